From an optimization exercise on the open Yosys and OpenROAD flow, aimed at small area, a short achievable clock period and few clock cycles; shortcuts taken in it are not production practice.
At most, simulation tests tie the RTL to the original design; equivalence was not proved.
Order is by start time. A run may have started before the one above it ended, and the first run may already hold edits.
The series may have gaps, and a smaller design here may also do less where the tests do not look.
The RTL of runs 3, 4, 6, 8 to 15, 17, 18 and 20 was laid out without a check of its function.

--- design/flow/run.sh ---
#!/bin/bash
# synth_recipe.tcl (not shown) runs the flow's synth.tcl, then flattens the netlist and writes it again
# the make line also repeats each setting of config.mk as NAME=value (left out here)
make -C /OpenROAD-flow-scripts/flow DESIGN_CONFIG=/design/flow/config.mk WORK_HOME=/design/flow/orfs CLKGATE_MAP_FILE= SYNTH_SCRIPT=/design/flow/synth_recipe.tcl finish
--- design/flow/design.v ---
`timescale 1ns / 1ps
package scph_pkg;
	localparam int COORD_BITS       = 16;
	localparam int IDX_BITS         = 4;
	localparam int CFG_BITS         = 5;
	localparam int MAX_VERTICES_DEF = 16;
	localparam int unsigned MIN_POLY_VERTICES = 3;
	localparam int OPW   = COORD_BITS + 2;
	localparam int PRODW = 2 * OPW;
	localparam int CRW   = PRODW + 1;
	localparam logic OP_WRITE = 1'b0;
	localparam logic OP_QUERY = 1'b1;
	typedef struct packed {
		logic                         op;
		logic [IDX_BITS-1:0]          vertex_index;
		logic signed [COORD_BITS-1:0] coord_x;
		logic signed [COORD_BITS-1:0] coord_y;
		logic signed [COORD_BITS-1:0] dir_x;
		logic signed [COORD_BITS-1:0] dir_y;
	} req_t;
	typedef struct packed {
		logic hit;
		logic endpoint_inside;
	} rsp_t;
	typedef struct packed {
		logic signed [COORD_BITS-1:0] x;
		logic signed [COORD_BITS-1:0] y;
	} vtx_t;
	typedef enum logic [2:0] {
		ST_IDLE,
		ST_LOAD0,
		ST_LOAD1,
		ST_EDGE,
		ST_DRAIN,
		ST_FIN
	} state_t;
	typedef enum logic [2:0] {
		XOP_IN_O,
		XOP_IN_E,
		XOP_DEN,
		XOP_N1,
		XOP_N2
	} xop_t;
endpackage
`timescale 1ns / 1ps
module segment_convex_polygon_hit #(
	parameter int MAX_VERTICES = scph_pkg::MAX_VERTICES_DEF
) (
	input  logic                          clk,
	input  logic                          arst_n,
	input  logic                          req_valid,
	output logic                          req_stall,
	input  scph_pkg::req_t                req,
	output logic                          rsp_valid,
	input  logic                          rsp_stall,
	output scph_pkg::rsp_t                rsp,
	input  logic                          cfg_valid,
	output logic                          cfg_ready,
	input  logic [scph_pkg::CFG_BITS-1:0] cfg_data
);
	localparam int AW    = $clog2(MAX_VERTICES);
	localparam int CW    = $clog2(MAX_VERTICES + 1);
	localparam int CB    = scph_pkg::COORD_BITS;
	localparam int OPW   = scph_pkg::OPW;
	localparam int PRODW = scph_pkg::PRODW;
	localparam int CRW   = scph_pkg::CRW;
	localparam int IB    = scph_pkg::IDX_BITS;
	localparam int FB    = scph_pkg::CFG_BITS;
	localparam int LW    = ((CW > FB) ? ((CW > IB) ? CW : IB) : ((FB > IB) ? FB : IB)) + 1;
	function automatic logic signed [OPW-1:0] sx(input logic signed [CB-1:0] v);
		sx = {{(OPW-CB){v[CB-1]}}, v};
	endfunction
	function automatic logic in_unit(input logic signed [CRW-1:0] num,
	                                 input logic signed [CRW-1:0] den);
		logic pos;
		pos = !den[CRW-1] && (den != '0);
		if (pos) begin
			in_unit = !num[CRW-1] && (num <= den);
		end else begin
			in_unit = (num[CRW-1] || (num == '0)) && (num >= den);
		end
	endfunction
	scph_pkg::state_t state_q, state_d;
	scph_pkg::xop_t   step_q;
	logic [CW-1:0]    edge_q;
	logic [CW-1:0]    n_q;
	logic             qry_q;
	logic [FB-1:0]    vcount_q;
	logic signed [OPW-1:0] px_q, py_q, ex_q, ey_q, dx_q, dy_q;
	scph_pkg::vtx_t        v0_q, vi_q, vj_q, rd_q;
	logic [2*CB-1:0]       mem [MAX_VERTICES];
	logic signed [OPW-1:0]   ax_s1, ay_s1, bx_s1, by_s1;
	logic signed [PRODW-1:0] p1_s2, p2_s2;
	logic signed [CRW-1:0]   cr_s3;
	logic signed [CRW-1:0]   den_q;
	scph_pkg::xop_t          tag_s1, tag_s2, tag_s3;
	logic                    v_s1, v_s2, v_s3;
	logic neg_o_q, neg_e_q, cross_q, den_nz_q, n1ok_q;
	logic rsp_valid_q;
	scph_pkg::rsp_t rsp_q;
	logic [LW-1:0] vcount_w, n_used_w, slot_w, next_w, n_w;
	logic [CW-1:0] n_used;
	logic          req_acc, rsp_free, last_edge, next_rd_ok, pipe_busy, slot_ok;
	logic          mem_we, mem_re, issue, rsp_load;
	logic [AW-1:0] rd_addr;
	logic signed [OPW-1:0] ax_d, ay_d, bx_d, by_d;
	logic signed [OPW-1:0] vix, viy, vjx, vjy, d2x, d2y, sxv, syv;
	logic          in_poly;
	assign cfg_ready = 1'b1;
	assign rsp_valid = rsp_valid_q;
	assign rsp       = rsp_q;
	assign vcount_w = LW'(vcount_q);
	assign n_used_w = (vcount_w > LW'(MAX_VERTICES)) ? LW'(MAX_VERTICES) : vcount_w;
	assign n_used   = n_used_w[CW-1:0];
	assign slot_w   = LW'(req.vertex_index);
	assign slot_ok  = slot_w < LW'(MAX_VERTICES);
	assign n_w      = LW'(n_q);
	assign next_w   = LW'(edge_q) + LW'(2);
	assign req_acc    = req_valid && !req_stall;
	assign rsp_free   = !rsp_valid_q || !rsp_stall;
	assign last_edge  = edge_q == (n_q - CW'(1));
	assign next_rd_ok = next_w < n_w;
	assign pipe_busy  = v_s1 || v_s2 || v_s3;
	always_comb begin
		state_d = state_q;
		unique case (state_q)
			scph_pkg::ST_IDLE: begin
				if (req_acc) begin
					if (req.op == scph_pkg::OP_QUERY && n_used != '0) begin
						state_d = scph_pkg::ST_LOAD0;
					end else begin
						state_d = scph_pkg::ST_FIN;
					end
				end
			end
			scph_pkg::ST_LOAD0: begin
				state_d = (n_q == CW'(1)) ? scph_pkg::ST_EDGE : scph_pkg::ST_LOAD1;
			end
			scph_pkg::ST_LOAD1: state_d = scph_pkg::ST_EDGE;
			scph_pkg::ST_EDGE: begin
				if (step_q == scph_pkg::XOP_N2 && last_edge) begin
					state_d = scph_pkg::ST_DRAIN;
				end
			end
			scph_pkg::ST_DRAIN: begin
				if (!pipe_busy) begin
					state_d = scph_pkg::ST_FIN;
				end
			end
			scph_pkg::ST_FIN: begin
				if (rsp_free) begin
					state_d = scph_pkg::ST_IDLE;
				end
			end
			default: state_d = scph_pkg::ST_IDLE;
		endcase
	end
	always_comb begin
		req_stall = 1'b1;
		mem_we    = 1'b0;
		mem_re    = 1'b0;
		rd_addr   = '0;
		issue     = 1'b0;
		rsp_load  = 1'b0;
		unique case (state_q)
			scph_pkg::ST_IDLE: begin
				req_stall = 1'b0;
				mem_we    = req_acc && req.op == scph_pkg::OP_WRITE && slot_ok;
				mem_re    = req_acc && req.op == scph_pkg::OP_QUERY && n_used != '0;
			end
			scph_pkg::ST_LOAD0: begin
				mem_re  = n_q != CW'(1);
				rd_addr = AW'(1);
			end
			scph_pkg::ST_LOAD1: ;
			scph_pkg::ST_EDGE: begin
				issue   = 1'b1;
				mem_re  = step_q == scph_pkg::XOP_IN_O && next_rd_ok;
				rd_addr = next_w[AW-1:0];
			end
			scph_pkg::ST_DRAIN: ;
			scph_pkg::ST_FIN: rsp_load = rsp_free;
			default: ;
		endcase
	end
	always_ff @(posedge clk) begin
		if (mem_we) begin
			mem[slot_w[AW-1:0]] <= {req.coord_x, req.coord_y};
		end
		if (mem_re) begin
			rd_q <= mem[rd_addr];
		end
	end
	always_comb begin
		vix = sx(vi_q.x);
		viy = sx(vi_q.y);
		vjx = sx(vj_q.x);
		vjy = sx(vj_q.y);
		d2x = vjx - vix;
		d2y = vjy - viy;
		sxv = px_q - vix;
		syv = py_q - viy;
		unique case (step_q)
			scph_pkg::XOP_IN_O: begin
				ax_d = vix - px_q;
				ay_d = viy - py_q;
				bx_d = vjx - px_q;
				by_d = vjy - py_q;
			end
			scph_pkg::XOP_IN_E: begin
				ax_d = vix - ex_q;
				ay_d = viy - ey_q;
				bx_d = vjx - ex_q;
				by_d = vjy - ey_q;
			end
			scph_pkg::XOP_DEN: begin
				ax_d = dx_q;
				ay_d = dy_q;
				bx_d = d2x;
				by_d = d2y;
			end
			scph_pkg::XOP_N1: begin
				ax_d = d2x;
				ay_d = d2y;
				bx_d = sxv;
				by_d = syv;
			end
			scph_pkg::XOP_N2: begin
				ax_d = dx_q;
				ay_d = dy_q;
				bx_d = sxv;
				by_d = syv;
			end
			default: begin
				ax_d = '0;
				ay_d = '0;
				bx_d = '0;
				by_d = '0;
			end
		endcase
	end
	always_ff @(posedge clk) begin
		if (req_acc) begin
			px_q <= sx(req.coord_x);
			py_q <= sx(req.coord_y);
			dx_q <= sx(req.dir_x);
			dy_q <= sx(req.dir_y);
			ex_q <= sx(req.coord_x) + sx(req.dir_x);
			ey_q <= sx(req.coord_y) + sx(req.dir_y);
		end
		if (state_q == scph_pkg::ST_LOAD0) begin
			v0_q <= rd_q;
			vi_q <= rd_q;
			if (n_q == CW'(1)) begin
				vj_q <= rd_q;
			end
		end else if (state_q == scph_pkg::ST_LOAD1) begin
			vj_q <= rd_q;
		end else if (issue && step_q == scph_pkg::XOP_N2 && !last_edge) begin
			vi_q <= vj_q;
			vj_q <= ((edge_q + CW'(1)) == (n_q - CW'(1))) ? v0_q : rd_q;
		end
		ax_s1 <= ax_d;
		ay_s1 <= ay_d;
		bx_s1 <= bx_d;
		by_s1 <= by_d;
		p1_s2 <= PRODW'(ax_s1) * PRODW'(by_s1);
		p2_s2 <= PRODW'(bx_s1) * PRODW'(ay_s1);
		cr_s3 <= CRW'(p1_s2) - CRW'(p2_s2);
		if (v_s3 && tag_s3 == scph_pkg::XOP_DEN) begin
			den_q <= cr_s3;
		end
	end
	assign in_poly = qry_q && (n_w >= LW'(scph_pkg::MIN_POLY_VERTICES)) &&
	                 (!neg_o_q || !neg_e_q);
	always_ff @(posedge clk or negedge arst_n) begin
		if (!arst_n) begin
			state_q     <= scph_pkg::ST_IDLE;
			step_q      <= scph_pkg::XOP_IN_O;
			edge_q      <= '0;
			n_q         <= '0;
			qry_q       <= 1'b0;
			vcount_q    <= '0;
			v_s1        <= 1'b0;
			v_s2        <= 1'b0;
			v_s3        <= 1'b0;
			tag_s1      <= scph_pkg::XOP_IN_O;
			tag_s2      <= scph_pkg::XOP_IN_O;
			tag_s3      <= scph_pkg::XOP_IN_O;
			neg_o_q     <= 1'b0;
			neg_e_q     <= 1'b0;
			cross_q     <= 1'b0;
			den_nz_q    <= 1'b0;
			n1ok_q      <= 1'b0;
			rsp_valid_q <= 1'b0;
			rsp_q       <= '0;
		end else begin
			state_q <= state_d;
			if (cfg_valid && cfg_ready) begin
				vcount_q <= cfg_data;
			end
			if (req_acc) begin
				n_q     <= n_used;
				qry_q   <= req.op == scph_pkg::OP_QUERY;
				edge_q  <= '0;
				step_q  <= scph_pkg::XOP_IN_O;
				neg_o_q <= 1'b0;
				neg_e_q <= 1'b0;
				cross_q <= 1'b0;
			end
			if (issue) begin
				unique case (step_q)
					scph_pkg::XOP_IN_O: step_q <= scph_pkg::XOP_IN_E;
					scph_pkg::XOP_IN_E: step_q <= scph_pkg::XOP_DEN;
					scph_pkg::XOP_DEN:  step_q <= scph_pkg::XOP_N1;
					scph_pkg::XOP_N1:   step_q <= scph_pkg::XOP_N2;
					scph_pkg::XOP_N2: begin
						step_q <= scph_pkg::XOP_IN_O;
						edge_q <= edge_q + CW'(1);
					end
					default: step_q <= scph_pkg::XOP_IN_O;
				endcase
			end
			v_s1   <= issue;
			tag_s1 <= step_q;
			v_s2   <= v_s1;
			tag_s2 <= tag_s1;
			v_s3   <= v_s2;
			tag_s3 <= tag_s2;
			if (v_s3) begin
				unique case (tag_s3)
					scph_pkg::XOP_IN_O: if (cr_s3[CRW-1]) neg_o_q <= 1'b1;
					scph_pkg::XOP_IN_E: if (cr_s3[CRW-1]) neg_e_q <= 1'b1;
					scph_pkg::XOP_DEN:  den_nz_q <= cr_s3 != '0;
					scph_pkg::XOP_N1:   n1ok_q <= in_unit(cr_s3, den_q);
					scph_pkg::XOP_N2: begin
						if (den_nz_q && n1ok_q && in_unit(cr_s3, den_q)) begin
							cross_q <= 1'b1;
						end
					end
					default: ;
				endcase
			end
			if (rsp_load) begin
				rsp_valid_q           <= 1'b1;
				rsp_q.endpoint_inside <= in_poly;
				rsp_q.hit             <= in_poly || cross_q;
			end else if (rsp_valid_q && !rsp_stall) begin
				rsp_valid_q <= 1'b0;
			end
		end
	end
endmodule
--- design/flow/constraint.sdc ---
create_clock -name core_clock -period 7.5 [get_ports {clk}]
set_input_delay 1.5000 -clock core_clock [delete_from_list [all_inputs] [get_ports {clk}]]
set_output_delay 1.5000 -clock core_clock [all_outputs]
set_load 0.01 [all_outputs]
--- design/flow/config.mk ---
export PLATFORM = sky130hd
export DESIGN_NAME = segment_convex_polygon_hit
export DESIGN_NICKNAME = segment_convex_polygon_hit
export VERILOG_FILES = /design/flow/design.v
export SDC_FILE = /design/flow/constraint.sdc
export NUM_CORES = 4
export LEC_CHECK = 0
export CAP_MARGIN = 20
export CORE_MARGIN = 2
export CORE_UTILIZATION = 40
export SLEW_MARGIN = 20
==> flow_metrics.env, run 1 <==
export IMPL_ant_nets=0
export IMPL_fp_dieW_um=430
export IMPL_min_period_ns=7.01
export IMPL_antenna_found_initial=10
export IMPL_io_pins=84
export IMPL_grt_max_degree=108
export IMPL_core_region_area_mm2=0.180
export IMPL_n_fill_cell=16600
export IMPL_synth_edff_count=775
export IMPL_vias=46700
export IMPL_slew_viol_final=0
export IMPL_via_per_inst=5.25
export IMPL_multiInputGateArea_mm2=0.0403
export IMPL_routed_wl_mm=187
export IMPL_seqCellArea_mm2=0.0279
export IMPL_worstPathArrival_ns=7.61
export IMPL_synth_seq_area_share_pct=38.5
export IMPL_wl_per_cell_um=21.0
export IMPL_track_usage_pct=20.2
export IMPL_status="finished clean"
export IMPL_path_clk_slew_ns=0.06
export IMPL_max_slew_margin_pct=26.5
export IMPL_die_area_mm2=0.185
export IMPL_synth_seq_cells=998
export IMPL_fin_skew_ns=0.0989
export IMPL_syn_num_nets=7580
export IMPL_grt_pass1_wl_mm=289
export IMPL_crit_fanout=18
export IMPL_start_util_pct=40.2
export IMPL_synth_area_mm2=0.0725
export IMPL_routabilityCongestion=0.906
export IMPL_post_cts_resize_count=0
export IMPL_path_class="reg -> reg"
export IMPL_synth_area_per_cell_um2=11.5
export IMPL_htreeDepth=3
export IMPL_io_buffers=82
export IMPL_setup_violations=0
export IMPL_synth_distinct_cells=103
export IMPL_rsz0062_at_grt="false"
export IMPL_required_ns=8.10
export IMPL_cts_tree="done"
export IMPL_cts_root_buffer="clkbuf_16"
export IMPL_final_nets=7670
export IMPL_cp_start_kind="flip-flop"
export IMPL_tightestPinTransition_ns=1.09
export IMPL_syn_to_final_growth_pct=10.5
export IMPL_cap_violations=0
export IMPL_synthArstFlopShare_pct=4.21
export IMPL_ctsHoldBuffers=0
export IMPL_first_pass_iters=7
export IMPL_design_area_mm2=0.0801
export IMPL_rows=156
export IMPL_netlist_instances=6331
export IMPL_ys_warn_count=1
export IMPL_post_route_period_util_pct=93.4
export IMPL_hold_violations=0
export IMPL_dpl_cell_area_mm2=0.0765
export IMPL_post_cts_repair_setup_buffers=0
export IMPL_cts_sinks=998
export IMPL_synth_ff_type="edfxtp_1"
export IMPL_drive_above_1_share_pct=8.40
export IMPL_grt_pass1_vias=48700
export IMPL_end_kind="flip-flop"
export IMPL_cts_buffers=108
export IMPL_clk_latency_ns=0.79
export IMPL_clockBufferDepth=3
export IMPL_hpwl_mm=143
export IMPL_hp_class="reg -> reg"
export IMPL_grt_overflow_total=0
export IMPL_die_height_um=430
export IMPL_setup_tns_ns=0
export IMPL_drt_initial_drc_count=2923
export IMPL_drc=0
export IMPL_clock_fmax_mhz=143
[sequential cells by signal, indices dropped and copies added (netlist names), 17 cells and up]
| name | count |
|---|---|
| v0_q | 32 |
| vj_q | 32 |
| ax_s1 | 18 |
| ey_q | 17 |
| p2_s2 | 36 |
| bx_s1 | 18 |
| rd_q | 32 |
| p1_s2 | 36 |
| den_q | 37 |
| by_s1 | 18 |
| ay_s1 | 18 |
| vi_q | 32 |
| mem | 512 |
| ex_q | 17 |
| cr_s3 | 37 |
[worst paths after layout]
path,from,endpoint,slack (ns),depth (start not counted)
max,bx_s1[17],p2_s2[35],0.49,20
min,tag_s1[0],tag_s2[0],0.35,0
max reg2reg,bx_s1[17],p2_s2[35],0.49,20
min reg2reg,tag_s1[0],tag_s2[0],0.35,0
max in group asynchronous,arst_n,step_q[0],5.95,1
min in group asynchronous,arst_n,rsp_valid_q,0.89,1
[cells in the mapped netlist (all sizes together) (13+ instances only)]
library cell	number	share of area, %
a21oi	231	1.6
a31oi	55	0.50
edfxtp	775	32
mux2	72	1.1
buf	42	0.25
xor2	84	1.0
nor2b	44	0.38
nand2b	55	0.47
o211ai	24	0.25
o22ai	28	0.24
nand4	25	0.22
nor2	253	1.3
clkbuf	158	0.82
a221oi	14	0.18
dfrtp	42	1.4
a211oi	57	0.59
o21ai	191	1.3
mux2i	13	0.18
or2	15	0.13
mux4	135	4.2
and3	22	0.19
o21bai	39	0.40
o31ai	17	0.20
nor4	27	0.24
ha	497	8.6
nand2	503	2.6
a211o	13	0.16
a22oi	21	0.22
and2	368	3.2
o21a	60	0.62
nand3	48	0.33
o41ai	14	0.19
or3	13	0.11
xnor2	204	2.5
nor3	67	0.46
inv	989	5.1
a21o	106	1.1
fa	673	19
dfxtp	181	5.0
[area by class of cell]
cell class,instances,area share (%)
clock buffer,146,3.68
multi-input combinational,4141,50.3
timing repair buffer,181,2.00
tap,2370,3.70
clock inverter,56,0.775
sequential,998,34.9
inverter,991,4.65
antenna,8,0.0250
[cells in the final DEF (no fill, tap or decap), types with 25 or more instances in the layout]
cell type        Yosys  layout
ha_1               497     497
edfxtp_1           775     775
xnor2_1            204     204
dfxtp_1            181     181
a21o_1             106     106
dfrtp_1             42      41
nand3_1             48      48
xor2_1              84      84
nor3_1              67      61
nor2b_1             44      44
nand4_1             25      25
and2_1             365     365
nor4_1              26      26
o21ai_0            165     163
a21oi_1            230     228
fa_1               673     673
buf_4                1      96
a31oi_1             54      54
mux2_2              72      72
nor2_1             253     239
o22ai_1             28      28
nand2_1            503     501
mux4_2             135     135
clkbuf_16            0     111
clkbuf_1           158      31
a211oi_1            57      57
clkdlybuf4s50_1      0      81
o21a_1              59      59
inv_1              989     988
o21bai_1            39      39
nand2b_1            55      55
[critical path: stages (launching register included)]
cell and delay (ns):
dfxtp_1 0.76, nand2_1 0.27, fa_1 0.60, inv_1 0.14
fa_1 0.87, fa_1 0.53, fa_1 0.52, fa_1 0.49
inv_1 0.04, fa_1 0.47, inv_1 0.04, ha_1 0.35
a21o_1 0.19, a21oi_1 0.18, nand2_1 0.06, or4_1 0.43
a31o_2 0.29, a221oi_2 0.23, nor2b_1 0.10, o41ai_2 0.24
xnor2_1 0.11
[metrics by stage]
step / utilization (%) / instances / hold slack [ns] / setup WS (ns)
after detailed placement: 42.4 / 8680 / 0.336 / 0.444
after floorplan: - / 6331 / 0.331 / 1.08
after CTS: 44.4 / 8882 / 0.351 / 0.466
after global placement: 42.4 / 8680 / 0.334 / 0.603
after global routing: 44.4 / 8883 / 0.356 / 0.170
final: 44.4 / 8891 / 0.348 / 0.491
[logic make-up after synthesis]
kind of cell	after synthesis	synth area share, %
compound gates	983	9.04
xor+xnor	288	3.48
fa+ha+maj	1170	27.2
buf+inv	1192	6.22
flops	998	38.5
mux	220	5.49
other cells	1	0.00517
simple gates	1479	10.1
[layer usage]
metal	vias up	share of wire (%)	GRT usage, %
met4	6	3.2	6.40
met1	23700	43	26.7
met2	1046	49	34.9
met5	-	0.022	0
met3	265	4.2	2.19
li1	21700	-	-
Testbench counts, summed over its fixed seeds: cycles 201,424.
Power of run 1 is left out: the tool's default activity adds up to more than one toggle a clock period on the data nets, which glitch-free logic cannot reach.
==> inputs of run 2 (changes only) <==
==> design/flow/design.v (replaced) <==
`timescale 1ns / 1ps
package scph_pkg;
	localparam int COORD_BITS       = 16;
	localparam int IDX_BITS         = 4;
	localparam int CFG_BITS         = 5;
	localparam int MAX_VERTICES_DEF = 16;
	localparam int unsigned MIN_POLY_VERTICES = 3;
	localparam int OPW   = COORD_BITS + 2;
	localparam int PRODW = 2 * OPW;
	localparam int CRW   = PRODW + 1;
	localparam logic OP_WRITE = 1'b0;
	localparam logic OP_QUERY = 1'b1;
	typedef struct packed {
		logic                         op;
		logic [IDX_BITS-1:0]          vertex_index;
		logic signed [COORD_BITS-1:0] coord_x;
		logic signed [COORD_BITS-1:0] coord_y;
		logic signed [COORD_BITS-1:0] dir_x;
		logic signed [COORD_BITS-1:0] dir_y;
	} req_t;
	typedef struct packed {
		logic hit;
		logic endpoint_inside;
	} rsp_t;
	typedef struct packed {
		logic signed [COORD_BITS-1:0] x;
		logic signed [COORD_BITS-1:0] y;
	} vtx_t;
	typedef enum logic [2:0] {
		ST_IDLE,
		ST_LOAD0,
		ST_LOAD1,
		ST_EDGE,
		ST_DRAIN,
		ST_FIN
	} state_t;
	typedef enum logic [2:0] {
		XOP_IN_O,
		XOP_IN_E,
		XOP_DEN,
		XOP_N1,
		XOP_N2
	} xop_t;
endpackage
`timescale 1ns / 1ps
module segment_convex_polygon_hit #(
	parameter int MAX_VERTICES = scph_pkg::MAX_VERTICES_DEF
) (
	input  logic                          clk,
	input  logic                          arst_n,
	input  logic                          req_valid,
	output logic                          req_stall,
	input  scph_pkg::req_t                req,
	output logic                          rsp_valid,
	input  logic                          rsp_stall,
	output scph_pkg::rsp_t                rsp,
	input  logic                          cfg_valid,
	output logic                          cfg_ready,
	input  logic [scph_pkg::CFG_BITS-1:0] cfg_data
);
	localparam int CB    = scph_pkg::COORD_BITS;
	localparam int WB    = CB + 1;           
	localparam int SB    = 2 * WB + 1;       
	localparam int UB    = CB + WB + 1;      
	localparam int EB    = SB + 2;           
	localparam int DEPTH = 8;                
	logic [scph_pkg::CFG_BITS-1:0] vcount_q;
	logic                          stall_q;
	logic                          acc;
	logic [4:0]                    n_used;
	assign cfg_ready = 1'b1;
	assign req_stall = stall_q;
	assign acc       = req_valid && !stall_q;
	assign n_used    = (vcount_q > 5'd16) ? 5'd16 : vcount_q;
	logic [2*CB-1:0] mem [16];
	always_ff @(posedge clk) begin
		if (acc && req.op == scph_pkg::OP_WRITE) begin
			mem[req.vertex_index] <= {req.coord_x, req.coord_y};
		end
	end
	logic          f_v, f_q, f_first, f_last, f_n3;
	logic [3:0]    f_k, f_kl;
	logic signed [CB-1:0] ox_q, oy_q, dx_q, dy_q;
	logic          nf_v, nf_q, nf_first, nf_last;
	logic          q_new;
	assign q_new = req.op == scph_pkg::OP_QUERY && n_used >= 5'd2;
	always_comb begin
		nf_v     = 1'b0;
		nf_q     = 1'b0;
		nf_first = 1'b0;
		nf_last  = 1'b0;
		if (f_v && f_q && !f_last) begin
			nf_v     = 1'b1;
			nf_q     = 1'b1;
			nf_last  = (f_k + 4'd1) == f_kl;
		end else if (acc) begin
			nf_v     = 1'b1;
			nf_q     = q_new;
			nf_first = 1'b1;
			nf_last  = !q_new;
		end
	end
	always_ff @(posedge clk) begin
		if (acc && req.op == scph_pkg::OP_QUERY) begin
			ox_q <= req.coord_x;
			oy_q <= req.coord_y;
			dx_q <= req.dir_x;
			dy_q <= req.dir_y;
		end
	end
	logic [2*CB-1:0]       f_vtx;
	logic signed [CB-1:0]  f_vx, f_vy;
	logic signed [WB-1:0]  f_x, f_y;
	assign f_vtx = mem[f_k];
	assign f_vx  = f_vtx[2*CB-1:CB];
	assign f_vy  = f_vtx[CB-1:0];
	assign f_x   = WB'(f_vx) - WB'(ox_q);
	assign f_y   = WB'(f_vy) - WB'(oy_q);
	logic                 m_v, m_q, m_first, m_last, m_n3;
	logic signed [WB-1:0] m_x, m_y, p_x, p_y, h_x, h_y;
	logic signed [CB-1:0] mdx, mdy;
	logic                 w_v, w_wrap, w_n3;     
	always_ff @(posedge clk) begin
		m_x <= f_x;
		m_y <= f_y;
		if (f_v && f_q && f_first) begin
			mdx <= dx_q;
			mdy <= dy_q;
		end
		p_x <= m_x;
		p_y <= m_y;
		if (m_q && m_first) begin
			h_x <= m_x;
			h_y <= m_y;
		end
	end
	logic signed [WB-1:0] a_x, a_y, b_x, b_y;
	logic signed [SB-1:0] m_s;
	logic signed [UB-1:0] m_u;
	always_comb begin
		a_x = p_x;
		a_y = p_y;
		if (w_wrap) begin
			b_x = h_x;
			b_y = h_y;
		end else begin
			b_x = m_x;
			b_y = m_y;
		end
		m_s = SB'(a_x) * SB'(b_y) - SB'(b_x) * SB'(a_y);
		m_u = UB'(mdx) * UB'(m_y) - UB'(mdy) * UB'(m_x);
	end
	logic                 c_v, c_q, c_first, c_edge, c_wrap, c_n3;
	logic signed [SB-1:0] c_s;
	logic signed [UB-1:0] c_u, c_up, c_uh;
	logic                 c_uneg, c_uzero;
	logic                 c_upneg, c_upzero, c_uhneg, c_uhzero;
	logic                 out_o_q, out_e_q, hit_q;
	always_ff @(posedge clk) begin
		c_s  <= m_s;
		c_u  <= m_u;
		c_up <= c_u;
		c_upneg  <= c_uneg;
		c_upzero <= c_uzero;
		if (c_q && c_first) begin
			c_uhneg  <= c_uneg;
			c_uhzero <= c_uzero;
			c_uh     <= c_u;
		end
	end
	assign c_uneg  = c_u[UB-1];
	assign c_uzero = c_u == '0;
	logic signed [UB-1:0] cb_u;
	logic                 cb_neg, cb_zero;
	logic signed [EB-1:0] c_e;
	logic                 s_neg, s_pos, e_neg, e_pos, ua_le, ua_ge, ub_le, ub_ge, both0, crs;
	always_comb begin
		if (c_wrap) begin
			cb_u    = c_uh;
			cb_neg  = c_uhneg;
			cb_zero = c_uhzero;
		end else begin
			cb_u    = c_u;
			cb_neg  = c_uneg;
			cb_zero = c_uzero;
		end
		c_e   = EB'(c_s) + EB'(c_up) - EB'(cb_u);
		s_neg = c_s[SB-1];
		s_pos = !c_s[SB-1] && (c_s != '0);
		e_neg = c_e[EB-1];
		e_pos = !c_e[EB-1] && (c_e != '0);
		ua_le = c_upneg || c_upzero;
		ua_ge = !c_upneg;
		ub_le = cb_neg || cb_zero;
		ub_ge = !cb_neg;
		both0 = c_upzero && cb_zero;
		crs   = !both0 && ((ua_le && ub_ge && !s_neg && !e_pos) ||
		                   (ua_ge && ub_le && !s_pos && !e_neg));
	end
	logic [1:0]       fifo_d [DEPTH];
	logic [DEPTH-1:0] fifo_v;
	logic [3:0]       inflight_q;
	logic             push, pop;
	logic [1:0]       push_d;
	logic             res_ins, res_hit;
	assign res_ins = c_n3 && (!(out_o_q || s_neg) || !(out_e_q || e_neg));
	assign res_hit = res_ins || hit_q || crs;
	assign push    = c_v;
	assign push_d  = c_wrap ? {res_hit, res_ins} : 2'b00;
	assign pop     = fifo_v[0] && !rsp_stall;
	assign rsp_valid = fifo_v[0];
	assign rsp       = fifo_d[0];
	always_ff @(posedge clk) begin
		for (int i = 0; i < DEPTH; i++) begin
			if (pop) begin
				if (push && fifo_v[i] && (i == DEPTH - 1 || !fifo_v[(i + 1) % DEPTH])) begin
					fifo_d[i] <= push_d;
				end else if (i < DEPTH - 1) begin
					fifo_d[i] <= fifo_d[(i + 1) % DEPTH];
				end
			end else if (push && !fifo_v[i] && (i == 0 || fifo_v[(i + DEPTH - 1) % DEPTH])) begin
				fifo_d[i] <= push_d;
			end
		end
	end
	always_ff @(posedge clk or negedge arst_n) begin
		if (!arst_n) begin
			vcount_q   <= '0;
			stall_q    <= 1'b0;
			f_v        <= 1'b0;
			f_q        <= 1'b0;
			f_first    <= 1'b0;
			f_last     <= 1'b0;
			f_n3       <= 1'b0;
			f_k        <= '0;
			f_kl       <= '0;
			m_v        <= 1'b0;
			m_q        <= 1'b0;
			m_first    <= 1'b0;
			m_last     <= 1'b0;
			m_n3       <= 1'b0;
			w_v        <= 1'b0;
			w_wrap     <= 1'b0;
			w_n3       <= 1'b0;
			c_v        <= 1'b0;
			c_q        <= 1'b0;
			c_first    <= 1'b0;
			c_edge     <= 1'b0;
			c_wrap     <= 1'b0;
			c_n3       <= 1'b0;
			out_o_q    <= 1'b0;
			out_e_q    <= 1'b0;
			hit_q      <= 1'b0;
			fifo_v     <= '0;
			inflight_q <= '0;
		end else begin
			if (cfg_valid) begin
				vcount_q <= cfg_data;
			end
			f_v     <= nf_v;
			f_q     <= nf_q;
			f_first <= nf_first;
			f_last  <= nf_last;
			if (f_v && f_q && !f_last) begin
				f_k <= f_k + 4'd1;
			end else begin
				f_k  <= '0;
				f_kl <= 4'(n_used - 5'd1);
				f_n3 <= n_used >= 5'd3;
			end
			m_v     <= f_v && f_last;
			m_q     <= f_v && f_q;
			m_first <= f_first;
			m_last  <= f_last;
			m_n3    <= f_n3;
			w_v     <= m_v;
			w_wrap  <= m_q && m_last;
			w_n3    <= m_n3;
			c_v     <= w_v;
			c_q     <= m_q;
			c_first <= m_first;
			c_edge  <= (m_q && !m_first) || w_wrap;
			c_wrap  <= w_wrap;
			c_n3    <= w_n3;
			if (c_q && c_first) begin
				out_o_q <= 1'b0;
				out_e_q <= 1'b0;
				hit_q   <= 1'b0;
			end else if (c_edge) begin
				out_o_q <= out_o_q || s_neg;
				out_e_q <= out_e_q || e_neg;
				hit_q   <= hit_q || crs;
			end
			if (pop) begin
				fifo_v <= push ? fifo_v : (fifo_v >> 1);
			end else if (push) begin
				fifo_v <= {fifo_v[DEPTH-2:0], 1'b1};
			end
			inflight_q <= inflight_q + 4'(acc) - 4'(pop);
			stall_q    <= (nf_v && nf_q && !nf_last) ||
			              ((inflight_q + 4'(acc) - 4'(pop)) >= 4'(DEPTH - 1));
		end
	end
endmodule
==> run 2 against run 1 <==
The layout now fails its checks (setup timing); final cell count up 15%; critical path type unchanged; die area up 10%; wire length up 15%.
==> flow_metrics.env, run 2 <==
export IMPL_status="finished with violations"
export IMPL_violations="setup timing"
export IMPL_path_delay_family="adder cells"
export IMPL_min_period_ns=7.78
export IMPL_start_util_pct=40.1
export IMPL_synth_distinct_cells=78
export IMPL_path_class="reg -> reg"
export IMPL_hp_class="reg -> reg"
export IMPL_synthTopCellsByCount="inv_1, fa_1, edfxtp_1"
export IMPL_via_per_inst=4.97
export IMPL_multiInputGateArea_mm2=0.0486
export IMPL_synth_ff_type="edfxtp_1"
export IMPL_end_kind="flip-flop"
export IMPL_worst_path_most_repeated_cell="fa_1"
export IMPL_drt_initial_drc_count=3756
export IMPL_final_nets=9247
export IMPL_synth_seq_cells=913
export IMPL_synth_seq_area_share_pct=31.8
export IMPL_cts_root_buffer="clkbuf_16"
export IMPL_syn_to_final_growth_pct=15.2
export IMPL_drive_above_1_share_pct=14.3
export IMPL_ctsHoldBuffers=0
export IMPL_setup_violations=15
export IMPL_clk_latency_ns=0.75
export IMPL_grt_overflow_total=0
export IMPL_hold_violations=0
export IMPL_track_usage_pct=21.6
export IMPL_worstPathArrival_ns=8.44
export IMPL_layout_commonest_cell="inv_1"
export IMPL_die_height_um=451
export IMPL_ys_warn_count=2
export IMPL_post_route_period_util_pct=104
export IMPL_fin_skew_ns=0.103
export IMPL_routabilityCongestion=0.930
export IMPL_antenna_found_initial=16
export IMPL_place_ws_ns=-0.657
export IMPL_slowest_stage="fa_1"
export IMPL_cts_tree="done"
export IMPL_routed_wl_mm=216
export IMPL_worst_path_buf_inv=5
export IMPL_slew_viol_final=0
export IMPL_clockBufferDepth=3
export IMPL_netlist_instances=6982
export IMPL_cp_depth=25
export IMPL_fp_dieW_um=451
export IMPL_io_buffers=82
export IMPL_grt_max_degree=58
export IMPL_rrSetupSlack_ns=-0.28
export IMPL_first_pass_iters=7
export IMPL_n_fill_cell=18100
export IMPL_largest_reg_flops=512
export IMPL_io_pins=84
export IMPL_rsz0062_at_grt="true"
export IMPL_fin_util_pct=46.2
export IMPL_synthArstFlopShare_pct=5.26
export IMPL_core_region_area_mm2=0.199
export IMPL_cp_slowest_stage_delay_ns=0.63
export IMPL_cp_start_kind="flip-flop"
export IMPL_yosysTopAreaCellShare_pct=32.9
export IMPL_instances_no_fill=10200
export IMPL_yosysTopAreaCell="fa_1"
export IMPL_hold_depth=0
export IMPL_required_ns=8.16
export IMPL_synth_area_mm2=0.0800
export IMPL_vias=50700
export IMPL_cts_sinks=913
export IMPL_cap_violations=0
export IMPL_cts_buffers=99
export IMPL_final_cell_mix="inv_1, fa_1, edfxtp_1"
export IMPL_max_slew_margin_pct=21.7
export IMPL_synth_most_common_cell="inv_1"
export IMPL_placedCellCount=9965
export IMPL_wl_per_cell_um=21.1
export IMPL_hpwl_mm=172
export IMPL_fin_ws_ns=-0.281
export IMPL_seqCellArea_mm2=0.0255
export IMPL_rows=164
export IMPL_synth_area_per_cell_um2=11.5
export IMPL_syn_num_nets=8769
export IMPL_htreeDepth=3
export IMPL_grt_pass1_vias=54700
export IMPL_synth_edff_count=693
export IMPL_clock_fmax_mhz=129
export IMPL_die_area_mm2=0.204
export IMPL_drc=0
export IMPL_synth_top_cells_by_area="fa_1, edfxtp_1, inv_1"
export IMPL_grt_pass1_wl_mm=333
export IMPL_ant_nets=0
export IMPL_crit_fanout=11
export IMPL_tightestPinTransition_ns=1.16
export IMPL_reg2reg_depth=25
export IMPL_path_clk_slew_ns=0.07
[run 2: cell count changes after synthesis, sizes merged, moves of 95 or more]
cell | before | now
ha | 497 | 392
mux2i | 13 | 123
nor2 | 253 | 140
xnor2 | 204 | 103
and2 | 368 | 463
inv | 989 | 1576
fa | 673 | 1316
nand2 | 503 | 643
[run 2: layout make-up]
class / count / area share [%]
sequential: 913 / 27.7
antenna: 8 / 0.0217
multi-input combinational: 4261 / 52.8
timing repair buffer: 608 / 5.94
clock buffer: 118 / 2.79
tap: 2656 / 3.61
clock inverter: 65 / 0.759
inverter: 1577 / 6.43
[run 2: logic make-up (layout without fill, tap and decap cells)]
kind of cell / count (synthesis) / count (layout) / share of synthesized area [%]
AO/OA/AOI/OAI: 536 / 536 / 4.36
XOR/XNOR: 134 / 134 / 1.47
adder cells (fa/ha/maj): 1708 / 1708 / 39.1
buffers and inverters: 1808 / 2368 / 8.50
flip-flops: 913 / 913 / 31.8
multiplexers: 290 / 290 / 4.79
other: 1 / 9 / 0.00469
AND/OR/NAND/NOR: 1592 / 1592 / 9.97
[run 2: worst paths after layout]
check / start / endpoint
min: c_u[4] / c_up[4]
min in group asynchronous: arst_n / inflight_q[1]
max in group asynchronous: arst_n / c_wrap
min reg2reg: c_u[4] / c_up[4]
max: w_wrap / c_s[33]
max reg2reg: w_wrap / c_s[33]
[run 2: through the flow]
step	area, um^2	setup TNS [ns]	hold slack, ns
floorplan	80200	0	0.331
global placement	87500	-6.87	0.334
detailed placement	87500	-8.58	0.335
CTS	91600	-3.09	0.328
global route	92100	-5.99	0.346
finish	92100	-2.11	0.321
[run 2: timing repair]
item                                    4_1_cts  5_1_grt
endpoints found under the setup margin       25       26
pin swaps                                   120       84
hold endpoints to repair                      0        0
cloned                                        2        1
gates resized for setup                     153      107
setup buffers                                31       19
[run 2: per-layer routing]
layer  up-vias  global-route usage (%)  wire length [um]
met5         -                       0                77
met4        12                    7.56              8430
met3       292                    2.66             11900
met2      1345                    36.1            105000
met1     26300                    28.9             90500
li1      22800                       -                 -
Testbench counts for the RTL of run 2, summed over its fixed seeds: cycles 36,999.
Power of run 2 is left out for the same reason.
==> inputs of run 3 (changes only) <==
--- a/design/flow/design.v
+++ b/design/flow/design.v
@@ -60,10 +60,17 @@
 );
 	localparam int CB    = scph_pkg::COORD_BITS;
 	localparam int WB    = CB + 1;           
-	localparam int SB    = 2 * WB + 1;       
-	localparam int UB    = CB + WB + 1;      
-	localparam int EB    = SB + 2;           
+	localparam int UB    = CB + WB;          
+	localparam int XW    = 36;               
 	localparam int DEPTH = 8;                
+	function automatic logic [17:0] brow(input logic [16:0] x, input logic one, input logic two,
+	                                     input logic neg);
+		logic [17:0] m;
+		logic [17:0] r;
+		m    = ({18{one}} & {x[16], x}) | ({18{two}} & {x, 1'b0});
+		r    = m ^ {18{neg}};
+		brow = {~r[17], r[16:0]};
+	endfunction
 	logic [scph_pkg::CFG_BITS-1:0] vcount_q;
 	logic                          stall_q;
 	logic                          acc;
@@ -135,8 +142,7 @@
 		end
 	end
 	logic signed [WB-1:0] a_x, a_y, b_x, b_y;
-	logic signed [SB-1:0] m_s;
-	logic signed [UB-1:0] m_u;
+	logic [XW-1:0]        m_s0, m_s1, m_u0, m_u1;
 	always_comb begin
 		a_x = p_x;
 		a_y = p_y;
@@ -147,48 +153,263 @@
 			b_x = m_x;
 			b_y = m_y;
 		end
-		m_s = SB'(a_x) * SB'(b_y) - SB'(b_x) * SB'(a_y);
-		m_u = UB'(mdx) * UB'(m_y) - UB'(mdy) * UB'(m_x);
 	end
+	logic sb_o0, sb_t0, sb_n0, sb_o1, sb_t1, sb_n1, sb_o2, sb_t2, sb_n2, sb_o3, sb_t3, sb_n3, sb_o4, sb_t4, sb_n4, sb_o5, sb_t5, sb_n5, sb_o6, sb_t6, sb_n6, sb_o7, sb_t7, sb_n7, sb_o8, sb_t8, sb_n8;
+	logic sa_o0, sa_t0, sa_n0, sa_o1, sa_t1, sa_n1, sa_o2, sa_t2, sa_n2, sa_o3, sa_t3, sa_n3, sa_o4, sa_t4, sa_n4, sa_o5, sa_t5, sa_n5, sa_o6, sa_t6, sa_n6, sa_o7, sa_t7, sa_n7, sa_o8, sa_t8, sa_n8;
+	logic [17:0] sr_p0, sr_p1, sr_p2, sr_p3, sr_p4, sr_p5, sr_p6, sr_p7, sr_p8, sr_n0, sr_n1, sr_n2, sr_n3, sr_n4, sr_n5, sr_n6, sr_n7, sr_n8;
+	logic [35:0] st_l1_0, st_l1_1, st_l1_2, st_l1_3, st_l1_4, st_l1_5, st_l1_6, st_l1_7, st_l1_8, st_l1_9, st_l1_10, st_l1_11, st_l2_0, st_l2_1, st_l2_2, st_l2_3, st_l2_4, st_l2_5, st_l2_6, st_l2_7, st_l3_0, st_l3_1, st_l3_2, st_l3_3, st_l3_4, st_l3_5, st_l4_0, st_l4_1, st_l4_2, st_l4_3, st_l5_0, st_l5_1, st_l6_0, st_l6_1;
+	assign sb_o0 = b_y[0] ^ 1'b0;
+	assign sb_t0 = (b_y[1] & !b_y[0] & !1'b0) | (!b_y[1] & b_y[0] & 1'b0);
+	assign sb_n0 = b_y[1];
+	assign sb_o1 = b_y[2] ^ b_y[1];
+	assign sb_t1 = (b_y[3] & !b_y[2] & !b_y[1]) | (!b_y[3] & b_y[2] & b_y[1]);
+	assign sb_n1 = b_y[3];
+	assign sb_o2 = b_y[4] ^ b_y[3];
+	assign sb_t2 = (b_y[5] & !b_y[4] & !b_y[3]) | (!b_y[5] & b_y[4] & b_y[3]);
+	assign sb_n2 = b_y[5];
+	assign sb_o3 = b_y[6] ^ b_y[5];
+	assign sb_t3 = (b_y[7] & !b_y[6] & !b_y[5]) | (!b_y[7] & b_y[6] & b_y[5]);
+	assign sb_n3 = b_y[7];
+	assign sb_o4 = b_y[8] ^ b_y[7];
+	assign sb_t4 = (b_y[9] & !b_y[8] & !b_y[7]) | (!b_y[9] & b_y[8] & b_y[7]);
+	assign sb_n4 = b_y[9];
+	assign sb_o5 = b_y[10] ^ b_y[9];
+	assign sb_t5 = (b_y[11] & !b_y[10] & !b_y[9]) | (!b_y[11] & b_y[10] & b_y[9]);
+	assign sb_n5 = b_y[11];
+	assign sb_o6 = b_y[12] ^ b_y[11];
+	assign sb_t6 = (b_y[13] & !b_y[12] & !b_y[11]) | (!b_y[13] & b_y[12] & b_y[11]);
+	assign sb_n6 = b_y[13];
+	assign sb_o7 = b_y[14] ^ b_y[13];
+	assign sb_t7 = (b_y[15] & !b_y[14] & !b_y[13]) | (!b_y[15] & b_y[14] & b_y[13]);
+	assign sb_n7 = b_y[15];
+	assign sb_o8 = b_y[16] ^ b_y[15];
+	assign sb_t8 = (b_y[16] & !b_y[16] & !b_y[15]) | (!b_y[16] & b_y[16] & b_y[15]);
+	assign sb_n8 = b_y[16];
+	assign sa_o0 = a_y[0] ^ 1'b0;
+	assign sa_t0 = (a_y[1] & !a_y[0] & !1'b0) | (!a_y[1] & a_y[0] & 1'b0);
+	assign sa_n0 = !a_y[1];
+	assign sa_o1 = a_y[2] ^ a_y[1];
+	assign sa_t1 = (a_y[3] & !a_y[2] & !a_y[1]) | (!a_y[3] & a_y[2] & a_y[1]);
+	assign sa_n1 = !a_y[3];
+	assign sa_o2 = a_y[4] ^ a_y[3];
+	assign sa_t2 = (a_y[5] & !a_y[4] & !a_y[3]) | (!a_y[5] & a_y[4] & a_y[3]);
+	assign sa_n2 = !a_y[5];
+	assign sa_o3 = a_y[6] ^ a_y[5];
+	assign sa_t3 = (a_y[7] & !a_y[6] & !a_y[5]) | (!a_y[7] & a_y[6] & a_y[5]);
+	assign sa_n3 = !a_y[7];
+	assign sa_o4 = a_y[8] ^ a_y[7];
+	assign sa_t4 = (a_y[9] & !a_y[8] & !a_y[7]) | (!a_y[9] & a_y[8] & a_y[7]);
+	assign sa_n4 = !a_y[9];
+	assign sa_o5 = a_y[10] ^ a_y[9];
+	assign sa_t5 = (a_y[11] & !a_y[10] & !a_y[9]) | (!a_y[11] & a_y[10] & a_y[9]);
+	assign sa_n5 = !a_y[11];
+	assign sa_o6 = a_y[12] ^ a_y[11];
+	assign sa_t6 = (a_y[13] & !a_y[12] & !a_y[11]) | (!a_y[13] & a_y[12] & a_y[11]);
+	assign sa_n6 = !a_y[13];
+	assign sa_o7 = a_y[14] ^ a_y[13];
+	assign sa_t7 = (a_y[15] & !a_y[14] & !a_y[13]) | (!a_y[15] & a_y[14] & a_y[13]);
+	assign sa_n7 = !a_y[15];
+	assign sa_o8 = a_y[16] ^ a_y[15];
+	assign sa_t8 = (a_y[16] & !a_y[16] & !a_y[15]) | (!a_y[16] & a_y[16] & a_y[15]);
+	assign sa_n8 = !a_y[16];
+	assign sr_p0 = brow(a_x, sb_o0, sb_t0, sb_n0);
+	assign sr_p1 = brow(a_x, sb_o1, sb_t1, sb_n1);
+	assign sr_p2 = brow(a_x, sb_o2, sb_t2, sb_n2);
+	assign sr_p3 = brow(a_x, sb_o3, sb_t3, sb_n3);
+	assign sr_p4 = brow(a_x, sb_o4, sb_t4, sb_n4);
+	assign sr_p5 = brow(a_x, sb_o5, sb_t5, sb_n5);
+	assign sr_p6 = brow(a_x, sb_o6, sb_t6, sb_n6);
+	assign sr_p7 = brow(a_x, sb_o7, sb_t7, sb_n7);
+	assign sr_p8 = brow(a_x, sb_o8, sb_t8, sb_n8);
+	assign sr_n0 = brow(b_x, sa_o0, sa_t0, sa_n0);
+	assign sr_n1 = brow(b_x, sa_o1, sa_t1, sa_n1);
+	assign sr_n2 = brow(b_x, sa_o2, sa_t2, sa_n2);
+	assign sr_n3 = brow(b_x, sa_o3, sa_t3, sa_n3);
+	assign sr_n4 = brow(b_x, sa_o4, sa_t4, sa_n4);
+	assign sr_n5 = brow(b_x, sa_o5, sa_t5, sa_n5);
+	assign sr_n6 = brow(b_x, sa_o6, sa_t6, sa_n6);
+	assign sr_n7 = brow(b_x, sa_o7, sa_t7, sa_n7);
+	assign sr_n8 = brow(b_x, sa_o8, sa_t8, sa_n8);
+	assign st_l1_0 = (36'(sr_p0) << 0) ^ ((36'(sr_p1) << 2) | (36'(sb_n0) << 0)) ^ ((36'(sr_p2) << 4) | (36'(sb_n1) << 2));
+	assign st_l1_1 = (((36'(sr_p0) << 0) & ((36'(sr_p1) << 2) | (36'(sb_n0) << 0))) | ((36'(sr_p0) << 0) & ((36'(sr_p2) << 4) | (36'(sb_n1) << 2))) | (((36'(sr_p1) << 2) | (36'(sb_n0) << 0)) & ((36'(sr_p2) << 4) | (36'(sb_n1) << 2)))) << 1;
+	assign st_l1_2 = ((36'(sr_p3) << 6) | (36'(sb_n2) << 4)) ^ ((36'(sr_p4) << 8) | (36'(sb_n3) << 6)) ^ ((36'(sr_p5) << 10) | (36'(sb_n4) << 8));
+	assign st_l1_3 = ((((36'(sr_p3) << 6) | (36'(sb_n2) << 4)) & ((36'(sr_p4) << 8) | (36'(sb_n3) << 6))) | (((36'(sr_p3) << 6) | (36'(sb_n2) << 4)) & ((36'(sr_p5) << 10) | (36'(sb_n4) << 8))) | (((36'(sr_p4) << 8) | (36'(sb_n3) << 6)) & ((36'(sr_p5) << 10) | (36'(sb_n4) << 8)))) << 1;
+	assign st_l1_4 = ((36'(sr_p6) << 12) | (36'(sb_n5) << 10)) ^ ((36'(sr_p7) << 14) | (36'(sb_n6) << 12)) ^ ((36'(sr_p8) << 16) | (36'(sb_n7) << 14));
+	assign st_l1_5 = ((((36'(sr_p6) << 12) | (36'(sb_n5) << 10)) & ((36'(sr_p7) << 14) | (36'(sb_n6) << 12))) | (((36'(sr_p6) << 12) | (36'(sb_n5) << 10)) & ((36'(sr_p8) << 16) | (36'(sb_n7) << 14))) | (((36'(sr_p7) << 14) | (36'(sb_n6) << 12)) & ((36'(sr_p8) << 16) | (36'(sb_n7) << 14)))) << 1;
+	assign st_l1_6 = (36'(sr_n0) << 0) ^ ((36'(sr_n1) << 2) | (36'(sa_n0) << 0)) ^ ((36'(sr_n2) << 4) | (36'(sa_n1) << 2));
+	assign st_l1_7 = (((36'(sr_n0) << 0) & ((36'(sr_n1) << 2) | (36'(sa_n0) << 0))) | ((36'(sr_n0) << 0) & ((36'(sr_n2) << 4) | (36'(sa_n1) << 2))) | (((36'(sr_n1) << 2) | (36'(sa_n0) << 0)) & ((36'(sr_n2) << 4) | (36'(sa_n1) << 2)))) << 1;
+	assign st_l1_8 = ((36'(sr_n3) << 6) | (36'(sa_n2) << 4)) ^ ((36'(sr_n4) << 8) | (36'(sa_n3) << 6)) ^ ((36'(sr_n5) << 10) | (36'(sa_n4) << 8));
+	assign st_l1_9 = ((((36'(sr_n3) << 6) | (36'(sa_n2) << 4)) & ((36'(sr_n4) << 8) | (36'(sa_n3) << 6))) | (((36'(sr_n3) << 6) | (36'(sa_n2) << 4)) & ((36'(sr_n5) << 10) | (36'(sa_n4) << 8))) | (((36'(sr_n4) << 8) | (36'(sa_n3) << 6)) & ((36'(sr_n5) << 10) | (36'(sa_n4) << 8)))) << 1;
+	assign st_l1_10 = ((36'(sr_n6) << 12) | (36'(sa_n5) << 10)) ^ ((36'(sr_n7) << 14) | (36'(sa_n6) << 12)) ^ ((36'(sr_n8) << 16) | (36'(sa_n7) << 14));
+	assign st_l1_11 = ((((36'(sr_n6) << 12) | (36'(sa_n5) << 10)) & ((36'(sr_n7) << 14) | (36'(sa_n6) << 12))) | (((36'(sr_n6) << 12) | (36'(sa_n5) << 10)) & ((36'(sr_n8) << 16) | (36'(sa_n7) << 14))) | (((36'(sr_n7) << 14) | (36'(sa_n6) << 12)) & ((36'(sr_n8) << 16) | (36'(sa_n7) << 14)))) << 1;
+	assign st_l2_0 = st_l1_0 ^ st_l1_1 ^ st_l1_2;
+	assign st_l2_1 = ((st_l1_0 & st_l1_1) | (st_l1_0 & st_l1_2) | (st_l1_1 & st_l1_2)) << 1;
+	assign st_l2_2 = st_l1_3 ^ st_l1_4 ^ st_l1_5;
+	assign st_l2_3 = ((st_l1_3 & st_l1_4) | (st_l1_3 & st_l1_5) | (st_l1_4 & st_l1_5)) << 1;
+	assign st_l2_4 = st_l1_6 ^ st_l1_7 ^ st_l1_8;
+	assign st_l2_5 = ((st_l1_6 & st_l1_7) | (st_l1_6 & st_l1_8) | (st_l1_7 & st_l1_8)) << 1;
+	assign st_l2_6 = st_l1_9 ^ st_l1_10 ^ st_l1_11;
+	assign st_l2_7 = ((st_l1_9 & st_l1_10) | (st_l1_9 & st_l1_11) | (st_l1_10 & st_l1_11)) << 1;
+	assign st_l3_0 = st_l2_0 ^ st_l2_1 ^ st_l2_2;
+	assign st_l3_1 = ((st_l2_0 & st_l2_1) | (st_l2_0 & st_l2_2) | (st_l2_1 & st_l2_2)) << 1;
+	assign st_l3_2 = st_l2_3 ^ st_l2_4 ^ st_l2_5;
+	assign st_l3_3 = ((st_l2_3 & st_l2_4) | (st_l2_3 & st_l2_5) | (st_l2_4 & st_l2_5)) << 1;
+	assign st_l3_4 = st_l2_6 ^ st_l2_7 ^ (36'haaaac0000 | (36'(sb_n8 ^ sa_n8) << 16) | (36'(sb_n8 & sa_n8) << 17));
+	assign st_l3_5 = ((st_l2_6 & st_l2_7) | (st_l2_6 & (36'haaaac0000 | (36'(sb_n8 ^ sa_n8) << 16) | (36'(sb_n8 & sa_n8) << 17))) | (st_l2_7 & (36'haaaac0000 | (36'(sb_n8 ^ sa_n8) << 16) | (36'(sb_n8 & sa_n8) << 17)))) << 1;
+	assign st_l4_0 = st_l3_0 ^ st_l3_1 ^ st_l3_2;
+	assign st_l4_1 = ((st_l3_0 & st_l3_1) | (st_l3_0 & st_l3_2) | (st_l3_1 & st_l3_2)) << 1;
+	assign st_l4_2 = st_l3_3 ^ st_l3_4 ^ st_l3_5;
+	assign st_l4_3 = ((st_l3_3 & st_l3_4) | (st_l3_3 & st_l3_5) | (st_l3_4 & st_l3_5)) << 1;
+	assign st_l5_0 = st_l4_0 ^ st_l4_1 ^ st_l4_2;
+	assign st_l5_1 = ((st_l4_0 & st_l4_1) | (st_l4_0 & st_l4_2) | (st_l4_1 & st_l4_2)) << 1;
+	assign st_l6_0 = st_l5_0 ^ st_l5_1 ^ st_l4_3;
+	assign st_l6_1 = ((st_l5_0 & st_l5_1) | (st_l5_0 & st_l4_3) | (st_l5_1 & st_l4_3)) << 1;
+	assign m_s0 = st_l6_0;
+	assign m_s1 = st_l6_1;
+	logic ux_o0, ux_t0, ux_n0, ux_o1, ux_t1, ux_n1, ux_o2, ux_t2, ux_n2, ux_o3, ux_t3, ux_n3, ux_o4, ux_t4, ux_n4, ux_o5, ux_t5, ux_n5, ux_o6, ux_t6, ux_n6, ux_o7, ux_t7, ux_n7;
+	logic uy_o0, uy_t0, uy_n0, uy_o1, uy_t1, uy_n1, uy_o2, uy_t2, uy_n2, uy_o3, uy_t3, uy_n3, uy_o4, uy_t4, uy_n4, uy_o5, uy_t5, uy_n5, uy_o6, uy_t6, uy_n6, uy_o7, uy_t7, uy_n7;
+	logic [17:0] ur_p0, ur_p1, ur_p2, ur_p3, ur_p4, ur_p5, ur_p6, ur_p7, ur_n0, ur_n1, ur_n2, ur_n3, ur_n4, ur_n5, ur_n6, ur_n7;
+	logic [35:0] ut_l1_0, ut_l1_1, ut_l1_2, ut_l1_3, ut_l1_4, ut_l1_5, ut_l1_6, ut_l1_7, ut_l1_8, ut_l1_9, ut_l2_0, ut_l2_1, ut_l2_2, ut_l2_3, ut_l2_4, ut_l2_5, ut_l2_6, ut_l2_7, ut_l3_0, ut_l3_1, ut_l3_2, ut_l3_3, ut_l4_0, ut_l4_1, ut_l4_2, ut_l4_3, ut_l5_0, ut_l5_1, ut_l6_0, ut_l6_1;
+	assign ux_o0 = mdx[0] ^ 1'b0;
+	assign ux_t0 = (mdx[1] & !mdx[0] & !1'b0) | (!mdx[1] & mdx[0] & 1'b0);
+	assign ux_n0 = mdx[1];
+	assign ux_o1 = mdx[2] ^ mdx[1];
+	assign ux_t1 = (mdx[3] & !mdx[2] & !mdx[1]) | (!mdx[3] & mdx[2] & mdx[1]);
+	assign ux_n1 = mdx[3];
+	assign ux_o2 = mdx[4] ^ mdx[3];
+	assign ux_t2 = (mdx[5] & !mdx[4] & !mdx[3]) | (!mdx[5] & mdx[4] & mdx[3]);
+	assign ux_n2 = mdx[5];
+	assign ux_o3 = mdx[6] ^ mdx[5];
+	assign ux_t3 = (mdx[7] & !mdx[6] & !mdx[5]) | (!mdx[7] & mdx[6] & mdx[5]);
+	assign ux_n3 = mdx[7];
+	assign ux_o4 = mdx[8] ^ mdx[7];
+	assign ux_t4 = (mdx[9] & !mdx[8] & !mdx[7]) | (!mdx[9] & mdx[8] & mdx[7]);
+	assign ux_n4 = mdx[9];
+	assign ux_o5 = mdx[10] ^ mdx[9];
+	assign ux_t5 = (mdx[11] & !mdx[10] & !mdx[9]) | (!mdx[11] & mdx[10] & mdx[9]);
+	assign ux_n5 = mdx[11];
+	assign ux_o6 = mdx[12] ^ mdx[11];
+	assign ux_t6 = (mdx[13] & !mdx[12] & !mdx[11]) | (!mdx[13] & mdx[12] & mdx[11]);
+	assign ux_n6 = mdx[13];
+	assign ux_o7 = mdx[14] ^ mdx[13];
+	assign ux_t7 = (mdx[15] & !mdx[14] & !mdx[13]) | (!mdx[15] & mdx[14] & mdx[13]);
+	assign ux_n7 = mdx[15];
+	assign uy_o0 = mdy[0] ^ 1'b0;
+	assign uy_t0 = (mdy[1] & !mdy[0] & !1'b0) | (!mdy[1] & mdy[0] & 1'b0);
+	assign uy_n0 = !mdy[1];
+	assign uy_o1 = mdy[2] ^ mdy[1];
+	assign uy_t1 = (mdy[3] & !mdy[2] & !mdy[1]) | (!mdy[3] & mdy[2] & mdy[1]);
+	assign uy_n1 = !mdy[3];
+	assign uy_o2 = mdy[4] ^ mdy[3];
+	assign uy_t2 = (mdy[5] & !mdy[4] & !mdy[3]) | (!mdy[5] & mdy[4] & mdy[3]);
+	assign uy_n2 = !mdy[5];
+	assign uy_o3 = mdy[6] ^ mdy[5];
+	assign uy_t3 = (mdy[7] & !mdy[6] & !mdy[5]) | (!mdy[7] & mdy[6] & mdy[5]);
+	assign uy_n3 = !mdy[7];
+	assign uy_o4 = mdy[8] ^ mdy[7];
+	assign uy_t4 = (mdy[9] & !mdy[8] & !mdy[7]) | (!mdy[9] & mdy[8] & mdy[7]);
+	assign uy_n4 = !mdy[9];
+	assign uy_o5 = mdy[10] ^ mdy[9];
+	assign uy_t5 = (mdy[11] & !mdy[10] & !mdy[9]) | (!mdy[11] & mdy[10] & mdy[9]);
+	assign uy_n5 = !mdy[11];
+	assign uy_o6 = mdy[12] ^ mdy[11];
+	assign uy_t6 = (mdy[13] & !mdy[12] & !mdy[11]) | (!mdy[13] & mdy[12] & mdy[11]);
+	assign uy_n6 = !mdy[13];
+	assign uy_o7 = mdy[14] ^ mdy[13];
+	assign uy_t7 = (mdy[15] & !mdy[14] & !mdy[13]) | (!mdy[15] & mdy[14] & mdy[13]);
+	assign uy_n7 = !mdy[15];
+	assign ur_p0 = brow(m_y, ux_o0, ux_t0, ux_n0);
+	assign ur_p1 = brow(m_y, ux_o1, ux_t1, ux_n1);
+	assign ur_p2 = brow(m_y, ux_o2, ux_t2, ux_n2);
+	assign ur_p3 = brow(m_y, ux_o3, ux_t3, ux_n3);
+	assign ur_p4 = brow(m_y, ux_o4, ux_t4, ux_n4);
+	assign ur_p5 = brow(m_y, ux_o5, ux_t5, ux_n5);
+	assign ur_p6 = brow(m_y, ux_o6, ux_t6, ux_n6);
+	assign ur_p7 = brow(m_y, ux_o7, ux_t7, ux_n7);
+	assign ur_n0 = brow(m_x, uy_o0, uy_t0, uy_n0);
+	assign ur_n1 = brow(m_x, uy_o1, uy_t1, uy_n1);
+	assign ur_n2 = brow(m_x, uy_o2, uy_t2, uy_n2);
+	assign ur_n3 = brow(m_x, uy_o3, uy_t3, uy_n3);
+	assign ur_n4 = brow(m_x, uy_o4, uy_t4, uy_n4);
+	assign ur_n5 = brow(m_x, uy_o5, uy_t5, uy_n5);
+	assign ur_n6 = brow(m_x, uy_o6, uy_t6, uy_n6);
+	assign ur_n7 = brow(m_x, uy_o7, uy_t7, uy_n7);
+	assign ut_l1_0 = (36'(ur_p0) << 0) ^ ((36'(ur_p1) << 2) | (36'(ux_n0) << 0)) ^ ((36'(ur_p2) << 4) | (36'(ux_n1) << 2));
+	assign ut_l1_1 = (((36'(ur_p0) << 0) & ((36'(ur_p1) << 2) | (36'(ux_n0) << 0))) | ((36'(ur_p0) << 0) & ((36'(ur_p2) << 4) | (36'(ux_n1) << 2))) | (((36'(ur_p1) << 2) | (36'(ux_n0) << 0)) & ((36'(ur_p2) << 4) | (36'(ux_n1) << 2)))) << 1;
+	assign ut_l1_2 = ((36'(ur_p3) << 6) | (36'(ux_n2) << 4)) ^ ((36'(ur_p4) << 8) | (36'(ux_n3) << 6)) ^ ((36'(ur_p5) << 10) | (36'(ux_n4) << 8));
+	assign ut_l1_3 = ((((36'(ur_p3) << 6) | (36'(ux_n2) << 4)) & ((36'(ur_p4) << 8) | (36'(ux_n3) << 6))) | (((36'(ur_p3) << 6) | (36'(ux_n2) << 4)) & ((36'(ur_p5) << 10) | (36'(ux_n4) << 8))) | (((36'(ur_p4) << 8) | (36'(ux_n3) << 6)) & ((36'(ur_p5) << 10) | (36'(ux_n4) << 8)))) << 1;
+	assign ut_l1_4 = ((36'(ur_p6) << 12) | (36'(ux_n5) << 10)) ^ ((36'(ur_p7) << 14) | (36'(ux_n6) << 12)) ^ (36'(ur_n0) << 0);
+	assign ut_l1_5 = ((((36'(ur_p6) << 12) | (36'(ux_n5) << 10)) & ((36'(ur_p7) << 14) | (36'(ux_n6) << 12))) | (((36'(ur_p6) << 12) | (36'(ux_n5) << 10)) & (36'(ur_n0) << 0)) | (((36'(ur_p7) << 14) | (36'(ux_n6) << 12)) & (36'(ur_n0) << 0))) << 1;
+	assign ut_l1_6 = ((36'(ur_n1) << 2) | (36'(uy_n0) << 0)) ^ ((36'(ur_n2) << 4) | (36'(uy_n1) << 2)) ^ ((36'(ur_n3) << 6) | (36'(uy_n2) << 4));
+	assign ut_l1_7 = ((((36'(ur_n1) << 2) | (36'(uy_n0) << 0)) & ((36'(ur_n2) << 4) | (36'(uy_n1) << 2))) | (((36'(ur_n1) << 2) | (36'(uy_n0) << 0)) & ((36'(ur_n3) << 6) | (36'(uy_n2) << 4))) | (((36'(ur_n2) << 4) | (36'(uy_n1) << 2)) & ((36'(ur_n3) << 6) | (36'(uy_n2) << 4)))) << 1;
+	assign ut_l1_8 = ((36'(ur_n4) << 8) | (36'(uy_n3) << 6)) ^ ((36'(ur_n5) << 10) | (36'(uy_n4) << 8)) ^ ((36'(ur_n6) << 12) | (36'(uy_n5) << 10));
+	assign ut_l1_9 = ((((36'(ur_n4) << 8) | (36'(uy_n3) << 6)) & ((36'(ur_n5) << 10) | (36'(uy_n4) << 8))) | (((36'(ur_n4) << 8) | (36'(uy_n3) << 6)) & ((36'(ur_n6) << 12) | (36'(uy_n5) << 10))) | (((36'(ur_n5) << 10) | (36'(uy_n4) << 8)) & ((36'(ur_n6) << 12) | (36'(uy_n5) << 10)))) << 1;
+	assign ut_l2_0 = ut_l1_0 ^ ut_l1_1 ^ ut_l1_2;
+	assign ut_l2_1 = ((ut_l1_0 & ut_l1_1) | (ut_l1_0 & ut_l1_2) | (ut_l1_1 & ut_l1_2)) << 1;
+	assign ut_l2_2 = ut_l1_3 ^ ut_l1_4 ^ ut_l1_5;
+	assign ut_l2_3 = ((ut_l1_3 & ut_l1_4) | (ut_l1_3 & ut_l1_5) | (ut_l1_4 & ut_l1_5)) << 1;
+	assign ut_l2_4 = ut_l1_6 ^ ut_l1_7 ^ ut_l1_8;
+	assign ut_l2_5 = ((ut_l1_6 & ut_l1_7) | (ut_l1_6 & ut_l1_8) | (ut_l1_7 & ut_l1_8)) << 1;
+	assign ut_l2_6 = ut_l1_9 ^ ((36'(ur_n7) << 14) | (36'(uy_n6) << 12)) ^ (36'heaaac0000 | (36'(ux_n7 ^ uy_n7) << 14) | (36'(ux_n7 & uy_n7) << 15));
+	assign ut_l2_7 = ((ut_l1_9 & ((36'(ur_n7) << 14) | (36'(uy_n6) << 12))) | (ut_l1_9 & (36'heaaac0000 | (36'(ux_n7 ^ uy_n7) << 14) | (36'(ux_n7 & uy_n7) << 15))) | (((36'(ur_n7) << 14) | (36'(uy_n6) << 12)) & (36'heaaac0000 | (36'(ux_n7 ^ uy_n7) << 14) | (36'(ux_n7 & uy_n7) << 15)))) << 1;
+	assign ut_l3_0 = ut_l2_0 ^ ut_l2_1 ^ ut_l2_2;
+	assign ut_l3_1 = ((ut_l2_0 & ut_l2_1) | (ut_l2_0 & ut_l2_2) | (ut_l2_1 & ut_l2_2)) << 1;
+	assign ut_l3_2 = ut_l2_3 ^ ut_l2_4 ^ ut_l2_5;
+	assign ut_l3_3 = ((ut_l2_3 & ut_l2_4) | (ut_l2_3 & ut_l2_5) | (ut_l2_4 & ut_l2_5)) << 1;
+	assign ut_l4_0 = ut_l3_0 ^ ut_l3_1 ^ ut_l3_2;
+	assign ut_l4_1 = ((ut_l3_0 & ut_l3_1) | (ut_l3_0 & ut_l3_2) | (ut_l3_1 & ut_l3_2)) << 1;
+	assign ut_l4_2 = ut_l3_3 ^ ut_l2_6 ^ ut_l2_7;
+	assign ut_l4_3 = ((ut_l3_3 & ut_l2_6) | (ut_l3_3 & ut_l2_7) | (ut_l2_6 & ut_l2_7)) << 1;
+	assign ut_l5_0 = ut_l4_0 ^ ut_l4_1 ^ ut_l4_2;
+	assign ut_l5_1 = ((ut_l4_0 & ut_l4_1) | (ut_l4_0 & ut_l4_2) | (ut_l4_1 & ut_l4_2)) << 1;
+	assign ut_l6_0 = ut_l5_0 ^ ut_l5_1 ^ ut_l4_3;
+	assign ut_l6_1 = ((ut_l5_0 & ut_l5_1) | (ut_l5_0 & ut_l4_3) | (ut_l5_1 & ut_l4_3)) << 1;
+	assign m_u0 = ut_l6_0;
+	assign m_u1 = ut_l6_1;
 	logic                 c_v, c_q, c_first, c_edge, c_wrap, c_n3;
-	logic signed [SB-1:0] c_s;
-	logic signed [UB-1:0] c_u, c_up, c_uh;
-	logic                 c_uneg, c_uzero;
+	logic [XW-1:0]        c_s0, c_s1, c_u0, c_u1;
+	logic signed [UB-1:0] c_up, c_uh;
 	logic                 c_upneg, c_upzero, c_uhneg, c_uhzero;
 	logic                 out_o_q, out_e_q, hit_q;
+	logic [XW-1:0]        c_s, c_u, c_e, ub0, ub1;
+	logic                 c_uneg, c_uzero;
+	logic                 cb_neg, cb_zero;
+	logic                 s_neg, s_pos, e_neg, e_pos, ua_le, ua_ge, ub_le, ub_ge, both0, crs;
 	always_ff @(posedge clk) begin
-		c_s  <= m_s;
-		c_u  <= m_u;
-		c_up <= c_u;
+		c_s0 <= m_s0;
+		c_s1 <= m_s1;
+		c_u0 <= m_u0;
+		c_u1 <= m_u1;
+		c_up     <= c_u[UB-1:0];
 		c_upneg  <= c_uneg;
 		c_upzero <= c_uzero;
 		if (c_q && c_first) begin
+			c_uh     <= c_u[UB-1:0];
 			c_uhneg  <= c_uneg;
 			c_uhzero <= c_uzero;
-			c_uh     <= c_u;
 		end
 	end
-	assign c_uneg  = c_u[UB-1];
-	assign c_uzero = c_u == '0;
-	logic signed [UB-1:0] cb_u;
-	logic                 cb_neg, cb_zero;
-	logic signed [EB-1:0] c_e;
-	logic                 s_neg, s_pos, e_neg, e_pos, ua_le, ua_ge, ub_le, ub_ge, both0, crs;
 	always_comb begin
+		c_s     = c_s0 + c_s1;
+		c_u     = c_u0 + c_u1;
+		c_uneg  = c_u[XW-1];
+		c_uzero = c_u == '0;
 		if (c_wrap) begin
-			cb_u    = c_uh;
+			ub0     = XW'(c_uh);
+			ub1     = '0;
 			cb_neg  = c_uhneg;
 			cb_zero = c_uhzero;
 		end else begin
-			cb_u    = c_u;
+			ub0     = c_u0;
+			ub1     = c_u1;
 			cb_neg  = c_uneg;
 			cb_zero = c_uzero;
 		end
-		c_e   = EB'(c_s) + EB'(c_up) - EB'(cb_u);
-		s_neg = c_s[SB-1];
-		s_pos = !c_s[SB-1] && (c_s != '0);
-		e_neg = c_e[EB-1];
-		e_pos = !c_e[EB-1] && (c_e != '0);
+		c_e   = c_s0 + c_s1 + XW'(c_up) - ub0 - ub1;
+		s_neg = c_s[XW-1];
+		s_pos = !c_s[XW-1] && (c_s != '0);
+		e_neg = c_e[XW-1];
+		e_pos = !c_e[XW-1] && (c_e != '0);
 		ua_le = c_upneg || c_upzero;
 		ua_ge = !c_upneg;
 		ub_le = cb_neg || cb_zero;
==> run 3 against run 2 <==
The run now finishes clean; count of clock-buffer cells in the layout up 19; critical path depth up 1; maximum frequency up 12%; sequential cell count up 66; final area down 9.2%; critical path type unchanged; clock skew up 0.022 ns; final cell count down 0.78%; worst hold slack better by 0.016 ns; wire length up 12%; largest cell class unchanged.
==> flow_metrics.env, run 3 <==
export IMPL_worstPathArrival_ns=7.54
export IMPL_fin_util_pct=43.9
export IMPL_vias=59900
export IMPL_hold_depth=0
export IMPL_routabilityCongestion=0.955
export IMPL_hold_violations=0
export IMPL_grt_max_degree=83
export IMPL_synthTopCellsByCount="nand2_1, inv_1, edfxtp_1"
export IMPL_netlist_instances=7832
export IMPL_wl_met3_mm=19.6
export IMPL_seqCellArea_mm2=0.0268
export IMPL_final_nets=8546
export IMPL_slew_viol_final=0
export IMPL_routed_wl_mm=241
export IMPL_cts_sinks=979
export IMPL_multiInputGateArea_mm2=0.0448
export IMPL_hpwl_mm=176
export IMPL_max_slew_margin_pct=22.9
export IMPL_die_area_mm2=0.196
export IMPL_required_ns=8.07
export IMPL_yosysTopAreaCell="edfxtp_1"
export IMPL_ant_nets=0
export IMPL_largest_reg_flops=512
export IMPL_cts_buffers=105
export IMPL_die_height_um=443
export IMPL_post_route_period_util_pct=92.9
export IMPL_antenna_found_initial=19
export IMPL_layout_commonest_cell="nand2_1"
export IMPL_rr_endpoint="fifo_d[2][1]"
export IMPL_antennaDiodeCount=0
export IMPL_synth_area_mm2=0.0769
export IMPL_synth_top_cells_by_area="edfxtp_1, fa_1, dfxtp_1"
export IMPL_htreeDepth=3
export IMPL_slowest_stage="o311ai_0"
export IMPL_cts_tree="done"
export IMPL_fp_dieW_um=443
export IMPL_synth_most_common_cell="nand2_1"
export IMPL_syn_num_nets=8856
export IMPL_io_buffers=82
export IMPL_r2r_start="c_s0[3]"
export IMPL_wl_met2_mm=112
export IMPL_cp_start_kind="flip-flop"
export IMPL_status="finished clean"
export IMPL_fin_skew_ns=0.125
export IMPL_min_period_ns=6.97
export IMPL_path_class="reg -> reg"
export IMPL_end_kind="flip-flop"
export IMPL_dpl_cell_area_mm2=0.0799
export IMPL_tightestPinTransition_ns=1.12
export IMPL_rsz0062_at_grt="false"
export IMPL_hold_end="m_n3"
export IMPL_crit_fanout=10
export IMPL_n_fill_cell=18100
export IMPL_crit_start="c_s0[3]"
export IMPL_setup_violations=0
export IMPL_cts_root_buffer="clkbuf_16"
export IMPL_drive_above_1_share_pct=9.30
export IMPL_clock_fmax_mhz=144
export IMPL_path_delay_family="simple AND/OR/NAND/NOR gates"
export IMPL_clockBufferDepth=3
export IMPL_fin_worst_hold_slack_ns=0.337
export IMPL_clk_latency_ns=0.80
export IMPL_synth_edff_count=693
export IMPL_track_usage_pct=24.2
export IMPL_design_area_mm2=0.0837
export IMPL_wl_per_cell_um=23.8
export IMPL_hold_start="f_n3"
export IMPL_rrSetupSlack_ns=0.53
export IMPL_drt_initial_drc_count=7040
export IMPL_met1Wirelength_mm=102
export IMPL_routed_top_layer="met5"
export IMPL_drc=0
export IMPL_first_pass_iters=6
export IMPL_synth_seq_cells=979
export IMPL_io_pins=84
export IMPL_final_cell_mix="nand2_1, inv_1, edfxtp_1"
export IMPL_via_per_inst=5.92
export IMPL_synth_distinct_cells=105
export IMPL_yosysTopAreaCellShare_pct=27.1
export IMPL_cp_slowest_stage_delay_ns=0.50
export IMPL_grt_pass1_wl_mm=364
export IMPL_grt_overflow_total=0
export IMPL_worst_path_buf_inv=5
export IMPL_reg2reg_depth=26
export IMPL_synth_area_per_cell_um2=9.82
export IMPL_post_cts_repair_setup_buffers=0
export IMPL_grt_pass1_vias=57500
export IMPL_core_region_area_mm2=0.191
export IMPL_synth_ff_type="edfxtp_1"
export IMPL_ys_warn_count=2
export IMPL_setup_tns_ns=0
export IMPL_start_util_pct=40.4
export IMPL_cap_violations=0
export IMPL_path_clk_slew_ns=0.06
export IMPL_syn_to_final_growth_pct=8.77
export IMPL_synth_seq_area_share_pct=34.8
export IMPL_rows=160
export IMPL_hp_class="reg -> reg"
export IMPL_synthArstFlopShare_pct=4.90
-- run 3: changes by cell type after synthesis, moves of 251 or more --
cell,change
a21oi_1,+509
clkbuf_1,+367
nor2_1,+539
inv_1,-819
fa_1,-740
o21ai_0,+251
and2_1,-399
-- run 3: worst max path at each step --
| stage | endpoint | slack [ns] | depth (start not counted) |
|---|---|---|---|
| 6_report | fifo_d[2][1] | 0.53 | 26 |
| 5_1_grt | fifo_d[4][1] | 0.05 | 24 |
| 4_1_cts | fifo_d[2][1] | 0.50 | 24 |
| 3_5_place_dp | fifo_d[2][1] | 0.52 | 26 |
| 3_3_place_gp | fifo_d[5][1] | 0.31 | 26 |
| 2_1_floorplan | c_s0[14] | 1.67 | 18 |
-- run 3: worst reg2reg max path, stage by stage (launching register included) --
cell and delay [ns]:
dfxtp_1 0.32, ha_1 0.18, inv_1 0.06, fa_1 0.39
nand2b_1 0.22, a211oi_4 0.33, buf_4 0.20, a21oi_1 0.08
o311ai_0 0.50, a31oi_1 0.18, and2_1 0.24, fa_1 0.49
ha_1 0.49, inv_1 0.09, and4_1 0.21, nor4_2 0.39
buf_4 0.18, nand4b_1 0.08, a2111oi_0 0.28, nand4_1 0.16
nor4_1 0.44, nand4_1 0.24, o21ai_0 0.32, nand3_1 0.19
a31oi_4 0.22, buf_12 0.17, mux2_2 0.17
-- run 3: layer usage --
layer	up-vias	global-route usage (%)
met1	29900	33.7
met3	377	3.68
met4	8	7.65
met5	-	0
met2	2614	38.7
li1	27000	-
-- run 3: stage by stage --
step	setup WS, ns	std cells
3_3_place_gp	0.314	9926
4_1_cts	0.495	10100
2_1_floorplan	1.67	7832
3_5_place_dp	0.515	9926
5_1_grt	0.0550	10100
6_report	0.533	10100
-- run 3: timing repair --
item                       CTS  global route
hold buffers                 0             0
gates resized for setup      0             2
setup endpoints to repair    0             8
-- run 3: final cells by class --
cell class,instances,area share (%)
inverter,763,3.42
clock inverter,63,1.01
timing repair buffer,272,2.69
multi-input combinational,5401,53.6
sequential,979,32.0
clock buffer,137,3.48
tap,2511,3.76
-- run 3: kinds of logic after synthesis --
logic type | share of synthesized area [%]
adders and majority gates | 22.2
buffers and inverters | 7.12
and+or+nand+nor | 10.6
xor gates and xnor gates | 1.56
AOI/OAI and AO/OA | 15.8
DFF | 34.8
other | 0.00488
muxes | 7.90
Power of run 3 is left out for the same reason.
==> inputs of run 4 (changes only) <==
--- a/design/flow/config.mk
+++ b/design/flow/config.mk
@@ -5,7 +5,9 @@
 export SDC_FILE = /design/flow/constraint.sdc
 export NUM_CORES = 4
 export LEC_CHECK = 0
+export ABC_CLOCK_PERIOD_IN_PS = 3000
 export CAP_MARGIN = 20
 export CORE_MARGIN = 2
 export CORE_UTILIZATION = 40
+export SETUP_SLACK_MARGIN = 3.5
 export SLEW_MARGIN = 20
==> run 4 against run 3 <==
Synthesized cell count is the same; die area is the same; setup slack gained 1.1 ns; core utilization grew 7.5 points; critical endpoint is now fifo_d[1][1]; final cell count grew 6.8%; global-route usage grew 2.1 points; via count grew 8.5%; critical path depth shrank 1; sequential share of layout area shrank 4.6 points; worst hold slack gained 0.011 ns; still clean on timing, DRC and antenna.
==> flow_metrics.env, run 4 <==
export IMPL_status="finished clean"
export IMPL_cts_root_buffer="clkbuf_16"
export IMPL_synth_seq_cells=979
export IMPL_antenna_found_initial=19
export IMPL_die_area_mm2=0.196
export IMPL_netlist_instances=7832
export IMPL_cts_sinks=979
export IMPL_final_cell_mix="nand2_1, edfxtp_1, nor2_1"
export IMPL_routabilityCongestion=0.951
export IMPL_tightestPinTransition_ns=1.11
export IMPL_required_ns=8.10
export IMPL_syn_num_nets=8856
export IMPL_worstPathArrival_ns=6.44
export IMPL_synthArstFlopShare_pct=4.90
export IMPL_cp_slowest_stage_delay_ns=0.45
export IMPL_min_period_ns=5.83
export IMPL_crit_fanout=8
export IMPL_cts_buffers=102
export IMPL_core_region_area_mm2=0.191
export IMPL_synth_seq_area_share_pct=34.8
export IMPL_io_buffers=82
export IMPL_slew_viol_final=0
export IMPL_track_usage_pct=26.3
export IMPL_grt_pass1_wl_mm=394
export IMPL_layout_commonest_cell="nand2_1"
export IMPL_via_per_inst=6.01
export IMPL_cp_start_kind="flip-flop"
export IMPL_drt_initial_drc_count=7461
export IMPL_hp_class="reg -> reg"
export IMPL_setup_violations=0
export IMPL_clock_fmax_mhz=171
export IMPL_yosysTopAreaCellShare_pct=27.1
export IMPL_rsz0062_at_grt="true"
export IMPL_post_route_period_util_pct=77.8
export IMPL_worst_path_buf_inv=5
export IMPL_hpwl_mm=172
export IMPL_fp_dieW_um=443
export IMPL_start_util_pct=40.4
export IMPL_dpl_cell_area_mm2=0.0814
export IMPL_io_pins=84
export IMPL_setup_tns_ns=0
export IMPL_design_area_mm2=0.0979
export IMPL_routed_wl_mm=271
export IMPL_synth_distinct_cells=105
export IMPL_wl_per_cell_um=25.0
export IMPL_final_nets=9237
export IMPL_synth_most_common_cell="nand2_1"
export IMPL_grt_pass1_vias=61500
export IMPL_grt_max_degree=86
export IMPL_synth_top_cells_by_area="edfxtp_1, fa_1, dfxtp_1"
export IMPL_clk_latency_ns=0.76
export IMPL_grt_overflow_total=0
export IMPL_path_class="reg -> reg"
export IMPL_cap_violations=0
export IMPL_path_delay_family="compound AO/OA/AOI/OAI gates"
export IMPL_drive_above_1_share_pct=30.3
export IMPL_ant_nets=0
export IMPL_largest_reg_flops=512
export IMPL_cts_tree="done"
export IMPL_hold_violations=0
export IMPL_slowest_stage="fa_2"
export IMPL_synth_ff_type="edfxtp_1"
export IMPL_end_kind="flip-flop"
export IMPL_clockBufferDepth=3
export IMPL_synthTopCellsByCount="nand2_1, inv_1, edfxtp_1"
export IMPL_drc=0
export IMPL_ys_warn_count=2
export IMPL_yosysTopAreaCell="edfxtp_1"
export IMPL_first_pass_iters=8
export IMPL_vias=65000
export IMPL_die_height_um=443
export IMPL_synth_area_mm2=0.0769
export IMPL_fin_skew_ns=0.0500
export IMPL_htreeDepth=3
export IMPL_syn_to_final_growth_pct=27.3
export IMPL_synth_area_per_cell_um2=9.82
export IMPL_rows=160
export IMPL_path_clk_slew_ns=0.06
export IMPL_max_slew_margin_pct=25.8
export IMPL_n_fill_cell=16400
export IMPL_synth_edff_count=693
run 4: cell counts after synthesis:
No cell type changed its count.
run 4: worst reg2reg max path: cells and delay by family (launching register included):
| kind | cells | cell delay (ns) |
|---|---|---|
| XOR/XNOR | 1 | 0.09 |
| AND/OR/NAND/NOR | 7 | 1.37 |
| flip-flops | 1 | 0.35 |
| adder cells (fa/ha/maj) | 4 | 1.25 |
| AO/OA/AOI/OAI | 7 | 1.81 |
| multiplexers | 1 | 0.17 |
| buffers and inverters | 5 | 0.69 |
run 4: per-layer routing:
metal  GRT usage, %  part of all wire, %  vias to the layer above
met5              0                0.054                        -
met4           10.7                  4.9                       22
met3           4.35                  9.6                      770
met2           40.8                   45                     3610
met1           36.6                   41                    32100
li1               -                    -                    28500
run 4: kinds of logic after synthesis:
kind of cell | Yosys count | synth area share (%)
fa+ha+maj | 1038 | 22.2
xor+xnor | 135 | 1.56
flops | 979 | 34.8
mux | 396 | 7.90
simple gates | 1905 | 10.6
compound gates | 1926 | 15.8
buf+inv | 1452 | 7.12
other cells | 1 | 0.00488
run 4: repair_timing:
item                                    in CTS  in global routing
pin swaps                                  385                378
gates cloned                                66                 14
endpoints found under the hold margin        0                  0
endpoints found under the setup margin     164                156
setup buffers                              463                180
hold buffers                                 0                  0
gates resized for setup                   1016                558
run 4: through the flow:
| stage | std cells | hold WS (ns) | worst slack [ns] | util (%) |
|---|---|---|---|---|
| after floorplan | 7832 | 0.331 | 2.09 | - |
| after global placement | 9896 | 0.336 | 0.424 | 42.7 |
| after detailed placement | 9897 | 0.336 | 0.300 | 42.7 |
| after CTS | 10600 | 0.348 | 1.64 | 49.2 |
| after global routing | 10800 | 0.360 | 1.40 | 51.4 |
| final | 10800 | 0.348 | 1.67 | 51.4 |
run 4: final cells by class:
type	instances	area, um^2	share of cell area [%]
Sequential cell	979	26900	27.4
Antenna cell	4	10.0	0.0102
Inverter	763	2910	2.97
Timing Repair Buffer	922	9950	10.2
Clock inverter	55	541	0.552
Timing Repair inverter	1	5.00	0.00511
Tap cell	2511	3140	3.21
Clock buffer	138	2810	2.87
Multi-Input combinational cell	5444	51700	52.8
run 4: path summary, 6_finish.rpt:
path	start	to	slack, ns	depth (start not counted)
max	c_s0[3]	fifo_d[1][1]	1.67	25
min	m_n3	w_n3	0.35	0
max reg2reg	c_s0[3]	fifo_d[1][1]	1.67	25
min reg2reg	m_n3	w_n3	0.35	0
max in group asynchronous	arst_n	f_k[0]	6.08	2
min in group asynchronous	arst_n	stall_q	0.89	2
Power of run 4 is left out for the same reason.
==> inputs of run 5 (changes only) <==
==> design/flow/design.v (replaced) <==
`timescale 1ns / 1ps
package scph_pkg;
	localparam int COORD_BITS       = 16;
	localparam int IDX_BITS         = 4;
	localparam int CFG_BITS         = 5;
	localparam int MAX_VERTICES_DEF = 16;
	localparam int unsigned MIN_POLY_VERTICES = 3;
	localparam int OPW   = COORD_BITS + 2;
	localparam int PRODW = 2 * OPW;
	localparam int CRW   = PRODW + 1;
	localparam logic OP_WRITE = 1'b0;
	localparam logic OP_QUERY = 1'b1;
	typedef struct packed {
		logic                         op;
		logic [IDX_BITS-1:0]          vertex_index;
		logic signed [COORD_BITS-1:0] coord_x;
		logic signed [COORD_BITS-1:0] coord_y;
		logic signed [COORD_BITS-1:0] dir_x;
		logic signed [COORD_BITS-1:0] dir_y;
	} req_t;
	typedef struct packed {
		logic hit;
		logic endpoint_inside;
	} rsp_t;
	typedef struct packed {
		logic signed [COORD_BITS-1:0] x;
		logic signed [COORD_BITS-1:0] y;
	} vtx_t;
	typedef enum logic [2:0] {
		ST_IDLE,
		ST_LOAD0,
		ST_LOAD1,
		ST_EDGE,
		ST_DRAIN,
		ST_FIN
	} state_t;
	typedef enum logic [2:0] {
		XOP_IN_O,
		XOP_IN_E,
		XOP_DEN,
		XOP_N1,
		XOP_N2
	} xop_t;
endpackage
`timescale 1ns / 1ps
module segment_convex_polygon_hit #(
	parameter int MAX_VERTICES = scph_pkg::MAX_VERTICES_DEF
) (
	input  logic                          clk,
	input  logic                          arst_n,
	input  logic                          req_valid,
	output logic                          req_stall,
	input  scph_pkg::req_t                req,
	output logic                          rsp_valid,
	input  logic                          rsp_stall,
	output scph_pkg::rsp_t                rsp,
	input  logic                          cfg_valid,
	output logic                          cfg_ready,
	input  logic [scph_pkg::CFG_BITS-1:0] cfg_data
);
	localparam int CB    = scph_pkg::COORD_BITS;
	localparam int WB    = CB + 1;           
	localparam int SB    = 2 * WB + 1;       
	localparam int UB    = CB + WB;          
	localparam int EB    = SB + 1;           
	localparam int DEPTH = 8;                
	function automatic logic [17:0] brow(input logic [16:0] x, input logic one, input logic two,
	                                     input logic neg);
		logic [17:0] m;
		case ({one, two})
			2'b10:   m = {x[16], x};
			2'b01:   m = {x, 1'b0};
			default: m = 18'd0;
		endcase
		if (neg) begin
			m = ~m;
		end
		brow = {~m[17], m[16:0]};
	endfunction
	logic [scph_pkg::CFG_BITS-1:0] vcount_q;
	logic                          stall_q;
	logic                          acc;
	logic [4:0]                    n_used;
	assign cfg_ready = 1'b1;
	assign req_stall = stall_q;
	assign acc       = req_valid && !stall_q;
	assign n_used    = (vcount_q > 5'd16) ? 5'd16 : vcount_q;
	logic [2*CB-1:0] mem [16];
	always_ff @(posedge clk) begin
		if (acc && req.op == scph_pkg::OP_WRITE) begin
			mem[req.vertex_index] <= {req.coord_x, req.coord_y};
		end
	end
	logic          f_v, f_q, f_first, f_last, f_n3;
	logic [3:0]    f_k, f_kl;
	logic signed [CB-1:0] ox_q, oy_q, dx_q, dy_q;
	logic          nf_v, nf_q, nf_first, nf_last;
	logic          q_new;
	assign q_new = req.op == scph_pkg::OP_QUERY && n_used >= 5'd2;
	always_comb begin
		nf_v     = 1'b0;
		nf_q     = 1'b0;
		nf_first = 1'b0;
		nf_last  = 1'b0;
		if (f_v && f_q && !f_last) begin
			nf_v     = 1'b1;
			nf_q     = 1'b1;
			nf_last  = (f_k + 4'd1) == f_kl;
		end else if (acc) begin
			nf_v     = 1'b1;
			nf_q     = q_new;
			nf_first = 1'b1;
			nf_last  = !q_new;
		end
	end
	always_ff @(posedge clk) begin
		if (acc && req.op == scph_pkg::OP_QUERY) begin
			ox_q <= req.coord_x;
			oy_q <= req.coord_y;
			dx_q <= req.dir_x;
			dy_q <= req.dir_y;
		end
	end
	logic [2*CB-1:0]       f_vtx;
	logic signed [CB-1:0]  f_vx, f_vy;
	logic signed [WB-1:0]  f_x, f_y;
	assign f_vtx = mem[f_k];
	assign f_vx  = f_vtx[2*CB-1:CB];
	assign f_vy  = f_vtx[CB-1:0];
	assign f_x   = WB'(f_vx) - WB'(ox_q);
	assign f_y   = WB'(f_vy) - WB'(oy_q);
	logic                 m_v, m_q, m_first, m_last, m_n3, m_wrap;
	logic                 r_v, r_q, r_n3;         
	logic signed [WB-1:0] m_x, m_y, a_x, a_y, b_x, b_y, h_x, h_y;
	logic signed [CB-1:0] mdx, mdy;
	always_ff @(posedge clk) begin
		m_x <= f_x;
		m_y <= f_y;
		if (m_q && m_last) begin
			b_x <= h_x;
			b_y <= h_y;
		end else begin
			b_x <= f_x;
			b_y <= f_y;
		end
		a_x <= m_x;
		a_y <= m_y;
		if (m_q && m_first) begin
			h_x <= m_x;
			h_y <= m_y;
		end
		if (f_v && f_q && f_first) begin
			mdx <= dx_q;
			mdy <= dy_q;
		end
	end
	logic [SB-2:0] m_s0, m_s1, m_s2, m_s3;
	logic [UB-1:0] m_u0, m_u1, m_u2, m_u3;
	logic sb_o0, sb_t0, sb_n0, sb_o1, sb_t1, sb_n1, sb_o2, sb_t2, sb_n2, sb_o3, sb_t3, sb_n3, sb_o4, sb_t4, sb_n4, sb_o5, sb_t5, sb_n5, sb_o6, sb_t6, sb_n6, sb_o7, sb_t7, sb_n7, sb_o8, sb_t8, sb_n8;
	assign sb_o0 = b_y[0] ^ 1'b0;
	assign sb_t0 = (b_y[1] & !b_y[0] & !1'b0) | (!b_y[1] & b_y[0] & 1'b0);
	assign sb_n0 = b_y[1];
	assign sb_o1 = b_y[2] ^ b_y[1];
	assign sb_t1 = (b_y[3] & !b_y[2] & !b_y[1]) | (!b_y[3] & b_y[2] & b_y[1]);
	assign sb_n1 = b_y[3];
	assign sb_o2 = b_y[4] ^ b_y[3];
	assign sb_t2 = (b_y[5] & !b_y[4] & !b_y[3]) | (!b_y[5] & b_y[4] & b_y[3]);
	assign sb_n2 = b_y[5];
	assign sb_o3 = b_y[6] ^ b_y[5];
	assign sb_t3 = (b_y[7] & !b_y[6] & !b_y[5]) | (!b_y[7] & b_y[6] & b_y[5]);
	assign sb_n3 = b_y[7];
	assign sb_o4 = b_y[8] ^ b_y[7];
	assign sb_t4 = (b_y[9] & !b_y[8] & !b_y[7]) | (!b_y[9] & b_y[8] & b_y[7]);
	assign sb_n4 = b_y[9];
	assign sb_o5 = b_y[10] ^ b_y[9];
	assign sb_t5 = (b_y[11] & !b_y[10] & !b_y[9]) | (!b_y[11] & b_y[10] & b_y[9]);
	assign sb_n5 = b_y[11];
	assign sb_o6 = b_y[12] ^ b_y[11];
	assign sb_t6 = (b_y[13] & !b_y[12] & !b_y[11]) | (!b_y[13] & b_y[12] & b_y[11]);
	assign sb_n6 = b_y[13];
	assign sb_o7 = b_y[14] ^ b_y[13];
	assign sb_t7 = (b_y[15] & !b_y[14] & !b_y[13]) | (!b_y[15] & b_y[14] & b_y[13]);
	assign sb_n7 = b_y[15];
	assign sb_o8 = b_y[16] ^ b_y[15];
	assign sb_t8 = (b_y[16] & !b_y[16] & !b_y[15]) | (!b_y[16] & b_y[16] & b_y[15]);
	assign sb_n8 = b_y[16];
	logic sa_o0, sa_t0, sa_n0, sa_o1, sa_t1, sa_n1, sa_o2, sa_t2, sa_n2, sa_o3, sa_t3, sa_n3, sa_o4, sa_t4, sa_n4, sa_o5, sa_t5, sa_n5, sa_o6, sa_t6, sa_n6, sa_o7, sa_t7, sa_n7, sa_o8, sa_t8, sa_n8;
	assign sa_o0 = a_y[0] ^ 1'b0;
	assign sa_t0 = (a_y[1] & !a_y[0] & !1'b0) | (!a_y[1] & a_y[0] & 1'b0);
	assign sa_n0 = !a_y[1];
	assign sa_o1 = a_y[2] ^ a_y[1];
	assign sa_t1 = (a_y[3] & !a_y[2] & !a_y[1]) | (!a_y[3] & a_y[2] & a_y[1]);
	assign sa_n1 = !a_y[3];
	assign sa_o2 = a_y[4] ^ a_y[3];
	assign sa_t2 = (a_y[5] & !a_y[4] & !a_y[3]) | (!a_y[5] & a_y[4] & a_y[3]);
	assign sa_n2 = !a_y[5];
	assign sa_o3 = a_y[6] ^ a_y[5];
	assign sa_t3 = (a_y[7] & !a_y[6] & !a_y[5]) | (!a_y[7] & a_y[6] & a_y[5]);
	assign sa_n3 = !a_y[7];
	assign sa_o4 = a_y[8] ^ a_y[7];
	assign sa_t4 = (a_y[9] & !a_y[8] & !a_y[7]) | (!a_y[9] & a_y[8] & a_y[7]);
	assign sa_n4 = !a_y[9];
	assign sa_o5 = a_y[10] ^ a_y[9];
	assign sa_t5 = (a_y[11] & !a_y[10] & !a_y[9]) | (!a_y[11] & a_y[10] & a_y[9]);
	assign sa_n5 = !a_y[11];
	assign sa_o6 = a_y[12] ^ a_y[11];
	assign sa_t6 = (a_y[13] & !a_y[12] & !a_y[11]) | (!a_y[13] & a_y[12] & a_y[11]);
	assign sa_n6 = !a_y[13];
	assign sa_o7 = a_y[14] ^ a_y[13];
	assign sa_t7 = (a_y[15] & !a_y[14] & !a_y[13]) | (!a_y[15] & a_y[14] & a_y[13]);
	assign sa_n7 = !a_y[15];
	assign sa_o8 = a_y[16] ^ a_y[15];
	assign sa_t8 = (a_y[16] & !a_y[16] & !a_y[15]) | (!a_y[16] & a_y[16] & a_y[15]);
	assign sa_n8 = !a_y[16];
	logic [17:0] sd_p0, sd_p1, sd_p2, sd_p3, sd_p4, sd_p5, sd_p6, sd_p7, sd_p8;
	assign sd_p0 = brow(a_x, sb_o0, sb_t0, sb_n0);
	assign sd_p1 = brow(a_x, sb_o1, sb_t1, sb_n1);
	assign sd_p2 = brow(a_x, sb_o2, sb_t2, sb_n2);
	assign sd_p3 = brow(a_x, sb_o3, sb_t3, sb_n3);
	assign sd_p4 = brow(a_x, sb_o4, sb_t4, sb_n4);
	assign sd_p5 = brow(a_x, sb_o5, sb_t5, sb_n5);
	assign sd_p6 = brow(a_x, sb_o6, sb_t6, sb_n6);
	assign sd_p7 = brow(a_x, sb_o7, sb_t7, sb_n7);
	assign sd_p8 = brow(a_x, sb_o8, sb_t8, sb_n8);
	logic [17:0] sd_n0, sd_n1, sd_n2, sd_n3, sd_n4, sd_n5, sd_n6, sd_n7, sd_n8;
	assign sd_n0 = brow(b_x, sa_o0, sa_t0, sa_n0);
	assign sd_n1 = brow(b_x, sa_o1, sa_t1, sa_n1);
	assign sd_n2 = brow(b_x, sa_o2, sa_t2, sa_n2);
	assign sd_n3 = brow(b_x, sa_o3, sa_t3, sa_n3);
	assign sd_n4 = brow(b_x, sa_o4, sa_t4, sa_n4);
	assign sd_n5 = brow(b_x, sa_o5, sa_t5, sa_n5);
	assign sd_n6 = brow(b_x, sa_o6, sa_t6, sa_n6);
	assign sd_n7 = brow(b_x, sa_o7, sa_t7, sa_n7);
	assign sd_n8 = brow(b_x, sa_o8, sa_t8, sa_n8);
	logic [34:0] sd_ta_l1_0, sd_ta_l1_1, sd_ta_l1_2, sd_ta_l1_3, sd_ta_l1_4, sd_ta_l1_5, sd_ta_l2_0, sd_ta_l2_1, sd_ta_l2_2, sd_ta_l2_3, sd_ta_l3_0, sd_ta_l3_1, sd_ta_l4_0, sd_ta_l4_1, sd_ta_l5_0, sd_ta_l5_1;
	assign sd_ta_l1_0 = (35'(sd_p0) << 0) ^ ((35'(sd_p1) << 2) | (35'(sb_n0) << 0)) ^ ((35'(sd_p2) << 4) | (35'(sb_n1) << 2));
	assign sd_ta_l1_1 = (((35'(sd_p0) << 0) & ((35'(sd_p1) << 2) | (35'(sb_n0) << 0))) | ((35'(sd_p0) << 0) & ((35'(sd_p2) << 4) | (35'(sb_n1) << 2))) | (((35'(sd_p1) << 2) | (35'(sb_n0) << 0)) & ((35'(sd_p2) << 4) | (35'(sb_n1) << 2)))) << 1;
	assign sd_ta_l1_2 = ((35'(sd_p3) << 6) | (35'(sb_n2) << 4)) ^ ((35'(sd_p4) << 8) | (35'(sb_n3) << 6)) ^ ((35'(sd_p5) << 10) | (35'(sb_n4) << 8));
	assign sd_ta_l1_3 = ((((35'(sd_p3) << 6) | (35'(sb_n2) << 4)) & ((35'(sd_p4) << 8) | (35'(sb_n3) << 6))) | (((35'(sd_p3) << 6) | (35'(sb_n2) << 4)) & ((35'(sd_p5) << 10) | (35'(sb_n4) << 8))) | (((35'(sd_p4) << 8) | (35'(sb_n3) << 6)) & ((35'(sd_p5) << 10) | (35'(sb_n4) << 8)))) << 1;
	assign sd_ta_l1_4 = ((35'(sd_p6) << 12) | (35'(sb_n5) << 10)) ^ ((35'(sd_p7) << 14) | (35'(sb_n6) << 12)) ^ ((35'(sd_p8) << 16) | (35'(sb_n7) << 14));
	assign sd_ta_l1_5 = ((((35'(sd_p6) << 12) | (35'(sb_n5) << 10)) & ((35'(sd_p7) << 14) | (35'(sb_n6) << 12))) | (((35'(sd_p6) << 12) | (35'(sb_n5) << 10)) & ((35'(sd_p8) << 16) | (35'(sb_n7) << 14))) | (((35'(sd_p7) << 14) | (35'(sb_n6) << 12)) & ((35'(sd_p8) << 16) | (35'(sb_n7) << 14)))) << 1;
	assign sd_ta_l2_0 = sd_ta_l1_0 ^ sd_ta_l1_1 ^ sd_ta_l1_2;
	assign sd_ta_l2_1 = ((sd_ta_l1_0 & sd_ta_l1_1) | (sd_ta_l1_0 & sd_ta_l1_2) | (sd_ta_l1_1 & sd_ta_l1_2)) << 1;
	assign sd_ta_l2_2 = sd_ta_l1_3 ^ sd_ta_l1_4 ^ sd_ta_l1_5;
	assign sd_ta_l2_3 = ((sd_ta_l1_3 & sd_ta_l1_4) | (sd_ta_l1_3 & sd_ta_l1_5) | (sd_ta_l1_4 & sd_ta_l1_5)) << 1;
	assign sd_ta_l3_0 = sd_ta_l2_0 ^ sd_ta_l2_1 ^ sd_ta_l2_2;
	assign sd_ta_l3_1 = ((sd_ta_l2_0 & sd_ta_l2_1) | (sd_ta_l2_0 & sd_ta_l2_2) | (sd_ta_l2_1 & sd_ta_l2_2)) << 1;
	assign sd_ta_l4_0 = sd_ta_l3_0 ^ sd_ta_l3_1 ^ sd_ta_l2_3;
	assign sd_ta_l4_1 = ((sd_ta_l3_0 & sd_ta_l3_1) | (sd_ta_l3_0 & sd_ta_l2_3) | (sd_ta_l3_1 & sd_ta_l2_3)) << 1;
	assign sd_ta_l5_0 = sd_ta_l4_0 ^ sd_ta_l4_1 ^ (35'h2aaac0000 | (35'(sb_n8 ^ sa_n8) << 16) | (35'(sb_n8 & sa_n8) << 17));
	assign sd_ta_l5_1 = ((sd_ta_l4_0 & sd_ta_l4_1) | (sd_ta_l4_0 & (35'h2aaac0000 | (35'(sb_n8 ^ sa_n8) << 16) | (35'(sb_n8 & sa_n8) << 17))) | (sd_ta_l4_1 & (35'h2aaac0000 | (35'(sb_n8 ^ sa_n8) << 16) | (35'(sb_n8 & sa_n8) << 17)))) << 1;
	logic [34:0] sd_tb_l1_0, sd_tb_l1_1, sd_tb_l1_2, sd_tb_l1_3, sd_tb_l1_4, sd_tb_l1_5, sd_tb_l2_0, sd_tb_l2_1, sd_tb_l2_2, sd_tb_l2_3, sd_tb_l3_0, sd_tb_l3_1, sd_tb_l4_0, sd_tb_l4_1;
	assign sd_tb_l1_0 = (35'(sd_n0) << 0) ^ ((35'(sd_n1) << 2) | (35'(sa_n0) << 0)) ^ ((35'(sd_n2) << 4) | (35'(sa_n1) << 2));
	assign sd_tb_l1_1 = (((35'(sd_n0) << 0) & ((35'(sd_n1) << 2) | (35'(sa_n0) << 0))) | ((35'(sd_n0) << 0) & ((35'(sd_n2) << 4) | (35'(sa_n1) << 2))) | (((35'(sd_n1) << 2) | (35'(sa_n0) << 0)) & ((35'(sd_n2) << 4) | (35'(sa_n1) << 2)))) << 1;
	assign sd_tb_l1_2 = ((35'(sd_n3) << 6) | (35'(sa_n2) << 4)) ^ ((35'(sd_n4) << 8) | (35'(sa_n3) << 6)) ^ ((35'(sd_n5) << 10) | (35'(sa_n4) << 8));
	assign sd_tb_l1_3 = ((((35'(sd_n3) << 6) | (35'(sa_n2) << 4)) & ((35'(sd_n4) << 8) | (35'(sa_n3) << 6))) | (((35'(sd_n3) << 6) | (35'(sa_n2) << 4)) & ((35'(sd_n5) << 10) | (35'(sa_n4) << 8))) | (((35'(sd_n4) << 8) | (35'(sa_n3) << 6)) & ((35'(sd_n5) << 10) | (35'(sa_n4) << 8)))) << 1;
	assign sd_tb_l1_4 = ((35'(sd_n6) << 12) | (35'(sa_n5) << 10)) ^ ((35'(sd_n7) << 14) | (35'(sa_n6) << 12)) ^ ((35'(sd_n8) << 16) | (35'(sa_n7) << 14));
	assign sd_tb_l1_5 = ((((35'(sd_n6) << 12) | (35'(sa_n5) << 10)) & ((35'(sd_n7) << 14) | (35'(sa_n6) << 12))) | (((35'(sd_n6) << 12) | (35'(sa_n5) << 10)) & ((35'(sd_n8) << 16) | (35'(sa_n7) << 14))) | (((35'(sd_n7) << 14) | (35'(sa_n6) << 12)) & ((35'(sd_n8) << 16) | (35'(sa_n7) << 14)))) << 1;
	assign sd_tb_l2_0 = sd_tb_l1_0 ^ sd_tb_l1_1 ^ sd_tb_l1_2;
	assign sd_tb_l2_1 = ((sd_tb_l1_0 & sd_tb_l1_1) | (sd_tb_l1_0 & sd_tb_l1_2) | (sd_tb_l1_1 & sd_tb_l1_2)) << 1;
	assign sd_tb_l2_2 = sd_tb_l1_3 ^ sd_tb_l1_4 ^ sd_tb_l1_5;
	assign sd_tb_l2_3 = ((sd_tb_l1_3 & sd_tb_l1_4) | (sd_tb_l1_3 & sd_tb_l1_5) | (sd_tb_l1_4 & sd_tb_l1_5)) << 1;
	assign sd_tb_l3_0 = sd_tb_l2_0 ^ sd_tb_l2_1 ^ sd_tb_l2_2;
	assign sd_tb_l3_1 = ((sd_tb_l2_0 & sd_tb_l2_1) | (sd_tb_l2_0 & sd_tb_l2_2) | (sd_tb_l2_1 & sd_tb_l2_2)) << 1;
	assign sd_tb_l4_0 = sd_tb_l3_0 ^ sd_tb_l3_1 ^ sd_tb_l2_3;
	assign sd_tb_l4_1 = ((sd_tb_l3_0 & sd_tb_l3_1) | (sd_tb_l3_0 & sd_tb_l2_3) | (sd_tb_l3_1 & sd_tb_l2_3)) << 1;
	assign m_s0 = sd_ta_l5_0;
	assign m_s1 = sd_ta_l5_1;
	assign m_s2 = sd_tb_l4_0;
	assign m_s3 = sd_tb_l4_1;
	logic ux_o0, ux_t0, ux_n0, ux_o1, ux_t1, ux_n1, ux_o2, ux_t2, ux_n2, ux_o3, ux_t3, ux_n3, ux_o4, ux_t4, ux_n4, ux_o5, ux_t5, ux_n5, ux_o6, ux_t6, ux_n6, ux_o7, ux_t7, ux_n7;
	assign ux_o0 = mdx[0] ^ 1'b0;
	assign ux_t0 = (mdx[1] & !mdx[0] & !1'b0) | (!mdx[1] & mdx[0] & 1'b0);
	assign ux_n0 = mdx[1];
	assign ux_o1 = mdx[2] ^ mdx[1];
	assign ux_t1 = (mdx[3] & !mdx[2] & !mdx[1]) | (!mdx[3] & mdx[2] & mdx[1]);
	assign ux_n1 = mdx[3];
	assign ux_o2 = mdx[4] ^ mdx[3];
	assign ux_t2 = (mdx[5] & !mdx[4] & !mdx[3]) | (!mdx[5] & mdx[4] & mdx[3]);
	assign ux_n2 = mdx[5];
	assign ux_o3 = mdx[6] ^ mdx[5];
	assign ux_t3 = (mdx[7] & !mdx[6] & !mdx[5]) | (!mdx[7] & mdx[6] & mdx[5]);
	assign ux_n3 = mdx[7];
	assign ux_o4 = mdx[8] ^ mdx[7];
	assign ux_t4 = (mdx[9] & !mdx[8] & !mdx[7]) | (!mdx[9] & mdx[8] & mdx[7]);
	assign ux_n4 = mdx[9];
	assign ux_o5 = mdx[10] ^ mdx[9];
	assign ux_t5 = (mdx[11] & !mdx[10] & !mdx[9]) | (!mdx[11] & mdx[10] & mdx[9]);
	assign ux_n5 = mdx[11];
	assign ux_o6 = mdx[12] ^ mdx[11];
	assign ux_t6 = (mdx[13] & !mdx[12] & !mdx[11]) | (!mdx[13] & mdx[12] & mdx[11]);
	assign ux_n6 = mdx[13];
	assign ux_o7 = mdx[14] ^ mdx[13];
	assign ux_t7 = (mdx[15] & !mdx[14] & !mdx[13]) | (!mdx[15] & mdx[14] & mdx[13]);
	assign ux_n7 = mdx[15];
	logic uy_o0, uy_t0, uy_n0, uy_o1, uy_t1, uy_n1, uy_o2, uy_t2, uy_n2, uy_o3, uy_t3, uy_n3, uy_o4, uy_t4, uy_n4, uy_o5, uy_t5, uy_n5, uy_o6, uy_t6, uy_n6, uy_o7, uy_t7, uy_n7;
	assign uy_o0 = mdy[0] ^ 1'b0;
	assign uy_t0 = (mdy[1] & !mdy[0] & !1'b0) | (!mdy[1] & mdy[0] & 1'b0);
	assign uy_n0 = !mdy[1];
	assign uy_o1 = mdy[2] ^ mdy[1];
	assign uy_t1 = (mdy[3] & !mdy[2] & !mdy[1]) | (!mdy[3] & mdy[2] & mdy[1]);
	assign uy_n1 = !mdy[3];
	assign uy_o2 = mdy[4] ^ mdy[3];
	assign uy_t2 = (mdy[5] & !mdy[4] & !mdy[3]) | (!mdy[5] & mdy[4] & mdy[3]);
	assign uy_n2 = !mdy[5];
	assign uy_o3 = mdy[6] ^ mdy[5];
	assign uy_t3 = (mdy[7] & !mdy[6] & !mdy[5]) | (!mdy[7] & mdy[6] & mdy[5]);
	assign uy_n3 = !mdy[7];
	assign uy_o4 = mdy[8] ^ mdy[7];
	assign uy_t4 = (mdy[9] & !mdy[8] & !mdy[7]) | (!mdy[9] & mdy[8] & mdy[7]);
	assign uy_n4 = !mdy[9];
	assign uy_o5 = mdy[10] ^ mdy[9];
	assign uy_t5 = (mdy[11] & !mdy[10] & !mdy[9]) | (!mdy[11] & mdy[10] & mdy[9]);
	assign uy_n5 = !mdy[11];
	assign uy_o6 = mdy[12] ^ mdy[11];
	assign uy_t6 = (mdy[13] & !mdy[12] & !mdy[11]) | (!mdy[13] & mdy[12] & mdy[11]);
	assign uy_n6 = !mdy[13];
	assign uy_o7 = mdy[14] ^ mdy[13];
	assign uy_t7 = (mdy[15] & !mdy[14] & !mdy[13]) | (!mdy[15] & mdy[14] & mdy[13]);
	assign uy_n7 = !mdy[15];
	logic [17:0] ud_p0, ud_p1, ud_p2, ud_p3, ud_p4, ud_p5, ud_p6, ud_p7;
	assign ud_p0 = brow(m_y, ux_o0, ux_t0, ux_n0);
	assign ud_p1 = brow(m_y, ux_o1, ux_t1, ux_n1);
	assign ud_p2 = brow(m_y, ux_o2, ux_t2, ux_n2);
	assign ud_p3 = brow(m_y, ux_o3, ux_t3, ux_n3);
	assign ud_p4 = brow(m_y, ux_o4, ux_t4, ux_n4);
	assign ud_p5 = brow(m_y, ux_o5, ux_t5, ux_n5);
	assign ud_p6 = brow(m_y, ux_o6, ux_t6, ux_n6);
	assign ud_p7 = brow(m_y, ux_o7, ux_t7, ux_n7);
	logic [17:0] ud_n0, ud_n1, ud_n2, ud_n3, ud_n4, ud_n5, ud_n6, ud_n7;
	assign ud_n0 = brow(m_x, uy_o0, uy_t0, uy_n0);
	assign ud_n1 = brow(m_x, uy_o1, uy_t1, uy_n1);
	assign ud_n2 = brow(m_x, uy_o2, uy_t2, uy_n2);
	assign ud_n3 = brow(m_x, uy_o3, uy_t3, uy_n3);
	assign ud_n4 = brow(m_x, uy_o4, uy_t4, uy_n4);
	assign ud_n5 = brow(m_x, uy_o5, uy_t5, uy_n5);
	assign ud_n6 = brow(m_x, uy_o6, uy_t6, uy_n6);
	assign ud_n7 = brow(m_x, uy_o7, uy_t7, uy_n7);
	logic [32:0] ud_ta_l1_0, ud_ta_l1_1, ud_ta_l1_2, ud_ta_l1_3, ud_ta_l1_4, ud_ta_l1_5, ud_ta_l2_0, ud_ta_l2_1, ud_ta_l2_2, ud_ta_l2_3, ud_ta_l3_0, ud_ta_l3_1, ud_ta_l4_0, ud_ta_l4_1;
	assign ud_ta_l1_0 = (33'(ud_p0) << 0) ^ ((33'(ud_p1) << 2) | (33'(ux_n0) << 0)) ^ ((33'(ud_p2) << 4) | (33'(ux_n1) << 2));
	assign ud_ta_l1_1 = (((33'(ud_p0) << 0) & ((33'(ud_p1) << 2) | (33'(ux_n0) << 0))) | ((33'(ud_p0) << 0) & ((33'(ud_p2) << 4) | (33'(ux_n1) << 2))) | (((33'(ud_p1) << 2) | (33'(ux_n0) << 0)) & ((33'(ud_p2) << 4) | (33'(ux_n1) << 2)))) << 1;
	assign ud_ta_l1_2 = ((33'(ud_p3) << 6) | (33'(ux_n2) << 4)) ^ ((33'(ud_p4) << 8) | (33'(ux_n3) << 6)) ^ ((33'(ud_p5) << 10) | (33'(ux_n4) << 8));
	assign ud_ta_l1_3 = ((((33'(ud_p3) << 6) | (33'(ux_n2) << 4)) & ((33'(ud_p4) << 8) | (33'(ux_n3) << 6))) | (((33'(ud_p3) << 6) | (33'(ux_n2) << 4)) & ((33'(ud_p5) << 10) | (33'(ux_n4) << 8))) | (((33'(ud_p4) << 8) | (33'(ux_n3) << 6)) & ((33'(ud_p5) << 10) | (33'(ux_n4) << 8)))) << 1;
	assign ud_ta_l1_4 = ((33'(ud_p6) << 12) | (33'(ux_n5) << 10)) ^ ((33'(ud_p7) << 14) | (33'(ux_n6) << 12)) ^ (33'haaac0000 | (33'(ux_n7 ^ uy_n7) << 14) | (33'(ux_n7 & uy_n7) << 15));
	assign ud_ta_l1_5 = ((((33'(ud_p6) << 12) | (33'(ux_n5) << 10)) & ((33'(ud_p7) << 14) | (33'(ux_n6) << 12))) | (((33'(ud_p6) << 12) | (33'(ux_n5) << 10)) & (33'haaac0000 | (33'(ux_n7 ^ uy_n7) << 14) | (33'(ux_n7 & uy_n7) << 15))) | (((33'(ud_p7) << 14) | (33'(ux_n6) << 12)) & (33'haaac0000 | (33'(ux_n7 ^ uy_n7) << 14) | (33'(ux_n7 & uy_n7) << 15)))) << 1;
	assign ud_ta_l2_0 = ud_ta_l1_0 ^ ud_ta_l1_1 ^ ud_ta_l1_2;
	assign ud_ta_l2_1 = ((ud_ta_l1_0 & ud_ta_l1_1) | (ud_ta_l1_0 & ud_ta_l1_2) | (ud_ta_l1_1 & ud_ta_l1_2)) << 1;
	assign ud_ta_l2_2 = ud_ta_l1_3 ^ ud_ta_l1_4 ^ ud_ta_l1_5;
	assign ud_ta_l2_3 = ((ud_ta_l1_3 & ud_ta_l1_4) | (ud_ta_l1_3 & ud_ta_l1_5) | (ud_ta_l1_4 & ud_ta_l1_5)) << 1;
	assign ud_ta_l3_0 = ud_ta_l2_0 ^ ud_ta_l2_1 ^ ud_ta_l2_2;
	assign ud_ta_l3_1 = ((ud_ta_l2_0 & ud_ta_l2_1) | (ud_ta_l2_0 & ud_ta_l2_2) | (ud_ta_l2_1 & ud_ta_l2_2)) << 1;
	assign ud_ta_l4_0 = ud_ta_l3_0 ^ ud_ta_l3_1 ^ ud_ta_l2_3;
	assign ud_ta_l4_1 = ((ud_ta_l3_0 & ud_ta_l3_1) | (ud_ta_l3_0 & ud_ta_l2_3) | (ud_ta_l3_1 & ud_ta_l2_3)) << 1;
	logic [32:0] ud_tb_l1_0, ud_tb_l1_1, ud_tb_l1_2, ud_tb_l1_3, ud_tb_l2_0, ud_tb_l2_1, ud_tb_l2_2, ud_tb_l2_3, ud_tb_l3_0, ud_tb_l3_1, ud_tb_l4_0, ud_tb_l4_1;
	assign ud_tb_l1_0 = (33'(ud_n0) << 0) ^ ((33'(ud_n1) << 2) | (33'(uy_n0) << 0)) ^ ((33'(ud_n2) << 4) | (33'(uy_n1) << 2));
	assign ud_tb_l1_1 = (((33'(ud_n0) << 0) & ((33'(ud_n1) << 2) | (33'(uy_n0) << 0))) | ((33'(ud_n0) << 0) & ((33'(ud_n2) << 4) | (33'(uy_n1) << 2))) | (((33'(ud_n1) << 2) | (33'(uy_n0) << 0)) & ((33'(ud_n2) << 4) | (33'(uy_n1) << 2)))) << 1;
	assign ud_tb_l1_2 = ((33'(ud_n3) << 6) | (33'(uy_n2) << 4)) ^ ((33'(ud_n4) << 8) | (33'(uy_n3) << 6)) ^ ((33'(ud_n5) << 10) | (33'(uy_n4) << 8));
	assign ud_tb_l1_3 = ((((33'(ud_n3) << 6) | (33'(uy_n2) << 4)) & ((33'(ud_n4) << 8) | (33'(uy_n3) << 6))) | (((33'(ud_n3) << 6) | (33'(uy_n2) << 4)) & ((33'(ud_n5) << 10) | (33'(uy_n4) << 8))) | (((33'(ud_n4) << 8) | (33'(uy_n3) << 6)) & ((33'(ud_n5) << 10) | (33'(uy_n4) << 8)))) << 1;
	assign ud_tb_l2_0 = ud_tb_l1_0 ^ ud_tb_l1_1 ^ ud_tb_l1_2;
	assign ud_tb_l2_1 = ((ud_tb_l1_0 & ud_tb_l1_1) | (ud_tb_l1_0 & ud_tb_l1_2) | (ud_tb_l1_1 & ud_tb_l1_2)) << 1;
	assign ud_tb_l2_2 = ud_tb_l1_3 ^ ((33'(ud_n6) << 12) | (33'(uy_n5) << 10)) ^ ((33'(ud_n7) << 14) | (33'(uy_n6) << 12));
	assign ud_tb_l2_3 = ((ud_tb_l1_3 & ((33'(ud_n6) << 12) | (33'(uy_n5) << 10))) | (ud_tb_l1_3 & ((33'(ud_n7) << 14) | (33'(uy_n6) << 12))) | (((33'(ud_n6) << 12) | (33'(uy_n5) << 10)) & ((33'(ud_n7) << 14) | (33'(uy_n6) << 12)))) << 1;
	assign ud_tb_l3_0 = ud_tb_l2_0 ^ ud_tb_l2_1 ^ ud_tb_l2_2;
	assign ud_tb_l3_1 = ((ud_tb_l2_0 & ud_tb_l2_1) | (ud_tb_l2_0 & ud_tb_l2_2) | (ud_tb_l2_1 & ud_tb_l2_2)) << 1;
	assign ud_tb_l4_0 = ud_tb_l3_0 ^ ud_tb_l3_1 ^ ud_tb_l2_3;
	assign ud_tb_l4_1 = ((ud_tb_l3_0 & ud_tb_l3_1) | (ud_tb_l3_0 & ud_tb_l2_3) | (ud_tb_l3_1 & ud_tb_l2_3)) << 1;
	assign m_u0 = ud_ta_l4_0;
	assign m_u1 = ud_ta_l4_1;
	assign m_u2 = ud_tb_l4_0;
	assign m_u3 = ud_tb_l4_1;
	logic                 c1_q, c1_first, c1_edge, c1_wrap, c1_rv, c1_rq, c1_n3;
	logic [SB-2:0]        c1_s0, c1_s1, c1_s2, c1_s3;
	logic [UB-1:0]        c1_u0, c1_u1, c1_u2, c1_u3;
	logic signed [SB-2:0] c1_s;
	logic signed [UB-1:0] c1_u;
	always_ff @(posedge clk) begin
		c1_s0 <= m_s0;
		c1_s1 <= m_s1;
		c1_s2 <= m_s2;
		c1_s3 <= m_s3;
		c1_u0 <= m_u0;
		c1_u1 <= m_u1;
		c1_u2 <= m_u2;
		c1_u3 <= m_u3;
	end
	assign c1_s = c1_s0 + c1_s1 + c1_s2 + c1_s3;
	assign c1_u = c1_u0 + c1_u1 + c1_u2 + c1_u3;
	logic                 c2_q, c2_first, c2_edge, c2_wrap, c2_rv, c2_rq, c2_n3;
	logic signed [SB-2:0] c2_s;
	logic signed [UB-1:0] c2_u, c2_up, c2_uh;
	logic                 c2_sneg, c2_szero, c2_uneg, c2_uzero;
	logic                 c2_upneg, c2_upzero, c2_uhneg, c2_uhzero;
	logic                 out_o_q, out_e_q, hit_q;
	always_ff @(posedge clk) begin
		c2_s      <= c1_s;
		c2_u      <= c1_u;
		c2_sneg   <= c1_s[SB-2];
		c2_szero  <= c1_s == '0;
		c2_uneg   <= c1_u[UB-1];
		c2_uzero  <= c1_u == '0;
		c2_up     <= c2_u;
		c2_upneg  <= c2_uneg;
		c2_upzero <= c2_uzero;
		if (c2_q && c2_first) begin
			c2_uh     <= c2_u;
			c2_uhneg  <= c2_uneg;
			c2_uhzero <= c2_uzero;
		end
	end
	logic signed [UB-1:0] ub;
	logic signed [EB-1:0] c2_e;
	logic                 ub_neg, ub_zero;
	logic                 s_neg, s_pos, e_neg, e_pos, ua_le, ua_ge, ub_le, ub_ge, both0, crs;
	always_comb begin
		if (c2_wrap) begin
			ub      = c2_uh;
			ub_neg  = c2_uhneg;
			ub_zero = c2_uhzero;
		end else begin
			ub      = c2_u;
			ub_neg  = c2_uneg;
			ub_zero = c2_uzero;
		end
		c2_e  = EB'(c2_s) + EB'(c2_up) - EB'(ub);
		s_neg = c2_sneg;
		s_pos = !c2_sneg && !c2_szero;
		e_neg = c2_e[EB-1];
		e_pos = !c2_e[EB-1] && (c2_e != '0);
		ua_le = c2_upneg || c2_upzero;
		ua_ge = !c2_upneg;
		ub_le = ub_neg || ub_zero;
		ub_ge = !ub_neg;
		both0 = c2_upzero && ub_zero;
		crs   = !both0 && ((ua_le && ub_ge && !s_neg && !e_pos) ||
		                   (ua_ge && ub_le && !s_pos && !e_neg));
	end
	logic [1:0]       fifo_d [DEPTH];
	logic [DEPTH-1:0] fifo_v;
	logic [3:0]       inflight_q;
	logic             push, pop;
	logic [1:0]       push_d;
	logic             res_ins, res_hit;
	assign res_ins = c2_n3 && (!(out_o_q || s_neg) || !(out_e_q || e_neg));
	assign res_hit = res_ins || hit_q || crs;
	assign push    = c2_rv;
	assign push_d  = c2_rq ? {res_hit, res_ins} : 2'b00;
	assign pop     = fifo_v[0] && !rsp_stall;
	assign rsp_valid = fifo_v[0];
	assign rsp       = fifo_d[0];
	always_ff @(posedge clk) begin
		for (int i = 0; i < DEPTH; i++) begin
			if (pop) begin
				if (push && fifo_v[i] && (i == DEPTH - 1 || !fifo_v[(i + 1) % DEPTH])) begin
					fifo_d[i] <= push_d;
				end else if (i < DEPTH - 1) begin
					fifo_d[i] <= fifo_d[(i + 1) % DEPTH];
				end
			end else if (push && !fifo_v[i] && (i == 0 || fifo_v[(i + DEPTH - 1) % DEPTH])) begin
				fifo_d[i] <= push_d;
			end
		end
	end
	always_ff @(posedge clk or negedge arst_n) begin
		if (!arst_n) begin
			vcount_q   <= '0;
			stall_q    <= 1'b0;
			f_v        <= 1'b0;
			f_q        <= 1'b0;
			f_first    <= 1'b0;
			f_last     <= 1'b0;
			f_n3       <= 1'b0;
			f_k        <= '0;
			f_kl       <= '0;
			m_v        <= 1'b0;
			m_q        <= 1'b0;
			m_first    <= 1'b0;
			m_last     <= 1'b0;
			m_n3       <= 1'b0;
			m_wrap     <= 1'b0;
			r_v        <= 1'b0;
			r_q        <= 1'b0;
			r_n3       <= 1'b0;
			c1_q       <= 1'b0;
			c1_first   <= 1'b0;
			c1_edge    <= 1'b0;
			c1_wrap    <= 1'b0;
			c1_rv      <= 1'b0;
			c1_rq      <= 1'b0;
			c1_n3      <= 1'b0;
			c2_q       <= 1'b0;
			c2_first   <= 1'b0;
			c2_edge    <= 1'b0;
			c2_wrap    <= 1'b0;
			c2_rv      <= 1'b0;
			c2_rq      <= 1'b0;
			c2_n3      <= 1'b0;
			out_o_q    <= 1'b0;
			out_e_q    <= 1'b0;
			hit_q      <= 1'b0;
			fifo_v     <= '0;
			inflight_q <= '0;
		end else begin
			if (cfg_valid) begin
				vcount_q <= cfg_data;
			end
			f_v     <= nf_v;
			f_q     <= nf_q;
			f_first <= nf_first;
			f_last  <= nf_last;
			if (f_v && f_q && !f_last) begin
				f_k <= f_k + 4'd1;
			end else begin
				f_k  <= '0;
				f_kl <= 4'(n_used - 5'd1);
				f_n3 <= n_used >= 5'd3;
			end
			m_v     <= f_v && f_last;
			m_q     <= f_v && f_q;
			m_first <= f_first;
			m_last  <= f_last;
			m_n3    <= f_n3;
			m_wrap  <= m_q && m_last;
			r_v     <= m_v;
			r_q     <= m_q && m_last;
			r_n3    <= m_n3;
			c1_q     <= m_q;
			c1_first <= m_first;
			c1_edge  <= (m_q && !m_first) || m_wrap;
			c1_wrap  <= m_wrap;
			c1_rv    <= r_v;
			c1_rq    <= r_q;
			c1_n3    <= r_n3;
			c2_q     <= c1_q;
			c2_first <= c1_first;
			c2_edge  <= c1_edge;
			c2_wrap  <= c1_wrap;
			c2_rv    <= c1_rv;
			c2_rq    <= c1_rq;
			c2_n3    <= c1_n3;
			if (c2_q && c2_first) begin
				out_o_q <= 1'b0;
				out_e_q <= 1'b0;
				hit_q   <= 1'b0;
			end else if (c2_edge) begin
				out_o_q <= out_o_q || s_neg;
				out_e_q <= out_e_q || e_neg;
				hit_q   <= hit_q || crs;
			end
			if (pop) begin
				fifo_v <= push ? fifo_v : (fifo_v >> 1);
			end else if (push) begin
				fifo_v <= {fifo_v[DEPTH-2:0], 1'b1};
			end
			inflight_q <= inflight_q + 4'(acc) - 4'(pop);
			stall_q    <= (nf_v && nf_q && !nf_last) ||
			              ((inflight_q + 4'(acc) - 4'(pop)) >= 4'(DEPTH - 1));
		end
	end
endmodule
--- a/design/flow/config.mk
+++ b/design/flow/config.mk
@@ -5,9 +5,7 @@
 export SDC_FILE = /design/flow/constraint.sdc
 export NUM_CORES = 4
 export LEC_CHECK = 0
-export ABC_CLOCK_PERIOD_IN_PS = 3000
 export CAP_MARGIN = 20
 export CORE_MARGIN = 2
 export CORE_UTILIZATION = 40
-export SETUP_SLACK_MARGIN = 3.5
 export SLEW_MARGIN = 20
==> run 5 against run 4 <==
Still clean; final area decreased by 15%; count of clock-buffer cells in the layout increased by 42; final cell count decreased by 15%; synthesized cell count decreased by 13%; synthesized area decreased by 1.6%; sequential cell count increased by 217; worst hold slack improved by 0.00078 ns; die area decreased by 1.6%; non-clock buffer count decreased by 745; via count decreased by 23%; wire length decreased by 24%; critical endpoint is now b_x[14].
==> flow_metrics.env, run 5 <==
export IMPL_slew_viol_final=0
export IMPL_end_kind="flip-flop"
export IMPL_die_area_mm2=0.193
export IMPL_ant_nets=0
export IMPL_synthArstFlopShare_pct=4.52
export IMPL_synth_seq_cells=1196
export IMPL_cts_buffers=134
export IMPL_yosysTopAreaCell="edfxtp_1"
export IMPL_cts_sinks=1196
export IMPL_drive_above_1_share_pct=7.78
export IMPL_instances_no_fill=9219
export IMPL_post_route_period_util_pct=74.3
export IMPL_start_util_pct=40.3
export IMPL_worstPathArrival_ns=6.30
export IMPL_max_slew_margin_pct=17.8
export IMPL_cap_violations=0
export IMPL_grt_overflow_total=0
export IMPL_cp_slowest_stage_delay_ns=0.99
export IMPL_required_ns=8.23
export IMPL_grt_max_degree=55
export IMPL_synth_most_common_cell="inv_1"
export IMPL_tightestPinTransition_ns=1.23
export IMPL_synth_seq_area_share_pct=41.1
export IMPL_worst_path_most_repeated_cell="o21ai_0"
export IMPL_die_height_um=439
export IMPL_drc=0
export IMPL_rsz0062_at_grt="false"
export IMPL_slowest_stage="nor2b_4"
export IMPL_fin_skew_ns=0.0689
export IMPL_design_area_mm2=0.0832
export IMPL_final_nets=7650
export IMPL_post_cts_repair_setup_buffers=0
export IMPL_hp_class="reg -> reg"
export IMPL_hpwl_mm=142
export IMPL_fp_dieW_um=439
export IMPL_min_period_ns=5.57
export IMPL_ctsHoldBuffers=0
export IMPL_cts_root_buffer="clkbuf_16"
export IMPL_status="finished clean"
export IMPL_placedCellCount=8972
export IMPL_synth_area_per_cell_um2=11.1
export IMPL_io_buffers=82
export IMPL_hold_violations=0
export IMPL_routabilityCongestion=0.933
export IMPL_rows=159
export IMPL_synth_distinct_cells=90
export IMPL_io_pins=84
export IMPL_crit_fanout=34
export IMPL_grt_pass1_vias=50700
export IMPL_track_usage_pct=21.2
export IMPL_drt_initial_drc_count=4800
export IMPL_netlist_instances=6800
export IMPL_clk_latency_ns=0.82
export IMPL_layout_commonest_cell="inv_1"
export IMPL_final_cell_mix="inv_1, edfxtp_1, fa_1"
export IMPL_synth_edff_count=692
export IMPL_clock_fmax_mhz=180
export IMPL_htreeDepth=4
export IMPL_first_pass_iters=6
export IMPL_via_per_inst=5.45
export IMPL_synth_area_mm2=0.0757
export IMPL_core_region_area_mm2=0.188
export IMPL_cp_start_kind="flip-flop"
export IMPL_fin_util_pct=44.3
export IMPL_setup_violations=0
export IMPL_ys_warn_count=2
export IMPL_wl_per_cell_um=22.2
export IMPL_syn_num_nets=7837
export IMPL_path_clk_slew_ns=0.06
export IMPL_dpl_cell_area_mm2=0.0786
export IMPL_path_cells="nor2b_4 > buf_4 > a221oi_1 > o21ai_0 > nand2_1 > ha_1 > nor2b_1 > o21ai_0 > a21boi_0 > o21ai_0 > a21boi_0 > o21a_1 > o31a_1 > o41ai_1 > o21ai_0 > o31ai_1"
export IMPL_antenna_found_initial=11
export IMPL_synthTopCellsByCount="inv_1, edfxtp_1, nor2_1"
export IMPL_setup_tns_ns=0
export IMPL_path_class="reg -> reg"
export IMPL_routed_wl_mm=205
export IMPL_syn_to_final_growth_pct=9.88
export IMPL_synth_top_cells_by_area="edfxtp_1, fa_1, dfxtp_1"
export IMPL_synth_ff_type="edfxtp_1"
export IMPL_largest_reg_flops=512
export IMPL_cts_tree="done"
export IMPL_clockBufferDepth=3
export IMPL_yosysTopAreaCellShare_pct=27.5
export IMPL_grt_pass1_wl_mm=312
export IMPL_post_cts_resize_count=0
export IMPL_vias=50200
run 5: kinds of logic (layout without fill, tap and decap cells):
logic type | Yosys count | count (layout) | share of synthesized area, %
multiplexers | 295 | 295 | 5.11
other | 1 | 3 | 0.00496
flip-flops | 1196 | 1196 | 41.1
buffers and inverters | 1235 | 1157 | 6.14
XOR/XNOR | 676 | 676 | 7.82
adder cells (fa/ha/maj) | 958 | 958 | 21.2
AND/OR/NAND/NOR | 1223 | 1223 | 7.49
AO/OA/AOI/OAI | 1216 | 1216 | 11.1
run 5: path summary, 6_finish.rpt:
check	from	cells past startpoint	slack (ns)	end
worst min register to register	c1_edge	0	0.35	c2_edge
min in group asynchronous	arst_n	1	0.88	hit_q
worst max register to register	f_k[2]	16	1.93	b_x[14]
worst min-delay path	c1_edge	0	0.35	c2_edge
max in group asynchronous	arst_n	1	5.90	f_k[0]
worst max-delay path	f_k[2]	16	1.93	b_x[14]
run 5: worst max-delay path, delay by kind of cell, from the launching register on:
family | cells | cell delay [ns]
compound gates | 11 | 2.56
fa+ha+maj | 1 | 0.32
buf+inv | 1 | 0.42
flops | 1 | 0.91
simple gates | 3 | 1.24
run 5: metrics by stage:
step / hold WS (ns) / setup slack [ns]
final: 0.349 / 1.93
after global routing: 0.355 / 1.43
after CTS: 0.351 / 1.94
after detailed placement: 0.338 / 2.01
after global placement: 0.333 / 2.02
after floorplan: 0.331 / 2.47
run 5: cell type report:
| cell class | count | area, um^2 |
|---|---|---|
| Multi-Input combinational cell | 4369 | 40000 |
| Antenna cell | 2 | 5.00 |
| Clock buffer | 180 | 3730 |
| Inverter | 735 | 2760 |
| Fill cell | 17300 | 105000 |
| Tap cell | 2495 | 3120 |
| Sequential cell | 1196 | 31200 |
| Timing Repair Buffer | 177 | 1540 |
| Clock inverter | 65 | 826 |
run 5: per-layer routing:
layer  up-vias  routed length, um  track usage [%]
met1     25100              86600             28.2
met3       380              13700             3.65
met5         -                 68                0
met2      1751              95700             33.8
met4        10               8900             9.25
li1      22900                  -                -
Testbench counts for the RTL of run 5, summed over its fixed seeds: cycles 37,007.
Power of run 5 is left out for the same reason.
## Run 6: large edit since run 5, in outline
design/flow/design.v: 559 -> 810 lines; modules unchanged: 0
  segment_convex_polygon_hit: edited, 514 -> 765 lines, not shown
--- a/design/flow/config.mk
+++ b/design/flow/config.mk
@@ -5,7 +5,9 @@
 export SDC_FILE = /design/flow/constraint.sdc
 export NUM_CORES = 4
 export LEC_CHECK = 0
+export ABC_CLOCK_PERIOD_IN_PS = 4000
 export CAP_MARGIN = 20
 export CORE_MARGIN = 2
 export CORE_UTILIZATION = 40
+export SETUP_SLACK_MARGIN = 3.0
 export SLEW_MARGIN = 20
==> run 6 against run 5 <==
Worst hold slack got worse by 0.0083 ns; clock skew decreased by 0.0016 ns; first-iteration DRC count up 92%; setup slack got worse by 1.6 ns; final cell count increased by 73%; sequential share of layout area fell by 12 points; wire length increased by 110%; critical path depth rose by 14; die area is 55% higher; via count increased by 80%; non-clock buffer count grew 570; count of clock-buffer cells in the layout is 31 higher; critical endpoint is now hit_q.
==> flow_metrics.env, run 6 <==
export IMPL_synth_area_per_cell_um2=9.94
export IMPL_ctsHoldBuffers=0
export IMPL_hpwl_mm=317
export IMPL_yosysTopAreaCellShare_pct=17.6
export IMPL_grt_overflow_total=0
export IMPL_post_route_period_util_pct=95.7
export IMPL_synthTopCellsByCount="inv_1, fa_1, nor2_1"
export IMPL_synth_seq_cells=1349
export IMPL_cts_root_buffer="clkbuf_16"
export IMPL_cap_violations=0
export IMPL_drc=0
export IMPL_synth_fa_ha_area_share_pct=27.0
export IMPL_synth_edff_count=692
export IMPL_clock_fmax_mhz=139
export IMPL_start_util_pct=40.2
export IMPL_multiInputGateArea_mm2=0.0787
export IMPL_die_area_mm2=0.299
export IMPL_via_per_inst=5.66
export IMPL_r2r_start="c2_sA[0]"
export IMPL_seqCellArea_mm2=0.0344
export IMPL_worst_path_buf_inv=2
export IMPL_synth_area_mm2=0.118
export IMPL_syn_num_nets=13900
export IMPL_path_class="reg -> reg"
export IMPL_hold_violations=0
export IMPL_ant_nets=0
export IMPL_io_pins=84
export IMPL_yosysTopAreaCell="edfxtp_1"
export IMPL_routabilityCongestion=0.982
export IMPL_cp_start_kind="flip-flop"
export IMPL_synthArstFlopShare_pct=4.37
export IMPL_cp_depth=30
export IMPL_fp_dieW_um=547
export IMPL_routed_wl_mm=426
export IMPL_met3_usage_pct=5.56
export IMPL_cts_buffers=157
export IMPL_grt_pass1_vias=90900
export IMPL_track_usage_pct=27.5
export IMPL_crit_fanout=5
export IMPL_crit_end="hit_q"
export IMPL_tightestPinTransition_ns=1.22
export IMPL_clockBufferDepth=4
export IMPL_htreeDepth=4
export IMPL_rrSetupSlack_ns=0.32
export IMPL_cts_tree="done"
export IMPL_antenna_found_initial=25
export IMPL_min_period_ns=7.18
export IMPL_first_pass_iters=7
export IMPL_grt_pass1_wl_mm=613
export IMPL_crit_start="c2_sA[0]"
export IMPL_fin_skew_ns=0.0672
export IMPL_grtUsageMet2_pct=43.2
export IMPL_synth_seq_area_share_pct=29.0
export IMPL_required_ns=8.22
export IMPL_hp_class="reg -> reg"
export IMPL_synth_comb_area_leader="adder cells"
export IMPL_vias=90500
export IMPL_cp_slowest_stage_delay_ns=0.48
export IMPL_final_nets=13900
export IMPL_synth_xor_area_share_pct=10.5
export IMPL_cts_sinks=1349
export IMPL_path_clk_slew_ns=0.06
export IMPL_wl_per_cell_um=26.6
export IMPL_syn_to_final_growth_pct=15.6
export IMPL_end_kind="flip-flop"
export IMPL_design_area_mm2=0.136
export IMPL_io_buffers=82
export IMPL_path_delay_family="compound AO/OA/AOI/OAI gates"
export IMPL_dpl_cell_area_mm2=0.125
export IMPL_hold_start="c1_uO0[1]"
export IMPL_grt_max_degree=61
export IMPL_use_met1_pct=35.0
export IMPL_post_synth_and_or_nand_nor_area_fraction_pct=8.78
export IMPL_synth_compound_area_share_pct=12.7
export IMPL_rows=199
export IMPL_netlist_instances=11900
export IMPL_largest_reg_flops=512
export IMPL_synthMuxAreaShare_pct=4.30
export IMPL_die_height_um=547
export IMPL_setup_violations=0
export IMPL_max_slew_margin_pct=17.9
export IMPL_drt_initial_drc_count=9237
export IMPL_slew_viol_final=0
export IMPL_rr_endpoint="hit_q"
export IMPL_core_region_area_mm2=0.294
export IMPL_synth_ff_type="edfxtp_1"
export IMPL_ys_warn_count=2
export IMPL_worstPathArrival_ns=7.90
export IMPL_synth_top_cells_by_area="edfxtp_1, fa_1, dfxtp_1"
export IMPL_status="finished clean"
export IMPL_top_usage_layer="met2"
export IMPL_slowest_stage="or4_1"
export IMPL_synth_most_common_cell="inv_1"
export IMPL_n_fill_cell=27000
export IMPL_reg2reg_depth=30
export IMPL_layout_commonest_cell="inv_1"
export IMPL_final_cell_mix="inv_1, nor2_1, xnor2_1"
export IMPL_synth_distinct_cells=89
export IMPL_rsz0062_at_grt="true"
export IMPL_clk_latency_ns=0.88
export IMPL_drive_above_1_share_pct=16.2
## run 6: final cells by class
cell class | count | share of cell area (%)
antenna | 13 | 0.0239
clock buffer | 211 | 3.20
clock inverter | 61 | 0.456
inverter | 1556 | 4.36
multi-input combinational | 8122 | 57.7
sequential | 1349 | 25.2
tap | 3919 | 3.60
timing repair buffer | 747 | 5.42
## run 6: repair_timing
action                     4_1_cts  5_1_grt
setup endpoints to repair      357      360
gates cloned                    15        3
pin swaps                      160      127
gates resized for setup        366      376
setup buffers                  180      170
## run 6: worst reg2reg max path, delay by kind of cell (launching register included)
| kind | cells | cell delay [ns] |
|---|---|---|
| AOI/OAI and AO/OA | 19 | 3.96 |
| adders and majority gates | 3 | 0.71 |
| buffers and inverters | 2 | 0.32 |
| DFF | 1 | 0.33 |
| and+or+nand+nor | 6 | 1.73 |
## run 6: routing by layer
metal	up-vias	part of all wire, %	wire [um]
li1	40000	-	-
met1	45000	40	168000
met2	4315	45	192000
met3	1067	8.4	35900
met4	8	6.9	29500
met5	-	0.013	56
## run 6: kinds of logic (layout without fill, tap and decap cells)
kind of cell | count (synthesis) | after routing
multiplexers | 332 | 332
adder cells (fa/ha/maj) | 1937 | 1937
buffers and inverters | 2391 | 2575
AO/OA/AOI/OAI | 2167 | 2167
AND/OR/NAND/NOR | 2268 | 2270
XOR/XNOR | 1415 | 1415
other | 1 | 14
flip-flops | 1349 | 1349
## run 6: worst min path at each step
stage,to,cells after the start
after CTS,c2_uO[2],0
final,c2_uO[1],0
after global routing,c2_uO[2],0
after detailed placement,c1_n3,0
after global placement,c2_rv,0
after floorplan,c2_uO[0],0
## run 6: metrics by stage
stage          util [%]  TNS [ns]  hold WS, ns  cells  setup WS, ns
3_5_place_dp       42.4    -0.625        0.339  15300        -0.199
3_3_place_gp       42.4    -0.916        0.332  15300        -0.129
6_report           46.4         0        0.341  16000         0.319
2_1_floorplan         -         0        0.324  11900          1.12
5_1_grt            46.4   -0.0593        0.352  16000       -0.0164
4_1_cts            45.3         0        0.334  15800         0.283
Power of run 6 is left out for the same reason.
==> inputs of run 7 (changes only) <==
==> design/flow/design.v: back to that of run 5 <==
==> run 7 against run 6 <==
Count of clock-buffer cells in the layout is 42 lower; sequential cell count decreased by 153; synthesized cell count decreased by 43%; die area decreased by 36%; worst hold slack better by 0.0078 ns.
==> flow_metrics.env, run 7 <==
export IMPL_tightestPinTransition_ns=1.19
export IMPL_cts_tree="done"
export IMPL_end_kind="flip-flop"
export IMPL_r2r_start="c2_wrap"
export IMPL_largest_reg_flops=512
export IMPL_htreeDepth=4
export IMPL_drc=0
export IMPL_rrSetupSlack_ns=3.00
export IMPL_drt_initial_drc_count=4458
export IMPL_reg2reg_depth=18
export IMPL_io_pins=84
export IMPL_placedCellCount=8959
export IMPL_vias=50900
export IMPL_synth_top_cells_by_area="edfxtp_1, fa_1, dfxtp_1"
export IMPL_hold_end="c2_q"
export IMPL_ant_nets=0
export IMPL_final_nets=7782
export IMPL_top_usage_layer="met2"
export IMPL_hold_depth=0
export IMPL_status="finished clean"
export IMPL_fp_dieW_um=439
export IMPL_grt_overflow_total=0
export IMPL_final_cell_mix="inv_1, edfxtp_1, fa_1"
export IMPL_hp_class="reg -> reg"
export IMPL_synth_seq_cells=1196
export IMPL_max_slew_margin_pct=20.4
export IMPL_setup_tns_ns=0
export IMPL_synth_edff_count=692
export IMPL_synth_ff_type="edfxtp_1"
export IMPL_drive_above_1_share_pct=12.8
export IMPL_clk_latency_ns=0.82
export IMPL_grt_pass1_vias=51400
export IMPL_layout_commonest_cell="inv_1"
export IMPL_wl_per_cell_um=22.2
export IMPL_hold_violations=0
export IMPL_seqCellArea_mm2=0.0312
export IMPL_io_buffers=82
export IMPL_start_util_pct=40.3
export IMPL_core_region_area_mm2=0.188
export IMPL_synthArstFlopShare_pct=4.52
export IMPL_netlist_instances=6800
export IMPL_slew_viol_final=0
export IMPL_synth_area_mm2=0.0757
export IMPL_via_per_inst=5.45
export IMPL_cts_root_buffer="clkbuf_16"
export IMPL_ys_warn_count=2
export IMPL_post_route_period_util_pct=59.9
export IMPL_worstPathArrival_ns=5.15
export IMPL_antenna_found_initial=8
export IMPL_setup_violations=0
export IMPL_cap_violations=0
export IMPL_rsz0062_at_grt="true"
export IMPL_die_height_um=439
export IMPL_grtUsageMet2_pct=35.2
export IMPL_cts_buffers=132
export IMPL_fin_skew_ns=0.0633
export IMPL_path_clk_slew_ns=0.06
export IMPL_first_pass_iters=6
export IMPL_required_ns=8.15
export IMPL_synthTopCellsByCount="inv_1, edfxtp_1, nor2_1"
export IMPL_clock_fmax_mhz=222
export IMPL_syn_to_final_growth_pct=13.8
export IMPL_min_period_ns=4.50
export IMPL_cts_sinks=1196
export IMPL_clockBufferDepth=3
export IMPL_synth_area_per_cell_um2=11.1
export IMPL_routabilityCongestion=0.922
export IMPL_instances_no_fill=9350
export IMPL_met3_usage_pct=4.36
export IMPL_dpl_cell_area_mm2=0.0785
export IMPL_yosysTopAreaCell="edfxtp_1"
export IMPL_design_area_mm2=0.0861
export IMPL_synth_seq_area_share_pct=41.1
export IMPL_ctsHoldBuffers=0
export IMPL_fin_worst_hold_slack_ns=0.348
export IMPL_grt_max_degree=55
export IMPL_synth_distinct_cells=90
export IMPL_yosysTopAreaCellShare_pct=27.5
export IMPL_hold_start="c1_q"
export IMPL_routed_wl_mm=207
export IMPL_die_area_mm2=0.193
export IMPL_use_met1_pct=27.3
export IMPL_crit_fanout=8
export IMPL_hpwl_mm=140
export IMPL_rows=159
export IMPL_grt_pass1_wl_mm=313
export IMPL_n_fill_cell=17100
export IMPL_cp_start_kind="flip-flop"
export IMPL_synth_most_common_cell="inv_1"
export IMPL_path_class="reg -> reg"
export IMPL_multiInputGateArea_mm2=0.0414
export IMPL_syn_num_nets=7837
export IMPL_track_usage_pct=21.2
export IMPL_rr_endpoint="fifo_d[0][1]"
[run 7: cell types whose count changed after synthesis, moves of 148 or more]
cell      delta
a22oi_1    -420
xor2_1     -246
inv_1      -811
nor2_1     -392
xnor2_1    -492
ha_1       -500
clkbuf_1   -263
nand2_1    -311
fa_1       -479
dfxtp_1    -148
[run 7: through the flow]
step / worst slack [ns] / utilization, %
global placement: 2.19 / 41.8
finish: 3.00 / 45.9
detailed placement: 2.10 / 41.8
global route: 2.88 / 45.9
floorplan: 2.93 / -
CTS: 2.95 / 45.0
[run 7: cell type report]
cell class,count,share of cell area [%]
well taps,2495,3.62
flip-flops and latches,1196,36.2
diodes,3,0.00871
inverters,735,3.24
clock inverters,72,0.988
repair buffers,310,3.62
clock buffers,169,4.21
multi-input cells,4370,48.1
[run 7: worst max path at each step]
stage	startpoint	end	depth (start not counted)	slack (ns)
after floorplan	b_y[9]	c1_s0[17]	18	2.93
after global placement	f_k[2]	b_x[14]	16	2.19
after detailed placement	f_k[2]	b_x[14]	16	2.10
after CTS	c1_u0[4]	c2_uzero	15	2.95
after global routing	c1_u0[4]	c2_uzero	15	2.88
final	c2_wrap	fifo_d[0][1]	18	3.00
[run 7: metal layers]
metal | vias up | routed length, um
li1 | 23200 | -
met1 | 25500 | 86000
met2 | 1770 | 99000
met3 | 408 | 14200
met4 | 8 | 8120
met5 | - | 57
[run 7: cell families after synthesis]
family | count (synthesis) | synth area share (%)
XOR/XNOR | 676 | 7.82
adder cells (fa/ha/maj) | 958 | 21.2
flip-flops | 1196 | 41.1
AND/OR/NAND/NOR | 1223 | 7.49
AO/OA/AOI/OAI | 1216 | 11.1
other | 1 | 0.00496
multiplexers | 295 | 5.11
buffers and inverters | 1235 | 6.14
[run 7: worst max-delay path, cell delays in order (launching register included)]
cell and delay, ns:
dfrtp_4 0.54, buf_6 0.14, buf_12 0.13, mux2_4 0.31, fa_1 0.51, inv_2 0.05, ha_4 0.29, and3_4 0.20
nand2_4 0.06, or4_1 0.47, o211ai_1 0.18, buf_4 0.16, o21a_4 0.15, mux2_4 0.31, a211oi_2 0.17, and4_4 0.31
a31oi_4 0.10, buf_12 0.16, a21oi_2 0.12
[run 7: timing repair]
item                                   CTS  global route
setup endpoints to repair              200           135
pin swaps                               27            46
setup buffers                           58            81
gates resized for setup                179           188
endpoints found under the hold margin    0             0
gates cloned                             4             4
Testbench counts for the RTL of run 7, summed over its fixed seeds: cycles 37,007.
Power of run 7 is left out for the same reason.
==> run 8: too many edits to list; what changed since run 7 <==
design/flow/design.v: 559 -> 866 lines; modules unchanged: 0
  segment_convex_polygon_hit: edited, 514 -> 821 lines, shown in part
==> module segment_convex_polygon_hit, changes in run 8, first 51 of 1078 lines <==
@@ -32,6 +32,12 @@
 		end
 		brow = {~m[17], m[16:0]};
 	endfunction
+	function automatic logic cs_zero35(input logic [SB-2:0] x, input logic [SB-2:0] y);
+		cs_zero35 = (x ^ y) == ((x | y) << 1);
+	endfunction
+	function automatic logic cs_zero33(input logic [UB-1:0] x, input logic [UB-1:0] y);
+		cs_zero33 = (x ^ y) == ((x | y) << 1);
+	endfunction
 	logic [scph_pkg::CFG_BITS-1:0] vcount_q;
 	logic                          stall_q;
 	logic                          acc;
@@ -46,8 +52,8 @@
 			mem[req.vertex_index] <= {req.coord_x, req.coord_y};
 		end
 	end
-	logic          f_v, f_q, f_first, f_last, f_n3;
-	logic [3:0]    f_k, f_kl;
+	logic          f_v, f_q, f_first, f_last, f_odd, f_n3;
+	logic [2:0]    f_k, f_kl;
 	logic signed [CB-1:0] ox_q, oy_q, dx_q, dy_q;
 	logic          nf_v, nf_q, nf_first, nf_last;
 	logic          q_new;
@@ -60,12 +66,12 @@
 		if (f_v && f_q && !f_last) begin
 			nf_v     = 1'b1;
 			nf_q     = 1'b1;
-			nf_last  = (f_k + 4'd1) == f_kl;
+			nf_last  = (f_k + 3'd1) == f_kl;
 		end else if (acc) begin
 			nf_v     = 1'b1;
 			nf_q     = q_new;
 			nf_first = 1'b1;
-			nf_last  = !q_new;
+			nf_last  = !q_new || n_used == 5'd2;
 		end
 	end
 	always_ff @(posedge clk) begin
@@ -76,318 +82,590 @@
 			dy_q <= req.dir_y;
 		end
 	end
-	logic [2*CB-1:0]       f_vtx;
-	logic signed [CB-1:0]  f_vx, f_vy;
-	logic signed [WB-1:0]  f_x, f_y;
-	assign f_vtx = mem[f_k];
-	assign f_vx  = f_vtx[2*CB-1:CB];
-	assign f_vy  = f_vtx[CB-1:0];
-	assign f_x   = WB'(f_vx) - WB'(ox_q);
-	assign f_y   = WB'(f_vy) - WB'(oy_q);
--- a/design/flow/config.mk
+++ b/design/flow/config.mk
@@ -5,9 +5,8 @@
 export SDC_FILE = /design/flow/constraint.sdc
 export NUM_CORES = 4
 export LEC_CHECK = 0
-export ABC_CLOCK_PERIOD_IN_PS = 4000
 export CAP_MARGIN = 20
 export CORE_MARGIN = 2
 export CORE_UTILIZATION = 40
-export SETUP_SLACK_MARGIN = 3.0
+export SETUP_SLACK_MARGIN = 3.7
 export SLEW_MARGIN = 20
==> run 8 against run 7 <==
Maximum frequency shrank 7.0%; final area increased by 70%; register-to-register slack worse by 0.34 ns; sequential cell count grew 262; critical endpoint is now c1_uE0[11].
==> flow_metrics.env, run 8 <==
export IMPL_status="finished clean"
export IMPL_dpl_cell_area_mm2=0.125
export IMPL_io_pins=84
export IMPL_wl_per_cell_um=27.4
export IMPL_synth_area_mm2=0.119
export IMPL_required_ns=8.23
export IMPL_cts_sinks=1458
export IMPL_final_cell_mix="inv_1, xnor2_1, nor2_1"
export IMPL_post_synth_and_or_nand_nor_area_fraction_pct=6.68
export IMPL_max_slew_margin_pct=21.6
export IMPL_htreeDepth=4
export IMPL_slew_viol_final=0
export IMPL_r2r_start="mdy[3]"
export IMPL_netlist_instances=11700
export IMPL_tightestPinTransition_ns=1.18
export IMPL_grt_max_degree=67
export IMPL_start_util_pct=40.2
export IMPL_synth_seq_cells=1458
export IMPL_n_fill_cell=26000
export IMPL_crit_fanout=8
export IMPL_slowest_stage="fa_2"
export IMPL_hold_violations=0
export IMPL_crit_start="mdy[3]"
export IMPL_drt_initial_drc_count=10300
export IMPL_routabilityCongestion=0.978
export IMPL_post_route_period_util_pct=64.5
export IMPL_rsz0062_at_grt="true"
export IMPL_antenna_found_initial=41
export IMPL_rows=200
export IMPL_synth_edff_count=692
export IMPL_rrSetupSlack_ns=2.66
export IMPL_design_area_mm2=0.147
export IMPL_synthTopCellsByCount="inv_1, fa_1, ha_1"
export IMPL_clockBufferDepth=4
export IMPL_path_clk_slew_ns=0.06
export IMPL_via_per_inst=5.60
export IMPL_synth_most_common_cell="inv_1"
export IMPL_reg2reg_depth=18
export IMPL_synth_top_cells_by_area="fa_1, edfxtp_1, dfxtp_1"
export IMPL_rr_endpoint="c1_uE0[11]"
export IMPL_cts_tree="done"
export IMPL_synth_ff_type="dfxtp_1"
export IMPL_synth_fa_ha_area_share_pct=29.3
export IMPL_clk_latency_ns=0.90
export IMPL_setup_tns_ns=0
export IMPL_ctsHoldBuffers=0
export IMPL_path_cells="buf_6 > buf_12 > nand3b_1 > o21a_1 > ha_4 > nor2b_4 > buf_12 > buf_12 > buf_4 > a22oi_2 > xor2_2 > fa_2 > fa_1 > inv_2 > fa_2 > fa_1 > inv_1 > fa_2"
export IMPL_synth_compound_area_share_pct=10.0
export IMPL_io_buffers=82
export IMPL_fp_dieW_um=550
export IMPL_setup_violations=0
export IMPL_syn_num_nets=13900
export IMPL_fin_skew_ns=0.0940
export IMPL_syn_to_final_growth_pct=22.9
export IMPL_worstPathArrival_ns=5.57
export IMPL_drc=0
export IMPL_first_pass_iters=8
export IMPL_grt_overflow_total=0
export IMPL_path_class="reg -> reg"
export IMPL_grt_pass1_vias=91700
export IMPL_synth_seq_area_share_pct=30.5
export IMPL_hold_depth=0
export IMPL_end_kind="flip-flop"
export IMPL_grt_pass1_wl_mm=635
export IMPL_layout_commonest_cell="inv_1"
export IMPL_cap_violations=0
export IMPL_cts_buffers=169
export IMPL_hpwl_mm=295
export IMPL_placedCellCount=15000
export IMPL_largest_reg_flops=512
export IMPL_yosysTopAreaCell="fa_1"
export IMPL_cp_start_kind="flip-flop"
export IMPL_drive_above_1_share_pct=25.7
export IMPL_vias=90400
export IMPL_cts_root_buffer="clkbuf_16"
export IMPL_ant_nets=0
export IMPL_synth_comb_area_leader="adder cells"
export IMPL_ys_warn_count=2
export IMPL_synth_xor_area_share_pct=10.8
export IMPL_synthMuxAreaShare_pct=3.88
export IMPL_yosysTopAreaCellShare_pct=19.2
export IMPL_synth_area_per_cell_um2=10.2
export IMPL_track_usage_pct=28.6
export IMPL_die_height_um=550
export IMPL_routed_wl_mm=442
export IMPL_instances_no_fill=16100
export IMPL_clock_fmax_mhz=207
export IMPL_synth_distinct_cells=77
export IMPL_final_nets=14200
export IMPL_fin_util_pct=49.4
export IMPL_die_area_mm2=0.303
export IMPL_crit_end="c1_uE0[11]"
export IMPL_core_region_area_mm2=0.297
export IMPL_synthArstFlopShare_pct=4.53
export IMPL_hp_class="reg -> reg"
export IMPL_min_period_ns=4.84
export IMPL_cp_slowest_stage_delay_ns=0.53
==> run 8: changes by cell type in the layout (fill, tap and decap cells not counted), moves of 230 or more <==
cell     delta
nor2_1    +312
inv_2     +300
ha_1      +404
xor2_1    +230
inv_1     +879
xnor2_1   +436
fa_2      +328
a22oi_2   +281
fa_1      +281
buf_4     +376
==> run 8: critical path, delay by kind of cell (launching register included) <==
family | cells | cell delay [ns]
adder cells (fa/ha/maj) | 6 | 2.57
buffers and inverters | 7 | 0.86
flip-flops | 1 | 0.45
AND/OR/NAND/NOR | 2 | 0.33
AO/OA/AOI/OAI | 2 | 0.29
XOR/XNOR | 1 | 0.21
==> run 8: routing by layer <==
metal  wire length, um  global-route usage, %
met2            190000                   43.0
met4             27700                   14.9
met5               202                      0
met3             52000                   8.68
met1            172000                   37.1
==> run 8: area by class of cell <==
type / count / area [um^2] / area share (%)
Antenna cell: 30 / 75.1 / 0.0511
Multi-Input combinational cell: 7421 / 80100 / 54.6
Clock inverter: 86 / 931 / 0.634
Clock buffer: 214 / 4620 / 3.14
Tap cell: 3939 / 4930 / 3.36
Inverter: 1933 / 7360 / 5.01
Timing Repair Buffer: 1056 / 12100 / 8.25
Sequential cell: 1458 / 36700 / 25.0
==> run 8: worst min path at each step <==
stage                   start          to  slack (ns)
finish              c2_uO[24]  c2_uOp[24]        0.34
detailed placement      c1_rq       c2_rq        0.33
global route        c2_uO[24]  c2_uOp[24]        0.34
global placement          m_v         r_v        0.33
floorplan            mo_y[11]    aA_y[11]        0.33
CTS                     c2_av       c3_av        0.34
==> run 8: repair_timing <==
| item | CTS | global route |
|---|---|---|
| cloned | 38 | 4 |
| gates resized for setup | 1151 | 646 |
| setup endpoints to repair | 466 | 365 |
| pin swaps | 589 | 537 |
| setup buffers | 595 | 171 |
==> run 8: cells by family after synthesis <==
logic type	after synthesis
AO/OA/AOI/OAI	1743
adder cells (fa/ha/maj)	2114
buffers and inverters	2786
flip-flops	1458
other	1
multiplexers	288
XOR/XNOR	1472
AND/OR/NAND/NOR	1801
==> run 8: per-stage QoR <==
stage,hold slack [ns],setup WS (ns)
3_3_place_gp,0.332,1.88
3_5_place_dp,0.335,1.78
5_1_grt,0.345,2.60
2_1_floorplan,0.329,2.89
6_report,0.341,2.66
4_1_cts,0.338,2.75
Power of run 8 is left out for the same reason.
==> inputs of run 9 (changes only) <==
--- a/design/flow/design.v
+++ b/design/flow/design.v
@@ -172,8 +172,8 @@
 			mdy <= dy_q;
 		end
 	end
-	logic [SB-2:0] m_sA0, m_sA1, m_sA2, m_sB0, m_sB1, m_sB2;
-	logic [UB-1:0] m_uE0, m_uE1, m_uE2, m_uO0, m_uO1, m_uO2;
+	logic [SB-2:0] m_sA0, m_sA1, m_sB0, m_sB1;
+	logic [UB-1:0] m_uE0, m_uE1, m_uO0, m_uO1;
 	logic sAb_o0, sAb_t0, sAb_n0, sAb_o1, sAb_t1, sAb_n1, sAb_o2, sAb_t2, sAb_n2, sAb_o3, sAb_t3, sAb_n3, sAb_o4, sAb_t4, sAb_n4, sAb_o5, sAb_t5, sAb_n5, sAb_o6, sAb_t6, sAb_n6, sAb_o7, sAb_t7, sAb_n7, sAb_o8, sAb_t8, sAb_n8;
 	assign sAb_o0 = bA_y[0] ^ 1'b0;
 	assign sAb_t0 = (bA_y[1] & !bA_y[0] & !1'b0) | (!bA_y[1] & bA_y[0] & 1'b0);
@@ -250,7 +250,7 @@
 	assign sAd_n6 = brow(bA_x, sAa_o6, sAa_t6, sAa_n6);
 	assign sAd_n7 = brow(bA_x, sAa_o7, sAa_t7, sAa_n7);
 	assign sAd_n8 = brow(bA_x, sAa_o8, sAa_t8, sAa_n8);
-	logic [34:0] sAd_t_l1_0, sAd_t_l1_1, sAd_t_l1_2, sAd_t_l1_3, sAd_t_l1_4, sAd_t_l1_5, sAd_t_l1_6, sAd_t_l1_7, sAd_t_l1_8, sAd_t_l1_9, sAd_t_l1_10, sAd_t_l1_11, sAd_t_l2_0, sAd_t_l2_1, sAd_t_l2_2, sAd_t_l2_3, sAd_t_l2_4, sAd_t_l2_5, sAd_t_l2_6, sAd_t_l2_7, sAd_t_l3_0, sAd_t_l3_1, sAd_t_l3_2, sAd_t_l3_3, sAd_t_l3_4, sAd_t_l3_5, sAd_t_l4_0, sAd_t_l4_1, sAd_t_l4_2, sAd_t_l4_3, sAd_t_l5_0, sAd_t_l5_1;
+	logic [34:0] sAd_t_l1_0, sAd_t_l1_1, sAd_t_l1_2, sAd_t_l1_3, sAd_t_l1_4, sAd_t_l1_5, sAd_t_l1_6, sAd_t_l1_7, sAd_t_l1_8, sAd_t_l1_9, sAd_t_l1_10, sAd_t_l1_11, sAd_t_l2_0, sAd_t_l2_1, sAd_t_l2_2, sAd_t_l2_3, sAd_t_l2_4, sAd_t_l2_5, sAd_t_l2_6, sAd_t_l2_7, sAd_t_l3_0, sAd_t_l3_1, sAd_t_l3_2, sAd_t_l3_3, sAd_t_l3_4, sAd_t_l3_5, sAd_t_l4_0, sAd_t_l4_1, sAd_t_l4_2, sAd_t_l4_3, sAd_t_l5_0, sAd_t_l5_1, sAd_t_l6_0, sAd_t_l6_1;
 	assign sAd_t_l1_0 = (35'(sAd_p0) << 0) ^ ((35'(sAd_p1) << 2) | (35'(sAb_n0) << 0)) ^ ((35'(sAd_p2) << 4) | (35'(sAb_n1) << 2));
 	assign sAd_t_l1_1 = (((35'(sAd_p0) << 0) & ((35'(sAd_p1) << 2) | (35'(sAb_n0) << 0))) | ((35'(sAd_p0) << 0) & ((35'(sAd_p2) << 4) | (35'(sAb_n1) << 2))) | (((35'(sAd_p1) << 2) | (35'(sAb_n0) << 0)) & ((35'(sAd_p2) << 4) | (35'(sAb_n1) << 2)))) << 1;
 	assign sAd_t_l1_2 = ((35'(sAd_p3) << 6) | (35'(sAb_n2) << 4)) ^ ((35'(sAd_p4) << 8) | (35'(sAb_n3) << 6)) ^ ((35'(sAd_p5) << 10) | (35'(sAb_n4) << 8));
@@ -283,9 +283,10 @@
 	assign sAd_t_l4_3 = ((sAd_t_l3_3 & sAd_t_l3_4) | (sAd_t_l3_3 & sAd_t_l3_5) | (sAd_t_l3_4 & sAd_t_l3_5)) << 1;
 	assign sAd_t_l5_0 = sAd_t_l4_0 ^ sAd_t_l4_1 ^ sAd_t_l4_2;
 	assign sAd_t_l5_1 = ((sAd_t_l4_0 & sAd_t_l4_1) | (sAd_t_l4_0 & sAd_t_l4_2) | (sAd_t_l4_1 & sAd_t_l4_2)) << 1;
-	assign m_sA0 = sAd_t_l5_0;
-	assign m_sA1 = sAd_t_l5_1;
-	assign m_sA2 = sAd_t_l4_3;
+	assign sAd_t_l6_0 = sAd_t_l5_0 ^ sAd_t_l5_1 ^ sAd_t_l4_3;
+	assign sAd_t_l6_1 = ((sAd_t_l5_0 & sAd_t_l5_1) | (sAd_t_l5_0 & sAd_t_l4_3) | (sAd_t_l5_1 & sAd_t_l4_3)) << 1;
+	assign m_sA0 = sAd_t_l6_0;
+	assign m_sA1 = sAd_t_l6_1;
 	logic sBb_o0, sBb_t0, sBb_n0, sBb_o1, sBb_t1, sBb_n1, sBb_o2, sBb_t2, sBb_n2, sBb_o3, sBb_t3, sBb_n3, sBb_o4, sBb_t4, sBb_n4, sBb_o5, sBb_t5, sBb_n5, sBb_o6, sBb_t6, sBb_n6, sBb_o7, sBb_t7, sBb_n7, sBb_o8, sBb_t8, sBb_n8;
 	assign sBb_o0 = bB_y[0] ^ 1'b0;
 	assign sBb_t0 = (bB_y[1] & !bB_y[0] & !1'b0) | (!bB_y[1] & bB_y[0] & 1'b0);
@@ -362,7 +363,7 @@
 	assign sBd_n6 = brow(bB_x, sBa_o6, sBa_t6, sBa_n6);
 	assign sBd_n7 = brow(bB_x, sBa_o7, sBa_t7, sBa_n7);
 	assign sBd_n8 = brow(bB_x, sBa_o8, sBa_t8, sBa_n8);
-	logic [34:0] sBd_t_l1_0, sBd_t_l1_1, sBd_t_l1_2, sBd_t_l1_3, sBd_t_l1_4, sBd_t_l1_5, sBd_t_l1_6, sBd_t_l1_7, sBd_t_l1_8, sBd_t_l1_9, sBd_t_l1_10, sBd_t_l1_11, sBd_t_l2_0, sBd_t_l2_1, sBd_t_l2_2, sBd_t_l2_3, sBd_t_l2_4, sBd_t_l2_5, sBd_t_l2_6, sBd_t_l2_7, sBd_t_l3_0, sBd_t_l3_1, sBd_t_l3_2, sBd_t_l3_3, sBd_t_l3_4, sBd_t_l3_5, sBd_t_l4_0, sBd_t_l4_1, sBd_t_l4_2, sBd_t_l4_3, sBd_t_l5_0, sBd_t_l5_1;
+	logic [34:0] sBd_t_l1_0, sBd_t_l1_1, sBd_t_l1_2, sBd_t_l1_3, sBd_t_l1_4, sBd_t_l1_5, sBd_t_l1_6, sBd_t_l1_7, sBd_t_l1_8, sBd_t_l1_9, sBd_t_l1_10, sBd_t_l1_11, sBd_t_l2_0, sBd_t_l2_1, sBd_t_l2_2, sBd_t_l2_3, sBd_t_l2_4, sBd_t_l2_5, sBd_t_l2_6, sBd_t_l2_7, sBd_t_l3_0, sBd_t_l3_1, sBd_t_l3_2, sBd_t_l3_3, sBd_t_l3_4, sBd_t_l3_5, sBd_t_l4_0, sBd_t_l4_1, sBd_t_l4_2, sBd_t_l4_3, sBd_t_l5_0, sBd_t_l5_1, sBd_t_l6_0, sBd_t_l6_1;
 	assign sBd_t_l1_0 = (35'(sBd_p0) << 0) ^ ((35'(sBd_p1) << 2) | (35'(sBb_n0) << 0)) ^ ((35'(sBd_p2) << 4) | (35'(sBb_n1) << 2));
 	assign sBd_t_l1_1 = (((35'(sBd_p0) << 0) & ((35'(sBd_p1) << 2) | (35'(sBb_n0) << 0))) | ((35'(sBd_p0) << 0) & ((35'(sBd_p2) << 4) | (35'(sBb_n1) << 2))) | (((35'(sBd_p1) << 2) | (35'(sBb_n0) << 0)) & ((35'(sBd_p2) << 4) | (35'(sBb_n1) << 2)))) << 1;
 	assign sBd_t_l1_2 = ((35'(sBd_p3) << 6) | (35'(sBb_n2) << 4)) ^ ((35'(sBd_p4) << 8) | (35'(sBb_n3) << 6)) ^ ((35'(sBd_p5) << 10) | (35'(sBb_n4) << 8));
@@ -395,9 +396,10 @@
 	assign sBd_t_l4_3 = ((sBd_t_l3_3 & sBd_t_l3_4) | (sBd_t_l3_3 & sBd_t_l3_5) | (sBd_t_l3_4 & sBd_t_l3_5)) << 1;
 	assign sBd_t_l5_0 = sBd_t_l4_0 ^ sBd_t_l4_1 ^ sBd_t_l4_2;
 	assign sBd_t_l5_1 = ((sBd_t_l4_0 & sBd_t_l4_1) | (sBd_t_l4_0 & sBd_t_l4_2) | (sBd_t_l4_1 & sBd_t_l4_2)) << 1;
-	assign m_sB0 = sBd_t_l5_0;
-	assign m_sB1 = sBd_t_l5_1;
-	assign m_sB2 = sBd_t_l4_3;
+	assign sBd_t_l6_0 = sBd_t_l5_0 ^ sBd_t_l5_1 ^ sBd_t_l4_3;
+	assign sBd_t_l6_1 = ((sBd_t_l5_0 & sBd_t_l5_1) | (sBd_t_l5_0 & sBd_t_l4_3) | (sBd_t_l5_1 & sBd_t_l4_3)) << 1;
+	assign m_sB0 = sBd_t_l6_0;
+	assign m_sB1 = sBd_t_l6_1;
 	logic uEx_o0, uEx_t0, uEx_n0, uEx_o1, uEx_t1, uEx_n1, uEx_o2, uEx_t2, uEx_n2, uEx_o3, uEx_t3, uEx_n3, uEx_o4, uEx_t4, uEx_n4, uEx_o5, uEx_t5, uEx_n5, uEx_o6, uEx_t6, uEx_n6, uEx_o7, uEx_t7, uEx_n7;
 	assign uEx_o0 = mdx[0] ^ 1'b0;
 	assign uEx_t0 = (mdx[1] & !mdx[0] & !1'b0) | (!mdx[1] & mdx[0] & 1'b0);
@@ -466,7 +468,7 @@
 	assign uEd_n5 = brow(me_x, uEy_o5, uEy_t5, uEy_n5);
 	assign uEd_n6 = brow(me_x, uEy_o6, uEy_t6, uEy_n6);
 	assign uEd_n7 = brow(me_x, uEy_o7, uEy_t7, uEy_n7);
-	logic [32:0] uEd_t_l1_0, uEd_t_l1_1, uEd_t_l1_2, uEd_t_l1_3, uEd_t_l1_4, uEd_t_l1_5, uEd_t_l1_6, uEd_t_l1_7, uEd_t_l1_8, uEd_t_l1_9, uEd_t_l2_0, uEd_t_l2_1, uEd_t_l2_2, uEd_t_l2_3, uEd_t_l2_4, uEd_t_l2_5, uEd_t_l2_6, uEd_t_l2_7, uEd_t_l3_0, uEd_t_l3_1, uEd_t_l3_2, uEd_t_l3_3, uEd_t_l4_0, uEd_t_l4_1, uEd_t_l4_2, uEd_t_l4_3, uEd_t_l5_0, uEd_t_l5_1;
+	logic [32:0] uEd_t_l1_0, uEd_t_l1_1, uEd_t_l1_2, uEd_t_l1_3, uEd_t_l1_4, uEd_t_l1_5, uEd_t_l1_6, uEd_t_l1_7, uEd_t_l1_8, uEd_t_l1_9, uEd_t_l2_0, uEd_t_l2_1, uEd_t_l2_2, uEd_t_l2_3, uEd_t_l2_4, uEd_t_l2_5, uEd_t_l2_6, uEd_t_l2_7, uEd_t_l3_0, uEd_t_l3_1, uEd_t_l3_2, uEd_t_l3_3, uEd_t_l4_0, uEd_t_l4_1, uEd_t_l4_2, uEd_t_l4_3, uEd_t_l5_0, uEd_t_l5_1, uEd_t_l6_0, uEd_t_l6_1;
 	assign uEd_t_l1_0 = (33'(uEd_p0) << 0) ^ ((33'(uEd_p1) << 2) | (33'(uEx_n0) << 0)) ^ ((33'(uEd_p2) << 4) | (33'(uEx_n1) << 2));
 	assign uEd_t_l1_1 = (((33'(uEd_p0) << 0) & ((33'(uEd_p1) << 2) | (33'(uEx_n0) << 0))) | ((33'(uEd_p0) << 0) & ((33'(uEd_p2) << 4) | (33'(uEx_n1) << 2))) | (((33'(uEd_p1) << 2) | (33'(uEx_n0) << 0)) & ((33'(uEd_p2) << 4) | (33'(uEx_n1) << 2)))) << 1;
 	assign uEd_t_l1_2 = ((33'(uEd_p3) << 6) | (33'(uEx_n2) << 4)) ^ ((33'(uEd_p4) << 8) | (33'(uEx_n3) << 6)) ^ ((33'(uEd_p5) << 10) | (33'(uEx_n4) << 8));
@@ -495,9 +497,10 @@
 	assign uEd_t_l4_3 = ((uEd_t_l3_3 & uEd_t_l2_6) | (uEd_t_l3_3 & uEd_t_l2_7) | (uEd_t_l2_6 & uEd_t_l2_7)) << 1;
 	assign uEd_t_l5_0 = uEd_t_l4_0 ^ uEd_t_l4_1 ^ uEd_t_l4_2;
 	assign uEd_t_l5_1 = ((uEd_t_l4_0 & uEd_t_l4_1) | (uEd_t_l4_0 & uEd_t_l4_2) | (uEd_t_l4_1 & uEd_t_l4_2)) << 1;
-	assign m_uE0 = uEd_t_l5_0;
-	assign m_uE1 = uEd_t_l5_1;
-	assign m_uE2 = uEd_t_l4_3;
+	assign uEd_t_l6_0 = uEd_t_l5_0 ^ uEd_t_l5_1 ^ uEd_t_l4_3;
+	assign uEd_t_l6_1 = ((uEd_t_l5_0 & uEd_t_l5_1) | (uEd_t_l5_0 & uEd_t_l4_3) | (uEd_t_l5_1 & uEd_t_l4_3)) << 1;
+	assign m_uE0 = uEd_t_l6_0;
+	assign m_uE1 = uEd_t_l6_1;
 	logic uOx_o0, uOx_t0, uOx_n0, uOx_o1, uOx_t1, uOx_n1, uOx_o2, uOx_t2, uOx_n2, uOx_o3, uOx_t3, uOx_n3, uOx_o4, uOx_t4, uOx_n4, uOx_o5, uOx_t5, uOx_n5, uOx_o6, uOx_t6, uOx_n6, uOx_o7, uOx_t7, uOx_n7;
 	assign uOx_o0 = mdx[0] ^ 1'b0;
 	assign uOx_t0 = (mdx[1] & !mdx[0] & !1'b0) | (!mdx[1] & mdx[0] & 1'b0);
@@ -566,7 +569,7 @@
 	assign uOd_n5 = brow(mo_x, uOy_o5, uOy_t5, uOy_n5);
 	assign uOd_n6 = brow(mo_x, uOy_o6, uOy_t6, uOy_n6);
 	assign uOd_n7 = brow(mo_x, uOy_o7, uOy_t7, uOy_n7);
-	logic [32:0] uOd_t_l1_0, uOd_t_l1_1, uOd_t_l1_2, uOd_t_l1_3, uOd_t_l1_4, uOd_t_l1_5, uOd_t_l1_6, uOd_t_l1_7, uOd_t_l1_8, uOd_t_l1_9, uOd_t_l2_0, uOd_t_l2_1, uOd_t_l2_2, uOd_t_l2_3, uOd_t_l2_4, uOd_t_l2_5, uOd_t_l2_6, uOd_t_l2_7, uOd_t_l3_0, uOd_t_l3_1, uOd_t_l3_2, uOd_t_l3_3, uOd_t_l4_0, uOd_t_l4_1, uOd_t_l4_2, uOd_t_l4_3, uOd_t_l5_0, uOd_t_l5_1;
+	logic [32:0] uOd_t_l1_0, uOd_t_l1_1, uOd_t_l1_2, uOd_t_l1_3, uOd_t_l1_4, uOd_t_l1_5, uOd_t_l1_6, uOd_t_l1_7, uOd_t_l1_8, uOd_t_l1_9, uOd_t_l2_0, uOd_t_l2_1, uOd_t_l2_2, uOd_t_l2_3, uOd_t_l2_4, uOd_t_l2_5, uOd_t_l2_6, uOd_t_l2_7, uOd_t_l3_0, uOd_t_l3_1, uOd_t_l3_2, uOd_t_l3_3, uOd_t_l4_0, uOd_t_l4_1, uOd_t_l4_2, uOd_t_l4_3, uOd_t_l5_0, uOd_t_l5_1, uOd_t_l6_0, uOd_t_l6_1;
 	assign uOd_t_l1_0 = (33'(uOd_p0) << 0) ^ ((33'(uOd_p1) << 2) | (33'(uOx_n0) << 0)) ^ ((33'(uOd_p2) << 4) | (33'(uOx_n1) << 2));
 	assign uOd_t_l1_1 = (((33'(uOd_p0) << 0) & ((33'(uOd_p1) << 2) | (33'(uOx_n0) << 0))) | ((33'(uOd_p0) << 0) & ((33'(uOd_p2) << 4) | (33'(uOx_n1) << 2))) | (((33'(uOd_p1) << 2) | (33'(uOx_n0) << 0)) & ((33'(uOd_p2) << 4) | (33'(uOx_n1) << 2)))) << 1;
 	assign uOd_t_l1_2 = ((33'(uOd_p3) << 6) | (33'(uOx_n2) << 4)) ^ ((33'(uOd_p4) << 8) | (33'(uOx_n3) << 6)) ^ ((33'(uOd_p5) << 10) | (33'(uOx_n4) << 8));
@@ -595,42 +598,29 @@
 	assign uOd_t_l4_3 = ((uOd_t_l3_3 & uOd_t_l2_6) | (uOd_t_l3_3 & uOd_t_l2_7) | (uOd_t_l2_6 & uOd_t_l2_7)) << 1;
 	assign uOd_t_l5_0 = uOd_t_l4_0 ^ uOd_t_l4_1 ^ uOd_t_l4_2;
 	assign uOd_t_l5_1 = ((uOd_t_l4_0 & uOd_t_l4_1) | (uOd_t_l4_0 & uOd_t_l4_2) | (uOd_t_l4_1 & uOd_t_l4_2)) << 1;
-	assign m_uO0 = uOd_t_l5_0;
-	assign m_uO1 = uOd_t_l5_1;
-	assign m_uO2 = uOd_t_l4_3;
+	assign uOd_t_l6_0 = uOd_t_l5_0 ^ uOd_t_l5_1 ^ uOd_t_l4_3;
+	assign uOd_t_l6_1 = ((uOd_t_l5_0 & uOd_t_l5_1) | (uOd_t_l5_0 & uOd_t_l4_3) | (uOd_t_l5_1 & uOd_t_l4_3)) << 1;
+	assign m_uO0 = uOd_t_l6_0;
+	assign m_uO1 = uOd_t_l6_1;
 	logic                 c1_q, c1_first, c1_av, c1_awrap, c1_bwrap, c1_rv, c1_rq, c1_n3;
-	logic [SB-2:0]        c1_sA0, c1_sA1, c1_sA2, c1_sB0, c1_sB1, c1_sB2;
-	logic [UB-1:0]        c1_uE0, c1_uE1, c1_uE2, c1_uO0, c1_uO1, c1_uO2;
-	logic [SB-2:0]        c1_sAx, c1_sAc, c1_sBx, c1_sBc;
-	logic [UB-1:0]        c1_uEx, c1_uEc, c1_uOx, c1_uOc;
+	logic [SB-2:0]        c1_sA0, c1_sA1, c1_sB0, c1_sB1;
+	logic [UB-1:0]        c1_uE0, c1_uE1, c1_uO0, c1_uO1;
 	logic signed [SB-2:0] c1_sA, c1_sB;
 	logic signed [UB-1:0] c1_uE, c1_uO;
 	always_ff @(posedge clk) begin
 		c1_sA0 <= m_sA0;
 		c1_sA1 <= m_sA1;
-		c1_sA2 <= m_sA2;
 		c1_sB0 <= m_sB0;
 		c1_sB1 <= m_sB1;
-		c1_sB2 <= m_sB2;
 		c1_uE0 <= m_uE0;
 		c1_uE1 <= m_uE1;
-		c1_uE2 <= m_uE2;
 		c1_uO0 <= m_uO0;
 		c1_uO1 <= m_uO1;
-		c1_uO2 <= m_uO2;
 	end
-	assign c1_sAx = c1_sA0 ^ c1_sA1 ^ c1_sA2;
-	assign c1_sAc = ((c1_sA0 & c1_sA1) | (c1_sA0 & c1_sA2) | (c1_sA1 & c1_sA2)) << 1;
-	assign c1_sBx = c1_sB0 ^ c1_sB1 ^ c1_sB2;
-	assign c1_sBc = ((c1_sB0 & c1_sB1) | (c1_sB0 & c1_sB2) | (c1_sB1 & c1_sB2)) << 1;
-	assign c1_uEx = c1_uE0 ^ c1_uE1 ^ c1_uE2;
-	assign c1_uEc = ((c1_uE0 & c1_uE1) | (c1_uE0 & c1_uE2) | (c1_uE1 & c1_uE2)) << 1;
-	assign c1_uOx = c1_uO0 ^ c1_uO1 ^ c1_uO2;
-	assign c1_uOc = ((c1_uO0 & c1_uO1) | (c1_uO0 & c1_uO2) | (c1_uO1 & c1_uO2)) << 1;
-	assign c1_sA  = c1_sAx + c1_sAc;
-	assign c1_sB  = c1_sBx + c1_sBc;
-	assign c1_uE  = c1_uEx + c1_uEc;
-	assign c1_uO  = c1_uOx + c1_uOc;
+	assign c1_sA = c1_sA0 + c1_sA1;
+	assign c1_sB = c1_sB0 + c1_sB1;
+	assign c1_uE = c1_uE0 + c1_uE1;
+	assign c1_uO = c1_uO0 + c1_uO1;
 	logic                 c2_q, c2_first, c2_av, c2_awrap, c2_bwrap, c2_rv, c2_rq, c2_n3;
 	logic signed [SB-2:0] c2_sA, c2_sB;
 	logic signed [UB-1:0] c2_uE, c2_uO, c2_uOp, c2_uH;
@@ -644,13 +634,13 @@
 		c2_uE      <= c1_uE;
 		c2_uO      <= c1_uO;
 		c2_sAneg   <= c1_sA[SB-2];
-		c2_sAzero  <= cs_zero35(c1_sAx, c1_sAc);
+		c2_sAzero  <= cs_zero35(c1_sA0, c1_sA1);
 		c2_sBneg   <= c1_sB[SB-2];
-		c2_sBzero  <= cs_zero35(c1_sBx, c1_sBc);
+		c2_sBzero  <= cs_zero35(c1_sB0, c1_sB1);
 		c2_uEneg   <= c1_uE[UB-1];
-		c2_uEzero  <= cs_zero33(c1_uEx, c1_uEc);
+		c2_uEzero  <= cs_zero33(c1_uE0, c1_uE1);
 		c2_uOneg   <= c1_uO[UB-1];
-		c2_uOzero  <= cs_zero33(c1_uOx, c1_uOc);
+		c2_uOzero  <= cs_zero33(c1_uO0, c1_uO1);
 		c2_uOp     <= c2_uO;
 		c2_uOpneg  <= c2_uOneg;
 		c2_uOpzero <= c2_uOzero;
--- a/design/flow/config.mk
+++ b/design/flow/config.mk
@@ -8,5 +8,5 @@
 export CAP_MARGIN = 20
 export CORE_MARGIN = 2
 export CORE_UTILIZATION = 40
-export SETUP_SLACK_MARGIN = 3.7
+export SETUP_SLACK_MARGIN = 3.0
 export SLEW_MARGIN = 20
==> run 9 against run 8 <==
Worst hold slack improved by 0.0039 ns; non-clock buffer count fell by 119; setup slack got worse by 0.40 ns; critical path type unchanged; via count is 3.2% lower; die area fell by 0.97%; sequential cell count down 96; sequential share of layout area down 0.48 points; final area decreased by 3.5%; register-to-register slack lost 0.40 ns; critical path depth did not move; first-iteration DRC count shrank 10%; still clean on timing, DRC and antenna.
==> flow_metrics.env, run 9 <==
export IMPL_synth_distinct_cells=85
export IMPL_synthTopCellsByCount="inv_1, fa_1, ha_1"
export IMPL_slowest_stage="fa_1"
export IMPL_hpwl_mm=292
export IMPL_vias=87500
export IMPL_io_pins=84
export IMPL_syn_num_nets=13900
export IMPL_slew_viol_final=0
export IMPL_yosysTopAreaCell="fa_1"
export IMPL_synth_edff_count=692
export IMPL_routabilityCongestion=0.951
export IMPL_grt_pass1_wl_mm=594
export IMPL_cp_slowest_stage_delay_ns=0.58
export IMPL_path_class="reg -> reg"
export IMPL_die_area_mm2=0.300
export IMPL_cts_root_buffer="clkbuf_16"
export IMPL_rsz0062_at_grt="true"
export IMPL_tightestPinTransition_ns=1.27
export IMPL_cts_buffers=158
export IMPL_path_clk_slew_ns=0.06
export IMPL_drive_above_1_share_pct=22.6
export IMPL_synth_area_per_cell_um2=10.1
export IMPL_grt_max_degree=67
export IMPL_rows=199
export IMPL_htreeDepth=4
export IMPL_clk_latency_ns=0.88
export IMPL_final_nets=14100
export IMPL_rrSetupSlack_ns=2.26
export IMPL_cap_violations=0
export IMPL_status="finished clean"
export IMPL_n_fill_cell=26100
export IMPL_syn_to_final_growth_pct=19.9
export IMPL_end_kind="flip-flop"
export IMPL_die_height_um=548
export IMPL_yosysTopAreaCellShare_pct=19.4
export IMPL_cts_tree="done"
export IMPL_synth_area_mm2=0.118
export IMPL_synth_seq_cells=1362
export IMPL_path_delay_family="adder cells"
export IMPL_hp_class="reg -> reg"
export IMPL_setup_violations=0
export IMPL_core_region_area_mm2=0.294
export IMPL_synth_top_cells_by_area="fa_1, edfxtp_1, ha_1"
export IMPL_post_route_period_util_pct=69.9
export IMPL_instances_no_fill=16000
export IMPL_clockBufferDepth=4
export IMPL_setup_tns_ns=0
export IMPL_clock_fmax_mhz=191
export IMPL_antenna_found_initial=34
export IMPL_ys_warn_count=2
export IMPL_crit_fanout=7
export IMPL_wl_per_cell_um=25.7
export IMPL_largest_reg_flops=512
export IMPL_worst_path_most_repeated_cell="fa_1"
export IMPL_grt_overflow_total=0
export IMPL_start_util_pct=40.2
export IMPL_synth_most_common_cell="inv_1"
export IMPL_ant_nets=0
export IMPL_fin_worst_hold_slack_ns=0.345
export IMPL_final_cell_mix="inv_1, xnor2_1, fa_1"
export IMPL_hold_violations=0
export IMPL_layout_commonest_cell="inv_1"
export IMPL_grt_pass1_vias=88700
export IMPL_synth_seq_area_share_pct=29.2
export IMPL_fp_dieW_um=548
export IMPL_cts_sinks=1362
export IMPL_path_cells="buf_6 > buf_6 > xor2_4 > buf_6 > ha_4 > buf_6 > nor2b_4 > nand2_2 > xnor2_2 > fa_1 > fa_1 > fa_1 > fa_1 > inv_1 > fa_1 > inv_1 > fa_2 > inv_1"
export IMPL_min_period_ns=5.24
export IMPL_routed_wl_mm=410
export IMPL_fin_skew_ns=0.0793
export IMPL_placedCellCount=15000
export IMPL_netlist_instances=11700
export IMPL_ctsHoldBuffers=0
export IMPL_synthArstFlopShare_pct=4.85
export IMPL_first_pass_iters=7
export IMPL_cp_start_kind="flip-flop"
export IMPL_worst_path_buf_inv=7
export IMPL_track_usage_pct=26.6
export IMPL_worstPathArrival_ns=5.96
export IMPL_drt_initial_drc_count=9237
export IMPL_max_slew_margin_pct=15.2
export IMPL_synth_ff_type="edfxtp_1"
export IMPL_io_buffers=82
export IMPL_required_ns=8.22
export IMPL_drc=0
export IMPL_via_per_inst=5.47
-- run 9: cell types whose count changed in the layout (fill, tap and decap cells not counted), sizes merged, moves of 21 or more --
cell   previous run  this run
xnor2           948       927
o21a             53        77
dfxtp           700       604
xor2            524       546
inv            1933      2065
buf             951       822
-- run 9: area by class of cell --
type,instances,area [um^2],area share (%)
tap,3919,4900,3.46
antenna,16,40.0,0.0282
timing repair inverter,1,8.76,0.00618
timing repair buffer,937,10300,7.27
clock inverter,79,731,0.515
multi-input combinational,7416,78900,55.6
clock buffer,198,4320,3.05
inverter,2057,7860,5.54
sequential,1362,34700,24.5
-- run 9: path summary, 6_finish.rpt --
check	from	endpoint	depth (start not counted)
setup / recovery	mdy[11]	c1_uE0[12]	18
hold / removal	c2_av	c3_av	0
setup reg to reg	mdy[11]	c1_uE0[12]	18
hold reg to reg	c2_av	c3_av	0
max in group asynchronous	arst_n	f_k[1]	1
min in group asynchronous	arst_n	fifo_v[6]	1
-- run 9: kinds of logic (layout without fill, tap and decap cells) --
kind of cell / after synthesis / after routing / synth area share [%]
xor+xnor: 1473 / 1473 / 10.9
buf+inv: 2911 / 3272 / 9.25
fa+ha+maj: 2114 / 2114 / 29.6
compound gates: 1746 / 1746 / 10.3
flops: 1362 / 1362 / 29.2
other cells: 1 / 17 / 0.00317
simple gates: 1781 / 1783 / 6.70
mux: 299 / 299 / 4.00
-- run 9: what timing repair did --
item	4_1_cts	5_1_grt
resized for setup	915	596
cloned	39	14
setup buffers	444	148
pin swaps	484	513
setup endpoints to repair	276	224
-- run 9: metrics by stage --
| stage | utilization [%] | area, um^2 | setup WS (ns) |
|---|---|---|---|
| 2_1_floorplan | - | 122000 | 2.51 |
| 3_3_place_gp | 42.2 | 124000 | 1.32 |
| 3_5_place_dp | 42.2 | 124000 | 1.28 |
| 4_1_cts | 46.9 | 138000 | 2.38 |
| 5_1_grt | 48.2 | 142000 | 2.16 |
| 6_report | 48.2 | 142000 | 2.26 |
-- run 9: metal layers --
layer	part of all wire, %	GRT usage [%]	vias up
li1	-	-	38300
met4	5.7	11.8	26
met2	44	41.2	4417
met3	10	6.49	1009
met1	40	35.2	43700
met5	0.092	0	-
-- run 9: worst reg2reg max path, stage by stage (launching register included) --
cell and delay, ns:
edfxtp_1 0.49, buf_6 0.18, buf_6 0.12, xor2_4 0.15, buf_6 0.13, ha_4 0.27, buf_6 0.16, nor2b_4 0.15
nand2_2 0.08, xnor2_2 0.17, fa_1 0.54, fa_1 0.58, fa_1 0.47, fa_1 0.52, inv_1 0.05, fa_1 0.48
inv_1 0.06, fa_2 0.52, inv_1 0.04
Power of run 9 is left out for the same reason.
--- run 10: outline of the changes from run 9 ---
design/flow/design.v: 856 -> 678 lines; modules unchanged: 0
  segment_convex_polygon_hit: edited, 811 -> 633 lines, shown in part
==> module segment_convex_polygon_hit, changes in run 10, first 48 of 697 lines <==
@@ -32,6 +32,24 @@
 		end
 		brow = {~m[17], m[16:0]};
 	endfunction
+	function automatic logic [26:0] benc17(input logic [16:0] y);
+		logic [18:0] w;
+		w = {y[16], y, 1'b0};
+		for (int k = 0; k < 9; k++) begin
+			benc17[3*k]   = w[2*k+1] ^ w[2*k];
+			benc17[3*k+1] = (w[2*k+2] & !w[2*k+1] & !w[2*k]) | (!w[2*k+2] & w[2*k+1] & w[2*k]);
+			benc17[3*k+2] = w[2*k+2];
+		end
+	endfunction
+	function automatic logic [23:0] benc16(input logic [15:0] y);
+		logic [16:0] w;
+		w = {y, 1'b0};
+		for (int k = 0; k < 8; k++) begin
+			benc16[3*k]   = w[2*k+1] ^ w[2*k];
+			benc16[3*k+1] = (w[2*k+2] & !w[2*k+1] & !w[2*k]) | (!w[2*k+2] & w[2*k+1] & w[2*k]);
+			benc16[3*k+2] = w[2*k+2];
+		end
+	endfunction
 	function automatic logic cs_zero35(input logic [SB-2:0] x, input logic [SB-2:0] y);
 		cs_zero35 = (x ^ y) == ((x | y) << 1);
 	endfunction
@@ -97,127 +115,77 @@
 	assign fo_y  = WB'(f_voy) - WB'(oy_q);
 	logic                 m_v, m_q, m_first, m_last, m_odd, m_n3, m_wrapa;
 	logic                 r_v, r_q, r_n3;         
-	logic signed [WB-1:0] me_x, me_y, mo_x, mo_y, aA_x, aA_y, bA_x, bA_y, bB_x, bB_y, h_x, h_y;
-	logic signed [CB-1:0] mdx, mdy;
+	logic signed [WB-1:0] me_x, me_y, mo_x, mo_y, aA_x, bA_x, bB_x, h_x;
+	logic [26:0]          me_yd, mo_yd, aA_yd, bA_yd, bB_yd, h_yd;    
+	logic [23:0]          mdxd, mdyd;                               
+	logic [26:0]          fe_yd, fo_yd;
+	assign fe_yd = benc17(fe_y);
+	assign fo_yd = benc17(fo_y);
 	always_ff @(posedge clk) begin
-		me_x <= fe_x;
-		me_y <= fe_y;
-		mo_x <= fo_x;
-		mo_y <= fo_y;
-		aA_x <= mo_x;
-		aA_y <= mo_y;
+		me_x  <= fe_x;
+		me_y  <= fe_y;
+		me_yd <= fe_yd;
+		mo_x  <= fo_x;
--- a/design/flow/config.mk
+++ b/design/flow/config.mk
@@ -8,5 +8,5 @@
 export CAP_MARGIN = 20
 export CORE_MARGIN = 2
 export CORE_UTILIZATION = 40
-export SETUP_SLACK_MARGIN = 3.0
+export SETUP_SLACK_MARGIN = 3.7
 export SLEW_MARGIN = 20
==> run 10 against run 9 <==
Via count rose by 1.7%; synthesized cell count fell by 1.1%; synthesized area increased by 2.3%.
==> flow_metrics.env, run 10 <==
export IMPL_status="finished clean"
export IMPL_ant_nets=0
export IMPL_routed_wl_mm=440
export IMPL_synth_most_common_cell="inv_1"
export IMPL_worstPathArrival_ns=5.14
export IMPL_synth_seq_area_share_pct=31.7
export IMPL_via_per_inst=5.60
export IMPL_fin_skew_ns=0.114
export IMPL_grt_max_degree=67
export IMPL_setup_tns_ns=0
export IMPL_synth_distinct_cells=84
export IMPL_vias=88900
export IMPL_die_area_mm2=0.307
export IMPL_track_usage_pct=27.9
export IMPL_path_class="reg -> reg"
export IMPL_synthTopCellsByCount="inv_1, fa_1, xnor2_1"
export IMPL_syn_to_final_growth_pct=19.7
export IMPL_layout_commonest_cell="inv_1"
export IMPL_dpl_cell_area_mm2=0.126
export IMPL_synth_comb_area_leader="adder cells"
export IMPL_io_pins=84
export IMPL_synth_edff_count=717
export IMPL_reg2reg_depth=14
export IMPL_drc=0
export IMPL_hold_depth=0
export IMPL_final_cell_mix="inv_1, xnor2_1, fa_1"
export IMPL_final_nets=14000
export IMPL_synth_xor_area_share_pct=11.2
export IMPL_r2r_start="mdxd[3]"
export IMPL_synth_area_mm2=0.121
export IMPL_hold_start="mo_yd[22]"
export IMPL_clockBufferDepth=4
export IMPL_design_area_mm2=0.145
export IMPL_post_route_period_util_pct=58.4
export IMPL_synthArstFlopShare_pct=4.28
export IMPL_rows=201
export IMPL_drt_initial_drc_count=10400
export IMPL_yosysTopAreaCellShare_pct=18.9
export IMPL_wl_met2_mm=182
export IMPL_routabilityCongestion=0.985
export IMPL_rsz0062_at_grt="true"
export IMPL_fp_dieW_um=554
export IMPL_min_period_ns=4.38
export IMPL_synth_seq_cells=1542
export IMPL_ys_warn_count=2
export IMPL_first_pass_iters=7
export IMPL_routed_top_layer="met5"
export IMPL_slew_viol_final=0
export IMPL_cp_start_kind="flip-flop"
export IMPL_max_slew_margin_pct=14.5
export IMPL_wl_per_cell_um=27.7
export IMPL_synth_ff_type="dfxtp_1"
export IMPL_largest_reg_flops=512
export IMPL_path_cells="inv_2 > ha_4 > nor2b_4 > buf_12 > buf_12 > a22oi_2 > xnor2_2 > fa_1 > inv_1 > fa_1 > fa_1 > fa_1 > inv_1 > fa_2"
export IMPL_syn_num_nets=13800
export IMPL_core_region_area_mm2=0.301
export IMPL_synthMuxAreaShare_pct=3.55
export IMPL_synth_fa_ha_area_share_pct=29.1
export IMPL_htreeDepth=4
export IMPL_clk_latency_ns=0.92
export IMPL_grt_pass1_wl_mm=628
export IMPL_path_clk_slew_ns=0.08
export IMPL_die_height_um=554
export IMPL_cts_sinks=1542
export IMPL_worst_path_most_repeated_cell="fa_1"
export IMPL_wl_met3_mm=52.5
export IMPL_rrSetupSlack_ns=3.12
export IMPL_crit_fanout=6
export IMPL_grt_overflow_total=0
export IMPL_hold_violations=0
export IMPL_post_synth_and_or_nand_nor_area_fraction_pct=6.38
export IMPL_start_util_pct=40.3
export IMPL_slowest_stage="fa_1"
export IMPL_cts_root_buffer="clkbuf_16"
export IMPL_cts_buffers=177
export IMPL_yosysTopAreaCell="fa_1"
export IMPL_synth_top_cells_by_area="fa_1, edfxtp_1, dfxtp_1"
export IMPL_cts_tree="done"
export IMPL_hold_end="aA_yd[22]"
export IMPL_netlist_instances=11600
export IMPL_hp_class="reg -> reg"
export IMPL_synth_compound_area_share_pct=9.82
export IMPL_cap_violations=0
export IMPL_antenna_found_initial=35
export IMPL_end_kind="flip-flop"
export IMPL_hpwl_mm=299
export IMPL_drive_above_1_share_pct=22.5
export IMPL_clock_fmax_mhz=228
export IMPL_met1Wirelength_mm=175
export IMPL_synth_area_per_cell_um2=10.5
export IMPL_setup_violations=0
export IMPL_grt_pass1_vias=90200
export IMPL_rr_endpoint="c1_uO0[12]"
export IMPL_io_buffers=82
export IMPL_required_ns=8.26
export IMPL_cp_slowest_stage_delay_ns=0.56
export IMPL_n_fill_cell=26700
export IMPL_tightestPinTransition_ns=1.27
[run 10: cell count changes after synthesis, moves of 39 or more]
cell     before   now
xor2_1      546   447
nor2_1      870   932
dfxtp_1     604   759
inv_1      2045  1815
a21oi_1     338   182
xnor2_1     927  1095
nand3_1      81    42
a22oi_1     897  1024
[run 10: critical path: cells and delay by family, from the launching register on]
| family | cells | cell delay, ns |
|---|---|---|
| xor gates and xnor gates | 1 | 0.18 |
| DFF | 1 | 0.43 |
| buffers and inverters | 5 | 0.49 |
| and+or+nand+nor | 1 | 0.29 |
| adders and majority gates | 6 | 2.81 |
| AOI/OAI and AO/OA | 1 | 0.08 |
[run 10: timing repair]
item / 4_1_cts / 5_1_grt
cloned: 35 / 7
setup buffers: 437 / 115
pin swaps: 407 / 402
endpoints found under the setup margin: 440 / 299
gates resized for setup: 1076 / 556
hold buffers: 0 / 0
[run 10: how the worst max path moves through the flow]
stage / to / depth (start not counted) / start
after floorplan: c1_uE0[16] / 13 / mdyd[7]
after global placement: c1_sA0[22] / 12 / bA_yd[22]
after detailed placement: bB_yd[22] / 12 / f_k[0]
after CTS: c1_uO0[20] / 15 / mdyd[19]
after global routing: c1_uE0[13] / 15 / mdyd[7]
final: c1_uO0[12] / 14 / mdxd[3]
[run 10: logic make-up after synthesis]
kind of cell	after synthesis
xor gates and xnor gates	1542
AOI/OAI and AO/OA	1669
buffers and inverters	2656
other	1
and+or+nand+nor	1765
DFF	1542
muxes	257
adders and majority gates	2131
[run 10: layout make-up]
class / count / area (um^2) / area share, %
clock inverter: 96 / 905 / 0.625
clock buffer: 217 / 4820 / 3.33
sequential: 1542 / 38700 / 26.7
inverter: 1833 / 6960 / 4.80
tap: 3958 / 4950 / 3.42
timing repair buffer: 850 / 9540 / 6.59
multi-input combinational: 7368 / 78900 / 54.5
antenna: 24 / 60.1 / 0.0415
[run 10: per-layer routing]
metal  GRT usage, %  up-vias
met5          0.641        -
met4           14.9       38
met3           8.71     1219
met2           40.6     5198
met1           36.9    44300
li1               -    38100
[run 10: stage by stage]
| step | worst slack, ns | hold WS [ns] | utilization, % | std cells |
|---|---|---|---|---|
| floorplan | 3.44 | 0.310 | - | 11600 |
| global placement | 2.22 | 0.314 | 42.1 | 15000 |
| detailed placement | 2.22 | 0.317 | 42.1 | 15000 |
| CTS | 3.21 | 0.319 | 47.0 | 15700 |
| global route | 3.07 | 0.325 | 48.2 | 15900 |
| finish | 3.12 | 0.313 | 48.2 | 15900 |
Power of run 10 is left out for the same reason.
==> inputs of run 11 (changes only) <==
==> design/flow/design.v (replaced) <==
`timescale 1ns / 1ps
package scph_pkg;
	localparam int COORD_BITS       = 16;
	localparam int IDX_BITS         = 4;
	localparam int CFG_BITS         = 5;
	localparam int MAX_VERTICES_DEF = 16;
	localparam int unsigned MIN_POLY_VERTICES = 3;
	localparam int OPW   = COORD_BITS + 2;
	localparam int PRODW = 2 * OPW;
	localparam int CRW   = PRODW + 1;
	localparam logic OP_WRITE = 1'b0;
	localparam logic OP_QUERY = 1'b1;
	typedef struct packed {
		logic                         op;
		logic [IDX_BITS-1:0]          vertex_index;
		logic signed [COORD_BITS-1:0] coord_x;
		logic signed [COORD_BITS-1:0] coord_y;
		logic signed [COORD_BITS-1:0] dir_x;
		logic signed [COORD_BITS-1:0] dir_y;
	} req_t;
	typedef struct packed {
		logic hit;
		logic endpoint_inside;
	} rsp_t;
	typedef struct packed {
		logic signed [COORD_BITS-1:0] x;
		logic signed [COORD_BITS-1:0] y;
	} vtx_t;
	typedef enum logic [2:0] {
		ST_IDLE,
		ST_LOAD0,
		ST_LOAD1,
		ST_EDGE,
		ST_DRAIN,
		ST_FIN
	} state_t;
	typedef enum logic [2:0] {
		XOP_IN_O,
		XOP_IN_E,
		XOP_DEN,
		XOP_N1,
		XOP_N2
	} xop_t;
endpackage
`timescale 1ns / 1ps
module segment_convex_polygon_hit #(
	parameter int MAX_VERTICES = scph_pkg::MAX_VERTICES_DEF
) (
	input  logic                          clk,
	input  logic                          arst_n,
	input  logic                          req_valid,
	output logic                          req_stall,
	input  scph_pkg::req_t                req,
	output logic                          rsp_valid,
	input  logic                          rsp_stall,
	output scph_pkg::rsp_t                rsp,
	input  logic                          cfg_valid,
	output logic                          cfg_ready,
	input  logic [scph_pkg::CFG_BITS-1:0] cfg_data
);
	localparam int CB    = scph_pkg::COORD_BITS;
	localparam int WB    = CB + 1;           
	localparam int SB    = 2 * WB + 1;       
	localparam int UB    = CB + WB;          
	localparam int EB    = SB + 1;           
	localparam int DEPTH = 8;                
	function automatic logic [17:0] brow(input logic [16:0] x, input logic one, input logic two,
	                                     input logic neg);
		logic [17:0] m;
		case ({one, two})
			2'b10:   m = {x[16], x};
			2'b01:   m = {x, 1'b0};
			default: m = 18'd0;
		endcase
		if (neg) begin
			m = ~m;
		end
		brow = {~m[17], m[16:0]};
	endfunction
	function automatic logic [26:0] benc17(input logic [16:0] y);
		logic [18:0] w;
		w = {y[16], y, 1'b0};
		for (int k = 0; k < 9; k++) begin
			benc17[3*k]   = w[2*k+1] ^ w[2*k];
			benc17[3*k+1] = (w[2*k+2] & !w[2*k+1] & !w[2*k]) | (!w[2*k+2] & w[2*k+1] & w[2*k]);
			benc17[3*k+2] = w[2*k+2];
		end
	endfunction
	function automatic logic [23:0] benc16(input logic [15:0] y);
		logic [16:0] w;
		w = {y, 1'b0};
		for (int k = 0; k < 8; k++) begin
			benc16[3*k]   = w[2*k+1] ^ w[2*k];
			benc16[3*k+1] = (w[2*k+2] & !w[2*k+1] & !w[2*k]) | (!w[2*k+2] & w[2*k+1] & w[2*k]);
			benc16[3*k+2] = w[2*k+2];
		end
	endfunction
	function automatic logic cs_zero35(input logic [SB-2:0] x, input logic [SB-2:0] y);
		cs_zero35 = (x ^ y) == ((x | y) << 1);
	endfunction
	function automatic logic cs_zero33(input logic [UB-1:0] x, input logic [UB-1:0] y);
		cs_zero33 = (x ^ y) == ((x | y) << 1);
	endfunction
	logic [scph_pkg::CFG_BITS-1:0] vcount_q;
	logic                          stall_q;
	logic                          acc;
	logic [4:0]                    n_used;
	assign cfg_ready = 1'b1;
	assign req_stall = stall_q;
	assign acc       = req_valid && !stall_q;
	assign n_used    = (vcount_q > 5'd16) ? 5'd16 : vcount_q;
	logic [2*CB-1:0] mem [16];
	logic            wr_v;
	logic [3:0]      wr_idx;
	logic [2*CB-1:0] wr_data;
	always_ff @(posedge clk) begin
		wr_idx  <= req.vertex_index;
		wr_data <= {req.coord_x, req.coord_y};
		if (wr_v) begin
			mem[wr_idx] <= wr_data;
		end
	end
	logic          f_v, f_q, f_first, f_last, f_n3;
	logic [3:0]    f_k, f_kl;
	logic signed [CB-1:0] ox_q, oy_q, dx_q, dy_q;
	logic          nf_v, nf_q, nf_first, nf_last;
	logic          q_new;
	assign q_new = req.op == scph_pkg::OP_QUERY && n_used >= 5'd2;
	always_comb begin
		nf_v     = 1'b0;
		nf_q     = 1'b0;
		nf_first = 1'b0;
		nf_last  = 1'b0;
		if (f_v && f_q && !f_last) begin
			nf_v     = 1'b1;
			nf_q     = 1'b1;
			nf_last  = (f_k + 4'd1) == f_kl;
		end else if (acc) begin
			nf_v     = 1'b1;
			nf_q     = q_new;
			nf_first = 1'b1;
			nf_last  = !q_new;
		end
	end
	always_ff @(posedge clk) begin
		if (acc && req.op == scph_pkg::OP_QUERY) begin
			ox_q <= req.coord_x;
			oy_q <= req.coord_y;
			dx_q <= req.dir_x;
			dy_q <= req.dir_y;
		end
	end
	logic [2*CB-1:0]       f_vtx;
	logic signed [CB-1:0]  f_vx, f_vy;
	logic signed [WB-1:0]  f_x, f_y;
	logic [26:0]           f_yd;
	assign f_vtx = mem[f_k];
	assign f_vx  = f_vtx[2*CB-1:CB];
	assign f_vy  = f_vtx[CB-1:0];
	assign f_x   = WB'(f_vx) - WB'(ox_q);
	assign f_y   = WB'(f_vy) - WB'(oy_q);
	assign f_yd  = benc17(f_y);
	logic                 m_v, m_q, m_first, m_last, m_n3, m_wrap;
	logic                 r_v, r_q, r_n3;         
	logic signed [WB-1:0] m_x, m_y, a_x, b_x, h_x;
	logic [26:0]          m_yd, a_yd, b_yd, h_yd;    
	logic [23:0]          mdxd, mdyd;                
	always_ff @(posedge clk) begin
		m_x  <= f_x;
		m_y  <= f_y;
		m_yd <= f_yd;
		a_x  <= m_x;
		a_yd <= m_yd;
		if (m_q && m_last) begin
			b_x  <= h_x;
			b_yd <= h_yd;
		end else begin
			b_x  <= f_x;
			b_yd <= f_yd;
		end
		if (f_v && f_q && f_first) begin
			h_x  <= f_x;
			h_yd <= f_yd;
			mdxd <= benc16(dx_q);
			mdyd <= benc16(dy_q);
		end
	end
	logic [SB-2:0] m_s0, m_s1, m_s2;
	logic [UB-1:0] m_u0, m_u1, m_u2;
	logic [17:0] sd_p0, sd_p1, sd_p2, sd_p3, sd_p4, sd_p5, sd_p6, sd_p7, sd_p8;
	assign sd_p0 = brow(a_x, b_yd[0], b_yd[1], b_yd[2]);
	assign sd_p1 = brow(a_x, b_yd[3], b_yd[4], b_yd[5]);
	assign sd_p2 = brow(a_x, b_yd[6], b_yd[7], b_yd[8]);
	assign sd_p3 = brow(a_x, b_yd[9], b_yd[10], b_yd[11]);
	assign sd_p4 = brow(a_x, b_yd[12], b_yd[13], b_yd[14]);
	assign sd_p5 = brow(a_x, b_yd[15], b_yd[16], b_yd[17]);
	assign sd_p6 = brow(a_x, b_yd[18], b_yd[19], b_yd[20]);
	assign sd_p7 = brow(a_x, b_yd[21], b_yd[22], b_yd[23]);
	assign sd_p8 = brow(a_x, b_yd[24], b_yd[25], b_yd[26]);
	logic [17:0] sd_n0, sd_n1, sd_n2, sd_n3, sd_n4, sd_n5, sd_n6, sd_n7, sd_n8;
	assign sd_n0 = brow(b_x, a_yd[0], a_yd[1], !a_yd[2]);
	assign sd_n1 = brow(b_x, a_yd[3], a_yd[4], !a_yd[5]);
	assign sd_n2 = brow(b_x, a_yd[6], a_yd[7], !a_yd[8]);
	assign sd_n3 = brow(b_x, a_yd[9], a_yd[10], !a_yd[11]);
	assign sd_n4 = brow(b_x, a_yd[12], a_yd[13], !a_yd[14]);
	assign sd_n5 = brow(b_x, a_yd[15], a_yd[16], !a_yd[17]);
	assign sd_n6 = brow(b_x, a_yd[18], a_yd[19], !a_yd[20]);
	assign sd_n7 = brow(b_x, a_yd[21], a_yd[22], !a_yd[23]);
	assign sd_n8 = brow(b_x, a_yd[24], a_yd[25], !a_yd[26]);
	logic [34:0] sd_t_l1_0, sd_t_l1_1, sd_t_l1_2, sd_t_l1_3, sd_t_l1_4, sd_t_l1_5, sd_t_l1_6, sd_t_l1_7, sd_t_l1_8, sd_t_l1_9, sd_t_l1_10, sd_t_l1_11, sd_t_l2_0, sd_t_l2_1, sd_t_l2_2, sd_t_l2_3, sd_t_l2_4, sd_t_l2_5, sd_t_l2_6, sd_t_l2_7, sd_t_l3_0, sd_t_l3_1, sd_t_l3_2, sd_t_l3_3, sd_t_l3_4, sd_t_l3_5, sd_t_l4_0, sd_t_l4_1, sd_t_l4_2, sd_t_l4_3, sd_t_l5_0, sd_t_l5_1;
	assign sd_t_l1_0 = (35'(sd_p0) << 0) ^ ((35'(sd_p1) << 2) | (35'(b_yd[2]) << 0)) ^ ((35'(sd_p2) << 4) | (35'(b_yd[5]) << 2));
	assign sd_t_l1_1 = (((35'(sd_p0) << 0) & ((35'(sd_p1) << 2) | (35'(b_yd[2]) << 0))) | ((35'(sd_p0) << 0) & ((35'(sd_p2) << 4) | (35'(b_yd[5]) << 2))) | (((35'(sd_p1) << 2) | (35'(b_yd[2]) << 0)) & ((35'(sd_p2) << 4) | (35'(b_yd[5]) << 2)))) << 1;
	assign sd_t_l1_2 = ((35'(sd_p3) << 6) | (35'(b_yd[8]) << 4)) ^ ((35'(sd_p4) << 8) | (35'(b_yd[11]) << 6)) ^ ((35'(sd_p5) << 10) | (35'(b_yd[14]) << 8));
	assign sd_t_l1_3 = ((((35'(sd_p3) << 6) | (35'(b_yd[8]) << 4)) & ((35'(sd_p4) << 8) | (35'(b_yd[11]) << 6))) | (((35'(sd_p3) << 6) | (35'(b_yd[8]) << 4)) & ((35'(sd_p5) << 10) | (35'(b_yd[14]) << 8))) | (((35'(sd_p4) << 8) | (35'(b_yd[11]) << 6)) & ((35'(sd_p5) << 10) | (35'(b_yd[14]) << 8)))) << 1;
	assign sd_t_l1_4 = ((35'(sd_p6) << 12) | (35'(b_yd[17]) << 10)) ^ ((35'(sd_p7) << 14) | (35'(b_yd[20]) << 12)) ^ ((35'(sd_p8) << 16) | (35'(b_yd[23]) << 14));
	assign sd_t_l1_5 = ((((35'(sd_p6) << 12) | (35'(b_yd[17]) << 10)) & ((35'(sd_p7) << 14) | (35'(b_yd[20]) << 12))) | (((35'(sd_p6) << 12) | (35'(b_yd[17]) << 10)) & ((35'(sd_p8) << 16) | (35'(b_yd[23]) << 14))) | (((35'(sd_p7) << 14) | (35'(b_yd[20]) << 12)) & ((35'(sd_p8) << 16) | (35'(b_yd[23]) << 14)))) << 1;
	assign sd_t_l1_6 = (35'(sd_n0) << 0) ^ ((35'(sd_n1) << 2) | (35'(!a_yd[2]) << 0)) ^ ((35'(sd_n2) << 4) | (35'(!a_yd[5]) << 2));
	assign sd_t_l1_7 = (((35'(sd_n0) << 0) & ((35'(sd_n1) << 2) | (35'(!a_yd[2]) << 0))) | ((35'(sd_n0) << 0) & ((35'(sd_n2) << 4) | (35'(!a_yd[5]) << 2))) | (((35'(sd_n1) << 2) | (35'(!a_yd[2]) << 0)) & ((35'(sd_n2) << 4) | (35'(!a_yd[5]) << 2)))) << 1;
	assign sd_t_l1_8 = ((35'(sd_n3) << 6) | (35'(!a_yd[8]) << 4)) ^ ((35'(sd_n4) << 8) | (35'(!a_yd[11]) << 6)) ^ ((35'(sd_n5) << 10) | (35'(!a_yd[14]) << 8));
	assign sd_t_l1_9 = ((((35'(sd_n3) << 6) | (35'(!a_yd[8]) << 4)) & ((35'(sd_n4) << 8) | (35'(!a_yd[11]) << 6))) | (((35'(sd_n3) << 6) | (35'(!a_yd[8]) << 4)) & ((35'(sd_n5) << 10) | (35'(!a_yd[14]) << 8))) | (((35'(sd_n4) << 8) | (35'(!a_yd[11]) << 6)) & ((35'(sd_n5) << 10) | (35'(!a_yd[14]) << 8)))) << 1;
	assign sd_t_l1_10 = ((35'(sd_n6) << 12) | (35'(!a_yd[17]) << 10)) ^ ((35'(sd_n7) << 14) | (35'(!a_yd[20]) << 12)) ^ ((35'(sd_n8) << 16) | (35'(!a_yd[23]) << 14));
	assign sd_t_l1_11 = ((((35'(sd_n6) << 12) | (35'(!a_yd[17]) << 10)) & ((35'(sd_n7) << 14) | (35'(!a_yd[20]) << 12))) | (((35'(sd_n6) << 12) | (35'(!a_yd[17]) << 10)) & ((35'(sd_n8) << 16) | (35'(!a_yd[23]) << 14))) | (((35'(sd_n7) << 14) | (35'(!a_yd[20]) << 12)) & ((35'(sd_n8) << 16) | (35'(!a_yd[23]) << 14)))) << 1;
	assign sd_t_l2_0 = sd_t_l1_0 ^ sd_t_l1_1 ^ sd_t_l1_2;
	assign sd_t_l2_1 = ((sd_t_l1_0 & sd_t_l1_1) | (sd_t_l1_0 & sd_t_l1_2) | (sd_t_l1_1 & sd_t_l1_2)) << 1;
	assign sd_t_l2_2 = sd_t_l1_3 ^ sd_t_l1_4 ^ sd_t_l1_5;
	assign sd_t_l2_3 = ((sd_t_l1_3 & sd_t_l1_4) | (sd_t_l1_3 & sd_t_l1_5) | (sd_t_l1_4 & sd_t_l1_5)) << 1;
	assign sd_t_l2_4 = sd_t_l1_6 ^ sd_t_l1_7 ^ sd_t_l1_8;
	assign sd_t_l2_5 = ((sd_t_l1_6 & sd_t_l1_7) | (sd_t_l1_6 & sd_t_l1_8) | (sd_t_l1_7 & sd_t_l1_8)) << 1;
	assign sd_t_l2_6 = sd_t_l1_9 ^ sd_t_l1_10 ^ sd_t_l1_11;
	assign sd_t_l2_7 = ((sd_t_l1_9 & sd_t_l1_10) | (sd_t_l1_9 & sd_t_l1_11) | (sd_t_l1_10 & sd_t_l1_11)) << 1;
	assign sd_t_l3_0 = sd_t_l2_0 ^ sd_t_l2_1 ^ sd_t_l2_2;
	assign sd_t_l3_1 = ((sd_t_l2_0 & sd_t_l2_1) | (sd_t_l2_0 & sd_t_l2_2) | (sd_t_l2_1 & sd_t_l2_2)) << 1;
	assign sd_t_l3_2 = sd_t_l2_3 ^ sd_t_l2_4 ^ sd_t_l2_5;
	assign sd_t_l3_3 = ((sd_t_l2_3 & sd_t_l2_4) | (sd_t_l2_3 & sd_t_l2_5) | (sd_t_l2_4 & sd_t_l2_5)) << 1;
	assign sd_t_l3_4 = sd_t_l2_6 ^ sd_t_l2_7 ^ (35'h2aaac0000 | (35'(b_yd[26] ^ !a_yd[26]) << 16) | (35'(b_yd[26] & !a_yd[26]) << 17));
	assign sd_t_l3_5 = ((sd_t_l2_6 & sd_t_l2_7) | (sd_t_l2_6 & (35'h2aaac0000 | (35'(b_yd[26] ^ !a_yd[26]) << 16) | (35'(b_yd[26] & !a_yd[26]) << 17))) | (sd_t_l2_7 & (35'h2aaac0000 | (35'(b_yd[26] ^ !a_yd[26]) << 16) | (35'(b_yd[26] & !a_yd[26]) << 17)))) << 1;
	assign sd_t_l4_0 = sd_t_l3_0 ^ sd_t_l3_1 ^ sd_t_l3_2;
	assign sd_t_l4_1 = ((sd_t_l3_0 & sd_t_l3_1) | (sd_t_l3_0 & sd_t_l3_2) | (sd_t_l3_1 & sd_t_l3_2)) << 1;
	assign sd_t_l4_2 = sd_t_l3_3 ^ sd_t_l3_4 ^ sd_t_l3_5;
	assign sd_t_l4_3 = ((sd_t_l3_3 & sd_t_l3_4) | (sd_t_l3_3 & sd_t_l3_5) | (sd_t_l3_4 & sd_t_l3_5)) << 1;
	assign sd_t_l5_0 = sd_t_l4_0 ^ sd_t_l4_1 ^ sd_t_l4_2;
	assign sd_t_l5_1 = ((sd_t_l4_0 & sd_t_l4_1) | (sd_t_l4_0 & sd_t_l4_2) | (sd_t_l4_1 & sd_t_l4_2)) << 1;
	assign m_s0 = sd_t_l5_0;
	assign m_s1 = sd_t_l5_1;
	assign m_s2 = sd_t_l4_3;
	logic [17:0] ud_p0, ud_p1, ud_p2, ud_p3, ud_p4, ud_p5, ud_p6, ud_p7;
	assign ud_p0 = brow(m_y, mdxd[0], mdxd[1], mdxd[2]);
	assign ud_p1 = brow(m_y, mdxd[3], mdxd[4], mdxd[5]);
	assign ud_p2 = brow(m_y, mdxd[6], mdxd[7], mdxd[8]);
	assign ud_p3 = brow(m_y, mdxd[9], mdxd[10], mdxd[11]);
	assign ud_p4 = brow(m_y, mdxd[12], mdxd[13], mdxd[14]);
	assign ud_p5 = brow(m_y, mdxd[15], mdxd[16], mdxd[17]);
	assign ud_p6 = brow(m_y, mdxd[18], mdxd[19], mdxd[20]);
	assign ud_p7 = brow(m_y, mdxd[21], mdxd[22], mdxd[23]);
	logic [17:0] ud_n0, ud_n1, ud_n2, ud_n3, ud_n4, ud_n5, ud_n6, ud_n7;
	assign ud_n0 = brow(m_x, mdyd[0], mdyd[1], !mdyd[2]);
	assign ud_n1 = brow(m_x, mdyd[3], mdyd[4], !mdyd[5]);
	assign ud_n2 = brow(m_x, mdyd[6], mdyd[7], !mdyd[8]);
	assign ud_n3 = brow(m_x, mdyd[9], mdyd[10], !mdyd[11]);
	assign ud_n4 = brow(m_x, mdyd[12], mdyd[13], !mdyd[14]);
	assign ud_n5 = brow(m_x, mdyd[15], mdyd[16], !mdyd[17]);
	assign ud_n6 = brow(m_x, mdyd[18], mdyd[19], !mdyd[20]);
	assign ud_n7 = brow(m_x, mdyd[21], mdyd[22], !mdyd[23]);
	logic [32:0] ud_t_l1_0, ud_t_l1_1, ud_t_l1_2, ud_t_l1_3, ud_t_l1_4, ud_t_l1_5, ud_t_l1_6, ud_t_l1_7, ud_t_l1_8, ud_t_l1_9, ud_t_l2_0, ud_t_l2_1, ud_t_l2_2, ud_t_l2_3, ud_t_l2_4, ud_t_l2_5, ud_t_l2_6, ud_t_l2_7, ud_t_l3_0, ud_t_l3_1, ud_t_l3_2, ud_t_l3_3, ud_t_l4_0, ud_t_l4_1, ud_t_l4_2, ud_t_l4_3, ud_t_l5_0, ud_t_l5_1;
	assign ud_t_l1_0 = (33'(ud_p0) << 0) ^ ((33'(ud_p1) << 2) | (33'(mdxd[2]) << 0)) ^ ((33'(ud_p2) << 4) | (33'(mdxd[5]) << 2));
	assign ud_t_l1_1 = (((33'(ud_p0) << 0) & ((33'(ud_p1) << 2) | (33'(mdxd[2]) << 0))) | ((33'(ud_p0) << 0) & ((33'(ud_p2) << 4) | (33'(mdxd[5]) << 2))) | (((33'(ud_p1) << 2) | (33'(mdxd[2]) << 0)) & ((33'(ud_p2) << 4) | (33'(mdxd[5]) << 2)))) << 1;
	assign ud_t_l1_2 = ((33'(ud_p3) << 6) | (33'(mdxd[8]) << 4)) ^ ((33'(ud_p4) << 8) | (33'(mdxd[11]) << 6)) ^ ((33'(ud_p5) << 10) | (33'(mdxd[14]) << 8));
	assign ud_t_l1_3 = ((((33'(ud_p3) << 6) | (33'(mdxd[8]) << 4)) & ((33'(ud_p4) << 8) | (33'(mdxd[11]) << 6))) | (((33'(ud_p3) << 6) | (33'(mdxd[8]) << 4)) & ((33'(ud_p5) << 10) | (33'(mdxd[14]) << 8))) | (((33'(ud_p4) << 8) | (33'(mdxd[11]) << 6)) & ((33'(ud_p5) << 10) | (33'(mdxd[14]) << 8)))) << 1;
	assign ud_t_l1_4 = ((33'(ud_p6) << 12) | (33'(mdxd[17]) << 10)) ^ ((33'(ud_p7) << 14) | (33'(mdxd[20]) << 12)) ^ (33'(ud_n0) << 0);
	assign ud_t_l1_5 = ((((33'(ud_p6) << 12) | (33'(mdxd[17]) << 10)) & ((33'(ud_p7) << 14) | (33'(mdxd[20]) << 12))) | (((33'(ud_p6) << 12) | (33'(mdxd[17]) << 10)) & (33'(ud_n0) << 0)) | (((33'(ud_p7) << 14) | (33'(mdxd[20]) << 12)) & (33'(ud_n0) << 0))) << 1;
	assign ud_t_l1_6 = ((33'(ud_n1) << 2) | (33'(!mdyd[2]) << 0)) ^ ((33'(ud_n2) << 4) | (33'(!mdyd[5]) << 2)) ^ ((33'(ud_n3) << 6) | (33'(!mdyd[8]) << 4));
	assign ud_t_l1_7 = ((((33'(ud_n1) << 2) | (33'(!mdyd[2]) << 0)) & ((33'(ud_n2) << 4) | (33'(!mdyd[5]) << 2))) | (((33'(ud_n1) << 2) | (33'(!mdyd[2]) << 0)) & ((33'(ud_n3) << 6) | (33'(!mdyd[8]) << 4))) | (((33'(ud_n2) << 4) | (33'(!mdyd[5]) << 2)) & ((33'(ud_n3) << 6) | (33'(!mdyd[8]) << 4)))) << 1;
	assign ud_t_l1_8 = ((33'(ud_n4) << 8) | (33'(!mdyd[11]) << 6)) ^ ((33'(ud_n5) << 10) | (33'(!mdyd[14]) << 8)) ^ ((33'(ud_n6) << 12) | (33'(!mdyd[17]) << 10));
	assign ud_t_l1_9 = ((((33'(ud_n4) << 8) | (33'(!mdyd[11]) << 6)) & ((33'(ud_n5) << 10) | (33'(!mdyd[14]) << 8))) | (((33'(ud_n4) << 8) | (33'(!mdyd[11]) << 6)) & ((33'(ud_n6) << 12) | (33'(!mdyd[17]) << 10))) | (((33'(ud_n5) << 10) | (33'(!mdyd[14]) << 8)) & ((33'(ud_n6) << 12) | (33'(!mdyd[17]) << 10)))) << 1;
	assign ud_t_l2_0 = ud_t_l1_0 ^ ud_t_l1_1 ^ ud_t_l1_2;
	assign ud_t_l2_1 = ((ud_t_l1_0 & ud_t_l1_1) | (ud_t_l1_0 & ud_t_l1_2) | (ud_t_l1_1 & ud_t_l1_2)) << 1;
	assign ud_t_l2_2 = ud_t_l1_3 ^ ud_t_l1_4 ^ ud_t_l1_5;
	assign ud_t_l2_3 = ((ud_t_l1_3 & ud_t_l1_4) | (ud_t_l1_3 & ud_t_l1_5) | (ud_t_l1_4 & ud_t_l1_5)) << 1;
	assign ud_t_l2_4 = ud_t_l1_6 ^ ud_t_l1_7 ^ ud_t_l1_8;
	assign ud_t_l2_5 = ((ud_t_l1_6 & ud_t_l1_7) | (ud_t_l1_6 & ud_t_l1_8) | (ud_t_l1_7 & ud_t_l1_8)) << 1;
	assign ud_t_l2_6 = ud_t_l1_9 ^ ((33'(ud_n7) << 14) | (33'(!mdyd[20]) << 12)) ^ (33'haaac0000 | (33'(mdxd[23] ^ !mdyd[23]) << 14) | (33'(mdxd[23] & !mdyd[23]) << 15));
	assign ud_t_l2_7 = ((ud_t_l1_9 & ((33'(ud_n7) << 14) | (33'(!mdyd[20]) << 12))) | (ud_t_l1_9 & (33'haaac0000 | (33'(mdxd[23] ^ !mdyd[23]) << 14) | (33'(mdxd[23] & !mdyd[23]) << 15))) | (((33'(ud_n7) << 14) | (33'(!mdyd[20]) << 12)) & (33'haaac0000 | (33'(mdxd[23] ^ !mdyd[23]) << 14) | (33'(mdxd[23] & !mdyd[23]) << 15)))) << 1;
	assign ud_t_l3_0 = ud_t_l2_0 ^ ud_t_l2_1 ^ ud_t_l2_2;
	assign ud_t_l3_1 = ((ud_t_l2_0 & ud_t_l2_1) | (ud_t_l2_0 & ud_t_l2_2) | (ud_t_l2_1 & ud_t_l2_2)) << 1;
	assign ud_t_l3_2 = ud_t_l2_3 ^ ud_t_l2_4 ^ ud_t_l2_5;
	assign ud_t_l3_3 = ((ud_t_l2_3 & ud_t_l2_4) | (ud_t_l2_3 & ud_t_l2_5) | (ud_t_l2_4 & ud_t_l2_5)) << 1;
	assign ud_t_l4_0 = ud_t_l3_0 ^ ud_t_l3_1 ^ ud_t_l3_2;
	assign ud_t_l4_1 = ((ud_t_l3_0 & ud_t_l3_1) | (ud_t_l3_0 & ud_t_l3_2) | (ud_t_l3_1 & ud_t_l3_2)) << 1;
	assign ud_t_l4_2 = ud_t_l3_3 ^ ud_t_l2_6 ^ ud_t_l2_7;
	assign ud_t_l4_3 = ((ud_t_l3_3 & ud_t_l2_6) | (ud_t_l3_3 & ud_t_l2_7) | (ud_t_l2_6 & ud_t_l2_7)) << 1;
	assign ud_t_l5_0 = ud_t_l4_0 ^ ud_t_l4_1 ^ ud_t_l4_2;
	assign ud_t_l5_1 = ((ud_t_l4_0 & ud_t_l4_1) | (ud_t_l4_0 & ud_t_l4_2) | (ud_t_l4_1 & ud_t_l4_2)) << 1;
	assign m_u0 = ud_t_l5_0;
	assign m_u1 = ud_t_l5_1;
	assign m_u2 = ud_t_l4_3;
	logic                 c1_q, c1_first, c1_edge, c1_wrap, c1_rv, c1_rq, c1_n3;
	logic [SB-2:0]        c1_s0, c1_s1, c1_s2, c1_sx, c1_sc;
	logic [UB-1:0]        c1_u0, c1_u1, c1_u2, c1_ux, c1_uc;
	logic signed [SB-2:0] c1_s;
	logic signed [UB-1:0] c1_u;
	always_ff @(posedge clk) begin
		c1_s0 <= m_s0;
		c1_s1 <= m_s1;
		c1_s2 <= m_s2;
		c1_u0 <= m_u0;
		c1_u1 <= m_u1;
		c1_u2 <= m_u2;
	end
	assign c1_sx = c1_s0 ^ c1_s1 ^ c1_s2;
	assign c1_sc = ((c1_s0 & c1_s1) | (c1_s0 & c1_s2) | (c1_s1 & c1_s2)) << 1;
	assign c1_ux = c1_u0 ^ c1_u1 ^ c1_u2;
	assign c1_uc = ((c1_u0 & c1_u1) | (c1_u0 & c1_u2) | (c1_u1 & c1_u2)) << 1;
	assign c1_s  = c1_sx + c1_sc;
	assign c1_u  = c1_ux + c1_uc;
	logic                 c2_q, c2_first, c2_edge, c2_wrap, c2_rv, c2_rq, c2_n3;
	logic signed [SB-2:0] c2_s;
	logic signed [UB-1:0] c2_u, c2_up, c2_uh;
	logic                 c2_sneg, c2_szero, c2_uneg, c2_uzero;
	logic                 c2_upneg, c2_upzero, c2_uhneg, c2_uhzero;
	logic                 out_o_q, out_e_q, hit_q;
	always_ff @(posedge clk) begin
		c2_s      <= c1_s;
		c2_u      <= c1_u;
		c2_sneg   <= c1_s[SB-2];
		c2_szero  <= cs_zero35(c1_sx, c1_sc);
		c2_uneg   <= c1_u[UB-1];
		c2_uzero  <= cs_zero33(c1_ux, c1_uc);
		c2_up     <= c2_u;
		c2_upneg  <= c2_uneg;
		c2_upzero <= c2_uzero;
		if (c2_q && c2_first) begin
			c2_uh     <= c2_u;
			c2_uhneg  <= c2_uneg;
			c2_uhzero <= c2_uzero;
		end
	end
	function automatic logic [2:0] edge_test(input logic signed [SB-2:0] s, input logic sneg,
	                                         input logic szero,
	                                         input logic signed [UB-1:0] ua, input logic uaneg,
	                                         input logic uazero,
	                                         input logic signed [UB-1:0] ub, input logic ubneg,
	                                         input logic ubzero);
		logic signed [EB-1:0] se, uae, ube;
		logic [EB-1:0] ex, ec, ev;
		logic spos, eneg, epos, crs, ezero;
		se    = s;
		uae   = ua;
		ube   = ub;
		ex    = se ^ uae ^ ~ube;
		ec    = ((se & uae) | (se & ~ube) | (uae & ~ube)) << 1;
		ev    = ex + ec + 1'b1;
		ezero = &(ex ^ ec);
		spos = !sneg && !szero;
		eneg = ev[EB-1];
		epos = !ev[EB-1] && !ezero;
		crs  = !(uazero && ubzero) &&
		       (((uaneg || uazero) && !ubneg && !sneg && !epos) ||
		        (!uaneg && (ubneg || ubzero) && !spos && !eneg));
		edge_test = {sneg, eneg, crs};
	endfunction
	logic [2:0] t_e, t_old;
	always_comb begin
		if (c2_wrap) begin
			t_e = edge_test(c2_s, c2_sneg, c2_szero, c2_up, c2_upneg, c2_upzero,
			                c2_uh, c2_uhneg, c2_uhzero);
		end else begin
			t_e = edge_test(c2_s, c2_sneg, c2_szero, c2_up, c2_upneg, c2_upzero,
			                c2_u, c2_uneg, c2_uzero);
		end
	end
	logic       c3_q, c3_first, c3_edge, c3_rv, c3_rq, c3_n3;
	logic [2:0] c3_t;
	always_ff @(posedge clk) begin
		c3_t <= t_e;
	end
	assign t_old = {out_o_q, out_e_q, hit_q} | c3_t;
	logic [1:0]       fifo_d [DEPTH];
	logic [DEPTH-1:0] fifo_v;
	logic [3:0]       inflight_q;
	logic             push, pop;
	logic [1:0]       push_d;
	logic             res_ins, res_hit;
	assign res_ins = c3_n3 && (!t_old[2] || !t_old[1]);
	assign res_hit = res_ins || t_old[0];
	assign push    = c3_rv;
	assign push_d  = c3_rq ? {res_hit, res_ins} : 2'b00;
	assign pop     = fifo_v[0] && !rsp_stall;
	logic full_next;
	always_comb begin
		if (inflight_q >= 4'(DEPTH + 1)) begin
			full_next = 1'b1;
		end else if (inflight_q == 4'(DEPTH)) begin
			full_next = acc || !pop;
		end else if (inflight_q == 4'(DEPTH - 1)) begin
			full_next = acc && !pop;
		end else begin
			full_next = 1'b0;
		end
	end
	assign rsp_valid = fifo_v[0];
	assign rsp       = fifo_d[0];
	always_ff @(posedge clk) begin
		for (int i = 0; i < DEPTH; i++) begin
			if (pop) begin
				if (push && fifo_v[i] && (i == DEPTH - 1 || !fifo_v[(i + 1) % DEPTH])) begin
					fifo_d[i] <= push_d;
				end else if (i < DEPTH - 1) begin
					fifo_d[i] <= fifo_d[(i + 1) % DEPTH];
				end
			end else if (push && !fifo_v[i] && (i == 0 || fifo_v[(i + DEPTH - 1) % DEPTH])) begin
				fifo_d[i] <= push_d;
			end
		end
	end
	always_ff @(posedge clk or negedge arst_n) begin
		if (!arst_n) begin
			vcount_q   <= '0;
			stall_q    <= 1'b0;
			wr_v       <= 1'b0;
			f_v        <= 1'b0;
			f_q        <= 1'b0;
			f_first    <= 1'b0;
			f_last     <= 1'b0;
			f_n3       <= 1'b0;
			f_k        <= '0;
			f_kl       <= '0;
			m_v        <= 1'b0;
			m_q        <= 1'b0;
			m_first    <= 1'b0;
			m_last     <= 1'b0;
			m_n3       <= 1'b0;
			m_wrap     <= 1'b0;
			r_v        <= 1'b0;
			r_q        <= 1'b0;
			r_n3       <= 1'b0;
			c1_q       <= 1'b0;
			c1_first   <= 1'b0;
			c1_edge    <= 1'b0;
			c1_wrap    <= 1'b0;
			c1_rv      <= 1'b0;
			c1_rq      <= 1'b0;
			c1_n3      <= 1'b0;
			c2_q       <= 1'b0;
			c2_first   <= 1'b0;
			c2_edge    <= 1'b0;
			c2_wrap    <= 1'b0;
			c2_rv      <= 1'b0;
			c2_rq      <= 1'b0;
			c2_n3      <= 1'b0;
			c3_q       <= 1'b0;
			c3_first   <= 1'b0;
			c3_edge    <= 1'b0;
			c3_rv      <= 1'b0;
			c3_rq      <= 1'b0;
			c3_n3      <= 1'b0;
			out_o_q    <= 1'b0;
			out_e_q    <= 1'b0;
			hit_q      <= 1'b0;
			fifo_v     <= '0;
			inflight_q <= '0;
		end else begin
			if (cfg_valid) begin
				vcount_q <= cfg_data;
			end
			wr_v <= acc && req.op == scph_pkg::OP_WRITE;
			f_v     <= nf_v;
			f_q     <= nf_q;
			f_first <= nf_first;
			f_last  <= nf_last;
			if (f_v && f_q && !f_last) begin
				f_k <= f_k + 4'd1;
			end else begin
				f_k  <= '0;
				f_kl <= 4'(n_used - 5'd1);
				f_n3 <= n_used >= 5'd3;
			end
			m_v     <= f_v && f_last;
			m_q     <= f_v && f_q;
			m_first <= f_first;
			m_last  <= f_last;
			m_n3    <= f_n3;
			m_wrap  <= m_q && m_last;
			r_v     <= m_v;
			r_q     <= m_q && m_last;
			r_n3    <= m_n3;
			c1_q     <= m_q;
			c1_first <= m_first;
			c1_edge  <= (m_q && !m_first) || m_wrap;
			c1_wrap  <= m_wrap;
			c1_rv    <= r_v;
			c1_rq    <= r_q;
			c1_n3    <= r_n3;
			c2_q     <= c1_q;
			c2_first <= c1_first;
			c2_edge  <= c1_edge;
			c2_wrap  <= c1_wrap;
			c2_rv    <= c1_rv;
			c2_rq    <= c1_rq;
			c2_n3    <= c1_n3;
			c3_q     <= c2_q;
			c3_first <= c2_first;
			c3_edge  <= c2_edge;
			c3_rv    <= c2_rv;
			c3_rq    <= c2_rq;
			c3_n3    <= c2_n3;
			if (c3_q && c3_first) begin
				{out_o_q, out_e_q, hit_q} <= 3'b000;
			end else if (c3_edge) begin
				{out_o_q, out_e_q, hit_q} <= {out_o_q, out_e_q, hit_q} | c3_t;
			end
			if (pop) begin
				fifo_v <= push ? fifo_v : (fifo_v >> 1);
			end else if (push) begin
				fifo_v <= {fifo_v[DEPTH-2:0], 1'b1};
			end
			inflight_q <= inflight_q + 4'(acc) - 4'(pop);
			stall_q    <= (nf_v && nf_q && !nf_last) || full_next;
		end
	end
endmodule
==> run 11 against run 10 <==
Sequential share of layout area up 8.5 points; count of clock-buffer cells in the layout decreased by 18; global-route usage fell by 6.5 points; final area down 37%; synthesized area down 36%; non-clock buffer count shrank 351; die area is 36% lower; worst hold slack better by 0.026 ns; first-iteration DRC count down 53%; still clean; register-to-register slack gained 0.12 ns; sequential cell count down 310.
==> flow_metrics.env, run 11 <==
export IMPL_cts_root_buffer="clkbuf_16"
export IMPL_start_util_pct=40.2
export IMPL_path_class="reg -> reg"
export IMPL_clock_fmax_mhz=235
export IMPL_cts_tree="done"
export IMPL_synth_area_mm2=0.0771
export IMPL_ys_warn_count=2
export IMPL_setup_tns_ns=0
export IMPL_layout_commonest_cell="inv_1"
export IMPL_synth_distinct_cells=83
export IMPL_yosysTopAreaCell="edfxtp_1"
export IMPL_drc=0
export IMPL_fp_dieW_um=443
export IMPL_netlist_instances=6621
export IMPL_vias=50400
export IMPL_first_pass_iters=7
export IMPL_rrSetupSlack_ns=3.24
export IMPL_die_area_mm2=0.196
export IMPL_synthArstFlopShare_pct=4.95
export IMPL_worstPathArrival_ns=4.99
export IMPL_worst_path_most_repeated_cell="fa_1"
export IMPL_n_fill_cell=16800
export IMPL_status="finished clean"
export IMPL_min_period_ns=4.26
export IMPL_io_pins=84
export IMPL_max_slew_margin_pct=32.3
export IMPL_wl_per_cell_um=22.6
export IMPL_io_buffers=82
export IMPL_grt_overflow_total=0
export IMPL_clockBufferDepth=3
export IMPL_largest_reg_flops=512
export IMPL_track_usage_pct=21.4
export IMPL_die_height_um=443
export IMPL_rows=161
export IMPL_rr_endpoint="c1_u0[10]"
export IMPL_end_kind="flip-flop"
export IMPL_clk_latency_ns=0.82
export IMPL_grt_pass1_vias=51900
export IMPL_synth_seq_cells=1232
export IMPL_crit_fanout=17
export IMPL_path_clk_slew_ns=0.06
export IMPL_tightestPinTransition_ns=1.01
export IMPL_synth_most_common_cell="inv_1"
export IMPL_syn_num_nets=7788
export IMPL_synthTopCellsByCount="inv_1, edfxtp_1, fa_1"
export IMPL_synth_edff_count=717
export IMPL_rsz0062_at_grt="true"
export IMPL_synth_ff_type="edfxtp_1"
export IMPL_yosysTopAreaCellShare_pct=27.9
export IMPL_via_per_inst=5.34
export IMPL_reg2reg_depth=10
export IMPL_post_route_period_util_pct=56.8
export IMPL_cts_buffers=136
export IMPL_antenna_found_initial=3
export IMPL_core_region_area_mm2=0.192
export IMPL_cts_sinks=1232
export IMPL_seqCellArea_mm2=0.0323
export IMPL_multiInputGateArea_mm2=0.0428
export IMPL_path_cells="a22oi_1 > nor2_1 > xor2_1 > fa_1 > inv_1 > fa_1 > fa_1 > fa_1 > inv_1 > fa_2"
export IMPL_hpwl_mm=144
export IMPL_drive_above_1_share_pct=22.0
export IMPL_cap_violations=0
export IMPL_hold_end="a_yd[10]"
export IMPL_routed_wl_mm=214
export IMPL_cp_slowest_stage_delay_ns=0.72
export IMPL_hold_depth=0
export IMPL_drt_initial_drc_count=4926
export IMPL_fin_skew_ns=0.0546
export IMPL_hold_violations=0
export IMPL_hp_class="reg -> reg"
export IMPL_slowest_stage="dfxtp_2"
export IMPL_final_nets=7976
export IMPL_r2r_start="m_y[9]"
export IMPL_synth_seq_area_share_pct=41.7
export IMPL_setup_violations=0
export IMPL_fin_worst_hold_slack_ns=0.339
export IMPL_cp_start_kind="flip-flop"
export IMPL_grt_pass1_wl_mm=321
export IMPL_synth_top_cells_by_area="edfxtp_1, fa_1, dfxtp_1"
export IMPL_required_ns=8.22
export IMPL_synth_area_per_cell_um2=11.6
export IMPL_ant_nets=0
export IMPL_hold_start="m_yd[10]"
export IMPL_final_cell_mix="inv_1, edfxtp_1, nor2_1"
export IMPL_htreeDepth=4
export IMPL_slew_viol_final=0
export IMPL_fin_util_pct=47.8
export IMPL_routabilityCongestion=0.895
export IMPL_grt_max_degree=65
export IMPL_syn_to_final_growth_pct=19.0
==> run 11: cell count changes after synthesis, sizes merged, moves of 46 or more <==
cell,delta
inv,-859
xnor2,-580
fa,-572
a22oi,-512
ha,-471
nor2,-372
clkbuf,-328
dfxtp,-305
nand2,-214
xor2,-180
a21oi,-76
mux2,-72
o21ai,-58
buf,-46
==> run 11: kinds of logic (layout without fill, tap and decap cells) <==
group	Yosys count	after routing	share of synthesized area, %
mux	205	205	5.30
compound gates	877	877	8.09
fa+ha+maj	1088	1088	23.2
xor+xnor	782	782	8.91
other cells	1	4	0.00486
simple gates	1014	1014	5.86
flops	1232	1232	41.7
buf+inv	1422	1724	6.93
==> run 11: layout make-up <==
type / count / area share, %
tap: 2526 / 3.44
sequential: 1232 / 35.2
multi-input combinational: 3967 / 46.7
antenna: 3 / 0.00818
clock inverter: 53 / 0.788
timing repair buffer: 499 / 5.72
clock buffer: 199 / 4.21
inverter: 973 / 4.01
==> run 11: per-stage QoR <==
| stage | area [um^2] | instances | setup slack [ns] |
|---|---|---|---|
| 6_report | 91800 | 9452 | 3.24 |
| 5_1_grt | 91800 | 9449 | 3.20 |
| 4_1_cts | 89700 | 9347 | 3.35 |
| 3_5_place_dp | 80700 | 8868 | 2.57 |
| 3_3_place_gp | 80700 | 8867 | 2.35 |
| 2_1_floorplan | 78500 | 6621 | 3.59 |
==> run 11: worst max path at each step <==
stage	depth (start not counted)	from	to	slack [ns]
3_5_place_dp	12	f_k[0]	b_x[14]	2.57
3_3_place_gp	13	f_k[0]	b_x[14]	2.35
6_report	10	m_y[9]	c1_u0[10]	3.24
2_1_floorplan	13	mdyd[7]	c1_u0[20]	3.59
4_1_cts	13	mdyd[7]	c1_u0[15]	3.35
5_1_grt	15	f_k[0]	b_yd[19]	3.20
==> run 11: what timing repair did <==
action                                 in CTS  in global routing
setup endpoints to repair                 223                163
endpoints found under the hold margin       0                  0
gates cloned                               18                  2
hold buffers                                0                  0
setup buffers                             209                100
resized for setup                         525                298
pin swaps                                 217                245
==> run 11: worst max-delay path: cells and delay by family (launching register included) <==
| family | cells | cell delay [ns] |
|---|---|---|
| fa+ha+maj | 5 | 2.49 |
| flops | 1 | 0.72 |
| simple gates | 1 | 0.29 |
| xor+xnor | 1 | 0.25 |
| buf+inv | 2 | 0.24 |
| compound gates | 1 | 0.18 |
==> run 11: routing by layer <==
layer / global-route usage, % / vias up / share of wire (%)
met5: 0 / - / 0
met4: 7.79 / 0 / 3.8
met3: 3.83 / 442 / 7.4
met2: 34.6 / 2057 / 47
met1: 28.9 / 25500 / 42
li1: - / 22500 / -
Power of run 11 is left out for the same reason.
==> inputs of run 12 (changes only) <==
--- a/design/flow/config.mk
+++ b/design/flow/config.mk
@@ -10,3 +10,4 @@
 export CORE_UTILIZATION = 40
 export SETUP_SLACK_MARGIN = 3.7
 export SLEW_MARGIN = 20
+export TNS_END_PERCENT = 5
==> run 12 against run 11 <==
Critical endpoint is now c1_u0[13]; setup slack improved by 0.083 ns; highest routed layer unchanged; synthesized cell count unchanged; sequential cell count unchanged; worst hold slack worse by 0.013 ns; still clean; wire length fell by 4.4%.
==> flow_metrics.env, run 12 <==
export IMPL_yosysTopAreaCellShare_pct=27.9
export IMPL_ys_warn_count=2
export IMPL_cts_buffers=135
export IMPL_ant_nets=0
export IMPL_routabilityCongestion=0.892
export IMPL_drt_initial_drc_count=4469
export IMPL_setup_violations=0
export IMPL_vias=49000
export IMPL_cp_slowest_stage_delay_ns=0.55
export IMPL_hpwl_mm=142
export IMPL_largest_reg_flops=512
export IMPL_clock_fmax_mhz=239
export IMPL_synth_seq_cells=1232
export IMPL_final_cell_mix="inv_1, edfxtp_1, fa_1"
export IMPL_grt_overflow_total=0
export IMPL_track_usage_pct=20.7
export IMPL_grt_pass1_vias=49600
export IMPL_synth_top_cells_by_area="edfxtp_1, fa_1, dfxtp_1"
export IMPL_place_ws_ns=2.39
export IMPL_fin_skew_ns=0.0307
export IMPL_path_clk_slew_ns=0.06
export IMPL_clockBufferDepth=3
export IMPL_first_pass_iters=6
export IMPL_layout_commonest_cell="inv_1"
export IMPL_wl_per_cell_um=22.0
export IMPL_antennaDiodeCount=0
export IMPL_via_per_inst=5.29
export IMPL_synth_ff_type="edfxtp_1"
export IMPL_hp_class="reg -> reg"
export IMPL_syn_num_nets=7788
export IMPL_htreeDepth=4
export IMPL_synth_most_common_cell="inv_1"
export IMPL_netlist_instances=6621
export IMPL_setup_tns_ns=0
export IMPL_drc=0
export IMPL_end_kind="flip-flop"
export IMPL_path_delay_family="adder cells"
export IMPL_worst_path_most_repeated_cell="fa_1"
export IMPL_cap_violations=0
export IMPL_synth_edff_count=717
export IMPL_synth_area_mm2=0.0771
export IMPL_rrSetupSlack_ns=3.32
export IMPL_clk_latency_ns=0.79
export IMPL_grt_pass1_wl_mm=309
export IMPL_fin_worst_hold_slack_ns=0.326
export IMPL_rsz0062_at_grt="true"
export IMPL_antenna_found_initial=4
export IMPL_post_route_period_util_pct=55.7
export IMPL_crit_fanout=7
export IMPL_fin_ws_ns=3.32
export IMPL_status="finished clean"
export IMPL_tightestPinTransition_ns=1.11
export IMPL_synth_distinct_cells=83
export IMPL_worstPathArrival_ns=4.83
export IMPL_path_cells="inv_1 > ha_4 > clkbuf_4 > buf_4 > a22oi_2 > nor2_1 > xnor2_1 > fa_1 > inv_1 > fa_1 > inv_1 > fa_1 > fa_1 > inv_1 > fa_1"
export IMPL_required_ns=8.15
export IMPL_grt_max_degree=62
export IMPL_cts_sinks=1232
export IMPL_die_area_mm2=0.196
export IMPL_routed_wl_mm=204
export IMPL_min_period_ns=4.18
export IMPL_cts_root_buffer="clkbuf_16"
export IMPL_die_height_um=443
export IMPL_synthArstFlopShare_pct=4.95
export IMPL_io_pins=84
export IMPL_syn_to_final_growth_pct=14.2
export IMPL_final_nets=7797
export IMPL_slew_viol_final=0
export IMPL_rows=161
export IMPL_slowest_stage="fa_1"
export IMPL_io_buffers=82
export IMPL_fp_dieW_um=443
export IMPL_start_util_pct=40.2
export IMPL_path_class="reg -> reg"
export IMPL_yosysTopAreaCell="edfxtp_1"
export IMPL_hold_violations=0
export IMPL_cts_tree="done"
export IMPL_max_slew_margin_pct=26.3
export IMPL_worst_path_buf_inv=6
export IMPL_core_region_area_mm2=0.192
export IMPL_fin_util_pct=45.9
export IMPL_synthTopCellsByCount="inv_1, edfxtp_1, fa_1"
export IMPL_synth_area_per_cell_um2=11.6
export IMPL_drive_above_1_share_pct=13.8
export IMPL_cp_start_kind="flip-flop"
export IMPL_synth_seq_area_share_pct=41.7
-- run 12: cell counts after synthesis --
Identical to the previous run, type by type.
-- run 12: layer usage --
metal  GRT usage (%)  share of wire, %  vias to the layer above
met1            28.5                43                    24800
met2            34.1                48                     1827
met4            5.91               2.6                        0
met5               0                 0                        -
li1                -                 -                    22100
met3            2.69               6.5                      301
-- run 12: repair_timing --
| item | CTS | global route |
|---|---|---|
| pin swaps | 27 | 70 |
| setup buffers | 78 | 71 |
| hold buffers | 0 | 0 |
| endpoints found under the hold margin | 0 | 0 |
| cloned | 9 | 3 |
| endpoints found under the setup margin | 218 | 176 |
| gates resized for setup | 190 | 112 |
-- run 12: metrics by stage --
| stage | cells | instance area [um^2] |
|---|---|---|
| after floorplan | 6621 | 78000 |
| after global placement | 8858 | 80400 |
| after detailed placement | 8858 | 80400 |
| after CTS | 9195 | 86900 |
| after global routing | 9269 | 88100 |
| final | 9269 | 88100 |
-- run 12: area by class of cell --
class	count	area [um^2]
Fill cell	17200	104000
Multi-Input combinational cell	3967	41100
Sequential cell	1232	32200
Clock buffer	186	3730
Inverter	973	3670
Timing Repair Buffer	321	3210
Tap cell	2526	3160
Clock inverter	64	938
-- run 12: path summary, 6_finish.rpt --
check | end | cells past startpoint | startpoint
worst max-delay path | c1_u0[13] | 15 | mdyd[19]
worst min-delay path | a_yd[24] | 0 | m_yd[24]
worst max register to register | c1_u0[13] | 15 | mdyd[19]
worst min register to register | a_yd[24] | 0 | m_yd[24]
max in group asynchronous | f_k[3] | 2 | arst_n
min in group asynchronous | c3_rv | 2 | arst_n
-- run 12: cells by family (layout without fill, tap and decap cells) --
kind of cell	count (synthesis)	count (layout)	share of synthesized area [%]
xor+xnor	782	782	8.91
flops	1232	1232	41.7
simple gates	1014	1014	5.86
buf+inv	1422	1544	6.93
other cells	1	1	0.00486
compound gates	877	877	8.09
mux	205	205	5.30
fa+ha+maj	1088	1088	23.2
Power of run 12 is left out for the same reason.
==> inputs of run 13 (changes only) <==
==> design/flow/design.v: back to that of run 10 <==
==> run 13 against run 12 <==
Still clean; clock skew increased by 0.092 ns; non-clock buffer count increased by 341; first-iteration DRC count rose by 140%; maximum frequency is 4.5% lower; setup slack got worse by 0.20 ns; wire length increased by 110%; core utilization grew 0.31 points; synthesized cell count is 75% higher; via count grew 77%; sequential share of layout area is 8.8 points lower; register-to-register slack lost 0.20 ns.
==> flow_metrics.env, run 13 <==
export IMPL_status="finished clean"
export IMPL_drc=0
export IMPL_path_cells="buf_4 > inv_6 > buf_4 > xnor2_1 > fa_1 > inv_1 > fa_1 > inv_1 > fa_1 > fa_1 > inv_1 > fa_1"
export IMPL_track_usage_pct=26.8
export IMPL_setup_tns_ns=0
export IMPL_syn_num_nets=13800
export IMPL_htreeDepth=4
export IMPL_drive_above_1_share_pct=13.7
export IMPL_rrSetupSlack_ns=3.12
export IMPL_ant_nets=0
export IMPL_fin_skew_ns=0.123
export IMPL_hold_depth=0
export IMPL_cp_slowest_stage_delay_ns=0.55
export IMPL_io_pins=84
export IMPL_post_route_period_util_pct=58.4
export IMPL_synth_area_per_cell_um2=10.5
export IMPL_cts_buffers=177
export IMPL_cap_violations=0
export IMPL_synth_seq_area_share_pct=31.7
export IMPL_syn_to_final_growth_pct=14.7
export IMPL_cts_tree="done"
export IMPL_slowest_stage="fa_1"
export IMPL_path_class="reg -> reg"
export IMPL_worst_path_most_repeated_cell="fa_1"
export IMPL_hold_violations=0
export IMPL_rows=201
export IMPL_hold_end="aA_yd[22]"
export IMPL_antenna_found_initial=27
export IMPL_layout_commonest_cell="inv_1"
export IMPL_worstPathArrival_ns=5.09
export IMPL_path_clk_slew_ns=0.06
export IMPL_hpwl_mm=296
export IMPL_ctsHoldBuffers=0
export IMPL_yosysTopAreaCell="fa_1"
export IMPL_cp_start_kind="flip-flop"
export IMPL_start_util_pct=40.3
export IMPL_synth_top_cells_by_area="fa_1, edfxtp_1, dfxtp_1"
export IMPL_die_height_um=554
export IMPL_ys_warn_count=2
export IMPL_die_area_mm2=0.307
export IMPL_final_cell_mix="inv_1, fa_1, xnor2_1"
export IMPL_final_nets=13800
export IMPL_clockBufferDepth=4
export IMPL_grt_max_degree=76
export IMPL_drt_initial_drc_count=10800
export IMPL_slew_viol_final=0
export IMPL_r2r_start="mdyd[14]"
export IMPL_fp_dieW_um=554
export IMPL_dpl_cell_area_mm2=0.125
export IMPL_core_region_area_mm2=0.301
export IMPL_routabilityCongestion=0.948
export IMPL_netlist_instances=11600
export IMPL_synthArstFlopShare_pct=4.28
export IMPL_n_fill_cell=27300
export IMPL_routed_wl_mm=424
export IMPL_cts_sinks=1542
export IMPL_synth_seq_cells=1542
export IMPL_synth_edff_count=717
export IMPL_tightestPinTransition_ns=1.20
export IMPL_placedCellCount=15000
export IMPL_synth_ff_type="dfxtp_1"
export IMPL_grt_pass1_vias=88800
export IMPL_yosysTopAreaCellShare_pct=18.9
export IMPL_max_slew_margin_pct=19.5
export IMPL_grt_pass1_wl_mm=607
export IMPL_wl_per_cell_um=27.0
export IMPL_end_kind="flip-flop"
export IMPL_hold_start="mo_yd[22]"
export IMPL_reg2reg_depth=12
export IMPL_largest_reg_flops=512
export IMPL_rsz0062_at_grt="true"
export IMPL_required_ns=8.21
export IMPL_synth_most_common_cell="inv_1"
export IMPL_fin_worst_hold_slack_ns=0.328
export IMPL_setup_violations=0
export IMPL_io_buffers=82
export IMPL_synthTopCellsByCount="inv_1, fa_1, xnor2_1"
export IMPL_hp_class="reg -> reg"
export IMPL_via_per_inst=5.53
export IMPL_grt_overflow_total=0
export IMPL_clk_latency_ns=0.92
export IMPL_rr_endpoint="c1_uE0[14]"
export IMPL_synth_distinct_cells=84
export IMPL_synth_area_mm2=0.121
export IMPL_first_pass_iters=9
export IMPL_vias=86900
export IMPL_clock_fmax_mhz=228
export IMPL_min_period_ns=4.38
export IMPL_crit_fanout=26
export IMPL_cts_root_buffer="clkbuf_16"
export IMPL_instances_no_fill=15700
export IMPL_design_area_mm2=0.139
[run 13: cell count changes in the layout (fill, tap and decap cells not counted), sizes merged, moves of 54 or more]
cell | previous run | this run
nor2 | 560 | 932
o21ai | 73 | 131
buf | 235 | 565
a22oi | 512 | 1024
a21oi | 107 | 183
ha | 515 | 986
inv | 972 | 1838
dfxtp | 454 | 759
xor2 | 267 | 447
nand2 | 178 | 392
clkbuf | 188 | 242
xnor2 | 515 | 1095
mux2 | 29 | 101
fa | 573 | 1145
[run 13: metal layers]
metal  routed length, um  part of all wire, %  vias to the layer above  GRT usage, %
li1                    -                    -                    37800             -
met1              174000                   41                    43200          36.5
met2              176000                   42                     4926          38.8
met3               48500                   11                      929          7.48
met4               25300                  6.0                       20          14.0
met5                 161                0.038                        -         0.234
[run 13: timing repair]
item / CTS / global route
pin swaps: 211 / 100
gates resized for setup: 619 / 127
cloned: 16 / 14
endpoints found under the setup margin: 450 / 330
setup buffers: 344 / 40
[run 13: cell families after synthesis]
| family | Yosys count | share of synthesized area [%] |
|---|---|---|
| buf+inv | 2656 | 8.24 |
| mux | 257 | 3.55 |
| other cells | 1 | 0.00310 |
| compound gates | 1669 | 9.82 |
| flops | 1542 | 31.7 |
| fa+ha+maj | 2131 | 29.1 |
| xor+xnor | 1542 | 11.2 |
| simple gates | 1765 | 6.38 |
[run 13: critical path: cells and delay by family, from the launching register on]
| kind | cells | cell delay, ns |
|---|---|---|
| buffers and inverters | 6 | 1.25 |
| xor gates and xnor gates | 1 | 0.11 |
| adders and majority gates | 5 | 2.51 |
| DFF | 1 | 0.37 |
[run 13: cell type report]
class	count	area [um^2]	share of cell area [%]
Sequential cell	1542	38600	27.8
Timing Repair Buffer	662	7170	5.17
Tap cell	3958	4950	3.57
Clock buffer	229	4940	3.56
Inverter	1833	6910	4.98
Multi-Input combinational cell	7370	75200	54.2
Antenna cell	26	65.1	0.0469
Clock inverter	90	930	0.670
[run 13: worst max-delay path by stage]
stage,from,endpoint,slack [ns],cells past startpoint
after global placement,bA_yd[21],c1_sA0[20],2.07,13
after global routing,mdyd[19],c1_uE0[22],3.06,15
after CTS,mdyd[19],c1_uE0[14],3.18,14
after detailed placement,f_k[0],bB_yd[22],2.24,14
final,mdyd[14],c1_uE0[14],3.12,12
after floorplan,req_valid,mem[3][0],2.91,4
[run 13: through the flow]
stage               util (%)  setup slack [ns]
floorplan                  -              2.91
detailed placement      41.7              2.24
finish                  46.2              3.12
global route            46.2              3.06
global placement        41.7              2.07
CTS                     45.8              3.18
Power of run 13 is left out for the same reason.
==> inputs of run 14 (changes only) <==
--- a/design/flow/design.v
+++ b/design/flow/design.v
@@ -110,13 +110,19 @@
 	assign acc       = req_valid && !stall_q;
 	assign n_used    = (vcount_q > 5'd16) ? 5'd16 : vcount_q;
 	logic [2*CB-1:0] mem [16];
+	logic            wr_v;
+	logic [3:0]      wr_idx;
+	logic [2*CB-1:0] wr_data;
 	always_ff @(posedge clk) begin
-		if (acc && req.op == scph_pkg::OP_WRITE) begin
-			mem[req.vertex_index] <= {req.coord_x, req.coord_y};
+		wr_idx  <= req.vertex_index;
+		wr_data <= {req.coord_x, req.coord_y};
+		if (wr_v) begin
+			mem[wr_idx] <= wr_data;
 		end
 	end
 	logic          f_v, f_q, f_first, f_last, f_odd, f_n3;
 	logic [2:0]    f_k, f_kl;
+	logic [7:0]    f_oh;           
 	logic signed [CB-1:0] ox_q, oy_q, dx_q, dy_q;
 	logic          nf_v, nf_q, nf_first, nf_last;
 	logic          q_new;
@@ -148,8 +154,14 @@
 	logic [2*CB-1:0]       f_ve, f_vo;
 	logic signed [CB-1:0]  f_vex, f_vey, f_vox, f_voy;
 	logic signed [WB-1:0]  fe_x, fe_y, fo_x, fo_y;
-	assign f_ve  = mem[{f_k, 1'b0}];
-	assign f_vo  = mem[{f_k, 1'b1}];
+	always_comb begin
+		f_ve = '0;
+		f_vo = '0;
+		for (int i = 0; i < 8; i++) begin
+			f_ve = f_ve | ({(2*CB){f_oh[i]}} & mem[2*i]);
+			f_vo = f_vo | ({(2*CB){f_oh[i]}} & mem[2*i+1]);
+		end
+	end
 	assign f_vex = f_ve[2*CB-1:CB];
 	assign f_vey = f_ve[CB-1:0];
 	assign f_vox = f_vo[2*CB-1:CB];
@@ -196,8 +208,6 @@
 			mdyd <= benc16(dy_q);
 		end
 	end
-	logic [SB-2:0] m_sA0, m_sA1, m_sA2, m_sB0, m_sB1, m_sB2;
-	logic [UB-1:0] m_uE0, m_uE1, m_uE2, m_uO0, m_uO1, m_uO2;
 	logic [17:0] sAd_p0, sAd_p1, sAd_p2, sAd_p3, sAd_p4, sAd_p5, sAd_p6, sAd_p7, sAd_p8;
 	assign sAd_p0 = brow(aA_x, bA_yd[0], bA_yd[1], bA_yd[2]);
 	assign sAd_p1 = brow(aA_x, bA_yd[3], bA_yd[4], bA_yd[5]);
@@ -218,7 +228,7 @@
 	assign sAd_n6 = brow(bA_x, aA_yd[18], aA_yd[19], !aA_yd[20]);
 	assign sAd_n7 = brow(bA_x, aA_yd[21], aA_yd[22], !aA_yd[23]);
 	assign sAd_n8 = brow(bA_x, aA_yd[24], aA_yd[25], !aA_yd[26]);
-	logic [34:0] sAd_t_l1_0, sAd_t_l1_1, sAd_t_l1_2, sAd_t_l1_3, sAd_t_l1_4, sAd_t_l1_5, sAd_t_l1_6, sAd_t_l1_7, sAd_t_l1_8, sAd_t_l1_9, sAd_t_l1_10, sAd_t_l1_11, sAd_t_l2_0, sAd_t_l2_1, sAd_t_l2_2, sAd_t_l2_3, sAd_t_l2_4, sAd_t_l2_5, sAd_t_l2_6, sAd_t_l2_7, sAd_t_l3_0, sAd_t_l3_1, sAd_t_l3_2, sAd_t_l3_3, sAd_t_l3_4, sAd_t_l3_5, sAd_t_l4_0, sAd_t_l4_1, sAd_t_l4_2, sAd_t_l4_3, sAd_t_l5_0, sAd_t_l5_1;
+	logic [34:0] sAd_t_l1_0, sAd_t_l1_1, sAd_t_l1_2, sAd_t_l1_3, sAd_t_l1_4, sAd_t_l1_5, sAd_t_l1_6, sAd_t_l1_7, sAd_t_l1_8, sAd_t_l1_9, sAd_t_l1_10, sAd_t_l1_11, sAd_t_l2_0, sAd_t_l2_1, sAd_t_l2_2, sAd_t_l2_3, sAd_t_l2_4, sAd_t_l2_5, sAd_t_l2_6, sAd_t_l2_7, sAd_t_l3_0, sAd_t_l3_1, sAd_t_l3_2, sAd_t_l3_3, sAd_t_l3_4, sAd_t_l3_5, sAd_t_l4_0, sAd_t_l4_1, sAd_t_l4_2, sAd_t_l4_3;
 	assign sAd_t_l1_0 = (35'(sAd_p0) << 0) ^ ((35'(sAd_p1) << 2) | (35'(bA_yd[2]) << 0)) ^ ((35'(sAd_p2) << 4) | (35'(bA_yd[5]) << 2));
 	assign sAd_t_l1_1 = (((35'(sAd_p0) << 0) & ((35'(sAd_p1) << 2) | (35'(bA_yd[2]) << 0))) | ((35'(sAd_p0) << 0) & ((35'(sAd_p2) << 4) | (35'(bA_yd[5]) << 2))) | (((35'(sAd_p1) << 2) | (35'(bA_yd[2]) << 0)) & ((35'(sAd_p2) << 4) | (35'(bA_yd[5]) << 2)))) << 1;
 	assign sAd_t_l1_2 = ((35'(sAd_p3) << 6) | (35'(bA_yd[8]) << 4)) ^ ((35'(sAd_p4) << 8) | (35'(bA_yd[11]) << 6)) ^ ((35'(sAd_p5) << 10) | (35'(bA_yd[14]) << 8));
@@ -249,11 +259,11 @@
 	assign sAd_t_l4_1 = ((sAd_t_l3_0 & sAd_t_l3_1) | (sAd_t_l3_0 & sAd_t_l3_2) | (sAd_t_l3_1 & sAd_t_l3_2)) << 1;
 	assign sAd_t_l4_2 = sAd_t_l3_3 ^ sAd_t_l3_4 ^ sAd_t_l3_5;
 	assign sAd_t_l4_3 = ((sAd_t_l3_3 & sAd_t_l3_4) | (sAd_t_l3_3 & sAd_t_l3_5) | (sAd_t_l3_4 & sAd_t_l3_5)) << 1;
-	assign sAd_t_l5_0 = sAd_t_l4_0 ^ sAd_t_l4_1 ^ sAd_t_l4_2;
-	assign sAd_t_l5_1 = ((sAd_t_l4_0 & sAd_t_l4_1) | (sAd_t_l4_0 & sAd_t_l4_2) | (sAd_t_l4_1 & sAd_t_l4_2)) << 1;
-	assign m_sA0 = sAd_t_l5_0;
-	assign m_sA1 = sAd_t_l5_1;
-	assign m_sA2 = sAd_t_l4_3;
+	logic [34:0] m_sA0, m_sA1, m_sA2, m_sA3;
+	assign m_sA0 = sAd_t_l4_0;
+	assign m_sA1 = sAd_t_l4_1;
+	assign m_sA2 = sAd_t_l4_2;
+	assign m_sA3 = sAd_t_l4_3;
 	logic [17:0] sBd_p0, sBd_p1, sBd_p2, sBd_p3, sBd_p4, sBd_p5, sBd_p6, sBd_p7, sBd_p8;
 	assign sBd_p0 = brow(me_x, bB_yd[0], bB_yd[1], bB_yd[2]);
 	assign sBd_p1 = brow(me_x, bB_yd[3], bB_yd[4], bB_yd[5]);
@@ -274,7 +284,7 @@
 	assign sBd_n6 = brow(bB_x, me_yd[18], me_yd[19], !me_yd[20]);
 	assign sBd_n7 = brow(bB_x, me_yd[21], me_yd[22], !me_yd[23]);
 	assign sBd_n8 = brow(bB_x, me_yd[24], me_yd[25], !me_yd[26]);
-	logic [34:0] sBd_t_l1_0, sBd_t_l1_1, sBd_t_l1_2, sBd_t_l1_3, sBd_t_l1_4, sBd_t_l1_5, sBd_t_l1_6, sBd_t_l1_7, sBd_t_l1_8, sBd_t_l1_9, sBd_t_l1_10, sBd_t_l1_11, sBd_t_l2_0, sBd_t_l2_1, sBd_t_l2_2, sBd_t_l2_3, sBd_t_l2_4, sBd_t_l2_5, sBd_t_l2_6, sBd_t_l2_7, sBd_t_l3_0, sBd_t_l3_1, sBd_t_l3_2, sBd_t_l3_3, sBd_t_l3_4, sBd_t_l3_5, sBd_t_l4_0, sBd_t_l4_1, sBd_t_l4_2, sBd_t_l4_3, sBd_t_l5_0, sBd_t_l5_1;
+	logic [34:0] sBd_t_l1_0, sBd_t_l1_1, sBd_t_l1_2, sBd_t_l1_3, sBd_t_l1_4, sBd_t_l1_5, sBd_t_l1_6, sBd_t_l1_7, sBd_t_l1_8, sBd_t_l1_9, sBd_t_l1_10, sBd_t_l1_11, sBd_t_l2_0, sBd_t_l2_1, sBd_t_l2_2, sBd_t_l2_3, sBd_t_l2_4, sBd_t_l2_5, sBd_t_l2_6, sBd_t_l2_7, sBd_t_l3_0, sBd_t_l3_1, sBd_t_l3_2, sBd_t_l3_3, sBd_t_l3_4, sBd_t_l3_5, sBd_t_l4_0, sBd_t_l4_1, sBd_t_l4_2, sBd_t_l4_3;
 	assign sBd_t_l1_0 = (35'(sBd_p0) << 0) ^ ((35'(sBd_p1) << 2) | (35'(bB_yd[2]) << 0)) ^ ((35'(sBd_p2) << 4) | (35'(bB_yd[5]) << 2));
 	assign sBd_t_l1_1 = (((35'(sBd_p0) << 0) & ((35'(sBd_p1) << 2) | (35'(bB_yd[2]) << 0))) | ((35'(sBd_p0) << 0) & ((35'(sBd_p2) << 4) | (35'(bB_yd[5]) << 2))) | (((35'(sBd_p1) << 2) | (35'(bB_yd[2]) << 0)) & ((35'(sBd_p2) << 4) | (35'(bB_yd[5]) << 2)))) << 1;
 	assign sBd_t_l1_2 = ((35'(sBd_p3) << 6) | (35'(bB_yd[8]) << 4)) ^ ((35'(sBd_p4) << 8) | (35'(bB_yd[11]) << 6)) ^ ((35'(sBd_p5) << 10) | (35'(bB_yd[14]) << 8));
@@ -305,11 +315,11 @@
 	assign sBd_t_l4_1 = ((sBd_t_l3_0 & sBd_t_l3_1) | (sBd_t_l3_0 & sBd_t_l3_2) | (sBd_t_l3_1 & sBd_t_l3_2)) << 1;
 	assign sBd_t_l4_2 = sBd_t_l3_3 ^ sBd_t_l3_4 ^ sBd_t_l3_5;
 	assign sBd_t_l4_3 = ((sBd_t_l3_3 & sBd_t_l3_4) | (sBd_t_l3_3 & sBd_t_l3_5) | (sBd_t_l3_4 & sBd_t_l3_5)) << 1;
-	assign sBd_t_l5_0 = sBd_t_l4_0 ^ sBd_t_l4_1 ^ sBd_t_l4_2;
-	assign sBd_t_l5_1 = ((sBd_t_l4_0 & sBd_t_l4_1) | (sBd_t_l4_0 & sBd_t_l4_2) | (sBd_t_l4_1 & sBd_t_l4_2)) << 1;
-	assign m_sB0 = sBd_t_l5_0;
-	assign m_sB1 = sBd_t_l5_1;
-	assign m_sB2 = sBd_t_l4_3;
+	logic [34:0] m_sB0, m_sB1, m_sB2, m_sB3;
+	assign m_sB0 = sBd_t_l4_0;
+	assign m_sB1 = sBd_t_l4_1;
+	assign m_sB2 = sBd_t_l4_2;
+	assign m_sB3 = sBd_t_l4_3;
 	logic [17:0] uEd_p0, uEd_p1, uEd_p2, uEd_p3, uEd_p4, uEd_p5, uEd_p6, uEd_p7;
 	assign uEd_p0 = brow(me_y, mdxd[0], mdxd[1], mdxd[2]);
 	assign uEd_p1 = brow(me_y, mdxd[3], mdxd[4], mdxd[5]);
@@ -328,7 +338,7 @@
 	assign uEd_n5 = brow(me_x, mdyd[15], mdyd[16], !mdyd[17]);
 	assign uEd_n6 = brow(me_x, mdyd[18], mdyd[19], !mdyd[20]);
 	assign uEd_n7 = brow(me_x, mdyd[21], mdyd[22], !mdyd[23]);
-	logic [32:0] uEd_t_l1_0, uEd_t_l1_1, uEd_t_l1_2, uEd_t_l1_3, uEd_t_l1_4, uEd_t_l1_5, uEd_t_l1_6, uEd_t_l1_7, uEd_t_l1_8, uEd_t_l1_9, uEd_t_l2_0, uEd_t_l2_1, uEd_t_l2_2, uEd_t_l2_3, uEd_t_l2_4, uEd_t_l2_5, uEd_t_l2_6, uEd_t_l2_7, uEd_t_l3_0, uEd_t_l3_1, uEd_t_l3_2, uEd_t_l3_3, uEd_t_l4_0, uEd_t_l4_1, uEd_t_l4_2, uEd_t_l4_3, uEd_t_l5_0, uEd_t_l5_1;
+	logic [32:0] uEd_t_l1_0, uEd_t_l1_1, uEd_t_l1_2, uEd_t_l1_3, uEd_t_l1_4, uEd_t_l1_5, uEd_t_l1_6, uEd_t_l1_7, uEd_t_l1_8, uEd_t_l1_9, uEd_t_l2_0, uEd_t_l2_1, uEd_t_l2_2, uEd_t_l2_3, uEd_t_l2_4, uEd_t_l2_5, uEd_t_l2_6, uEd_t_l2_7, uEd_t_l3_0, uEd_t_l3_1, uEd_t_l3_2, uEd_t_l3_3, uEd_t_l4_0, uEd_t_l4_1, uEd_t_l4_2, uEd_t_l4_3;
 	assign uEd_t_l1_0 = (33'(uEd_p0) << 0) ^ ((33'(uEd_p1) << 2) | (33'(mdxd[2]) << 0)) ^ ((33'(uEd_p2) << 4) | (33'(mdxd[5]) << 2));
 	assign uEd_t_l1_1 = (((33'(uEd_p0) << 0) & ((33'(uEd_p1) << 2) | (33'(mdxd[2]) << 0))) | ((33'(uEd_p0) << 0) & ((33'(uEd_p2) << 4) | (33'(mdxd[5]) << 2))) | (((33'(uEd_p1) << 2) | (33'(mdxd[2]) << 0)) & ((33'(uEd_p2) << 4) | (33'(mdxd[5]) << 2)))) << 1;
 	assign uEd_t_l1_2 = ((33'(uEd_p3) << 6) | (33'(mdxd[8]) << 4)) ^ ((33'(uEd_p4) << 8) | (33'(mdxd[11]) << 6)) ^ ((33'(uEd_p5) << 10) | (33'(mdxd[14]) << 8));
@@ -355,11 +365,11 @@
 	assign uEd_t_l4_1 = ((uEd_t_l3_0 & uEd_t_l3_1) | (uEd_t_l3_0 & uEd_t_l3_2) | (uEd_t_l3_1 & uEd_t_l3_2)) << 1;
 	assign uEd_t_l4_2 = uEd_t_l3_3 ^ uEd_t_l2_6 ^ uEd_t_l2_7;
 	assign uEd_t_l4_3 = ((uEd_t_l3_3 & uEd_t_l2_6) | (uEd_t_l3_3 & uEd_t_l2_7) | (uEd_t_l2_6 & uEd_t_l2_7)) << 1;
-	assign uEd_t_l5_0 = uEd_t_l4_0 ^ uEd_t_l4_1 ^ uEd_t_l4_2;
-	assign uEd_t_l5_1 = ((uEd_t_l4_0 & uEd_t_l4_1) | (uEd_t_l4_0 & uEd_t_l4_2) | (uEd_t_l4_1 & uEd_t_l4_2)) << 1;
-	assign m_uE0 = uEd_t_l5_0;
-	assign m_uE1 = uEd_t_l5_1;
-	assign m_uE2 = uEd_t_l4_3;
+	logic [32:0] m_uE0, m_uE1, m_uE2, m_uE3;
+	assign m_uE0 = uEd_t_l4_0;
+	assign m_uE1 = uEd_t_l4_1;
+	assign m_uE2 = uEd_t_l4_2;
+	assign m_uE3 = uEd_t_l4_3;
 	logic [17:0] uOd_p0, uOd_p1, uOd_p2, uOd_p3, uOd_p4, uOd_p5, uOd_p6, uOd_p7;
 	assign uOd_p0 = brow(mo_y, mdxd[0], mdxd[1], mdxd[2]);
 	assign uOd_p1 = brow(mo_y, mdxd[3], mdxd[4], mdxd[5]);
@@ -378,7 +388,7 @@
 	assign uOd_n5 = brow(mo_x, mdyd[15], mdyd[16], !mdyd[17]);
 	assign uOd_n6 = brow(mo_x, mdyd[18], mdyd[19], !mdyd[20]);
 	assign uOd_n7 = brow(mo_x, mdyd[21], mdyd[22], !mdyd[23]);
-	logic [32:0] uOd_t_l1_0, uOd_t_l1_1, uOd_t_l1_2, uOd_t_l1_3, uOd_t_l1_4, uOd_t_l1_5, uOd_t_l1_6, uOd_t_l1_7, uOd_t_l1_8, uOd_t_l1_9, uOd_t_l2_0, uOd_t_l2_1, uOd_t_l2_2, uOd_t_l2_3, uOd_t_l2_4, uOd_t_l2_5, uOd_t_l2_6, uOd_t_l2_7, uOd_t_l3_0, uOd_t_l3_1, uOd_t_l3_2, uOd_t_l3_3, uOd_t_l4_0, uOd_t_l4_1, uOd_t_l4_2, uOd_t_l4_3, uOd_t_l5_0, uOd_t_l5_1;
+	logic [32:0] uOd_t_l1_0, uOd_t_l1_1, uOd_t_l1_2, uOd_t_l1_3, uOd_t_l1_4, uOd_t_l1_5, uOd_t_l1_6, uOd_t_l1_7, uOd_t_l1_8, uOd_t_l1_9, uOd_t_l2_0, uOd_t_l2_1, uOd_t_l2_2, uOd_t_l2_3, uOd_t_l2_4, uOd_t_l2_5, uOd_t_l2_6, uOd_t_l2_7, uOd_t_l3_0, uOd_t_l3_1, uOd_t_l3_2, uOd_t_l3_3, uOd_t_l4_0, uOd_t_l4_1, uOd_t_l4_2, uOd_t_l4_3;
 	assign uOd_t_l1_0 = (33'(uOd_p0) << 0) ^ ((33'(uOd_p1) << 2) | (33'(mdxd[2]) << 0)) ^ ((33'(uOd_p2) << 4) | (33'(mdxd[5]) << 2));
 	assign uOd_t_l1_1 = (((33'(uOd_p0) << 0) & ((33'(uOd_p1) << 2) | (33'(mdxd[2]) << 0))) | ((33'(uOd_p0) << 0) & ((33'(uOd_p2) << 4) | (33'(mdxd[5]) << 2))) | (((33'(uOd_p1) << 2) | (33'(mdxd[2]) << 0)) & ((33'(uOd_p2) << 4) | (33'(mdxd[5]) << 2)))) << 1;
 	assign uOd_t_l1_2 = ((33'(uOd_p3) << 6) | (33'(mdxd[8]) << 4)) ^ ((33'(uOd_p4) << 8) | (33'(mdxd[11]) << 6)) ^ ((33'(uOd_p5) << 10) | (33'(mdxd[14]) << 8));
@@ -405,44 +415,76 @@
 	assign uOd_t_l4_1 = ((uOd_t_l3_0 & uOd_t_l3_1) | (uOd_t_l3_0 & uOd_t_l3_2) | (uOd_t_l3_1 & uOd_t_l3_2)) << 1;
 	assign uOd_t_l4_2 = uOd_t_l3_3 ^ uOd_t_l2_6 ^ uOd_t_l2_7;
 	assign uOd_t_l4_3 = ((uOd_t_l3_3 & uOd_t_l2_6) | (uOd_t_l3_3 & uOd_t_l2_7) | (uOd_t_l2_6 & uOd_t_l2_7)) << 1;
-	assign uOd_t_l5_0 = uOd_t_l4_0 ^ uOd_t_l4_1 ^ uOd_t_l4_2;
-	assign uOd_t_l5_1 = ((uOd_t_l4_0 & uOd_t_l4_1) | (uOd_t_l4_0 & uOd_t_l4_2) | (uOd_t_l4_1 & uOd_t_l4_2)) << 1;
-	assign m_uO0 = uOd_t_l5_0;
-	assign m_uO1 = uOd_t_l5_1;
-	assign m_uO2 = uOd_t_l4_3;
+	logic [32:0] m_uO0, m_uO1, m_uO2, m_uO3;
+	assign m_uO0 = uOd_t_l4_0;
+	assign m_uO1 = uOd_t_l4_1;
+	assign m_uO2 = uOd_t_l4_2;
+	assign m_uO3 = uOd_t_l4_3;
 	logic                 c1_q, c1_first, c1_av, c1_awrap, c1_bwrap, c1_rv, c1_rq, c1_n3;
-	logic [SB-2:0]        c1_sA0, c1_sA1, c1_sA2, c1_sB0, c1_sB1, c1_sB2;
-	logic [UB-1:0]        c1_uE0, c1_uE1, c1_uE2, c1_uO0, c1_uO1, c1_uO2;
-	logic [SB-2:0]        c1_sAx, c1_sAc, c1_sBx, c1_sBc;
-	logic [UB-1:0]        c1_uEx, c1_uEc, c1_uOx, c1_uOc;
-	logic signed [SB-2:0] c1_sA, c1_sB;
-	logic signed [UB-1:0] c1_uE, c1_uO;
+	logic [34:0] c1_sA0, c1_sA1, c1_sA2, c1_sA3, c1_sAx, c1_sAc;
+	logic signed [34:0] c1_sA;
 	always_ff @(posedge clk) begin
 		c1_sA0 <= m_sA0;
 		c1_sA1 <= m_sA1;
 		c1_sA2 <= m_sA2;
+		c1_sA3 <= m_sA3;
+	end
+	logic [34:0] c1_sAt_l1_0, c1_sAt_l1_1, c1_sAt_l2_0, c1_sAt_l2_1;
+	assign c1_sAt_l1_0 = c1_sA0 ^ c1_sA1 ^ c1_sA2;
+	assign c1_sAt_l1_1 = ((c1_sA0 & c1_sA1) | (c1_sA0 & c1_sA2) | (c1_sA1 & c1_sA2)) << 1;
+	assign c1_sAt_l2_0 = c1_sAt_l1_0 ^ c1_sAt_l1_1 ^ c1_sA3;
+	assign c1_sAt_l2_1 = ((c1_sAt_l1_0 & c1_sAt_l1_1) | (c1_sAt_l1_0 & c1_sA3) | (c1_sAt_l1_1 & c1_sA3)) << 1;
+	assign c1_sAx = c1_sAt_l2_0;
+	assign c1_sAc = c1_sAt_l2_1;
+	assign c1_sA = c1_sAx + c1_sAc;
+	logic [34:0] c1_sB0, c1_sB1, c1_sB2, c1_sB3, c1_sBx, c1_sBc;
+	logic signed [34:0] c1_sB;
+	always_ff @(posedge clk) begin
 		c1_sB0 <= m_sB0;
 		c1_sB1 <= m_sB1;
 		c1_sB2 <= m_sB2;
+		c1_sB3 <= m_sB3;
+	end
+	logic [34:0] c1_sBt_l1_0, c1_sBt_l1_1, c1_sBt_l2_0, c1_sBt_l2_1;
+	assign c1_sBt_l1_0 = c1_sB0 ^ c1_sB1 ^ c1_sB2;
+	assign c1_sBt_l1_1 = ((c1_sB0 & c1_sB1) | (c1_sB0 & c1_sB2) | (c1_sB1 & c1_sB2)) << 1;
+	assign c1_sBt_l2_0 = c1_sBt_l1_0 ^ c1_sBt_l1_1 ^ c1_sB3;
+	assign c1_sBt_l2_1 = ((c1_sBt_l1_0 & c1_sBt_l1_1) | (c1_sBt_l1_0 & c1_sB3) | (c1_sBt_l1_1 & c1_sB3)) << 1;
+	assign c1_sBx = c1_sBt_l2_0;
+	assign c1_sBc = c1_sBt_l2_1;
+	assign c1_sB = c1_sBx + c1_sBc;
+	logic [32:0] c1_uE0, c1_uE1, c1_uE2, c1_uE3, c1_uEx, c1_uEc;
+	logic signed [32:0] c1_uE;
+	always_ff @(posedge clk) begin
 		c1_uE0 <= m_uE0;
 		c1_uE1 <= m_uE1;
 		c1_uE2 <= m_uE2;
+		c1_uE3 <= m_uE3;
+	end
+	logic [32:0] c1_uEt_l1_0, c1_uEt_l1_1, c1_uEt_l2_0, c1_uEt_l2_1;
+	assign c1_uEt_l1_0 = c1_uE0 ^ c1_uE1 ^ c1_uE2;
+	assign c1_uEt_l1_1 = ((c1_uE0 & c1_uE1) | (c1_uE0 & c1_uE2) | (c1_uE1 & c1_uE2)) << 1;
+	assign c1_uEt_l2_0 = c1_uEt_l1_0 ^ c1_uEt_l1_1 ^ c1_uE3;
+	assign c1_uEt_l2_1 = ((c1_uEt_l1_0 & c1_uEt_l1_1) | (c1_uEt_l1_0 & c1_uE3) | (c1_uEt_l1_1 & c1_uE3)) << 1;
+	assign c1_uEx = c1_uEt_l2_0;
+	assign c1_uEc = c1_uEt_l2_1;
+	assign c1_uE = c1_uEx + c1_uEc;
+	logic [32:0] c1_uO0, c1_uO1, c1_uO2, c1_uO3, c1_uOx, c1_uOc;
+	logic signed [32:0] c1_uO;
+	always_ff @(posedge clk) begin
 		c1_uO0 <= m_uO0;
 		c1_uO1 <= m_uO1;
 		c1_uO2 <= m_uO2;
+		c1_uO3 <= m_uO3;
 	end
-	assign c1_sAx = c1_sA0 ^ c1_sA1 ^ c1_sA2;
-	assign c1_sAc = ((c1_sA0 & c1_sA1) | (c1_sA0 & c1_sA2) | (c1_sA1 & c1_sA2)) << 1;
-	assign c1_sBx = c1_sB0 ^ c1_sB1 ^ c1_sB2;
-	assign c1_sBc = ((c1_sB0 & c1_sB1) | (c1_sB0 & c1_sB2) | (c1_sB1 & c1_sB2)) << 1;
-	assign c1_uEx = c1_uE0 ^ c1_uE1 ^ c1_uE2;
-	assign c1_uEc = ((c1_uE0 & c1_uE1) | (c1_uE0 & c1_uE2) | (c1_uE1 & c1_uE2)) << 1;
-	assign c1_uOx = c1_uO0 ^ c1_uO1 ^ c1_uO2;
-	assign c1_uOc = ((c1_uO0 & c1_uO1) | (c1_uO0 & c1_uO2) | (c1_uO1 & c1_uO2)) << 1;
-	assign c1_sA  = c1_sAx + c1_sAc;
-	assign c1_sB  = c1_sBx + c1_sBc;
-	assign c1_uE  = c1_uEx + c1_uEc;
-	assign c1_uO  = c1_uOx + c1_uOc;
+	logic [32:0] c1_uOt_l1_0, c1_uOt_l1_1, c1_uOt_l2_0, c1_uOt_l2_1;
+	assign c1_uOt_l1_0 = c1_uO0 ^ c1_uO1 ^ c1_uO2;
+	assign c1_uOt_l1_1 = ((c1_uO0 & c1_uO1) | (c1_uO0 & c1_uO2) | (c1_uO1 & c1_uO2)) << 1;
+	assign c1_uOt_l2_0 = c1_uOt_l1_0 ^ c1_uOt_l1_1 ^ c1_uO3;
+	assign c1_uOt_l2_1 = ((c1_uOt_l1_0 & c1_uOt_l1_1) | (c1_uOt_l1_0 & c1_uO3) | (c1_uOt_l1_1 & c1_uO3)) << 1;
+	assign c1_uOx = c1_uOt_l2_0;
+	assign c1_uOc = c1_uOt_l2_1;
+	assign c1_uO = c1_uOx + c1_uOc;
 	logic                 c2_q, c2_first, c2_av, c2_awrap, c2_bwrap, c2_rv, c2_rq, c2_n3;
 	logic signed [SB-2:0] c2_sA, c2_sB;
 	logic signed [UB-1:0] c2_uE, c2_uO, c2_uOp, c2_uH;
@@ -566,6 +608,7 @@
 		if (!arst_n) begin
 			vcount_q   <= '0;
 			stall_q    <= 1'b0;
+			wr_v       <= 1'b0;
 			f_v        <= 1'b0;
 			f_q        <= 1'b0;
 			f_first    <= 1'b0;
@@ -573,6 +616,7 @@
 			f_odd      <= 1'b0;
 			f_n3       <= 1'b0;
 			f_k        <= '0;
+			f_oh       <= 8'd1;
 			f_kl       <= '0;
 			m_v        <= 1'b0;
 			m_q        <= 1'b0;
@@ -616,14 +660,17 @@
 			if (cfg_valid) begin
 				vcount_q <= cfg_data;
 			end
+			wr_v <= acc && req.op == scph_pkg::OP_WRITE;
 			f_v     <= nf_v;
 			f_q     <= nf_q;
 			f_first <= nf_first;
 			f_last  <= nf_last;
 			if (f_v && f_q && !f_last) begin
-				f_k <= f_k + 3'd1;
+				f_k  <= f_k + 3'd1;
+				f_oh <= {f_oh[6:0], 1'b0};
 			end else begin
 				f_k   <= '0;
+				f_oh  <= 8'd1;
 				f_kl  <= 3'((n_used - 5'd1) >> 1);
 				f_odd <= n_used[0];
 				f_n3  <= n_used >= 5'd3;
--- a/design/flow/config.mk
+++ b/design/flow/config.mk
@@ -8,6 +8,6 @@
 export CAP_MARGIN = 20
 export CORE_MARGIN = 2
 export CORE_UTILIZATION = 40
-export SETUP_SLACK_MARGIN = 3.7
+export SETUP_SLACK_MARGIN = 4.0
 export SLEW_MARGIN = 20
 export TNS_END_PERCENT = 5
==> run 14 against run 13 <==
Critical path depth up 1; setup slack better by 0.095 ns; sequential share of layout area grew 2.1 points; maximum frequency rose by 2.2%; critical endpoint is now c2_sA[33]; still clean; highest routed layer unchanged; final area up 0.92%; largest cell class unchanged; count of clock-buffer cells in the layout increased by 23; synthesized cell count increased by 0.34%; register-to-register slack gained 0.095 ns.
==> flow_metrics.env, run 14 <==
export IMPL_setup_violations=0
export IMPL_drt_initial_drc_count=11000
export IMPL_dpl_cell_area_mm2=0.127
export IMPL_slowest_stage="fa_1"
export IMPL_track_usage_pct=27.4
export IMPL_rows=202
export IMPL_synth_distinct_cells=81
export IMPL_routabilityCongestion=0.953
export IMPL_post_route_period_util_pct=57.1
export IMPL_antenna_found_initial=15
export IMPL_synth_top_cells_by_area="fa_1, edfxtp_1, dfxtp_1"
export IMPL_synth_most_common_cell="inv_1"
export IMPL_path_clk_slew_ns=0.06
export IMPL_grt_max_degree=58
export IMPL_synth_ff_type="dfxtp_1"
export IMPL_final_cell_mix="inv_1, a22oi_1, xnor2_1"
export IMPL_drc=0
export IMPL_htreeDepth=4
export IMPL_cts_tree="done"
export IMPL_rsz0062_at_grt="true"
export IMPL_cts_buffers=185
export IMPL_core_region_area_mm2=0.304
export IMPL_wl_per_cell_um=27.6
export IMPL_netlist_instances=11600
export IMPL_die_height_um=557
export IMPL_die_area_mm2=0.310
export IMPL_drive_above_1_share_pct=12.8
export IMPL_end_kind="flip-flop"
export IMPL_hp_class="reg -> reg"
export IMPL_required_ns=8.31
export IMPL_synth_area_per_cell_um2=10.5
export IMPL_n_fill_cell=27700
export IMPL_layout_commonest_cell="inv_1"
export IMPL_ctsHoldBuffers=0
export IMPL_grt_pass1_vias=87900
export IMPL_clock_fmax_mhz=233
export IMPL_cp_start_kind="flip-flop"
export IMPL_cts_root_buffer="clkbuf_16"
export IMPL_first_pass_iters=7
export IMPL_fin_skew_ns=0.116
export IMPL_io_pins=84
export IMPL_min_period_ns=4.28
export IMPL_yosysTopAreaCellShare_pct=18.8
export IMPL_synthTopCellsByCount="inv_1, a22oi_1, xnor2_1"
export IMPL_cp_slowest_stage_delay_ns=0.58
export IMPL_synth_area_mm2=0.122
export IMPL_syn_num_nets=13800
export IMPL_synthArstFlopShare_pct=4.40
export IMPL_syn_to_final_growth_pct=14.6
export IMPL_path_class="reg -> reg"
export IMPL_cap_violations=0
export IMPL_start_util_pct=40.3
export IMPL_path_cells="fa_1 > ha_4 > ha_4 > fa_2 > a211o_1 > a21oi_2 > a211oi_2 > o31ai_2 > a31oi_2 > o41a_1 > a221o_1 > or4_1 > nand3_1"
export IMPL_synth_seq_area_share_pct=34.1
export IMPL_hpwl_mm=306
export IMPL_status="finished clean"
export IMPL_max_slew_margin_pct=26.1
export IMPL_synth_seq_cells=1703
export IMPL_worstPathArrival_ns=5.09
export IMPL_tightestPinTransition_ns=1.11
export IMPL_via_per_inst=5.60
export IMPL_crit_fanout=5
export IMPL_ys_warn_count=2
export IMPL_grt_pass1_wl_mm=619
export IMPL_ant_nets=0
export IMPL_fin_worst_hold_slack_ns=0.327
export IMPL_grt_overflow_total=0
export IMPL_fp_dieW_um=557
export IMPL_final_nets=13700
export IMPL_io_buffers=82
export IMPL_slew_viol_final=0
export IMPL_setup_tns_ns=0
export IMPL_worst_path_most_repeated_cell="ha_4"
export IMPL_hold_violations=0
export IMPL_routed_wl_mm=436
export IMPL_cts_sinks=1703
export IMPL_clockBufferDepth=4
export IMPL_yosysTopAreaCell="fa_1"
export IMPL_design_area_mm2=0.140
export IMPL_synth_edff_count=717
export IMPL_clk_latency_ns=0.94
export IMPL_vias=88300
export IMPL_largest_reg_flops=512
==> run 14: cell count changes after synthesis, sizes merged, moves of 12 or more <==
cell / delta
a22oi: +258
clkbuf: +29
dfxtp: +152
inv: -235
mux2: -52
mux4: -128
nand2: -42
nand4: +63
nor2: -17
o21bai: -12
xnor2: +59
xor2: -68
==> run 14: layout make-up <==
cell class              instances  area [um^2]  share of cell area (%)
flip-flops and latches       1703        41900                    29.9
inverters                    1596         6000                    4.28
clock buffers                 252         5320                    3.80
repair buffers                595         6410                    4.57
diodes                          7         17.5                  0.0125
multi-input cells            7458        74400                    53.1
clock inverters                81          980                   0.699
well taps                    4080         5100                    3.64
==> run 14: kinds of logic after synthesis <==
family                     after synthesis  share of synthesized area, %
buffers and inverters                 2443                          7.51
adders and majority gates             2131                          28.8
AOI/OAI and AO/OA                     1943                          11.4
and+or+nand+nor                       1771                          6.48
DFF                                   1703                          34.1
xor gates and xnor gates              1533                          11.0
muxes                                   77                         0.681
other                                    1                       0.00307
==> run 14: repair_timing <==
| action | in CTS | in global routing |
|---|---|---|
| setup endpoints to repair | 555 | 504 |
| pin swaps | 110 | 160 |
| cloned | 27 | 8 |
| setup buffers | 152 | 145 |
| gates resized for setup | 299 | 530 |
==> run 14: path summary, 6_finish.rpt <==
| kind | start | endpoint | slack, ns | cells after the start |
|---|---|---|---|---|
| worst max-delay path | c1_sA0[3] | c2_sA[33] | 3.22 | 13 |
| worst min-delay path | mo_yd[6] | aA_yd[6] | 0.33 | 0 |
| worst max register to register | c1_sA0[3] | c2_sA[33] | 3.22 | 13 |
| worst min register to register | mo_yd[6] | aA_yd[6] | 0.33 | 0 |
| max in group asynchronous | arst_n | f_oh[2] | 5.70 | 2 |
| min in group asynchronous | arst_n | fifo_v[0] | 0.48 | 1 |
==> run 14: routing by layer <==
layer / global-route usage [%] / routed length, um / up-vias
met3: 8.03 / 51600 / 973
met5: 0 / 50 / -
met2: 39.9 / 182000 / 5171
met4: 13.9 / 26100 / 8
li1: - / - / 38200
met1: 36.8 / 176000 / 44000
==> run 14: worst max-delay path, delay by kind of cell (launching register included) <==
kind / cells / cell delay (ns)
compound gates: 7 / 1.95
fa+ha+maj: 4 / 1.30
flops: 1 / 0.32
simple gates: 2 / 0.61
==> run 14: through the flow <==
stage          utilization (%)  std cells  setup WS [ns]
6_report                  46.2      15800           3.22
5_1_grt                   46.2      15800           3.10
4_1_cts                   45.1      15600           3.24
3_5_place_dp              41.8      15100           2.89
3_3_place_gp              41.8      15100           2.95
2_1_floorplan                -      11600           3.61
Power of run 14 is left out for the same reason.
==> inputs of run 15 (changes only) <==
--- a/design/flow/config.mk
+++ b/design/flow/config.mk
@@ -7,7 +7,8 @@
 export LEC_CHECK = 0
 export CAP_MARGIN = 20
 export CORE_MARGIN = 2
-export CORE_UTILIZATION = 40
+export CORE_UTILIZATION = 55
+export PLACE_DENSITY = 0.65
 export SETUP_SLACK_MARGIN = 4.0
 export SLEW_MARGIN = 20
 export TNS_END_PERCENT = 5
==> run 15 against run 14 <==
Still clean on timing, DRC and antenna; sequential share of layout area grew 0.21 points; synthesized area is the same; core utilization grew 17 points; wire length fell by 1.0%; synthesized cell count did not move; critical path type unchanged; critical endpoint is now c1_uE0[19].
==> flow_metrics.env, run 15 <==
export IMPL_grt_overflow_total=0
export IMPL_grt_pass1_vias=87900
export IMPL_routed_wl_mm=432
export IMPL_routabilityCongestion=0.969
export IMPL_path_class="reg -> reg"
export IMPL_yosysTopAreaCellShare_pct=18.8
export IMPL_rrSetupSlack_ns=3.33
export IMPL_multiInputGateArea_mm2=0.0741
export IMPL_grt_pass1_wl_mm=613
export IMPL_fin_skew_ns=0.0785
export IMPL_rows=173
export IMPL_crit_start="mdyd[5]"
export IMPL_cts_buffers=183
export IMPL_vias=89300
export IMPL_met3_usage_pct=12.2
export IMPL_post_route_period_util_pct=55.6
export IMPL_setup_violations=0
export IMPL_status="finished clean"
export IMPL_synth_seq_cells=1703
export IMPL_syn_to_final_growth_pct=13.7
export IMPL_cts_root_buffer="clkbuf_16"
export IMPL_synth_distinct_cells=81
export IMPL_synth_area_per_cell_um2=10.5
export IMPL_track_usage_pct=37.5
export IMPL_cp_start_kind="flip-flop"
export IMPL_fp_dieW_um=475
export IMPL_hp_class="reg -> reg"
export IMPL_drive_above_1_share_pct=12.1
export IMPL_end_kind="flip-flop"
export IMPL_netlist_instances=11600
export IMPL_grt_max_degree=76
export IMPL_htreeDepth=4
export IMPL_start_util_pct=55.1
export IMPL_largest_reg_flops=512
export IMPL_io_buffers=82
export IMPL_synth_most_common_cell="inv_1"
export IMPL_synth_seq_area_share_pct=34.1
export IMPL_clock_fmax_mhz=240
export IMPL_cts_tree="done"
export IMPL_fin_ws_ns=3.33
export IMPL_use_met1_pct=51.8
export IMPL_ctsHoldBuffers=0
export IMPL_drc=0
export IMPL_final_cell_mix="inv_1, a22oi_1, xnor2_1"
export IMPL_drt_initial_drc_count=11800
export IMPL_tightestPinTransition_ns=1.21
export IMPL_clk_latency_ns=0.91
export IMPL_cts_sinks=1703
export IMPL_core_region_area_mm2=0.222
export IMPL_final_nets=13800
export IMPL_slew_viol_final=0
export IMPL_r2r_start="mdyd[5]"
export IMPL_yosysTopAreaCell="fa_1"
export IMPL_min_period_ns=4.17
export IMPL_reg2reg_depth=9
export IMPL_first_pass_iters=7
export IMPL_crit_end="c1_uE0[19]"
export IMPL_clockBufferDepth=3
export IMPL_top_usage_layer="met2"
export IMPL_synthArstFlopShare_pct=4.40
export IMPL_grtUsageMet2_pct=52.5
export IMPL_synth_area_mm2=0.122
export IMPL_rsz0062_at_grt="true"
export IMPL_synth_ff_type="dfxtp_1"
export IMPL_n_fill_cell=17900
export IMPL_synthTopCellsByCount="inv_1, a22oi_1, xnor2_1"
export IMPL_fin_worst_hold_slack_ns=0.330
export IMPL_die_area_mm2=0.226
export IMPL_ys_warn_count=2
export IMPL_antenna_found_initial=24
export IMPL_worstPathArrival_ns=4.89
export IMPL_synth_top_cells_by_area="fa_1, edfxtp_1, dfxtp_1"
export IMPL_layout_commonest_cell="inv_1"
export IMPL_seqCellArea_mm2=0.0418
export IMPL_io_pins=84
export IMPL_via_per_inst=6.06
export IMPL_path_clk_slew_ns=0.06
export IMPL_wl_per_cell_um=29.3
export IMPL_syn_num_nets=13800
export IMPL_hpwl_mm=299
export IMPL_cap_violations=0
export IMPL_place_ws_ns=2.82
export IMPL_rr_endpoint="c1_uE0[19]"
export IMPL_max_slew_margin_pct=18.4
export IMPL_hold_start="mo_yd[9]"
export IMPL_hold_violations=0
export IMPL_die_height_um=475
export IMPL_synth_edff_count=717
export IMPL_ant_nets=0
export IMPL_setup_tns_ns=0
export IMPL_required_ns=8.22
export IMPL_crit_fanout=15
[run 15: cell counts after synthesis]
No cell type changed its count.
[run 15: area by class of cell]
class | count | area share [%]
multi-input cells | 7462 | 53.3
flip-flops and latches | 1703 | 30.1
repair buffers | 634 | 4.84
inverters | 1596 | 4.32
clock buffers | 239 | 3.67
well taps | 2975 | 2.68
clock inverters | 100 | 1.01
diodes | 22 | 0.0396
[run 15: metal layers]
layer	vias up	part of all wire (%)
li1	38300	-
met1	44100	40
met2	5781	40
met3	1155	13
met4	6	6.4
met5	-	0.040
[run 15: kinds of logic (layout without fill, tap and decap cells)]
kind of cell / after synthesis / after routing / synth area share, %
compound gates: 1943 / 1943 / 11.4
xor+xnor: 1533 / 1533 / 11.0
buf+inv: 2443 / 2569 / 7.51
other cells: 1 / 23 / 0.00307
mux: 77 / 77 / 0.681
fa+ha+maj: 2131 / 2131 / 28.8
flops: 1703 / 1703 / 34.1
simple gates: 1771 / 1777 / 6.48
[run 15: what timing repair did]
item / CTS / global route
setup buffers: 198 / 154
resized for setup: 334 / 390
pin swaps: 96 / 116
endpoints found under the setup margin: 543 / 531
gates cloned: 26 / 12
[run 15: per-stage QoR]
stage	util (%)	cell area, um^2	cells
global route	62.7	139000	14700
global placement	56.5	125000	14000
floorplan	-	123000	11600
finish	62.7	139000	14700
detailed placement	56.5	125000	14000
CTS	61.4	136000	14500
[run 15: worst max-delay path, cell delays in order, from the launching register on]
cell and delay (ns):
edfxtp_1 0.45, clkinv_1 0.89, xnor2_1 0.46, fa_1 0.56, inv_1 0.07, fa_1 0.49, inv_1 0.07, fa_1 0.50
inv_1 0.06, fa_1 0.47
[run 15: worst min path at each step]
| stage | to | slack [ns] | cells past startpoint |
|---|---|---|---|
| final | aA_yd[9] | 0.33 | 0 |
| after global routing | aA_yd[10] | 0.33 | 0 |
| after CTS | aA_yd[9] | 0.33 | 0 |
| after detailed placement | aA_yd[9] | 0.32 | 0 |
| after global placement | aA_yd[10] | 0.31 | 0 |
| after floorplan | aA_yd[10] | 0.31 | 0 |
Power of run 15 is left out for the same reason.
==> inputs of run 16 (changes only) <==
==> design/flow/design.v (replaced) <==
`timescale 1ns / 1ps
package scph_pkg;
	localparam int COORD_BITS       = 16;
	localparam int IDX_BITS         = 4;
	localparam int CFG_BITS         = 5;
	localparam int MAX_VERTICES_DEF = 16;
	localparam int unsigned MIN_POLY_VERTICES = 3;
	localparam int OPW   = COORD_BITS + 2;
	localparam int PRODW = 2 * OPW;
	localparam int CRW   = PRODW + 1;
	localparam logic OP_WRITE = 1'b0;
	localparam logic OP_QUERY = 1'b1;
	typedef struct packed {
		logic                         op;
		logic [IDX_BITS-1:0]          vertex_index;
		logic signed [COORD_BITS-1:0] coord_x;
		logic signed [COORD_BITS-1:0] coord_y;
		logic signed [COORD_BITS-1:0] dir_x;
		logic signed [COORD_BITS-1:0] dir_y;
	} req_t;
	typedef struct packed {
		logic hit;
		logic endpoint_inside;
	} rsp_t;
	typedef struct packed {
		logic signed [COORD_BITS-1:0] x;
		logic signed [COORD_BITS-1:0] y;
	} vtx_t;
	typedef enum logic [2:0] {
		ST_IDLE,
		ST_LOAD0,
		ST_LOAD1,
		ST_EDGE,
		ST_DRAIN,
		ST_FIN
	} state_t;
	typedef enum logic [2:0] {
		XOP_IN_O,
		XOP_IN_E,
		XOP_DEN,
		XOP_N1,
		XOP_N2
	} xop_t;
endpackage
`timescale 1ns / 1ps
module segment_convex_polygon_hit #(
	parameter int MAX_VERTICES = scph_pkg::MAX_VERTICES_DEF
) (
	input  logic                          clk,
	input  logic                          arst_n,
	input  logic                          req_valid,
	output logic                          req_stall,
	input  scph_pkg::req_t                req,
	output logic                          rsp_valid,
	input  logic                          rsp_stall,
	output scph_pkg::rsp_t                rsp,
	input  logic                          cfg_valid,
	output logic                          cfg_ready,
	input  logic [scph_pkg::CFG_BITS-1:0] cfg_data
);
	localparam int CB    = scph_pkg::COORD_BITS;
	localparam int WB    = CB + 1;           
	localparam int SB    = 2 * WB + 1;       
	localparam int UB    = CB + WB;          
	localparam int EB    = SB + 1;           
	localparam int DEPTH = 8;                
	function automatic logic [17:0] brow(input logic [16:0] x, input logic one, input logic two,
	                                     input logic neg);
		logic [17:0] m;
		case ({one, two})
			2'b10:   m = {x[16], x};
			2'b01:   m = {x, 1'b0};
			default: m = 18'd0;
		endcase
		if (neg) begin
			m = ~m;
		end
		brow = {~m[17], m[16:0]};
	endfunction
	function automatic logic [26:0] benc17(input logic [16:0] y);
		logic [18:0] w;
		w = {y[16], y, 1'b0};
		for (int k = 0; k < 9; k++) begin
			benc17[3*k]   = w[2*k+1] ^ w[2*k];
			benc17[3*k+1] = (w[2*k+2] & !w[2*k+1] & !w[2*k]) | (!w[2*k+2] & w[2*k+1] & w[2*k]);
			benc17[3*k+2] = w[2*k+2];
		end
	endfunction
	function automatic logic [23:0] benc16(input logic [15:0] y);
		logic [16:0] w;
		w = {y, 1'b0};
		for (int k = 0; k < 8; k++) begin
			benc16[3*k]   = w[2*k+1] ^ w[2*k];
			benc16[3*k+1] = (w[2*k+2] & !w[2*k+1] & !w[2*k]) | (!w[2*k+2] & w[2*k+1] & w[2*k]);
			benc16[3*k+2] = w[2*k+2];
		end
	endfunction
	function automatic logic cs_zero35(input logic [SB-2:0] x, input logic [SB-2:0] y);
		cs_zero35 = (x ^ y) == ((x | y) << 1);
	endfunction
	function automatic logic cs_zero33(input logic [UB-1:0] x, input logic [UB-1:0] y);
		cs_zero33 = (x ^ y) == ((x | y) << 1);
	endfunction
	logic [scph_pkg::CFG_BITS-1:0] vcount_q;
	logic                          stall_q;
	logic                          acc;
	logic [4:0]                    n_used;
	assign cfg_ready = 1'b1;
	assign req_stall = stall_q;
	assign acc       = req_valid && !stall_q;
	assign n_used    = (vcount_q > 5'd16) ? 5'd16 : vcount_q;
	logic [2*CB-1:0] mem [16];
	logic            wr_v;
	logic [3:0]      wr_idx;
	logic [2*CB-1:0] wr_data;
	always_ff @(posedge clk) begin
		wr_idx  <= req.vertex_index;
		wr_data <= {req.coord_x, req.coord_y};
		if (wr_v) begin
			mem[wr_idx] <= wr_data;
		end
	end
	logic          f_v, f_q, f_first, f_last, f_n3;
	logic [3:0]    f_k, f_kl;
	logic [15:0]   f_oh;           
	logic signed [CB-1:0] ox_q, oy_q, dx_q, dy_q;
	logic          nf_v, nf_q, nf_first, nf_last;
	logic          q_new;
	assign q_new = req.op == scph_pkg::OP_QUERY && n_used >= 5'd2;
	always_comb begin
		nf_v     = 1'b0;
		nf_q     = 1'b0;
		nf_first = 1'b0;
		nf_last  = 1'b0;
		if (f_v && f_q && !f_last) begin
			nf_v     = 1'b1;
			nf_q     = 1'b1;
			nf_last  = (f_k + 4'd1) == f_kl;
		end else if (acc) begin
			nf_v     = 1'b1;
			nf_q     = q_new;
			nf_first = 1'b1;
			nf_last  = !q_new;
		end
	end
	always_ff @(posedge clk) begin
		if (acc && req.op == scph_pkg::OP_QUERY) begin
			ox_q <= req.coord_x;
			oy_q <= req.coord_y;
			dx_q <= req.dir_x;
			dy_q <= req.dir_y;
		end
	end
	logic [2*CB-1:0]       f_vtx;
	logic signed [CB-1:0]  f_vx, f_vy;
	logic signed [WB-1:0]  f_x, f_y;
	logic [26:0]           f_yd;
	always_comb begin
		f_vtx = '0;
		for (int i = 0; i < 16; i++) begin
			f_vtx = f_vtx | ({(2*CB){f_oh[i]}} & mem[i]);
		end
	end
	assign f_vx  = f_vtx[2*CB-1:CB];
	assign f_vy  = f_vtx[CB-1:0];
	assign f_x   = WB'(f_vx) - WB'(ox_q);
	assign f_y   = WB'(f_vy) - WB'(oy_q);
	assign f_yd  = benc17(f_y);
	logic                 m_v, m_q, m_first, m_last, m_n3, m_wrap;
	logic                 r_v, r_q, r_n3;         
	logic signed [WB-1:0] m_x, m_y, a_x, b_x, h_x;
	logic [26:0]          m_yd, a_yd, b_yd, h_yd;    
	logic [23:0]          mdxd, mdyd;                
	always_ff @(posedge clk) begin
		m_x  <= f_x;
		m_y  <= f_y;
		m_yd <= f_yd;
		a_x  <= m_x;
		a_yd <= m_yd;
		if (m_q && m_last) begin
			b_x  <= h_x;
			b_yd <= h_yd;
		end else begin
			b_x  <= f_x;
			b_yd <= f_yd;
		end
		if (f_v && f_q && f_first) begin
			h_x  <= f_x;
			h_yd <= f_yd;
			mdxd <= benc16(dx_q);
			mdyd <= benc16(dy_q);
		end
	end
	logic [17:0] sd_p0, sd_p1, sd_p2, sd_p3, sd_p4, sd_p5, sd_p6, sd_p7, sd_p8;
	assign sd_p0 = brow(a_x, b_yd[0], b_yd[1], b_yd[2]);
	assign sd_p1 = brow(a_x, b_yd[3], b_yd[4], b_yd[5]);
	assign sd_p2 = brow(a_x, b_yd[6], b_yd[7], b_yd[8]);
	assign sd_p3 = brow(a_x, b_yd[9], b_yd[10], b_yd[11]);
	assign sd_p4 = brow(a_x, b_yd[12], b_yd[13], b_yd[14]);
	assign sd_p5 = brow(a_x, b_yd[15], b_yd[16], b_yd[17]);
	assign sd_p6 = brow(a_x, b_yd[18], b_yd[19], b_yd[20]);
	assign sd_p7 = brow(a_x, b_yd[21], b_yd[22], b_yd[23]);
	assign sd_p8 = brow(a_x, b_yd[24], b_yd[25], b_yd[26]);
	logic [17:0] sd_n0, sd_n1, sd_n2, sd_n3, sd_n4, sd_n5, sd_n6, sd_n7, sd_n8;
	assign sd_n0 = brow(b_x, a_yd[0], a_yd[1], !a_yd[2]);
	assign sd_n1 = brow(b_x, a_yd[3], a_yd[4], !a_yd[5]);
	assign sd_n2 = brow(b_x, a_yd[6], a_yd[7], !a_yd[8]);
	assign sd_n3 = brow(b_x, a_yd[9], a_yd[10], !a_yd[11]);
	assign sd_n4 = brow(b_x, a_yd[12], a_yd[13], !a_yd[14]);
	assign sd_n5 = brow(b_x, a_yd[15], a_yd[16], !a_yd[17]);
	assign sd_n6 = brow(b_x, a_yd[18], a_yd[19], !a_yd[20]);
	assign sd_n7 = brow(b_x, a_yd[21], a_yd[22], !a_yd[23]);
	assign sd_n8 = brow(b_x, a_yd[24], a_yd[25], !a_yd[26]);
	logic [34:0] sd_t_l1_0, sd_t_l1_1, sd_t_l1_2, sd_t_l1_3, sd_t_l1_4, sd_t_l1_5, sd_t_l1_6, sd_t_l1_7, sd_t_l1_8, sd_t_l1_9, sd_t_l1_10, sd_t_l1_11, sd_t_l2_0, sd_t_l2_1, sd_t_l2_2, sd_t_l2_3, sd_t_l2_4, sd_t_l2_5, sd_t_l2_6, sd_t_l2_7, sd_t_l3_0, sd_t_l3_1, sd_t_l3_2, sd_t_l3_3, sd_t_l3_4, sd_t_l3_5, sd_t_l4_0, sd_t_l4_1, sd_t_l4_2, sd_t_l4_3;
	assign sd_t_l1_0 = (35'(sd_p0) << 0) ^ ((35'(sd_p1) << 2) | (35'(b_yd[2]) << 0)) ^ ((35'(sd_p2) << 4) | (35'(b_yd[5]) << 2));
	assign sd_t_l1_1 = (((35'(sd_p0) << 0) & ((35'(sd_p1) << 2) | (35'(b_yd[2]) << 0))) | ((35'(sd_p0) << 0) & ((35'(sd_p2) << 4) | (35'(b_yd[5]) << 2))) | (((35'(sd_p1) << 2) | (35'(b_yd[2]) << 0)) & ((35'(sd_p2) << 4) | (35'(b_yd[5]) << 2)))) << 1;
	assign sd_t_l1_2 = ((35'(sd_p3) << 6) | (35'(b_yd[8]) << 4)) ^ ((35'(sd_p4) << 8) | (35'(b_yd[11]) << 6)) ^ ((35'(sd_p5) << 10) | (35'(b_yd[14]) << 8));
	assign sd_t_l1_3 = ((((35'(sd_p3) << 6) | (35'(b_yd[8]) << 4)) & ((35'(sd_p4) << 8) | (35'(b_yd[11]) << 6))) | (((35'(sd_p3) << 6) | (35'(b_yd[8]) << 4)) & ((35'(sd_p5) << 10) | (35'(b_yd[14]) << 8))) | (((35'(sd_p4) << 8) | (35'(b_yd[11]) << 6)) & ((35'(sd_p5) << 10) | (35'(b_yd[14]) << 8)))) << 1;
	assign sd_t_l1_4 = ((35'(sd_p6) << 12) | (35'(b_yd[17]) << 10)) ^ ((35'(sd_p7) << 14) | (35'(b_yd[20]) << 12)) ^ ((35'(sd_p8) << 16) | (35'(b_yd[23]) << 14));
	assign sd_t_l1_5 = ((((35'(sd_p6) << 12) | (35'(b_yd[17]) << 10)) & ((35'(sd_p7) << 14) | (35'(b_yd[20]) << 12))) | (((35'(sd_p6) << 12) | (35'(b_yd[17]) << 10)) & ((35'(sd_p8) << 16) | (35'(b_yd[23]) << 14))) | (((35'(sd_p7) << 14) | (35'(b_yd[20]) << 12)) & ((35'(sd_p8) << 16) | (35'(b_yd[23]) << 14)))) << 1;
	assign sd_t_l1_6 = (35'(sd_n0) << 0) ^ ((35'(sd_n1) << 2) | (35'(!a_yd[2]) << 0)) ^ ((35'(sd_n2) << 4) | (35'(!a_yd[5]) << 2));
	assign sd_t_l1_7 = (((35'(sd_n0) << 0) & ((35'(sd_n1) << 2) | (35'(!a_yd[2]) << 0))) | ((35'(sd_n0) << 0) & ((35'(sd_n2) << 4) | (35'(!a_yd[5]) << 2))) | (((35'(sd_n1) << 2) | (35'(!a_yd[2]) << 0)) & ((35'(sd_n2) << 4) | (35'(!a_yd[5]) << 2)))) << 1;
	assign sd_t_l1_8 = ((35'(sd_n3) << 6) | (35'(!a_yd[8]) << 4)) ^ ((35'(sd_n4) << 8) | (35'(!a_yd[11]) << 6)) ^ ((35'(sd_n5) << 10) | (35'(!a_yd[14]) << 8));
	assign sd_t_l1_9 = ((((35'(sd_n3) << 6) | (35'(!a_yd[8]) << 4)) & ((35'(sd_n4) << 8) | (35'(!a_yd[11]) << 6))) | (((35'(sd_n3) << 6) | (35'(!a_yd[8]) << 4)) & ((35'(sd_n5) << 10) | (35'(!a_yd[14]) << 8))) | (((35'(sd_n4) << 8) | (35'(!a_yd[11]) << 6)) & ((35'(sd_n5) << 10) | (35'(!a_yd[14]) << 8)))) << 1;
	assign sd_t_l1_10 = ((35'(sd_n6) << 12) | (35'(!a_yd[17]) << 10)) ^ ((35'(sd_n7) << 14) | (35'(!a_yd[20]) << 12)) ^ ((35'(sd_n8) << 16) | (35'(!a_yd[23]) << 14));
	assign sd_t_l1_11 = ((((35'(sd_n6) << 12) | (35'(!a_yd[17]) << 10)) & ((35'(sd_n7) << 14) | (35'(!a_yd[20]) << 12))) | (((35'(sd_n6) << 12) | (35'(!a_yd[17]) << 10)) & ((35'(sd_n8) << 16) | (35'(!a_yd[23]) << 14))) | (((35'(sd_n7) << 14) | (35'(!a_yd[20]) << 12)) & ((35'(sd_n8) << 16) | (35'(!a_yd[23]) << 14)))) << 1;
	assign sd_t_l2_0 = sd_t_l1_0 ^ sd_t_l1_1 ^ sd_t_l1_2;
	assign sd_t_l2_1 = ((sd_t_l1_0 & sd_t_l1_1) | (sd_t_l1_0 & sd_t_l1_2) | (sd_t_l1_1 & sd_t_l1_2)) << 1;
	assign sd_t_l2_2 = sd_t_l1_3 ^ sd_t_l1_4 ^ sd_t_l1_5;
	assign sd_t_l2_3 = ((sd_t_l1_3 & sd_t_l1_4) | (sd_t_l1_3 & sd_t_l1_5) | (sd_t_l1_4 & sd_t_l1_5)) << 1;
	assign sd_t_l2_4 = sd_t_l1_6 ^ sd_t_l1_7 ^ sd_t_l1_8;
	assign sd_t_l2_5 = ((sd_t_l1_6 & sd_t_l1_7) | (sd_t_l1_6 & sd_t_l1_8) | (sd_t_l1_7 & sd_t_l1_8)) << 1;
	assign sd_t_l2_6 = sd_t_l1_9 ^ sd_t_l1_10 ^ sd_t_l1_11;
	assign sd_t_l2_7 = ((sd_t_l1_9 & sd_t_l1_10) | (sd_t_l1_9 & sd_t_l1_11) | (sd_t_l1_10 & sd_t_l1_11)) << 1;
	assign sd_t_l3_0 = sd_t_l2_0 ^ sd_t_l2_1 ^ sd_t_l2_2;
	assign sd_t_l3_1 = ((sd_t_l2_0 & sd_t_l2_1) | (sd_t_l2_0 & sd_t_l2_2) | (sd_t_l2_1 & sd_t_l2_2)) << 1;
	assign sd_t_l3_2 = sd_t_l2_3 ^ sd_t_l2_4 ^ sd_t_l2_5;
	assign sd_t_l3_3 = ((sd_t_l2_3 & sd_t_l2_4) | (sd_t_l2_3 & sd_t_l2_5) | (sd_t_l2_4 & sd_t_l2_5)) << 1;
	assign sd_t_l3_4 = sd_t_l2_6 ^ sd_t_l2_7 ^ (35'h2aaac0000 | (35'(b_yd[26] ^ !a_yd[26]) << 16) | (35'(b_yd[26] & !a_yd[26]) << 17));
	assign sd_t_l3_5 = ((sd_t_l2_6 & sd_t_l2_7) | (sd_t_l2_6 & (35'h2aaac0000 | (35'(b_yd[26] ^ !a_yd[26]) << 16) | (35'(b_yd[26] & !a_yd[26]) << 17))) | (sd_t_l2_7 & (35'h2aaac0000 | (35'(b_yd[26] ^ !a_yd[26]) << 16) | (35'(b_yd[26] & !a_yd[26]) << 17)))) << 1;
	assign sd_t_l4_0 = sd_t_l3_0 ^ sd_t_l3_1 ^ sd_t_l3_2;
	assign sd_t_l4_1 = ((sd_t_l3_0 & sd_t_l3_1) | (sd_t_l3_0 & sd_t_l3_2) | (sd_t_l3_1 & sd_t_l3_2)) << 1;
	assign sd_t_l4_2 = sd_t_l3_3 ^ sd_t_l3_4 ^ sd_t_l3_5;
	assign sd_t_l4_3 = ((sd_t_l3_3 & sd_t_l3_4) | (sd_t_l3_3 & sd_t_l3_5) | (sd_t_l3_4 & sd_t_l3_5)) << 1;
	logic [34:0] m_s0, m_s1, m_s2, m_s3;
	assign m_s0 = sd_t_l4_0;
	assign m_s1 = sd_t_l4_1;
	assign m_s2 = sd_t_l4_2;
	assign m_s3 = sd_t_l4_3;
	logic [17:0] ud_p0, ud_p1, ud_p2, ud_p3, ud_p4, ud_p5, ud_p6, ud_p7;
	assign ud_p0 = brow(m_y, mdxd[0], mdxd[1], mdxd[2]);
	assign ud_p1 = brow(m_y, mdxd[3], mdxd[4], mdxd[5]);
	assign ud_p2 = brow(m_y, mdxd[6], mdxd[7], mdxd[8]);
	assign ud_p3 = brow(m_y, mdxd[9], mdxd[10], mdxd[11]);
	assign ud_p4 = brow(m_y, mdxd[12], mdxd[13], mdxd[14]);
	assign ud_p5 = brow(m_y, mdxd[15], mdxd[16], mdxd[17]);
	assign ud_p6 = brow(m_y, mdxd[18], mdxd[19], mdxd[20]);
	assign ud_p7 = brow(m_y, mdxd[21], mdxd[22], mdxd[23]);
	logic [17:0] ud_n0, ud_n1, ud_n2, ud_n3, ud_n4, ud_n5, ud_n6, ud_n7;
	assign ud_n0 = brow(m_x, mdyd[0], mdyd[1], !mdyd[2]);
	assign ud_n1 = brow(m_x, mdyd[3], mdyd[4], !mdyd[5]);
	assign ud_n2 = brow(m_x, mdyd[6], mdyd[7], !mdyd[8]);
	assign ud_n3 = brow(m_x, mdyd[9], mdyd[10], !mdyd[11]);
	assign ud_n4 = brow(m_x, mdyd[12], mdyd[13], !mdyd[14]);
	assign ud_n5 = brow(m_x, mdyd[15], mdyd[16], !mdyd[17]);
	assign ud_n6 = brow(m_x, mdyd[18], mdyd[19], !mdyd[20]);
	assign ud_n7 = brow(m_x, mdyd[21], mdyd[22], !mdyd[23]);
	logic [32:0] ud_t_l1_0, ud_t_l1_1, ud_t_l1_2, ud_t_l1_3, ud_t_l1_4, ud_t_l1_5, ud_t_l1_6, ud_t_l1_7, ud_t_l1_8, ud_t_l1_9, ud_t_l2_0, ud_t_l2_1, ud_t_l2_2, ud_t_l2_3, ud_t_l2_4, ud_t_l2_5, ud_t_l2_6, ud_t_l2_7, ud_t_l3_0, ud_t_l3_1, ud_t_l3_2, ud_t_l3_3, ud_t_l4_0, ud_t_l4_1, ud_t_l4_2, ud_t_l4_3;
	assign ud_t_l1_0 = (33'(ud_p0) << 0) ^ ((33'(ud_p1) << 2) | (33'(mdxd[2]) << 0)) ^ ((33'(ud_p2) << 4) | (33'(mdxd[5]) << 2));
	assign ud_t_l1_1 = (((33'(ud_p0) << 0) & ((33'(ud_p1) << 2) | (33'(mdxd[2]) << 0))) | ((33'(ud_p0) << 0) & ((33'(ud_p2) << 4) | (33'(mdxd[5]) << 2))) | (((33'(ud_p1) << 2) | (33'(mdxd[2]) << 0)) & ((33'(ud_p2) << 4) | (33'(mdxd[5]) << 2)))) << 1;
	assign ud_t_l1_2 = ((33'(ud_p3) << 6) | (33'(mdxd[8]) << 4)) ^ ((33'(ud_p4) << 8) | (33'(mdxd[11]) << 6)) ^ ((33'(ud_p5) << 10) | (33'(mdxd[14]) << 8));
	assign ud_t_l1_3 = ((((33'(ud_p3) << 6) | (33'(mdxd[8]) << 4)) & ((33'(ud_p4) << 8) | (33'(mdxd[11]) << 6))) | (((33'(ud_p3) << 6) | (33'(mdxd[8]) << 4)) & ((33'(ud_p5) << 10) | (33'(mdxd[14]) << 8))) | (((33'(ud_p4) << 8) | (33'(mdxd[11]) << 6)) & ((33'(ud_p5) << 10) | (33'(mdxd[14]) << 8)))) << 1;
	assign ud_t_l1_4 = ((33'(ud_p6) << 12) | (33'(mdxd[17]) << 10)) ^ ((33'(ud_p7) << 14) | (33'(mdxd[20]) << 12)) ^ (33'(ud_n0) << 0);
	assign ud_t_l1_5 = ((((33'(ud_p6) << 12) | (33'(mdxd[17]) << 10)) & ((33'(ud_p7) << 14) | (33'(mdxd[20]) << 12))) | (((33'(ud_p6) << 12) | (33'(mdxd[17]) << 10)) & (33'(ud_n0) << 0)) | (((33'(ud_p7) << 14) | (33'(mdxd[20]) << 12)) & (33'(ud_n0) << 0))) << 1;
	assign ud_t_l1_6 = ((33'(ud_n1) << 2) | (33'(!mdyd[2]) << 0)) ^ ((33'(ud_n2) << 4) | (33'(!mdyd[5]) << 2)) ^ ((33'(ud_n3) << 6) | (33'(!mdyd[8]) << 4));
	assign ud_t_l1_7 = ((((33'(ud_n1) << 2) | (33'(!mdyd[2]) << 0)) & ((33'(ud_n2) << 4) | (33'(!mdyd[5]) << 2))) | (((33'(ud_n1) << 2) | (33'(!mdyd[2]) << 0)) & ((33'(ud_n3) << 6) | (33'(!mdyd[8]) << 4))) | (((33'(ud_n2) << 4) | (33'(!mdyd[5]) << 2)) & ((33'(ud_n3) << 6) | (33'(!mdyd[8]) << 4)))) << 1;
	assign ud_t_l1_8 = ((33'(ud_n4) << 8) | (33'(!mdyd[11]) << 6)) ^ ((33'(ud_n5) << 10) | (33'(!mdyd[14]) << 8)) ^ ((33'(ud_n6) << 12) | (33'(!mdyd[17]) << 10));
	assign ud_t_l1_9 = ((((33'(ud_n4) << 8) | (33'(!mdyd[11]) << 6)) & ((33'(ud_n5) << 10) | (33'(!mdyd[14]) << 8))) | (((33'(ud_n4) << 8) | (33'(!mdyd[11]) << 6)) & ((33'(ud_n6) << 12) | (33'(!mdyd[17]) << 10))) | (((33'(ud_n5) << 10) | (33'(!mdyd[14]) << 8)) & ((33'(ud_n6) << 12) | (33'(!mdyd[17]) << 10)))) << 1;
	assign ud_t_l2_0 = ud_t_l1_0 ^ ud_t_l1_1 ^ ud_t_l1_2;
	assign ud_t_l2_1 = ((ud_t_l1_0 & ud_t_l1_1) | (ud_t_l1_0 & ud_t_l1_2) | (ud_t_l1_1 & ud_t_l1_2)) << 1;
	assign ud_t_l2_2 = ud_t_l1_3 ^ ud_t_l1_4 ^ ud_t_l1_5;
	assign ud_t_l2_3 = ((ud_t_l1_3 & ud_t_l1_4) | (ud_t_l1_3 & ud_t_l1_5) | (ud_t_l1_4 & ud_t_l1_5)) << 1;
	assign ud_t_l2_4 = ud_t_l1_6 ^ ud_t_l1_7 ^ ud_t_l1_8;
	assign ud_t_l2_5 = ((ud_t_l1_6 & ud_t_l1_7) | (ud_t_l1_6 & ud_t_l1_8) | (ud_t_l1_7 & ud_t_l1_8)) << 1;
	assign ud_t_l2_6 = ud_t_l1_9 ^ ((33'(ud_n7) << 14) | (33'(!mdyd[20]) << 12)) ^ (33'haaac0000 | (33'(mdxd[23] ^ !mdyd[23]) << 14) | (33'(mdxd[23] & !mdyd[23]) << 15));
	assign ud_t_l2_7 = ((ud_t_l1_9 & ((33'(ud_n7) << 14) | (33'(!mdyd[20]) << 12))) | (ud_t_l1_9 & (33'haaac0000 | (33'(mdxd[23] ^ !mdyd[23]) << 14) | (33'(mdxd[23] & !mdyd[23]) << 15))) | (((33'(ud_n7) << 14) | (33'(!mdyd[20]) << 12)) & (33'haaac0000 | (33'(mdxd[23] ^ !mdyd[23]) << 14) | (33'(mdxd[23] & !mdyd[23]) << 15)))) << 1;
	assign ud_t_l3_0 = ud_t_l2_0 ^ ud_t_l2_1 ^ ud_t_l2_2;
	assign ud_t_l3_1 = ((ud_t_l2_0 & ud_t_l2_1) | (ud_t_l2_0 & ud_t_l2_2) | (ud_t_l2_1 & ud_t_l2_2)) << 1;
	assign ud_t_l3_2 = ud_t_l2_3 ^ ud_t_l2_4 ^ ud_t_l2_5;
	assign ud_t_l3_3 = ((ud_t_l2_3 & ud_t_l2_4) | (ud_t_l2_3 & ud_t_l2_5) | (ud_t_l2_4 & ud_t_l2_5)) << 1;
	assign ud_t_l4_0 = ud_t_l3_0 ^ ud_t_l3_1 ^ ud_t_l3_2;
	assign ud_t_l4_1 = ((ud_t_l3_0 & ud_t_l3_1) | (ud_t_l3_0 & ud_t_l3_2) | (ud_t_l3_1 & ud_t_l3_2)) << 1;
	assign ud_t_l4_2 = ud_t_l3_3 ^ ud_t_l2_6 ^ ud_t_l2_7;
	assign ud_t_l4_3 = ((ud_t_l3_3 & ud_t_l2_6) | (ud_t_l3_3 & ud_t_l2_7) | (ud_t_l2_6 & ud_t_l2_7)) << 1;
	logic [32:0] m_u0, m_u1, m_u2, m_u3;
	assign m_u0 = ud_t_l4_0;
	assign m_u1 = ud_t_l4_1;
	assign m_u2 = ud_t_l4_2;
	assign m_u3 = ud_t_l4_3;
	logic                 c1_q, c1_first, c1_edge, c1_wrap, c1_rv, c1_rq, c1_n3;
	logic [34:0] c1_s0, c1_s1, c1_s2, c1_s3, c1_sx, c1_sc;
	logic signed [34:0] c1_s;
	always_ff @(posedge clk) begin
		c1_s0 <= m_s0;
		c1_s1 <= m_s1;
		c1_s2 <= m_s2;
		c1_s3 <= m_s3;
	end
	logic [34:0] c1_st_l1_0, c1_st_l1_1, c1_st_l2_0, c1_st_l2_1;
	assign c1_st_l1_0 = c1_s0 ^ c1_s1 ^ c1_s2;
	assign c1_st_l1_1 = ((c1_s0 & c1_s1) | (c1_s0 & c1_s2) | (c1_s1 & c1_s2)) << 1;
	assign c1_st_l2_0 = c1_st_l1_0 ^ c1_st_l1_1 ^ c1_s3;
	assign c1_st_l2_1 = ((c1_st_l1_0 & c1_st_l1_1) | (c1_st_l1_0 & c1_s3) | (c1_st_l1_1 & c1_s3)) << 1;
	assign c1_sx = c1_st_l2_0;
	assign c1_sc = c1_st_l2_1;
	assign c1_s = c1_sx + c1_sc;
	logic [32:0] c1_u0, c1_u1, c1_u2, c1_u3, c1_ux, c1_uc;
	logic signed [32:0] c1_u;
	always_ff @(posedge clk) begin
		c1_u0 <= m_u0;
		c1_u1 <= m_u1;
		c1_u2 <= m_u2;
		c1_u3 <= m_u3;
	end
	logic [32:0] c1_ut_l1_0, c1_ut_l1_1, c1_ut_l2_0, c1_ut_l2_1;
	assign c1_ut_l1_0 = c1_u0 ^ c1_u1 ^ c1_u2;
	assign c1_ut_l1_1 = ((c1_u0 & c1_u1) | (c1_u0 & c1_u2) | (c1_u1 & c1_u2)) << 1;
	assign c1_ut_l2_0 = c1_ut_l1_0 ^ c1_ut_l1_1 ^ c1_u3;
	assign c1_ut_l2_1 = ((c1_ut_l1_0 & c1_ut_l1_1) | (c1_ut_l1_0 & c1_u3) | (c1_ut_l1_1 & c1_u3)) << 1;
	assign c1_ux = c1_ut_l2_0;
	assign c1_uc = c1_ut_l2_1;
	assign c1_u = c1_ux + c1_uc;
	logic                 c2_q, c2_first, c2_edge, c2_wrap, c2_rv, c2_rq, c2_n3;
	logic signed [SB-2:0] c2_s;
	logic signed [UB-1:0] c2_u, c2_up, c2_uh;
	logic                 c2_sneg, c2_szero, c2_uneg, c2_uzero;
	logic                 c2_upneg, c2_upzero, c2_uhneg, c2_uhzero;
	logic                 out_o_q, out_e_q, hit_q;
	always_ff @(posedge clk) begin
		c2_s      <= c1_s;
		c2_u      <= c1_u;
		c2_sneg   <= c1_s[SB-2];
		c2_szero  <= cs_zero35(c1_sx, c1_sc);
		c2_uneg   <= c1_u[UB-1];
		c2_uzero  <= cs_zero33(c1_ux, c1_uc);
		c2_up     <= c2_u;
		c2_upneg  <= c2_uneg;
		c2_upzero <= c2_uzero;
		if (c2_q && c2_first) begin
			c2_uh     <= c2_u;
			c2_uhneg  <= c2_uneg;
			c2_uhzero <= c2_uzero;
		end
	end
	function automatic logic [2:0] edge_test(input logic signed [SB-2:0] s, input logic sneg,
	                                         input logic szero,
	                                         input logic signed [UB-1:0] ua, input logic uaneg,
	                                         input logic uazero,
	                                         input logic signed [UB-1:0] ub, input logic ubneg,
	                                         input logic ubzero);
		logic signed [EB-1:0] se, uae, ube;
		logic [EB-1:0] ex, ec, ev;
		logic spos, eneg, epos, crs, ezero;
		se    = s;
		uae   = ua;
		ube   = ub;
		ex    = se ^ uae ^ ~ube;
		ec    = ((se & uae) | (se & ~ube) | (uae & ~ube)) << 1;
		ev    = ex + ec + 1'b1;
		ezero = &(ex ^ ec);
		spos = !sneg && !szero;
		eneg = ev[EB-1];
		epos = !ev[EB-1] && !ezero;
		crs  = !(uazero && ubzero) &&
		       (((uaneg || uazero) && !ubneg && !sneg && !epos) ||
		        (!uaneg && (ubneg || ubzero) && !spos && !eneg));
		edge_test = {sneg, eneg, crs};
	endfunction
	logic [2:0] t_e, t_old;
	always_comb begin
		if (c2_wrap) begin
			t_e = edge_test(c2_s, c2_sneg, c2_szero, c2_up, c2_upneg, c2_upzero,
			                c2_uh, c2_uhneg, c2_uhzero);
		end else begin
			t_e = edge_test(c2_s, c2_sneg, c2_szero, c2_up, c2_upneg, c2_upzero,
			                c2_u, c2_uneg, c2_uzero);
		end
	end
	logic       c3_q, c3_first, c3_edge, c3_rv, c3_rq, c3_n3;
	logic [2:0] c3_t;
	always_ff @(posedge clk) begin
		c3_t <= t_e;
	end
	assign t_old = {out_o_q, out_e_q, hit_q} | c3_t;
	logic [1:0]       fifo_d [DEPTH];
	logic [DEPTH-1:0] fifo_v;
	logic [3:0]       inflight_q;
	logic             push, pop;
	logic [1:0]       push_d;
	logic             res_ins, res_hit;
	assign res_ins = c3_n3 && (!t_old[2] || !t_old[1]);
	assign res_hit = res_ins || t_old[0];
	assign push    = c3_rv;
	assign push_d  = c3_rq ? {res_hit, res_ins} : 2'b00;
	assign pop     = fifo_v[0] && !rsp_stall;
	logic full_next;
	always_comb begin
		if (inflight_q >= 4'(DEPTH + 1)) begin
			full_next = 1'b1;
		end else if (inflight_q == 4'(DEPTH)) begin
			full_next = acc || !pop;
		end else if (inflight_q == 4'(DEPTH - 1)) begin
			full_next = acc && !pop;
		end else begin
			full_next = 1'b0;
		end
	end
	assign rsp_valid = fifo_v[0];
	assign rsp       = fifo_d[0];
	always_ff @(posedge clk) begin
		for (int i = 0; i < DEPTH; i++) begin
			if (pop) begin
				if (push && fifo_v[i] && (i == DEPTH - 1 || !fifo_v[(i + 1) % DEPTH])) begin
					fifo_d[i] <= push_d;
				end else if (i < DEPTH - 1) begin
					fifo_d[i] <= fifo_d[(i + 1) % DEPTH];
				end
			end else if (push && !fifo_v[i] && (i == 0 || fifo_v[(i + DEPTH - 1) % DEPTH])) begin
				fifo_d[i] <= push_d;
			end
		end
	end
	always_ff @(posedge clk or negedge arst_n) begin
		if (!arst_n) begin
			vcount_q   <= '0;
			stall_q    <= 1'b0;
			wr_v       <= 1'b0;
			f_v        <= 1'b0;
			f_q        <= 1'b0;
			f_first    <= 1'b0;
			f_last     <= 1'b0;
			f_n3       <= 1'b0;
			f_k        <= '0;
			f_oh       <= 16'd1;
			f_kl       <= '0;
			m_v        <= 1'b0;
			m_q        <= 1'b0;
			m_first    <= 1'b0;
			m_last     <= 1'b0;
			m_n3       <= 1'b0;
			m_wrap     <= 1'b0;
			r_v        <= 1'b0;
			r_q        <= 1'b0;
			r_n3       <= 1'b0;
			c1_q       <= 1'b0;
			c1_first   <= 1'b0;
			c1_edge    <= 1'b0;
			c1_wrap    <= 1'b0;
			c1_rv      <= 1'b0;
			c1_rq      <= 1'b0;
			c1_n3      <= 1'b0;
			c2_q       <= 1'b0;
			c2_first   <= 1'b0;
			c2_edge    <= 1'b0;
			c2_wrap    <= 1'b0;
			c2_rv      <= 1'b0;
			c2_rq      <= 1'b0;
			c2_n3      <= 1'b0;
			c3_q       <= 1'b0;
			c3_first   <= 1'b0;
			c3_edge    <= 1'b0;
			c3_rv      <= 1'b0;
			c3_rq      <= 1'b0;
			c3_n3      <= 1'b0;
			out_o_q    <= 1'b0;
			out_e_q    <= 1'b0;
			hit_q      <= 1'b0;
			fifo_v     <= '0;
			inflight_q <= '0;
		end else begin
			if (cfg_valid) begin
				vcount_q <= cfg_data;
			end
			wr_v <= acc && req.op == scph_pkg::OP_WRITE;
			f_v     <= nf_v;
			f_q     <= nf_q;
			f_first <= nf_first;
			f_last  <= nf_last;
			if (f_v && f_q && !f_last) begin
				f_k  <= f_k + 4'd1;
				f_oh <= {f_oh[14:0], 1'b0};
			end else begin
				f_k  <= '0;
				f_oh <= 16'd1;
				f_kl <= 4'(n_used - 5'd1);
				f_n3 <= n_used >= 5'd3;
			end
			m_v     <= f_v && f_last;
			m_q     <= f_v && f_q;
			m_first <= f_first;
			m_last  <= f_last;
			m_n3    <= f_n3;
			m_wrap  <= m_q && m_last;
			r_v     <= m_v;
			r_q     <= m_q && m_last;
			r_n3    <= m_n3;
			c1_q     <= m_q;
			c1_first <= m_first;
			c1_edge  <= (m_q && !m_first) || m_wrap;
			c1_wrap  <= m_wrap;
			c1_rv    <= r_v;
			c1_rq    <= r_q;
			c1_n3    <= r_n3;
			c2_q     <= c1_q;
			c2_first <= c1_first;
			c2_edge  <= c1_edge;
			c2_wrap  <= c1_wrap;
			c2_rv    <= c1_rv;
			c2_rq    <= c1_rq;
			c2_n3    <= c1_n3;
			c3_q     <= c2_q;
			c3_first <= c2_first;
			c3_edge  <= c2_edge;
			c3_rv    <= c2_rv;
			c3_rq    <= c2_rq;
			c3_n3    <= c2_n3;
			if (c3_q && c3_first) begin
				{out_o_q, out_e_q, hit_q} <= 3'b000;
			end else if (c3_edge) begin
				{out_o_q, out_e_q, hit_q} <= {out_o_q, out_e_q, hit_q} | c3_t;
			end
			if (pop) begin
				fifo_v <= push ? fifo_v : (fifo_v >> 1);
			end else if (push) begin
				fifo_v <= {fifo_v[DEPTH-2:0], 1'b1};
			end
			inflight_q <= inflight_q + 4'(acc) - 4'(pop);
			stall_q    <= (nf_v && nf_q && !nf_last) || full_next;
		end
	end
endmodule
--- a/design/flow/config.mk
+++ b/design/flow/config.mk
@@ -7,8 +7,7 @@
 export LEC_CHECK = 0
 export CAP_MARGIN = 20
 export CORE_MARGIN = 2
-export CORE_UTILIZATION = 55
-export PLACE_DENSITY = 0.65
+export CORE_UTILIZATION = 40
 export SETUP_SLACK_MARGIN = 4.0
 export SLEW_MARGIN = 20
 export TNS_END_PERCENT = 5
==> run 16 against run 15 <==
Global-route usage fell by 15 points; maximum frequency rose by 8.5%; final cell count fell by 37%; sequential cell count fell by 397; final area fell by 37%; first-iteration DRC count fell by 63%; critical path type unchanged; register-to-register slack improved by 0.33 ns; highest routed layer unchanged; non-clock buffer count fell by 347.
==> flow_metrics.env, run 16 <==
export IMPL_synth_seq_area_share_pct=43.8
export IMPL_hold_violations=0
export IMPL_die_area_mm2=0.196
export IMPL_vias=50000
export IMPL_path_clk_slew_ns=0.06
export IMPL_ant_nets=0
export IMPL_cts_buffers=140
export IMPL_synthMuxAreaShare_pct=0.728
export IMPL_synth_ff_type="edfxtp_1"
export IMPL_layout_commonest_cell="inv_1"
export IMPL_hpwl_mm=152
export IMPL_worstPathArrival_ns=4.46
export IMPL_grt_pass1_vias=50800
export IMPL_syn_num_nets=7879
export IMPL_routabilityCongestion=0.899
export IMPL_post_route_period_util_pct=51.2
export IMPL_final_cell_mix="inv_1, edfxtp_1, fa_1"
export IMPL_io_buffers=82
export IMPL_fin_skew_ns=0.0443
export IMPL_antenna_found_initial=3
export IMPL_synthArstFlopShare_pct=5.90
export IMPL_clk_latency_ns=0.82
export IMPL_grt_max_degree=78
export IMPL_htreeDepth=4
export IMPL_synth_area_per_cell_um2=11.5
export IMPL_max_slew_margin_pct=23.6
export IMPL_synth_distinct_cells=74
export IMPL_synth_xor_area_share_pct=8.89
export IMPL_synth_comb_area_leader="adder cells"
export IMPL_start_util_pct=40.1
export IMPL_cts_root_buffer="clkbuf_16"
export IMPL_hp_class="reg -> reg"
export IMPL_rows=161
export IMPL_tightestPinTransition_ns=1.14
export IMPL_syn_to_final_growth_pct=13.3
export IMPL_end_kind="flip-flop"
export IMPL_io_pins=84
export IMPL_drc=0
export IMPL_synth_most_common_cell="inv_1"
export IMPL_wl_per_cell_um=23.5
export IMPL_synth_top_cells_by_area="edfxtp_1, fa_1, dfxtp_1"
export IMPL_setup_tns_ns=0
export IMPL_setup_violations=0
export IMPL_first_pass_iters=6
export IMPL_grt_overflow_total=0
export IMPL_synth_fa_ha_area_share_pct=23.3
export IMPL_synth_compound_area_share_pct=10.9
export IMPL_track_usage_pct=22.1
export IMPL_slew_viol_final=0
export IMPL_synth_edff_count=717
export IMPL_cts_tree="done"
export IMPL_cts_sinks=1306
export IMPL_routed_wl_mm=219
export IMPL_synth_seq_cells=1306
export IMPL_yosysTopAreaCellShare_pct=27.9
export IMPL_yosysTopAreaCell="edfxtp_1"
export IMPL_grt_pass1_wl_mm=328
export IMPL_required_ns=8.12
export IMPL_clockBufferDepth=3
export IMPL_crit_fanout=17
export IMPL_min_period_ns=3.84
export IMPL_status="finished clean"
export IMPL_cp_start_kind="flip-flop"
export IMPL_fp_dieW_um=443
export IMPL_die_height_um=443
export IMPL_via_per_inst=5.37
export IMPL_clock_fmax_mhz=260
export IMPL_post_synth_and_or_nand_nor_area_fraction_pct=5.84
export IMPL_ys_warn_count=2
export IMPL_core_region_area_mm2=0.192
export IMPL_final_nets=7832
export IMPL_synth_area_mm2=0.0770
export IMPL_drive_above_1_share_pct=10.6
export IMPL_largest_reg_flops=512
export IMPL_drt_initial_drc_count=4392
export IMPL_rsz0062_at_grt="true"
export IMPL_path_class="reg -> reg"
export IMPL_synthTopCellsByCount="inv_1, edfxtp_1, fa_1"
export IMPL_cap_violations=0
export IMPL_netlist_instances=6711
-- run 16: worst paths after layout --
path                          start        end  slack, ns  cells past startpoint
setup reg to reg            a_x[14]  c1_s0[21]       3.66                      8
hold reg to reg            m_yd[24]   a_yd[24]       0.34                      0
setup / recovery            a_x[14]  c1_s0[21]       3.66                      8
min in group asynchronous    arst_n    f_oh[5]       0.75                      1
hold / removal             m_yd[24]   a_yd[24]       0.34                      0
max in group asynchronous    arst_n   f_oh[14]       6.18                      1
-- run 16: logic make-up (layout without fill, tap and decap cells) --
| kind of cell | count (synthesis) | in the layout |
|---|---|---|
| XOR/XNOR | 782 | 782 |
| buffers and inverters | 1365 | 1434 |
| adder cells (fa/ha/maj) | 1089 | 1089 |
| multiplexers | 52 | 52 |
| flip-flops | 1306 | 1306 |
| AND/OR/NAND/NOR | 994 | 994 |
| AO/OA/AOI/OAI | 1122 | 1122 |
| other | 1 | 3 |
-- run 16: routing by layer --
layer | track usage (%) | routed length, um
met1 | 30.4 | 94300
met2 | 35.1 | 100000
met3 | 4.29 | 16200
met4 | 7.16 | 7510
met5 | 0 | 12
-- run 16: final cells by class --
class                   count  area, um^2
fillers                 17300      105000
multi-input cells        4040       39400
flip-flops and latches   1306       33800
clock buffers             176        3800
inverters                 889        3340
well taps                2526        3160
repair buffers            287        2840
clock inverters            82        1030
diodes                      2        5.00
-- run 16: critical path: stages, from the launching register on --
cell	delay, ns
dfxtp_1	1.03
a22oi_1	0.20
nor2_1	0.16
xnor2_1	0.16
fa_1	0.48
fa_1	0.50
fa_1	0.52
inv_1	0.05
fa_1	0.55
-- run 16: metrics by stage --
stage / hold WS, ns / area, um^2 / utilization (%) / setup slack (ns) / cells
final: 0.341 / 87300 / 45.5 / 3.66 / 9308
after global routing: 0.335 / 87300 / 45.5 / 3.55 / 9306
after CTS: 0.336 / 86400 / 45.0 / 3.75 / 9268
after detailed placement: 0.326 / 80000 / 41.7 / 3.04 / 8925
after global placement: 0.323 / 80000 / 41.7 / 3.09 / 8925
after floorplan: 0.310 / 77200 / - / 3.86 / 6711
-- run 16: repair_timing --
action                     4_1_cts  5_1_grt
cloned                           5        1
pin swaps                       40       68
hold buffers                     0        0
setup endpoints to repair      257      251
setup buffers                   80       34
gates resized for setup        191      114
Testbench counts for the RTL of run 16, summed over its fixed seeds: cycles 37,015.
Power of run 16 is left out for the same reason.
==> inputs of run 17 (changes only) <==
--- a/design/flow/design.v
+++ b/design/flow/design.v
@@ -63,7 +63,7 @@
 	localparam int SB    = 2 * WB + 1;       
 	localparam int UB    = CB + WB;          
 	localparam int EB    = SB + 1;           
-	localparam int DEPTH = 8;                
+	localparam int DEPTH = 10;               
 	function automatic logic [17:0] brow(input logic [16:0] x, input logic one, input logic two,
 	                                     input logic neg);
 		logic [17:0] m;
@@ -152,20 +152,29 @@
 		end
 	end
 	logic [2*CB-1:0]       f_vtx;
-	logic signed [CB-1:0]  f_vx, f_vy;
-	logic signed [WB-1:0]  f_x, f_y;
-	logic [26:0]           f_yd;
 	always_comb begin
 		f_vtx = '0;
 		for (int i = 0; i < 16; i++) begin
 			f_vtx = f_vtx | ({(2*CB){f_oh[i]}} & mem[i]);
 		end
 	end
-	assign f_vx  = f_vtx[2*CB-1:CB];
-	assign f_vy  = f_vtx[CB-1:0];
-	assign f_x   = WB'(f_vx) - WB'(ox_q);
-	assign f_y   = WB'(f_vy) - WB'(oy_q);
-	assign f_yd  = benc17(f_y);
+	logic                  g_v, g_q, g_first, g_last, g_n3;
+	logic [2*CB-1:0]       g_vtx;
+	logic signed [CB-1:0]  g_ox, g_oy, g_vx, g_vy;
+	logic signed [WB-1:0]  f_x, f_y;
+	logic [26:0]           f_yd;
+	always_ff @(posedge clk) begin
+		g_vtx <= f_vtx;
+		if (f_v && f_q && f_first) begin
+			g_ox <= ox_q;
+			g_oy <= oy_q;
+		end
+	end
+	assign g_vx = g_vtx[2*CB-1:CB];
+	assign g_vy = g_vtx[CB-1:0];
+	assign f_x  = WB'(g_vx) - WB'(g_ox);
+	assign f_y  = WB'(g_vy) - WB'(g_oy);
+	assign f_yd = benc17(f_y);
 	logic                 m_v, m_q, m_first, m_last, m_n3, m_wrap;
 	logic                 r_v, r_q, r_n3;         
 	logic signed [WB-1:0] m_x, m_y, a_x, b_x, h_x;
@@ -184,7 +193,7 @@
 			b_x  <= f_x;
 			b_yd <= f_yd;
 		end
-		if (f_v && f_q && f_first) begin
+		if (g_v && g_q && g_first) begin
 			h_x  <= f_x;
 			h_yd <= f_yd;
 			mdxd <= benc16(dx_q);
@@ -211,7 +220,7 @@
 	assign sd_n6 = brow(b_x, a_yd[18], a_yd[19], !a_yd[20]);
 	assign sd_n7 = brow(b_x, a_yd[21], a_yd[22], !a_yd[23]);
 	assign sd_n8 = brow(b_x, a_yd[24], a_yd[25], !a_yd[26]);
-	logic [34:0] sd_t_l1_0, sd_t_l1_1, sd_t_l1_2, sd_t_l1_3, sd_t_l1_4, sd_t_l1_5, sd_t_l1_6, sd_t_l1_7, sd_t_l1_8, sd_t_l1_9, sd_t_l1_10, sd_t_l1_11, sd_t_l2_0, sd_t_l2_1, sd_t_l2_2, sd_t_l2_3, sd_t_l2_4, sd_t_l2_5, sd_t_l2_6, sd_t_l2_7, sd_t_l3_0, sd_t_l3_1, sd_t_l3_2, sd_t_l3_3, sd_t_l3_4, sd_t_l3_5, sd_t_l4_0, sd_t_l4_1, sd_t_l4_2, sd_t_l4_3;
+	logic [34:0] sd_t_l1_0, sd_t_l1_1, sd_t_l1_2, sd_t_l1_3, sd_t_l1_4, sd_t_l1_5, sd_t_l1_6, sd_t_l1_7, sd_t_l1_8, sd_t_l1_9, sd_t_l1_10, sd_t_l1_11, sd_t_l2_0, sd_t_l2_1, sd_t_l2_2, sd_t_l2_3, sd_t_l2_4, sd_t_l2_5, sd_t_l2_6, sd_t_l2_7, sd_t_l3_0, sd_t_l3_1, sd_t_l3_2, sd_t_l3_3, sd_t_l3_4, sd_t_l3_5;
 	assign sd_t_l1_0 = (35'(sd_p0) << 0) ^ ((35'(sd_p1) << 2) | (35'(b_yd[2]) << 0)) ^ ((35'(sd_p2) << 4) | (35'(b_yd[5]) << 2));
 	assign sd_t_l1_1 = (((35'(sd_p0) << 0) & ((35'(sd_p1) << 2) | (35'(b_yd[2]) << 0))) | ((35'(sd_p0) << 0) & ((35'(sd_p2) << 4) | (35'(b_yd[5]) << 2))) | (((35'(sd_p1) << 2) | (35'(b_yd[2]) << 0)) & ((35'(sd_p2) << 4) | (35'(b_yd[5]) << 2)))) << 1;
 	assign sd_t_l1_2 = ((35'(sd_p3) << 6) | (35'(b_yd[8]) << 4)) ^ ((35'(sd_p4) << 8) | (35'(b_yd[11]) << 6)) ^ ((35'(sd_p5) << 10) | (35'(b_yd[14]) << 8));
@@ -238,15 +247,13 @@
 	assign sd_t_l3_3 = ((sd_t_l2_3 & sd_t_l2_4) | (sd_t_l2_3 & sd_t_l2_5) | (sd_t_l2_4 & sd_t_l2_5)) << 1;
 	assign sd_t_l3_4 = sd_t_l2_6 ^ sd_t_l2_7 ^ (35'h2aaac0000 | (35'(b_yd[26] ^ !a_yd[26]) << 16) | (35'(b_yd[26] & !a_yd[26]) << 17));
 	assign sd_t_l3_5 = ((sd_t_l2_6 & sd_t_l2_7) | (sd_t_l2_6 & (35'h2aaac0000 | (35'(b_yd[26] ^ !a_yd[26]) << 16) | (35'(b_yd[26] & !a_yd[26]) << 17))) | (sd_t_l2_7 & (35'h2aaac0000 | (35'(b_yd[26] ^ !a_yd[26]) << 16) | (35'(b_yd[26] & !a_yd[26]) << 17)))) << 1;
-	assign sd_t_l4_0 = sd_t_l3_0 ^ sd_t_l3_1 ^ sd_t_l3_2;
-	assign sd_t_l4_1 = ((sd_t_l3_0 & sd_t_l3_1) | (sd_t_l3_0 & sd_t_l3_2) | (sd_t_l3_1 & sd_t_l3_2)) << 1;
-	assign sd_t_l4_2 = sd_t_l3_3 ^ sd_t_l3_4 ^ sd_t_l3_5;
-	assign sd_t_l4_3 = ((sd_t_l3_3 & sd_t_l3_4) | (sd_t_l3_3 & sd_t_l3_5) | (sd_t_l3_4 & sd_t_l3_5)) << 1;
-	logic [34:0] m_s0, m_s1, m_s2, m_s3;
-	assign m_s0 = sd_t_l4_0;
-	assign m_s1 = sd_t_l4_1;
-	assign m_s2 = sd_t_l4_2;
-	assign m_s3 = sd_t_l4_3;
+	logic [34:0] m_s0, m_s1, m_s2, m_s3, m_s4, m_s5;
+	assign m_s0 = sd_t_l3_0;
+	assign m_s1 = sd_t_l3_1;
+	assign m_s2 = sd_t_l3_2;
+	assign m_s3 = sd_t_l3_3;
+	assign m_s4 = sd_t_l3_4;
+	assign m_s5 = sd_t_l3_5;
 	logic [17:0] ud_p0, ud_p1, ud_p2, ud_p3, ud_p4, ud_p5, ud_p6, ud_p7;
 	assign ud_p0 = brow(m_y, mdxd[0], mdxd[1], mdxd[2]);
 	assign ud_p1 = brow(m_y, mdxd[3], mdxd[4], mdxd[5]);
@@ -265,7 +272,7 @@
 	assign ud_n5 = brow(m_x, mdyd[15], mdyd[16], !mdyd[17]);
 	assign ud_n6 = brow(m_x, mdyd[18], mdyd[19], !mdyd[20]);
 	assign ud_n7 = brow(m_x, mdyd[21], mdyd[22], !mdyd[23]);
-	logic [32:0] ud_t_l1_0, ud_t_l1_1, ud_t_l1_2, ud_t_l1_3, ud_t_l1_4, ud_t_l1_5, ud_t_l1_6, ud_t_l1_7, ud_t_l1_8, ud_t_l1_9, ud_t_l2_0, ud_t_l2_1, ud_t_l2_2, ud_t_l2_3, ud_t_l2_4, ud_t_l2_5, ud_t_l2_6, ud_t_l2_7, ud_t_l3_0, ud_t_l3_1, ud_t_l3_2, ud_t_l3_3, ud_t_l4_0, ud_t_l4_1, ud_t_l4_2, ud_t_l4_3;
+	logic [32:0] ud_t_l1_0, ud_t_l1_1, ud_t_l1_2, ud_t_l1_3, ud_t_l1_4, ud_t_l1_5, ud_t_l1_6, ud_t_l1_7, ud_t_l1_8, ud_t_l1_9, ud_t_l2_0, ud_t_l2_1, ud_t_l2_2, ud_t_l2_3, ud_t_l2_4, ud_t_l2_5, ud_t_l2_6, ud_t_l2_7, ud_t_l3_0, ud_t_l3_1, ud_t_l3_2, ud_t_l3_3;
 	assign ud_t_l1_0 = (33'(ud_p0) << 0) ^ ((33'(ud_p1) << 2) | (33'(mdxd[2]) << 0)) ^ ((33'(ud_p2) << 4) | (33'(mdxd[5]) << 2));
 	assign ud_t_l1_1 = (((33'(ud_p0) << 0) & ((33'(ud_p1) << 2) | (33'(mdxd[2]) << 0))) | ((33'(ud_p0) << 0) & ((33'(ud_p2) << 4) | (33'(mdxd[5]) << 2))) | (((33'(ud_p1) << 2) | (33'(mdxd[2]) << 0)) & ((33'(ud_p2) << 4) | (33'(mdxd[5]) << 2)))) << 1;
 	assign ud_t_l1_2 = ((33'(ud_p3) << 6) | (33'(mdxd[8]) << 4)) ^ ((33'(ud_p4) << 8) | (33'(mdxd[11]) << 6)) ^ ((33'(ud_p5) << 10) | (33'(mdxd[14]) << 8));
@@ -288,47 +295,62 @@
 	assign ud_t_l3_1 = ((ud_t_l2_0 & ud_t_l2_1) | (ud_t_l2_0 & ud_t_l2_2) | (ud_t_l2_1 & ud_t_l2_2)) << 1;
 	assign ud_t_l3_2 = ud_t_l2_3 ^ ud_t_l2_4 ^ ud_t_l2_5;
 	assign ud_t_l3_3 = ((ud_t_l2_3 & ud_t_l2_4) | (ud_t_l2_3 & ud_t_l2_5) | (ud_t_l2_4 & ud_t_l2_5)) << 1;
-	assign ud_t_l4_0 = ud_t_l3_0 ^ ud_t_l3_1 ^ ud_t_l3_2;
-	assign ud_t_l4_1 = ((ud_t_l3_0 & ud_t_l3_1) | (ud_t_l3_0 & ud_t_l3_2) | (ud_t_l3_1 & ud_t_l3_2)) << 1;
-	assign ud_t_l4_2 = ud_t_l3_3 ^ ud_t_l2_6 ^ ud_t_l2_7;
-	assign ud_t_l4_3 = ((ud_t_l3_3 & ud_t_l2_6) | (ud_t_l3_3 & ud_t_l2_7) | (ud_t_l2_6 & ud_t_l2_7)) << 1;
-	logic [32:0] m_u0, m_u1, m_u2, m_u3;
-	assign m_u0 = ud_t_l4_0;
-	assign m_u1 = ud_t_l4_1;
-	assign m_u2 = ud_t_l4_2;
-	assign m_u3 = ud_t_l4_3;
+	logic [32:0] m_u0, m_u1, m_u2, m_u3, m_u4, m_u5;
+	assign m_u0 = ud_t_l3_0;
+	assign m_u1 = ud_t_l3_1;
+	assign m_u2 = ud_t_l3_2;
+	assign m_u3 = ud_t_l3_3;
+	assign m_u4 = ud_t_l2_6;
+	assign m_u5 = ud_t_l2_7;
+	logic                 p_q, p_first, p_edge, p_wrap, p_rv, p_rq, p_n3;
 	logic                 c1_q, c1_first, c1_edge, c1_wrap, c1_rv, c1_rq, c1_n3;
-	logic [34:0] c1_s0, c1_s1, c1_s2, c1_s3, c1_sx, c1_sc;
+	logic [34:0] p_s0, p_s1, p_s2, p_s3, p_s4, p_s5, c1_s0, c1_s1, c1_sx, c1_sc;
 	logic signed [34:0] c1_s;
+	logic [34:0] p_st_l1_0, p_st_l1_1, p_st_l1_2, p_st_l1_3, p_st_l2_0, p_st_l2_1, p_st_l3_0, p_st_l3_1;
+	assign p_st_l1_0 = p_s0 ^ p_s1 ^ p_s2;
+	assign p_st_l1_1 = ((p_s0 & p_s1) | (p_s0 & p_s2) | (p_s1 & p_s2)) << 1;
+	assign p_st_l1_2 = p_s3 ^ p_s4 ^ p_s5;
+	assign p_st_l1_3 = ((p_s3 & p_s4) | (p_s3 & p_s5) | (p_s4 & p_s5)) << 1;
+	assign p_st_l2_0 = p_st_l1_0 ^ p_st_l1_1 ^ p_st_l1_2;
+	assign p_st_l2_1 = ((p_st_l1_0 & p_st_l1_1) | (p_st_l1_0 & p_st_l1_2) | (p_st_l1_1 & p_st_l1_2)) << 1;
+	assign p_st_l3_0 = p_st_l2_0 ^ p_st_l2_1 ^ p_st_l1_3;
+	assign p_st_l3_1 = ((p_st_l2_0 & p_st_l2_1) | (p_st_l2_0 & p_st_l1_3) | (p_st_l2_1 & p_st_l1_3)) << 1;
 	always_ff @(posedge clk) begin
-		c1_s0 <= m_s0;
-		c1_s1 <= m_s1;
-		c1_s2 <= m_s2;
-		c1_s3 <= m_s3;
-	end
-	logic [34:0] c1_st_l1_0, c1_st_l1_1, c1_st_l2_0, c1_st_l2_1;
-	assign c1_st_l1_0 = c1_s0 ^ c1_s1 ^ c1_s2;
-	assign c1_st_l1_1 = ((c1_s0 & c1_s1) | (c1_s0 & c1_s2) | (c1_s1 & c1_s2)) << 1;
-	assign c1_st_l2_0 = c1_st_l1_0 ^ c1_st_l1_1 ^ c1_s3;
-	assign c1_st_l2_1 = ((c1_st_l1_0 & c1_st_l1_1) | (c1_st_l1_0 & c1_s3) | (c1_st_l1_1 & c1_s3)) << 1;
-	assign c1_sx = c1_st_l2_0;
-	assign c1_sc = c1_st_l2_1;
+		p_s0 <= m_s0;
+		p_s1 <= m_s1;
+		p_s2 <= m_s2;
+		p_s3 <= m_s3;
+		p_s4 <= m_s4;
+		p_s5 <= m_s5;
+		c1_s0 <= p_st_l3_0;
+		c1_s1 <= p_st_l3_1;
+	end
+	assign c1_sx = c1_s0;
+	assign c1_sc = c1_s1;
 	assign c1_s = c1_sx + c1_sc;
-	logic [32:0] c1_u0, c1_u1, c1_u2, c1_u3, c1_ux, c1_uc;
+	logic [32:0] p_u0, p_u1, p_u2, p_u3, p_u4, p_u5, c1_u0, c1_u1, c1_ux, c1_uc;
 	logic signed [32:0] c1_u;
+	logic [32:0] p_ut_l1_0, p_ut_l1_1, p_ut_l1_2, p_ut_l1_3, p_ut_l2_0, p_ut_l2_1, p_ut_l3_0, p_ut_l3_1;
+	assign p_ut_l1_0 = p_u0 ^ p_u1 ^ p_u2;
+	assign p_ut_l1_1 = ((p_u0 & p_u1) | (p_u0 & p_u2) | (p_u1 & p_u2)) << 1;
+	assign p_ut_l1_2 = p_u3 ^ p_u4 ^ p_u5;
+	assign p_ut_l1_3 = ((p_u3 & p_u4) | (p_u3 & p_u5) | (p_u4 & p_u5)) << 1;
+	assign p_ut_l2_0 = p_ut_l1_0 ^ p_ut_l1_1 ^ p_ut_l1_2;
+	assign p_ut_l2_1 = ((p_ut_l1_0 & p_ut_l1_1) | (p_ut_l1_0 & p_ut_l1_2) | (p_ut_l1_1 & p_ut_l1_2)) << 1;
+	assign p_ut_l3_0 = p_ut_l2_0 ^ p_ut_l2_1 ^ p_ut_l1_3;
+	assign p_ut_l3_1 = ((p_ut_l2_0 & p_ut_l2_1) | (p_ut_l2_0 & p_ut_l1_3) | (p_ut_l2_1 & p_ut_l1_3)) << 1;
 	always_ff @(posedge clk) begin
-		c1_u0 <= m_u0;
-		c1_u1 <= m_u1;
-		c1_u2 <= m_u2;
-		c1_u3 <= m_u3;
-	end
-	logic [32:0] c1_ut_l1_0, c1_ut_l1_1, c1_ut_l2_0, c1_ut_l2_1;
-	assign c1_ut_l1_0 = c1_u0 ^ c1_u1 ^ c1_u2;
-	assign c1_ut_l1_1 = ((c1_u0 & c1_u1) | (c1_u0 & c1_u2) | (c1_u1 & c1_u2)) << 1;
-	assign c1_ut_l2_0 = c1_ut_l1_0 ^ c1_ut_l1_1 ^ c1_u3;
-	assign c1_ut_l2_1 = ((c1_ut_l1_0 & c1_ut_l1_1) | (c1_ut_l1_0 & c1_u3) | (c1_ut_l1_1 & c1_u3)) << 1;
-	assign c1_ux = c1_ut_l2_0;
-	assign c1_uc = c1_ut_l2_1;
+		p_u0 <= m_u0;
+		p_u1 <= m_u1;
+		p_u2 <= m_u2;
+		p_u3 <= m_u3;
+		p_u4 <= m_u4;
+		p_u5 <= m_u5;
+		c1_u0 <= p_ut_l3_0;
+		c1_u1 <= p_ut_l3_1;
+	end
+	assign c1_ux = c1_u0;
+	assign c1_uc = c1_u1;
 	assign c1_u = c1_ux + c1_uc;
 	logic                 c2_q, c2_first, c2_edge, c2_wrap, c2_rv, c2_rq, c2_n3;
 	logic signed [SB-2:0] c2_s;
@@ -394,7 +416,7 @@
 	assign t_old = {out_o_q, out_e_q, hit_q} | c3_t;
 	logic [1:0]       fifo_d [DEPTH];
 	logic [DEPTH-1:0] fifo_v;
-	logic [3:0]       inflight_q;
+	logic [DEPTH-1:0] infl_q;      
 	logic             push, pop;
 	logic [1:0]       push_d;
 	logic             res_ins, res_hit;
@@ -403,17 +425,17 @@
 	assign push    = c3_rv;
 	assign push_d  = c3_rq ? {res_hit, res_ins} : 2'b00;
 	assign pop     = fifo_v[0] && !rsp_stall;
-	logic full_next;
+	logic [DEPTH-1:0] infl_next;
+	logic             full_next;
 	always_comb begin
-		if (inflight_q >= 4'(DEPTH + 1)) begin
-			full_next = 1'b1;
-		end else if (inflight_q == 4'(DEPTH)) begin
-			full_next = acc || !pop;
-		end else if (inflight_q == 4'(DEPTH - 1)) begin
-			full_next = acc && !pop;
+		if (acc && !pop) begin
+			infl_next = {infl_q[DEPTH-2:0], 1'b1};
+		end else if (pop && !acc) begin
+			infl_next = infl_q >> 1;
 		end else begin
-			full_next = 1'b0;
+			infl_next = infl_q;
 		end
+		full_next = infl_next[DEPTH-1];
 	end
 	assign rsp_valid = fifo_v[0];
 	assign rsp       = fifo_d[0];
@@ -443,6 +465,18 @@
 			f_k        <= '0;
 			f_oh       <= 16'd1;
 			f_kl       <= '0;
+			g_v        <= 1'b0;
+			g_q        <= 1'b0;
+			g_first    <= 1'b0;
+			g_last     <= 1'b0;
+			g_n3       <= 1'b0;
+			p_q        <= 1'b0;
+			p_first    <= 1'b0;
+			p_edge     <= 1'b0;
+			p_wrap     <= 1'b0;
+			p_rv       <= 1'b0;
+			p_rq       <= 1'b0;
+			p_n3       <= 1'b0;
 			m_v        <= 1'b0;
 			m_q        <= 1'b0;
 			m_first    <= 1'b0;
@@ -476,7 +510,7 @@
 			out_e_q    <= 1'b0;
 			hit_q      <= 1'b0;
 			fifo_v     <= '0;
-			inflight_q <= '0;
+			infl_q     <= '0;
 		end else begin
 			if (cfg_valid) begin
 				vcount_q <= cfg_data;
@@ -495,22 +529,34 @@
 				f_kl <= 4'(n_used - 5'd1);
 				f_n3 <= n_used >= 5'd3;
 			end
-			m_v     <= f_v && f_last;
-			m_q     <= f_v && f_q;
-			m_first <= f_first;
-			m_last  <= f_last;
-			m_n3    <= f_n3;
+			g_v     <= f_v;
+			g_q     <= f_q;
+			g_first <= f_first;
+			g_last  <= f_last;
+			g_n3    <= f_n3;
+			m_v     <= g_v && g_last;
+			m_q     <= g_v && g_q;
+			m_first <= g_first;
+			m_last  <= g_last;
+			m_n3    <= g_n3;
 			m_wrap  <= m_q && m_last;
 			r_v     <= m_v;
 			r_q     <= m_q && m_last;
 			r_n3    <= m_n3;
-			c1_q     <= m_q;
-			c1_first <= m_first;
-			c1_edge  <= (m_q && !m_first) || m_wrap;
-			c1_wrap  <= m_wrap;
-			c1_rv    <= r_v;
-			c1_rq    <= r_q;
-			c1_n3    <= r_n3;
+			p_q      <= m_q;
+			p_first  <= m_first;
+			p_edge   <= (m_q && !m_first) || m_wrap;
+			p_wrap   <= m_wrap;
+			p_rv     <= r_v;
+			p_rq     <= r_q;
+			p_n3     <= r_n3;
+			c1_q     <= p_q;
+			c1_first <= p_first;
+			c1_edge  <= p_edge;
+			c1_wrap  <= p_wrap;
+			c1_rv    <= p_rv;
+			c1_rq    <= p_rq;
+			c1_n3    <= p_n3;
 			c2_q     <= c1_q;
 			c2_first <= c1_first;
 			c2_edge  <= c1_edge;
@@ -534,7 +580,7 @@
 			end else if (push) begin
 				fifo_v <= {fifo_v[DEPTH-2:0], 1'b1};
 			end
-			inflight_q <= inflight_q + 4'(acc) - 4'(pop);
+			infl_q     <= infl_next;
 			stall_q    <= (nf_v && nf_q && !nf_last) || full_next;
 		end
 	end
--- a/design/flow/config.mk
+++ b/design/flow/config.mk
@@ -7,7 +7,8 @@
 export LEC_CHECK = 0
 export CAP_MARGIN = 20
 export CORE_MARGIN = 2
-export CORE_UTILIZATION = 40
-export SETUP_SLACK_MARGIN = 4.0
+export CORE_UTILIZATION = 55
+export PLACE_DENSITY = 0.65
+export SETUP_SLACK_MARGIN = 4.2
 export SLEW_MARGIN = 20
 export TNS_END_PERCENT = 5
==> run 17 against run 16 <==
Synthesized area increased by 9.2%; critical path type unchanged; clock skew up 0.031 ns; final area up 5.7%; non-clock buffer count is 140 lower; highest routed layer unchanged; largest cell class is now flip-flops and latches.
==> flow_metrics.env, run 17 <==
export IMPL_drt_initial_drc_count=5292
export IMPL_setup_tns_ns=0
export IMPL_ant_nets=0
export IMPL_status="finished clean"
export IMPL_routabilityCongestion=0.917
export IMPL_io_pins=84
export IMPL_synth_area_mm2=0.0841
export IMPL_path_clk_slew_ns=0.06
export IMPL_netlist_instances=7148
export IMPL_fin_util_pct=60.7
export IMPL_synth_ff_type="dfxtp_1"
export IMPL_cts_root_buffer="clkbuf_16"
export IMPL_synthArstFlopShare_pct=5.97
export IMPL_yosysTopAreaCell="edfxtp_1"
export IMPL_drc=0
export IMPL_die_height_um=395
export IMPL_clock_fmax_mhz=299
export IMPL_routed_wl_mm=218
export IMPL_hp_class="reg -> reg"
export IMPL_start_util_pct=55.4
export IMPL_wl_per_cell_um=23.8
export IMPL_end_kind="flip-flop"
export IMPL_path_class="reg -> reg"
export IMPL_cts_tree="done"
export IMPL_slew_viol_final=0
export IMPL_tightestPinTransition_ns=1.14
export IMPL_grt_pass1_vias=52900
export IMPL_via_per_inst=5.77
export IMPL_rrSetupSlack_ns=4.16
export IMPL_max_slew_margin_pct=23.9
export IMPL_rows=143
export IMPL_hold_violations=0
export IMPL_synth_seq_area_share_pct=47.8
export IMPL_cts_sinks=1608
export IMPL_ys_warn_count=2
export IMPL_placedCellCount=8816
export IMPL_synth_most_common_cell="inv_1"
export IMPL_synth_distinct_cells=75
export IMPL_setup_violations=0
export IMPL_io_buffers=82
export IMPL_post_route_period_util_pct=44.6
export IMPL_reg2reg_depth=9
export IMPL_final_cell_mix="inv_1, edfxtp_1, dfxtp_1"
export IMPL_final_nets=8128
export IMPL_hold_depth=0
export IMPL_synthTopCellsByCount="inv_1, dfxtp_1, edfxtp_1"
export IMPL_cts_buffers=169
export IMPL_grt_pass1_wl_mm=331
export IMPL_drive_above_1_share_pct=6.88
export IMPL_die_area_mm2=0.156
export IMPL_rr_endpoint="p_s0[19]"
export IMPL_hpwl_mm=148
export IMPL_antenna_found_initial=4
export IMPL_core_region_area_mm2=0.152
export IMPL_grt_max_degree=62
export IMPL_path_cells="inv_1 > ha_1 > a22oi_1 > nor2_1 > xnor2_1 > fa_1 > fa_1 > inv_1 > fa_1"
export IMPL_syn_to_final_growth_pct=9.68
export IMPL_synth_seq_cells=1608
export IMPL_first_pass_iters=6
export IMPL_crit_fanout=17
export IMPL_vias=52800
export IMPL_synth_top_cells_by_area="edfxtp_1, dfxtp_1, fa_1"
export IMPL_worst_path_most_repeated_cell="fa_1"
export IMPL_cp_start_kind="flip-flop"
export IMPL_worstPathArrival_ns=4.02
export IMPL_clockBufferDepth=3
export IMPL_fp_dieW_um=395
export IMPL_yosysTopAreaCellShare_pct=26.9
export IMPL_htreeDepth=4
export IMPL_clk_latency_ns=0.85
export IMPL_cp_slowest_stage_delay_ns=0.75
export IMPL_instances_no_fill=9143
export IMPL_rsz0062_at_grt="true"
export IMPL_min_period_ns=3.34
export IMPL_track_usage_pct=28.1
export IMPL_layout_commonest_cell="inv_1"
export IMPL_hold_end="a_yd[4]"
export IMPL_synth_edff_count=753
export IMPL_syn_num_nets=8309
export IMPL_slowest_stage="ha_1"
export IMPL_hold_start="m_yd[4]"
export IMPL_cap_violations=0
export IMPL_largest_reg_flops=512
export IMPL_fin_skew_ns=0.0752
export IMPL_r2r_start="b_yd[9]"
export IMPL_grt_overflow_total=0
export IMPL_synth_area_per_cell_um2=11.8
export IMPL_required_ns=8.18
[run 17: changes by cell type in the layout (fill, tap and decap cells not counted), sizes merged, moves of 10 or more]
cell and change:
clkbuf +52, xor2 +51, nor2b -16, and3 +10
a221oi +10, dfrtp +19, a22oi -13, inv -37
xnor2 -51, dfxtp +247, edfxtp +36, nor2 +136
buf -134
[run 17: cell type report]
cell class	instances	area, um^2
Tap cell	2030	2540
Antenna cell	1	2.50
Inverter	852	3210
Sequential cell	1608	40200
Timing Repair Buffer	147	1330
Fill cell	12000	59600
Multi-Input combinational cell	4189	39200
Clock inverter	87	1100
Clock buffer	229	4690
[run 17: what timing repair did]
item                       CTS  global route
gates resized for setup      2            64
hold buffers                 0             0
setup endpoints to repair   58           143
setup buffers                0             9
pin swaps                    0             0
[run 17: cells by family after synthesis]
family                   Yosys count  share of synthesized area [%]
AND/OR/NAND/NOR                 1143                           6.02
other                              1                        0.00446
XOR/XNOR                         782                           8.14
AO/OA/AOI/OAI                   1123                           10.1
buffers and inverters           1351                           6.04
flip-flops                      1608                           47.8
multiplexers                      58                          0.742
adder cells (fa/ha/maj)         1082                           21.2
[run 17: worst max-delay path by stage]
| stage | startpoint | end | slack, ns |
|---|---|---|---|
| after floorplan | wr_v | mem[0][0] | 3.98 |
| after global placement | rsp_stall | infl_q[1] | 3.03 |
| after detailed placement | rsp_stall | infl_q[1] | 3.07 |
| after CTS | g_vtx[0] | b_yd[22] | 4.06 |
| after global routing | a_yd[10] | p_s2[11] | 4.05 |
| final | b_yd[9] | p_s0[19] | 4.16 |
[run 17: critical path: cells and delay by family, from the launching register on]
family	cells	cell delay [ns]
flops	1	0.31
simple gates	1	0.17
buf+inv	2	0.10
xor+xnor	1	0.17
fa+ha+maj	4	2.28
compound gates	1	0.20
[run 17: metrics by stage]
step	instance area [um^2]	setup slack (ns)	hold slack [ns]
after detailed placement	86100	3.07	0.312
after global placement	86100	3.03	0.312
after global routing	92300	4.05	0.290
after floorplan	84100	3.98	0.310
final	92300	4.16	0.291
after CTS	91900	4.06	0.284
[run 17: routing by layer]
layer	global-route usage (%)	wire [um]	up-vias
li1	-	-	23700
met1	40.0	93600	26400
met2	43.3	98000	2281
met3	5.20	17800	414
met4	9.99	8200	4
met5	0	24	-
Power of run 17 is not shown: the default activity estimate is doubtful for this run.
==> inputs of run 18 (changes only) <==
--- a/design/flow/config.mk
+++ b/design/flow/config.mk
@@ -8,6 +8,8 @@
 export CAP_MARGIN = 20
 export CORE_MARGIN = 2
 export CORE_UTILIZATION = 55
+export CTS_CLUSTER_DIAMETER = 100
+export CTS_CLUSTER_SIZE = 30
 export PLACE_DENSITY = 0.65
 export SETUP_SLACK_MARGIN = 4.2
 export SLEW_MARGIN = 20
==> run 18 against run 17 <==
Still clean; clock skew up 0.0054 ns; count of clock-buffer cells in the layout is 128 lower; wire length shrank 1.4%; global-route usage fell by 0.48 points; critical endpoint is now p_s0[20]; highest routed layer unchanged.
==> flow_metrics.env, run 18 <==
export IMPL_status="finished clean"
export IMPL_synth_area_mm2=0.0841
export IMPL_ys_warn_count=2
export IMPL_fin_worst_hold_slack_ns=0.331
export IMPL_htreeDepth=3
export IMPL_fin_skew_ns=0.0807
export IMPL_yosysTopAreaCellShare_pct=26.9
export IMPL_grt_pass1_wl_mm=327
export IMPL_syn_num_nets=8309
export IMPL_max_slew_margin_pct=25.6
export IMPL_cp_depth=9
export IMPL_routed_wl_mm=215
export IMPL_worst_path_buf_inv=2
export IMPL_rr_endpoint="p_s0[20]"
export IMPL_worst_path_most_repeated_cell="fa_1"
export IMPL_rows=143
export IMPL_io_buffers=82
export IMPL_reg2reg_depth=9
export IMPL_grt_pass1_vias=51700
export IMPL_routabilityCongestion=0.917
export IMPL_post_route_period_util_pct=44.8
export IMPL_slowest_stage="ha_1"
export IMPL_antenna_found_initial=3
export IMPL_crit_start="b_yd[16]"
export IMPL_vias=51900
export IMPL_hpwl_mm=148
export IMPL_clock_fmax_mhz=298
export IMPL_clockBufferDepth=3
export IMPL_die_height_um=395
export IMPL_hp_class="reg -> reg"
export IMPL_synth_area_per_cell_um2=11.8
export IMPL_cp_slowest_stage_delay_ns=0.73
export IMPL_layout_commonest_cell="inv_1"
export IMPL_syn_to_final_growth_pct=5.47
export IMPL_setup_tns_ns=0
export IMPL_grt_max_degree=62
export IMPL_track_usage_pct=27.6
export IMPL_wl_per_cell_um=24.0
export IMPL_crit_fanout=18
export IMPL_first_pass_iters=6
export IMPL_drt_initial_drc_count=5213
export IMPL_netlist_instances=7148
export IMPL_start_util_pct=55.4
export IMPL_rrSetupSlack_ns=4.14
export IMPL_grt_overflow_total=0
export IMPL_final_cell_mix="inv_1, edfxtp_1, dfxtp_1"
export IMPL_largest_reg_flops=512
export IMPL_clk_latency_ns=0.75
export IMPL_drive_above_1_share_pct=4.54
export IMPL_synthArstFlopShare_pct=5.97
export IMPL_via_per_inst=5.80
export IMPL_cts_tree="done"
export IMPL_worstPathArrival_ns=3.93
export IMPL_cap_violations=0
export IMPL_synth_top_cells_by_area="edfxtp_1, dfxtp_1, fa_1"
export IMPL_path_cells="inv_1 > ha_1 > a22oi_1 > nor2_1 > xnor2_1 > fa_1 > fa_1 > inv_1 > fa_1"
export IMPL_required_ns=8.07
export IMPL_synth_edff_count=753
export IMPL_fp_dieW_um=395
export IMPL_final_nets=8025
export IMPL_cts_sinks=1608
export IMPL_synth_seq_cells=1608
export IMPL_ant_nets=0
export IMPL_design_area_mm2=0.0887
export IMPL_r2r_start="b_yd[16]"
export IMPL_path_delay_family="adder cells"
export IMPL_tightestPinTransition_ns=1.12
export IMPL_path_class="reg -> reg"
export IMPL_path_clk_slew_ns=0.12
export IMPL_dpl_cell_area_mm2=0.0861
export IMPL_cp_start_kind="flip-flop"
export IMPL_io_pins=84
export IMPL_cts_buffers=69
export IMPL_synth_distinct_cells=75
export IMPL_rsz0062_at_grt="true"
export IMPL_crit_end="p_s0[20]"
export IMPL_synth_most_common_cell="inv_1"
export IMPL_setup_violations=0
export IMPL_die_area_mm2=0.156
export IMPL_core_region_area_mm2=0.152
export IMPL_min_period_ns=3.36
export IMPL_cts_root_buffer="clkbuf_16"
export IMPL_synthTopCellsByCount="inv_1, dfxtp_1, edfxtp_1"
export IMPL_synth_seq_area_share_pct=47.8
export IMPL_synth_ff_type="dfxtp_1"
export IMPL_hold_violations=0
export IMPL_end_kind="flip-flop"
export IMPL_slew_viol_final=0
export IMPL_drc=0
export IMPL_yosysTopAreaCell="edfxtp_1"
[run 18: cell types whose count changed in the layout (fill, tap and decap cells not counted), moves of 9 or more]
| cell | previous run | this run |
|---|---|---|
| clkbuf_8 | 24 | 0 |
| ha_1 | 475 | 460 |
| clkinv_2 | 27 | 1 |
| ha_2 | 32 | 47 |
| clkinvlp_4 | 16 | 2 |
| bufinv_16 | 10 | 0 |
| clkinv_4 | 11 | 2 |
| clkbuf_16 | 169 | 69 |
[run 18: through the flow]
step / util [%] / worst slack [ns] / instances
finish: 58.4 / 4.14 / 8947
global route: 58.4 / 4.03 / 8946
CTS: 58.2 / 3.87 / 8939
detailed placement: 56.7 / 3.07 / 8816
global placement: 56.7 / 3.03 / 8816
floorplan: - / 3.98 / 7148
[run 18: what timing repair did]
| action | CTS | global route |
|---|---|---|
| resized for setup | 1 | 79 |
| pin swaps | 0 | 2 |
| setup buffers | 0 | 5 |
| endpoints found under the hold margin | 0 | 0 |
| hold buffers | 0 | 0 |
| setup endpoints to repair | 80 | 145 |
[run 18: metal layers]
layer,global-route usage [%],part of all wire (%)
met3,4.44,8.1
met2,43.2,45
met4,8.49,3.4
met5,0,0.0061
met1,39.7,43
[run 18: cell type report]
cell class,count,area [um^2]
inverters,852,3210
clock buffers,101,1850
well taps,2030,2540
repair buffers,144,1320
clock inverters,22,403
diodes,1,2.50
fillers,12400,63200
flip-flops and latches,1608,40200
multi-input cells,4189,39200
[run 18: how the worst min path moves through the flow]
stage | slack, ns | cells after the start | end | from
2_1_floorplan | 0.31 | 0 | a_yd[10] | m_yd[10]
3_3_place_gp | 0.31 | 0 | a_yd[22] | m_yd[22]
3_5_place_dp | 0.31 | 0 | a_yd[18] | m_yd[18]
4_1_cts | 0.33 | 0 | a_yd[12] | m_yd[12]
5_1_grt | 0.34 | 0 | a_yd[12] | m_yd[12]
6_report | 0.33 | 0 | a_yd[12] | m_yd[12]
[run 18: kinds of logic (layout without fill, tap and decap cells)]
family / Yosys count / after routing / synth area share [%]
mux: 58 / 58 / 0.742
other cells: 1 / 2 / 0.00446
buf+inv: 1351 / 1119 / 6.04
fa+ha+maj: 1082 / 1082 / 21.2
flops: 1608 / 1608 / 47.8
simple gates: 1143 / 1143 / 6.02
xor+xnor: 782 / 782 / 8.14
compound gates: 1123 / 1123 / 10.1
Power of run 18 is not shown: the default activity estimate is doubtful for this run.
## Run 19: large edit since run 18, in outline
design/flow/design.v: 587 -> 790 lines; modules unchanged: 0
  segment_convex_polygon_hit: edited, 542 -> 745 lines, shown in part
==> module segment_convex_polygon_hit, changes in run 19, first 53 of 829 lines <==
@@ -75,9 +75,9 @@
 			mem[wr_idx] <= wr_data;
 		end
 	end
-	logic          f_v, f_q, f_first, f_last, f_n3;
-	logic [3:0]    f_k, f_kl;
-	logic [15:0]   f_oh;           
+	logic          f_v, f_q, f_first, f_last, f_odd, f_n3;
+	logic [2:0]    f_k, f_kl;
+	logic [7:0]    f_oh;           
 	logic signed [CB-1:0] ox_q, oy_q, dx_q, dy_q;
 	logic          nf_v, nf_q, nf_first, nf_last;
 	logic          q_new;
@@ -90,12 +90,12 @@
 		if (f_v && f_q && !f_last) begin
 			nf_v     = 1'b1;
 			nf_q     = 1'b1;
-			nf_last  = (f_k + 4'd1) == f_kl;
+			nf_last  = (f_k + 3'd1) == f_kl;
 		end else if (acc) begin
 			nf_v     = 1'b1;
 			nf_q     = q_new;
 			nf_first = 1'b1;
-			nf_last  = !q_new;
+			nf_last  = !q_new || n_used == 5'd2;
 		end
 	end
 	always_ff @(posedge clk) begin
@@ -106,227 +106,404 @@
 			dy_q <= req.dir_y;
 		end
 	end
-	logic [2*CB-1:0]       f_vtx;
+	logic [2*CB-1:0]       f_ve, f_vo;
 	always_comb begin
-		f_vtx = '0;
-		for (int i = 0; i < 16; i++) begin
-			f_vtx = f_vtx | ({(2*CB){f_oh[i]}} & mem[i]);
+		f_ve = '0;
+		f_vo = '0;
+		for (int i = 0; i < 8; i++) begin
+			f_ve = f_ve | ({(2*CB){f_oh[i]}} & mem[2*i]);
+			f_vo = f_vo | ({(2*CB){f_oh[i]}} & mem[2*i+1]);
 		end
 	end
-	logic                  g_v, g_q, g_first, g_last, g_n3;
-	logic [2*CB-1:0]       g_vtx;
-	logic signed [CB-1:0]  g_ox, g_oy, g_vx, g_vy;
-	logic signed [WB-1:0]  f_x, f_y;
-	logic [26:0]           f_yd;
+	logic                  g_v, g_q, g_first, g_last, g_odd, g_n3;
+	logic [2*CB-1:0]       g_ve, g_vo;
+	logic signed [CB-1:0]  g_ox, g_oy, g_dx, g_dy, f_vex, f_vey, f_vox, f_voy;
--- a/design/flow/config.mk
+++ b/design/flow/config.mk
@@ -8,8 +8,6 @@
 export CAP_MARGIN = 20
 export CORE_MARGIN = 2
 export CORE_UTILIZATION = 55
-export CTS_CLUSTER_DIAMETER = 100
-export CTS_CLUSTER_SIZE = 30
 export PLACE_DENSITY = 0.65
 export SETUP_SLACK_MARGIN = 4.2
 export SLEW_MARGIN = 20
==> run 19 against run 18 <==
Count of clock-buffer cells in the layout increased by 214; global-route usage rose by 5.6 points; final area increased by 69%; synthesized area grew 61%; sequential share of layout area shrank 9.2 points; critical endpoint is now p_uO0[14]; highest routed layer unchanged.
==> flow_metrics.env, run 19 <==
export IMPL_synth_ff_type="dfxtp_1"
export IMPL_reg2reg_depth=7
export IMPL_worst_path_most_repeated_cell="fa_1"
export IMPL_syn_to_final_growth_pct=11.0
export IMPL_use_met1_pct=46.4
export IMPL_end_kind="flip-flop"
export IMPL_clk_latency_ns=0.98
export IMPL_grt_max_degree=66
export IMPL_synth_area_mm2=0.135
export IMPL_cts_buffers=236
export IMPL_via_per_inst=5.94
export IMPL_hold_violations=0
export IMPL_cts_tree="done"
export IMPL_routabilityCongestion=0.950
export IMPL_crit_start="mo_y[12]"
export IMPL_die_area_mm2=0.250
export IMPL_syn_num_nets=14500
export IMPL_vias=92300
export IMPL_status="finished clean"
export IMPL_largest_reg_flops=512
export IMPL_grtUsageMet2_pct=47.4
export IMPL_top_usage_layer="met2"
export IMPL_path_class="reg -> reg"
export IMPL_cts_sinks=2286
export IMPL_rows=182
export IMPL_start_util_pct=55.1
export IMPL_ant_nets=0
export IMPL_path_cells="a22oi_1 > xnor2_1 > fa_1 > inv_1 > fa_1 > inv_1 > fa_1"
export IMPL_final_cell_mix="inv_1, dfxtp_1, a22oi_1"
export IMPL_yosysTopAreaCellShare_pct=20.8
export IMPL_fp_dieW_um=500
export IMPL_cp_depth=7
export IMPL_drt_initial_drc_count=11800
export IMPL_fin_skew_ns=0.108
export IMPL_slowest_stage="dfxtp_1"
export IMPL_die_height_um=500
export IMPL_min_period_ns=3.39
export IMPL_synth_seq_area_share_pct=40.0
export IMPL_crit_fanout=16
export IMPL_synthArstFlopShare_pct=4.24
export IMPL_post_route_period_util_pct=45.1
export IMPL_synth_most_common_cell="inv_1"
export IMPL_grt_pass1_vias=92800
export IMPL_drive_above_1_share_pct=8.26
export IMPL_cp_start_kind="flip-flop"
export IMPL_r2r_start="mo_y[12]"
export IMPL_grt_overflow_total=0
export IMPL_slew_viol_final=0
export IMPL_clockBufferDepth=3
export IMPL_setup_violations=0
export IMPL_rr_endpoint="p_uO0[14]"
export IMPL_cp_slowest_stage_delay_ns=1.10
export IMPL_io_pins=84
export IMPL_cap_violations=0
export IMPL_tightestPinTransition_ns=1.18
export IMPL_first_pass_iters=7
export IMPL_track_usage_pct=33.2
export IMPL_yosysTopAreaCell="dfxtp_1"
export IMPL_ys_warn_count=2
export IMPL_setup_tns_ns=0
export IMPL_path_clk_slew_ns=0.07
export IMPL_rrSetupSlack_ns=4.11
export IMPL_synth_distinct_cells=86
export IMPL_final_nets=14300
export IMPL_synthTopCellsByCount="inv_1, dfxtp_1, a22oi_1"
export IMPL_synth_top_cells_by_area="dfxtp_1, edfxtp_1, fa_1"
export IMPL_grt_pass1_wl_mm=613
export IMPL_rsz0062_at_grt="true"
export IMPL_core_region_area_mm2=0.245
export IMPL_clock_fmax_mhz=295
export IMPL_hp_class="reg -> reg"
export IMPL_required_ns=8.25
export IMPL_crit_end="p_uO0[14]"
export IMPL_wl_per_cell_um=27.6
export IMPL_routed_wl_mm=429
export IMPL_max_slew_margin_pct=21.5
export IMPL_layout_commonest_cell="inv_1"
export IMPL_cts_root_buffer="clkbuf_16"
export IMPL_io_buffers=82
export IMPL_worstPathArrival_ns=4.13
export IMPL_drc=0
export IMPL_ctsHoldBuffers=0
export IMPL_htreeDepth=4
export IMPL_worst_path_buf_inv=2
export IMPL_netlist_instances=12300
export IMPL_synth_seq_cells=2286
export IMPL_met3_usage_pct=10.4
export IMPL_hpwl_mm=297
export IMPL_antenna_found_initial=58
export IMPL_synth_area_per_cell_um2=11.0
export IMPL_n_fill_cell=19500
export IMPL_path_delay_family="adder cells"
export IMPL_synth_edff_count=785
-- run 19: changes by cell type after synthesis, moves of 69 or more --
cell,delta
dfxtp_1,+645
nor2_1,+357
xor2_1,+208
fa_1,+572
a21oi_1,+112
xnor2_1,+552
a21o_1,+69
nand2_1,+203
inv_1,+746
ha_1,+471
a22oi_1,+766
a22o_1,-127
clkbuf_1,+316
a221oi_1,-126
-- run 19: kinds of logic after synthesis --
family / synth area share (%)
buf+inv: 6.88
mux: 0.730
other cells: 0.00277
flops: 40.0
simple gates: 6.11
fa+ha+maj: 26.0
compound gates: 10.2
xor+xnor: 10.0
-- run 19: what timing repair did --
item	4_1_cts	5_1_grt
setup buffers	2	101
cloned	1	23
gates resized for setup	19	254
pin swaps	0	40
setup endpoints to repair	314	398
-- run 19: worst min-delay path by stage --
stage,from,endpoint,slack (ns),cells past startpoint
after floorplan,mo_yd[10],aA_yd[10],0.31,0
final,mo_yd[7],aA_yd[7],0.32,0
after global placement,mo_yd[10],aA_yd[10],0.31,0
after detailed placement,mo_yd[10],aA_yd[10],0.31,0
after global routing,mo_yd[7],aA_yd[7],0.31,0
after CTS,mo_yd[7],aA_yd[7],0.31,0
-- run 19: layout make-up --
type	count	area, um^2	area share (%)
antenna	54	135	0.0900
clock buffer	315	6700	4.46
clock inverter	134	1900	1.27
inverter	1604	6040	4.03
multi-input combinational	7571	73000	48.6
sequential	2286	54200	36.1
tap	3220	4030	2.68
timing repair buffer	353	4130	2.75
-- run 19: per-stage QoR --
stage	instances	utilization [%]	area [um^2]	worst slack, ns	hold slack (ns)
after floorplan	12300	-	135000	3.98	0.310
after global placement	14900	56.3	138000	1.95	0.314
after detailed placement	14900	56.3	138000	1.86	0.314
after CTS	15400	59.9	147000	3.93	0.306
after global routing	15500	61.2	150000	4.02	0.309
final	15500	61.2	150000	4.11	0.316
-- run 19: routing by layer --
layer	vias to the layer above	part of all wire, %
li1	40000	-
met1	45600	41
met5	-	0.072
met3	1132	13
met4	20	5.3
met2	5572	41
Testbench counts for the RTL of run 19, summed over its fixed seeds: cycles 21,114.
Power of run 19 is not shown: the default activity estimate is doubtful for this run.
==> inputs of run 20 (changes only) <==
--- a/design/flow/design.v
+++ b/design/flow/design.v
@@ -63,7 +63,7 @@
 	localparam int SB    = 2 * WB + 1;       
 	localparam int UB    = CB + WB;          
 	localparam int EB    = SB + 1;           
-	localparam int DEPTH = 10;               
+	localparam int DEPTH = 9;                
 	function automatic logic [17:0] brow(input logic [16:0] x, input logic one, input logic two,
 	                                     input logic neg);
 		logic [17:0] m;
@@ -161,31 +161,26 @@
 		end
 	end
 	logic                  g_v, g_q, g_first, g_last, g_odd, g_n3;
-	logic [2*CB-1:0]       g_ve, g_vo;
-	logic signed [CB-1:0]  g_ox, g_oy, g_dx, g_dy, f_vex, f_vey, f_vox, f_voy;
+	logic signed [CB-1:0]  g_dx, g_dy, f_vex, f_vey, f_vox, f_voy;
 	logic signed [WB-1:0]  fe_x, fe_y, fo_x, fo_y;
-	always_ff @(posedge clk) begin
-		g_ve <= f_ve;
-		g_vo <= f_vo;
+	assign f_vex = f_ve[2*CB-1:CB];
+	assign f_vey = f_ve[CB-1:0];
+	assign f_vox = f_vo[2*CB-1:CB];
+	assign f_voy = f_vo[CB-1:0];
+	always_ff @(posedge clk) begin
+		fe_x <= WB'(f_vex) - WB'(ox_q);
+		fe_y <= WB'(f_vey) - WB'(oy_q);
+		fo_x <= WB'(f_vox) - WB'(ox_q);
+		fo_y <= WB'(f_voy) - WB'(oy_q);
 		if (f_v && f_q && f_first) begin
-			g_ox <= ox_q;
-			g_oy <= oy_q;
 			g_dx <= dx_q;
 			g_dy <= dy_q;
 		end
 	end
-	assign f_vex = g_ve[2*CB-1:CB];
-	assign f_vey = g_ve[CB-1:0];
-	assign f_vox = g_vo[2*CB-1:CB];
-	assign f_voy = g_vo[CB-1:0];
-	assign fe_x  = WB'(f_vex) - WB'(g_ox);
-	assign fe_y  = WB'(f_vey) - WB'(g_oy);
-	assign fo_x  = WB'(f_vox) - WB'(g_ox);
-	assign fo_y  = WB'(f_voy) - WB'(g_oy);
 	logic                 m_v, m_q, m_first, m_last, m_odd, m_n3, m_wrapa;
 	logic                 r_v, r_q, r_n3;         
 	logic signed [WB-1:0] me_x, me_y, mo_x, mo_y, aA_x, bA_x, bB_x, h_x;
-	logic [26:0]          me_yd, mo_yd, aA_yd, bA_yd, bB_yd, h_yd;    
+	logic [26:0]          me_yd, aA_yd, bA_yd, bB_yd, h_yd;           
 	logic [23:0]          mdxd, mdyd;                               
 	logic [26:0]          fe_yd, fo_yd;
 	assign fe_yd = benc17(fe_y);
@@ -196,9 +191,8 @@
 		me_yd <= fe_yd;
 		mo_x  <= fo_x;
 		mo_y  <= fo_y;
-		mo_yd <= fo_yd;
 		aA_x  <= mo_x;
-		aA_yd <= mo_yd;
+		aA_yd <= benc17(mo_y);
 		if (m_q && m_last && !m_odd) begin
 			bA_x  <= h_x;
 			bA_yd <= h_yd;
@@ -425,9 +419,16 @@
 	assign m_uO4 = uOd_t_l2_6;
 	assign m_uO5 = uOd_t_l2_7;
 	logic                 p_q, p_first, p_av, p_awrap, p_bwrap, p_rv, p_rq, p_n3;
-	logic                 c1_q, c1_first, c1_av, c1_awrap, c1_bwrap, c1_rv, c1_rq, c1_n3;
-	logic [34:0] p_sA0, p_sA1, p_sA2, p_sA3, p_sA4, p_sA5, c1_sA0, c1_sA1, c1_sAx, c1_sAc;
+	logic [34:0] p_sA0, p_sA1, p_sA2, p_sA3, p_sA4, p_sA5, c1_sAx, c1_sAc;
 	logic signed [34:0] c1_sA;
+	always_ff @(posedge clk) begin
+		p_sA0 <= m_sA0;
+		p_sA1 <= m_sA1;
+		p_sA2 <= m_sA2;
+		p_sA3 <= m_sA3;
+		p_sA4 <= m_sA4;
+		p_sA5 <= m_sA5;
+	end
 	logic [34:0] p_sAt_l1_0, p_sAt_l1_1, p_sAt_l1_2, p_sAt_l1_3, p_sAt_l2_0, p_sAt_l2_1, p_sAt_l3_0, p_sAt_l3_1;
 	assign p_sAt_l1_0 = p_sA0 ^ p_sA1 ^ p_sA2;
 	assign p_sAt_l1_1 = ((p_sA0 & p_sA1) | (p_sA0 & p_sA2) | (p_sA1 & p_sA2)) << 1;
@@ -437,21 +438,19 @@
 	assign p_sAt_l2_1 = ((p_sAt_l1_0 & p_sAt_l1_1) | (p_sAt_l1_0 & p_sAt_l1_2) | (p_sAt_l1_1 & p_sAt_l1_2)) << 1;
 	assign p_sAt_l3_0 = p_sAt_l2_0 ^ p_sAt_l2_1 ^ p_sAt_l1_3;
 	assign p_sAt_l3_1 = ((p_sAt_l2_0 & p_sAt_l2_1) | (p_sAt_l2_0 & p_sAt_l1_3) | (p_sAt_l2_1 & p_sAt_l1_3)) << 1;
-	always_ff @(posedge clk) begin
-		p_sA0 <= m_sA0;
-		p_sA1 <= m_sA1;
-		p_sA2 <= m_sA2;
-		p_sA3 <= m_sA3;
-		p_sA4 <= m_sA4;
-		p_sA5 <= m_sA5;
-		c1_sA0 <= p_sAt_l3_0;
-		c1_sA1 <= p_sAt_l3_1;
-	end
-	assign c1_sAx = c1_sA0;
-	assign c1_sAc = c1_sA1;
+	assign c1_sAx = p_sAt_l3_0;
+	assign c1_sAc = p_sAt_l3_1;
 	assign c1_sA = c1_sAx + c1_sAc;
-	logic [34:0] p_sB0, p_sB1, p_sB2, p_sB3, p_sB4, p_sB5, c1_sB0, c1_sB1, c1_sBx, c1_sBc;
+	logic [34:0] p_sB0, p_sB1, p_sB2, p_sB3, p_sB4, p_sB5, c1_sBx, c1_sBc;
 	logic signed [34:0] c1_sB;
+	always_ff @(posedge clk) begin
+		p_sB0 <= m_sB0;
+		p_sB1 <= m_sB1;
+		p_sB2 <= m_sB2;
+		p_sB3 <= m_sB3;
+		p_sB4 <= m_sB4;
+		p_sB5 <= m_sB5;
+	end
 	logic [34:0] p_sBt_l1_0, p_sBt_l1_1, p_sBt_l1_2, p_sBt_l1_3, p_sBt_l2_0, p_sBt_l2_1, p_sBt_l3_0, p_sBt_l3_1;
 	assign p_sBt_l1_0 = p_sB0 ^ p_sB1 ^ p_sB2;
 	assign p_sBt_l1_1 = ((p_sB0 & p_sB1) | (p_sB0 & p_sB2) | (p_sB1 & p_sB2)) << 1;
@@ -461,21 +460,19 @@
 	assign p_sBt_l2_1 = ((p_sBt_l1_0 & p_sBt_l1_1) | (p_sBt_l1_0 & p_sBt_l1_2) | (p_sBt_l1_1 & p_sBt_l1_2)) << 1;
 	assign p_sBt_l3_0 = p_sBt_l2_0 ^ p_sBt_l2_1 ^ p_sBt_l1_3;
 	assign p_sBt_l3_1 = ((p_sBt_l2_0 & p_sBt_l2_1) | (p_sBt_l2_0 & p_sBt_l1_3) | (p_sBt_l2_1 & p_sBt_l1_3)) << 1;
-	always_ff @(posedge clk) begin
-		p_sB0 <= m_sB0;
-		p_sB1 <= m_sB1;
-		p_sB2 <= m_sB2;
-		p_sB3 <= m_sB3;
-		p_sB4 <= m_sB4;
-		p_sB5 <= m_sB5;
-		c1_sB0 <= p_sBt_l3_0;
-		c1_sB1 <= p_sBt_l3_1;
-	end
-	assign c1_sBx = c1_sB0;
-	assign c1_sBc = c1_sB1;
+	assign c1_sBx = p_sBt_l3_0;
+	assign c1_sBc = p_sBt_l3_1;
 	assign c1_sB = c1_sBx + c1_sBc;
-	logic [32:0] p_uE0, p_uE1, p_uE2, p_uE3, p_uE4, p_uE5, c1_uE0, c1_uE1, c1_uEx, c1_uEc;
+	logic [32:0] p_uE0, p_uE1, p_uE2, p_uE3, p_uE4, p_uE5, c1_uEx, c1_uEc;
 	logic signed [32:0] c1_uE;
+	always_ff @(posedge clk) begin
+		p_uE0 <= m_uE0;
+		p_uE1 <= m_uE1;
+		p_uE2 <= m_uE2;
+		p_uE3 <= m_uE3;
+		p_uE4 <= m_uE4;
+		p_uE5 <= m_uE5;
+	end
 	logic [32:0] p_uEt_l1_0, p_uEt_l1_1, p_uEt_l1_2, p_uEt_l1_3, p_uEt_l2_0, p_uEt_l2_1, p_uEt_l3_0, p_uEt_l3_1;
 	assign p_uEt_l1_0 = p_uE0 ^ p_uE1 ^ p_uE2;
 	assign p_uEt_l1_1 = ((p_uE0 & p_uE1) | (p_uE0 & p_uE2) | (p_uE1 & p_uE2)) << 1;
@@ -485,21 +482,19 @@
 	assign p_uEt_l2_1 = ((p_uEt_l1_0 & p_uEt_l1_1) | (p_uEt_l1_0 & p_uEt_l1_2) | (p_uEt_l1_1 & p_uEt_l1_2)) << 1;
 	assign p_uEt_l3_0 = p_uEt_l2_0 ^ p_uEt_l2_1 ^ p_uEt_l1_3;
 	assign p_uEt_l3_1 = ((p_uEt_l2_0 & p_uEt_l2_1) | (p_uEt_l2_0 & p_uEt_l1_3) | (p_uEt_l2_1 & p_uEt_l1_3)) << 1;
-	always_ff @(posedge clk) begin
-		p_uE0 <= m_uE0;
-		p_uE1 <= m_uE1;
-		p_uE2 <= m_uE2;
-		p_uE3 <= m_uE3;
-		p_uE4 <= m_uE4;
-		p_uE5 <= m_uE5;
-		c1_uE0 <= p_uEt_l3_0;
-		c1_uE1 <= p_uEt_l3_1;
-	end
-	assign c1_uEx = c1_uE0;
-	assign c1_uEc = c1_uE1;
+	assign c1_uEx = p_uEt_l3_0;
+	assign c1_uEc = p_uEt_l3_1;
 	assign c1_uE = c1_uEx + c1_uEc;
-	logic [32:0] p_uO0, p_uO1, p_uO2, p_uO3, p_uO4, p_uO5, c1_uO0, c1_uO1, c1_uOx, c1_uOc;
+	logic [32:0] p_uO0, p_uO1, p_uO2, p_uO3, p_uO4, p_uO5, c1_uOx, c1_uOc;
 	logic signed [32:0] c1_uO;
+	always_ff @(posedge clk) begin
+		p_uO0 <= m_uO0;
+		p_uO1 <= m_uO1;
+		p_uO2 <= m_uO2;
+		p_uO3 <= m_uO3;
+		p_uO4 <= m_uO4;
+		p_uO5 <= m_uO5;
+	end
 	logic [32:0] p_uOt_l1_0, p_uOt_l1_1, p_uOt_l1_2, p_uOt_l1_3, p_uOt_l2_0, p_uOt_l2_1, p_uOt_l3_0, p_uOt_l3_1;
 	assign p_uOt_l1_0 = p_uO0 ^ p_uO1 ^ p_uO2;
 	assign p_uOt_l1_1 = ((p_uO0 & p_uO1) | (p_uO0 & p_uO2) | (p_uO1 & p_uO2)) << 1;
@@ -509,18 +504,8 @@
 	assign p_uOt_l2_1 = ((p_uOt_l1_0 & p_uOt_l1_1) | (p_uOt_l1_0 & p_uOt_l1_2) | (p_uOt_l1_1 & p_uOt_l1_2)) << 1;
 	assign p_uOt_l3_0 = p_uOt_l2_0 ^ p_uOt_l2_1 ^ p_uOt_l1_3;
 	assign p_uOt_l3_1 = ((p_uOt_l2_0 & p_uOt_l2_1) | (p_uOt_l2_0 & p_uOt_l1_3) | (p_uOt_l2_1 & p_uOt_l1_3)) << 1;
-	always_ff @(posedge clk) begin
-		p_uO0 <= m_uO0;
-		p_uO1 <= m_uO1;
-		p_uO2 <= m_uO2;
-		p_uO3 <= m_uO3;
-		p_uO4 <= m_uO4;
-		p_uO5 <= m_uO5;
-		c1_uO0 <= p_uOt_l3_0;
-		c1_uO1 <= p_uOt_l3_1;
-	end
-	assign c1_uOx = c1_uO0;
-	assign c1_uOc = c1_uO1;
+	assign c1_uOx = p_uOt_l3_0;
+	assign c1_uOc = p_uOt_l3_1;
 	assign c1_uO = c1_uOx + c1_uOc;
 	logic                 c2_q, c2_first, c2_av, c2_awrap, c2_bwrap, c2_rv, c2_rq, c2_n3;
 	logic signed [SB-2:0] c2_sA, c2_sB;
@@ -679,14 +664,6 @@
 			r_v        <= 1'b0;
 			r_q        <= 1'b0;
 			r_n3       <= 1'b0;
-			c1_q       <= 1'b0;
-			c1_first   <= 1'b0;
-			c1_av      <= 1'b0;
-			c1_awrap   <= 1'b0;
-			c1_bwrap   <= 1'b0;
-			c1_rv      <= 1'b0;
-			c1_rq      <= 1'b0;
-			c1_n3      <= 1'b0;
 			c2_q       <= 1'b0;
 			c2_first   <= 1'b0;
 			c2_av      <= 1'b0;
@@ -750,22 +727,14 @@
 			p_rv     <= r_v;
 			p_rq     <= r_q;
 			p_n3     <= r_n3;
-			c1_q     <= p_q;
-			c1_first <= p_first;
-			c1_av    <= p_av;
-			c1_awrap <= p_awrap;
-			c1_bwrap <= p_bwrap;
-			c1_rv    <= p_rv;
-			c1_rq    <= p_rq;
-			c1_n3    <= p_n3;
-			c2_q     <= c1_q;
-			c2_first <= c1_first;
-			c2_av    <= c1_av;
-			c2_awrap <= c1_awrap;
-			c2_bwrap <= c1_bwrap;
-			c2_rv    <= c1_rv;
-			c2_rq    <= c1_rq;
-			c2_n3    <= c1_n3;
+			c2_q     <= p_q;
+			c2_first <= p_first;
+			c2_av    <= p_av;
+			c2_awrap <= p_awrap;
+			c2_bwrap <= p_bwrap;
+			c2_rv    <= p_rv;
+			c2_rq    <= p_rq;
+			c2_n3    <= p_n3;
 			c3_q     <= c2_q;
 			c3_first <= c2_first;
 			c3_av    <= c2_av;
--- a/design/flow/config.mk
+++ b/design/flow/config.mk
@@ -8,6 +8,8 @@
 export CAP_MARGIN = 20
 export CORE_MARGIN = 2
 export CORE_UTILIZATION = 55
+export CTS_CLUSTER_DIAMETER = 90
+export CTS_CLUSTER_SIZE = 24
 export PLACE_DENSITY = 0.65
 export SETUP_SLACK_MARGIN = 4.2
 export SLEW_MARGIN = 20
==> run 20 against run 19 <==
Still clean; clock skew shrank 0.065 ns; global-route usage up 1.0 points; count of clock-buffer cells in the layout is 156 lower; core utilization fell by 1.6 points; sequential cell count is 312 lower; critical path depth grew 8; first-iteration DRC count is 16% lower; non-clock buffer count increased by 35; critical endpoint is now c2_uE[30].
==> flow_metrics.env, run 20 <==
export IMPL_status="finished clean"
export IMPL_grt_overflow_total=0
export IMPL_hold_violations=0
export IMPL_fp_dieW_um=487
export IMPL_routabilityCongestion=0.980
export IMPL_drt_initial_drc_count=9825
export IMPL_rrSetupSlack_ns=3.14
export IMPL_slew_viol_final=0
export IMPL_clockBufferDepth=3
export IMPL_start_util_pct=55.3
export IMPL_synth_most_common_cell="inv_1"
export IMPL_final_nets=13800
export IMPL_setup_tns_ns=0
export IMPL_synthTopCellsByCount="inv_1, a22oi_1, fa_1"
export IMPL_drive_above_1_share_pct=7.90
export IMPL_synth_area_mm2=0.128
export IMPL_min_period_ns=4.36
export IMPL_post_route_period_util_pct=58.1
export IMPL_core_region_area_mm2=0.232
export IMPL_clock_fmax_mhz=229
export IMPL_vias=88700
export IMPL_r2r_start="p_uE0[15]"
export IMPL_synthArstFlopShare_pct=4.41
export IMPL_via_per_inst=6.02
export IMPL_die_area_mm2=0.237
export IMPL_cts_tree="done"
export IMPL_io_buffers=82
export IMPL_rsz0062_at_grt="true"
export IMPL_wl_per_cell_um=28.4
export IMPL_drc=0
export IMPL_design_area_mm2=0.138
export IMPL_rows=177
export IMPL_hold_start="p_bwrap"
export IMPL_worstPathArrival_ns=5.11
export IMPL_end_kind="flip-flop"
export IMPL_ant_nets=0
export IMPL_hpwl_mm=298
export IMPL_hold_end="c2_bwrap"
export IMPL_cts_buffers=110
export IMPL_netlist_instances=11900
export IMPL_synth_seq_area_share_pct=37.0
export IMPL_path_clk_slew_ns=0.10
export IMPL_setup_violations=0
export IMPL_grt_max_degree=67
export IMPL_yosysTopAreaCellShare_pct=17.8
export IMPL_synth_ff_type="dfxtp_1"
export IMPL_grt_pass1_wl_mm=596
export IMPL_grt_pass1_vias=88500
export IMPL_clk_latency_ns=0.83
export IMPL_largest_reg_flops=512
export IMPL_fin_skew_ns=0.0431
export IMPL_hp_class="reg -> reg"
export IMPL_synth_edff_count=751
export IMPL_reg2reg_depth=15
export IMPL_required_ns=8.25
export IMPL_synth_area_per_cell_um2=10.8
export IMPL_layout_commonest_cell="inv_1"
export IMPL_cts_root_buffer="clkbuf_16"
export IMPL_yosysTopAreaCell="fa_1"
export IMPL_dpl_cell_area_mm2=0.131
export IMPL_die_height_um=487
export IMPL_cts_sinks=1974
export IMPL_syn_to_final_growth_pct=7.83
export IMPL_tightestPinTransition_ns=1.31
export IMPL_syn_num_nets=14100
export IMPL_hold_depth=0
export IMPL_ys_warn_count=2
export IMPL_first_pass_iters=7
export IMPL_htreeDepth=3
export IMPL_track_usage_pct=34.2
export IMPL_final_cell_mix="inv_1, a22oi_1, fa_1"
export IMPL_synth_seq_cells=1974
export IMPL_cp_start_kind="flip-flop"
export IMPL_io_pins=84
export IMPL_crit_fanout=3
export IMPL_routed_wl_mm=418
export IMPL_synth_top_cells_by_area="fa_1, dfxtp_1, edfxtp_1"
export IMPL_antenna_found_initial=31
export IMPL_synth_distinct_cells=81
export IMPL_rr_endpoint="c2_uE[30]"
export IMPL_path_class="reg -> reg"
export IMPL_max_slew_margin_pct=12.4
export IMPL_cap_violations=0
==> run 20: per-layer routing <==
| layer | GRT usage, % | vias up | part of all wire [%] |
|---|---|---|---|
| li1 | - | 38500 | - |
| met2 | 53.1 | 4682 | 45 |
| met4 | 16.9 | 24 | 6.2 |
| met1 | 45.2 | 44500 | 39 |
| met3 | 8.00 | 980 | 9.7 |
| met5 | 0 | - | 0.040 |
==> run 20: how the worst max path moves through the flow <==
| stage | start | endpoint |
|---|---|---|
| after floorplan | p_uO3[19] | c2_uO[31] |
| after global placement | p_uO0[3] | c2_uO[31] |
| after detailed placement | p_uO0[3] | c2_uO[31] |
| after CTS | p_uO2[21] | c2_uO[31] |
| after global routing | p_uE3[15] | c2_uE[30] |
| final | p_uE0[15] | c2_uE[30] |
==> run 20: final cells by class <==
class	instances	area, um^2
fill	19100	93900
multi-input combinational	7472	73400
sequential	1974	47600
inverter	1632	6130
timing repair buffer	388	3830
tap	3043	3810
clock buffer	159	3000
clock inverter	46	693
antenna	13	32.5
==> run 20: timing repair <==
item                                    in CTS  in global routing
setup buffers                               40                 95
endpoints found under the setup margin     404                489
gates cloned                                 0                 14
resized for setup                          166                236
pin swaps                                   71                118
hold buffers                                 0                  0
==> run 20: kinds of logic (layout without fill, tap and decap cells) <==
group / count (synthesis) / count (layout) / share of synthesized area [%]
fa+ha+maj: 2125 / 2125 / 27.4
buf+inv: 2484 / 2225 / 7.27
other cells: 1 / 14 / 0.00292
xor+xnor: 1557 / 1557 / 10.6
compound gates: 1930 / 1930 / 10.7
flops: 1974 / 1974 / 37.0
mux: 95 / 95 / 0.807
simple gates: 1763 / 1764 / 6.19
==> run 20: critical path: stages (launching register included) <==
cell and delay, ns:
dfxtp_2 0.33, fa_1 0.54, fa_1 0.52, inv_1 0.06, fa_1 0.52, inv_2 0.06, ha_4 0.24, a211oi_2 0.20
nor2_2 0.09, o41ai_2 0.28, o21ai_1 0.14, or4_4 0.52, a311oi_4 0.32, o21bai_1 0.10, a21oi_1 0.19, xnor2_1 0.14
==> run 20: per-stage QoR <==
stage                     cells  setup slack [ns]  util (%)  hold WS, ns
after global routing      14700              3.02      59.6        0.363
final                     14700              3.14      59.6        0.354
after detailed placement  14400              2.89      56.6        0.335
after floorplan           11900              3.32         -        0.326
after CTS                 14600              3.13      58.6        0.356
after global placement    14400              2.90      56.6        0.333
Power of run 20 is left out: the tool's default activity adds up to more than one toggle a clock period on the data nets, which glitch-free logic cannot reach.
==> inputs of run 21 (changes only) <==
--- a/design/flow/design.v
+++ b/design/flow/design.v
@@ -63,7 +63,7 @@
 	localparam int SB    = 2 * WB + 1;       
 	localparam int UB    = CB + WB;          
 	localparam int EB    = SB + 1;           
-	localparam int DEPTH = 9;                
+	localparam int DEPTH = 10;               
 	function automatic logic [17:0] brow(input logic [16:0] x, input logic one, input logic two,
 	                                     input logic neg);
 		logic [17:0] m;
@@ -419,16 +419,9 @@
 	assign m_uO4 = uOd_t_l2_6;
 	assign m_uO5 = uOd_t_l2_7;
 	logic                 p_q, p_first, p_av, p_awrap, p_bwrap, p_rv, p_rq, p_n3;
-	logic [34:0] p_sA0, p_sA1, p_sA2, p_sA3, p_sA4, p_sA5, c1_sAx, c1_sAc;
+	logic                 c1_q, c1_first, c1_av, c1_awrap, c1_bwrap, c1_rv, c1_rq, c1_n3;
+	logic [34:0] p_sA0, p_sA1, p_sA2, p_sA3, p_sA4, p_sA5, c1_sA0, c1_sA1, c1_sAx, c1_sAc;
 	logic signed [34:0] c1_sA;
-	always_ff @(posedge clk) begin
-		p_sA0 <= m_sA0;
-		p_sA1 <= m_sA1;
-		p_sA2 <= m_sA2;
-		p_sA3 <= m_sA3;
-		p_sA4 <= m_sA4;
-		p_sA5 <= m_sA5;
-	end
 	logic [34:0] p_sAt_l1_0, p_sAt_l1_1, p_sAt_l1_2, p_sAt_l1_3, p_sAt_l2_0, p_sAt_l2_1, p_sAt_l3_0, p_sAt_l3_1;
 	assign p_sAt_l1_0 = p_sA0 ^ p_sA1 ^ p_sA2;
 	assign p_sAt_l1_1 = ((p_sA0 & p_sA1) | (p_sA0 & p_sA2) | (p_sA1 & p_sA2)) << 1;
@@ -438,19 +431,21 @@
 	assign p_sAt_l2_1 = ((p_sAt_l1_0 & p_sAt_l1_1) | (p_sAt_l1_0 & p_sAt_l1_2) | (p_sAt_l1_1 & p_sAt_l1_2)) << 1;
 	assign p_sAt_l3_0 = p_sAt_l2_0 ^ p_sAt_l2_1 ^ p_sAt_l1_3;
 	assign p_sAt_l3_1 = ((p_sAt_l2_0 & p_sAt_l2_1) | (p_sAt_l2_0 & p_sAt_l1_3) | (p_sAt_l2_1 & p_sAt_l1_3)) << 1;
-	assign c1_sAx = p_sAt_l3_0;
-	assign c1_sAc = p_sAt_l3_1;
-	assign c1_sA = c1_sAx + c1_sAc;
-	logic [34:0] p_sB0, p_sB1, p_sB2, p_sB3, p_sB4, p_sB5, c1_sBx, c1_sBc;
-	logic signed [34:0] c1_sB;
 	always_ff @(posedge clk) begin
-		p_sB0 <= m_sB0;
-		p_sB1 <= m_sB1;
-		p_sB2 <= m_sB2;
-		p_sB3 <= m_sB3;
-		p_sB4 <= m_sB4;
-		p_sB5 <= m_sB5;
+		p_sA0 <= m_sA0;
+		p_sA1 <= m_sA1;
+		p_sA2 <= m_sA2;
+		p_sA3 <= m_sA3;
+		p_sA4 <= m_sA4;
+		p_sA5 <= m_sA5;
+		c1_sA0 <= p_sAt_l3_0;
+		c1_sA1 <= p_sAt_l3_1;
 	end
+	assign c1_sAx = c1_sA0;
+	assign c1_sAc = c1_sA1;
+	assign c1_sA = c1_sAx + c1_sAc;
+	logic [34:0] p_sB0, p_sB1, p_sB2, p_sB3, p_sB4, p_sB5, c1_sB0, c1_sB1, c1_sBx, c1_sBc;
+	logic signed [34:0] c1_sB;
 	logic [34:0] p_sBt_l1_0, p_sBt_l1_1, p_sBt_l1_2, p_sBt_l1_3, p_sBt_l2_0, p_sBt_l2_1, p_sBt_l3_0, p_sBt_l3_1;
 	assign p_sBt_l1_0 = p_sB0 ^ p_sB1 ^ p_sB2;
 	assign p_sBt_l1_1 = ((p_sB0 & p_sB1) | (p_sB0 & p_sB2) | (p_sB1 & p_sB2)) << 1;
@@ -460,19 +455,21 @@
 	assign p_sBt_l2_1 = ((p_sBt_l1_0 & p_sBt_l1_1) | (p_sBt_l1_0 & p_sBt_l1_2) | (p_sBt_l1_1 & p_sBt_l1_2)) << 1;
 	assign p_sBt_l3_0 = p_sBt_l2_0 ^ p_sBt_l2_1 ^ p_sBt_l1_3;
 	assign p_sBt_l3_1 = ((p_sBt_l2_0 & p_sBt_l2_1) | (p_sBt_l2_0 & p_sBt_l1_3) | (p_sBt_l2_1 & p_sBt_l1_3)) << 1;
-	assign c1_sBx = p_sBt_l3_0;
-	assign c1_sBc = p_sBt_l3_1;
-	assign c1_sB = c1_sBx + c1_sBc;
-	logic [32:0] p_uE0, p_uE1, p_uE2, p_uE3, p_uE4, p_uE5, c1_uEx, c1_uEc;
-	logic signed [32:0] c1_uE;
 	always_ff @(posedge clk) begin
-		p_uE0 <= m_uE0;
-		p_uE1 <= m_uE1;
-		p_uE2 <= m_uE2;
-		p_uE3 <= m_uE3;
-		p_uE4 <= m_uE4;
-		p_uE5 <= m_uE5;
+		p_sB0 <= m_sB0;
+		p_sB1 <= m_sB1;
+		p_sB2 <= m_sB2;
+		p_sB3 <= m_sB3;
+		p_sB4 <= m_sB4;
+		p_sB5 <= m_sB5;
+		c1_sB0 <= p_sBt_l3_0;
+		c1_sB1 <= p_sBt_l3_1;
 	end
+	assign c1_sBx = c1_sB0;
+	assign c1_sBc = c1_sB1;
+	assign c1_sB = c1_sBx + c1_sBc;
+	logic [32:0] p_uE0, p_uE1, p_uE2, p_uE3, p_uE4, p_uE5, c1_uE0, c1_uE1, c1_uEx, c1_uEc;
+	logic signed [32:0] c1_uE;
 	logic [32:0] p_uEt_l1_0, p_uEt_l1_1, p_uEt_l1_2, p_uEt_l1_3, p_uEt_l2_0, p_uEt_l2_1, p_uEt_l3_0, p_uEt_l3_1;
 	assign p_uEt_l1_0 = p_uE0 ^ p_uE1 ^ p_uE2;
 	assign p_uEt_l1_1 = ((p_uE0 & p_uE1) | (p_uE0 & p_uE2) | (p_uE1 & p_uE2)) << 1;
@@ -482,19 +479,21 @@
 	assign p_uEt_l2_1 = ((p_uEt_l1_0 & p_uEt_l1_1) | (p_uEt_l1_0 & p_uEt_l1_2) | (p_uEt_l1_1 & p_uEt_l1_2)) << 1;
 	assign p_uEt_l3_0 = p_uEt_l2_0 ^ p_uEt_l2_1 ^ p_uEt_l1_3;
 	assign p_uEt_l3_1 = ((p_uEt_l2_0 & p_uEt_l2_1) | (p_uEt_l2_0 & p_uEt_l1_3) | (p_uEt_l2_1 & p_uEt_l1_3)) << 1;
-	assign c1_uEx = p_uEt_l3_0;
-	assign c1_uEc = p_uEt_l3_1;
-	assign c1_uE = c1_uEx + c1_uEc;
-	logic [32:0] p_uO0, p_uO1, p_uO2, p_uO3, p_uO4, p_uO5, c1_uOx, c1_uOc;
-	logic signed [32:0] c1_uO;
 	always_ff @(posedge clk) begin
-		p_uO0 <= m_uO0;
-		p_uO1 <= m_uO1;
-		p_uO2 <= m_uO2;
-		p_uO3 <= m_uO3;
-		p_uO4 <= m_uO4;
-		p_uO5 <= m_uO5;
+		p_uE0 <= m_uE0;
+		p_uE1 <= m_uE1;
+		p_uE2 <= m_uE2;
+		p_uE3 <= m_uE3;
+		p_uE4 <= m_uE4;
+		p_uE5 <= m_uE5;
+		c1_uE0 <= p_uEt_l3_0;
+		c1_uE1 <= p_uEt_l3_1;
 	end
+	assign c1_uEx = c1_uE0;
+	assign c1_uEc = c1_uE1;
+	assign c1_uE = c1_uEx + c1_uEc;
+	logic [32:0] p_uO0, p_uO1, p_uO2, p_uO3, p_uO4, p_uO5, c1_uO0, c1_uO1, c1_uOx, c1_uOc;
+	logic signed [32:0] c1_uO;
 	logic [32:0] p_uOt_l1_0, p_uOt_l1_1, p_uOt_l1_2, p_uOt_l1_3, p_uOt_l2_0, p_uOt_l2_1, p_uOt_l3_0, p_uOt_l3_1;
 	assign p_uOt_l1_0 = p_uO0 ^ p_uO1 ^ p_uO2;
 	assign p_uOt_l1_1 = ((p_uO0 & p_uO1) | (p_uO0 & p_uO2) | (p_uO1 & p_uO2)) << 1;
@@ -504,8 +503,18 @@
 	assign p_uOt_l2_1 = ((p_uOt_l1_0 & p_uOt_l1_1) | (p_uOt_l1_0 & p_uOt_l1_2) | (p_uOt_l1_1 & p_uOt_l1_2)) << 1;
 	assign p_uOt_l3_0 = p_uOt_l2_0 ^ p_uOt_l2_1 ^ p_uOt_l1_3;
 	assign p_uOt_l3_1 = ((p_uOt_l2_0 & p_uOt_l2_1) | (p_uOt_l2_0 & p_uOt_l1_3) | (p_uOt_l2_1 & p_uOt_l1_3)) << 1;
-	assign c1_uOx = p_uOt_l3_0;
-	assign c1_uOc = p_uOt_l3_1;
+	always_ff @(posedge clk) begin
+		p_uO0 <= m_uO0;
+		p_uO1 <= m_uO1;
+		p_uO2 <= m_uO2;
+		p_uO3 <= m_uO3;
+		p_uO4 <= m_uO4;
+		p_uO5 <= m_uO5;
+		c1_uO0 <= p_uOt_l3_0;
+		c1_uO1 <= p_uOt_l3_1;
+	end
+	assign c1_uOx = c1_uO0;
+	assign c1_uOc = c1_uO1;
 	assign c1_uO = c1_uOx + c1_uOc;
 	logic                 c2_q, c2_first, c2_av, c2_awrap, c2_bwrap, c2_rv, c2_rq, c2_n3;
 	logic signed [SB-2:0] c2_sA, c2_sB;
@@ -664,6 +673,14 @@
 			r_v        <= 1'b0;
 			r_q        <= 1'b0;
 			r_n3       <= 1'b0;
+			c1_q       <= 1'b0;
+			c1_first   <= 1'b0;
+			c1_av      <= 1'b0;
+			c1_awrap   <= 1'b0;
+			c1_bwrap   <= 1'b0;
+			c1_rv      <= 1'b0;
+			c1_rq      <= 1'b0;
+			c1_n3      <= 1'b0;
 			c2_q       <= 1'b0;
 			c2_first   <= 1'b0;
 			c2_av      <= 1'b0;
@@ -727,14 +744,22 @@
 			p_rv     <= r_v;
 			p_rq     <= r_q;
 			p_n3     <= r_n3;
-			c2_q     <= p_q;
-			c2_first <= p_first;
-			c2_av    <= p_av;
-			c2_awrap <= p_awrap;
-			c2_bwrap <= p_bwrap;
-			c2_rv    <= p_rv;
-			c2_rq    <= p_rq;
-			c2_n3    <= p_n3;
+			c1_q     <= p_q;
+			c1_first <= p_first;
+			c1_av    <= p_av;
+			c1_awrap <= p_awrap;
+			c1_bwrap <= p_bwrap;
+			c1_rv    <= p_rv;
+			c1_rq    <= p_rq;
+			c1_n3    <= p_n3;
+			c2_q     <= c1_q;
+			c2_first <= c1_first;
+			c2_av    <= c1_av;
+			c2_awrap <= c1_awrap;
+			c2_bwrap <= c1_bwrap;
+			c2_rv    <= c1_rv;
+			c2_rq    <= c1_rq;
+			c2_n3    <= c1_n3;
 			c3_q     <= c2_q;
 			c3_first <= c2_first;
 			c3_av    <= c2_av;
--- a/design/flow/config.mk
+++ b/design/flow/config.mk
@@ -11,6 +11,6 @@
 export CTS_CLUSTER_DIAMETER = 90
 export CTS_CLUSTER_SIZE = 24
 export PLACE_DENSITY = 0.65
-export SETUP_SLACK_MARGIN = 4.2
+export SETUP_SLACK_MARGIN = 4.0
 export SLEW_MARGIN = 20
 export TNS_END_PERCENT = 5
==> run 21 against run 20 <==
Still clean on timing, DRC and antenna; critical path depth decreased by 9; global-route usage increased by 0.079 points; final cell count increased by 2.7%; non-clock buffer count decreased by 106; largest cell class unchanged.
==> flow_metrics.env, run 21 <==
export IMPL_synth_seq_area_share_pct=39.6
export IMPL_grt_max_degree=60
export IMPL_cts_buffers=134
export IMPL_rsz0062_at_grt="true"
export IMPL_routabilityCongestion=0.958
export IMPL_ctsHoldBuffers=0
export IMPL_wl_per_cell_um=28.3
export IMPL_htreeDepth=4
export IMPL_yosysTopAreaCellShare_pct=20.8
export IMPL_core_region_area_mm2=0.243
export IMPL_tightestPinTransition_ns=1.24
export IMPL_antenna_found_initial=34
export IMPL_setup_violations=0
export IMPL_drt_initial_drc_count=10500
export IMPL_final_cell_mix="inv_1, dfxtp_1, a22oi_1"
export IMPL_hp_class="reg -> reg"
export IMPL_netlist_instances=12200
export IMPL_slew_viol_final=0
export IMPL_clockBufferDepth=3
export IMPL_track_usage_pct=34.3
export IMPL_min_period_ns=3.61
export IMPL_required_ns=8.24
export IMPL_drc=0
export IMPL_synthTopCellsByCount="inv_1, dfxtp_1, a22oi_1"
export IMPL_path_class="reg -> reg"
export IMPL_fp_dieW_um=497
export IMPL_first_pass_iters=7
export IMPL_layout_commonest_cell="inv_1"
export IMPL_synth_area_per_cell_um2=11.0
export IMPL_cts_sinks=2242
export IMPL_hold_violations=0
export IMPL_die_height_um=497
export IMPL_synth_most_common_cell="inv_1"
export IMPL_path_clk_slew_ns=0.10
export IMPL_routed_wl_mm=428
export IMPL_synth_distinct_cells=84
export IMPL_worstPathArrival_ns=4.35
export IMPL_max_slew_margin_pct=17.5
export IMPL_syn_num_nets=14400
export IMPL_ant_nets=0
export IMPL_synth_edff_count=753
export IMPL_grt_pass1_wl_mm=622
export IMPL_synth_ff_type="dfxtp_1"
export IMPL_drive_above_1_share_pct=5.41
export IMPL_cap_violations=0
export IMPL_hpwl_mm=311
export IMPL_status="finished clean"
export IMPL_largest_reg_flops=512
export IMPL_synth_area_mm2=0.134
export IMPL_fin_util_pct=58.7
export IMPL_setup_tns_ns=0
export IMPL_ys_warn_count=2
export IMPL_via_per_inst=5.92
export IMPL_io_pins=84
export IMPL_cts_root_buffer="clkbuf_16"
export IMPL_synthArstFlopShare_pct=4.33
export IMPL_synth_seq_cells=2242
export IMPL_io_buffers=82
export IMPL_crit_fanout=21
export IMPL_final_nets=13900
export IMPL_syn_to_final_growth_pct=6.49
export IMPL_grt_overflow_total=0
export IMPL_start_util_pct=55.1
export IMPL_grt_pass1_vias=91000
export IMPL_yosysTopAreaCell="dfxtp_1"
export IMPL_end_kind="flip-flop"
export IMPL_rows=181
export IMPL_vias=89600
export IMPL_cp_start_kind="flip-flop"
export IMPL_cts_tree="done"
export IMPL_clk_latency_ns=0.87
export IMPL_fin_skew_ns=0.0409
export IMPL_clock_fmax_mhz=277
export IMPL_synth_top_cells_by_area="dfxtp_1, fa_1, edfxtp_1"
export IMPL_post_route_period_util_pct=48.1
export IMPL_die_area_mm2=0.247
run 21: routing by layer:
metal,vias to the layer above,routed length [um],track usage [%]
met1,44400,173000,46.6
li1,39200,-,-
met3,948,51200,10.8
met5,-,135,0.482
met4,10,23200,16.7
met2,5019,181000,49.7
run 21: cell families after synthesis:
logic type / share of synthesized area [%]
buffers and inverters: 6.85
muxes: 0.771
other: 0.00280
xor gates and xnor gates: 10.2
and+or+nand+nor: 5.97
adders and majority gates: 26.3
DFF: 39.6
AOI/OAI and AO/OA: 10.3
run 21: path summary, 6_finish.rpt:
kind                           start   endpoint  slack, ns  cells past startpoint
min in group asynchronous     arst_n    f_oh[6]       0.63                      1
min reg2reg                c1_uO0[2]   c2_uO[2]       0.35                      0
max in group asynchronous     arst_n    p_first       5.48                      2
min                        c1_uO0[2]   c2_uO[2]       0.35                      0
max reg2reg                  me_y[1]  p_sB2[11]       3.89                      6
max                          me_y[1]  p_sB2[11]       3.89                      6
run 21: area by class of cell:
| type | count | area (um^2) |
|---|---|---|
| tap | 3202 | 4010 |
| inverter | 1569 | 5900 |
| fill | 20100 | 100000 |
| clock buffer | 178 | 3600 |
| antenna | 77 | 193 |
| sequential | 2242 | 53000 |
| multi-input combinational | 7516 | 72200 |
| timing repair buffer | 282 | 2530 |
| clock inverter | 65 | 1030 |
run 21: what timing repair did:
| item | CTS | global route |
|---|---|---|
| cloned | 2 | 0 |
| pin swaps | 1 | 13 |
| endpoints found under the setup margin | 164 | 228 |
| gates resized for setup | 44 | 74 |
| setup buffers | 15 | 16 |
run 21: per-stage QoR:
step | hold slack, ns | cells | setup WS (ns) | instance area, um^2
final | 0.349 | 15100 | 3.89 | 142000
after CTS | 0.353 | 15000 | 3.88 | 142000
after floorplan | 0.326 | 12200 | 3.98 | 134000
after global placement | 0.333 | 14800 | 3.24 | 137000
after global routing | 0.346 | 15100 | 3.86 | 142000
after detailed placement | 0.335 | 14800 | 3.23 | 137000
run 21: critical path: stages (launching register included):
cell and delay [ns]:
dfxtp_2 1.04, inv_2 0.48, xnor2_1 0.39, fa_1 0.50
fa_1 0.49, inv_1 0.05, fa_1 0.48
Testbench counts for the RTL of run 21, summed over its fixed seeds: cycles 21,114.
Power of run 21 is left out for the same reason.
==> inputs of run 22 (changes only) <==
--- a/design/flow/config.mk
+++ b/design/flow/config.mk
@@ -7,10 +7,10 @@
 export LEC_CHECK = 0
 export CAP_MARGIN = 20
 export CORE_MARGIN = 2
-export CORE_UTILIZATION = 55
+export CORE_UTILIZATION = 65
 export CTS_CLUSTER_DIAMETER = 90
 export CTS_CLUSTER_SIZE = 24
-export PLACE_DENSITY = 0.65
-export SETUP_SLACK_MARGIN = 4.0
+export PLACE_DENSITY = 0.72
+export SETUP_SLACK_MARGIN = 4.2
 export SLEW_MARGIN = 20
 export TNS_END_PERCENT = 5
==> run 22 against run 21 <==
Worst hold slack worse by 0.014 ns; highest routed layer unchanged; still clean; sequential cell count stayed put; synthesized cell count stayed put.
==> flow_metrics.env, run 22 <==
export IMPL_via_per_inst=6.29
export IMPL_end_kind="flip-flop"
export IMPL_grt_overflow_total=0
export IMPL_wl_per_cell_um=28.7
export IMPL_synth_top_cells_by_area="dfxtp_1, fa_1, edfxtp_1"
export IMPL_yosysTopAreaCell="dfxtp_1"
export IMPL_cts_tree="done"
export IMPL_slew_viol_final=0
export IMPL_largest_reg_flops=512
export IMPL_synth_seq_cells=2242
export IMPL_rows=166
export IMPL_track_usage_pct=39.5
export IMPL_htreeDepth=3
export IMPL_die_area_mm2=0.209
export IMPL_drt_initial_drc_count=12600
export IMPL_synth_xor_area_share_pct=10.2
export IMPL_synth_fa_ha_area_share_pct=26.3
export IMPL_antenna_found_initial=56
export IMPL_ant_nets=0
export IMPL_tightestPinTransition_ns=1.21
export IMPL_cp_start_kind="flip-flop"
export IMPL_n_fill_cell=15000
export IMPL_synthArstFlopShare_pct=4.33
export IMPL_grt_pass1_vias=92200
export IMPL_path_class="reg -> reg"
export IMPL_min_period_ns=3.54
export IMPL_fin_skew_ns=0.0632
export IMPL_syn_to_final_growth_pct=6.81
export IMPL_cts_sinks=2242
export IMPL_top_usage_layer="met2"
export IMPL_hp_class="reg -> reg"
export IMPL_synth_seq_area_share_pct=39.6
export IMPL_clk_latency_ns=0.87
export IMPL_synth_most_common_cell="inv_1"
export IMPL_post_synth_and_or_nand_nor_area_fraction_pct=5.97
export IMPL_drc=0
export IMPL_path_clk_slew_ns=0.10
export IMPL_drive_above_1_share_pct=6.44
export IMPL_cts_root_buffer="clkbuf_16"
export IMPL_fp_dieW_um=458
export IMPL_slowest_stage="xnor2_1"
export IMPL_routabilityCongestion=1.00
export IMPL_routed_wl_mm=421
export IMPL_synthMuxAreaShare_pct=0.771
export IMPL_clockBufferDepth=3
export IMPL_post_route_period_util_pct=47.2
export IMPL_setup_tns_ns=0
export IMPL_setup_violations=0
export IMPL_rsz0062_at_grt="true"
export IMPL_start_util_pct=65.4
export IMPL_clock_fmax_mhz=282
export IMPL_synth_edff_count=753
export IMPL_cts_buffers=120
export IMPL_io_buffers=82
export IMPL_ctsHoldBuffers=0
export IMPL_cap_violations=0
export IMPL_final_nets=14000
export IMPL_grt_pass1_wl_mm=608
export IMPL_layout_commonest_cell="inv_1"
export IMPL_hold_violations=0
export IMPL_synth_area_mm2=0.134
export IMPL_final_cell_mix="inv_1, dfxtp_1, a22oi_1"
export IMPL_die_height_um=458
export IMPL_worstPathArrival_ns=4.18
export IMPL_core_region_area_mm2=0.205
export IMPL_first_pass_iters=11
export IMPL_vias=92100
export IMPL_synth_comb_area_leader="adder cells"
export IMPL_synth_ff_type="dfxtp_1"
export IMPL_cp_slowest_stage_delay_ns=0.87
export IMPL_synthTopCellsByCount="inv_1, dfxtp_1, a22oi_1"
export IMPL_status="finished clean"
export IMPL_crit_fanout=5
export IMPL_netlist_instances=12200
export IMPL_grtUsageMet2_pct=57.2
export IMPL_met3_usage_pct=12.9
export IMPL_synth_compound_area_share_pct=10.3
export IMPL_synth_area_per_cell_um2=11.0
export IMPL_hpwl_mm=296
export IMPL_max_slew_margin_pct=18.5
export IMPL_yosysTopAreaCellShare_pct=20.8
export IMPL_syn_num_nets=14400
export IMPL_use_met1_pct=52.2
export IMPL_synth_distinct_cells=84
export IMPL_ys_warn_count=2
export IMPL_grt_max_degree=67
export IMPL_path_cells="ha_1 > inv_1 > fa_1 > nor2b_4 > o31a_4 > o31ai_4 > a31oi_2 > and4_4 > o41ai_4 > o21ai_2 > o41ai_2 > xnor2_1"
export IMPL_required_ns=8.14
export IMPL_io_pins=84
-- run 22: final timing paths --
path / depth (start not counted) / from / to / slack (ns)
min in group asynchronous: 1 / arst_n / infl_q[3] / 0.67
hold / removal: 0 / c2_av / c3_av / 0.33
setup reg to reg: 12 / c1_uE0[3] / c2_uE[31] / 3.96
hold reg to reg: 0 / c2_av / c3_av / 0.33
setup / recovery: 12 / c1_uE0[3] / c2_uE[31] / 3.96
max in group asynchronous: 2 / arst_n / c2_awrap / 5.56
-- run 22: metrics by stage --
stage	hold slack (ns)	cells	utilization, %	worst slack, ns	instance area (um^2)
2_1_floorplan	0.326	12200	-	3.98	134000
3_3_place_gp	0.333	14200	66.5	3.11	136000
3_5_place_dp	0.335	14200	66.5	3.14	136000
4_1_cts	0.325	14500	69.2	3.95	142000
5_1_grt	0.347	14600	69.8	3.87	143000
6_report	0.334	14600	69.8	3.96	143000
-- run 22: critical path: cells and delay by family, from the launching register on --
family,cells,cell delay [ns]
compound gates,6,0.96
xor+xnor,1,0.87
fa+ha+maj,2,0.64
simple gates,2,0.46
flops,1,0.35
buf+inv,1,0.07
-- run 22: kinds of logic (layout without fill, tap and decap cells) --
logic type      count (synthesis)  count (layout)
xor+xnor                     1559            1559
other cells                     1              60
simple gates                 1802            1805
buf+inv                      2437            2142
compound gates               1933            1933
flops                        2242            2242
fa+ha+maj                    2125            2125
mux                            94              94
-- run 22: cell type report --
type / count / area (um^2) / area share, %
Tap cell: 2688 / 3360 / 2.35
Timing Repair Buffer: 357 / 3920 / 2.74
Sequential cell: 2242 / 53000 / 37.1
Antenna cell: 59 / 148 / 0.103
Clock buffer: 169 / 3230 / 2.26
Inverter: 1569 / 5900 / 4.13
Multi-Input combinational cell: 7517 / 72600 / 50.8
Clock inverter: 47 / 689 / 0.483
-- run 22: timing repair --
action                     4_1_cts  5_1_grt
pin swaps                       27       41
setup endpoints to repair      311      348
setup buffers                   57       43
gates cloned                    18        8
gates resized for setup        142      128
-- run 22: per-layer routing --
layer	routed length [um]	up-vias
li1	-	39300
met1	159000	45100
met2	177000	6146
met3	54200	1469
met4	29800	38
met5	528	-
Power of run 22 is left out for the same reason.
==> inputs of run 23 (changes only) <==
--- a/design/flow/config.mk
+++ b/design/flow/config.mk
@@ -7,10 +7,10 @@
 export LEC_CHECK = 0
 export CAP_MARGIN = 20
 export CORE_MARGIN = 2
-export CORE_UTILIZATION = 65
+export CORE_UTILIZATION = 55
 export CTS_CLUSTER_DIAMETER = 90
 export CTS_CLUSTER_SIZE = 24
-export PLACE_DENSITY = 0.72
-export SETUP_SLACK_MARGIN = 4.2
+export PLACE_DENSITY = 0.65
+export SETUP_SLACK_MARGIN = 4.5
 export SLEW_MARGIN = 20
 export TNS_END_PERCENT = 5
==> run 23 against run 22 <==
Still clean; register-to-register slack better by 0.13 ns; global-route usage down 4.8 points; critical path depth down 1; count of clock-buffer cells in the layout unchanged; clock skew down 0.020 ns; worst hold slack better by 0.0048 ns; critical path type unchanged; setup slack better by 0.13 ns; non-clock buffer count up 247; synthesized cell count unchanged; final area up 3.9%.
==> flow_metrics.env, run 23 <==
export IMPL_status="finished clean"
export IMPL_synthTopCellsByCount="inv_1, dfxtp_1, a22oi_1"
export IMPL_yosysTopAreaCellShare_pct=20.8
export IMPL_final_nets=14300
export IMPL_setup_tns_ns=0
export IMPL_start_util_pct=55.1
export IMPL_fp_dieW_um=497
export IMPL_crit_fanout=16
export IMPL_synth_most_common_cell="inv_1"
export IMPL_synth_area_per_cell_um2=11.0
export IMPL_r2r_start="mdyd[7]"
export IMPL_rows=181
export IMPL_synth_top_cells_by_area="dfxtp_1, fa_1, edfxtp_1"
export IMPL_placedCellCount=14800
export IMPL_cts_buffers=131
export IMPL_worstPathArrival_ns=4.16
export IMPL_tightestPinTransition_ns=1.20
export IMPL_hold_start="c2_av"
export IMPL_wl_per_cell_um=28.5
export IMPL_cp_start_kind="flip-flop"
export IMPL_routabilityCongestion=0.975
export IMPL_cts_tree="done"
export IMPL_ctsHoldBuffers=0
export IMPL_clockBufferDepth=3
export IMPL_place_ws_ns=3.20
export IMPL_io_pins=84
export IMPL_slew_viol_final=0
export IMPL_drt_initial_drc_count=10700
export IMPL_cts_root_buffer="clkbuf_16"
export IMPL_required_ns=8.25
export IMPL_first_pass_iters=10
export IMPL_synth_area_mm2=0.134
export IMPL_hpwl_mm=310
export IMPL_die_height_um=497
export IMPL_path_clk_slew_ns=0.10
export IMPL_cp_slowest_stage_delay_ns=0.51
export IMPL_synth_seq_area_share_pct=39.6
export IMPL_seqCellArea_mm2=0.0531
export IMPL_yosysTopAreaCell="dfxtp_1"
export IMPL_syn_num_nets=14400
export IMPL_drive_above_1_share_pct=10.6
export IMPL_hold_violations=0
export IMPL_clock_fmax_mhz=294
export IMPL_antenna_found_initial=48
export IMPL_vias=92000
export IMPL_layout_commonest_cell="inv_1"
export IMPL_die_area_mm2=0.247
export IMPL_core_region_area_mm2=0.243
export IMPL_cts_sinks=2242
export IMPL_grt_overflow_total=0
export IMPL_routed_wl_mm=440
export IMPL_grt_max_degree=60
export IMPL_netlist_instances=12200
export IMPL_crit_start="mdyd[7]"
export IMPL_rsz0062_at_grt="true"
export IMPL_path_cells="ha_4 > nor2b_4 > buf_4 > buf_12 > buf_16 > a22oi_1 > xnor2_1 > fa_1 > fa_1 > inv_1 > fa_1"
export IMPL_ys_warn_count=2
export IMPL_synthArstFlopShare_pct=4.33
export IMPL_min_period_ns=3.41
export IMPL_worst_path_most_repeated_cell="fa_1"
export IMPL_synth_edff_count=753
export IMPL_slowest_stage="edfxtp_1"
export IMPL_setup_violations=0
export IMPL_syn_to_final_growth_pct=11.0
export IMPL_hp_class="reg -> reg"
export IMPL_instances_no_fill=15400
export IMPL_post_route_period_util_pct=45.4
export IMPL_fin_util_pct=61.2
export IMPL_ant_nets=0
export IMPL_fin_ws_ns=4.09
export IMPL_htreeDepth=4
export IMPL_fin_skew_ns=0.0433
export IMPL_synth_ff_type="dfxtp_1"
export IMPL_drc=0
export IMPL_path_class="reg -> reg"
export IMPL_via_per_inst=5.96
export IMPL_cap_violations=0
export IMPL_grt_pass1_vias=92300
export IMPL_clk_latency_ns=0.88
export IMPL_final_cell_mix="inv_1, dfxtp_1, a22oi_1"
export IMPL_max_slew_margin_pct=19.1
export IMPL_multiInputGateArea_mm2=0.0739
export IMPL_io_buffers=82
export IMPL_largest_reg_flops=512
export IMPL_track_usage_pct=34.7
export IMPL_end_kind="flip-flop"
export IMPL_synth_seq_cells=2242
export IMPL_synth_distinct_cells=84
export IMPL_grt_pass1_wl_mm=629
export IMPL_n_fill_cell=19400
[run 23: cell count changes in the layout (fill, tap and decap cells not counted), moves of 16 or more]
cell	previous run	this run
a22oi_1	1272	1232
a22oi_2	12	52
buf_12	35	72
buf_4	190	354
buf_6	23	39
dfxtp_1	1351	1266
dfxtp_2	40	110
ha_1	936	883
ha_4	20	85
inv_1	1546	1529
[run 23: final timing paths]
path	endpoint	slack (ns)	depth (start not counted)
max	p_uO2[14]	4.09	11
min	c3_av	0.34	0
max reg2reg	p_uO2[14]	4.09	11
min reg2reg	c3_av	0.34	0
max in group asynchronous	c2_first	5.57	2
min in group asynchronous	wr_v	0.67	1
[run 23: kinds of logic (layout without fill, tap and decap cells)]
logic type / after synthesis / in the layout / synth area share (%)
fa+ha+maj: 2125 / 2125 / 26.3
mux: 94 / 94 / 0.771
compound gates: 1933 / 1933 / 10.3
xor+xnor: 1559 / 1559 / 10.2
buf+inv: 2437 / 2405 / 6.85
other cells: 1 / 75 / 0.00280
simple gates: 1802 / 1803 / 5.97
flops: 2242 / 2242 / 39.6
[run 23: cell type report]
cell class                 instances  area share [%]
tap                             3202            2.70
multi-input combinational       7515            49.8
inverter                        1569            3.98
clock buffer                     169            2.34
timing repair buffer             604            4.57
clock inverter                    63           0.674
sequential                      2242            35.8
antenna                           74           0.125
[run 23: through the flow]
step                      hold slack (ns)  instance area, um^2
final                               0.339               148000
after detailed placement            0.335               137000
after global placement              0.332               137000
after global routing                0.347               148000
after CTS                           0.350               145000
after floorplan                     0.326               134000
[run 23: worst max-delay path: cells and delay by family, from the launching register on]
kind            cells  cell delay, ns
fa+ha+maj           4            1.78
flops               1            0.51
xor+xnor            1            0.19
compound gates      1            0.27
simple gates        1            0.05
buf+inv             4            0.49
[run 23: routing by layer]
| layer | up-vias | GRT usage [%] | share of wire, % |
|---|---|---|---|
| li1 | 39800 | - | - |
| met1 | 45700 | 46.1 | 39 |
| met2 | 5283 | 50.3 | 42 |
| met3 | 1110 | 11.4 | 12 |
| met4 | 24 | 18.8 | 6.2 |
| met5 | - | 0.270 | 0.055 |
[run 23: repair_timing]
item | in CTS | in global routing
gates resized for setup | 377 | 360
pin swaps | 190 | 107
setup buffers | 162 | 151
setup endpoints to repair | 458 | 496
gates cloned | 31 | 8
Power of run 23 is not shown: the default activity estimate is doubtful for this run.
==> inputs of run 24 (changes only) <==
--- a/design/flow/config.mk
+++ b/design/flow/config.mk
@@ -11,6 +11,6 @@
 export CTS_CLUSTER_DIAMETER = 90
 export CTS_CLUSTER_SIZE = 24
 export PLACE_DENSITY = 0.65
-export SETUP_SLACK_MARGIN = 4.5
+export SETUP_SLACK_MARGIN = 4.2
 export SLEW_MARGIN = 20
 export TNS_END_PERCENT = 5
==> run 24 against run 23 <==
First-iteration DRC count rose by 3.9%; worst hold slack improved by 0.0023 ns; core utilization fell by 1.3 points; critical path depth fell by 3; global-route usage fell by 0.21 points; clock skew rose by 0.010 ns; sequential share of layout area rose by 0.70 points; final cell count fell by 1.0%; synthesized cell count did not move; final area fell by 2.1%.
==> flow_metrics.env, run 24 <==
export IMPL_grt_overflow_total=0
export IMPL_rsz0062_at_grt="true"
export IMPL_vias=91200
export IMPL_hold_violations=0
export IMPL_required_ns=8.18
export IMPL_first_pass_iters=7
export IMPL_synthTopCellsByCount="inv_1, dfxtp_1, a22oi_1"
export IMPL_via_per_inst=5.97
export IMPL_yosysTopAreaCellShare_pct=20.8
export IMPL_netlist_instances=12200
export IMPL_post_route_period_util_pct=45.8
export IMPL_path_clk_slew_ns=0.09
export IMPL_hpwl_mm=311
export IMPL_tightestPinTransition_ns=1.35
export IMPL_synth_ff_type="dfxtp_1"
export IMPL_max_slew_margin_pct=9.25
export IMPL_min_period_ns=3.43
export IMPL_grt_pass1_wl_mm=625
export IMPL_grt_max_degree=60
export IMPL_path_class="reg -> reg"
export IMPL_final_nets=14100
export IMPL_synth_distinct_cells=84
export IMPL_crit_fanout=17
export IMPL_drt_initial_drc_count=11100
export IMPL_cts_sinks=2242
export IMPL_rrSetupSlack_ns=4.07
export IMPL_core_region_area_mm2=0.243
export IMPL_routabilityCongestion=0.958
export IMPL_drive_above_1_share_pct=7.65
export IMPL_yosysTopAreaCell="dfxtp_1"
export IMPL_synth_area_mm2=0.134
export IMPL_slew_viol_final=0
export IMPL_synth_seq_cells=2242
export IMPL_cts_buffers=134
export IMPL_start_util_pct=55.1
export IMPL_setup_tns_ns=0
export IMPL_syn_to_final_growth_pct=8.61
export IMPL_routed_wl_mm=442
export IMPL_synth_top_cells_by_area="dfxtp_1, fa_1, edfxtp_1"
export IMPL_ys_warn_count=2
export IMPL_layout_commonest_cell="inv_1"
export IMPL_status="finished clean"
export IMPL_end_kind="flip-flop"
export IMPL_antenna_found_initial=37
export IMPL_io_buffers=82
export IMPL_setup_violations=0
export IMPL_die_area_mm2=0.247
export IMPL_wl_per_cell_um=29.0
export IMPL_htreeDepth=4
export IMPL_ant_nets=0
export IMPL_worstPathArrival_ns=4.11
export IMPL_track_usage_pct=34.5
export IMPL_hp_class="reg -> reg"
export IMPL_clk_latency_ns=0.88
export IMPL_clock_fmax_mhz=291
export IMPL_final_cell_mix="inv_1, dfxtp_1, a22oi_1"
export IMPL_cp_start_kind="flip-flop"
export IMPL_clockBufferDepth=3
export IMPL_die_height_um=497
export IMPL_synth_most_common_cell="inv_1"
export IMPL_synth_edff_count=753
export IMPL_cts_root_buffer="clkbuf_16"
export IMPL_synth_seq_area_share_pct=39.6
export IMPL_grt_pass1_vias=91400
export IMPL_largest_reg_flops=512
export IMPL_drc=0
export IMPL_fin_skew_ns=0.0535
export IMPL_synth_area_per_cell_um2=11.0
export IMPL_fp_dieW_um=497
export IMPL_rows=181
export IMPL_syn_num_nets=14400
export IMPL_synthArstFlopShare_pct=4.33
export IMPL_io_pins=84
export IMPL_cap_violations=0
export IMPL_cts_tree="done"
-- run 24: cell types whose count changed in the layout (fill, tap and decap cells not counted), sizes merged --
| cell | before | now |
|---|---|---|
| clkinv | 35 | 34 |
| dlygate4sd2 | 4 | 0 |
| clkdlybuf4s50 | 77 | 81 |
| inv | 1591 | 1593 |
| nor2b | 53 | 54 |
| clkinvlp | 3 | 4 |
| diode | 74 | 81 |
| buf | 501 | 327 |
| clkbuf | 178 | 192 |
| bufbuf | 13 | 1 |
-- run 24: critical path: stages (launching register included) --
cell     delay [ns]
dfxtp_1        0.57
ha_2           0.58
a22oi_1        0.16
nor2_1         0.19
xnor2_1        0.11
fa_1           0.52
fa_1           0.54
inv_1          0.05
fa_1           0.52
-- run 24: layout make-up --
cell class                      count  area (um^2)
Antenna cell                       81          203
Clock buffer                      178         3600
Clock inverter                     65         1030
Fill cell                       19700        97300
Inverter                         1569         5910
Multi-Input combinational cell   7516        72800
Sequential cell                  2242        53000
Tap cell                         3202         4010
Timing Repair Buffer              423         4670
-- run 24: metrics by stage --
step           hold slack [ns]  worst slack (ns)  cell area, um^2  std cells  utilization [%]
3_5_place_dp             0.335              3.23           137000      14800             56.4
3_3_place_gp             0.333              3.24           137000      14800             56.4
6_report                 0.341              4.07           145000      15300             59.9
5_1_grt                  0.346              4.02           145000      15300             59.9
4_1_cts                  0.353              4.06           143000      15100             58.8
2_1_floorplan            0.326              3.98           134000      12200                -
-- run 24: final timing paths --
path	start	end	cells after the start
max reg2reg	bA_yd[16]	p_sA1[12]	8
max	bA_yd[16]	p_sA1[12]	8
min	c1_uO0[2]	c2_uO[2]	0
min in group asynchronous	arst_n	f_oh[6]	1
min reg2reg	c1_uO0[2]	c2_uO[2]	0
max in group asynchronous	arst_n	p_av	2
-- run 24: logic make-up (layout without fill, tap and decap cells) --
kind of cell,after synthesis,in the layout,share of synthesized area (%)
buffers and inverters,2437,2235,6.85
flip-flops,2242,2242,39.6
adder cells (fa/ha/maj),2125,2125,26.3
AO/OA/AOI/OAI,1933,1933,10.3
AND/OR/NAND/NOR,1802,1804,5.97
XOR/XNOR,1559,1559,10.2
multiplexers,94,94,0.771
other,1,82,0.00280
-- run 24: metal layers --
layer / vias to the layer above / wire length, um / global-route usage (%) / part of all wire [%]
met5: - / 409 / 0.482 / 0.092
met3: 1189 / 55400 / 11.2 / 13
met2: 5465 / 185000 / 49.8 / 42
li1: 39500 / - / - / -
met1: 45100 / 175000 / 46.6 / 40
met4: 14 / 26400 / 17.4 / 6.0
-- run 24: what timing repair did --
action	CTS	global route
resized for setup	123	237
setup endpoints to repair	296	305
cloned	6	14
hold endpoints to repair	0	0
hold buffers	0	0
pin swaps	9	95
setup buffers	47	107
Power of run 24 is not shown: default switching activity piles up to over one toggle a cycle in this logic, so the estimate is an artifact.
==> inputs of run 25 (changes only) <==
--- a/design/flow/config.mk
+++ b/design/flow/config.mk
@@ -13,4 +13,4 @@
 export PLACE_DENSITY = 0.65
 export SETUP_SLACK_MARGIN = 4.2
 export SLEW_MARGIN = 20
-export TNS_END_PERCENT = 5
+export TNS_END_PERCENT = 0
==> run 25 against run 24 <==
Still clean; final cell count fell by 0.65%; die area unchanged; sequential cell count is the same; synthesized cell count stayed put; register-to-register slack is essentially flat; clock skew decreased by 0.0081 ns; core utilization shrank 0.70 points; critical endpoint is now p_uE2[13].
==> flow_metrics.env, run 25 <==
export IMPL_routabilityCongestion=0.958
export IMPL_path_cells="inv_1 > ha_4 > buf_12 > a22oi_1 > nor2_1 > xor2_1 > fa_1 > fa_1 > inv_1 > fa_1"
export IMPL_synth_seq_cells=2242
export IMPL_start_util_pct=55.1
export IMPL_grt_pass1_vias=91200
export IMPL_fp_dieW_um=497
export IMPL_final_cell_mix="inv_1, dfxtp_1, a22oi_1"
export IMPL_synth_most_common_cell="inv_1"
export IMPL_cp_slowest_stage_delay_ns=0.55
export IMPL_antenna_found_initial=36
export IMPL_end_kind="flip-flop"
export IMPL_n_fill_cell=19900
export IMPL_cts_buffers=134
export IMPL_track_usage_pct=34.3
export IMPL_hpwl_mm=311
export IMPL_first_pass_iters=8
export IMPL_yosysTopAreaCell="dfxtp_1"
export IMPL_crit_end="p_uE2[13]"
export IMPL_ctsHoldBuffers=0
export IMPL_grt_max_degree=60
export IMPL_grt_overflow_total=0
export IMPL_syn_num_nets=14400
export IMPL_htreeDepth=4
export IMPL_synth_distinct_cells=84
export IMPL_drc=0
export IMPL_synthTopCellsByCount="inv_1, dfxtp_1, a22oi_1"
export IMPL_synth_top_cells_by_area="dfxtp_1, fa_1, edfxtp_1"
export IMPL_ys_warn_count=2
export IMPL_synth_edff_count=753
export IMPL_crit_start="mdyd[15]"
export IMPL_synth_ff_type="dfxtp_1"
export IMPL_max_slew_margin_pct=12.3
export IMPL_synth_area_per_cell_um2=11.0
export IMPL_wl_per_cell_um=28.6
export IMPL_io_buffers=82
export IMPL_rsz0062_at_grt="true"
export IMPL_io_pins=84
export IMPL_dpl_cell_area_mm2=0.137
export IMPL_required_ns=8.24
export IMPL_rrSetupSlack_ns=4.08
export IMPL_die_area_mm2=0.247
export IMPL_core_region_area_mm2=0.243
export IMPL_drive_above_1_share_pct=6.35
export IMPL_status="finished clean"
export IMPL_via_per_inst=5.96
export IMPL_clock_fmax_mhz=292
export IMPL_reg2reg_depth=10
export IMPL_hold_violations=0
export IMPL_grt_pass1_wl_mm=622
export IMPL_clockBufferDepth=3
export IMPL_netlist_instances=12200
export IMPL_path_class="reg -> reg"
export IMPL_rr_endpoint="p_uE2[13]"
export IMPL_tightestPinTransition_ns=1.30
export IMPL_vias=90400
export IMPL_r2r_start="mdyd[15]"
export IMPL_slowest_stage="fa_1"
export IMPL_synth_seq_area_share_pct=39.6
export IMPL_design_area_mm2=0.144
export IMPL_clk_latency_ns=0.87
export IMPL_cts_sinks=2242
export IMPL_cap_violations=0
export IMPL_worst_path_most_repeated_cell="fa_1"
export IMPL_ant_nets=0
export IMPL_crit_fanout=19
export IMPL_hp_class="reg -> reg"
export IMPL_yosysTopAreaCellShare_pct=20.8
export IMPL_cp_start_kind="flip-flop"
export IMPL_cts_tree="done"
export IMPL_setup_violations=0
export IMPL_path_clk_slew_ns=0.10
export IMPL_slew_viol_final=0
export IMPL_cts_root_buffer="clkbuf_16"
export IMPL_routed_wl_mm=434
export IMPL_die_height_um=497
export IMPL_final_nets=14000
export IMPL_synthArstFlopShare_pct=4.33
export IMPL_largest_reg_flops=512
export IMPL_setup_tns_ns=0
export IMPL_synth_area_mm2=0.134
export IMPL_layout_commonest_cell="inv_1"
export IMPL_fin_worst_hold_slack_ns=0.348
export IMPL_syn_to_final_growth_pct=7.34
export IMPL_worstPathArrival_ns=4.17
export IMPL_min_period_ns=3.42
export IMPL_drt_initial_drc_count=10600
export IMPL_rows=181
export IMPL_post_route_period_util_pct=45.6
export IMPL_fin_skew_ns=0.0454
[run 25: cell counts after synthesis]
Identical to the previous run, type by type.
[run 25: cell type report]
type                    count  area, um^2  share of cell area, %
diodes                     76         190                  0.132
flip-flops and latches   2242       53000                   36.9
repair buffers            328        3320                   2.32
clock buffers             178        3600                   2.51
clock inverters            65        1030                  0.717
multi-input cells        7516       72500                   50.5
well taps                3202        4010                   2.79
inverters                1569        5910                   4.11
[run 25: timing repair]
item                                   CTS  global route
pin swaps                                6            37
cloned                                   2             7
endpoints found under the hold margin    0             0
setup endpoints to repair              296           307
resized for setup                      105           139
setup buffers                           30            40
[run 25: layer usage]
metal,track usage (%),vias to the layer above,part of all wire (%)
met2,49.8,5310,42
li1,-,39300,-
met3,10.9,1097,12
met1,46.6,44700,40
met5,0.482,-,0.040
met4,16.6,12,5.9
[run 25: logic make-up after synthesis]
family | synth area share (%)
buf+inv | 6.85
mux | 0.771
simple gates | 5.97
other cells | 0.00280
flops | 39.6
xor+xnor | 10.2
fa+ha+maj | 26.3
compound gates | 10.3
[run 25: per-stage QoR]
stage               worst slack (ns)  utilization, %  instances
CTS                             4.06            58.6      15100
global placement                3.24            56.4      14800
detailed placement              3.23            56.4      14800
floorplan                       3.98               -      12200
finish                          4.08            59.2      15200
global route                    4.03            59.2      15200
[run 25: worst max-delay path: cells and delay by family (launching register included)]
kind            cells  cell delay, ns
compound gates      1            0.09
fa+ha+maj           4            1.97
buf+inv             3            0.44
flops               1            0.41
xor+xnor            1            0.21
simple gates        1            0.15
[run 25: worst min path at each step]
stage / slack (ns) / start / cells after the start / to
floorplan: 0.33 / fo_x[0] / 0 / mo_x[0]
global placement: 0.33 / p_rq / 0 / c1_rq
detailed placement: 0.33 / c2_av / 0 / c3_av
CTS: 0.35 / mo_x[0] / 0 / aA_x[0]
global route: 0.35 / c1_uO0[2] / 0 / c2_uO[2]
finish: 0.35 / c1_uO0[2] / 0 / c2_uO[2]
Power of run 25 is left out for the same reason.
==> inputs of run 26 (changes only) <==
--- a/design/flow/config.mk
+++ b/design/flow/config.mk
@@ -8,8 +8,8 @@
 export CAP_MARGIN = 20
 export CORE_MARGIN = 2
 export CORE_UTILIZATION = 55
-export CTS_CLUSTER_DIAMETER = 90
-export CTS_CLUSTER_SIZE = 24
+export CTS_CLUSTER_DIAMETER = 100
+export CTS_CLUSTER_SIZE = 28
 export PLACE_DENSITY = 0.65
 export SETUP_SLACK_MARGIN = 4.2
 export SLEW_MARGIN = 20
==> run 26 against run 25 <==
Still clean on timing, DRC and antenna; sequential share of layout area rose by 0.30 points; count of clock-buffer cells in the layout fell by 27; clock skew rose by 0.018 ns; non-clock buffer count fell by 19; sequential cell count did not move; synthesized area did not move.
==> flow_metrics.env, run 26 <==
export IMPL_status="finished clean"
export IMPL_setup_tns_ns=0
export IMPL_path_clk_slew_ns=0.12
export IMPL_hold_depth=0
export IMPL_via_per_inst=5.95
export IMPL_clk_latency_ns=0.84
export IMPL_yosysTopAreaCell="dfxtp_1"
export IMPL_syn_num_nets=14400
export IMPL_routed_wl_mm=432
export IMPL_slew_viol_final=0
export IMPL_start_util_pct=55.1
export IMPL_crit_fanout=34
export IMPL_cap_violations=0
export IMPL_grt_pass1_vias=90800
export IMPL_worst_path_most_repeated_cell="fa_1"
export IMPL_post_route_period_util_pct=46.2
export IMPL_worstPathArrival_ns=4.17
export IMPL_synthArstFlopShare_pct=4.33
export IMPL_cts_buffers=110
export IMPL_synth_area_per_cell_um2=11.0
export IMPL_hp_class="reg -> reg"
export IMPL_hold_start="r_v"
export IMPL_rr_endpoint="p_uE2[19]"
export IMPL_core_region_area_mm2=0.243
export IMPL_ant_nets=0
export IMPL_synth_ff_type="dfxtp_1"
export IMPL_vias=89800
export IMPL_grt_pass1_wl_mm=622
export IMPL_path_class="reg -> reg"
export IMPL_cts_sinks=2242
export IMPL_htreeDepth=3
export IMPL_layout_commonest_cell="inv_1"
export IMPL_largest_reg_flops=512
export IMPL_end_kind="flip-flop"
export IMPL_ys_warn_count=2
export IMPL_min_period_ns=3.46
export IMPL_synth_top_cells_by_area="dfxtp_1, fa_1, edfxtp_1"
export IMPL_worst_path_buf_inv=3
export IMPL_hpwl_mm=311
export IMPL_rows=181
export IMPL_synth_most_common_cell="inv_1"
export IMPL_cts_tree="done"
export IMPL_drt_initial_drc_count=10500
export IMPL_hold_violations=0
export IMPL_synthTopCellsByCount="inv_1, dfxtp_1, a22oi_1"
export IMPL_synth_seq_area_share_pct=39.6
export IMPL_fin_skew_ns=0.0631
export IMPL_die_height_um=497
export IMPL_path_delay_family="adder cells"
export IMPL_drc=0
export IMPL_first_pass_iters=10
export IMPL_synth_distinct_cells=84
export IMPL_synth_seq_cells=2242
export IMPL_dpl_cell_area_mm2=0.137
export IMPL_tightestPinTransition_ns=1.19
export IMPL_cp_start_kind="flip-flop"
export IMPL_synth_edff_count=753
export IMPL_cp_slowest_stage_delay_ns=0.61
export IMPL_netlist_instances=12200
export IMPL_wl_per_cell_um=28.6
export IMPL_io_buffers=82
export IMPL_die_area_mm2=0.247
export IMPL_final_cell_mix="inv_1, dfxtp_1, a22oi_1"
export IMPL_clockBufferDepth=3
export IMPL_design_area_mm2=0.142
export IMPL_antenna_found_initial=34
export IMPL_required_ns=8.21
export IMPL_slowest_stage="fa_1"
export IMPL_yosysTopAreaCellShare_pct=20.8
export IMPL_drive_above_1_share_pct=5.74
export IMPL_fp_dieW_um=497
export IMPL_max_slew_margin_pct=20.8
export IMPL_track_usage_pct=34.2
export IMPL_reg2reg_depth=9
export IMPL_synth_area_mm2=0.134
export IMPL_r2r_start="mdyd[10]"
export IMPL_hold_end="p_rv"
export IMPL_cts_root_buffer="clkbuf_16"
export IMPL_path_cells="ha_4 > buf_4 > nor2_1 > xnor2_1 > fa_1 > inv_1 > fa_1 > inv_1 > fa_1"
export IMPL_routabilityCongestion=0.958
export IMPL_final_nets=14000
export IMPL_grt_overflow_total=0
export IMPL_rrSetupSlack_ns=4.04
export IMPL_syn_to_final_growth_pct=6.44
export IMPL_io_pins=84
export IMPL_setup_violations=0
export IMPL_rsz0062_at_grt="true"
export IMPL_grt_max_degree=60
export IMPL_clock_fmax_mhz=289
==> run 26: routing by layer <==
metal	GRT usage, %	part of all wire [%]	up-vias
met5	0.675	0.11	-
met4	16.1	5.6	22
met3	10.6	12	941
met2	49.9	42	5016
met1	46.5	40	44700
li1	-	-	39200
==> run 26: worst reg2reg max path, stage by stage (launching register included) <==
cell	delay, ns
edfxtp_1	0.45
ha_4	0.29
buf_4	0.49
nor2_1	0.18
xnor2_1	0.18
fa_1	0.61
inv_1	0.10
fa_1	0.50
inv_1	0.07
fa_1	0.46
==> run 26: worst max-delay path by stage <==
| stage | slack [ns] | from | cells after the start | to |
|---|---|---|---|---|
| finish | 4.04 | mdyd[10] | 9 | p_uE2[19] |
| floorplan | 3.98 | wr_v | 2 | mem[0][0] |
| global route | 4.00 | f_oh[2] | 14 | fe_y[14] |
| CTS | 4.05 | mdxd[15] | 11 | p_uO0[20] |
| global placement | 3.24 | rsp_stall | 5 | infl_q[3] |
| detailed placement | 3.23 | rsp_stall | 5 | infl_q[4] |
==> run 26: what timing repair did <==
action	in CTS	in global routing
pin swaps	5	19
cloned	2	5
endpoints found under the setup margin	294	318
hold buffers	0	0
resized for setup	94	110
setup buffers	28	25
endpoints found under the hold margin	0	0
==> run 26: stage by stage <==
| step | instances | setup WS, ns | util (%) | hold slack [ns] |
|---|---|---|---|---|
| 6_report | 15100 | 4.04 | 58.7 | 0.326 |
| 5_1_grt | 15100 | 4.00 | 58.7 | 0.325 |
| 4_1_cts | 15000 | 4.05 | 58.2 | 0.323 |
| 3_5_place_dp | 14800 | 3.23 | 56.4 | 0.335 |
| 3_3_place_gp | 14800 | 3.24 | 56.4 | 0.333 |
| 2_1_floorplan | 12200 | 3.98 | - | 0.326 |
==> run 26: cells by family (layout without fill, tap and decap cells) <==
group	Yosys count	after routing	share of synthesized area, %
muxes	94	94	0.771
buffers and inverters	2437	2081	6.85
DFF	2242	2242	39.6
and+or+nand+nor	1802	1804	5.97
other	1	71	0.00280
AOI/OAI and AO/OA	1933	1933	10.3
xor gates and xnor gates	1559	1559	10.2
adders and majority gates	2125	2125	26.3
==> run 26: layout make-up <==
cell class	count	area, um^2
diodes	70	175
clock buffers	151	3000
clock inverters	52	816
fillers	20000	100000
inverters	1569	5910
multi-input cells	7516	72400
flip-flops and latches	2242	53000
well taps	3202	4010
repair buffers	309	3040
Power of run 26 is left out for the same reason.
==> inputs of run 27 (changes only) <==
--- a/design/flow/config.mk
+++ b/design/flow/config.mk
@@ -8,9 +8,9 @@
 export CAP_MARGIN = 20
 export CORE_MARGIN = 2
 export CORE_UTILIZATION = 55
-export CTS_CLUSTER_DIAMETER = 100
-export CTS_CLUSTER_SIZE = 28
+export CTS_CLUSTER_DIAMETER = 90
+export CTS_CLUSTER_SIZE = 24
 export PLACE_DENSITY = 0.65
-export SETUP_SLACK_MARGIN = 4.2
+export SETUP_SLACK_MARGIN = 4.3
 export SLEW_MARGIN = 20
 export TNS_END_PERCENT = 0
==> run 27 against run 26 <==
Critical path type unchanged; critical endpoint is now p_uE2[13]; global-route usage grew 0.11 points; register-to-register slack gained 0.04 ns; synthesized area is the same; setup slack gained 0.040 ns; final cell count grew 0.43%; wire length grew 0.42%; still clean on timing, DRC and antenna.
==> flow_metrics.env, run 27 <==
export IMPL_worstPathArrival_ns=4.17
export IMPL_antenna_found_initial=36
export IMPL_path_delay_family="adder cells"
export IMPL_rsz0062_at_grt="true"
export IMPL_dpl_cell_area_mm2=0.137
export IMPL_rows=181
export IMPL_synth_area_per_cell_um2=11.0
export IMPL_first_pass_iters=8
export IMPL_synth_seq_cells=2242
export IMPL_synthArstFlopShare_pct=4.33
export IMPL_drt_initial_drc_count=10600
export IMPL_n_fill_cell=19900
export IMPL_path_cells="inv_1 > ha_4 > buf_12 > a22oi_1 > nor2_1 > xor2_1 > fa_1 > fa_1 > inv_1 > fa_1"
export IMPL_cts_buffers=134
export IMPL_io_buffers=82
export IMPL_min_period_ns=3.42
export IMPL_synth_distinct_cells=84
export IMPL_slew_viol_final=0
export IMPL_end_kind="flip-flop"
export IMPL_yosysTopAreaCell="dfxtp_1"
export IMPL_hpwl_mm=311
export IMPL_grt_pass1_wl_mm=622
export IMPL_grt_overflow_total=0
export IMPL_cts_sinks=2242
export IMPL_setup_tns_ns=0
export IMPL_wl_per_cell_um=28.6
export IMPL_required_ns=8.24
export IMPL_design_area_mm2=0.144
export IMPL_path_clk_slew_ns=0.10
export IMPL_ctsHoldBuffers=0
export IMPL_seqCellArea_mm2=0.0530
export IMPL_start_util_pct=55.1
export IMPL_post_route_period_util_pct=45.6
export IMPL_layout_commonest_cell="inv_1"
export IMPL_vias=90400
export IMPL_drc=0
export IMPL_via_per_inst=5.96
export IMPL_largest_reg_flops=512
export IMPL_slowest_stage="fa_1"
export IMPL_cp_start_kind="flip-flop"
export IMPL_synth_edff_count=753
export IMPL_syn_num_nets=14400
export IMPL_cp_slowest_stage_delay_ns=0.55
export IMPL_cap_violations=0
export IMPL_ys_warn_count=2
export IMPL_cts_root_buffer="clkbuf_16"
export IMPL_syn_to_final_growth_pct=7.34
export IMPL_clk_latency_ns=0.87
export IMPL_fp_dieW_um=497
export IMPL_ant_nets=0
export IMPL_hp_class="reg -> reg"
export IMPL_max_slew_margin_pct=12.3
export IMPL_io_pins=84
export IMPL_multiInputGateArea_mm2=0.0725
export IMPL_r2r_start="mdyd[15]"
export IMPL_crit_fanout=19
export IMPL_routed_wl_mm=434
export IMPL_core_region_area_mm2=0.243
export IMPL_synth_area_mm2=0.134
export IMPL_cts_tree="done"
export IMPL_final_nets=14000
export IMPL_rrSetupSlack_ns=4.08
export IMPL_grt_pass1_vias=91200
export IMPL_worst_path_most_repeated_cell="fa_1"
export IMPL_synth_top_cells_by_area="dfxtp_1, fa_1, edfxtp_1"
export IMPL_hold_depth=0
export IMPL_yosysTopAreaCellShare_pct=20.8
export IMPL_hold_end="c2_uO[2]"
export IMPL_rr_endpoint="p_uE2[13]"
export IMPL_tightestPinTransition_ns=1.30
export IMPL_synth_ff_type="dfxtp_1"
export IMPL_die_height_um=497
export IMPL_clockBufferDepth=3
export IMPL_synth_most_common_cell="inv_1"
export IMPL_hold_violations=0
export IMPL_routabilityCongestion=0.958
export IMPL_path_class="reg -> reg"
export IMPL_worst_path_buf_inv=3
export IMPL_synthTopCellsByCount="inv_1, dfxtp_1, a22oi_1"
export IMPL_netlist_instances=12200
export IMPL_synth_seq_area_share_pct=39.6
export IMPL_drive_above_1_share_pct=6.35
export IMPL_grt_max_degree=60
export IMPL_setup_violations=0
export IMPL_die_area_mm2=0.247
export IMPL_hold_start="c1_uO0[2]"
export IMPL_status="finished clean"
export IMPL_final_cell_mix="inv_1, dfxtp_1, a22oi_1"
export IMPL_fin_skew_ns=0.0454
export IMPL_track_usage_pct=34.3
export IMPL_clock_fmax_mhz=292
export IMPL_htreeDepth=4
export IMPL_reg2reg_depth=10
==> run 27: cell counts after synthesis <==
No cell type changed its count.
==> run 27: how the worst max path moves through the flow <==
stage	start	end	slack, ns	cells past startpoint
3_3_place_gp	rsp_stall	infl_q[3]	3.24	5
2_1_floorplan	wr_v	mem[0][0]	3.98	2
3_5_place_dp	rsp_stall	infl_q[4]	3.23	5
4_1_cts	f_oh[5]	fo_x[14]	4.06	16
5_1_grt	f_oh[2]	fe_y[14]	4.03	16
6_report	mdyd[15]	p_uE2[13]	4.08	10
==> run 27: logic make-up after synthesis <==
| family | Yosys count | share of synthesized area [%] |
|---|---|---|
| buf+inv | 2437 | 6.85 |
| flops | 2242 | 39.6 |
| fa+ha+maj | 2125 | 26.3 |
| compound gates | 1933 | 10.3 |
| simple gates | 1802 | 5.97 |
| xor+xnor | 1559 | 10.2 |
| mux | 94 | 0.771 |
| other cells | 1 | 0.00280 |
==> run 27: through the flow <==
stage	hold slack (ns)	instances	setup slack, ns	utilization, %
after global routing	0.346	15200	4.03	59.2
after global placement	0.333	14800	3.24	56.4
final	0.348	15200	4.08	59.2
after detailed placement	0.335	14800	3.23	56.4
after floorplan	0.326	12200	3.98	-
after CTS	0.353	15100	4.06	58.6
==> run 27: per-layer routing <==
| layer | wire [um] | global-route usage (%) | vias to the layer above |
|---|---|---|---|
| li1 | - | - | 39300 |
| met1 | 173000 | 46.6 | 44700 |
| met2 | 182000 | 49.8 | 5310 |
| met3 | 52800 | 10.9 | 1097 |
| met4 | 25400 | 16.6 | 12 |
| met5 | 172 | 0.482 | - |
==> run 27: worst reg2reg max path, stage by stage, from the launching register on <==
cell,delay [ns]
edfxtp_1,0.41
inv_1,0.12
ha_4,0.49
buf_12,0.28
a22oi_1,0.12
nor2_1,0.15
xor2_1,0.21
fa_1,0.50
fa_1,0.55
inv_1,0.05
fa_1,0.43
==> run 27: repair_timing <==
item / in CTS / in global routing
cloned: 2 / 7
setup buffers: 30 / 40
pin swaps: 6 / 37
setup endpoints to repair: 349 / 381
gates resized for setup: 105 / 139
==> run 27: area by class of cell <==
class,instances,area share [%]
Sequential cell,2242,36.9
Antenna cell,76,0.132
Inverter,1569,4.11
Timing Repair Buffer,328,2.32
Clock inverter,65,0.717
Tap cell,3202,2.79
Clock buffer,178,2.51
Multi-Input combinational cell,7516,50.5
Power of run 27 is left out for the same reason.
==> inputs of run 28 (changes only) <==
--- a/design/flow/config.mk
+++ b/design/flow/config.mk
@@ -7,10 +7,10 @@
 export LEC_CHECK = 0
 export CAP_MARGIN = 20
 export CORE_MARGIN = 2
-export CORE_UTILIZATION = 55
+export CORE_UTILIZATION = 50
 export CTS_CLUSTER_DIAMETER = 90
 export CTS_CLUSTER_SIZE = 24
-export PLACE_DENSITY = 0.65
-export SETUP_SLACK_MARGIN = 4.3
+export PLACE_DENSITY = 0.62
+export SETUP_SLACK_MARGIN = 4.2
 export SLEW_MARGIN = 20
 export TNS_END_PERCENT = 0
==> run 28 against run 27 <==
Non-clock buffer count is 22 lower; core utilization is 5.0 points lower; first-iteration DRC count is 4.8% lower; global-route usage is 3.1 points lower; largest cell class unchanged; register-to-register slack worse by 0.06 ns; setup slack worse by 0.058 ns; critical path type unchanged.
==> flow_metrics.env, run 28 <==
export IMPL_status="finished clean"
export IMPL_synth_area_per_cell_um2=11.0
export IMPL_largest_reg_flops=512
export IMPL_synth_seq_cells=2242
export IMPL_routed_wl_mm=431
export IMPL_cap_violations=0
export IMPL_required_ns=8.20
export IMPL_final_nets=14000
export IMPL_grt_pass1_vias=90000
export IMPL_rrSetupSlack_ns=4.02
export IMPL_final_cell_mix="inv_1, dfxtp_1, a22oi_1"
export IMPL_clockBufferDepth=3
export IMPL_fp_dieW_um=521
export IMPL_clock_fmax_mhz=287
export IMPL_max_slew_margin_pct=12.5
export IMPL_worstPathArrival_ns=4.18
export IMPL_die_height_um=521
export IMPL_min_period_ns=3.48
export IMPL_post_route_period_util_pct=46.4
export IMPL_netlist_instances=12200
export IMPL_hold_depth=0
export IMPL_synth_area_mm2=0.134
export IMPL_vias=89600
export IMPL_first_pass_iters=7
export IMPL_crit_fanout=17
export IMPL_worst_path_most_repeated_cell="fa_1"
export IMPL_slowest_stage="dfxtp_1"
export IMPL_rr_endpoint="p_sA2[20]"
export IMPL_syn_to_final_growth_pct=7.53
export IMPL_grt_max_degree=70
export IMPL_ys_warn_count=2
export IMPL_yosysTopAreaCellShare_pct=20.8
export IMPL_synthArstFlopShare_pct=4.33
export IMPL_synth_ff_type="dfxtp_1"
export IMPL_hold_start="r_n3"
export IMPL_synth_seq_area_share_pct=39.6
export IMPL_fin_worst_hold_slack_ns=0.342
export IMPL_hpwl_mm=309
export IMPL_io_buffers=82
export IMPL_rsz0062_at_grt="true"
export IMPL_wl_per_cell_um=27.7
export IMPL_cp_start_kind="flip-flop"
export IMPL_cts_tree="done"
export IMPL_syn_num_nets=14400
export IMPL_end_kind="flip-flop"
export IMPL_setup_violations=0
export IMPL_synthTopCellsByCount="inv_1, dfxtp_1, a22oi_1"
export IMPL_grt_pass1_wl_mm=621
export IMPL_cts_root_buffer="clkbuf_16"
export IMPL_path_clk_slew_ns=0.09
export IMPL_start_util_pct=50.4
export IMPL_hold_violations=0
export IMPL_core_region_area_mm2=0.266
export IMPL_rows=189
export IMPL_ant_nets=0
export IMPL_drt_initial_drc_count=10100
export IMPL_clk_latency_ns=0.87
export IMPL_routabilityCongestion=0.969
export IMPL_r2r_start="bA_yd[18]"
export IMPL_layout_commonest_cell="inv_1"
export IMPL_cp_slowest_stage_delay_ns=0.82
export IMPL_tightestPinTransition_ns=1.30
export IMPL_reg2reg_depth=9
export IMPL_cts_buffers=138
export IMPL_die_area_mm2=0.272
export IMPL_grt_overflow_total=0
export IMPL_io_pins=84
export IMPL_hp_class="reg -> reg"
export IMPL_yosysTopAreaCell="dfxtp_1"
export IMPL_htreeDepth=4
export IMPL_synth_distinct_cells=84
export IMPL_synth_top_cells_by_area="dfxtp_1, fa_1, edfxtp_1"
export IMPL_antenna_found_initial=51
export IMPL_cts_sinks=2242
export IMPL_track_usage_pct=31.2
export IMPL_path_class="reg -> reg"
export IMPL_drive_above_1_share_pct=6.31
export IMPL_setup_tns_ns=0
export IMPL_synth_edff_count=753
export IMPL_hold_end="p_n3"
export IMPL_slew_viol_final=0
export IMPL_fin_skew_ns=0.0504
export IMPL_drc=0
export IMPL_path_cells="inv_1 > ha_4 > a22oi_1 > nor2_1 > xnor2_1 > fa_1 > fa_1 > inv_1 > fa_1"
export IMPL_via_per_inst=5.77
export IMPL_synth_most_common_cell="inv_1"
## run 28: cell counts after synthesis
Identical to the previous run, type by type.
## run 28: area by class of cell
class | instances | area (um^2)
diodes | 124 | 310
clock buffers | 184 | 3710
clock inverters | 64 | 916
fillers | 23000 | 122000
inverters | 1569 | 5900
multi-input cells | 7516 | 72600
flip-flops and latches | 2242 | 53000
well taps | 3533 | 4420
repair buffers | 306 | 2970
## run 28: kinds of logic (layout without fill, tap and decap cells)
| kind of cell | Yosys count | in the layout | synth area share [%] |
|---|---|---|---|
| AOI/OAI and AO/OA | 1933 | 1933 | 10.3 |
| xor gates and xnor gates | 1559 | 1559 | 10.2 |
| adders and majority gates | 2125 | 2125 | 26.3 |
| buffers and inverters | 2437 | 2123 | 6.85 |
| DFF | 2242 | 2242 | 39.6 |
| muxes | 94 | 94 | 0.771 |
| other | 1 | 125 | 0.00280 |
| and+or+nand+nor | 1802 | 1804 | 5.97 |
## run 28: worst max-delay path by stage
stage	from	end	slack (ns)	cells past startpoint
3_5_place_dp	rsp_stall	infl_q[2]	3.18	5
2_1_floorplan	wr_v	mem[0][0]	3.98	2
4_1_cts	c1_sB0[3]	c2_sB[31]	4.02	13
3_3_place_gp	rsp_stall	infl_q[1]	3.26	5
6_report	bA_yd[18]	p_sA2[20]	4.02	9
5_1_grt	c1_sB0[3]	c2_sB[31]	3.88	13
## run 28: layer usage
layer	global-route usage (%)	wire (um)
met5	0	69
met2	45.3	182000
met1	43.0	178000
met3	8.92	47200
met4	15.1	22700
## run 28: what timing repair did
action | in CTS | in global routing
pin swaps | 9 | 43
setup buffers | 39 | 19
setup endpoints to repair | 315 | 342
gates cloned | 2 | 2
hold buffers | 0 | 0
resized for setup | 105 | 137
## run 28: worst max-delay path, delay by kind of cell, from the launching register on
family          cells  cell delay [ns]
fa+ha+maj           4             1.65
flops               1             0.82
buf+inv             2             0.38
compound gates      1             0.20
xor+xnor            1             0.20
simple gates        1             0.09
## run 28: metrics by stage
stage | area, um^2 | cells | worst slack (ns) | util (%)
detailed placement | 137000 | 15100 | 3.18 | 51.7
global placement | 137000 | 15100 | 3.26 | 51.6
CTS | 143000 | 15400 | 4.02 | 53.7
floorplan | 134000 | 12200 | 3.98 | -
finish | 144000 | 15500 | 4.02 | 54.1
global route | 144000 | 15500 | 3.88 | 54.1
Power of run 28 is left out for the same reason.

==> what the ideal ports hide <==
No port has a modelled driver above. Below, the same layouts with a new extraction and two added sets of constraints.
Step 1: set_driving_cell puts a clkbuf_16 on clk and a buf_2 on each other input, an assumption about the parent block.
Step 2 times the ports against the registers' clock, not the clock port: input delays grow and output delays shrink by t, the midpoint of the rising clock arrivals with the driver on.
Slacks: no drivers / after step 1 / after step 2; pairs: no drivers / after step 1.
run	t, ns	setup WS [ns]	hold WS [ns]	clock arrival spread, ns
run 1	0.826	0.491 / 0.491 / 0.491	0.348 / 0.348 / 0.348	0.110 / 0.111
run 2	0.773	-0.281 / -0.281 / -0.281	0.321 / 0.321 / 0.321	0.103 / 0.103
run 3	0.825	0.533 / 0.533 / 0.533	0.337 / 0.337 / 0.337	0.129 / 0.129
run 4	0.829	1.668 / 1.668 / 1.668	0.348 / 0.348 / 0.348	0.063 / 0.063
run 5	0.887	1.930 / 1.930 / 1.930	0.349 / 0.349 / 0.349	0.088 / 0.088
run 6	0.936	0.319 / 0.319 / 0.319	0.341 / 0.341 / 0.341	0.081 / 0.081
run 7	0.877	3.004 / 3.004 / 2.896	0.348 / 0.348 / 0.348	0.064 / 0.064
run 8	0.951	2.664 / 2.664 / 2.664	0.341 / 0.341 / 0.341	0.111 / 0.111
run 9	0.924	2.261 / 2.261 / 2.261	0.345 / 0.345 / 0.345	0.087 / 0.087
run 10	0.976	3.120 / 3.120 / 3.120	0.313 / 0.313 / 0.313	0.118 / 0.119
run 11	0.875	3.237 / 3.237 / 3.237	0.339 / 0.339 / 0.339	0.056 / 0.057
run 12	0.864	3.319 / 3.319 / 3.319	0.326 / 0.326 / 0.326	0.033 / 0.032
run 13	0.954	3.121 / 3.121 / 3.121	0.328 / 0.328 / 0.328	0.127 / 0.127
run 14	0.990	3.216 / 3.216 / 3.216	0.327 / 0.327 / 0.327	0.144 / 0.144
run 15	0.981	3.332 / 3.332 / 3.331	0.330 / 0.330 / 0.330	0.095 / 0.095
run 16	0.872	3.657 / 3.657 / 3.314	0.341 / 0.341 / 0.341	0.051 / 0.052
run 17	0.904	4.156 / 4.106 / 3.453	0.291 / 0.291 / 0.291	0.088 / 0.089
run 18	0.808	4.142 / 4.142 / 3.572	0.331 / 0.331 / 0.331	0.092 / 0.092
run 19	1.028	4.114 / 4.035 / 3.217	0.316 / 0.316 / 0.316	0.124 / 0.125
run 20	0.903	3.141 / 3.141 / 3.141	0.354 / 0.354 / 0.354	0.050 / 0.050
run 21	0.957	3.889 / 3.889 / 3.353	0.349 / 0.349 / 0.349	0.045 / 0.046
run 22	0.936	3.959 / 3.959 / 3.619	0.334 / 0.334 / 0.334	0.063 / 0.064
run 23	0.962	4.093 / 4.093 / 3.514	0.339 / 0.339 / 0.339	0.051 / 0.052
run 24	0.960	4.068 / 4.068 / 3.744	0.341 / 0.341 / 0.341	0.056 / 0.056
run 25	0.953	4.077 / 4.077 / 3.757	0.348 / 0.348 / 0.348	0.048 / 0.049
run 26	0.912	4.037 / 4.037 / 3.766	0.326 / 0.326 / 0.326	0.068 / 0.068
run 27	0.953	4.077 / 4.077 / 3.757	0.348 / 0.348 / 0.348	0.048 / 0.049
run 28	0.947	4.019 / 4.019 / 3.383	0.342 / 0.342 / 0.342	0.052 / 0.051
For run 19, which loses most, drivers alone change the setup slack by -0.079 ns; drivers and shift together by -0.897 ns.
